Context: an optimization exercise on an open-source flow, tuned for small area. The choices shown serve that exercise and are no tape-out recipe. Where RTL was checked, it was by simulation tests only, not by an equivalence proof against the original. The runs stand in the order in which they began. Some may have run side by side, so a run need not build on the results above it, and the first need not be the original design. Some runs may be left out. An edit can pass the tests and still lose a function that they never use. For run 20, only the layout was checked, not whether the RTL still works.

### config.mk
export PLATFORM = sky130hd
export DESIGN_NAME = mdc_top
export DESIGN_NICKNAME = mdc_top
export VERILOG_FILES = /design/flow/design.v
export SDC_FILE = /design/flow/constraint.sdc
export NUM_CORES = 8
export LEC_CHECK = 0
export CAP_MARGIN = 20
export CORE_MARGIN = 2
export CORE_UTILIZATION = 40
export SETUP_SLACK_MARGIN = 1.0
export SLEW_MARGIN = 20
### constraint.sdc
create_clock -name core_clock -period 25.0 [get_ports {clk}]
set_input_delay 5.0000 -clock core_clock [delete_from_list [all_inputs] [get_ports {clk}]]
set_output_delay 5.0000 -clock core_clock [all_outputs]
set_load 0.01 [all_outputs]
### design.v
module mdc_top (
    input  logic         clk,
    input  logic         rst_n,
    input  logic         in_valid,
    input  logic [14:0]  in_data,
    input  logic [8:0]   in_mode,
    output logic         out_valid,
    output logic [206:0] out_data
);
    logic [3:0]  syn15, syn9;
    logic [14:0] fix15;
    logic [8:0]  fix9;
    logic [10:0] din;
    logic [4:0]  mdec;
    always_comb begin
        syn15 = '0;
        for (int p = 1; p <= 15; p++) if (in_data[15-p]) syn15 = syn15 ^ 4'(p);
        fix15 = in_data;
        for (int p = 1; p <= 15; p++) if (syn15 == 4'(p)) fix15[15-p] = ~in_data[15-p];
        din = {fix15[12], fix15[10:8], fix15[6:0]};
        syn9 = '0;
        for (int p = 1; p <= 9; p++) if (in_mode[9-p]) syn9 = syn9 ^ 4'(p);
        fix9 = in_mode;
        for (int p = 1; p <= 9; p++) if (syn9 == 4'(p)) fix9[9-p] = ~in_mode[9-p];
        mdec = {fix9[6], fix9[4:2], fix9[0]};
    end
    logic        busy;
    logic [4:0]  c;
    logic        sel3;
    logic signed [10:0] m [16];
    logic signed [21:0] mn [5];
    always_ff @(posedge clk or negedge rst_n) begin
        if (!rst_n) begin
            busy <= 1'b0; c <= '0; out_valid <= 1'b0;
        end else begin
            out_valid <= 1'b0;
            if (!busy) begin
                if (in_valid) begin busy <= 1'b1; c <= 5'd1; end
            end else begin
                c <= c + 5'd1;
                if (c == 5'd27) begin busy <= 1'b0; out_valid <= 1'b1; end
            end
        end
    end
    always_ff @(posedge clk) begin
        if (!busy && in_valid) sel3 <= (mdec == 5'b00110);
    end
    wire [4:0] wi = busy ? c : 5'd0;
    always_ff @(posedge clk) begin
        if (in_valid && wi < 16) m[wi[3:0]] <= din;
    end
    logic signed [10:0] a1, b1, a2, b2, cf;
    logic signed [21:0] bm;
    logic        big;
    logic [3:0]  s;
    logic [2:0]  mi;
    logic [1:0]  kb; logic [1:0] tj;
    always_comb begin
        a1 = '0; b1 = '0; a2 = '0; b2 = '0; cf = '0; bm = '0; big = 1'b0;
        s = 4'(c - 5'd16); mi = 3'(c - 5'd10);
        kb = 2'((c - 5'd15) / 3); tj = 2'((c - 5'd15) % 3);
        if (!sel3) begin
            a1 = m[4*(s/3) + s%3];     b1 = m[4*(s/3) + s%3 + 5];
            a2 = m[4*(s/3) + s%3 + 1]; b2 = m[4*(s/3) + s%3 + 4];
        end else if (c >= 10 && c <= 14) begin
            case (mi)
                3'd0: begin a1 = m[4]; b1 = m[9];  a2 = m[5]; b2 = m[8];  end
                3'd1: begin a1 = m[4]; b1 = m[10]; a2 = m[6]; b2 = m[8];  end
                3'd2: begin a1 = m[5]; b1 = m[10]; a2 = m[6]; b2 = m[9];  end
                3'd3: begin a1 = m[5]; b1 = m[11]; a2 = m[7]; b2 = m[9];  end
                default: begin a1 = m[6]; b1 = m[11]; a2 = m[7]; b2 = m[10]; end
            endcase
        end else begin
            big = 1'b1;
            cf = m[(kb[1] ? 12 : 0) + kb[0] + tj];
            case ({kb[0], tj})
                3'b000: bm = mn[2];  
                3'b001: bm = mn[1];  
                3'b010: bm = mn[0];  
                3'b100: bm = mn[4];  
                3'b101: bm = mn[3];  
                default: bm = mn[2];  
            endcase
        end
    end
    logic signed [33:0] prod;
    logic signed [21:0] d2;
    always_comb begin
        d2 = 22'(a1 * b1) - 22'(a2 * b2);
        prod = 34'(cf) * 34'(bm);
        if (tj == 2'd1) prod = -prod;
    end
    always_ff @(posedge clk) begin
        if (sel3 && busy && c >= 10 && c <= 14) mn[mi] <= d2;
    end
    logic signed [33:0] acc;
    wire  signed [33:0] accn = acc + prod;
    always_ff @(posedge clk) begin
        if (busy) begin
            if (!sel3) begin
                if (c >= 16 && c <= 24) out_data[206 - 23*s -: 23] <= {d2[21], d2};
            end else if (c >= 15 && c <= 26) begin
                if (tj == 2'd0) acc <= prod; else acc <= acc + prod;
                if (tj == 2'd2) out_data[203 - 51*kb -: 51] <= {{17{accn[33]}}, accn};
                out_data[206:204] <= 3'b000;
            end
        end
    end
endmodule
### run.sh
#!/bin/bash
# synth_recipe.tcl (not shown) runs the flow's synth.tcl, then flattens the netlist and writes it again
# the make line also repeats each setting of config.mk as NAME=value (left out here)
make -C /OpenROAD-flow-scripts/flow DESIGN_CONFIG=/design/flow/config.mk WORK_HOME=/design/flow/orfs CLKGATE_MAP_FILE= SYNTH_SCRIPT=/design/flow/synth_recipe.tcl finish
==> results of run 1 <==
## stage by stage
stage | util | setup WS, ns | std cells | instance area [um^2] | hold WS [ns]
floorplan | - | 4.18 | 6970 | 62000 | 0.531
global placement | 0.436 | 6.43 | 9002 | 67100 | 0.611
detailed placement | 0.436 | 6.16 | 9004 | 67200 | 0.611
CTS | 0.450 | 6.15 | 9124 | 69400 | 0.626
global route | 0.451 | 4.78 | 9129 | 69500 | 0.658
finish | 0.451 | 5.93 | 9133 | 69500 | 0.625
## routing by layer
metal  wire length, um  global-route usage  vias to the layer above
met5               175             0.00212                        -
met4             14500               0.148                       20
met3             38900               0.127                      781
met2            118000               0.506                     4241
met1            117000               0.491                    29700
li1                  -                   -                    25000
## worst max-delay path, delay by kind of cell, from the launching register on
| family | cells | cell delay, ns |
|---|---|---|
| AO/OA/AOI/OAI | 20 | 5.31 |
| adder cells (fa/ha/maj) | 12 | 5.48 |
| AND/OR/NAND/NOR | 9 | 1.57 |
| flip-flops | 1 | 0.93 |
| buffers and inverters | 8 | 2.48 |
| XOR/XNOR | 5 | 1.48 |
| multiplexers | 4 | 1.46 |
## layout make-up
type,instances,area [um^2]
Fill cell,15000,84500
Timing Repair Buffer,452,3990
Sequential cell,535,16000
Tap cell,2044,2560
Clock inverter,36,464
Inverter,588,2220
Clock buffer,84,1760
Multi-Input combinational cell,5390,42500
Antenna cell,4,10.0
## synth_stat cells, drive strengths merged, types with 45 or more instances
| cell type | n | area (um^2) |
|---|---|---|
| edfxtp | 528 | 15900 |
| nor2 | 628 | 2360 |
| buf | 83 | 409 |
| and2 | 74 | 463 |
| a211oi | 112 | 846 |
| xnor2 | 134 | 1190 |
| o21ai | 311 | 1570 |
| clkbuf | 374 | 1400 |
| nor2b | 75 | 469 |
| mux2i | 119 | 1190 |
| or2 | 87 | 544 |
| nand2b | 46 | 288 |
| fa | 489 | 9790 |
| o21a | 56 | 420 |
| ha | 241 | 3020 |
| inv | 587 | 2210 |
| nand3 | 108 | 541 |
| nor3 | 112 | 561 |
| a21o | 79 | 593 |
| a221oi | 100 | 895 |
| xor2 | 53 | 479 |
| a31oi | 99 | 619 |
| mux4 | 151 | 3400 |
| a22oi | 77 | 578 |
| o211ai | 45 | 338 |
| a21oi | 652 | 3290 |
| nand2 | 959 | 3600 |
## cell families after synthesis
| logic type | count (synthesis) |
|---|---|
| flops | 535 |
| mux | 299 |
| xor+xnor | 189 |
| compound gates | 1923 |
| simple gates | 2249 |
| buf+inv | 1045 |
| fa+ha+maj | 730 |
## registers in the layout (all words and copies together) (netlist names)
| name | count |
|---|---|
| acc | 34 |
| busy | 1 |
| c | 5 |
| m | 176 |
| mn | 110 |
| out_data | 207 |
| out_valid | 1 |
| sel3 | 1 |
## worst paths after layout
check                                endpoint  cells after the start           from  slack [ns]
worst max-delay path             out_data[11]                     58           c[0]        5.93
worst min-delay path            out_data[206]                      2  out_data[206]        0.63
worst max register to register   out_data[11]                     58           c[0]        5.93
worst min register to register  out_data[206]                      2  out_data[206]        0.63
max in group asynchronous                c[0]                      1          rst_n       19.95
min in group asynchronous           out_valid                      1          rst_n        4.63
==> impl_metrics.toml, run 1 <==
[synthesis]
synth_compound_area_frac = 0.202
synth.avg_cell_area_um2 = 8.89
async_reset_ff_frac = 0.0131
ys_types = 109
syn-cell-area_um2 = 62000
synth_edf_count = 528
synth_cells = 6970
synthMuxAreaShare = 0.0794
yosys.area_share.simple = 0.161
synth-xor-area-share = 0.0276
ys.flop_type = "edfxtp_1"
ys_warn_count = 1
ys_ff_latch = 535
yosys.area_share.adder = 0.207
synth_comb_area_leader = "adder cells"
ys_seq_area_frac = 0.259

[worst_setup_path]
slowest_stage = "dfrtp_4"
cpMostUsedCell = "ha_1"
crit_path_start_kind = "flip-flop"
cp.arrival_ns = 19.52
crit_path_end_kind = "flip-flop"
critPathRequiredTime_ns = 25.45
crit_fanout = 62
slowest_delay_ns = 0.93
path_class = "reg2reg"

[layout]
nets = 7792
syn2layout_area_growth_pct = 12.2
drive_above_1_share = 0.101
final_common_cell = "nand2_1"
final_cell_mix = "958 x nand2_1, 645 x a21oi_1, 595 x nor2_1"

[drt]
ant_nets = 0
via_per_inst = 6.55
drt_first_pass_iters = 10
vias = 59800
drtIter0Drc = 9685
wire_per_inst_um = 31.6
drcViolationCount = 0
wl_um = 289000

[sta]
maxSlewHeadroom = 0.109
post-route-period-util = 0.763
finalSetupTns_ns = 0
fin_crit_ns = 19.07
tightest_slew_ns = 1.33
max_clock_freq_mhz = 52.4
rsz0062_at_grt = "false"
finalClockSkew_ns = 0.0682
maxSlewViolCount = 0
setup-violations-final = 0
hold_viol = 0

[floorplanning]
dieArea_um2 = 158000
std_cell_rows = 144
initial_core_util = 0.402
die_x_um = 398
core_area_um2 = 154000
die_y_um = 398
io_pins = 235

[run_status]
status = "timing/DRC/antenna clean"

[grt]
grt_overflow = 0
grt_usage = 0.357
grt_pass1_vias = 57000
antenna_found_initial = 17
grt_pass1_wl_um = 412000
grt_max_degree = 156

[clocking]
cts_max_level = 3
numClockSinks = 535
clock_latency_ns = 0.72
cts_inserted_buffers = 68
clk_pin_slew_ns = 0.06
cts_resized = 0
cts_root_buf = "clkbuf_16"
cts_tree = "done"
clockBufferDepth = 3
hold_buffers = 0
cts_setup_buffers = 0

[flow_run]
cap_violations = 0

[place]
gp_congestion = 1.08
io_buffer_count = 234
hpwl_um = 214000

[worst_hold_path]
min_path_type = "reg2reg"
Power of run 1 is not shown: default switching activity piles up to over one toggle a cycle in this logic, so the estimate is an artifact.
==> run 2: changes to the inputs <==
==> design.v (replaced) <==
module mdc_top (
    input  logic         clk,
    input  logic         rst_n,
    input  logic         in_valid,
    input  logic [14:0]  in_data,
    input  logic [8:0]   in_mode,
    output logic         out_valid,
    output logic [206:0] out_data
);
    logic [3:0]  syn15, syn9;
    logic [14:0] fix15;
    logic [8:0]  fix9;
    logic [10:0] din;
    logic [4:0]  mdec;
    always_comb begin
        syn15 = '0;
        for (int p = 1; p <= 15; p++) if (in_data[15-p]) syn15 = syn15 ^ 4'(p);
        fix15 = in_data;
        for (int p = 1; p <= 15; p++) if (syn15 == 4'(p)) fix15[15-p] = ~in_data[15-p];
        din = {fix15[12], fix15[10:8], fix15[6:0]};
        syn9 = '0;
        for (int p = 1; p <= 9; p++) if (in_mode[9-p]) syn9 = syn9 ^ 4'(p);
        fix9 = in_mode;
        for (int p = 1; p <= 9; p++) if (syn9 == 4'(p)) fix9[9-p] = ~in_mode[9-p];
        mdec = {fix9[6], fix9[4:2], fix9[0]};
    end
    logic       busy;
    logic [4:0] c;
    logic       sel3;
    always_ff @(posedge clk or negedge rst_n) begin
        if (!rst_n) begin
            busy <= 1'b0; c <= 5'd0; out_valid <= 1'b0;
        end else begin
            out_valid <= busy && (c == 5'd30);
            if (!busy) begin
                if (in_valid) begin busy <= 1'b1; c <= 5'd1; end
            end else begin
                c <= c + 5'd1;
                if (c == 5'd30) busy <= 1'b0;
            end
        end
    end
    always_ff @(posedge clk) begin
        if (!busy && in_valid) sel3 <= (mdec == 5'b00110);
    end
    logic [10:0] ln [0:15];
    always_ff @(posedge clk) begin
        ln[0] <= in_valid ? din : ln[15];
        for (int i = 1; i < 16; i++) ln[i] <= ln[i-1];
    end
    logic signed [10:0] a1, a2, b1, b2;
    logic wr2, big, first, neg;
    logic [1:0] mrwe;
    logic [1:0] mrsel;
    always_comb begin
        a1 = ln[0]; a2 = ln[0]; b1 = ln[0]; b2 = ln[0];
        wr2 = 1'b0; big = 1'b0; first = 1'b0; neg = 1'b0; mrwe = '0; mrsel = 2'd0;
        if (!sel3) begin
            case (c)
                5'd16: begin a1 = ln[15]; a2 = ln[14]; b1 = ln[10]; b2 = ln[11]; wr2 = 1'b1; end
                5'd17: begin a1 = ln[15]; a2 = ln[14]; b1 = ln[10]; b2 = ln[11]; wr2 = 1'b1; end
                5'd18: begin a1 = ln[15]; a2 = ln[14]; b1 = ln[10]; b2 = ln[11]; wr2 = 1'b1; end
                5'd21: begin a1 = ln[15]; a2 = ln[14]; b1 = ln[10]; b2 = ln[11]; wr2 = 1'b1; end
                5'd22: begin a1 = ln[15]; a2 = ln[14]; b1 = ln[10]; b2 = ln[11]; wr2 = 1'b1; end
                5'd23: begin a1 = ln[2]; a2 = ln[1]; b1 = ln[13]; b2 = ln[14]; wr2 = 1'b1; end
                5'd24: begin a1 = ln[15]; a2 = ln[14]; b1 = ln[10]; b2 = ln[11]; wr2 = 1'b1; end
                5'd28: begin a1 = ln[2]; a2 = ln[1]; b1 = ln[13]; b2 = ln[14]; wr2 = 1'b1; end
                5'd29: begin a1 = ln[2]; a2 = ln[1]; b1 = ln[13]; b2 = ln[14]; wr2 = 1'b1; end
                default: ;
            endcase
        end
        if (sel3) begin
            case (c)
                5'd10: begin a1 = ln[0]; a2 = ln[1]; b1 = ln[5]; b2 = ln[4]; mrwe[0] = 1'b1; end
                5'd11: begin a1 = ln[0]; a2 = ln[1]; b1 = ln[5]; b2 = ln[4]; mrwe[1] = 1'b1; end
                5'd12: begin a1 = ln[11]; big = 1'b1; mrsel = 2'd1; first = 1'b1; end
                5'd15: begin a1 = ln[0]; big = 1'b1; mrsel = 2'd0; first = 1'b1; end
                5'd16: begin a1 = ln[13]; big = 1'b1; mrsel = 2'd0; end
                5'd17: begin a1 = ln[13]; big = 1'b1; mrsel = 2'd1; first = 1'b1; end
                5'd18: begin a1 = ln[2]; big = 1'b1; mrsel = 2'd1; first = 1'b1; end
                5'd19: begin a1 = ln[6]; big = 1'b1; mrsel = 2'd1; end
                5'd22: begin a1 = ln[15]; a2 = ln[1]; b1 = ln[13]; b2 = ln[11]; mrwe[0] = 1'b1; end
                5'd23: begin a1 = ln[15]; a2 = ln[1]; b1 = ln[13]; b2 = ln[11]; mrwe[1] = 1'b1; end
                5'd24: begin a1 = ln[6]; big = 1'b1; mrsel = 2'd0; end
                5'd25: begin a1 = ln[6]; big = 1'b1; mrsel = 2'd1; end
                5'd26: begin a1 = ln[11]; big = 1'b1; mrsel = 2'd1; end
                5'd27: begin a1 = ln[13]; big = 1'b1; mrsel = 2'd0; end
                5'd28: begin a1 = ln[0]; a2 = ln[1]; b1 = ln[5]; b2 = ln[4]; mrwe[0] = 1'b1; end
                5'd29: begin a1 = ln[11]; big = 1'b1; mrsel = 2'd0; end
                5'd30: begin a1 = ln[0]; big = 1'b1; mrsel = 2'd0; end
                default: ;
            endcase
        end
        if (!busy) begin wr2 = 1'b0; big = 1'b0; mrwe = '0; end
    end
    logic signed [21:0] mr [0:1];
    logic signed [21:0] d;
    always_ff @(posedge clk) begin
        if (mrwe[0]) mr[0] <= d;
        if (mrwe[1]) mr[1] <= d;
    end
    logic signed [21:0] mrv;
    always_comb begin
        mrv = mr[0];
        if (mrsel == 2'd1) mrv = mr[1];
    end
    logic signed [10:0] ma2, mb2;
    logic signed [11:0] mb1;
    logic signed [22:0] p1;
    logic signed [21:0] p2;
    logic signed [33:0] pb, accin, s;
    logic [206:0] F;
    always_comb begin
        ma2 = big ? a1 : a2;
        mb1 = big ? {1'b0, mrv[10:0]} : {b1[10], b1};
        mb2 = big ? mrv[21:11] : b2;
        p1 = 23'(a1) * 23'(mb1);
        p2 = 22'(ma2) * 22'(mb2);
        d = p1[21:0] - p2;
        pb = big ? ({{1{p2[21]}}, p2, 11'b0} + 34'(p1)) : 34'd0;
        accin = first ? 34'd0 : 34'(F[84:51]);
        s = neg ? accin - pb : accin + pb;
    end
    logic [22:0] h2;
    logic [50:0] h3;
    assign h2 = wr2 ? {d[21], d} : F[91:69];
    assign h3 = {{17{s[33]}}, s};
    always_ff @(posedge clk) begin
        if (sel3) begin
            F[0] <= h3[0];
            F[1] <= h3[1];
            F[2] <= h3[2];
            F[3] <= h3[3];
            F[4] <= h3[4];
            F[5] <= h3[5];
            F[6] <= h3[6];
            F[7] <= h3[7];
            F[8] <= h3[8];
            F[9] <= h3[9];
            F[10] <= h3[10];
            F[11] <= h3[11];
            F[12] <= h3[12];
            F[13] <= h3[13];
            F[14] <= h3[14];
            F[15] <= h3[15];
            F[16] <= h3[16];
            F[17] <= h3[17];
            F[18] <= h3[18];
            F[19] <= h3[19];
            F[20] <= h3[20];
            F[21] <= h3[21];
            F[22] <= h3[22];
            F[23] <= h3[23];
            F[24] <= h3[24];
            F[25] <= h3[25];
            F[26] <= h3[26];
            F[27] <= h3[27];
            F[28] <= h3[28];
            F[29] <= h3[29];
            F[30] <= h3[30];
            F[31] <= h3[31];
            F[32] <= h3[32];
            F[33] <= h3[33];
            F[34] <= h3[34];
            F[35] <= h3[35];
            F[36] <= h3[36];
            F[37] <= h3[37];
            F[38] <= h3[38];
            F[39] <= h3[39];
            F[40] <= h3[40];
            F[41] <= h3[41];
            F[42] <= h3[42];
            F[43] <= h3[43];
            F[44] <= h3[44];
            F[45] <= h3[45];
            F[46] <= h3[46];
            F[47] <= h3[47];
            F[48] <= h3[48];
            F[49] <= h3[49];
            F[50] <= h3[50];
            F[51] <= F[153];
            F[52] <= F[154];
            F[53] <= F[155];
            F[54] <= F[156];
            F[55] <= F[157];
            F[56] <= F[158];
            F[57] <= F[159];
            F[58] <= F[160];
            F[59] <= F[161];
            F[60] <= F[162];
            F[61] <= F[163];
            F[62] <= F[164];
            F[63] <= F[165];
            F[64] <= F[166];
            F[65] <= F[167];
            F[66] <= F[168];
            F[67] <= F[169];
            F[68] <= F[170];
            F[69] <= F[171];
            F[70] <= F[172];
            F[71] <= F[173];
            F[72] <= F[174];
            F[73] <= F[175];
            F[74] <= F[176];
            F[75] <= F[177];
            F[76] <= F[178];
            F[77] <= F[179];
            F[78] <= F[180];
            F[79] <= F[181];
            F[80] <= F[182];
            F[81] <= F[183];
            F[82] <= F[184];
            F[83] <= F[185];
            F[84] <= F[186];
            F[85] <= F[187];
            F[86] <= F[188];
            F[87] <= F[189];
            F[88] <= F[190];
            F[89] <= F[191];
            F[90] <= F[192];
            F[91] <= F[193];
            F[92] <= F[194];
            F[93] <= F[195];
            F[94] <= F[196];
            F[95] <= F[197];
            F[96] <= F[198];
            F[97] <= F[199];
            F[98] <= F[200];
            F[99] <= F[201];
            F[100] <= F[202];
            F[101] <= F[203];
            F[102] <= F[0];
            F[103] <= F[1];
            F[104] <= F[2];
            F[105] <= F[3];
            F[106] <= F[4];
            F[107] <= F[5];
            F[108] <= F[6];
            F[109] <= F[7];
            F[110] <= F[8];
            F[111] <= F[9];
            F[112] <= F[10];
            F[113] <= F[11];
            F[114] <= F[12];
            F[115] <= F[13];
            F[116] <= F[14];
            F[117] <= F[15];
            F[118] <= F[16];
            F[119] <= F[17];
            F[120] <= F[18];
            F[121] <= F[19];
            F[122] <= F[20];
            F[123] <= F[21];
            F[124] <= F[22];
            F[125] <= F[23];
            F[126] <= F[24];
            F[127] <= F[25];
            F[128] <= F[26];
            F[129] <= F[27];
            F[130] <= F[28];
            F[131] <= F[29];
            F[132] <= F[30];
            F[133] <= F[31];
            F[134] <= F[32];
            F[135] <= F[33];
            F[136] <= F[34];
            F[137] <= F[35];
            F[138] <= F[36];
            F[139] <= F[37];
            F[140] <= F[38];
            F[141] <= F[39];
            F[142] <= F[40];
            F[143] <= F[41];
            F[144] <= F[42];
            F[145] <= F[43];
            F[146] <= F[44];
            F[147] <= F[45];
            F[148] <= F[46];
            F[149] <= F[47];
            F[150] <= F[48];
            F[151] <= F[49];
            F[152] <= F[50];
            F[153] <= F[102];
            F[154] <= F[103];
            F[155] <= F[104];
            F[156] <= F[105];
            F[157] <= F[106];
            F[158] <= F[107];
            F[159] <= F[108];
            F[160] <= F[109];
            F[161] <= F[110];
            F[162] <= F[111];
            F[163] <= F[112];
            F[164] <= F[113];
            F[165] <= F[114];
            F[166] <= F[115];
            F[167] <= F[116];
            F[168] <= F[117];
            F[169] <= F[118];
            F[170] <= F[119];
            F[171] <= F[120];
            F[172] <= F[121];
            F[173] <= F[122];
            F[174] <= F[123];
            F[175] <= F[124];
            F[176] <= F[125];
            F[177] <= F[126];
            F[178] <= F[127];
            F[179] <= F[128];
            F[180] <= F[129];
            F[181] <= F[130];
            F[182] <= F[131];
            F[183] <= F[132];
            F[184] <= F[133];
            F[185] <= F[134];
            F[186] <= F[135];
            F[187] <= F[136];
            F[188] <= F[137];
            F[189] <= F[138];
            F[190] <= F[139];
            F[191] <= F[140];
            F[192] <= F[141];
            F[193] <= F[142];
            F[194] <= F[143];
            F[195] <= F[144];
            F[196] <= F[145];
            F[197] <= F[146];
            F[198] <= F[147];
            F[199] <= F[148];
            F[200] <= F[149];
            F[201] <= F[150];
            F[202] <= F[151];
            F[203] <= F[152];
            F[204] <= 1'b0;
            F[205] <= 1'b0;
            F[206] <= 1'b0;
        end else begin
            F[0] <= F[92];
            F[1] <= F[93];
            F[2] <= F[94];
            F[3] <= F[95];
            F[4] <= F[96];
            F[5] <= F[97];
            F[6] <= F[98];
            F[7] <= F[99];
            F[8] <= F[100];
            F[9] <= F[101];
            F[10] <= F[102];
            F[11] <= F[103];
            F[12] <= F[104];
            F[13] <= F[105];
            F[14] <= F[106];
            F[15] <= F[107];
            F[16] <= F[108];
            F[17] <= F[109];
            F[18] <= F[110];
            F[19] <= F[111];
            F[20] <= F[112];
            F[21] <= F[113];
            F[22] <= F[114];
            F[23] <= F[0];
            F[24] <= F[1];
            F[25] <= F[2];
            F[26] <= F[3];
            F[27] <= F[4];
            F[28] <= F[5];
            F[29] <= F[6];
            F[30] <= F[7];
            F[31] <= F[8];
            F[32] <= F[9];
            F[33] <= F[10];
            F[34] <= F[11];
            F[35] <= F[12];
            F[36] <= F[13];
            F[37] <= F[14];
            F[38] <= F[15];
            F[39] <= F[16];
            F[40] <= F[17];
            F[41] <= F[18];
            F[42] <= F[19];
            F[43] <= F[20];
            F[44] <= F[21];
            F[45] <= F[22];
            F[46] <= F[184];
            F[47] <= F[185];
            F[48] <= F[186];
            F[49] <= F[187];
            F[50] <= F[188];
            F[51] <= F[189];
            F[52] <= F[190];
            F[53] <= F[191];
            F[54] <= F[192];
            F[55] <= F[193];
            F[56] <= F[194];
            F[57] <= F[195];
            F[58] <= F[196];
            F[59] <= F[197];
            F[60] <= F[198];
            F[61] <= F[199];
            F[62] <= F[200];
            F[63] <= F[201];
            F[64] <= F[202];
            F[65] <= F[203];
            F[66] <= F[204];
            F[67] <= F[205];
            F[68] <= F[206];
            F[69] <= F[115];
            F[70] <= F[116];
            F[71] <= F[117];
            F[72] <= F[118];
            F[73] <= F[119];
            F[74] <= F[120];
            F[75] <= F[121];
            F[76] <= F[122];
            F[77] <= F[123];
            F[78] <= F[124];
            F[79] <= F[125];
            F[80] <= F[126];
            F[81] <= F[127];
            F[82] <= F[128];
            F[83] <= F[129];
            F[84] <= F[130];
            F[85] <= F[131];
            F[86] <= F[132];
            F[87] <= F[133];
            F[88] <= F[134];
            F[89] <= F[135];
            F[90] <= F[136];
            F[91] <= F[137];
            F[92] <= h2[0];
            F[93] <= h2[1];
            F[94] <= h2[2];
            F[95] <= h2[3];
            F[96] <= h2[4];
            F[97] <= h2[5];
            F[98] <= h2[6];
            F[99] <= h2[7];
            F[100] <= h2[8];
            F[101] <= h2[9];
            F[102] <= h2[10];
            F[103] <= h2[11];
            F[104] <= h2[12];
            F[105] <= h2[13];
            F[106] <= h2[14];
            F[107] <= h2[15];
            F[108] <= h2[16];
            F[109] <= h2[17];
            F[110] <= h2[18];
            F[111] <= h2[19];
            F[112] <= h2[20];
            F[113] <= h2[21];
            F[114] <= h2[22];
            F[115] <= F[46];
            F[116] <= F[47];
            F[117] <= F[48];
            F[118] <= F[49];
            F[119] <= F[50];
            F[120] <= F[51];
            F[121] <= F[52];
            F[122] <= F[53];
            F[123] <= F[54];
            F[124] <= F[55];
            F[125] <= F[56];
            F[126] <= F[57];
            F[127] <= F[58];
            F[128] <= F[59];
            F[129] <= F[60];
            F[130] <= F[61];
            F[131] <= F[62];
            F[132] <= F[63];
            F[133] <= F[64];
            F[134] <= F[65];
            F[135] <= F[66];
            F[136] <= F[67];
            F[137] <= F[68];
            F[138] <= F[23];
            F[139] <= F[24];
            F[140] <= F[25];
            F[141] <= F[26];
            F[142] <= F[27];
            F[143] <= F[28];
            F[144] <= F[29];
            F[145] <= F[30];
            F[146] <= F[31];
            F[147] <= F[32];
            F[148] <= F[33];
            F[149] <= F[34];
            F[150] <= F[35];
            F[151] <= F[36];
            F[152] <= F[37];
            F[153] <= F[38];
            F[154] <= F[39];
            F[155] <= F[40];
            F[156] <= F[41];
            F[157] <= F[42];
            F[158] <= F[43];
            F[159] <= F[44];
            F[160] <= F[45];
            F[161] <= F[138];
            F[162] <= F[139];
            F[163] <= F[140];
            F[164] <= F[141];
            F[165] <= F[142];
            F[166] <= F[143];
            F[167] <= F[144];
            F[168] <= F[145];
            F[169] <= F[146];
            F[170] <= F[147];
            F[171] <= F[148];
            F[172] <= F[149];
            F[173] <= F[150];
            F[174] <= F[151];
            F[175] <= F[152];
            F[176] <= F[153];
            F[177] <= F[154];
            F[178] <= F[155];
            F[179] <= F[156];
            F[180] <= F[157];
            F[181] <= F[158];
            F[182] <= F[159];
            F[183] <= F[160];
            F[184] <= F[161];
            F[185] <= F[162];
            F[186] <= F[163];
            F[187] <= F[164];
            F[188] <= F[165];
            F[189] <= F[166];
            F[190] <= F[167];
            F[191] <= F[168];
            F[192] <= F[169];
            F[193] <= F[170];
            F[194] <= F[171];
            F[195] <= F[172];
            F[196] <= F[173];
            F[197] <= F[174];
            F[198] <= F[175];
            F[199] <= F[176];
            F[200] <= F[177];
            F[201] <= F[178];
            F[202] <= F[179];
            F[203] <= F[180];
            F[204] <= F[181];
            F[205] <= F[182];
            F[206] <= F[183];
        end
    end
    assign out_data = F;
endmodule
==> run 2 against run 1 <==
Worst hold slack worse by 0.35 ns. Non-clock buffer count down 183. Die area is 54% lower. Worst setup slack improved by 5.3 ns. Routed wire length is 69% lower. Flip-flop and latch count decreased by 100. Final cell count decreased by 55%. Clock skew decreased by 0.0074 ns. Via count is 64% lower. Clock-buffer cell count shrank 16. Synthesized area down 54%. Critical path type unchanged. Highest routed layer is now met4.
==> impl_metrics.toml, run 2 <==
[run_status]
status = "timing/DRC/antenna clean"

[place]
dpl_cell_area_um2 = 31700
dp.cells = 4023
dpl_worst_slack_ns = 10.95
io_buffer_count = 234
hpwl_um = 71800
gp_congestion = 0.894

[synthesis]
ys_ff_latch = 435
synth_edf_count = 45
synthTopCellsByCount = "383 x dfxtp_1, 344 x inv_1, 296 x nor2_1"
synthTopCellsByArea = "dfxtp_1 27%, fa_1 18%, ha_1 7.7%"
ys_types = 77
syn-cell-area_um2 = 28300
ys_warn_count = 3
synth.most_common_cell = "dfxtp_1"
yosysTopAreaCell = "dfxtp_1"
yosysTopAreaCellShare = 0.271
synth.avg_cell_area_um2 = 9.66
ys_seq_area_frac = 0.325
synth_cells = 2928
async_reset_ff_frac = 0.0161
ys.flop_type = "dfxtp_1"

[floorplanning]
std_cell_rows = 97
die_y_um = 270
dieArea_um2 = 72900
die_x_um = 270
core_area_um2 = 70000
initial_core_util = 0.404
io_pins = 235

[grt]
grt_usage = 0.249
grt_pass1_vias = 23000
grt_pass1_wl_um = 140000
grt_overflow = 0
grt_max_degree = 173
antenna_found_initial = 0

[worst_setup_path]
crit_fanout = 72
r2r-end = "F[34]"
worstPathBufferInverterCount = 5
cp_top_family = "adder cells"
r2r_cells = 43
r2r_setup_slack_ns = 11.22
cp.arrival_ns = 14.22
r2r-start = "c[0]"
crit_path_start_kind = "flip-flop"
critPathRequiredTime_ns = 25.44
path_class = "reg2reg"
slowest_delay_ns = 0.87
crit_path_end_kind = "flip-flop"
slowest_stage = "xnor2_1"

[layout]
final_cell_mix = "383 x dfxtp_1, 344 x inv_1, 293 x nor2_1"
stdcell_count = 4108
syn2layout_area_growth_pct = 17.7
drive_above_1_share = 0.0963
stdcell_area_um2 = 33300
nets = 3581
final_common_cell = "dfxtp_1"
nFillCells = 6585
largest_reg_flops = 207
n_antenna_cell = 0

[clocking]
cts_setup_buffers = 0
clk_pin_slew_ns = 0.06
hold_buffers = 0
cts_tree = "done"
cts_root_buf = "clkbuf_16"
cts_inserted_buffers = 46
cts_max_level = 2
clockBufferDepth = 3
numClockSinks = 435
clock_latency_ns = 0.62
cts_resized = 0

[sta]
maxSlewViolCount = 0
max_clock_freq_mhz = 72.6
maxSlewHeadroom = 0.219
finalClockSkew_ns = 0.0608
hold_viol = 0
fin_crit_ns = 13.78
finalSetupTns_ns = 0
setup_slack_ns = 11.22
post-route-period-util = 0.551
rsz0062_at_grt = "false"
tightest_slew_ns = 1.16
setup-violations-final = 0

[worst_hold_path]
min_path_cells = 0
worstHoldEndpoint = "ln[8][0]"
min_path_type = "reg2reg"
min-delay-start = "ln[7][0]"

[drt]
vias = 21700
drtIter0Drc = 1505
wl_um = 90600
ant_nets = 0
drcViolationCount = 0
wire_per_inst_um = 22.0
via_per_inst = 5.29
drt_first_pass_iters = 6

[flow_run]
cap_violations = 0
run 2: cell count changes after synthesis, moves of 94 or more:
cell      change
nand2_1     -724
clkbuf_1    -284
mux2_2      +133
fa_1        -241
dfxtp_1     +383
edfxtp_1    -483
mux2i_1      -94
inv_1       -237
o21ai_0     -226
nor2_1      -330
mux4_2      -151
a211oi_1    -100
a21oi_1     -488
run 2: layer usage:
layer / global-route usage / part of all wire / vias to the layer above
met5: 0 / 0 / -
met3: 0.0433 / 0.061 / 128
met4: 0.0939 / 0.040 / 0
met1: 0.313 / 0.42 / 10700
li1: - / - / 10200
met2: 0.427 / 0.48 / 692
run 2: cells by family after synthesis:
logic type,count (synthesis),share of synthesized area
AND/OR/NAND/NOR,737,0.114
AO/OA/AOI/OAI,537,0.127
buffers and inverters,461,0.0620
flip-flops,435,0.325
adder cells (fa/ha/maj),423,0.253
multiplexers,186,0.0730
XOR/XNOR,149,0.0461
run 2: worst max path at each step:
| stage | from | end | slack, ns | cells after the start |
|---|---|---|---|---|
| floorplan | c[0] | F[44] | 13.74 | 46 |
| global route | c[0] | F[34] | 10.16 | 43 |
| finish | c[0] | F[34] | 11.22 | 43 |
| detailed placement | c[0] | F[35] | 10.95 | 44 |
| global placement | c[0] | F[34] | 11.08 | 44 |
| CTS | c[0] | F[34] | 10.83 | 44 |
run 2: worst reg2reg max path: cells and delay by family (launching register included):
kind | cells | cell delay (ns)
AO/OA/AOI/OAI | 14 | 3.44
XOR/XNOR | 2 | 1.03
adder cells (fa/ha/maj) | 9 | 3.87
buffers and inverters | 5 | 1.11
flip-flops | 1 | 0.43
multiplexers | 2 | 1.02
AND/OR/NAND/NOR | 11 | 2.73
run 2: per-stage QoR:
| step | hold slack (ns) | utilization |
|---|---|---|
| 2_1_floorplan | 0.310 | - |
| 3_3_place_gp | 0.310 | 0.452 |
| 3_5_place_dp | 0.312 | 0.452 |
| 4_1_cts | 0.273 | 0.476 |
| 5_1_grt | 0.283 | 0.476 |
| 6_report | 0.274 | 0.476 |
run 2: cell type report:
| class | count | area [um^2] | area share |
|---|---|---|---|
| timing repair buffer | 269 | 2620 | 0.0786 |
| tap | 940 | 1180 | 0.0353 |
| multi-input combinational | 2032 | 17400 | 0.522 |
| clock inverter | 17 | 229 | 0.00687 |
| clock buffer | 68 | 1400 | 0.0420 |
| sequential | 435 | 9190 | 0.276 |
| inverter | 347 | 1300 | 0.0391 |
Power of run 2 is left out for the same reason.
==> run 3: changes to the inputs <==
--- a/design.v
+++ b/design.v
@@ -50,4 +50,5 @@
     end
+    logic [206:0] F;
     logic signed [10:0] a1, a2, b1, b2;
-    logic wr2, big, first, neg;
+    logic wr2, big, accen, h3w;
     logic [1:0] mrwe;
@@ -56,3 +57,4 @@
         a1 = ln[0]; a2 = ln[0]; b1 = ln[0]; b2 = ln[0];
-        wr2 = 1'b0; big = 1'b0; first = 1'b0; neg = 1'b0; mrwe = '0; mrsel = 2'd0;
+        wr2 = 1'b0; big = 1'b0; accen = 1'b0; h3w = 1'b0; a1z = 1'b0; mrwe = '0; mrsel = 2'd0;
+        if (sel3) begin big = 1'b1; accen = 1'b1; a1z = 1'b1; h3w = 1'b1; end
         if (!sel3) begin
@@ -73,19 +75,19 @@
             case (c)
-                5'd10: begin a1 = ln[0]; a2 = ln[1]; b1 = ln[5]; b2 = ln[4]; mrwe[0] = 1'b1; end
-                5'd11: begin a1 = ln[0]; a2 = ln[1]; b1 = ln[5]; b2 = ln[4]; mrwe[1] = 1'b1; end
-                5'd12: begin a1 = ln[11]; big = 1'b1; mrsel = 2'd1; first = 1'b1; end
-                5'd15: begin a1 = ln[0]; big = 1'b1; mrsel = 2'd0; first = 1'b1; end
-                5'd16: begin a1 = ln[13]; big = 1'b1; mrsel = 2'd0; end
-                5'd17: begin a1 = ln[13]; big = 1'b1; mrsel = 2'd1; first = 1'b1; end
-                5'd18: begin a1 = ln[2]; big = 1'b1; mrsel = 2'd1; first = 1'b1; end
-                5'd19: begin a1 = ln[6]; big = 1'b1; mrsel = 2'd1; end
-                5'd22: begin a1 = ln[15]; a2 = ln[1]; b1 = ln[13]; b2 = ln[11]; mrwe[0] = 1'b1; end
-                5'd23: begin a1 = ln[15]; a2 = ln[1]; b1 = ln[13]; b2 = ln[11]; mrwe[1] = 1'b1; end
-                5'd24: begin a1 = ln[6]; big = 1'b1; mrsel = 2'd0; end
-                5'd25: begin a1 = ln[6]; big = 1'b1; mrsel = 2'd1; end
-                5'd26: begin a1 = ln[11]; big = 1'b1; mrsel = 2'd1; end
-                5'd27: begin a1 = ln[13]; big = 1'b1; mrsel = 2'd0; end
-                5'd28: begin a1 = ln[0]; a2 = ln[1]; b1 = ln[5]; b2 = ln[4]; mrwe[0] = 1'b1; end
-                5'd29: begin a1 = ln[11]; big = 1'b1; mrsel = 2'd0; end
-                5'd30: begin a1 = ln[0]; big = 1'b1; mrsel = 2'd0; end
+                5'd10: begin a1 = ln[0]; a2 = ln[1]; b1 = ln[5]; b2 = ln[4]; mrwe[0] = 1'b1; big = 1'b0; accen = 1'b0; a1z = 1'b0; h3w = 1'b0; end
+                5'd11: begin a1 = ln[0]; a2 = ln[1]; b1 = ln[5]; b2 = ln[4]; mrwe[1] = 1'b1; big = 1'b0; accen = 1'b0; a1z = 1'b0; h3w = 1'b0; end
+                5'd12: begin a1 = ln[11]; a1z = 1'b0; mrsel = 2'd1; accen = 1'b0; end
+                5'd15: begin a1 = ln[0]; a1z = 1'b0; mrsel = 2'd0; accen = 1'b0; end
+                5'd16: begin a1 = ln[13]; a1z = 1'b0; mrsel = 2'd0; end
+                5'd17: begin a1 = ln[13]; a1z = 1'b0; mrsel = 2'd1; accen = 1'b0; end
+                5'd18: begin a1 = ln[2]; a1z = 1'b0; mrsel = 2'd1; accen = 1'b0; end
+                5'd19: begin a1 = ln[6]; a1z = 1'b0; mrsel = 2'd1; end
+                5'd22: begin a1 = ln[15]; a2 = ln[1]; b1 = ln[13]; b2 = ln[11]; mrwe[0] = 1'b1; big = 1'b0; accen = 1'b0; a1z = 1'b0; h3w = 1'b0; end
+                5'd23: begin a1 = ln[15]; a2 = ln[1]; b1 = ln[13]; b2 = ln[11]; mrwe[1] = 1'b1; big = 1'b0; accen = 1'b0; a1z = 1'b0; h3w = 1'b0; end
+                5'd24: begin a1 = ln[6]; a1z = 1'b0; mrsel = 2'd0; end
+                5'd25: begin a1 = ln[6]; a1z = 1'b0; mrsel = 2'd1; end
+                5'd26: begin a1 = ln[11]; a1z = 1'b0; mrsel = 2'd1; end
+                5'd27: begin a1 = ln[13]; a1z = 1'b0; mrsel = 2'd0; end
+                5'd28: begin a1 = ln[0]; a2 = ln[1]; b1 = ln[5]; b2 = ln[4]; mrwe[0] = 1'b1; big = 1'b0; accen = 1'b0; a1z = 1'b0; h3w = 1'b0; end
+                5'd29: begin a1 = ln[11]; a1z = 1'b0; mrsel = 2'd0; end
+                5'd30: begin a1 = ln[0]; a1z = 1'b0; mrsel = 2'd0; end
                 default: ;
@@ -93,6 +95,6 @@
         end
-        if (!busy) begin wr2 = 1'b0; big = 1'b0; mrwe = '0; end
+        if (!busy) begin wr2 = 1'b0; mrwe = '0; end
     end
-    logic signed [21:0] mr [0:1];
-    logic signed [21:0] d;
+    logic [21:0] mr [0:1];
+    logic [21:0] d;
     always_ff @(posedge clk) begin
@@ -101,3 +103,3 @@
     end
-    logic signed [21:0] mrv;
+    logic [21:0] mrv;
     always_comb begin
@@ -106,23 +108,11 @@
     end
-    logic signed [10:0] ma2, mb2;
-    logic signed [11:0] mb1;
-    logic signed [22:0] p1;
-    logic signed [21:0] p2;
-    logic signed [33:0] pb, accin, s;
-    logic [206:0] F;
-    always_comb begin
-        ma2 = big ? a1 : a2;
-        mb1 = big ? {1'b0, mrv[10:0]} : {b1[10], b1};
-        mb2 = big ? mrv[21:11] : b2;
-        p1 = 23'(a1) * 23'(mb1);
-        p2 = 22'(ma2) * 22'(mb2);
-        d = p1[21:0] - p2;
-        pb = big ? ({{1{p2[21]}}, p2, 11'b0} + 34'(p1)) : 34'd0;
-        accin = first ? 34'd0 : 34'(F[84:51]);
-        s = neg ? accin - pb : accin + pb;
-    end
+    logic [33:0] t;
+    logic a1z;
+    wire [10:0] a1g = a1z ? 11'd0 : a1;
+    mdc_dp u_dp (.a1(a1g), .a2(a2), .b1(b1), .b2(b2), .mlo(mrv[10:0]), .mhi(mrv[21:11]), .accv(F[84:51]), .big(big), .accen(accen), .t(t));
+    assign d = t[21:0];
     logic [22:0] h2;
     logic [50:0] h3;
-    assign h2 = wr2 ? {d[21], d} : F[91:69];
-    assign h3 = {{17{s[33]}}, s};
+    assign h2 = wr2 ? {t[21], t[21:0]} : F[91:69];
+    assign h3 = h3w ? {{17{t[33]}}, t} : F[101:51];
     always_ff @(posedge clk) begin
@@ -548 +538,1082 @@
 endmodule
+module mdc_dp (
+    input  logic [10:0] a1, a2, b1, b2, mlo, mhi,
+    input  logic [33:0] accv,
+    input  logic        big, accen,
+    output logic [33:0] t
+);
+    wire w1 = big ? a1[0] : a2[0];
+    wire w2 = big ? a1[1] : a2[1];
+    wire w3 = big ? a1[2] : a2[2];
+    wire w4 = big ? a1[3] : a2[3];
+    wire w5 = big ? a1[4] : a2[4];
+    wire w6 = big ? a1[5] : a2[5];
+    wire w7 = big ? a1[6] : a2[6];
+    wire w8 = big ? a1[7] : a2[7];
+    wire w9 = big ? a1[8] : a2[8];
+    wire w10 = big ? a1[9] : a2[9];
+    wire w11 = big ? a1[10] : a2[10];
+    wire w12 = big ? mhi[0] : ~b2[0];
+    wire w13 = big ? mhi[1] : ~b2[1];
+    wire w14 = big ? mhi[2] : ~b2[2];
+    wire w15 = big ? mhi[3] : ~b2[3];
+    wire w16 = big ? mhi[4] : ~b2[4];
+    wire w17 = big ? mhi[5] : ~b2[5];
+    wire w18 = big ? mhi[6] : ~b2[6];
+    wire w19 = big ? mhi[7] : ~b2[7];
+    wire w20 = big ? mhi[8] : ~b2[8];
+    wire w21 = big ? mhi[9] : ~b2[9];
+    wire w22 = big ? mhi[10] : ~b2[10];
+    wire w23 = w1 & w12;
+    wire w24 = w1 & w13;
+    wire w25 = w1 & w14;
+    wire w26 = w1 & w15;
+    wire w27 = w1 & w16;
+    wire w28 = w1 & w17;
+    wire w29 = w1 & w18;
+    wire w30 = w1 & w19;
+    wire w31 = w1 & w20;
+    wire w32 = w1 & w21;
+    wire w33 = ~(w1 & w22);
+    wire w34 = w2 & w12;
+    wire w35 = w2 & w13;
+    wire w36 = w2 & w14;
+    wire w37 = w2 & w15;
+    wire w38 = w2 & w16;
+    wire w39 = w2 & w17;
+    wire w40 = w2 & w18;
+    wire w41 = w2 & w19;
+    wire w42 = w2 & w20;
+    wire w43 = w2 & w21;
+    wire w44 = ~(w2 & w22);
+    wire w45 = w3 & w12;
+    wire w46 = w3 & w13;
+    wire w47 = w3 & w14;
+    wire w48 = w3 & w15;
+    wire w49 = w3 & w16;
+    wire w50 = w3 & w17;
+    wire w51 = w3 & w18;
+    wire w52 = w3 & w19;
+    wire w53 = w3 & w20;
+    wire w54 = w3 & w21;
+    wire w55 = ~(w3 & w22);
+    wire w56 = w4 & w12;
+    wire w57 = w4 & w13;
+    wire w58 = w4 & w14;
+    wire w59 = w4 & w15;
+    wire w60 = w4 & w16;
+    wire w61 = w4 & w17;
+    wire w62 = w4 & w18;
+    wire w63 = w4 & w19;
+    wire w64 = w4 & w20;
+    wire w65 = w4 & w21;
+    wire w66 = ~(w4 & w22);
+    wire w67 = w5 & w12;
+    wire w68 = w5 & w13;
+    wire w69 = w5 & w14;
+    wire w70 = w5 & w15;
+    wire w71 = w5 & w16;
+    wire w72 = w5 & w17;
+    wire w73 = w5 & w18;
+    wire w74 = w5 & w19;
+    wire w75 = w5 & w20;
+    wire w76 = w5 & w21;
+    wire w77 = ~(w5 & w22);
+    wire w78 = w6 & w12;
+    wire w79 = w6 & w13;
+    wire w80 = w6 & w14;
+    wire w81 = w6 & w15;
+    wire w82 = w6 & w16;
+    wire w83 = w6 & w17;
+    wire w84 = w6 & w18;
+    wire w85 = w6 & w19;
+    wire w86 = w6 & w20;
+    wire w87 = w6 & w21;
+    wire w88 = ~(w6 & w22);
+    wire w89 = w7 & w12;
+    wire w90 = w7 & w13;
+    wire w91 = w7 & w14;
+    wire w92 = w7 & w15;
+    wire w93 = w7 & w16;
+    wire w94 = w7 & w17;
+    wire w95 = w7 & w18;
+    wire w96 = w7 & w19;
+    wire w97 = w7 & w20;
+    wire w98 = w7 & w21;
+    wire w99 = ~(w7 & w22);
+    wire w100 = w8 & w12;
+    wire w101 = w8 & w13;
+    wire w102 = w8 & w14;
+    wire w103 = w8 & w15;
+    wire w104 = w8 & w16;
+    wire w105 = w8 & w17;
+    wire w106 = w8 & w18;
+    wire w107 = w8 & w19;
+    wire w108 = w8 & w20;
+    wire w109 = w8 & w21;
+    wire w110 = ~(w8 & w22);
+    wire w111 = w9 & w12;
+    wire w112 = w9 & w13;
+    wire w113 = w9 & w14;
+    wire w114 = w9 & w15;
+    wire w115 = w9 & w16;
+    wire w116 = w9 & w17;
+    wire w117 = w9 & w18;
+    wire w118 = w9 & w19;
+    wire w119 = w9 & w20;
+    wire w120 = w9 & w21;
+    wire w121 = ~(w9 & w22);
+    wire w122 = w10 & w12;
+    wire w123 = w10 & w13;
+    wire w124 = w10 & w14;
+    wire w125 = w10 & w15;
+    wire w126 = w10 & w16;
+    wire w127 = w10 & w17;
+    wire w128 = w10 & w18;
+    wire w129 = w10 & w19;
+    wire w130 = w10 & w20;
+    wire w131 = w10 & w21;
+    wire w132 = ~(w10 & w22);
+    wire w133 = ~(w11 & w12);
+    wire w134 = ~(w11 & w13);
+    wire w135 = ~(w11 & w14);
+    wire w136 = ~(w11 & w15);
+    wire w137 = ~(w11 & w16);
+    wire w138 = ~(w11 & w17);
+    wire w139 = ~(w11 & w18);
+    wire w140 = ~(w11 & w19);
+    wire w141 = ~(w11 & w20);
+    wire w142 = ~(w11 & w21);
+    wire w143 = w11 & w22;
+    wire w144 = ~big & w1;
+    wire w145 = ~big & w2;
+    wire w146 = ~big & w3;
+    wire w147 = ~big & w4;
+    wire w148 = ~big & w5;
+    wire w149 = ~big & w6;
+    wire w150 = ~big & w7;
+    wire w151 = ~big & w8;
+    wire w152 = ~big & w9;
+    wire w153 = ~big & w10;
+    wire w154 = ~big & w11;
+    wire w155, w156;
+    mdc_ha u_ha1 (.a(w31), .b(w41), .s(w155), .co(w156));
+    wire w157, w158;
+    mdc_fa u_fa2 (.a(w32), .b(w42), .c(w52), .s(w157), .co(w158));
+    wire w159, w160;
+    mdc_ha u_ha3 (.a(w62), .b(w72), .s(w159), .co(w160));
+    wire w161, w162;
+    mdc_fa u_fa4 (.a(w33), .b(w43), .c(w53), .s(w161), .co(w162));
+    wire w163, w164;
+    mdc_fa u_fa5 (.a(w63), .b(w73), .c(w83), .s(w163), .co(w164));
+    wire w165, w166;
+    mdc_ha u_ha6 (.a(w93), .b(w103), .s(w165), .co(w166));
+    wire w167, w168;
+    mdc_fa u_fa7 (.a(w44), .b(w54), .c(w64), .s(w167), .co(w168));
+    wire w169, w170;
+    mdc_fa u_fa8 (.a(w74), .b(w84), .c(w94), .s(w169), .co(w170));
+    wire w171, w172;
+    mdc_fa u_fa9 (.a(w104), .b(w114), .c(w124), .s(w171), .co(w172));
+    wire w173, w174;
+    mdc_fa u_fa10 (.a(w55), .b(w65), .c(w75), .s(w173), .co(w174));
+    wire w175, w176;
+    mdc_fa u_fa11 (.a(w85), .b(w95), .c(w105), .s(w175), .co(w176));
+    wire w177, w178;
+    mdc_fa u_fa12 (.a(w66), .b(w76), .c(w86), .s(w177), .co(w178));
+    wire w179, w180;
+    mdc_ha u_ha13 (.a(w28), .b(w38), .s(w179), .co(w180));
+    wire w181, w182;
+    mdc_fa u_fa14 (.a(w29), .b(w39), .c(w49), .s(w181), .co(w182));
+    wire w183, w184;
+    mdc_ha u_ha15 (.a(w59), .b(w69), .s(w183), .co(w184));
+    wire w185, w186;
+    mdc_fa u_fa16 (.a(w30), .b(w40), .c(w50), .s(w185), .co(w186));
+    wire w187, w188;
+    mdc_fa u_fa17 (.a(w60), .b(w70), .c(w80), .s(w187), .co(w188));
+    wire w189, w190;
+    mdc_ha u_ha18 (.a(w90), .b(w100), .s(w189), .co(w190));
+    wire w191, w192;
+    mdc_fa u_fa19 (.a(w155), .b(w51), .c(w61), .s(w191), .co(w192));
+    wire w193, w194;
+    mdc_fa u_fa20 (.a(w71), .b(w81), .c(w91), .s(w193), .co(w194));
+    wire w195, w196;
+    mdc_fa u_fa21 (.a(w101), .b(w111), .c(w152), .s(w195), .co(w196));
+    wire w197, w198;
+    mdc_fa u_fa22 (.a(w156), .b(w157), .c(w159), .s(w197), .co(w198));
+    wire w199, w200;
+    mdc_fa u_fa23 (.a(w82), .b(w92), .c(w102), .s(w199), .co(w200));
+    wire w201, w202;
+    mdc_fa u_fa24 (.a(w112), .b(w122), .c(w153), .s(w201), .co(w202));
+    wire w203, w204;
+    mdc_fa u_fa25 (.a(w158), .b(w160), .c(w161), .s(w203), .co(w204));
+    wire w205, w206;
+    mdc_fa u_fa26 (.a(w163), .b(w165), .c(w113), .s(w205), .co(w206));
+    wire w207, w208;
+    mdc_fa u_fa27 (.a(w123), .b(w133), .c(w154), .s(w207), .co(w208));
+    wire w209, w210;
+    mdc_fa u_fa28 (.a(w162), .b(w164), .c(w166), .s(w209), .co(w210));
+    wire w211, w212;
+    mdc_fa u_fa29 (.a(w167), .b(w169), .c(w171), .s(w211), .co(w212));
+    wire w213, w214;
+    mdc_fa u_fa30 (.a(w134), .b(w154), .c(1'b1), .s(w213), .co(w214));
+    wire w215, w216;
+    mdc_fa u_fa31 (.a(w168), .b(w170), .c(w172), .s(w215), .co(w216));
+    wire w217, w218;
+    mdc_fa u_fa32 (.a(w173), .b(w175), .c(w115), .s(w217), .co(w218));
+    wire w219, w220;
+    mdc_fa u_fa33 (.a(w125), .b(w135), .c(w154), .s(w219), .co(w220));
+    wire w221, w222;
+    mdc_fa u_fa34 (.a(w174), .b(w176), .c(w177), .s(w221), .co(w222));
+    wire w223, w224;
+    mdc_fa u_fa35 (.a(w96), .b(w106), .c(w116), .s(w223), .co(w224));
+    wire w225, w226;
+    mdc_fa u_fa36 (.a(w126), .b(w136), .c(w154), .s(w225), .co(w226));
+    wire w227, w228;
+    mdc_fa u_fa37 (.a(w178), .b(w77), .c(w87), .s(w227), .co(w228));
+    wire w229, w230;
+    mdc_fa u_fa38 (.a(w97), .b(w107), .c(w117), .s(w229), .co(w230));
+    wire w231, w232;
+    mdc_fa u_fa39 (.a(w127), .b(w137), .c(w154), .s(w231), .co(w232));
+    wire w233, w234;
+    mdc_fa u_fa40 (.a(w88), .b(w98), .c(w108), .s(w233), .co(w234));
+    wire w235, w236;
+    mdc_fa u_fa41 (.a(w118), .b(w128), .c(w138), .s(w235), .co(w236));
+    wire w237, w238;
+    mdc_fa u_fa42 (.a(w99), .b(w109), .c(w119), .s(w237), .co(w238));
+    wire w239, w240;
+    mdc_ha u_ha43 (.a(w26), .b(w36), .s(w239), .co(w240));
+    wire w241, w242;
+    mdc_fa u_fa44 (.a(w27), .b(w37), .c(w47), .s(w241), .co(w242));
+    wire w243, w244;
+    mdc_ha u_ha45 (.a(w57), .b(w67), .s(w243), .co(w244));
+    wire w245, w246;
+    mdc_fa u_fa46 (.a(w179), .b(w48), .c(w58), .s(w245), .co(w246));
+    wire w247, w248;
+    mdc_fa u_fa47 (.a(w68), .b(w78), .c(w149), .s(w247), .co(w248));
+    wire w249, w250;
+    mdc_fa u_fa48 (.a(w180), .b(w181), .c(w183), .s(w249), .co(w250));
+    wire w251, w252;
+    mdc_fa u_fa49 (.a(w79), .b(w89), .c(w150), .s(w251), .co(w252));
+    wire w253, w254;
+    mdc_fa u_fa50 (.a(w182), .b(w184), .c(w185), .s(w253), .co(w254));
+    wire w255, w256;
+    mdc_fa u_fa51 (.a(w187), .b(w189), .c(w151), .s(w255), .co(w256));
+    wire w257, w258;
+    mdc_fa u_fa52 (.a(w186), .b(w188), .c(w190), .s(w257), .co(w258));
+    wire w259, w260;
+    mdc_fa u_fa53 (.a(w191), .b(w193), .c(w195), .s(w259), .co(w260));
+    wire w261, w262;
+    mdc_fa u_fa54 (.a(w192), .b(w194), .c(w196), .s(w261), .co(w262));
+    wire w263, w264;
+    mdc_fa u_fa55 (.a(w197), .b(w199), .c(w201), .s(w263), .co(w264));
+    wire w265, w266;
+    mdc_fa u_fa56 (.a(w198), .b(w200), .c(w202), .s(w265), .co(w266));
+    wire w267, w268;
+    mdc_fa u_fa57 (.a(w203), .b(w205), .c(w207), .s(w267), .co(w268));
+    wire w269, w270;
+    mdc_fa u_fa58 (.a(w204), .b(w206), .c(w208), .s(w269), .co(w270));
+    wire w271, w272;
+    mdc_fa u_fa59 (.a(w209), .b(w211), .c(w213), .s(w271), .co(w272));
+    wire w273, w274;
+    mdc_fa u_fa60 (.a(w210), .b(w212), .c(w214), .s(w273), .co(w274));
+    wire w275, w276;
+    mdc_fa u_fa61 (.a(w215), .b(w217), .c(w219), .s(w275), .co(w276));
+    wire w277, w278;
+    mdc_fa u_fa62 (.a(w216), .b(w218), .c(w220), .s(w277), .co(w278));
+    wire w279, w280;
+    mdc_fa u_fa63 (.a(w221), .b(w223), .c(w225), .s(w279), .co(w280));
+    wire w281, w282;
+    mdc_fa u_fa64 (.a(w222), .b(w224), .c(w226), .s(w281), .co(w282));
+    wire w283, w284;
+    mdc_fa u_fa65 (.a(w227), .b(w229), .c(w231), .s(w283), .co(w284));
+    wire w285, w286;
+    mdc_fa u_fa66 (.a(w228), .b(w230), .c(w232), .s(w285), .co(w286));
+    wire w287, w288;
+    mdc_fa u_fa67 (.a(w233), .b(w235), .c(w154), .s(w287), .co(w288));
+    wire w289, w290;
+    mdc_fa u_fa68 (.a(w234), .b(w236), .c(w237), .s(w289), .co(w290));
+    wire w291, w292;
+    mdc_fa u_fa69 (.a(w129), .b(w139), .c(w154), .s(w291), .co(w292));
+    wire w293, w294;
+    mdc_fa u_fa70 (.a(w238), .b(w110), .c(w120), .s(w293), .co(w294));
+    wire w295, w296;
+    mdc_fa u_fa71 (.a(w130), .b(w140), .c(w154), .s(w295), .co(w296));
+    wire w297, w298;
+    mdc_fa u_fa72 (.a(w121), .b(w131), .c(w141), .s(w297), .co(w298));
+    wire w299, w300;
+    mdc_ha u_ha73 (.a(w25), .b(w35), .s(w299), .co(w300));
+    wire w301, w302;
+    mdc_fa u_fa74 (.a(w239), .b(w46), .c(w56), .s(w301), .co(w302));
+    wire w303, w304;
+    mdc_fa u_fa75 (.a(w240), .b(w241), .c(w243), .s(w303), .co(w304));
+    wire w305, w306;
+    mdc_fa u_fa76 (.a(w242), .b(w244), .c(w245), .s(w305), .co(w306));
+    wire w307, w308;
+    mdc_fa u_fa77 (.a(w246), .b(w248), .c(w249), .s(w307), .co(w308));
+    wire w309, w310;
+    mdc_fa u_fa78 (.a(w250), .b(w252), .c(w253), .s(w309), .co(w310));
+    wire w311, w312;
+    mdc_fa u_fa79 (.a(w254), .b(w256), .c(w257), .s(w311), .co(w312));
+    wire w313, w314;
+    mdc_fa u_fa80 (.a(w258), .b(w260), .c(w261), .s(w313), .co(w314));
+    wire w315, w316;
+    mdc_fa u_fa81 (.a(w262), .b(w264), .c(w265), .s(w315), .co(w316));
+    wire w317, w318;
+    mdc_fa u_fa82 (.a(w266), .b(w268), .c(w269), .s(w317), .co(w318));
+    wire w319, w320;
+    mdc_fa u_fa83 (.a(w270), .b(w272), .c(w273), .s(w319), .co(w320));
+    wire w321, w322;
+    mdc_fa u_fa84 (.a(w274), .b(w276), .c(w277), .s(w321), .co(w322));
+    wire w323, w324;
+    mdc_fa u_fa85 (.a(w278), .b(w280), .c(w281), .s(w323), .co(w324));
+    wire w325, w326;
+    mdc_fa u_fa86 (.a(w282), .b(w284), .c(w285), .s(w325), .co(w326));
+    wire w327, w328;
+    mdc_fa u_fa87 (.a(w286), .b(w288), .c(w289), .s(w327), .co(w328));
+    wire w329, w330;
+    mdc_fa u_fa88 (.a(w290), .b(w292), .c(w293), .s(w329), .co(w330));
+    wire w331, w332;
+    mdc_fa u_fa89 (.a(w294), .b(w296), .c(w297), .s(w331), .co(w332));
+    wire w333, w334;
+    mdc_fa u_fa90 (.a(w298), .b(w132), .c(w142), .s(w333), .co(w334));
+    wire w335, w336;
+    mdc_ha u_ha91 (.a(w24), .b(w34), .s(w335), .co(w336));
+    wire w337, w338;
+    mdc_fa u_fa92 (.a(w299), .b(w45), .c(w146), .s(w337), .co(w338));
+    wire w339, w340;
+    mdc_fa u_fa93 (.a(w300), .b(w301), .c(w147), .s(w339), .co(w340));
+    wire w341, w342;
+    mdc_fa u_fa94 (.a(w302), .b(w303), .c(w148), .s(w341), .co(w342));
+    wire w343, w344;
+    mdc_fa u_fa95 (.a(w304), .b(w305), .c(w247), .s(w343), .co(w344));
+    wire w345, w346;
+    mdc_fa u_fa96 (.a(w306), .b(w307), .c(w251), .s(w345), .co(w346));
+    wire w347, w348;
+    mdc_fa u_fa97 (.a(w308), .b(w309), .c(w255), .s(w347), .co(w348));
+    wire w349, w350;
+    mdc_fa u_fa98 (.a(w310), .b(w311), .c(w259), .s(w349), .co(w350));
+    wire w351, w352;
+    mdc_fa u_fa99 (.a(w312), .b(w313), .c(w263), .s(w351), .co(w352));
+    wire w353, w354;
+    mdc_fa u_fa100 (.a(w314), .b(w315), .c(w267), .s(w353), .co(w354));
+    wire w355, w356;
+    mdc_fa u_fa101 (.a(w316), .b(w317), .c(w271), .s(w355), .co(w356));
+    wire w357, w358;
+    mdc_fa u_fa102 (.a(w318), .b(w319), .c(w275), .s(w357), .co(w358));
+    wire w359, w360;
+    mdc_fa u_fa103 (.a(w320), .b(w321), .c(w279), .s(w359), .co(w360));
+    wire w361, w362;
+    mdc_fa u_fa104 (.a(w322), .b(w323), .c(w283), .s(w361), .co(w362));
+    wire w363, w364;
+    mdc_fa u_fa105 (.a(w324), .b(w325), .c(w287), .s(w363), .co(w364));
+    wire w365, w366;
+    mdc_fa u_fa106 (.a(w326), .b(w327), .c(w291), .s(w365), .co(w366));
+    wire w367, w368;
+    mdc_fa u_fa107 (.a(w328), .b(w329), .c(w295), .s(w367), .co(w368));
+    wire w369, w370;
+    mdc_fa u_fa108 (.a(w330), .b(w331), .c(w154), .s(w369), .co(w370));
+    wire w371, w372;
+    mdc_fa u_fa109 (.a(w332), .b(w333), .c(w154), .s(w371), .co(w372));
+    wire w373, w374;
+    mdc_fa u_fa110 (.a(w334), .b(w143), .c(w154), .s(w373), .co(w374));
+    wire w375, w376;
+    mdc_ha u_ha111 (.a(w154), .b(1'b1), .s(w375), .co(w376));
+    wire w377, w378;
+    mdc_ha u_ha112 (.a(w23), .b(w144), .s(w377), .co(w378));
+    wire w379, w380;
+    mdc_fa u_fa113 (.a(w335), .b(w145), .c(w378), .s(w379), .co(w380));
+    wire w381, w382;
+    mdc_fa u_fa114 (.a(w336), .b(w337), .c(w380), .s(w381), .co(w382));
+    wire w383, w384;
+    mdc_fa u_fa115 (.a(w338), .b(w339), .c(w382), .s(w383), .co(w384));
+    wire w385, w386;
+    mdc_fa u_fa116 (.a(w340), .b(w341), .c(w384), .s(w385), .co(w386));
+    wire w387, w388;
+    mdc_fa u_fa117 (.a(w342), .b(w343), .c(w386), .s(w387), .co(w388));
+    wire w389, w390;
+    mdc_fa u_fa118 (.a(w344), .b(w345), .c(w388), .s(w389), .co(w390));
+    wire w391, w392;
+    mdc_fa u_fa119 (.a(w346), .b(w347), .c(w390), .s(w391), .co(w392));
+    wire w393, w394;
+    mdc_fa u_fa120 (.a(w348), .b(w349), .c(w392), .s(w393), .co(w394));
+    wire w395, w396;
+    mdc_fa u_fa121 (.a(w350), .b(w351), .c(w394), .s(w395), .co(w396));
+    wire w397, w398;
+    mdc_fa u_fa122 (.a(w352), .b(w353), .c(w396), .s(w397), .co(w398));
+    wire w399, w400;
+    mdc_fa u_fa123 (.a(w354), .b(w355), .c(w398), .s(w399), .co(w400));
+    wire w401, w402;
+    mdc_fa u_fa124 (.a(w356), .b(w357), .c(w400), .s(w401), .co(w402));
+    wire w403, w404;
+    mdc_fa u_fa125 (.a(w358), .b(w359), .c(w402), .s(w403), .co(w404));
+    wire w405, w406;
+    mdc_fa u_fa126 (.a(w360), .b(w361), .c(w404), .s(w405), .co(w406));
+    wire w407, w408;
+    mdc_fa u_fa127 (.a(w362), .b(w363), .c(w406), .s(w407), .co(w408));
+    wire w409, w410;
+    mdc_fa u_fa128 (.a(w364), .b(w365), .c(w408), .s(w409), .co(w410));
+    wire w411, w412;
+    mdc_fa u_fa129 (.a(w366), .b(w367), .c(w410), .s(w411), .co(w412));
+    wire w413, w414;
+    mdc_fa u_fa130 (.a(w368), .b(w369), .c(w412), .s(w413), .co(w414));
+    wire w415, w416;
+    mdc_fa u_fa131 (.a(w370), .b(w371), .c(w414), .s(w415), .co(w416));
+    wire w417, w418;
+    mdc_fa u_fa132 (.a(w372), .b(w373), .c(w416), .s(w417), .co(w418));
+    wire w419 = w374 ^ w375 ^ w418;
+    wire w420 = big ? mlo[0] : b1[0];
+    wire w421 = big ? mlo[1] : b1[1];
+    wire w422 = big ? mlo[2] : b1[2];
+    wire w423 = big ? mlo[3] : b1[3];
+    wire w424 = big ? mlo[4] : b1[4];
+    wire w425 = big ? mlo[5] : b1[5];
+    wire w426 = big ? mlo[6] : b1[6];
+    wire w427 = big ? mlo[7] : b1[7];
+    wire w428 = big ? mlo[8] : b1[8];
+    wire w429 = big ? mlo[9] : b1[9];
+    wire w430 = big ? mlo[10] : b1[10];
+    wire w431 = ~big & b1[10];
+    wire w432 = a1[0] & w420;
+    wire w433 = a1[0] & w421;
+    wire w434 = a1[0] & w422;
+    wire w435 = a1[0] & w423;
+    wire w436 = a1[0] & w424;
+    wire w437 = a1[0] & w425;
+    wire w438 = a1[0] & w426;
+    wire w439 = a1[0] & w427;
+    wire w440 = a1[0] & w428;
+    wire w441 = a1[0] & w429;
+    wire w442 = a1[0] & w430;
+    wire w443 = ~(a1[0] & w431);
+    wire w444 = a1[1] & w420;
+    wire w445 = a1[1] & w421;
+    wire w446 = a1[1] & w422;
+    wire w447 = a1[1] & w423;
+    wire w448 = a1[1] & w424;
+    wire w449 = a1[1] & w425;
+    wire w450 = a1[1] & w426;
+    wire w451 = a1[1] & w427;
+    wire w452 = a1[1] & w428;
+    wire w453 = a1[1] & w429;
+    wire w454 = a1[1] & w430;
+    wire w455 = ~(a1[1] & w431);
+    wire w456 = a1[2] & w420;
+    wire w457 = a1[2] & w421;
+    wire w458 = a1[2] & w422;
+    wire w459 = a1[2] & w423;
+    wire w460 = a1[2] & w424;
+    wire w461 = a1[2] & w425;
+    wire w462 = a1[2] & w426;
+    wire w463 = a1[2] & w427;
+    wire w464 = a1[2] & w428;
+    wire w465 = a1[2] & w429;
+    wire w466 = a1[2] & w430;
+    wire w467 = ~(a1[2] & w431);
+    wire w468 = a1[3] & w420;
+    wire w469 = a1[3] & w421;
+    wire w470 = a1[3] & w422;
+    wire w471 = a1[3] & w423;
+    wire w472 = a1[3] & w424;
+    wire w473 = a1[3] & w425;
+    wire w474 = a1[3] & w426;
+    wire w475 = a1[3] & w427;
+    wire w476 = a1[3] & w428;
+    wire w477 = a1[3] & w429;
+    wire w478 = a1[3] & w430;
+    wire w479 = ~(a1[3] & w431);
+    wire w480 = a1[4] & w420;
+    wire w481 = a1[4] & w421;
+    wire w482 = a1[4] & w422;
+    wire w483 = a1[4] & w423;
+    wire w484 = a1[4] & w424;
+    wire w485 = a1[4] & w425;
+    wire w486 = a1[4] & w426;
+    wire w487 = a1[4] & w427;
+    wire w488 = a1[4] & w428;
+    wire w489 = a1[4] & w429;
+    wire w490 = a1[4] & w430;
+    wire w491 = ~(a1[4] & w431);
+    wire w492 = a1[5] & w420;
+    wire w493 = a1[5] & w421;
+    wire w494 = a1[5] & w422;
+    wire w495 = a1[5] & w423;
+    wire w496 = a1[5] & w424;
+    wire w497 = a1[5] & w425;
+    wire w498 = a1[5] & w426;
+    wire w499 = a1[5] & w427;
+    wire w500 = a1[5] & w428;
+    wire w501 = a1[5] & w429;
+    wire w502 = a1[5] & w430;
+    wire w503 = ~(a1[5] & w431);
+    wire w504 = a1[6] & w420;
+    wire w505 = a1[6] & w421;
+    wire w506 = a1[6] & w422;
+    wire w507 = a1[6] & w423;
+    wire w508 = a1[6] & w424;
+    wire w509 = a1[6] & w425;
+    wire w510 = a1[6] & w426;
+    wire w511 = a1[6] & w427;
+    wire w512 = a1[6] & w428;
+    wire w513 = a1[6] & w429;
+    wire w514 = a1[6] & w430;
+    wire w515 = ~(a1[6] & w431);
+    wire w516 = a1[7] & w420;
+    wire w517 = a1[7] & w421;
+    wire w518 = a1[7] & w422;
+    wire w519 = a1[7] & w423;
+    wire w520 = a1[7] & w424;
+    wire w521 = a1[7] & w425;
+    wire w522 = a1[7] & w426;
+    wire w523 = a1[7] & w427;
+    wire w524 = a1[7] & w428;
+    wire w525 = a1[7] & w429;
+    wire w526 = a1[7] & w430;
+    wire w527 = ~(a1[7] & w431);
+    wire w528 = a1[8] & w420;
+    wire w529 = a1[8] & w421;
+    wire w530 = a1[8] & w422;
+    wire w531 = a1[8] & w423;
+    wire w532 = a1[8] & w424;
+    wire w533 = a1[8] & w425;
+    wire w534 = a1[8] & w426;
+    wire w535 = a1[8] & w427;
+    wire w536 = a1[8] & w428;
+    wire w537 = a1[8] & w429;
+    wire w538 = a1[8] & w430;
+    wire w539 = ~(a1[8] & w431);
+    wire w540 = a1[9] & w420;
+    wire w541 = a1[9] & w421;
+    wire w542 = a1[9] & w422;
+    wire w543 = a1[9] & w423;
+    wire w544 = a1[9] & w424;
+    wire w545 = a1[9] & w425;
+    wire w546 = a1[9] & w426;
+    wire w547 = a1[9] & w427;
+    wire w548 = a1[9] & w428;
+    wire w549 = a1[9] & w429;
+    wire w550 = a1[9] & w430;
+    wire w551 = ~(a1[9] & w431);
+    wire w552 = ~(a1[10] & w420);
+    wire w553 = ~(a1[10] & w421);
+    wire w554 = ~(a1[10] & w422);
+    wire w555 = ~(a1[10] & w423);
+    wire w556 = ~(a1[10] & w424);
+    wire w557 = ~(a1[10] & w425);
+    wire w558 = ~(a1[10] & w426);
+    wire w559 = ~(a1[10] & w427);
+    wire w560 = ~(a1[10] & w428);
+    wire w561 = ~(a1[10] & w429);
+    wire w562 = ~(a1[10] & w430);
+    wire w563 = a1[10] & w431;
+    wire w564 = ~big & w377;
+    wire w565 = ~big & w379;
+    wire w566 = ~big & w381;
+    wire w567 = ~big & w383;
+    wire w568 = ~big & w385;
+    wire w569 = ~big & w387;
+    wire w570 = ~big & w389;
+    wire w571 = ~big & w391;
+    wire w572 = ~big & w393;
+    wire w573 = ~big & w395;
+    wire w574 = ~big & w397;
+    wire w575 = big ? w377 : w399;
+    wire w576 = big ? w379 : w401;
+    wire w577 = big ? w381 : w403;
+    wire w578 = big ? w383 : w405;
+    wire w579 = big ? w385 : w407;
+    wire w580 = big ? w387 : w409;
+    wire w581 = big ? w389 : w411;
+    wire w582 = big ? w391 : w413;
+    wire w583 = big ? w393 : w415;
+    wire w584 = big ? w395 : w417;
+    wire w585 = big ? w397 : w419;
+    wire w586 = big ? w399 : w419;
+    wire w587 = big ? w401 : w419;
+    wire w588 = big ? w403 : w419;
+    wire w589 = big ? w405 : w419;
+    wire w590 = big ? w407 : w419;
+    wire w591 = big ? w409 : w419;
+    wire w592 = big ? w411 : w419;
+    wire w593 = big ? w413 : w419;
+    wire w594 = big ? w415 : w419;
+    wire w595 = big ? w417 : w419;
+    wire w596 = accen & accv[0];
+    wire w597 = accen & accv[1];
+    wire w598 = accen & accv[2];
+    wire w599 = accen & accv[3];
+    wire w600 = accen & accv[4];
+    wire w601 = accen & accv[5];
+    wire w602 = accen & accv[6];
+    wire w603 = accen & accv[7];
+    wire w604 = accen & accv[8];
+    wire w605 = accen & accv[9];
+    wire w606 = accen & accv[10];
+    wire w607 = accen & accv[11];
+    wire w608 = accen & accv[12];
+    wire w609 = accen & accv[13];
+    wire w610 = accen & accv[14];
+    wire w611 = accen & accv[15];
+    wire w612 = accen & accv[16];
+    wire w613 = accen & accv[17];
+    wire w614 = accen & accv[18];
+    wire w615 = accen & accv[19];
+    wire w616 = accen & accv[20];
+    wire w617 = accen & accv[21];
+    wire w618 = accen & accv[22];
+    wire w619 = accen & accv[23];
+    wire w620 = accen & accv[24];
+    wire w621 = accen & accv[25];
+    wire w622 = accen & accv[26];
+    wire w623 = accen & accv[27];
+    wire w624 = accen & accv[28];
+    wire w625 = accen & accv[29];
+    wire w626 = accen & accv[30];
+    wire w627 = accen & accv[31];
+    wire w628 = accen & accv[32];
+    wire w629 = accen & accv[33];
+    wire w630, w631;
+    mdc_ha u_ha133 (.a(w442), .b(w453), .s(w630), .co(w631));
+    wire w632, w633;
+    mdc_fa u_fa134 (.a(w443), .b(w454), .c(w465), .s(w632), .co(w633));
+    wire w634, w635;
+    mdc_ha u_ha135 (.a(w439), .b(w450), .s(w634), .co(w635));
+    wire w636, w637;
+    mdc_fa u_fa136 (.a(w440), .b(w451), .c(w462), .s(w636), .co(w637));
+    wire w638, w639;
+    mdc_ha u_ha137 (.a(w473), .b(w484), .s(w638), .co(w639));
+    wire w640, w641;
+    mdc_fa u_fa138 (.a(w441), .b(w452), .c(w463), .s(w640), .co(w641));
+    wire w642, w643;
+    mdc_fa u_fa139 (.a(w474), .b(w485), .c(w496), .s(w642), .co(w643));
+    wire w644, w645;
+    mdc_ha u_ha140 (.a(w507), .b(w518), .s(w644), .co(w645));
+    wire w646, w647;
+    mdc_fa u_fa141 (.a(w630), .b(w464), .c(w475), .s(w646), .co(w647));
+    wire w648, w649;
+    mdc_fa u_fa142 (.a(w486), .b(w497), .c(w508), .s(w648), .co(w649));
+    wire w650, w651;
+    mdc_fa u_fa143 (.a(w519), .b(w530), .c(w541), .s(w650), .co(w651));
+    wire w652, w653;
+    mdc_ha u_ha144 (.a(w552), .b(w574), .s(w652), .co(w653));
+    wire w654, w655;
+    mdc_fa u_fa145 (.a(w631), .b(w632), .c(w476), .s(w654), .co(w655));
+    wire w656, w657;
+    mdc_fa u_fa146 (.a(w487), .b(w498), .c(w509), .s(w656), .co(w657));
+    wire w658, w659;
+    mdc_fa u_fa147 (.a(w520), .b(w531), .c(w542), .s(w658), .co(w659));
+    wire w660, w661;
+    mdc_fa u_fa148 (.a(w553), .b(w575), .c(w607), .s(w660), .co(w661));
+    wire w662, w663;
+    mdc_fa u_fa149 (.a(w633), .b(w455), .c(w466), .s(w662), .co(w663));
+    wire w664, w665;
+    mdc_fa u_fa150 (.a(w477), .b(w488), .c(w499), .s(w664), .co(w665));
+    wire w666, w667;
+    mdc_fa u_fa151 (.a(w510), .b(w521), .c(w532), .s(w666), .co(w667));
+    wire w668, w669;
+    mdc_fa u_fa152 (.a(w543), .b(w554), .c(w576), .s(w668), .co(w669));
+    wire w670, w671;
+    mdc_fa u_fa153 (.a(w467), .b(w478), .c(w489), .s(w670), .co(w671));
+    wire w672, w673;
+    mdc_fa u_fa154 (.a(w500), .b(w511), .c(w522), .s(w672), .co(w673));
+    wire w674, w675;
+    mdc_fa u_fa155 (.a(w533), .b(w544), .c(w555), .s(w674), .co(w675));
+    wire w676, w677;
+    mdc_fa u_fa156 (.a(w479), .b(w490), .c(w501), .s(w676), .co(w677));
+    wire w678, w679;
+    mdc_fa u_fa157 (.a(w512), .b(w523), .c(w534), .s(w678), .co(w679));
+    wire w680, w681;
+    mdc_fa u_fa158 (.a(w491), .b(w502), .c(w513), .s(w680), .co(w681));
+    wire w682, w683;
+    mdc_ha u_ha159 (.a(w436), .b(w447), .s(w682), .co(w683));
+    wire w684, w685;
+    mdc_fa u_fa160 (.a(w437), .b(w448), .c(w459), .s(w684), .co(w685));
+    wire w686, w687;
+    mdc_ha u_ha161 (.a(w470), .b(w481), .s(w686), .co(w687));
+    wire w688, w689;
+    mdc_fa u_fa162 (.a(w438), .b(w449), .c(w460), .s(w688), .co(w689));
+    wire w690, w691;
+    mdc_fa u_fa163 (.a(w471), .b(w482), .c(w493), .s(w690), .co(w691));
+    wire w692, w693;
+    mdc_ha u_ha164 (.a(w504), .b(w570), .s(w692), .co(w693));
+    wire w694, w695;
+    mdc_fa u_fa165 (.a(w634), .b(w461), .c(w472), .s(w694), .co(w695));
+    wire w696, w697;
+    mdc_fa u_fa166 (.a(w483), .b(w494), .c(w505), .s(w696), .co(w697));
+    wire w698, w699;
+    mdc_fa u_fa167 (.a(w516), .b(w571), .c(w603), .s(w698), .co(w699));
+    wire w700, w701;
+    mdc_fa u_fa168 (.a(w635), .b(w636), .c(w638), .s(w700), .co(w701));
+    wire w702, w703;
+    mdc_fa u_fa169 (.a(w495), .b(w506), .c(w517), .s(w702), .co(w703));
+    wire w704, w705;
+    mdc_fa u_fa170 (.a(w528), .b(w572), .c(w604), .s(w704), .co(w705));
+    wire w706, w707;
+    mdc_fa u_fa171 (.a(w637), .b(w639), .c(w640), .s(w706), .co(w707));
+    wire w708, w709;
+    mdc_fa u_fa172 (.a(w642), .b(w644), .c(w529), .s(w708), .co(w709));
+    wire w710, w711;
+    mdc_fa u_fa173 (.a(w540), .b(w573), .c(w605), .s(w710), .co(w711));
+    wire w712, w713;
+    mdc_fa u_fa174 (.a(w641), .b(w643), .c(w645), .s(w712), .co(w713));
+    wire w714, w715;
+    mdc_fa u_fa175 (.a(w646), .b(w648), .c(w650), .s(w714), .co(w715));
+    wire w716, w717;
+    mdc_fa u_fa176 (.a(w652), .b(w606), .c(1'b1), .s(w716), .co(w717));
+    wire w718, w719;
+    mdc_fa u_fa177 (.a(w647), .b(w649), .c(w651), .s(w718), .co(w719));
+    wire w720, w721;
+    mdc_fa u_fa178 (.a(w653), .b(w654), .c(w656), .s(w720), .co(w721));
+    wire w722, w723;
+    mdc_fa u_fa179 (.a(w658), .b(w660), .c(1'b1), .s(w722), .co(w723));
+    wire w724, w725;
+    mdc_fa u_fa180 (.a(w655), .b(w657), .c(w659), .s(w724), .co(w725));
+    wire w726, w727;
+    mdc_fa u_fa181 (.a(w661), .b(w662), .c(w664), .s(w726), .co(w727));
+    wire w728, w729;
+    mdc_fa u_fa182 (.a(w666), .b(w668), .c(w608), .s(w728), .co(w729));
+    wire w730, w731;
+    mdc_fa u_fa183 (.a(w663), .b(w665), .c(w667), .s(w730), .co(w731));
+    wire w732, w733;
+    mdc_fa u_fa184 (.a(w669), .b(w670), .c(w672), .s(w732), .co(w733));
+    wire w734, w735;
+    mdc_fa u_fa185 (.a(w674), .b(w577), .c(w609), .s(w734), .co(w735));
+    wire w736, w737;
+    mdc_fa u_fa186 (.a(w671), .b(w673), .c(w675), .s(w736), .co(w737));
+    wire w738, w739;
+    mdc_fa u_fa187 (.a(w676), .b(w678), .c(w545), .s(w738), .co(w739));
+    wire w740, w741;
+    mdc_fa u_fa188 (.a(w556), .b(w578), .c(w610), .s(w740), .co(w741));
+    wire w742, w743;
+    mdc_fa u_fa189 (.a(w677), .b(w679), .c(w680), .s(w742), .co(w743));
+    wire w744, w745;
+    mdc_fa u_fa190 (.a(w524), .b(w535), .c(w546), .s(w744), .co(w745));
+    wire w746, w747;
+    mdc_fa u_fa191 (.a(w557), .b(w579), .c(w611), .s(w746), .co(w747));
+    wire w748, w749;
+    mdc_fa u_fa192 (.a(w681), .b(w503), .c(w514), .s(w748), .co(w749));
+    wire w750, w751;
+    mdc_fa u_fa193 (.a(w525), .b(w536), .c(w547), .s(w750), .co(w751));
+    wire w752, w753;
+    mdc_fa u_fa194 (.a(w558), .b(w580), .c(w612), .s(w752), .co(w753));
+    wire w754, w755;
+    mdc_fa u_fa195 (.a(w515), .b(w526), .c(w537), .s(w754), .co(w755));
+    wire w756, w757;
+    mdc_fa u_fa196 (.a(w548), .b(w559), .c(w581), .s(w756), .co(w757));
+    wire w758, w759;
+    mdc_fa u_fa197 (.a(w527), .b(w538), .c(w549), .s(w758), .co(w759));
+    wire w760, w761;
+    mdc_ha u_ha198 (.a(w434), .b(w445), .s(w760), .co(w761));
+    wire w762, w763;
+    mdc_fa u_fa199 (.a(w435), .b(w446), .c(w457), .s(w762), .co(w763));
+    wire w764, w765;
+    mdc_ha u_ha200 (.a(w468), .b(w567), .s(w764), .co(w765));
+    wire w766, w767;
+    mdc_fa u_fa201 (.a(w682), .b(w458), .c(w469), .s(w766), .co(w767));
+    wire w768, w769;
+    mdc_fa u_fa202 (.a(w480), .b(w568), .c(w600), .s(w768), .co(w769));
+    wire w770, w771;
+    mdc_fa u_fa203 (.a(w683), .b(w684), .c(w686), .s(w770), .co(w771));
+    wire w772, w773;
+    mdc_fa u_fa204 (.a(w492), .b(w569), .c(w601), .s(w772), .co(w773));
+    wire w774, w775;
+    mdc_fa u_fa205 (.a(w685), .b(w687), .c(w688), .s(w774), .co(w775));
+    wire w776, w777;
+    mdc_fa u_fa206 (.a(w690), .b(w692), .c(w602), .s(w776), .co(w777));
+    wire w778, w779;
+    mdc_fa u_fa207 (.a(w689), .b(w691), .c(w693), .s(w778), .co(w779));
+    wire w780, w781;
+    mdc_fa u_fa208 (.a(w694), .b(w696), .c(w698), .s(w780), .co(w781));
+    wire w782, w783;
+    mdc_fa u_fa209 (.a(w695), .b(w697), .c(w699), .s(w782), .co(w783));
+    wire w784, w785;
+    mdc_fa u_fa210 (.a(w700), .b(w702), .c(w704), .s(w784), .co(w785));
+    wire w786, w787;
+    mdc_fa u_fa211 (.a(w701), .b(w703), .c(w705), .s(w786), .co(w787));
+    wire w788, w789;
+    mdc_fa u_fa212 (.a(w706), .b(w708), .c(w710), .s(w788), .co(w789));
+    wire w790, w791;
+    mdc_fa u_fa213 (.a(w707), .b(w709), .c(w711), .s(w790), .co(w791));
+    wire w792, w793;
+    mdc_fa u_fa214 (.a(w712), .b(w714), .c(w716), .s(w792), .co(w793));
+    wire w794, w795;
+    mdc_fa u_fa215 (.a(w713), .b(w715), .c(w717), .s(w794), .co(w795));
+    wire w796, w797;
+    mdc_fa u_fa216 (.a(w718), .b(w720), .c(w722), .s(w796), .co(w797));
+    wire w798, w799;
+    mdc_fa u_fa217 (.a(w719), .b(w721), .c(w723), .s(w798), .co(w799));
+    wire w800, w801;
+    mdc_fa u_fa218 (.a(w724), .b(w726), .c(w728), .s(w800), .co(w801));
+    wire w802, w803;
+    mdc_fa u_fa219 (.a(w725), .b(w727), .c(w729), .s(w802), .co(w803));
+    wire w804, w805;
+    mdc_fa u_fa220 (.a(w730), .b(w732), .c(w734), .s(w804), .co(w805));
+    wire w806, w807;
+    mdc_fa u_fa221 (.a(w731), .b(w733), .c(w735), .s(w806), .co(w807));
+    wire w808, w809;
+    mdc_fa u_fa222 (.a(w736), .b(w738), .c(w740), .s(w808), .co(w809));
+    wire w810, w811;
+    mdc_fa u_fa223 (.a(w737), .b(w739), .c(w741), .s(w810), .co(w811));
+    wire w812, w813;
+    mdc_fa u_fa224 (.a(w742), .b(w744), .c(w746), .s(w812), .co(w813));
+    wire w814, w815;
+    mdc_fa u_fa225 (.a(w743), .b(w745), .c(w747), .s(w814), .co(w815));
+    wire w816, w817;
+    mdc_fa u_fa226 (.a(w748), .b(w750), .c(w752), .s(w816), .co(w817));
+    wire w818, w819;
+    mdc_fa u_fa227 (.a(w749), .b(w751), .c(w753), .s(w818), .co(w819));
+    wire w820, w821;
+    mdc_fa u_fa228 (.a(w754), .b(w756), .c(w613), .s(w820), .co(w821));
+    wire w822, w823;
+    mdc_fa u_fa229 (.a(w755), .b(w757), .c(w758), .s(w822), .co(w823));
+    wire w824, w825;
+    mdc_fa u_fa230 (.a(w560), .b(w582), .c(w614), .s(w824), .co(w825));
+    wire w826, w827;
+    mdc_fa u_fa231 (.a(w759), .b(w539), .c(w550), .s(w826), .co(w827));
+    wire w828, w829;
+    mdc_fa u_fa232 (.a(w561), .b(w583), .c(w615), .s(w828), .co(w829));
+    wire w830, w831;
+    mdc_fa u_fa233 (.a(w551), .b(w562), .c(w584), .s(w830), .co(w831));
+    wire w832, w833;
+    mdc_ha u_ha234 (.a(w433), .b(w444), .s(w832), .co(w833));
+    wire w834, w835;
+    mdc_fa u_fa235 (.a(w760), .b(w456), .c(w566), .s(w834), .co(w835));
+    wire w836, w837;
+    mdc_fa u_fa236 (.a(w761), .b(w762), .c(w764), .s(w836), .co(w837));
+    wire w838, w839;
+    mdc_fa u_fa237 (.a(w763), .b(w765), .c(w766), .s(w838), .co(w839));
+    wire w840, w841;
+    mdc_fa u_fa238 (.a(w767), .b(w769), .c(w770), .s(w840), .co(w841));
+    wire w842, w843;
+    mdc_fa u_fa239 (.a(w771), .b(w773), .c(w774), .s(w842), .co(w843));
+    wire w844, w845;
+    mdc_fa u_fa240 (.a(w775), .b(w777), .c(w778), .s(w844), .co(w845));
+    wire w846, w847;
+    mdc_fa u_fa241 (.a(w779), .b(w781), .c(w782), .s(w846), .co(w847));
+    wire w848, w849;
+    mdc_fa u_fa242 (.a(w783), .b(w785), .c(w786), .s(w848), .co(w849));
+    wire w850, w851;
+    mdc_fa u_fa243 (.a(w787), .b(w789), .c(w790), .s(w850), .co(w851));
+    wire w852, w853;
+    mdc_fa u_fa244 (.a(w791), .b(w793), .c(w794), .s(w852), .co(w853));
+    wire w854, w855;
+    mdc_fa u_fa245 (.a(w795), .b(w797), .c(w798), .s(w854), .co(w855));
+    wire w856, w857;
+    mdc_fa u_fa246 (.a(w799), .b(w801), .c(w802), .s(w856), .co(w857));
+    wire w858, w859;
+    mdc_fa u_fa247 (.a(w803), .b(w805), .c(w806), .s(w858), .co(w859));
+    wire w860, w861;
+    mdc_fa u_fa248 (.a(w807), .b(w809), .c(w810), .s(w860), .co(w861));
+    wire w862, w863;
+    mdc_fa u_fa249 (.a(w811), .b(w813), .c(w814), .s(w862), .co(w863));
+    wire w864, w865;
+    mdc_fa u_fa250 (.a(w815), .b(w817), .c(w818), .s(w864), .co(w865));
+    wire w866, w867;
+    mdc_fa u_fa251 (.a(w819), .b(w821), .c(w822), .s(w866), .co(w867));
+    wire w868, w869;
+    mdc_fa u_fa252 (.a(w823), .b(w825), .c(w826), .s(w868), .co(w869));
+    wire w870, w871;
+    mdc_fa u_fa253 (.a(w827), .b(w829), .c(w830), .s(w870), .co(w871));
+    wire w872, w873;
+    mdc_fa u_fa254 (.a(w831), .b(w563), .c(w585), .s(w872), .co(w873));
+    wire w874, w875;
+    mdc_ha u_ha255 (.a(w586), .b(w618), .s(w874), .co(w875));
+    wire w876, w877;
+    mdc_ha u_ha256 (.a(w587), .b(w619), .s(w876), .co(w877));
+    wire w878, w879;
+    mdc_ha u_ha257 (.a(w588), .b(w620), .s(w878), .co(w879));
+    wire w880, w881;
+    mdc_ha u_ha258 (.a(w589), .b(w621), .s(w880), .co(w881));
+    wire w882, w883;
+    mdc_ha u_ha259 (.a(w590), .b(w622), .s(w882), .co(w883));
+    wire w884, w885;
+    mdc_ha u_ha260 (.a(w591), .b(w623), .s(w884), .co(w885));
+    wire w886, w887;
+    mdc_ha u_ha261 (.a(w592), .b(w624), .s(w886), .co(w887));
+    wire w888, w889;
+    mdc_ha u_ha262 (.a(w593), .b(w625), .s(w888), .co(w889));
+    wire w890, w891;
+    mdc_ha u_ha263 (.a(w594), .b(w626), .s(w890), .co(w891));
+    wire w892, w893;
+    mdc_ha u_ha264 (.a(w595), .b(w627), .s(w892), .co(w893));
+    wire w894, w895;
+    mdc_ha u_ha265 (.a(w419), .b(w628), .s(w894), .co(w895));
+    wire w896, w897;
+    mdc_ha u_ha266 (.a(w419), .b(w629), .s(w896), .co(w897));
+    wire w898, w899;
+    mdc_ha u_ha267 (.a(w432), .b(w564), .s(w898), .co(w899));
+    wire w900, w901;
+    mdc_fa u_fa268 (.a(w832), .b(w565), .c(w597), .s(w900), .co(w901));
+    wire w902, w903;
+    mdc_fa u_fa269 (.a(w833), .b(w834), .c(w598), .s(w902), .co(w903));
+    wire w904, w905;
+    mdc_fa u_fa270 (.a(w835), .b(w836), .c(w599), .s(w904), .co(w905));
+    wire w906, w907;
+    mdc_fa u_fa271 (.a(w837), .b(w838), .c(w768), .s(w906), .co(w907));
+    wire w908, w909;
+    mdc_fa u_fa272 (.a(w839), .b(w840), .c(w772), .s(w908), .co(w909));
+    wire w910, w911;
+    mdc_fa u_fa273 (.a(w841), .b(w842), .c(w776), .s(w910), .co(w911));
+    wire w912, w913;
+    mdc_fa u_fa274 (.a(w843), .b(w844), .c(w780), .s(w912), .co(w913));
+    wire w914, w915;
+    mdc_fa u_fa275 (.a(w845), .b(w846), .c(w784), .s(w914), .co(w915));
+    wire w916, w917;
+    mdc_fa u_fa276 (.a(w847), .b(w848), .c(w788), .s(w916), .co(w917));
+    wire w918, w919;
+    mdc_fa u_fa277 (.a(w849), .b(w850), .c(w792), .s(w918), .co(w919));
+    wire w920, w921;
+    mdc_fa u_fa278 (.a(w851), .b(w852), .c(w796), .s(w920), .co(w921));
+    wire w922, w923;
+    mdc_fa u_fa279 (.a(w853), .b(w854), .c(w800), .s(w922), .co(w923));
+    wire w924, w925;
+    mdc_fa u_fa280 (.a(w855), .b(w856), .c(w804), .s(w924), .co(w925));
+    wire w926, w927;
+    mdc_fa u_fa281 (.a(w857), .b(w858), .c(w808), .s(w926), .co(w927));
+    wire w928, w929;
+    mdc_fa u_fa282 (.a(w859), .b(w860), .c(w812), .s(w928), .co(w929));
+    wire w930, w931;
+    mdc_fa u_fa283 (.a(w861), .b(w862), .c(w816), .s(w930), .co(w931));
+    wire w932, w933;
+    mdc_fa u_fa284 (.a(w863), .b(w864), .c(w820), .s(w932), .co(w933));
+    wire w934, w935;
+    mdc_fa u_fa285 (.a(w865), .b(w866), .c(w824), .s(w934), .co(w935));
+    wire w936, w937;
+    mdc_fa u_fa286 (.a(w867), .b(w868), .c(w828), .s(w936), .co(w937));
+    wire w938, w939;
+    mdc_fa u_fa287 (.a(w869), .b(w870), .c(w616), .s(w938), .co(w939));
+    wire w940, w941;
+    mdc_fa u_fa288 (.a(w871), .b(w872), .c(w617), .s(w940), .co(w941));
+    wire w942, w943;
+    mdc_fa u_fa289 (.a(w873), .b(w874), .c(1'b1), .s(w942), .co(w943));
+    wire w944, w945;
+    mdc_fa u_fa290 (.a(w875), .b(w876), .c(1'b1), .s(w944), .co(w945));
+    wire w946, w947;
+    mdc_fa u_fa291 (.a(w877), .b(w878), .c(1'b1), .s(w946), .co(w947));
+    wire w948, w949;
+    mdc_fa u_fa292 (.a(w879), .b(w880), .c(1'b1), .s(w948), .co(w949));
+    wire w950, w951;
+    mdc_fa u_fa293 (.a(w881), .b(w882), .c(1'b1), .s(w950), .co(w951));
+    wire w952, w953;
+    mdc_fa u_fa294 (.a(w883), .b(w884), .c(1'b1), .s(w952), .co(w953));
+    wire w954, w955;
+    mdc_fa u_fa295 (.a(w885), .b(w886), .c(1'b1), .s(w954), .co(w955));
+    wire w956, w957;
+    mdc_fa u_fa296 (.a(w887), .b(w888), .c(1'b1), .s(w956), .co(w957));
+    wire w958, w959;
+    mdc_fa u_fa297 (.a(w889), .b(w890), .c(1'b1), .s(w958), .co(w959));
+    wire w960, w961;
+    mdc_fa u_fa298 (.a(w891), .b(w892), .c(1'b1), .s(w960), .co(w961));
+    wire w962, w963;
+    mdc_fa u_fa299 (.a(w893), .b(w894), .c(1'b1), .s(w962), .co(w963));
+    wire w964, w965;
+    mdc_fa u_fa300 (.a(w895), .b(w896), .c(1'b1), .s(w964), .co(w965));
+    wire w966, w967;
+    mdc_ha u_ha301 (.a(w898), .b(w596), .s(w966), .co(w967));
+    wire w968, w969;
+    mdc_fa u_fa302 (.a(w899), .b(w900), .c(w967), .s(w968), .co(w969));
+    wire w970, w971;
+    mdc_fa u_fa303 (.a(w901), .b(w902), .c(w969), .s(w970), .co(w971));
+    wire w972, w973;
+    mdc_fa u_fa304 (.a(w903), .b(w904), .c(w971), .s(w972), .co(w973));
+    wire w974, w975;
+    mdc_fa u_fa305 (.a(w905), .b(w906), .c(w973), .s(w974), .co(w975));
+    wire w976, w977;
+    mdc_fa u_fa306 (.a(w907), .b(w908), .c(w975), .s(w976), .co(w977));
+    wire w978, w979;
+    mdc_fa u_fa307 (.a(w909), .b(w910), .c(w977), .s(w978), .co(w979));
+    wire w980, w981;
+    mdc_fa u_fa308 (.a(w911), .b(w912), .c(w979), .s(w980), .co(w981));
+    wire w982, w983;
+    mdc_fa u_fa309 (.a(w913), .b(w914), .c(w981), .s(w982), .co(w983));
+    wire w984, w985;
+    mdc_fa u_fa310 (.a(w915), .b(w916), .c(w983), .s(w984), .co(w985));
+    wire w986, w987;
+    mdc_fa u_fa311 (.a(w917), .b(w918), .c(w985), .s(w986), .co(w987));
+    wire w988, w989;
+    mdc_fa u_fa312 (.a(w919), .b(w920), .c(w987), .s(w988), .co(w989));
+    wire w990, w991;
+    mdc_fa u_fa313 (.a(w921), .b(w922), .c(w989), .s(w990), .co(w991));
+    wire w992, w993;
+    mdc_fa u_fa314 (.a(w923), .b(w924), .c(w991), .s(w992), .co(w993));
+    wire w994, w995;
+    mdc_fa u_fa315 (.a(w925), .b(w926), .c(w993), .s(w994), .co(w995));
+    wire w996, w997;
+    mdc_fa u_fa316 (.a(w927), .b(w928), .c(w995), .s(w996), .co(w997));
+    wire w998, w999;
+    mdc_fa u_fa317 (.a(w929), .b(w930), .c(w997), .s(w998), .co(w999));
+    wire w1000, w1001;
+    mdc_fa u_fa318 (.a(w931), .b(w932), .c(w999), .s(w1000), .co(w1001));
+    wire w1002, w1003;
+    mdc_fa u_fa319 (.a(w933), .b(w934), .c(w1001), .s(w1002), .co(w1003));
+    wire w1004, w1005;
+    mdc_fa u_fa320 (.a(w935), .b(w936), .c(w1003), .s(w1004), .co(w1005));
+    wire w1006, w1007;
+    mdc_fa u_fa321 (.a(w937), .b(w938), .c(w1005), .s(w1006), .co(w1007));
+    wire w1008, w1009;
+    mdc_fa u_fa322 (.a(w939), .b(w940), .c(w1007), .s(w1008), .co(w1009));
+    wire w1010, w1011;
+    mdc_fa u_fa323 (.a(w941), .b(w942), .c(w1009), .s(w1010), .co(w1011));
+    wire w1012, w1013;
+    mdc_fa u_fa324 (.a(w943), .b(w944), .c(w1011), .s(w1012), .co(w1013));
+    wire w1014, w1015;
+    mdc_fa u_fa325 (.a(w945), .b(w946), .c(w1013), .s(w1014), .co(w1015));
+    wire w1016, w1017;
+    mdc_fa u_fa326 (.a(w947), .b(w948), .c(w1015), .s(w1016), .co(w1017));
+    wire w1018, w1019;
+    mdc_fa u_fa327 (.a(w949), .b(w950), .c(w1017), .s(w1018), .co(w1019));
+    wire w1020, w1021;
+    mdc_fa u_fa328 (.a(w951), .b(w952), .c(w1019), .s(w1020), .co(w1021));
+    wire w1022, w1023;
+    mdc_fa u_fa329 (.a(w953), .b(w954), .c(w1021), .s(w1022), .co(w1023));
+    wire w1024, w1025;
+    mdc_fa u_fa330 (.a(w955), .b(w956), .c(w1023), .s(w1024), .co(w1025));
+    wire w1026, w1027;
+    mdc_fa u_fa331 (.a(w957), .b(w958), .c(w1025), .s(w1026), .co(w1027));
+    wire w1028, w1029;
+    mdc_fa u_fa332 (.a(w959), .b(w960), .c(w1027), .s(w1028), .co(w1029));
+    wire w1030, w1031;
+    mdc_fa u_fa333 (.a(w961), .b(w962), .c(w1029), .s(w1030), .co(w1031));
+    wire w1032 = w963 ^ w964 ^ w1031;
+    assign t[0] = w966;
+    assign t[1] = w968;
+    assign t[2] = w970;
+    assign t[3] = w972;
+    assign t[4] = w974;
+    assign t[5] = w976;
+    assign t[6] = w978;
+    assign t[7] = w980;
+    assign t[8] = w982;
+    assign t[9] = w984;
+    assign t[10] = w986;
+    assign t[11] = w988;
+    assign t[12] = w990;
+    assign t[13] = w992;
+    assign t[14] = w994;
+    assign t[15] = w996;
+    assign t[16] = w998;
+    assign t[17] = w1000;
+    assign t[18] = w1002;
+    assign t[19] = w1004;
+    assign t[20] = w1006;
+    assign t[21] = w1008;
+    assign t[22] = w1010;
+    assign t[23] = w1012;
+    assign t[24] = w1014;
+    assign t[25] = w1016;
+    assign t[26] = w1018;
+    assign t[27] = w1020;
+    assign t[28] = w1022;
+    assign t[29] = w1024;
+    assign t[30] = w1026;
+    assign t[31] = w1028;
+    assign t[32] = w1030;
+    assign t[33] = w1032;
+endmodule
+module mdc_fa (input logic a, b, c, output logic s, co);
+    assign s = a ^ b ^ c;
+    assign co = (a & b) | (a & c) | (b & c);
+endmodule
+module mdc_ha (input logic a, b, output logic s, co);
+    assign s = a ^ b;
+    assign co = a & b;
+endmodule
--- a/config.mk
+++ b/config.mk
@@ -7,2 +7,3 @@
 export LEC_CHECK = 0
+export ABC_AREA = 1
 export CAP_MARGIN = 20
@@ -12 +13,3 @@
 export SLEW_MARGIN = 20
+export SYNTH_HIERARCHICAL = 1
+export SYNTH_MINIMUM_KEEP_SIZE = 0
==> run 3 against run 2 <==
Global-route usage grew 2.3 points. Final cell count shrank 6.1%. Non-clock buffer count shrank 13. Critical path type unchanged.
==> impl_metrics.toml, run 3 <==
[worst_setup_path]
path_class = "reg2reg"
slowest_delay_ns = 0.56
cpMostUsedCell = "fa_1"
critPathRequiredTime_ns = 25.40
crit_path_start_kind = "flip-flop"
crit_fanout = 20
crit_path_end_kind = "flip-flop"
slowest_stage = "fa_1"
cp.arrival_ns = 21.09

[clocking]
hold_buffers = 0
cts_max_level = 2
clk_pin_slew_ns = 0.07
cts_tree = "done"
clockBufferDepth = 3
cts_inserted_buffers = 43
numClockSinks = 435
cts_setup_buffers = 0
cts_resized = 0
clock_latency_ns = 0.56
cts_root_buf = "clkbuf_16"

[sta]
tightest_slew_ns = 1.13
hold_viol = 0
finalSetupTns_ns = 0
finalClockSkew_ns = 0.0183
fin_crit_ns = 20.68
maxSlewViolCount = 0
rsz0062_at_grt = "false"
setup-violations-final = 0
maxSlewHeadroom = 0.241
post-route-period-util = 0.827
max_clock_freq_mhz = 48.3

[drt]
wire_per_inst_um = 23.5
drt_first_pass_iters = 5
ant_nets = 0
drcViolationCount = 0
via_per_inst = 5.27
wl_um = 90500
vias = 20300
drtIter0Drc = 2027

[floorplanning]
dieArea_um2 = 66000
die_x_um = 257
io_pins = 235
initial_core_util = 0.405
core_area_um2 = 63200
std_cell_rows = 92
die_y_um = 257

[grt]
grt_usage = 0.272
grt_pass1_wl_um = 135000
grt_max_degree = 193
antenna_found_initial = 1
grt_overflow = 0
grt_pass1_vias = 20600

[synthesis]
ys_ff_latch = 435
syn-cell-area_um2 = 25600
yosysTopAreaCell = "dfxtp_1"
async_reset_ff_frac = 0.0161
ys_warn_count = 9
synthTopCellsByArea = "dfxtp_1 30%, fa_1 23%, nand2_1 10%"
ys_types = 60
yosysTopAreaCellShare = 0.300
synth.most_common_cell = "nand2_1"
synth.avg_cell_area_um2 = 9.01
ys_seq_area_frac = 0.359
ys.flop_type = "dfxtp_1"
synthTopCellsByCount = "709 x nand2_1, 383 x dfxtp_1, 305 x nor2_1"
synth_cells = 2841
synth_edf_count = 45

[layout]
largest_reg_flops = 207
final_cell_mix = "709 x nand2_1, 383 x dfxtp_1, 303 x nor2_1"
fin_util = 0.467
nets = 3344
final_common_cell = "nand2_1"
drive_above_1_share = 0.0791
n_antenna_cell = 0
syn2layout_area_growth_pct = 15.3

[place]
gp_congestion = 1.03
io_buffer_count = 234
hpwl_um = 69600

[run_status]
status = "timing/DRC/antenna clean"

[flow_run]
cap_violations = 0

[worst_hold_path]
min_path_type = "reg2reg"
## run 3: cell types whose count changed after synthesis, moves of 55 or more
cell	delta
nand2_1	+475
mux2_2	-138
ha_1	-132
xnor2_1	-104
a21oi_1	-90
nand3_1	+89
o21ai_0	+81
inv_1	-72
a21o_1	-55
## run 3: stage by stage
stage	cell area (um^2)	setup WS (ns)	hold slack, ns	instances
after floorplan	25700	6.57	0.310	2856
after global routing	29500	3.52	0.325	3856
after detailed placement	28100	4.29	0.312	3779
after global placement	28100	4.74	0.310	3779
final	29500	4.32	0.316	3856
after CTS	29500	4.33	0.319	3856
## run 3: metal layers
layer,track usage,up-vias,routed length (um)
li1,-,9144,-
met1,0.390,10200,39800
met5,0,-,10
met4,0.0904,2,3230
met2,0.421,895,40500
met3,0.0429,147,6940
## run 3: Yosys stat by module, one instance, submodules excluded
module   flops+latches  cell area [um^2]  copies in the design  cells
mdc_dp               0              2790                     1    585
mdc_fa               0              20.0                   296      1
mdc_ha               0              12.5                    37      1
mdc_top            435             16400                     1   1923
## run 3: kinds of logic after synthesis
logic type | count (synthesis) | share of synthesized area
AO/OA/AOI/OAI | 356 | 0.0906
XOR/XNOR | 2 | 0.000685
buffers and inverters | 467 | 0.0873
multiplexers | 22 | 0.00968
adder cells (fa/ha/maj) | 339 | 0.253
flip-flops | 435 | 0.359
other | 1 | 0.000147
AND/OR/NAND/NOR | 1219 | 0.200
## run 3: layout make-up
type                            instances  area (um^2)
Tap cell                              846         1060
Fill cell                            6014        33700
Clock inverter                         21          160
Sequential cell                       435         9190
Inverter                              288         1100
Multi-Input combinational cell       1954        14300
Timing Repair Buffer                  256         2520
Clock buffer                           56         1220
## run 3: worst paths after layout
kind	slack, ns	cells after the start	from	to
worst min-delay path	0.32	0	ln[7][0]	ln[8][0]
min in group asynchronous	4.74	1	rst_n	c[3]
worst max register to register	4.32	61	c[0]	F[33]
max in group asynchronous	20.00	1	rst_n	c[4]
worst min register to register	0.32	0	ln[7][0]	ln[8][0]
worst max-delay path	4.32	61	c[0]	F[33]
## run 3: worst max-delay path, delay by kind of cell (launching register included)
family	cells	cell delay, ns
flops	1	0.42
compound gates	4	0.64
buf+inv	4	0.77
xor+xnor	1	0.15
simple gates	13	2.35
fa+ha+maj	39	16.16
Power of run 3 is left out for the same reason.
==> run 4: changes to the inputs <==
--- a/design.v
+++ b/design.v
@@ -45,6 +45,6 @@
     end
-    logic [10:0] ln [0:15];
+    logic [10:0] ln [0:11];
     always_ff @(posedge clk) begin
-        ln[0] <= in_valid ? din : ln[15];
-        for (int i = 1; i < 16; i++) ln[i] <= ln[i-1];
+        ln[0] <= in_valid ? din : ln[11];
+        for (int i = 1; i < 12; i++) ln[i] <= ln[i-1];
     end
@@ -53,3 +53,3 @@
     logic wr2, big, accen, h3w;
-    logic [1:0] mrwe;
+    logic [2:0] mrwe;
     logic [1:0] mrsel;
@@ -61,11 +61,11 @@
             case (c)
-                5'd16: begin a1 = ln[15]; a2 = ln[14]; b1 = ln[10]; b2 = ln[11]; wr2 = 1'b1; end
-                5'd17: begin a1 = ln[15]; a2 = ln[14]; b1 = ln[10]; b2 = ln[11]; wr2 = 1'b1; end
-                5'd18: begin a1 = ln[15]; a2 = ln[14]; b1 = ln[10]; b2 = ln[11]; wr2 = 1'b1; end
-                5'd21: begin a1 = ln[15]; a2 = ln[14]; b1 = ln[10]; b2 = ln[11]; wr2 = 1'b1; end
-                5'd22: begin a1 = ln[15]; a2 = ln[14]; b1 = ln[10]; b2 = ln[11]; wr2 = 1'b1; end
-                5'd23: begin a1 = ln[2]; a2 = ln[1]; b1 = ln[13]; b2 = ln[14]; wr2 = 1'b1; end
-                5'd24: begin a1 = ln[15]; a2 = ln[14]; b1 = ln[10]; b2 = ln[11]; wr2 = 1'b1; end
-                5'd28: begin a1 = ln[2]; a2 = ln[1]; b1 = ln[13]; b2 = ln[14]; wr2 = 1'b1; end
-                5'd29: begin a1 = ln[2]; a2 = ln[1]; b1 = ln[13]; b2 = ln[14]; wr2 = 1'b1; end
+                5'd7: begin a1 = ln[6]; a2 = ln[5]; b1 = ln[1]; b2 = ln[2]; wr2 = 1'b1; end
+                5'd8: begin a1 = ln[6]; a2 = ln[5]; b1 = ln[1]; b2 = ln[2]; wr2 = 1'b1; end
+                5'd9: begin a1 = ln[6]; a2 = ln[5]; b1 = ln[1]; b2 = ln[2]; wr2 = 1'b1; end
+                5'd12: begin a1 = ln[6]; a2 = ln[5]; b1 = ln[1]; b2 = ln[2]; wr2 = 1'b1; end
+                5'd13: begin a1 = ln[6]; a2 = ln[5]; b1 = ln[1]; b2 = ln[2]; wr2 = 1'b1; end
+                5'd15: begin a1 = ln[6]; a2 = ln[5]; b1 = ln[1]; b2 = ln[2]; wr2 = 1'b1; end
+                5'd23: begin a1 = ln[6]; a2 = ln[5]; b1 = ln[1]; b2 = ln[2]; wr2 = 1'b1; end
+                5'd28: begin a1 = ln[6]; a2 = ln[5]; b1 = ln[1]; b2 = ln[2]; wr2 = 1'b1; end
+                5'd29: begin a1 = ln[6]; a2 = ln[5]; b1 = ln[1]; b2 = ln[2]; wr2 = 1'b1; end
                 default: ;
@@ -75,19 +75,24 @@
             case (c)
-                5'd10: begin a1 = ln[0]; a2 = ln[1]; b1 = ln[5]; b2 = ln[4]; mrwe[0] = 1'b1; big = 1'b0; accen = 1'b0; a1z = 1'b0; h3w = 1'b0; end
-                5'd11: begin a1 = ln[0]; a2 = ln[1]; b1 = ln[5]; b2 = ln[4]; mrwe[1] = 1'b1; big = 1'b0; accen = 1'b0; a1z = 1'b0; h3w = 1'b0; end
-                5'd12: begin a1 = ln[11]; a1z = 1'b0; mrsel = 2'd1; accen = 1'b0; end
-                5'd15: begin a1 = ln[0]; a1z = 1'b0; mrsel = 2'd0; accen = 1'b0; end
-                5'd16: begin a1 = ln[13]; a1z = 1'b0; mrsel = 2'd0; end
-                5'd17: begin a1 = ln[13]; a1z = 1'b0; mrsel = 2'd1; accen = 1'b0; end
-                5'd18: begin a1 = ln[2]; a1z = 1'b0; mrsel = 2'd1; accen = 1'b0; end
-                5'd19: begin a1 = ln[6]; a1z = 1'b0; mrsel = 2'd1; end
-                5'd22: begin a1 = ln[15]; a2 = ln[1]; b1 = ln[13]; b2 = ln[11]; mrwe[0] = 1'b1; big = 1'b0; accen = 1'b0; a1z = 1'b0; h3w = 1'b0; end
-                5'd23: begin a1 = ln[15]; a2 = ln[1]; b1 = ln[13]; b2 = ln[11]; mrwe[1] = 1'b1; big = 1'b0; accen = 1'b0; a1z = 1'b0; h3w = 1'b0; end
-                5'd24: begin a1 = ln[6]; a1z = 1'b0; mrsel = 2'd0; end
-                5'd25: begin a1 = ln[6]; a1z = 1'b0; mrsel = 2'd1; end
-                5'd26: begin a1 = ln[11]; a1z = 1'b0; mrsel = 2'd1; end
-                5'd27: begin a1 = ln[13]; a1z = 1'b0; mrsel = 2'd0; end
-                5'd28: begin a1 = ln[0]; a2 = ln[1]; b1 = ln[5]; b2 = ln[4]; mrwe[0] = 1'b1; big = 1'b0; accen = 1'b0; a1z = 1'b0; h3w = 1'b0; end
+                5'd7: begin a1 = ln[6]; a2 = ln[5]; b1 = ln[1]; b2 = ln[2]; mrwe[0] = 1'b1; big = 1'b0; accen = 1'b0; a1z = 1'b0; h3w = 1'b0; end
+                5'd8: begin a1 = ln[6]; a2 = ln[5]; b1 = ln[1]; b2 = ln[2]; mrwe[1] = 1'b1; big = 1'b0; accen = 1'b0; a1z = 1'b0; h3w = 1'b0; end
+                5'd9: begin a1 = ln[6]; a2 = ln[5]; b1 = ln[1]; b2 = ln[2]; mrwe[2] = 1'b1; big = 1'b0; accen = 1'b0; a1z = 1'b0; h3w = 1'b0; end
+                5'd10: begin a1 = ln[0]; a1z = 1'b0; mrsel = 2'd2; accen = 1'b0; end
+                5'd11: begin a1 = ln[0]; a1z = 1'b0; mrsel = 2'd0; accen = 1'b0; end
+                5'd12: begin a1 = ln[9]; a2 = ln[5]; b1 = ln[7]; b2 = ln[11]; mrwe[0] = 1'b1; big = 1'b0; accen = 1'b0; a1z = 1'b0; h3w = 1'b0; end
+                5'd13: begin a1 = ln[9]; a2 = ln[5]; b1 = ln[7]; b2 = ln[11]; mrwe[2] = 1'b1; big = 1'b0; accen = 1'b0; a1z = 1'b0; h3w = 1'b0; end
+                5'd14: begin a1 = ln[3]; a1z = 1'b0; mrsel = 2'd2; end
+                5'd15: begin a1 = ln[6]; a1z = 1'b0; mrsel = 2'd1; end
+                5'd16: begin a1 = ln[6]; a2 = ln[5]; b1 = ln[1]; b2 = ln[2]; mrwe[2] = 1'b1; big = 1'b0; accen = 1'b0; a1z = 1'b0; h3w = 1'b0; end
+                5'd17: begin a1 = ln[0]; a1z = 1'b0; mrsel = 2'd2; accen = 1'b0; end
+                5'd18: begin a1 = ln[6]; a1z = 1'b0; mrsel = 2'd1; end
+                5'd19: begin a1 = ln[9]; a1z = 1'b0; mrsel = 2'd0; end
+                5'd20: begin a1 = ln[0]; a1z = 1'b0; mrsel = 2'd2; accen = 1'b0; end
+                5'd21: begin a1 = ln[0]; a2 = ln[8]; b1 = ln[7]; b2 = ln[11]; mrwe[0] = 1'b1; big = 1'b0; accen = 1'b0; a1z = 1'b0; h3w = 1'b0; end
+                5'd23: begin a1 = ln[0]; a2 = ln[8]; b1 = ln[7]; b2 = ln[11]; mrwe[1] = 1'b1; big = 1'b0; accen = 1'b0; a1z = 1'b0; h3w = 1'b0; end
+                5'd24: begin a1 = ln[6]; a1z = 1'b0; mrsel = 2'd1; end
+                5'd25: begin a1 = ln[6]; a1z = 1'b0; mrsel = 2'd0; end
+                5'd26: begin a1 = ln[3]; a2 = ln[5]; b1 = ln[1]; b2 = ln[11]; mrwe[0] = 1'b1; big = 1'b0; accen = 1'b0; a1z = 1'b0; h3w = 1'b0; end
+                5'd27: begin a1 = ln[3]; a2 = ln[5]; b1 = ln[1]; b2 = ln[11]; mrwe[1] = 1'b1; big = 1'b0; accen = 1'b0; a1z = 1'b0; h3w = 1'b0; end
+                5'd28: begin a1 = ln[9]; a1z = 1'b0; mrsel = 2'd1; end
                 5'd29: begin a1 = ln[11]; a1z = 1'b0; mrsel = 2'd0; end
-                5'd30: begin a1 = ln[0]; a1z = 1'b0; mrsel = 2'd0; end
                 default: ;
@@ -97,3 +102,3 @@
     end
-    logic [21:0] mr [0:1];
+    logic [21:0] mr [0:2];
     logic [21:0] d;
@@ -102,2 +107,3 @@
         if (mrwe[1]) mr[1] <= d;
+        if (mrwe[2]) mr[2] <= d;
     end
@@ -107,2 +113,3 @@
         if (mrsel == 2'd1) mrv = mr[1];
+        if (mrsel == 2'd2) mrv = mr[2];
     end
@@ -111,3 +118,3 @@
     wire [10:0] a1g = a1z ? 11'd0 : a1;
-    mdc_dp u_dp (.a1(a1g), .a2(a2), .b1(b1), .b2(b2), .mlo(mrv[10:0]), .mhi(mrv[21:11]), .accv(F[84:51]), .big(big), .accen(accen), .t(t));
+    mdc_dp u_dp (.a1(a1g), .a2(a2), .b1(b1), .b2(b2), .mlo(mrv[10:0]), .mhi(mrv[21:11]), .accv(F[186:153]), .big(big), .accen(accen), .t(t));
     assign d = t[21:0];
@@ -116,209 +123,209 @@
     assign h2 = wr2 ? {t[21], t[21:0]} : F[91:69];
-    assign h3 = h3w ? {{17{t[33]}}, t} : F[101:51];
+    assign h3 = h3w ? {{17{t[33]}}, t} : F[203:153];
     always_ff @(posedge clk) begin
         if (sel3) begin
-            F[0] <= h3[0];
-            F[1] <= h3[1];
-            F[2] <= h3[2];
-            F[3] <= h3[3];
-            F[4] <= h3[4];
-            F[5] <= h3[5];
-            F[6] <= h3[6];
-            F[7] <= h3[7];
-            F[8] <= h3[8];
-            F[9] <= h3[9];
-            F[10] <= h3[10];
-            F[11] <= h3[11];
-            F[12] <= h3[12];
-            F[13] <= h3[13];
-            F[14] <= h3[14];
-            F[15] <= h3[15];
-            F[16] <= h3[16];
-            F[17] <= h3[17];
-            F[18] <= h3[18];
-            F[19] <= h3[19];
-            F[20] <= h3[20];
-            F[21] <= h3[21];
-            F[22] <= h3[22];
-            F[23] <= h3[23];
-            F[24] <= h3[24];
-            F[25] <= h3[25];
-            F[26] <= h3[26];
-            F[27] <= h3[27];
-            F[28] <= h3[28];
-            F[29] <= h3[29];
-            F[30] <= h3[30];
-            F[31] <= h3[31];
-            F[32] <= h3[32];
-            F[33] <= h3[33];
-            F[34] <= h3[34];
-            F[35] <= h3[35];
-            F[36] <= h3[36];
-            F[37] <= h3[37];
-            F[38] <= h3[38];
-            F[39] <= h3[39];
-            F[40] <= h3[40];
-            F[41] <= h3[41];
-            F[42] <= h3[42];
-            F[43] <= h3[43];
-            F[44] <= h3[44];
-            F[45] <= h3[45];
-            F[46] <= h3[46];
-            F[47] <= h3[47];
-            F[48] <= h3[48];
-            F[49] <= h3[49];
-            F[50] <= h3[50];
-            F[51] <= F[153];
-            F[52] <= F[154];
-            F[53] <= F[155];
-            F[54] <= F[156];
-            F[55] <= F[157];
-            F[56] <= F[158];
-            F[57] <= F[159];
-            F[58] <= F[160];
-            F[59] <= F[161];
-            F[60] <= F[162];
-            F[61] <= F[163];
-            F[62] <= F[164];
-            F[63] <= F[165];
-            F[64] <= F[166];
-            F[65] <= F[167];
-            F[66] <= F[168];
-            F[67] <= F[169];
-            F[68] <= F[170];
-            F[69] <= F[171];
-            F[70] <= F[172];
-            F[71] <= F[173];
-            F[72] <= F[174];
-            F[73] <= F[175];
-            F[74] <= F[176];
-            F[75] <= F[177];
-            F[76] <= F[178];
-            F[77] <= F[179];
-            F[78] <= F[180];
-            F[79] <= F[181];
-            F[80] <= F[182];
-            F[81] <= F[183];
-            F[82] <= F[184];
-            F[83] <= F[185];
-            F[84] <= F[186];
-            F[85] <= F[187];
-            F[86] <= F[188];
-            F[87] <= F[189];
-            F[88] <= F[190];
-            F[89] <= F[191];
-            F[90] <= F[192];
-            F[91] <= F[193];
-            F[92] <= F[194];
-            F[93] <= F[195];
-            F[94] <= F[196];
-            F[95] <= F[197];
-            F[96] <= F[198];
-            F[97] <= F[199];
-            F[98] <= F[200];
-            F[99] <= F[201];
-            F[100] <= F[202];
-            F[101] <= F[203];
-            F[102] <= F[0];
-            F[103] <= F[1];
-            F[104] <= F[2];
-            F[105] <= F[3];
-            F[106] <= F[4];
-            F[107] <= F[5];
-            F[108] <= F[6];
-            F[109] <= F[7];
-            F[110] <= F[8];
-            F[111] <= F[9];
-            F[112] <= F[10];
-            F[113] <= F[11];
-            F[114] <= F[12];
-            F[115] <= F[13];
-            F[116] <= F[14];
-            F[117] <= F[15];
-            F[118] <= F[16];
-            F[119] <= F[17];
-            F[120] <= F[18];
-            F[121] <= F[19];
-            F[122] <= F[20];
-            F[123] <= F[21];
-            F[124] <= F[22];
-            F[125] <= F[23];
-            F[126] <= F[24];
-            F[127] <= F[25];
-            F[128] <= F[26];
-            F[129] <= F[27];
-            F[130] <= F[28];
-            F[131] <= F[29];
-            F[132] <= F[30];
-            F[133] <= F[31];
-            F[134] <= F[32];
-            F[135] <= F[33];
-            F[136] <= F[34];
-            F[137] <= F[35];
-            F[138] <= F[36];
-            F[139] <= F[37];
-            F[140] <= F[38];
-            F[141] <= F[39];
-            F[142] <= F[40];
-            F[143] <= F[41];
-            F[144] <= F[42];
-            F[145] <= F[43];
-            F[146] <= F[44];
-            F[147] <= F[45];
-            F[148] <= F[46];
-            F[149] <= F[47];
-            F[150] <= F[48];
-            F[151] <= F[49];
-            F[152] <= F[50];
-            F[153] <= F[102];
-            F[154] <= F[103];
-            F[155] <= F[104];
-            F[156] <= F[105];
-            F[157] <= F[106];
-            F[158] <= F[107];
-            F[159] <= F[108];
-            F[160] <= F[109];
-            F[161] <= F[110];
-            F[162] <= F[111];
-            F[163] <= F[112];
-            F[164] <= F[113];
-            F[165] <= F[114];
-            F[166] <= F[115];
-            F[167] <= F[116];
-            F[168] <= F[117];
-            F[169] <= F[118];
-            F[170] <= F[119];
-            F[171] <= F[120];
-            F[172] <= F[121];
-            F[173] <= F[122];
-            F[174] <= F[123];
-            F[175] <= F[124];
-            F[176] <= F[125];
-            F[177] <= F[126];
-            F[178] <= F[127];
-            F[179] <= F[128];
-            F[180] <= F[129];
-            F[181] <= F[130];
-            F[182] <= F[131];
-            F[183] <= F[132];
-            F[184] <= F[133];
-            F[185] <= F[134];
-            F[186] <= F[135];
-            F[187] <= F[136];
-            F[188] <= F[137];
-            F[189] <= F[138];
-            F[190] <= F[139];
-            F[191] <= F[140];
-            F[192] <= F[141];
-            F[193] <= F[142];
-            F[194] <= F[143];
-            F[195] <= F[144];
-            F[196] <= F[145];
-            F[197] <= F[146];
-            F[198] <= F[147];
-            F[199] <= F[148];
-            F[200] <= F[149];
-            F[201] <= F[150];
-            F[202] <= F[151];
-            F[203] <= F[152];
+            F[0] <= F[51];
+            F[1] <= F[52];
+            F[2] <= F[53];
+            F[3] <= F[54];
+            F[4] <= F[55];
+            F[5] <= F[56];
+            F[6] <= F[57];
+            F[7] <= F[58];
+            F[8] <= F[59];
+            F[9] <= F[60];
+            F[10] <= F[61];
+            F[11] <= F[62];
+            F[12] <= F[63];
+            F[13] <= F[64];
+            F[14] <= F[65];
+            F[15] <= F[66];
+            F[16] <= F[67];
+            F[17] <= F[68];
+            F[18] <= F[69];
+            F[19] <= F[70];
+            F[20] <= F[71];
+            F[21] <= F[72];
+            F[22] <= F[73];
+            F[23] <= F[74];
+            F[24] <= F[75];
+            F[25] <= F[76];
+            F[26] <= F[77];
+            F[27] <= F[78];
+            F[28] <= F[79];
+            F[29] <= F[80];
+            F[30] <= F[81];
+            F[31] <= F[82];
+            F[32] <= F[83];
+            F[33] <= F[84];
+            F[34] <= F[85];
+            F[35] <= F[86];
+            F[36] <= F[87];
+            F[37] <= F[88];
+            F[38] <= F[89];
+            F[39] <= F[90];
+            F[40] <= F[91];
+            F[41] <= F[92];
+            F[42] <= F[93];
+            F[43] <= F[94];
+            F[44] <= F[95];
+            F[45] <= F[96];
+            F[46] <= F[97];
+            F[47] <= F[98];
+            F[48] <= F[99];
+            F[49] <= F[100];
+            F[50] <= F[101];
+            F[51] <= F[102];
+            F[52] <= F[103];
+            F[53] <= F[104];
+            F[54] <= F[105];
+            F[55] <= F[106];
+            F[56] <= F[107];
+            F[57] <= F[108];
+            F[58] <= F[109];
+            F[59] <= F[110];
+            F[60] <= F[111];
+            F[61] <= F[112];
+            F[62] <= F[113];
+            F[63] <= F[114];
+            F[64] <= F[115];
+            F[65] <= F[116];
+            F[66] <= F[117];
+            F[67] <= F[118];
+            F[68] <= F[119];
+            F[69] <= F[120];
+            F[70] <= F[121];
+            F[71] <= F[122];
+            F[72] <= F[123];
+            F[73] <= F[124];
+            F[74] <= F[125];
+            F[75] <= F[126];
+            F[76] <= F[127];
+            F[77] <= F[128];
+            F[78] <= F[129];
+            F[79] <= F[130];
+            F[80] <= F[131];
+            F[81] <= F[132];
+            F[82] <= F[133];
+            F[83] <= F[134];
+            F[84] <= F[135];
+            F[85] <= F[136];
+            F[86] <= F[137];
+            F[87] <= F[138];
+            F[88] <= F[139];
+            F[89] <= F[140];
+            F[90] <= F[141];
+            F[91] <= F[142];
+            F[92] <= F[143];
+            F[93] <= F[144];
+            F[94] <= F[145];
+            F[95] <= F[146];
+            F[96] <= F[147];
+            F[97] <= F[148];
+            F[98] <= F[149];
+            F[99] <= F[150];
+            F[100] <= F[151];
+            F[101] <= F[152];
+            F[102] <= h3[0];
+            F[103] <= h3[1];
+            F[104] <= h3[2];
+            F[105] <= h3[3];
+            F[106] <= h3[4];
+            F[107] <= h3[5];
+            F[108] <= h3[6];
+            F[109] <= h3[7];
+            F[110] <= h3[8];
+            F[111] <= h3[9];
+            F[112] <= h3[10];
+            F[113] <= h3[11];
+            F[114] <= h3[12];
+            F[115] <= h3[13];
+            F[116] <= h3[14];
+            F[117] <= h3[15];
+            F[118] <= h3[16];
+            F[119] <= h3[17];
+            F[120] <= h3[18];
+            F[121] <= h3[19];
+            F[122] <= h3[20];
+            F[123] <= h3[21];
+            F[124] <= h3[22];
+            F[125] <= h3[23];
+            F[126] <= h3[24];
+            F[127] <= h3[25];
+            F[128] <= h3[26];
+            F[129] <= h3[27];
+            F[130] <= h3[28];
+            F[131] <= h3[29];
+            F[132] <= h3[30];
+            F[133] <= h3[31];
+            F[134] <= h3[32];
+            F[135] <= h3[33];
+            F[136] <= h3[34];
+            F[137] <= h3[35];
+            F[138] <= h3[36];
+            F[139] <= h3[37];
+            F[140] <= h3[38];
+            F[141] <= h3[39];
+            F[142] <= h3[40];
+            F[143] <= h3[41];
+            F[144] <= h3[42];
+            F[145] <= h3[43];
+            F[146] <= h3[44];
+            F[147] <= h3[45];
+            F[148] <= h3[46];
+            F[149] <= h3[47];
+            F[150] <= h3[48];
+            F[151] <= h3[49];
+            F[152] <= h3[50];
+            F[153] <= F[0];
+            F[154] <= F[1];
+            F[155] <= F[2];
+            F[156] <= F[3];
+            F[157] <= F[4];
+            F[158] <= F[5];
+            F[159] <= F[6];
+            F[160] <= F[7];
+            F[161] <= F[8];
+            F[162] <= F[9];
+            F[163] <= F[10];
+            F[164] <= F[11];
+            F[165] <= F[12];
+            F[166] <= F[13];
+            F[167] <= F[14];
+            F[168] <= F[15];
+            F[169] <= F[16];
+            F[170] <= F[17];
+            F[171] <= F[18];
+            F[172] <= F[19];
+            F[173] <= F[20];
+            F[174] <= F[21];
+            F[175] <= F[22];
+            F[176] <= F[23];
+            F[177] <= F[24];
+            F[178] <= F[25];
+            F[179] <= F[26];
+            F[180] <= F[27];
+            F[181] <= F[28];
+            F[182] <= F[29];
+            F[183] <= F[30];
+            F[184] <= F[31];
+            F[185] <= F[32];
+            F[186] <= F[33];
+            F[187] <= F[34];
+            F[188] <= F[35];
+            F[189] <= F[36];
+            F[190] <= F[37];
+            F[191] <= F[38];
+            F[192] <= F[39];
+            F[193] <= F[40];
+            F[194] <= F[41];
+            F[195] <= F[42];
+            F[196] <= F[43];
+            F[197] <= F[44];
+            F[198] <= F[45];
+            F[199] <= F[46];
+            F[200] <= F[47];
+            F[201] <= F[48];
+            F[202] <= F[49];
+            F[203] <= F[50];
             F[204] <= 1'b0;
==> run 4 against run 3 <==
Still clean. Utilization is 0.098 points lower. Register-to-register slack worse by 0.70 ns. Design area is 0.94% lower. Sequential share of layout area is 0.46 points lower. Worst setup slack worse by 0.70 ns. Die area is 1.4% lower. Non-clock buffer count is 8 higher. Critical path type unchanged.
==> impl_metrics.toml, run 4 <==
[run_status]
status = "timing/DRC/antenna clean"

[layout]
final_common_cell = "nand2_1"
nFillCells = 5977
multi_input_area_um2 = 14300
final_cell_mix = "717 x nand2_1, 339 x dfxtp_1, 326 x nor2_1"
nets = 3314
syn2layout_area_growth_pct = 15.8
fin_util = 0.466
stdcell_area_um2 = 29200
n_antenna_cell = 0
largest_reg_flops = 207
regArea_um2 = 8970
drive_above_1_share = 0.0718

[synthesis]
yosys.area_share.simple = 0.216
synthMuxAreaShare = 0
yosys.area_share.adder = 0.257
synth_cells = 2814
syn-cell-area_um2 = 25200
synth.avg_cell_area_um2 = 8.97
ys_warn_count = 9
synth_compound_area_frac = 0.0903
synth_edf_count = 67
async_reset_ff_frac = 0.0169
synthTopCellsByArea = "dfxtp_1 27%, fa_1 23%, nand2_1 11%"
yosysTopAreaCellShare = 0.269
yosysTopAreaCell = "dfxtp_1"
synth-xor-area-share = 0.000694
ys_types = 54
ys_ff_latch = 413
synth_comb_area_leader = "adder cells"
synthTopCellsByCount = "717 x nand2_1, 339 x dfxtp_1, 327 x nor2_1"
synth.most_common_cell = "nand2_1"
ys.flop_type = "dfxtp_1"
ys_seq_area_frac = 0.356

[drt]
ant_nets = 0
wire_per_inst_um = 23.7
drcViolationCount = 0
drt_first_pass_iters = 6
vias = 20600
via_per_inst = 5.38
drtIter0Drc = 1986
wl_um = 90600

[grt]
grt_pass1_wl_um = 134000
grt_usage = 0.281
grt_max_degree = 106
grt_overflow = 0
antenna_found_initial = 0
grt_pass1_vias = 20700

[flow_run]
cap_violations = 0

[floorplanning]
core_area_um2 = 62700
initial_core_util = 0.402
die_y_um = 255
dieArea_um2 = 65100
io_pins = 235
die_x_um = 255
std_cell_rows = 92

[worst_setup_path]
crit_path_start_kind = "flip-flop"
path_class = "reg2reg"
slowest_stage = "o21ai_1"
crit_fanout = 52
cpMostUsedCell = "fa_1"
cp.arrival_ns = 21.83
slowest_delay_ns = 0.86
crit_path_end_kind = "flip-flop"
critPathRequiredTime_ns = 25.44

[clocking]
cts_max_level = 2
cts_setup_buffers = 0
cts_resized = 0
clock_latency_ns = 0.59
numClockSinks = 413
cts_root_buf = "clkbuf_16"
clockBufferDepth = 3
cts_tree = "done"
hold_buffers = 0
clk_pin_slew_ns = 0.06
cts_inserted_buffers = 42

[place]
hpwl_um = 69200
gp_congestion = 0.998
dpl_cell_area_um2 = 27800
io_buffer_count = 234

[worst_hold_path]
min_path_type = "reg2reg"

[sta]
setup-violations-final = 0
fin_crit_ns = 21.39
max_clock_freq_mhz = 46.8
tightest_slew_ns = 1.16
hold_ws_ns = 0.324
post-route-period-util = 0.856
rsz0062_at_grt = "false"
maxSlewViolCount = 0
finalSetupTns_ns = 0
maxSlewHeadroom = 0.229
hold_viol = 0
finalClockSkew_ns = 0.0316
-- run 4: routing by layer --
layer  vias up  routed length (um)  GRT usage
met4         0                3870      0.105
li1       9164                   -          -
met2       970               40600      0.436
met3       168                8140     0.0584
met5         -                   0          0
met1     10300               38000      0.387
-- run 4: final cells by class --
| cell class | instances | area share |
|---|---|---|
| Clock buffer | 56 | 0.0400 |
| Tap cell | 846 | 0.0362 |
| Sequential cell | 413 | 0.307 |
| Timing Repair Buffer | 264 | 0.0880 |
| Multi-Input combinational cell | 1997 | 0.490 |
| Clock inverter | 22 | 0.00886 |
| Inverter | 229 | 0.0300 |
-- run 4: final timing paths --
check,start,end,slack (ns),depth (start not counted)
max,c[0],F[142],3.61,60
min,ln[4][3],ln[5][3],0.32,0
max reg2reg,c[0],F[142],3.61,60
min reg2reg,ln[4][3],ln[5][3],0.32,0
max in group asynchronous,rst_n,c[3],20.05,1
min in group asynchronous,rst_n,out_valid,4.70,1
-- run 4: per-stage QoR --
stage          setup slack (ns)  cells
2_1_floorplan              6.49   2829
3_3_place_gp               4.17   3746
3_5_place_dp               3.68   3747
4_1_cts                    3.75   3825
5_1_grt                    2.85   3827
6_report                   3.61   3827
-- run 4: kinds of logic (layout without fill, tap and decap cells) --
family | Yosys count | count (layout)
AO/OA/AOI/OAI | 363 | 363
XOR/XNOR | 2 | 2
adder cells (fa/ha/maj) | 340 | 340
buffers and inverters | 419 | 571
flip-flops | 413 | 413
other | 1 | 16
AND/OR/NAND/NOR | 1276 | 1276
-- run 4: critical path: cells and delay by family (launching register included) --
family / cells / cell delay (ns)
xor+xnor: 1 / 0.16
buf+inv: 7 / 1.92
fa+ha+maj: 39 / 16.01
simple gates: 10 / 1.56
flops: 1 / 0.45
compound gates: 3 / 1.12
-- run 4: per-module statistics from Yosys, one instance, submodules excluded --
module,cells,flops+latches,cell area (um^2),times used
mdc_dp,585,0,2790,1
mdc_top,1896,413,16100,1
mdc_ha,1,0,12.5,37
mdc_fa,1,0,20.0,296
Power of run 4 is left out for the same reason.
==> run 5: changes to the inputs <==
--- a/config.mk
+++ b/config.mk
@@ -11,2 +11,3 @@
 export CORE_UTILIZATION = 40
+export CTS_BUF_LIST = sky130_fd_sc_hd__clkbuf_4
 export SETUP_SLACK_MARGIN = 1.0
==> run 5 against run 4 <==
Still clean. Synthesized area is the same. Fmax increased by 0.15%. Via count is 1.7% higher. Utilization shrank 0.28 points. Final cell count is 2.7% higher. First-iteration DRC count fell by 5.1%. Global-route usage up 0.31 points. Highest routed layer is now met5.
==> impl_metrics.toml, run 5 <==
[grt]
grt_pass1_wl_um = 135000
grt_overflow = 0
grt_pass1_vias = 21200
antenna_found_initial = 3
grt_usage = 0.284
grt_max_degree = 106

[synthesis]
ys_seq_area_frac = 0.356
ys_warn_count = 9
ys_ff_latch = 413
async_reset_ff_frac = 0.0169
synth.most_common_cell = "nand2_1"
synthTopCellsByCount = "717 x nand2_1, 339 x dfxtp_1, 327 x nor2_1"
synthTopCellsByArea = "dfxtp_1 27%, fa_1 23%, nand2_1 11%"
ys.flop_type = "dfxtp_1"
yosysTopAreaCellShare = 0.269
synth_cells = 2814
yosysTopAreaCell = "dfxtp_1"
synth_edf_count = 67
synth.avg_cell_area_um2 = 8.97
ys_types = 54
syn-cell-area_um2 = 25200

[sta]
setup-violations-final = 0
maxSlewHeadroom = 0.234
post-route-period-util = 0.854
finalClockSkew_ns = 0.0479
rsz0062_at_grt = "false"
setup_slack_ns = 3.64
maxSlewViolCount = 0
tightest_slew_ns = 1.15
max_clock_freq_mhz = 46.8
finalSetupTns_ns = 0
fin_crit_ns = 21.36
hold_viol = 0

[clocking]
hold_buffers = 0
cts_setup_buffers = 0
cts_resized = 0
cts_inserted_buffers = 103
clk_pin_slew_ns = 0.07
cts_root_buf = "clkbuf_4"
clockBufferDepth = 3
clock_latency_ns = 0.89
numClockSinks = 413
cts_max_level = 3
cts_tree = "done"

[worst_hold_path]
min_path_type = "reg2reg"

[place]
hpwl_um = 69200
dp.cells = 3747
gp_congestion = 0.998
dpl_worst_slack_ns = 3.68
io_buffer_count = 234

[worst_setup_path]
cpMostUsedCell = "fa_1"
cp.arrival_ns = 22.08
crit_path_end_kind = "flip-flop"
path_class = "reg2reg"
crit_path_start_kind = "flip-flop"
crit_fanout = 52
slowest_stage = "o21ai_1"
critPathRequiredTime_ns = 25.72
slowest_delay_ns = 0.85

[floorplanning]
dieArea_um2 = 65100
std_cell_rows = 92
io_pins = 235
die_y_um = 255
initial_core_util = 0.402
die_x_um = 255
core_area_um2 = 62700

[drt]
drt_first_pass_iters = 7
vias = 20900
wire_per_inst_um = 23.1
via_per_inst = 5.32
drcViolationCount = 0
wl_um = 91000
ant_nets = 0
drtIter0Drc = 1884

[flow_run]
cap_violations = 0

[run_status]
status = "timing/DRC/antenna clean"

[layout]
final_common_cell = "nand2_1"
final_cell_mix = "717 x nand2_1, 339 x dfxtp_1, 326 x nor2_1"
drive_above_1_share = 0.0955
syn2layout_area_growth_pct = 15.1
largest_reg_flops = 207
stdcell_count = 3930
nets = 3374
[run 5: cell counts after synthesis]
Identical to the previous run, type by type.
[run 5: area by class of cell]
| class | instances | area [um^2] |
|---|---|---|
| inverters | 229 | 877 |
| fillers | 6082 | 33700 |
| flip-flops and latches | 413 | 8970 |
| multi-input cells | 1997 | 14300 |
| clock inverters | 38 | 198 |
| well taps | 846 | 1060 |
| diodes | 4 | 10.0 |
| repair buffers | 263 | 2560 |
| clock buffers | 140 | 1050 |
[run 5: final timing paths]
kind,depth (start not counted),from,endpoint,slack [ns]
max,60,c[0],F[142],3.64
min,0,ln[4][6],ln[5][6],0.30
max reg2reg,60,c[0],F[142],3.64
min reg2reg,0,ln[4][6],ln[5][6],0.30
max in group asynchronous,1,rst_n,c[2],20.34
min in group asynchronous,1,rst_n,out_valid,4.39
[run 5: routing by layer]
metal | vias to the layer above | wire [um] | track usage
met2 | 1012 | 40900 | 0.435
li1 | 9344 | - | -
met5 | - | 12 | 0
met4 | 2 | 3900 | 0.122
met3 | 174 | 8010 | 0.0644
met1 | 10400 | 38200 | 0.387
[run 5: critical path: cells and delay by family, from the launching register on]
| kind | cells | cell delay [ns] |
|---|---|---|
| buffers and inverters | 7 | 1.93 |
| xor gates and xnor gates | 1 | 0.16 |
| and+or+nand+nor | 10 | 1.55 |
| DFF | 1 | 0.44 |
| adders and majority gates | 39 | 15.98 |
| AOI/OAI and AO/OA | 3 | 1.11 |
[run 5: cell families after synthesis]
family	Yosys count	synth area share
buf+inv	419	0.0805
compound gates	363	0.0903
fa+ha+maj	340	0.257
simple gates	1276	0.216
flops	413	0.356
xor+xnor	2	0.000694
other cells	1	0.000149
[run 5: through the flow]
stage                      util  instance area, um^2  hold WS [ns]
after global placement    0.443                27800         0.310
after global routing      0.463                29100         0.300
final                     0.463                29100         0.296
after floorplan               -                25300         0.310
after detailed placement  0.443                27800         0.312
after CTS                 0.463                29000         0.296
[run 5: per-module statistics from Yosys, one instance, submodules excluded]
module	flops+latches	cell area, um^2	copies in the design	cells inside
mdc_top	413	16100	1	1896
mdc_ha	0	12.5	37	1
mdc_fa	0	20.0	296	1
mdc_dp	0	2790	1	585
Power of run 5 is left out for the same reason.
==> run 6: changes to the inputs <==
--- a/config.mk
+++ b/config.mk
@@ -11,3 +11,3 @@
 export CORE_UTILIZATION = 40
-export CTS_BUF_LIST = sky130_fd_sc_hd__clkbuf_4
+export CTS_BUF_LIST = sky130_fd_sc_hd__clkbuf_8
 export SETUP_SLACK_MARGIN = 1.0
==> run 6 against run 5 <==
Fmax fell by 0.12%. Flip-flop and latch count did not move. First-iteration DRC count fell by 3.2%.
==> impl_metrics.toml, run 6 <==
[worst_setup_path]
r2r-start = "c[0]"
slowest_delay_ns = 0.85
crit_fanout = 52
critPathRequiredTime_ns = 25.50
crit_start = "c[0]"
r2r_cells = 60
r2r-end = "F[135]"
cpMostUsedCell = "fa_1"
cp.arrival_ns = 21.89
crit_path_end_kind = "flip-flop"
slowest_stage = "o21ai_1"
crit_path_start_kind = "flip-flop"
endpoint = "F[135]"
r2r_setup_slack_ns = 3.62
path_class = "reg2reg"

[clocking]
cts_tree = "done"
cts_root_buf = "clkbuf_8"
cts_inserted_buffers = 69
hold_buffers = 0
clockBufferDepth = 3
cts_resized = 0
numClockSinks = 413
clk_pin_slew_ns = 0.06
cts_max_level = 3
clock_latency_ns = 0.67
cts_setup_buffers = 0

[synthesis]
async_reset_ff_frac = 0.0169
synthTopCellsByCount = "717 x nand2_1, 339 x dfxtp_1, 327 x nor2_1"
synth_cells = 2814
ys_seq_area_frac = 0.356
ys_warn_count = 9
yosysTopAreaCell = "dfxtp_1"
syn-cell-area_um2 = 25200
ys_types = 54
yosysTopAreaCellShare = 0.269
synthTopCellsByArea = "dfxtp_1 27%, fa_1 23%, nand2_1 11%"
ys_ff_latch = 413
synth.most_common_cell = "nand2_1"
synth.avg_cell_area_um2 = 8.97
ys.flop_type = "dfxtp_1"
synth_edf_count = 67

[floorplanning]
io_pins = 235
die_x_um = 255
std_cell_rows = 92
core_area_um2 = 62700
die_y_um = 255
dieArea_um2 = 65100
initial_core_util = 0.402

[place]
io_buffer_count = 234
hpwl_um = 69200
gp_congestion = 0.998

[worst_hold_path]
min_path_cells = 0
min_path_type = "reg2reg"

[sta]
rsz0062_at_grt = "false"
finalClockSkew_ns = 0.0441
finalSetupTns_ns = 0
post-route-period-util = 0.855
setup-violations-final = 0
tightest_slew_ns = 1.15
max_clock_freq_mhz = 46.8
fin_crit_ns = 21.38
hold_ws_ns = 0.316
hold_viol = 0
maxSlewViolCount = 0
maxSlewHeadroom = 0.235

[drt]
drcViolationCount = 0
via_per_inst = 5.36
drt_first_pass_iters = 6
drtIter0Drc = 1824
wire_per_inst_um = 23.5
wl_um = 90800
ant_nets = 0
vias = 20700

[layout]
final_common_cell = "nand2_1"
n_antenna_cell = 0
nFillCells = 6020
final_cell_mix = "717 x nand2_1, 339 x dfxtp_1, 326 x nor2_1"
nets = 3341
fin_util = 0.465
drive_above_1_share = 0.0801
syn2layout_area_growth_pct = 15.5
largest_reg_flops = 207

[grt]
grt_pass1_vias = 20800
grt_usage = 0.283
grt_pass1_wl_um = 135000
grt_overflow = 0
antenna_found_initial = 1
grt_max_degree = 106

[run_status]
status = "timing/DRC/antenna clean"

[flow_run]
cap_violations = 0
==> run 6: cell count changes in the layout (fill, tap and decap cells not counted), sizes merged <==
cell    delta
inv       +23
clkbuf    -55
diode      -4
clkinv    -25
==> run 6: metal layers <==
layer / wire, um / up-vias / global-route usage
li1: - / 9221 / -
met5: 9 / - / 0
met3: 7960 / 168 / 0.0609
met1: 38300 / 10400 / 0.388
met2: 40900 / 948 / 0.435
met4: 3740 / 2 / 0.114
==> run 6: cell families after synthesis <==
| group | share of synthesized area |
|---|---|
| xor+xnor | 0.000694 |
| compound gates | 0.0903 |
| simple gates | 0.216 |
| flops | 0.356 |
| buf+inv | 0.0805 |
| fa+ha+maj | 0.257 |
| other cells | 0.000149 |
==> run 6: worst min-delay path by stage <==
| stage | startpoint | endpoint | slack [ns] |
|---|---|---|---|
| after floorplan | ln[10][0] | ln[11][0] | 0.31 |
| after global placement | ln[10][4] | ln[11][4] | 0.31 |
| after detailed placement | ln[4][6] | ln[5][6] | 0.31 |
| after CTS | ln[4][6] | ln[5][6] | 0.31 |
| final | ln[4][6] | ln[5][6] | 0.32 |
| after global routing | ln[4][6] | ln[5][6] | 0.33 |
==> run 6: critical path: cells and delay by family, from the launching register on <==
kind	cells	cell delay, ns
fa+ha+maj	39	16.01
buf+inv	7	1.90
simple gates	10	1.55
compound gates	3	1.12
flops	1	0.45
xor+xnor	1	0.16
==> run 6: cell type report <==
type                            instances  area (um^2)  area share
Clock inverter                         36          190     0.00652
Tap cell                              846         1060      0.0363
Sequential cell                       413         8970       0.308
Clock buffer                           84         1160      0.0397
Timing Repair Buffer                  264         2570      0.0882
Inverter                              229          877      0.0301
Multi-Input combinational cell       1997        14300       0.491
==> run 6: Yosys stat by module (local to each module, per instance) <==
module   times used  cell area [um^2]  cells  flip-flops and latches
mdc_top           1             16100   1896                     413
mdc_fa          296              20.0      1                       0
mdc_ha           37              12.5      1                       0
mdc_dp            1              2790    585                       0
==> run 6: stage by stage <==
step	setup slack (ns)	instance area, um^2	instances
6_report	3.62	29200	3869
2_1_floorplan	6.49	25300	2829
3_3_place_gp	4.17	27800	3746
5_1_grt	2.84	29200	3869
4_1_cts	3.73	29100	3867
3_5_place_dp	3.68	27800	3747
Power of run 6 is left out for the same reason.
==> run 7: changes to the inputs <==
--- a/design.v
+++ b/design.v
@@ -76,22 +76,22 @@
                 5'd7: begin a1 = ln[6]; a2 = ln[5]; b1 = ln[1]; b2 = ln[2]; mrwe[0] = 1'b1; big = 1'b0; accen = 1'b0; a1z = 1'b0; h3w = 1'b0; end
-                5'd8: begin a1 = ln[6]; a2 = ln[5]; b1 = ln[1]; b2 = ln[2]; mrwe[1] = 1'b1; big = 1'b0; accen = 1'b0; a1z = 1'b0; h3w = 1'b0; end
-                5'd9: begin a1 = ln[6]; a2 = ln[5]; b1 = ln[1]; b2 = ln[2]; mrwe[2] = 1'b1; big = 1'b0; accen = 1'b0; a1z = 1'b0; h3w = 1'b0; end
-                5'd10: begin a1 = ln[0]; a1z = 1'b0; mrsel = 2'd2; accen = 1'b0; end
+                5'd8: begin a1 = ln[6]; a2 = ln[5]; b1 = ln[1]; b2 = ln[2]; mrwe[0] = 1'b1; big = 1'b0; accen = 1'b0; a1z = 1'b0; h3w = 1'b0; end
+                5'd9: begin a1 = ln[6]; a2 = ln[5]; b1 = ln[1]; b2 = ln[2]; mrwe[0] = 1'b1; big = 1'b0; accen = 1'b0; a1z = 1'b0; h3w = 1'b0; end
+                5'd10: begin a1 = ln[0]; a1z = 1'b0; mrsel = 2'd0; accen = 1'b0; end
                 5'd11: begin a1 = ln[0]; a1z = 1'b0; mrsel = 2'd0; accen = 1'b0; end
                 5'd12: begin a1 = ln[9]; a2 = ln[5]; b1 = ln[7]; b2 = ln[11]; mrwe[0] = 1'b1; big = 1'b0; accen = 1'b0; a1z = 1'b0; h3w = 1'b0; end
-                5'd13: begin a1 = ln[9]; a2 = ln[5]; b1 = ln[7]; b2 = ln[11]; mrwe[2] = 1'b1; big = 1'b0; accen = 1'b0; a1z = 1'b0; h3w = 1'b0; end
-                5'd14: begin a1 = ln[3]; a1z = 1'b0; mrsel = 2'd2; end
-                5'd15: begin a1 = ln[6]; a1z = 1'b0; mrsel = 2'd1; end
-                5'd16: begin a1 = ln[6]; a2 = ln[5]; b1 = ln[1]; b2 = ln[2]; mrwe[2] = 1'b1; big = 1'b0; accen = 1'b0; a1z = 1'b0; h3w = 1'b0; end
-                5'd17: begin a1 = ln[0]; a1z = 1'b0; mrsel = 2'd2; accen = 1'b0; end
-                5'd18: begin a1 = ln[6]; a1z = 1'b0; mrsel = 2'd1; end
+                5'd13: begin a1 = ln[9]; a2 = ln[5]; b1 = ln[7]; b2 = ln[11]; mrwe[0] = 1'b1; big = 1'b0; accen = 1'b0; a1z = 1'b0; h3w = 1'b0; end
+                5'd14: begin a1 = ln[3]; a1z = 1'b0; mrsel = 2'd0; end
+                5'd15: begin a1 = ln[6]; a1z = 1'b0; mrsel = 2'd0; end
+                5'd16: begin a1 = ln[6]; a2 = ln[5]; b1 = ln[1]; b2 = ln[2]; mrwe[0] = 1'b1; big = 1'b0; accen = 1'b0; a1z = 1'b0; h3w = 1'b0; end
+                5'd17: begin a1 = ln[0]; a1z = 1'b0; mrsel = 2'd0; accen = 1'b0; end
+                5'd18: begin a1 = ln[6]; a1z = 1'b0; mrsel = 2'd0; end
                 5'd19: begin a1 = ln[9]; a1z = 1'b0; mrsel = 2'd0; end
-                5'd20: begin a1 = ln[0]; a1z = 1'b0; mrsel = 2'd2; accen = 1'b0; end
+                5'd20: begin a1 = ln[0]; a1z = 1'b0; mrsel = 2'd0; accen = 1'b0; end
                 5'd21: begin a1 = ln[0]; a2 = ln[8]; b1 = ln[7]; b2 = ln[11]; mrwe[0] = 1'b1; big = 1'b0; accen = 1'b0; a1z = 1'b0; h3w = 1'b0; end
-                5'd23: begin a1 = ln[0]; a2 = ln[8]; b1 = ln[7]; b2 = ln[11]; mrwe[1] = 1'b1; big = 1'b0; accen = 1'b0; a1z = 1'b0; h3w = 1'b0; end
-                5'd24: begin a1 = ln[6]; a1z = 1'b0; mrsel = 2'd1; end
+                5'd22: begin a1 = ln[9]; a2 = ln[1]; b1 = ln[11]; b2 = ln[7]; mrwe[0] = 1'b1; big = 1'b0; accen = 1'b0; a1z = 1'b0; h3w = 1'b0; end
+                5'd23: begin a1 = ln[0]; a2 = ln[8]; b1 = ln[7]; b2 = ln[11]; mrwe[0] = 1'b1; big = 1'b0; accen = 1'b0; a1z = 1'b0; h3w = 1'b0; end
+                5'd24: begin a1 = ln[6]; a1z = 1'b0; mrsel = 2'd0; end
                 5'd25: begin a1 = ln[6]; a1z = 1'b0; mrsel = 2'd0; end
-                5'd26: begin a1 = ln[3]; a2 = ln[5]; b1 = ln[1]; b2 = ln[11]; mrwe[0] = 1'b1; big = 1'b0; accen = 1'b0; a1z = 1'b0; h3w = 1'b0; end
-                5'd27: begin a1 = ln[3]; a2 = ln[5]; b1 = ln[1]; b2 = ln[11]; mrwe[1] = 1'b1; big = 1'b0; accen = 1'b0; a1z = 1'b0; h3w = 1'b0; end
-                5'd28: begin a1 = ln[9]; a1z = 1'b0; mrsel = 2'd1; end
+                5'd27: begin a1 = ln[3]; a2 = ln[5]; b1 = ln[1]; b2 = ln[11]; mrwe[0] = 1'b1; big = 1'b0; accen = 1'b0; a1z = 1'b0; h3w = 1'b0; end
+                5'd28: begin a1 = ln[9]; a1z = 1'b0; mrsel = 2'd0; end
                 5'd29: begin a1 = ln[11]; a1z = 1'b0; mrsel = 2'd0; end
@@ -102,15 +102,11 @@
     end
-    logic [21:0] mr [0:2];
     logic [21:0] d;
-    always_ff @(posedge clk) begin
-        if (mrwe[0]) mr[0] <= d;
-        if (mrwe[1]) mr[1] <= d;
-        if (mrwe[2]) mr[2] <= d;
-    end
     logic [21:0] mrv;
-    always_comb begin
-        mrv = mr[0];
-        if (mrsel == 2'd1) mrv = mr[1];
-        if (mrsel == 2'd2) mrv = mr[2];
+    logic [21:0] mr [0:2];
+    always_ff @(posedge clk) begin
+        mr[0] <= mrwe[0] ? d : mr[2];
+        mr[1] <= mr[0];
+        mr[2] <= mr[1];
     end
+    assign mrv = mr[0];
     logic [33:0] t;
--- a/config.mk
+++ b/config.mk
@@ -11,3 +11,3 @@
 export CORE_UTILIZATION = 40
-export CTS_BUF_LIST = sky130_fd_sc_hd__clkbuf_8
+export CTS_BUF_LIST = sky130_fd_sc_hd__clkbuf_4
 export SETUP_SLACK_MARGIN = 1.0
==> run 7 against run 6 <==
Routed wire length down 5.5%. Final cell count decreased by 0.31%. Clock-buffer cell count increased by 54. Flip-flop and latch count is the same. Synthesized area fell by 4.5%. Non-clock buffer count decreased by 8. First-iteration DRC count up 2.1%. Utilization up 0.45 points. Die area fell by 4.5%. Sequential share of layout area decreased by 0.87 points. Highest routed layer unchanged.
==> impl_metrics.toml, run 7 <==
[drt]
ant_nets = 0
drt_first_pass_iters = 5
vias = 20400
drtIter0Drc = 1862
wire_per_inst_um = 22.2
wl_um = 85800
drcViolationCount = 0
via_per_inst = 5.28

[layout]
drive_above_1_share = 0.0730
final_common_cell = "nand2_1"
final_cell_mix = "827 x nand2_1, 405 x dfxtp_1, 302 x nor2_1"
stdcell_count = 3857
stdcell_area_um2 = 27800
syn2layout_area_growth_pct = 15.4
largest_reg_flops = 207
nets = 3383

[worst_setup_path]
cpMostUsedCell = "fa_1"
cp.arrival_ns = 21.88
crit_path_start_kind = "flip-flop"
slowest_stage = "buf_4"
crit_path_end_kind = "flip-flop"
slowest_delay_ns = 0.73
path_class = "reg2reg"
crit_fanout = 82
critPathRequiredTime_ns = 25.62

[synthesis]
ys.flop_type = "dfxtp_1"
synth.avg_cell_area_um2 = 8.52
ys_ff_latch = 413
yosysTopAreaCell = "dfxtp_1"
yosysTopAreaCellShare = 0.337
ys_warn_count = 9
yosys.area_share.adder = 0.268
synth.most_common_cell = "nand2_1"
yosys.area_share.simple = 0.234
synth_compound_area_frac = 0.0683
syn-cell-area_um2 = 24100
async_reset_ff_frac = 0.0169
synth_comb_area_leader = "adder cells"
synth-xor-area-share = 0.00145
synthTopCellsByArea = "dfxtp_1 34%, fa_1 25%, nand2_1 13%"
ys_seq_area_frac = 0.345
synth_cells = 2829
synth_edf_count = 1
ys_types = 47
synthMuxAreaShare = 0
synthTopCellsByCount = "828 x nand2_1, 405 x dfxtp_1, 302 x nor2_1"

[grt]
grt_usage = 0.274
antenna_found_initial = 4
grt_pass1_vias = 20300
grt_max_degree = 104
grt_overflow = 0
grt_pass1_wl_um = 129000

[place]
dpl_cell_area_um2 = 26600
dp.cells = 3691
hpwl_um = 66200
gp_congestion = 0.968
io_buffer_count = 234

[clocking]
cts_setup_buffers = 0
numClockSinks = 413
cts_inserted_buffers = 98
hold_buffers = 0
cts_root_buf = "clkbuf_4"
clock_latency_ns = 0.84
cts_resized = 0
clk_pin_slew_ns = 0.07
cts_max_level = 3
cts_tree = "done"
clockBufferDepth = 3

[sta]
finalSetupTns_ns = 0
post-route-period-util = 0.850
rsz0062_at_grt = "false"
max_clock_freq_mhz = 47.0
maxSlewHeadroom = 0.282
tightest_slew_ns = 1.08
hold_viol = 0
fin_crit_ns = 21.26
finalClockSkew_ns = 0.0900
setup-violations-final = 0
maxSlewViolCount = 0

[floorplanning]
std_cell_rows = 89
die_x_um = 249
io_pins = 235
core_area_um2 = 59200
dieArea_um2 = 62200
initial_core_util = 0.407
die_y_um = 249

[flow_run]
cap_violations = 0

[run_status]
status = "timing/DRC/antenna clean"

[worst_hold_path]
min_path_type = "reg2reg"
[run 7: layout make-up]
cell class	instances	area, um^2
fill	5752	31400
clock buffer	138	1040
antenna	1	2.50
tap	773	967
multi-input combinational	1997	13900
clock inverter	27	153
inverter	252	956
timing repair buffer	256	2510
sequential	413	8310
[run 7: final timing paths]
path | start | end | slack (ns) | depth (start not counted)
worst min register to register | ln[10][1] | ln[11][1] | 0.30 | 0
worst min-delay path | ln[10][1] | ln[11][1] | 0.30 | 0
max in group asynchronous | rst_n | c[4] | 20.31 | 1
worst max-delay path | c[1] | F[138] | 3.74 | 60
worst max register to register | c[1] | F[138] | 3.74 | 60
min in group asynchronous | rst_n | out_valid | 4.46 | 1
[run 7: per-module statistics from Yosys (local to each module, per instance)]
module | copies in the design | cell area (um^2) | cells
mdc_top | 1 | 14900 | 1911
mdc_fa | 296 | 20.0 | 1
mdc_dp | 1 | 2820 | 585
mdc_ha | 37 | 12.5 | 1
[run 7: metrics by stage]
| step | setup WS (ns) | util | hold slack, ns |
|---|---|---|---|
| final | 3.74 | 0.469 | 0.296 |
| after global routing | 2.97 | 0.469 | 0.322 |
| after CTS | 3.87 | 0.469 | 0.293 |
| after detailed placement | 3.91 | 0.449 | 0.312 |
| after global placement | 4.32 | 0.449 | 0.310 |
| after floorplan | 6.44 | - | 0.310 |
[run 7: kinds of logic after synthesis]
group                      Yosys count
and+or+nand+nor                   1382
buffers and inverters              434
DFF                                413
adders and majority gates          338
AOI/OAI and AO/OA                  257
xor gates and xnor gates             4
other                                1
[run 7: critical path, delay by kind of cell (launching register included)]
kind | cells | cell delay [ns]
AOI/OAI and AO/OA | 4 | 1.23
xor gates and xnor gates | 1 | 0.15
buffers and inverters | 5 | 0.97
adders and majority gates | 39 | 16.28
and+or+nand+nor | 11 | 2.00
DFF | 1 | 0.40
[run 7: layer usage]
| metal | part of all wire | vias up | global-route usage |
|---|---|---|---|
| li1 | - | 9178 | - |
| met1 | 0.41 | 10000 | 0.356 |
| met2 | 0.48 | 1010 | 0.457 |
| met3 | 0.081 | 152 | 0.0524 |
| met4 | 0.034 | 4 | 0.0966 |
| met5 | 0.00031 | - | 0 |
Power of run 7 is left out for the same reason.
==> run 8: changes to the inputs <==
==> design.v (replaced) <==
module mdc_top (
    input  logic         clk,
    input  logic         rst_n,
    input  logic         in_valid,
    input  logic [14:0]  in_data,
    input  logic [8:0]   in_mode,
    output logic         out_valid,
    output logic [206:0] out_data
);
    logic [3:0]  syn15, syn9;
    logic [14:0] fix15;
    logic [8:0]  fix9;
    logic [10:0] din;
    logic [4:0]  mdec;
    always_comb begin
        syn15 = '0;
        for (int p = 1; p <= 15; p++) if (in_data[15-p]) syn15 = syn15 ^ 4'(p);
        fix15 = in_data;
        for (int p = 1; p <= 15; p++) if (syn15 == 4'(p)) fix15[15-p] = ~in_data[15-p];
        din = {fix15[12], fix15[10:8], fix15[6:0]};
        syn9 = '0;
        for (int p = 1; p <= 9; p++) if (in_mode[9-p]) syn9 = syn9 ^ 4'(p);
        fix9 = in_mode;
        for (int p = 1; p <= 9; p++) if (syn9 == 4'(p)) fix9[9-p] = ~in_mode[9-p];
        mdec = {fix9[6], fix9[4:2], fix9[0]};
    end
    logic       busy;
    logic [4:0] c;
    logic       sel3;
    always_ff @(posedge clk or negedge rst_n) begin
        if (!rst_n) begin
            busy <= 1'b0; c <= 5'd0; out_valid <= 1'b0;
        end else begin
            out_valid <= busy && (c == 5'd30);
            if (!busy) begin
                if (in_valid) begin busy <= 1'b1; c <= 5'd1; end
            end else begin
                c <= c + 5'd1;
                if (c == 5'd30) busy <= 1'b0;
            end
        end
    end
    always_ff @(posedge clk) begin
        if (!busy && in_valid) sel3 <= (mdec == 5'b00110);
    end
    logic [10:0] ln [0:11];
    always_ff @(posedge clk) begin
        ln[0] <= in_valid ? din : ln[11];
        for (int i = 1; i < 12; i++) ln[i] <= ln[i-1];
    end
    logic [206:0] F;
    logic signed [10:0] a1, a2, b1, b2;
    logic wr2, big, accen, h3w;
    logic [2:0] mrwe;
    logic [1:0] mrsel;
    always_comb begin
        a1 = ln[0]; a2 = ln[0]; b1 = ln[0]; b2 = ln[0];
        wr2 = 1'b0; big = 1'b0; accen = 1'b0; h3w = 1'b0; a1z = 1'b0; mrwe = '0; mrsel = 2'd0;
        if (sel3) begin big = 1'b1; accen = 1'b1; a1z = 1'b1; h3w = 1'b1; end
        if (!sel3) begin
            case (c)
                5'd7: begin a1 = ln[6]; a2 = ln[5]; b1 = ln[1]; b2 = ln[2]; wr2 = 1'b1; end
                5'd8: begin a1 = ln[6]; a2 = ln[5]; b1 = ln[1]; b2 = ln[2]; wr2 = 1'b1; end
                5'd9: begin a1 = ln[6]; a2 = ln[5]; b1 = ln[1]; b2 = ln[2]; wr2 = 1'b1; end
                5'd12: begin a1 = ln[6]; a2 = ln[5]; b1 = ln[1]; b2 = ln[2]; wr2 = 1'b1; end
                5'd13: begin a1 = ln[6]; a2 = ln[5]; b1 = ln[1]; b2 = ln[2]; wr2 = 1'b1; end
                5'd15: begin a1 = ln[6]; a2 = ln[5]; b1 = ln[1]; b2 = ln[2]; wr2 = 1'b1; end
                5'd23: begin a1 = ln[6]; a2 = ln[5]; b1 = ln[1]; b2 = ln[2]; wr2 = 1'b1; end
                5'd28: begin a1 = ln[6]; a2 = ln[5]; b1 = ln[1]; b2 = ln[2]; wr2 = 1'b1; end
                5'd29: begin a1 = ln[6]; a2 = ln[5]; b1 = ln[1]; b2 = ln[2]; wr2 = 1'b1; end
                default: ;
            endcase
        end
        if (sel3) begin
            case (c)
                5'd7: begin a1 = ln[6]; a2 = ln[5]; b1 = ln[1]; b2 = ln[2]; mrwe[0] = 1'b1; big = 1'b0; accen = 1'b0; a1z = 1'b0; h3w = 1'b0; end
                5'd8: begin a1 = ln[6]; a2 = ln[5]; b1 = ln[1]; b2 = ln[2]; mrwe[0] = 1'b1; big = 1'b0; accen = 1'b0; a1z = 1'b0; h3w = 1'b0; end
                5'd9: begin a1 = ln[6]; a2 = ln[5]; b1 = ln[1]; b2 = ln[2]; mrwe[0] = 1'b1; big = 1'b0; accen = 1'b0; a1z = 1'b0; h3w = 1'b0; end
                5'd10: begin a1 = ln[0]; a1z = 1'b0; mrsel = 2'd0; accen = 1'b0; end
                5'd11: begin a1 = ln[0]; a1z = 1'b0; mrsel = 2'd0; accen = 1'b0; end
                5'd12: begin a1 = ln[9]; a2 = ln[5]; b1 = ln[7]; b2 = ln[11]; mrwe[0] = 1'b1; big = 1'b0; accen = 1'b0; a1z = 1'b0; h3w = 1'b0; end
                5'd13: begin a1 = ln[9]; a2 = ln[5]; b1 = ln[7]; b2 = ln[11]; mrwe[0] = 1'b1; big = 1'b0; accen = 1'b0; a1z = 1'b0; h3w = 1'b0; end
                5'd14: begin a1 = ln[3]; a1z = 1'b0; mrsel = 2'd0; end
                5'd15: begin a1 = ln[6]; a1z = 1'b0; mrsel = 2'd0; end
                5'd16: begin a1 = ln[6]; a2 = ln[5]; b1 = ln[1]; b2 = ln[2]; mrwe[0] = 1'b1; big = 1'b0; accen = 1'b0; a1z = 1'b0; h3w = 1'b0; end
                5'd17: begin a1 = ln[0]; a1z = 1'b0; mrsel = 2'd0; accen = 1'b0; end
                5'd18: begin a1 = ln[6]; a1z = 1'b0; mrsel = 2'd0; end
                5'd19: begin a1 = ln[9]; a1z = 1'b0; mrsel = 2'd0; end
                5'd20: begin a1 = ln[0]; a1z = 1'b0; mrsel = 2'd0; accen = 1'b0; end
                5'd21: begin a1 = ln[0]; a2 = ln[8]; b1 = ln[7]; b2 = ln[11]; mrwe[0] = 1'b1; big = 1'b0; accen = 1'b0; a1z = 1'b0; h3w = 1'b0; end
                5'd22: begin a1 = ln[9]; a2 = ln[1]; b1 = ln[11]; b2 = ln[7]; mrwe[0] = 1'b1; big = 1'b0; accen = 1'b0; a1z = 1'b0; h3w = 1'b0; end
                5'd23: begin a1 = ln[0]; a2 = ln[8]; b1 = ln[7]; b2 = ln[11]; mrwe[0] = 1'b1; big = 1'b0; accen = 1'b0; a1z = 1'b0; h3w = 1'b0; end
                5'd24: begin a1 = ln[6]; a1z = 1'b0; mrsel = 2'd0; end
                5'd25: begin a1 = ln[6]; a1z = 1'b0; mrsel = 2'd0; end
                5'd27: begin a1 = ln[3]; a2 = ln[5]; b1 = ln[1]; b2 = ln[11]; mrwe[0] = 1'b1; big = 1'b0; accen = 1'b0; a1z = 1'b0; h3w = 1'b0; end
                5'd28: begin a1 = ln[9]; a1z = 1'b0; mrsel = 2'd0; end
                5'd29: begin a1 = ln[11]; a1z = 1'b0; mrsel = 2'd0; end
                default: ;
            endcase
        end
        if (!busy) begin wr2 = 1'b0; mrwe = '0; end
    end
    logic [21:0] d;
    logic [21:0] mrv;
    logic [21:0] mr [0:2];
    always_ff @(posedge clk) begin
        mr[0] <= mrwe[0] ? d : mr[2];
        mr[1] <= mr[0];
        mr[2] <= mr[1];
    end
    assign mrv = mr[0];
    logic [33:0] t;
    logic a1z;
    wire [10:0] a1g = a1z ? 11'd0 : a1;
    mdc_dp u_dp (.a1(a1g), .a2(a2), .b1(b1), .b2(b2), .mlo(mrv[10:0]), .mhi(mrv[21:11]), .accv(F[186:153]), .big(big), .accen(accen), .t(t));
    assign d = t[21:0];
    logic [22:0] h2;
    logic [50:0] h3;
    assign h2 = wr2 ? {t[21], t[21:0]} : F[91:69];
    assign h3 = h3w ? {{17{t[33]}}, t} : F[203:153];
    always_ff @(posedge clk) begin
        if (sel3) begin
            F[0] <= F[51];
            F[1] <= F[52];
            F[2] <= F[53];
            F[3] <= F[54];
            F[4] <= F[55];
            F[5] <= F[56];
            F[6] <= F[57];
            F[7] <= F[58];
            F[8] <= F[59];
            F[9] <= F[60];
            F[10] <= F[61];
            F[11] <= F[62];
            F[12] <= F[63];
            F[13] <= F[64];
            F[14] <= F[65];
            F[15] <= F[66];
            F[16] <= F[67];
            F[17] <= F[68];
            F[18] <= F[69];
            F[19] <= F[70];
            F[20] <= F[71];
            F[21] <= F[72];
            F[22] <= F[73];
            F[23] <= F[74];
            F[24] <= F[75];
            F[25] <= F[76];
            F[26] <= F[77];
            F[27] <= F[78];
            F[28] <= F[79];
            F[29] <= F[80];
            F[30] <= F[81];
            F[31] <= F[82];
            F[32] <= F[83];
            F[33] <= F[84];
            F[34] <= F[85];
            F[35] <= F[86];
            F[36] <= F[87];
            F[37] <= F[88];
            F[38] <= F[89];
            F[39] <= F[90];
            F[40] <= F[91];
            F[41] <= F[92];
            F[42] <= F[93];
            F[43] <= F[94];
            F[44] <= F[95];
            F[45] <= F[96];
            F[46] <= F[97];
            F[47] <= F[98];
            F[48] <= F[99];
            F[49] <= F[100];
            F[50] <= F[101];
            F[51] <= F[102];
            F[52] <= F[103];
            F[53] <= F[104];
            F[54] <= F[105];
            F[55] <= F[106];
            F[56] <= F[107];
            F[57] <= F[108];
            F[58] <= F[109];
            F[59] <= F[110];
            F[60] <= F[111];
            F[61] <= F[112];
            F[62] <= F[113];
            F[63] <= F[114];
            F[64] <= F[115];
            F[65] <= F[116];
            F[66] <= F[117];
            F[67] <= F[118];
            F[68] <= F[119];
            F[69] <= F[120];
            F[70] <= F[121];
            F[71] <= F[122];
            F[72] <= F[123];
            F[73] <= F[124];
            F[74] <= F[125];
            F[75] <= F[126];
            F[76] <= F[127];
            F[77] <= F[128];
            F[78] <= F[129];
            F[79] <= F[130];
            F[80] <= F[131];
            F[81] <= F[132];
            F[82] <= F[133];
            F[83] <= F[134];
            F[84] <= F[135];
            F[85] <= F[136];
            F[86] <= F[137];
            F[87] <= F[138];
            F[88] <= F[139];
            F[89] <= F[140];
            F[90] <= F[141];
            F[91] <= F[142];
            F[92] <= F[143];
            F[93] <= F[144];
            F[94] <= F[145];
            F[95] <= F[146];
            F[96] <= F[147];
            F[97] <= F[148];
            F[98] <= F[149];
            F[99] <= F[150];
            F[100] <= F[151];
            F[101] <= F[152];
            F[102] <= h3[0];
            F[103] <= h3[1];
            F[104] <= h3[2];
            F[105] <= h3[3];
            F[106] <= h3[4];
            F[107] <= h3[5];
            F[108] <= h3[6];
            F[109] <= h3[7];
            F[110] <= h3[8];
            F[111] <= h3[9];
            F[112] <= h3[10];
            F[113] <= h3[11];
            F[114] <= h3[12];
            F[115] <= h3[13];
            F[116] <= h3[14];
            F[117] <= h3[15];
            F[118] <= h3[16];
            F[119] <= h3[17];
            F[120] <= h3[18];
            F[121] <= h3[19];
            F[122] <= h3[20];
            F[123] <= h3[21];
            F[124] <= h3[22];
            F[125] <= h3[23];
            F[126] <= h3[24];
            F[127] <= h3[25];
            F[128] <= h3[26];
            F[129] <= h3[27];
            F[130] <= h3[28];
            F[131] <= h3[29];
            F[132] <= h3[30];
            F[133] <= h3[31];
            F[134] <= h3[32];
            F[135] <= h3[33];
            F[136] <= h3[34];
            F[137] <= h3[35];
            F[138] <= h3[36];
            F[139] <= h3[37];
            F[140] <= h3[38];
            F[141] <= h3[39];
            F[142] <= h3[40];
            F[143] <= h3[41];
            F[144] <= h3[42];
            F[145] <= h3[43];
            F[146] <= h3[44];
            F[147] <= h3[45];
            F[148] <= h3[46];
            F[149] <= h3[47];
            F[150] <= h3[48];
            F[151] <= h3[49];
            F[152] <= h3[50];
            F[153] <= F[0];
            F[154] <= F[1];
            F[155] <= F[2];
            F[156] <= F[3];
            F[157] <= F[4];
            F[158] <= F[5];
            F[159] <= F[6];
            F[160] <= F[7];
            F[161] <= F[8];
            F[162] <= F[9];
            F[163] <= F[10];
            F[164] <= F[11];
            F[165] <= F[12];
            F[166] <= F[13];
            F[167] <= F[14];
            F[168] <= F[15];
            F[169] <= F[16];
            F[170] <= F[17];
            F[171] <= F[18];
            F[172] <= F[19];
            F[173] <= F[20];
            F[174] <= F[21];
            F[175] <= F[22];
            F[176] <= F[23];
            F[177] <= F[24];
            F[178] <= F[25];
            F[179] <= F[26];
            F[180] <= F[27];
            F[181] <= F[28];
            F[182] <= F[29];
            F[183] <= F[30];
            F[184] <= F[31];
            F[185] <= F[32];
            F[186] <= F[33];
            F[187] <= F[34];
            F[188] <= F[35];
            F[189] <= F[36];
            F[190] <= F[37];
            F[191] <= F[38];
            F[192] <= F[39];
            F[193] <= F[40];
            F[194] <= F[41];
            F[195] <= F[42];
            F[196] <= F[43];
            F[197] <= F[44];
            F[198] <= F[45];
            F[199] <= F[46];
            F[200] <= F[47];
            F[201] <= F[48];
            F[202] <= F[49];
            F[203] <= F[50];
            F[204] <= 1'b0;
            F[205] <= 1'b0;
            F[206] <= 1'b0;
        end else begin
            F[0] <= F[92];
            F[1] <= F[93];
            F[2] <= F[94];
            F[3] <= F[95];
            F[4] <= F[96];
            F[5] <= F[97];
            F[6] <= F[98];
            F[7] <= F[99];
            F[8] <= F[100];
            F[9] <= F[101];
            F[10] <= F[102];
            F[11] <= F[103];
            F[12] <= F[104];
            F[13] <= F[105];
            F[14] <= F[106];
            F[15] <= F[107];
            F[16] <= F[108];
            F[17] <= F[109];
            F[18] <= F[110];
            F[19] <= F[111];
            F[20] <= F[112];
            F[21] <= F[113];
            F[22] <= F[114];
            F[23] <= F[0];
            F[24] <= F[1];
            F[25] <= F[2];
            F[26] <= F[3];
            F[27] <= F[4];
            F[28] <= F[5];
            F[29] <= F[6];
            F[30] <= F[7];
            F[31] <= F[8];
            F[32] <= F[9];
            F[33] <= F[10];
            F[34] <= F[11];
            F[35] <= F[12];
            F[36] <= F[13];
            F[37] <= F[14];
            F[38] <= F[15];
            F[39] <= F[16];
            F[40] <= F[17];
            F[41] <= F[18];
            F[42] <= F[19];
            F[43] <= F[20];
            F[44] <= F[21];
            F[45] <= F[22];
            F[46] <= F[184];
            F[47] <= F[185];
            F[48] <= F[186];
            F[49] <= F[187];
            F[50] <= F[188];
            F[51] <= F[189];
            F[52] <= F[190];
            F[53] <= F[191];
            F[54] <= F[192];
            F[55] <= F[193];
            F[56] <= F[194];
            F[57] <= F[195];
            F[58] <= F[196];
            F[59] <= F[197];
            F[60] <= F[198];
            F[61] <= F[199];
            F[62] <= F[200];
            F[63] <= F[201];
            F[64] <= F[202];
            F[65] <= F[203];
            F[66] <= F[204];
            F[67] <= F[205];
            F[68] <= F[206];
            F[69] <= F[115];
            F[70] <= F[116];
            F[71] <= F[117];
            F[72] <= F[118];
            F[73] <= F[119];
            F[74] <= F[120];
            F[75] <= F[121];
            F[76] <= F[122];
            F[77] <= F[123];
            F[78] <= F[124];
            F[79] <= F[125];
            F[80] <= F[126];
            F[81] <= F[127];
            F[82] <= F[128];
            F[83] <= F[129];
            F[84] <= F[130];
            F[85] <= F[131];
            F[86] <= F[132];
            F[87] <= F[133];
            F[88] <= F[134];
            F[89] <= F[135];
            F[90] <= F[136];
            F[91] <= F[137];
            F[92] <= h2[0];
            F[93] <= h2[1];
            F[94] <= h2[2];
            F[95] <= h2[3];
            F[96] <= h2[4];
            F[97] <= h2[5];
            F[98] <= h2[6];
            F[99] <= h2[7];
            F[100] <= h2[8];
            F[101] <= h2[9];
            F[102] <= h2[10];
            F[103] <= h2[11];
            F[104] <= h2[12];
            F[105] <= h2[13];
            F[106] <= h2[14];
            F[107] <= h2[15];
            F[108] <= h2[16];
            F[109] <= h2[17];
            F[110] <= h2[18];
            F[111] <= h2[19];
            F[112] <= h2[20];
            F[113] <= h2[21];
            F[114] <= h2[22];
            F[115] <= F[46];
            F[116] <= F[47];
            F[117] <= F[48];
            F[118] <= F[49];
            F[119] <= F[50];
            F[120] <= F[51];
            F[121] <= F[52];
            F[122] <= F[53];
            F[123] <= F[54];
            F[124] <= F[55];
            F[125] <= F[56];
            F[126] <= F[57];
            F[127] <= F[58];
            F[128] <= F[59];
            F[129] <= F[60];
            F[130] <= F[61];
            F[131] <= F[62];
            F[132] <= F[63];
            F[133] <= F[64];
            F[134] <= F[65];
            F[135] <= F[66];
            F[136] <= F[67];
            F[137] <= F[68];
            F[138] <= F[23];
            F[139] <= F[24];
            F[140] <= F[25];
            F[141] <= F[26];
            F[142] <= F[27];
            F[143] <= F[28];
            F[144] <= F[29];
            F[145] <= F[30];
            F[146] <= F[31];
            F[147] <= F[32];
            F[148] <= F[33];
            F[149] <= F[34];
            F[150] <= F[35];
            F[151] <= F[36];
            F[152] <= F[37];
            F[153] <= F[38];
            F[154] <= F[39];
            F[155] <= F[40];
            F[156] <= F[41];
            F[157] <= F[42];
            F[158] <= F[43];
            F[159] <= F[44];
            F[160] <= F[45];
            F[161] <= F[138];
            F[162] <= F[139];
            F[163] <= F[140];
            F[164] <= F[141];
            F[165] <= F[142];
            F[166] <= F[143];
            F[167] <= F[144];
            F[168] <= F[145];
            F[169] <= F[146];
            F[170] <= F[147];
            F[171] <= F[148];
            F[172] <= F[149];
            F[173] <= F[150];
            F[174] <= F[151];
            F[175] <= F[152];
            F[176] <= F[153];
            F[177] <= F[154];
            F[178] <= F[155];
            F[179] <= F[156];
            F[180] <= F[157];
            F[181] <= F[158];
            F[182] <= F[159];
            F[183] <= F[160];
            F[184] <= F[161];
            F[185] <= F[162];
            F[186] <= F[163];
            F[187] <= F[164];
            F[188] <= F[165];
            F[189] <= F[166];
            F[190] <= F[167];
            F[191] <= F[168];
            F[192] <= F[169];
            F[193] <= F[170];
            F[194] <= F[171];
            F[195] <= F[172];
            F[196] <= F[173];
            F[197] <= F[174];
            F[198] <= F[175];
            F[199] <= F[176];
            F[200] <= F[177];
            F[201] <= F[178];
            F[202] <= F[179];
            F[203] <= F[180];
            F[204] <= F[181];
            F[205] <= F[182];
            F[206] <= F[183];
        end
    end
    assign out_data = F;
endmodule
module mdc_dp (
    input  logic [10:0] a1, a2, b1, b2, mlo, mhi,
    input  logic [33:0] accv,
    input  logic        big, accen,
    output logic [33:0] t
);
    wire w1 = big ? a1[0] : a2[0];
    wire w2 = big ? a1[1] : a2[1];
    wire w3 = big ? a1[2] : a2[2];
    wire w4 = big ? a1[3] : a2[3];
    wire w5 = big ? a1[4] : a2[4];
    wire w6 = big ? a1[5] : a2[5];
    wire w7 = big ? a1[6] : a2[6];
    wire w8 = big ? a1[7] : a2[7];
    wire w9 = big ? a1[8] : a2[8];
    wire w10 = big ? a1[9] : a2[9];
    wire w11 = big ? a1[10] : a2[10];
    wire w12 = big ? mhi[0] : b2[0];
    wire w13 = big ? mhi[1] : b2[1];
    wire w14 = big ? mhi[2] : b2[2];
    wire w15 = big ? mhi[3] : b2[3];
    wire w16 = big ? mhi[4] : b2[4];
    wire w17 = big ? mhi[5] : b2[5];
    wire w18 = big ? mhi[6] : b2[6];
    wire w19 = big ? mhi[7] : b2[7];
    wire w20 = big ? mhi[8] : b2[8];
    wire w21 = big ? mhi[9] : b2[9];
    wire w22 = big ? mhi[10] : b2[10];
    wire w23 = w1 & w12;
    wire w24 = w1 & w13;
    wire w25 = w1 & w14;
    wire w26 = w1 & w15;
    wire w27 = w1 & w16;
    wire w28 = w1 & w17;
    wire w29 = w1 & w18;
    wire w30 = w1 & w19;
    wire w31 = w1 & w20;
    wire w32 = w1 & w21;
    wire w33 = ~(w1 & w22);
    wire w34 = w2 & w12;
    wire w35 = w2 & w13;
    wire w36 = w2 & w14;
    wire w37 = w2 & w15;
    wire w38 = w2 & w16;
    wire w39 = w2 & w17;
    wire w40 = w2 & w18;
    wire w41 = w2 & w19;
    wire w42 = w2 & w20;
    wire w43 = w2 & w21;
    wire w44 = ~(w2 & w22);
    wire w45 = w3 & w12;
    wire w46 = w3 & w13;
    wire w47 = w3 & w14;
    wire w48 = w3 & w15;
    wire w49 = w3 & w16;
    wire w50 = w3 & w17;
    wire w51 = w3 & w18;
    wire w52 = w3 & w19;
    wire w53 = w3 & w20;
    wire w54 = w3 & w21;
    wire w55 = ~(w3 & w22);
    wire w56 = w4 & w12;
    wire w57 = w4 & w13;
    wire w58 = w4 & w14;
    wire w59 = w4 & w15;
    wire w60 = w4 & w16;
    wire w61 = w4 & w17;
    wire w62 = w4 & w18;
    wire w63 = w4 & w19;
    wire w64 = w4 & w20;
    wire w65 = w4 & w21;
    wire w66 = ~(w4 & w22);
    wire w67 = w5 & w12;
    wire w68 = w5 & w13;
    wire w69 = w5 & w14;
    wire w70 = w5 & w15;
    wire w71 = w5 & w16;
    wire w72 = w5 & w17;
    wire w73 = w5 & w18;
    wire w74 = w5 & w19;
    wire w75 = w5 & w20;
    wire w76 = w5 & w21;
    wire w77 = ~(w5 & w22);
    wire w78 = w6 & w12;
    wire w79 = w6 & w13;
    wire w80 = w6 & w14;
    wire w81 = w6 & w15;
    wire w82 = w6 & w16;
    wire w83 = w6 & w17;
    wire w84 = w6 & w18;
    wire w85 = w6 & w19;
    wire w86 = w6 & w20;
    wire w87 = w6 & w21;
    wire w88 = ~(w6 & w22);
    wire w89 = w7 & w12;
    wire w90 = w7 & w13;
    wire w91 = w7 & w14;
    wire w92 = w7 & w15;
    wire w93 = w7 & w16;
    wire w94 = w7 & w17;
    wire w95 = w7 & w18;
    wire w96 = w7 & w19;
    wire w97 = w7 & w20;
    wire w98 = w7 & w21;
    wire w99 = ~(w7 & w22);
    wire w100 = w8 & w12;
    wire w101 = w8 & w13;
    wire w102 = w8 & w14;
    wire w103 = w8 & w15;
    wire w104 = w8 & w16;
    wire w105 = w8 & w17;
    wire w106 = w8 & w18;
    wire w107 = w8 & w19;
    wire w108 = w8 & w20;
    wire w109 = w8 & w21;
    wire w110 = ~(w8 & w22);
    wire w111 = w9 & w12;
    wire w112 = w9 & w13;
    wire w113 = w9 & w14;
    wire w114 = w9 & w15;
    wire w115 = w9 & w16;
    wire w116 = w9 & w17;
    wire w117 = w9 & w18;
    wire w118 = w9 & w19;
    wire w119 = w9 & w20;
    wire w120 = w9 & w21;
    wire w121 = ~(w9 & w22);
    wire w122 = w10 & w12;
    wire w123 = w10 & w13;
    wire w124 = w10 & w14;
    wire w125 = w10 & w15;
    wire w126 = w10 & w16;
    wire w127 = w10 & w17;
    wire w128 = w10 & w18;
    wire w129 = w10 & w19;
    wire w130 = w10 & w20;
    wire w131 = w10 & w21;
    wire w132 = ~(w10 & w22);
    wire w133 = ~(w11 & w12);
    wire w134 = ~(w11 & w13);
    wire w135 = ~(w11 & w14);
    wire w136 = ~(w11 & w15);
    wire w137 = ~(w11 & w16);
    wire w138 = ~(w11 & w17);
    wire w139 = ~(w11 & w18);
    wire w140 = ~(w11 & w19);
    wire w141 = ~(w11 & w20);
    wire w142 = ~(w11 & w21);
    wire w143 = w11 & w22;
    wire w144, w145;
    mdc_ha u_ha1 (.a(w32), .b(w42), .s(w144), .co(w145));
    wire w146, w147;
    mdc_fa u_fa2 (.a(w33), .b(w43), .c(w53), .s(w146), .co(w147));
    wire w148, w149;
    mdc_ha u_ha3 (.a(w63), .b(w73), .s(w148), .co(w149));
    wire w150, w151;
    mdc_fa u_fa4 (.a(w44), .b(w54), .c(w64), .s(w150), .co(w151));
    wire w152, w153;
    mdc_fa u_fa5 (.a(w74), .b(w84), .c(w94), .s(w152), .co(w153));
    wire w154, w155;
    mdc_fa u_fa6 (.a(w55), .b(w65), .c(w75), .s(w154), .co(w155));
    wire w156, w157;
    mdc_ha u_ha7 (.a(w29), .b(w39), .s(w156), .co(w157));
    wire w158, w159;
    mdc_fa u_fa8 (.a(w30), .b(w40), .c(w50), .s(w158), .co(w159));
    wire w160, w161;
    mdc_ha u_ha9 (.a(w60), .b(w70), .s(w160), .co(w161));
    wire w162, w163;
    mdc_fa u_fa10 (.a(w31), .b(w41), .c(w51), .s(w162), .co(w163));
    wire w164, w165;
    mdc_fa u_fa11 (.a(w61), .b(w71), .c(w81), .s(w164), .co(w165));
    wire w166, w167;
    mdc_ha u_ha12 (.a(w91), .b(w101), .s(w166), .co(w167));
    wire w168, w169;
    mdc_fa u_fa13 (.a(w144), .b(w52), .c(w62), .s(w168), .co(w169));
    wire w170, w171;
    mdc_fa u_fa14 (.a(w72), .b(w82), .c(w92), .s(w170), .co(w171));
    wire w172, w173;
    mdc_fa u_fa15 (.a(w102), .b(w112), .c(w122), .s(w172), .co(w173));
    wire w174, w175;
    mdc_fa u_fa16 (.a(w145), .b(w146), .c(w148), .s(w174), .co(w175));
    wire w176, w177;
    mdc_fa u_fa17 (.a(w83), .b(w93), .c(w103), .s(w176), .co(w177));
    wire w178, w179;
    mdc_fa u_fa18 (.a(w113), .b(w123), .c(w133), .s(w178), .co(w179));
    wire w180, w181;
    mdc_fa u_fa19 (.a(w147), .b(w149), .c(w150), .s(w180), .co(w181));
    wire w182, w183;
    mdc_fa u_fa20 (.a(w152), .b(w104), .c(w114), .s(w182), .co(w183));
    wire w184, w185;
    mdc_fa u_fa21 (.a(w124), .b(w134), .c(1'b1), .s(w184), .co(w185));
    wire w186, w187;
    mdc_fa u_fa22 (.a(w151), .b(w153), .c(w154), .s(w186), .co(w187));
    wire w188, w189;
    mdc_fa u_fa23 (.a(w85), .b(w95), .c(w105), .s(w188), .co(w189));
    wire w190, w191;
    mdc_fa u_fa24 (.a(w115), .b(w125), .c(w135), .s(w190), .co(w191));
    wire w192, w193;
    mdc_fa u_fa25 (.a(w155), .b(w66), .c(w76), .s(w192), .co(w193));
    wire w194, w195;
    mdc_fa u_fa26 (.a(w86), .b(w96), .c(w106), .s(w194), .co(w195));
    wire w196, w197;
    mdc_fa u_fa27 (.a(w116), .b(w126), .c(w136), .s(w196), .co(w197));
    wire w198, w199;
    mdc_fa u_fa28 (.a(w77), .b(w87), .c(w97), .s(w198), .co(w199));
    wire w200, w201;
    mdc_fa u_fa29 (.a(w107), .b(w117), .c(w127), .s(w200), .co(w201));
    wire w202, w203;
    mdc_fa u_fa30 (.a(w88), .b(w98), .c(w108), .s(w202), .co(w203));
    wire w204, w205;
    mdc_ha u_ha31 (.a(w27), .b(w37), .s(w204), .co(w205));
    wire w206, w207;
    mdc_fa u_fa32 (.a(w28), .b(w38), .c(w48), .s(w206), .co(w207));
    wire w208, w209;
    mdc_ha u_ha33 (.a(w58), .b(w68), .s(w208), .co(w209));
    wire w210, w211;
    mdc_fa u_fa34 (.a(w156), .b(w49), .c(w59), .s(w210), .co(w211));
    wire w212, w213;
    mdc_fa u_fa35 (.a(w69), .b(w79), .c(w89), .s(w212), .co(w213));
    wire w214, w215;
    mdc_fa u_fa36 (.a(w157), .b(w158), .c(w160), .s(w214), .co(w215));
    wire w216, w217;
    mdc_fa u_fa37 (.a(w80), .b(w90), .c(w100), .s(w216), .co(w217));
    wire w218, w219;
    mdc_fa u_fa38 (.a(w159), .b(w161), .c(w162), .s(w218), .co(w219));
    wire w220, w221;
    mdc_fa u_fa39 (.a(w164), .b(w166), .c(w111), .s(w220), .co(w221));
    wire w222, w223;
    mdc_fa u_fa40 (.a(w163), .b(w165), .c(w167), .s(w222), .co(w223));
    wire w224, w225;
    mdc_fa u_fa41 (.a(w168), .b(w170), .c(w172), .s(w224), .co(w225));
    wire w226, w227;
    mdc_fa u_fa42 (.a(w169), .b(w171), .c(w173), .s(w226), .co(w227));
    wire w228, w229;
    mdc_fa u_fa43 (.a(w174), .b(w176), .c(w178), .s(w228), .co(w229));
    wire w230, w231;
    mdc_fa u_fa44 (.a(w175), .b(w177), .c(w179), .s(w230), .co(w231));
    wire w232, w233;
    mdc_fa u_fa45 (.a(w180), .b(w182), .c(w184), .s(w232), .co(w233));
    wire w234, w235;
    mdc_fa u_fa46 (.a(w181), .b(w183), .c(w185), .s(w234), .co(w235));
    wire w236, w237;
    mdc_fa u_fa47 (.a(w186), .b(w188), .c(w190), .s(w236), .co(w237));
    wire w238, w239;
    mdc_fa u_fa48 (.a(w187), .b(w189), .c(w191), .s(w238), .co(w239));
    wire w240, w241;
    mdc_fa u_fa49 (.a(w192), .b(w194), .c(w196), .s(w240), .co(w241));
    wire w242, w243;
    mdc_fa u_fa50 (.a(w193), .b(w195), .c(w197), .s(w242), .co(w243));
    wire w244, w245;
    mdc_fa u_fa51 (.a(w198), .b(w200), .c(w137), .s(w244), .co(w245));
    wire w246, w247;
    mdc_fa u_fa52 (.a(w199), .b(w201), .c(w202), .s(w246), .co(w247));
    wire w248, w249;
    mdc_fa u_fa53 (.a(w118), .b(w128), .c(w138), .s(w248), .co(w249));
    wire w250, w251;
    mdc_fa u_fa54 (.a(w203), .b(w99), .c(w109), .s(w250), .co(w251));
    wire w252, w253;
    mdc_fa u_fa55 (.a(w119), .b(w129), .c(w139), .s(w252), .co(w253));
    wire w254, w255;
    mdc_fa u_fa56 (.a(w110), .b(w120), .c(w130), .s(w254), .co(w255));
    wire w256, w257;
    mdc_ha u_ha57 (.a(w26), .b(w36), .s(w256), .co(w257));
    wire w258, w259;
    mdc_fa u_fa58 (.a(w204), .b(w47), .c(w57), .s(w258), .co(w259));
    wire w260, w261;
    mdc_fa u_fa59 (.a(w205), .b(w206), .c(w208), .s(w260), .co(w261));
    wire w262, w263;
    mdc_fa u_fa60 (.a(w207), .b(w209), .c(w210), .s(w262), .co(w263));
    wire w264, w265;
    mdc_fa u_fa61 (.a(w211), .b(w213), .c(w214), .s(w264), .co(w265));
    wire w266, w267;
    mdc_fa u_fa62 (.a(w215), .b(w217), .c(w218), .s(w266), .co(w267));
    wire w268, w269;
    mdc_fa u_fa63 (.a(w219), .b(w221), .c(w222), .s(w268), .co(w269));
    wire w270, w271;
    mdc_fa u_fa64 (.a(w223), .b(w225), .c(w226), .s(w270), .co(w271));
    wire w272, w273;
    mdc_fa u_fa65 (.a(w227), .b(w229), .c(w230), .s(w272), .co(w273));
    wire w274, w275;
    mdc_fa u_fa66 (.a(w231), .b(w233), .c(w234), .s(w274), .co(w275));
    wire w276, w277;
    mdc_fa u_fa67 (.a(w235), .b(w237), .c(w238), .s(w276), .co(w277));
    wire w278, w279;
    mdc_fa u_fa68 (.a(w239), .b(w241), .c(w242), .s(w278), .co(w279));
    wire w280, w281;
    mdc_fa u_fa69 (.a(w243), .b(w245), .c(w246), .s(w280), .co(w281));
    wire w282, w283;
    mdc_fa u_fa70 (.a(w247), .b(w249), .c(w250), .s(w282), .co(w283));
    wire w284, w285;
    mdc_fa u_fa71 (.a(w251), .b(w253), .c(w254), .s(w284), .co(w285));
    wire w286, w287;
    mdc_fa u_fa72 (.a(w255), .b(w121), .c(w131), .s(w286), .co(w287));
    wire w288, w289;
    mdc_ha u_ha73 (.a(w25), .b(w35), .s(w288), .co(w289));
    wire w290, w291;
    mdc_fa u_fa74 (.a(w256), .b(w46), .c(w56), .s(w290), .co(w291));
    wire w292, w293;
    mdc_fa u_fa75 (.a(w257), .b(w258), .c(w67), .s(w292), .co(w293));
    wire w294, w295;
    mdc_fa u_fa76 (.a(w259), .b(w260), .c(w78), .s(w294), .co(w295));
    wire w296, w297;
    mdc_fa u_fa77 (.a(w261), .b(w262), .c(w212), .s(w296), .co(w297));
    wire w298, w299;
    mdc_fa u_fa78 (.a(w263), .b(w264), .c(w216), .s(w298), .co(w299));
    wire w300, w301;
    mdc_fa u_fa79 (.a(w265), .b(w266), .c(w220), .s(w300), .co(w301));
    wire w302, w303;
    mdc_fa u_fa80 (.a(w267), .b(w268), .c(w224), .s(w302), .co(w303));
    wire w304, w305;
    mdc_fa u_fa81 (.a(w269), .b(w270), .c(w228), .s(w304), .co(w305));
    wire w306, w307;
    mdc_fa u_fa82 (.a(w271), .b(w272), .c(w232), .s(w306), .co(w307));
    wire w308, w309;
    mdc_fa u_fa83 (.a(w273), .b(w274), .c(w236), .s(w308), .co(w309));
    wire w310, w311;
    mdc_fa u_fa84 (.a(w275), .b(w276), .c(w240), .s(w310), .co(w311));
    wire w312, w313;
    mdc_fa u_fa85 (.a(w277), .b(w278), .c(w244), .s(w312), .co(w313));
    wire w314, w315;
    mdc_fa u_fa86 (.a(w279), .b(w280), .c(w248), .s(w314), .co(w315));
    wire w316, w317;
    mdc_fa u_fa87 (.a(w281), .b(w282), .c(w252), .s(w316), .co(w317));
    wire w318, w319;
    mdc_fa u_fa88 (.a(w283), .b(w284), .c(w140), .s(w318), .co(w319));
    wire w320, w321;
    mdc_fa u_fa89 (.a(w285), .b(w286), .c(w141), .s(w320), .co(w321));
    wire w322, w323;
    mdc_fa u_fa90 (.a(w287), .b(w132), .c(w142), .s(w322), .co(w323));
    wire w324, w325;
    mdc_ha u_ha91 (.a(w24), .b(w34), .s(w324), .co(w325));
    wire w326, w327;
    mdc_fa u_fa92 (.a(w288), .b(w45), .c(w325), .s(w326), .co(w327));
    wire w328, w329;
    mdc_fa u_fa93 (.a(w289), .b(w290), .c(w327), .s(w328), .co(w329));
    wire w330, w331;
    mdc_fa u_fa94 (.a(w291), .b(w292), .c(w329), .s(w330), .co(w331));
    wire w332, w333;
    mdc_fa u_fa95 (.a(w293), .b(w294), .c(w331), .s(w332), .co(w333));
    wire w334, w335;
    mdc_fa u_fa96 (.a(w295), .b(w296), .c(w333), .s(w334), .co(w335));
    wire w336, w337;
    mdc_fa u_fa97 (.a(w297), .b(w298), .c(w335), .s(w336), .co(w337));
    wire w338, w339;
    mdc_fa u_fa98 (.a(w299), .b(w300), .c(w337), .s(w338), .co(w339));
    wire w340, w341;
    mdc_fa u_fa99 (.a(w301), .b(w302), .c(w339), .s(w340), .co(w341));
    wire w342, w343;
    mdc_fa u_fa100 (.a(w303), .b(w304), .c(w341), .s(w342), .co(w343));
    wire w344, w345;
    mdc_fa u_fa101 (.a(w305), .b(w306), .c(w343), .s(w344), .co(w345));
    wire w346, w347;
    mdc_fa u_fa102 (.a(w307), .b(w308), .c(w345), .s(w346), .co(w347));
    wire w348, w349;
    mdc_fa u_fa103 (.a(w309), .b(w310), .c(w347), .s(w348), .co(w349));
    wire w350, w351;
    mdc_fa u_fa104 (.a(w311), .b(w312), .c(w349), .s(w350), .co(w351));
    wire w352, w353;
    mdc_fa u_fa105 (.a(w313), .b(w314), .c(w351), .s(w352), .co(w353));
    wire w354, w355;
    mdc_fa u_fa106 (.a(w315), .b(w316), .c(w353), .s(w354), .co(w355));
    wire w356, w357;
    mdc_fa u_fa107 (.a(w317), .b(w318), .c(w355), .s(w356), .co(w357));
    wire w358, w359;
    mdc_fa u_fa108 (.a(w319), .b(w320), .c(w357), .s(w358), .co(w359));
    wire w360, w361;
    mdc_fa u_fa109 (.a(w321), .b(w322), .c(w359), .s(w360), .co(w361));
    wire w362, w363;
    mdc_fa u_fa110 (.a(w323), .b(w143), .c(w361), .s(w362), .co(w363));
    wire w364 = 1'b1 ^ w363;
    wire w365 = big ? mlo[0] : b1[0];
    wire w366 = big ? mlo[1] : b1[1];
    wire w367 = big ? mlo[2] : b1[2];
    wire w368 = big ? mlo[3] : b1[3];
    wire w369 = big ? mlo[4] : b1[4];
    wire w370 = big ? mlo[5] : b1[5];
    wire w371 = big ? mlo[6] : b1[6];
    wire w372 = big ? mlo[7] : b1[7];
    wire w373 = big ? mlo[8] : b1[8];
    wire w374 = big ? mlo[9] : b1[9];
    wire w375 = big ? mlo[10] : b1[10];
    wire w376 = a1[0] & w365;
    wire w377 = a1[0] & w366;
    wire w378 = a1[0] & w367;
    wire w379 = a1[0] & w368;
    wire w380 = a1[0] & w369;
    wire w381 = a1[0] & w370;
    wire w382 = a1[0] & w371;
    wire w383 = a1[0] & w372;
    wire w384 = a1[0] & w373;
    wire w385 = a1[0] & w374;
    wire w386 = (a1[0] & w375) ^ ~big;
    wire w387 = a1[1] & w365;
    wire w388 = a1[1] & w366;
    wire w389 = a1[1] & w367;
    wire w390 = a1[1] & w368;
    wire w391 = a1[1] & w369;
    wire w392 = a1[1] & w370;
    wire w393 = a1[1] & w371;
    wire w394 = a1[1] & w372;
    wire w395 = a1[1] & w373;
    wire w396 = a1[1] & w374;
    wire w397 = (a1[1] & w375) ^ ~big;
    wire w398 = a1[2] & w365;
    wire w399 = a1[2] & w366;
    wire w400 = a1[2] & w367;
    wire w401 = a1[2] & w368;
    wire w402 = a1[2] & w369;
    wire w403 = a1[2] & w370;
    wire w404 = a1[2] & w371;
    wire w405 = a1[2] & w372;
    wire w406 = a1[2] & w373;
    wire w407 = a1[2] & w374;
    wire w408 = (a1[2] & w375) ^ ~big;
    wire w409 = a1[3] & w365;
    wire w410 = a1[3] & w366;
    wire w411 = a1[3] & w367;
    wire w412 = a1[3] & w368;
    wire w413 = a1[3] & w369;
    wire w414 = a1[3] & w370;
    wire w415 = a1[3] & w371;
    wire w416 = a1[3] & w372;
    wire w417 = a1[3] & w373;
    wire w418 = a1[3] & w374;
    wire w419 = (a1[3] & w375) ^ ~big;
    wire w420 = a1[4] & w365;
    wire w421 = a1[4] & w366;
    wire w422 = a1[4] & w367;
    wire w423 = a1[4] & w368;
    wire w424 = a1[4] & w369;
    wire w425 = a1[4] & w370;
    wire w426 = a1[4] & w371;
    wire w427 = a1[4] & w372;
    wire w428 = a1[4] & w373;
    wire w429 = a1[4] & w374;
    wire w430 = (a1[4] & w375) ^ ~big;
    wire w431 = a1[5] & w365;
    wire w432 = a1[5] & w366;
    wire w433 = a1[5] & w367;
    wire w434 = a1[5] & w368;
    wire w435 = a1[5] & w369;
    wire w436 = a1[5] & w370;
    wire w437 = a1[5] & w371;
    wire w438 = a1[5] & w372;
    wire w439 = a1[5] & w373;
    wire w440 = a1[5] & w374;
    wire w441 = (a1[5] & w375) ^ ~big;
    wire w442 = a1[6] & w365;
    wire w443 = a1[6] & w366;
    wire w444 = a1[6] & w367;
    wire w445 = a1[6] & w368;
    wire w446 = a1[6] & w369;
    wire w447 = a1[6] & w370;
    wire w448 = a1[6] & w371;
    wire w449 = a1[6] & w372;
    wire w450 = a1[6] & w373;
    wire w451 = a1[6] & w374;
    wire w452 = (a1[6] & w375) ^ ~big;
    wire w453 = a1[7] & w365;
    wire w454 = a1[7] & w366;
    wire w455 = a1[7] & w367;
    wire w456 = a1[7] & w368;
    wire w457 = a1[7] & w369;
    wire w458 = a1[7] & w370;
    wire w459 = a1[7] & w371;
    wire w460 = a1[7] & w372;
    wire w461 = a1[7] & w373;
    wire w462 = a1[7] & w374;
    wire w463 = (a1[7] & w375) ^ ~big;
    wire w464 = a1[8] & w365;
    wire w465 = a1[8] & w366;
    wire w466 = a1[8] & w367;
    wire w467 = a1[8] & w368;
    wire w468 = a1[8] & w369;
    wire w469 = a1[8] & w370;
    wire w470 = a1[8] & w371;
    wire w471 = a1[8] & w372;
    wire w472 = a1[8] & w373;
    wire w473 = a1[8] & w374;
    wire w474 = (a1[8] & w375) ^ ~big;
    wire w475 = a1[9] & w365;
    wire w476 = a1[9] & w366;
    wire w477 = a1[9] & w367;
    wire w478 = a1[9] & w368;
    wire w479 = a1[9] & w369;
    wire w480 = a1[9] & w370;
    wire w481 = a1[9] & w371;
    wire w482 = a1[9] & w372;
    wire w483 = a1[9] & w373;
    wire w484 = a1[9] & w374;
    wire w485 = (a1[9] & w375) ^ ~big;
    wire w486 = ~(a1[10] & w365);
    wire w487 = ~(a1[10] & w366);
    wire w488 = ~(a1[10] & w367);
    wire w489 = ~(a1[10] & w368);
    wire w490 = ~(a1[10] & w369);
    wire w491 = ~(a1[10] & w370);
    wire w492 = ~(a1[10] & w371);
    wire w493 = ~(a1[10] & w372);
    wire w494 = ~(a1[10] & w373);
    wire w495 = ~(a1[10] & w374);
    wire w496 = (a1[10] & w375) ^ big;
    wire w497 = ~(big | w23);
    wire w498 = ~(big | w324);
    wire w499 = ~(big | w326);
    wire w500 = ~(big | w328);
    wire w501 = ~(big | w330);
    wire w502 = ~(big | w332);
    wire w503 = ~(big | w334);
    wire w504 = ~(big | w336);
    wire w505 = ~(big | w338);
    wire w506 = ~(big | w340);
    wire w507 = ~(big | w342);
    wire w508 = big ? w23 : ~w344;
    wire w509 = big ? w324 : ~w346;
    wire w510 = big ? w326 : ~w348;
    wire w511 = big ? w328 : ~w350;
    wire w512 = big ? w330 : ~w352;
    wire w513 = big ? w332 : ~w354;
    wire w514 = big ? w334 : ~w356;
    wire w515 = big ? w336 : ~w358;
    wire w516 = big ? w338 : ~w360;
    wire w517 = big ? w340 : ~w362;
    wire w518 = big ? w342 : ~w364;
    wire w519 = accen & accv[0];
    wire w520 = accen & accv[1];
    wire w521 = accen & accv[2];
    wire w522 = accen & accv[3];
    wire w523 = accen & accv[4];
    wire w524 = accen & accv[5];
    wire w525 = accen & accv[6];
    wire w526 = accen & accv[7];
    wire w527 = accen & accv[8];
    wire w528 = accen & accv[9];
    wire w529 = accen & accv[10];
    wire w530 = accen & accv[11];
    wire w531 = accen & accv[12];
    wire w532 = accen & accv[13];
    wire w533 = accen & accv[14];
    wire w534 = accen & accv[15];
    wire w535 = accen & accv[16];
    wire w536 = accen & accv[17];
    wire w537 = accen & accv[18];
    wire w538 = accen & accv[19];
    wire w539 = accen & accv[20];
    wire w540 = accen & accv[21];
    wire w541 = accen & accv[22];
    wire w542 = accen & accv[23];
    wire w543 = accen & accv[24];
    wire w544 = accen & accv[25];
    wire w545 = accen & accv[26];
    wire w546 = accen & accv[27];
    wire w547 = accen & accv[28];
    wire w548 = accen & accv[29];
    wire w549 = accen & accv[30];
    wire w550 = accen & accv[31];
    wire w551 = accen & accv[32];
    wire w552 = accen & accv[33];
    wire w553, w554;
    mdc_ha u_ha111 (.a(w386), .b(w396), .s(w553), .co(w554));
    wire w555, w556;
    mdc_ha u_ha112 (.a(w397), .b(w407), .s(w555), .co(w556));
    wire w557, w558;
    mdc_ha u_ha113 (.a(w383), .b(w393), .s(w557), .co(w558));
    wire w559, w560;
    mdc_fa u_fa114 (.a(w384), .b(w394), .c(w404), .s(w559), .co(w560));
    wire w561, w562;
    mdc_ha u_ha115 (.a(w414), .b(w424), .s(w561), .co(w562));
    wire w563, w564;
    mdc_fa u_fa116 (.a(w385), .b(w395), .c(w405), .s(w563), .co(w564));
    wire w565, w566;
    mdc_fa u_fa117 (.a(w415), .b(w425), .c(w435), .s(w565), .co(w566));
    wire w567, w568;
    mdc_ha u_ha118 (.a(w445), .b(w455), .s(w567), .co(w568));
    wire w569, w570;
    mdc_fa u_fa119 (.a(w553), .b(w406), .c(w416), .s(w569), .co(w570));
    wire w571, w572;
    mdc_fa u_fa120 (.a(w426), .b(w436), .c(w446), .s(w571), .co(w572));
    wire w573, w574;
    mdc_fa u_fa121 (.a(w456), .b(w466), .c(w476), .s(w573), .co(w574));
    wire w575, w576;
    mdc_ha u_ha122 (.a(w486), .b(big), .s(w575), .co(w576));
    wire w577, w578;
    mdc_fa u_fa123 (.a(w554), .b(w555), .c(w417), .s(w577), .co(w578));
    wire w579, w580;
    mdc_fa u_fa124 (.a(w427), .b(w437), .c(w447), .s(w579), .co(w580));
    wire w581, w582;
    mdc_fa u_fa125 (.a(w457), .b(w467), .c(w477), .s(w581), .co(w582));
    wire w583, w584;
    mdc_fa u_fa126 (.a(w487), .b(~big), .c(w508), .s(w583), .co(w584));
    wire w585, w586;
    mdc_fa u_fa127 (.a(w556), .b(w408), .c(w418), .s(w585), .co(w586));
    wire w587, w588;
    mdc_fa u_fa128 (.a(w428), .b(w438), .c(w448), .s(w587), .co(w588));
    wire w589, w590;
    mdc_fa u_fa129 (.a(w458), .b(w468), .c(w478), .s(w589), .co(w590));
    wire w591, w592;
    mdc_ha u_ha130 (.a(w488), .b(w509), .s(w591), .co(w592));
    wire w593, w594;
    mdc_fa u_fa131 (.a(w419), .b(w429), .c(w439), .s(w593), .co(w594));
    wire w595, w596;
    mdc_fa u_fa132 (.a(w449), .b(w459), .c(w469), .s(w595), .co(w596));
    wire w597, w598;
    mdc_ha u_ha133 (.a(w479), .b(w489), .s(w597), .co(w598));
    wire w599, w600;
    mdc_fa u_fa134 (.a(w430), .b(w440), .c(w450), .s(w599), .co(w600));
    wire w601, w602;
    mdc_ha u_ha135 (.a(w460), .b(w470), .s(w601), .co(w602));
    wire w603, w604;
    mdc_ha u_ha136 (.a(w441), .b(w451), .s(w603), .co(w604));
    wire w605, w606;
    mdc_ha u_ha137 (.a(w380), .b(w390), .s(w605), .co(w606));
    wire w607, w608;
    mdc_fa u_fa138 (.a(w381), .b(w391), .c(w401), .s(w607), .co(w608));
    wire w609, w610;
    mdc_ha u_ha139 (.a(w411), .b(w421), .s(w609), .co(w610));
    wire w611, w612;
    mdc_fa u_fa140 (.a(w382), .b(w392), .c(w402), .s(w611), .co(w612));
    wire w613, w614;
    mdc_fa u_fa141 (.a(w412), .b(w422), .c(w432), .s(w613), .co(w614));
    wire w615, w616;
    mdc_ha u_ha142 (.a(w442), .b(w503), .s(w615), .co(w616));
    wire w617, w618;
    mdc_fa u_fa143 (.a(w557), .b(w403), .c(w413), .s(w617), .co(w618));
    wire w619, w620;
    mdc_fa u_fa144 (.a(w423), .b(w433), .c(w443), .s(w619), .co(w620));
    wire w621, w622;
    mdc_fa u_fa145 (.a(w453), .b(w504), .c(w526), .s(w621), .co(w622));
    wire w623, w624;
    mdc_fa u_fa146 (.a(w558), .b(w559), .c(w561), .s(w623), .co(w624));
    wire w625, w626;
    mdc_fa u_fa147 (.a(w434), .b(w444), .c(w454), .s(w625), .co(w626));
    wire w627, w628;
    mdc_fa u_fa148 (.a(w464), .b(w505), .c(w527), .s(w627), .co(w628));
    wire w629, w630;
    mdc_fa u_fa149 (.a(w560), .b(w562), .c(w563), .s(w629), .co(w630));
    wire w631, w632;
    mdc_fa u_fa150 (.a(w565), .b(w567), .c(w465), .s(w631), .co(w632));
    wire w633, w634;
    mdc_fa u_fa151 (.a(w475), .b(w506), .c(w528), .s(w633), .co(w634));
    wire w635, w636;
    mdc_fa u_fa152 (.a(w564), .b(w566), .c(w568), .s(w635), .co(w636));
    wire w637, w638;
    mdc_fa u_fa153 (.a(w569), .b(w571), .c(w573), .s(w637), .co(w638));
    wire w639, w640;
    mdc_fa u_fa154 (.a(w575), .b(w507), .c(w529), .s(w639), .co(w640));
    wire w641, w642;
    mdc_fa u_fa155 (.a(w570), .b(w572), .c(w574), .s(w641), .co(w642));
    wire w643, w644;
    mdc_fa u_fa156 (.a(w576), .b(w577), .c(w579), .s(w643), .co(w644));
    wire w645, w646;
    mdc_fa u_fa157 (.a(w581), .b(w583), .c(w530), .s(w645), .co(w646));
    wire w647, w648;
    mdc_fa u_fa158 (.a(w578), .b(w580), .c(w582), .s(w647), .co(w648));
    wire w649, w650;
    mdc_fa u_fa159 (.a(w584), .b(w585), .c(w587), .s(w649), .co(w650));
    wire w651, w652;
    mdc_fa u_fa160 (.a(w589), .b(w591), .c(w531), .s(w651), .co(w652));
    wire w653, w654;
    mdc_fa u_fa161 (.a(w586), .b(w588), .c(w590), .s(w653), .co(w654));
    wire w655, w656;
    mdc_fa u_fa162 (.a(w592), .b(w593), .c(w595), .s(w655), .co(w656));
    wire w657, w658;
    mdc_fa u_fa163 (.a(w597), .b(w510), .c(w532), .s(w657), .co(w658));
    wire w659, w660;
    mdc_fa u_fa164 (.a(w594), .b(w596), .c(w598), .s(w659), .co(w660));
    wire w661, w662;
    mdc_fa u_fa165 (.a(w599), .b(w601), .c(w480), .s(w661), .co(w662));
    wire w663, w664;
    mdc_fa u_fa166 (.a(w490), .b(w511), .c(w533), .s(w663), .co(w664));
    wire w665, w666;
    mdc_fa u_fa167 (.a(w600), .b(w602), .c(w603), .s(w665), .co(w666));
    wire w667, w668;
    mdc_fa u_fa168 (.a(w461), .b(w471), .c(w481), .s(w667), .co(w668));
    wire w669, w670;
    mdc_fa u_fa169 (.a(w491), .b(w512), .c(w534), .s(w669), .co(w670));
    wire w671, w672;
    mdc_fa u_fa170 (.a(w604), .b(w452), .c(w462), .s(w671), .co(w672));
    wire w673, w674;
    mdc_fa u_fa171 (.a(w472), .b(w482), .c(w492), .s(w673), .co(w674));
    wire w675, w676;
    mdc_ha u_ha172 (.a(w513), .b(w535), .s(w675), .co(w676));
    wire w677, w678;
    mdc_fa u_fa173 (.a(w463), .b(w473), .c(w483), .s(w677), .co(w678));
    wire w679, w680;
    mdc_ha u_ha174 (.a(w493), .b(w514), .s(w679), .co(w680));
    wire w681, w682;
    mdc_ha u_ha175 (.a(w474), .b(w484), .s(w681), .co(w682));
    wire w683, w684;
    mdc_ha u_ha176 (.a(w378), .b(w388), .s(w683), .co(w684));
    wire w685, w686;
    mdc_fa u_fa177 (.a(w379), .b(w389), .c(w399), .s(w685), .co(w686));
    wire w687, w688;
    mdc_ha u_ha178 (.a(w409), .b(w500), .s(w687), .co(w688));
    wire w689, w690;
    mdc_fa u_fa179 (.a(w605), .b(w400), .c(w410), .s(w689), .co(w690));
    wire w691, w692;
    mdc_fa u_fa180 (.a(w420), .b(w501), .c(w523), .s(w691), .co(w692));
    wire w693, w694;
    mdc_fa u_fa181 (.a(w606), .b(w607), .c(w609), .s(w693), .co(w694));
    wire w695, w696;
    mdc_fa u_fa182 (.a(w431), .b(w502), .c(w524), .s(w695), .co(w696));
    wire w697, w698;
    mdc_fa u_fa183 (.a(w608), .b(w610), .c(w611), .s(w697), .co(w698));
    wire w699, w700;
    mdc_fa u_fa184 (.a(w613), .b(w615), .c(w525), .s(w699), .co(w700));
    wire w701, w702;
    mdc_fa u_fa185 (.a(w612), .b(w614), .c(w616), .s(w701), .co(w702));
    wire w703, w704;
    mdc_fa u_fa186 (.a(w617), .b(w619), .c(w621), .s(w703), .co(w704));
    wire w705, w706;
    mdc_fa u_fa187 (.a(w618), .b(w620), .c(w622), .s(w705), .co(w706));
    wire w707, w708;
    mdc_fa u_fa188 (.a(w623), .b(w625), .c(w627), .s(w707), .co(w708));
    wire w709, w710;
    mdc_fa u_fa189 (.a(w624), .b(w626), .c(w628), .s(w709), .co(w710));
    wire w711, w712;
    mdc_fa u_fa190 (.a(w629), .b(w631), .c(w633), .s(w711), .co(w712));
    wire w713, w714;
    mdc_fa u_fa191 (.a(w630), .b(w632), .c(w634), .s(w713), .co(w714));
    wire w715, w716;
    mdc_fa u_fa192 (.a(w635), .b(w637), .c(w639), .s(w715), .co(w716));
    wire w717, w718;
    mdc_fa u_fa193 (.a(w636), .b(w638), .c(w640), .s(w717), .co(w718));
    wire w719, w720;
    mdc_fa u_fa194 (.a(w641), .b(w643), .c(w645), .s(w719), .co(w720));
    wire w721, w722;
    mdc_fa u_fa195 (.a(w642), .b(w644), .c(w646), .s(w721), .co(w722));
    wire w723, w724;
    mdc_fa u_fa196 (.a(w647), .b(w649), .c(w651), .s(w723), .co(w724));
    wire w725, w726;
    mdc_fa u_fa197 (.a(w648), .b(w650), .c(w652), .s(w725), .co(w726));
    wire w727, w728;
    mdc_fa u_fa198 (.a(w653), .b(w655), .c(w657), .s(w727), .co(w728));
    wire w729, w730;
    mdc_fa u_fa199 (.a(w654), .b(w656), .c(w658), .s(w729), .co(w730));
    wire w731, w732;
    mdc_fa u_fa200 (.a(w659), .b(w661), .c(w663), .s(w731), .co(w732));
    wire w733, w734;
    mdc_fa u_fa201 (.a(w660), .b(w662), .c(w664), .s(w733), .co(w734));
    wire w735, w736;
    mdc_fa u_fa202 (.a(w665), .b(w667), .c(w669), .s(w735), .co(w736));
    wire w737, w738;
    mdc_fa u_fa203 (.a(w666), .b(w668), .c(w670), .s(w737), .co(w738));
    wire w739, w740;
    mdc_fa u_fa204 (.a(w671), .b(w673), .c(w675), .s(w739), .co(w740));
    wire w741, w742;
    mdc_fa u_fa205 (.a(w672), .b(w674), .c(w676), .s(w741), .co(w742));
    wire w743, w744;
    mdc_fa u_fa206 (.a(w677), .b(w679), .c(w536), .s(w743), .co(w744));
    wire w745, w746;
    mdc_fa u_fa207 (.a(w678), .b(w680), .c(w681), .s(w745), .co(w746));
    wire w747, w748;
    mdc_fa u_fa208 (.a(w494), .b(w515), .c(w537), .s(w747), .co(w748));
    wire w749, w750;
    mdc_fa u_fa209 (.a(w682), .b(w485), .c(w495), .s(w749), .co(w750));
    wire w751, w752;
    mdc_ha u_ha210 (.a(w516), .b(w538), .s(w751), .co(w752));
    wire w753, w754;
    mdc_ha u_ha211 (.a(w496), .b(w517), .s(w753), .co(w754));
    wire w755, w756;
    mdc_ha u_ha212 (.a(w376), .b(~big), .s(w755), .co(w756));
    wire w757, w758;
    mdc_fa u_fa213 (.a(w377), .b(w387), .c(w498), .s(w757), .co(w758));
    wire w759, w760;
    mdc_fa u_fa214 (.a(w683), .b(w398), .c(w499), .s(w759), .co(w760));
    wire w761, w762;
    mdc_fa u_fa215 (.a(w684), .b(w685), .c(w687), .s(w761), .co(w762));
    wire w763, w764;
    mdc_fa u_fa216 (.a(w686), .b(w688), .c(w689), .s(w763), .co(w764));
    wire w765, w766;
    mdc_fa u_fa217 (.a(w690), .b(w692), .c(w693), .s(w765), .co(w766));
    wire w767, w768;
    mdc_fa u_fa218 (.a(w694), .b(w696), .c(w697), .s(w767), .co(w768));
    wire w769, w770;
    mdc_fa u_fa219 (.a(w698), .b(w700), .c(w701), .s(w769), .co(w770));
    wire w771, w772;
    mdc_fa u_fa220 (.a(w702), .b(w704), .c(w705), .s(w771), .co(w772));
    wire w773, w774;
    mdc_fa u_fa221 (.a(w706), .b(w708), .c(w709), .s(w773), .co(w774));
    wire w775, w776;
    mdc_fa u_fa222 (.a(w710), .b(w712), .c(w713), .s(w775), .co(w776));
    wire w777, w778;
    mdc_fa u_fa223 (.a(w714), .b(w716), .c(w717), .s(w777), .co(w778));
    wire w779, w780;
    mdc_fa u_fa224 (.a(w718), .b(w720), .c(w721), .s(w779), .co(w780));
    wire w781, w782;
    mdc_fa u_fa225 (.a(w722), .b(w724), .c(w725), .s(w781), .co(w782));
    wire w783, w784;
    mdc_fa u_fa226 (.a(w726), .b(w728), .c(w729), .s(w783), .co(w784));
    wire w785, w786;
    mdc_fa u_fa227 (.a(w730), .b(w732), .c(w733), .s(w785), .co(w786));
    wire w787, w788;
    mdc_fa u_fa228 (.a(w734), .b(w736), .c(w737), .s(w787), .co(w788));
    wire w789, w790;
    mdc_fa u_fa229 (.a(w738), .b(w740), .c(w741), .s(w789), .co(w790));
    wire w791, w792;
    mdc_fa u_fa230 (.a(w742), .b(w744), .c(w745), .s(w791), .co(w792));
    wire w793, w794;
    mdc_fa u_fa231 (.a(w746), .b(w748), .c(w749), .s(w793), .co(w794));
    wire w795, w796;
    mdc_fa u_fa232 (.a(w750), .b(w752), .c(w753), .s(w795), .co(w796));
    wire w797, w798;
    mdc_fa u_fa233 (.a(w754), .b(1'b1), .c(w518), .s(w797), .co(w798));
    wire w799, w800;
    mdc_ha u_ha234 (.a(1'b1), .b(w344), .s(w799), .co(w800));
    wire w801, w802;
    mdc_ha u_ha235 (.a(1'b1), .b(w346), .s(w801), .co(w802));
    wire w803, w804;
    mdc_ha u_ha236 (.a(1'b1), .b(w348), .s(w803), .co(w804));
    wire w805, w806;
    mdc_ha u_ha237 (.a(1'b1), .b(w350), .s(w805), .co(w806));
    wire w807, w808;
    mdc_ha u_ha238 (.a(1'b1), .b(w352), .s(w807), .co(w808));
    wire w809, w810;
    mdc_ha u_ha239 (.a(1'b1), .b(w354), .s(w809), .co(w810));
    wire w811, w812;
    mdc_ha u_ha240 (.a(1'b1), .b(w356), .s(w811), .co(w812));
    wire w813, w814;
    mdc_ha u_ha241 (.a(1'b1), .b(w358), .s(w813), .co(w814));
    wire w815, w816;
    mdc_ha u_ha242 (.a(1'b1), .b(w360), .s(w815), .co(w816));
    wire w817, w818;
    mdc_ha u_ha243 (.a(1'b1), .b(w362), .s(w817), .co(w818));
    wire w819, w820;
    mdc_ha u_ha244 (.a(1'b1), .b(w364), .s(w819), .co(w820));
    wire w821, w822;
    mdc_ha u_ha245 (.a(1'b1), .b(w364), .s(w821), .co(w822));
    wire w823, w824;
    mdc_ha u_ha246 (.a(w755), .b(w497), .s(w823), .co(w824));
    wire w825, w826;
    mdc_fa u_fa247 (.a(w756), .b(w757), .c(w520), .s(w825), .co(w826));
    wire w827, w828;
    mdc_fa u_fa248 (.a(w758), .b(w759), .c(w521), .s(w827), .co(w828));
    wire w829, w830;
    mdc_fa u_fa249 (.a(w760), .b(w761), .c(w522), .s(w829), .co(w830));
    wire w831, w832;
    mdc_fa u_fa250 (.a(w762), .b(w763), .c(w691), .s(w831), .co(w832));
    wire w833, w834;
    mdc_fa u_fa251 (.a(w764), .b(w765), .c(w695), .s(w833), .co(w834));
    wire w835, w836;
    mdc_fa u_fa252 (.a(w766), .b(w767), .c(w699), .s(w835), .co(w836));
    wire w837, w838;
    mdc_fa u_fa253 (.a(w768), .b(w769), .c(w703), .s(w837), .co(w838));
    wire w839, w840;
    mdc_fa u_fa254 (.a(w770), .b(w771), .c(w707), .s(w839), .co(w840));
    wire w841, w842;
    mdc_fa u_fa255 (.a(w772), .b(w773), .c(w711), .s(w841), .co(w842));
    wire w843, w844;
    mdc_fa u_fa256 (.a(w774), .b(w775), .c(w715), .s(w843), .co(w844));
    wire w845, w846;
    mdc_fa u_fa257 (.a(w776), .b(w777), .c(w719), .s(w845), .co(w846));
    wire w847, w848;
    mdc_fa u_fa258 (.a(w778), .b(w779), .c(w723), .s(w847), .co(w848));
    wire w849, w850;
    mdc_fa u_fa259 (.a(w780), .b(w781), .c(w727), .s(w849), .co(w850));
    wire w851, w852;
    mdc_fa u_fa260 (.a(w782), .b(w783), .c(w731), .s(w851), .co(w852));
    wire w853, w854;
    mdc_fa u_fa261 (.a(w784), .b(w785), .c(w735), .s(w853), .co(w854));
    wire w855, w856;
    mdc_fa u_fa262 (.a(w786), .b(w787), .c(w739), .s(w855), .co(w856));
    wire w857, w858;
    mdc_fa u_fa263 (.a(w788), .b(w789), .c(w743), .s(w857), .co(w858));
    wire w859, w860;
    mdc_fa u_fa264 (.a(w790), .b(w791), .c(w747), .s(w859), .co(w860));
    wire w861, w862;
    mdc_fa u_fa265 (.a(w792), .b(w793), .c(w751), .s(w861), .co(w862));
    wire w863, w864;
    mdc_fa u_fa266 (.a(w794), .b(w795), .c(w539), .s(w863), .co(w864));
    wire w865, w866;
    mdc_fa u_fa267 (.a(w796), .b(w797), .c(w540), .s(w865), .co(w866));
    wire w867, w868;
    mdc_fa u_fa268 (.a(w798), .b(w799), .c(w541), .s(w867), .co(w868));
    wire w869, w870;
    mdc_fa u_fa269 (.a(w800), .b(w801), .c(w542), .s(w869), .co(w870));
    wire w871, w872;
    mdc_fa u_fa270 (.a(w802), .b(w803), .c(w543), .s(w871), .co(w872));
    wire w873, w874;
    mdc_fa u_fa271 (.a(w804), .b(w805), .c(w544), .s(w873), .co(w874));
    wire w875, w876;
    mdc_fa u_fa272 (.a(w806), .b(w807), .c(w545), .s(w875), .co(w876));
    wire w877, w878;
    mdc_fa u_fa273 (.a(w808), .b(w809), .c(w546), .s(w877), .co(w878));
    wire w879, w880;
    mdc_fa u_fa274 (.a(w810), .b(w811), .c(w547), .s(w879), .co(w880));
    wire w881, w882;
    mdc_fa u_fa275 (.a(w812), .b(w813), .c(w548), .s(w881), .co(w882));
    wire w883, w884;
    mdc_fa u_fa276 (.a(w814), .b(w815), .c(w549), .s(w883), .co(w884));
    wire w885, w886;
    mdc_fa u_fa277 (.a(w816), .b(w817), .c(w550), .s(w885), .co(w886));
    wire w887, w888;
    mdc_fa u_fa278 (.a(w818), .b(w819), .c(w551), .s(w887), .co(w888));
    wire w889, w890;
    mdc_fa u_fa279 (.a(w820), .b(w821), .c(w552), .s(w889), .co(w890));
    wire w891, w892;
    mdc_ha u_ha280 (.a(w823), .b(w519), .s(w891), .co(w892));
    wire w893, w894;
    mdc_fa u_fa281 (.a(w824), .b(w825), .c(w892), .s(w893), .co(w894));
    wire w895, w896;
    mdc_fa u_fa282 (.a(w826), .b(w827), .c(w894), .s(w895), .co(w896));
    wire w897, w898;
    mdc_fa u_fa283 (.a(w828), .b(w829), .c(w896), .s(w897), .co(w898));
    wire w899, w900;
    mdc_fa u_fa284 (.a(w830), .b(w831), .c(w898), .s(w899), .co(w900));
    wire w901, w902;
    mdc_fa u_fa285 (.a(w832), .b(w833), .c(w900), .s(w901), .co(w902));
    wire w903, w904;
    mdc_fa u_fa286 (.a(w834), .b(w835), .c(w902), .s(w903), .co(w904));
    wire w905, w906;
    mdc_fa u_fa287 (.a(w836), .b(w837), .c(w904), .s(w905), .co(w906));
    wire w907, w908;
    mdc_fa u_fa288 (.a(w838), .b(w839), .c(w906), .s(w907), .co(w908));
    wire w909, w910;
    mdc_fa u_fa289 (.a(w840), .b(w841), .c(w908), .s(w909), .co(w910));
    wire w911, w912;
    mdc_fa u_fa290 (.a(w842), .b(w843), .c(w910), .s(w911), .co(w912));
    wire w913, w914;
    mdc_fa u_fa291 (.a(w844), .b(w845), .c(w912), .s(w913), .co(w914));
    wire w915, w916;
    mdc_fa u_fa292 (.a(w846), .b(w847), .c(w914), .s(w915), .co(w916));
    wire w917, w918;
    mdc_fa u_fa293 (.a(w848), .b(w849), .c(w916), .s(w917), .co(w918));
    wire w919, w920;
    mdc_fa u_fa294 (.a(w850), .b(w851), .c(w918), .s(w919), .co(w920));
    wire w921, w922;
    mdc_fa u_fa295 (.a(w852), .b(w853), .c(w920), .s(w921), .co(w922));
    wire w923, w924;
    mdc_fa u_fa296 (.a(w854), .b(w855), .c(w922), .s(w923), .co(w924));
    wire w925, w926;
    mdc_fa u_fa297 (.a(w856), .b(w857), .c(w924), .s(w925), .co(w926));
    wire w927, w928;
    mdc_fa u_fa298 (.a(w858), .b(w859), .c(w926), .s(w927), .co(w928));
    wire w929, w930;
    mdc_fa u_fa299 (.a(w860), .b(w861), .c(w928), .s(w929), .co(w930));
    wire w931, w932;
    mdc_fa u_fa300 (.a(w862), .b(w863), .c(w930), .s(w931), .co(w932));
    wire w933, w934;
    mdc_fa u_fa301 (.a(w864), .b(w865), .c(w932), .s(w933), .co(w934));
    wire w935, w936;
    mdc_fa u_fa302 (.a(w866), .b(w867), .c(w934), .s(w935), .co(w936));
    wire w937, w938;
    mdc_fa u_fa303 (.a(w868), .b(w869), .c(w936), .s(w937), .co(w938));
    wire w939, w940;
    mdc_fa u_fa304 (.a(w870), .b(w871), .c(w938), .s(w939), .co(w940));
    wire w941, w942;
    mdc_fa u_fa305 (.a(w872), .b(w873), .c(w940), .s(w941), .co(w942));
    wire w943, w944;
    mdc_fa u_fa306 (.a(w874), .b(w875), .c(w942), .s(w943), .co(w944));
    wire w945, w946;
    mdc_fa u_fa307 (.a(w876), .b(w877), .c(w944), .s(w945), .co(w946));
    wire w947, w948;
    mdc_fa u_fa308 (.a(w878), .b(w879), .c(w946), .s(w947), .co(w948));
    wire w949, w950;
    mdc_fa u_fa309 (.a(w880), .b(w881), .c(w948), .s(w949), .co(w950));
    wire w951, w952;
    mdc_fa u_fa310 (.a(w882), .b(w883), .c(w950), .s(w951), .co(w952));
    wire w953, w954;
    mdc_fa u_fa311 (.a(w884), .b(w885), .c(w952), .s(w953), .co(w954));
    wire w955, w956;
    mdc_fa u_fa312 (.a(w886), .b(w887), .c(w954), .s(w955), .co(w956));
    wire w957 = w888 ^ w889 ^ w956;
    assign t[0] = w891;
    assign t[1] = w893;
    assign t[2] = w895;
    assign t[3] = w897;
    assign t[4] = w899;
    assign t[5] = w901;
    assign t[6] = w903;
    assign t[7] = w905;
    assign t[8] = w907;
    assign t[9] = w909;
    assign t[10] = w911;
    assign t[11] = w913;
    assign t[12] = w915;
    assign t[13] = w917;
    assign t[14] = w919;
    assign t[15] = w921;
    assign t[16] = w923;
    assign t[17] = w925;
    assign t[18] = w927;
    assign t[19] = w929;
    assign t[20] = w931;
    assign t[21] = w933;
    assign t[22] = w935;
    assign t[23] = w937;
    assign t[24] = w939;
    assign t[25] = w941;
    assign t[26] = w943;
    assign t[27] = w945;
    assign t[28] = w947;
    assign t[29] = w949;
    assign t[30] = w951;
    assign t[31] = w953;
    assign t[32] = w955;
    assign t[33] = w957;
endmodule
module mdc_fa (input logic a, b, c, output logic s, co);
    assign s = a ^ b ^ c;
    assign co = (a & b) | (a & c) | (b & c);
endmodule
module mdc_ha (input logic a, b, output logic s, co);
    assign s = a ^ b;
    assign co = a & b;
endmodule
==> flow/run.sh (new file) <==
#!/bin/bash
set -euo pipefail
bash standard.sh "BUFFER_PORTS_ARGS=-buffer_cell sky130_fd_sc_hd__buf_1" finish > standard_flow.log 2>&1
==> standard.sh (new file) <==
#!/bin/bash
# synth_recipe.tcl (not shown) runs the flow's synth.tcl, then flattens the netlist and writes it again
# the make line also repeats each setting of config.mk as NAME=value (left out here)
make -C /OpenROAD-flow-scripts/flow DESIGN_CONFIG=/design/flow/config.mk WORK_HOME=/design/flow/orfs CLKGATE_MAP_FILE= SYNTH_SCRIPT=/design/flow/synth_recipe.tcl "${@:-finish}"
removed: run.sh
==> run 8 against run 7 <==
Flip-flop and latch count did not move. Die area is 3.0% lower. Global-route usage grew 0.42 points. Clock skew grew 0.039 ns. Critical path depth unchanged. Via count is 0.70% lower. Synthesized area is 3.0% lower.
==> impl_metrics.toml, run 8 <==
[clocking]
cts_inserted_buffers = 101
cts_resized = 0
cts_tree = "done"
clk_pin_slew_ns = 0.07
cts_root_buf = "clkbuf_4"
clockBufferDepth = 3
clock_latency_ns = 0.94
numClockSinks = 413
cts_setup_buffers = 0
cts_max_level = 3
hold_buffers = 0

[sta]
fin_crit_ns = 20.48
finalSetupTns_ns = 0
setup-violations-final = 0
hold_ws_ns = 0.276
max_clock_freq_mhz = 48.8
hold_viol = 0
finalClockSkew_ns = 0.129
tightest_slew_ns = 0.928
post-route-period-util = 0.819
maxSlewHeadroom = 0.381
rsz0062_at_grt = "false"
maxSlewViolCount = 0

[synthesis]
yosysTopAreaCell = "dfxtp_1"
synthTopCellsByCount = "882 x nand2_1, 405 x dfxtp_1, 279 x nor2_1"
synth.most_common_cell = "nand2_1"
ys_types = 42
syn-cell-area_um2 = 23400
ys_ff_latch = 413
ys.flop_type = "dfxtp_1"
ys_seq_area_frac = 0.356
yosysTopAreaCellShare = 0.347
ys_warn_count = 9
async_reset_ff_frac = 0.0169
synth_cells = 2795
synthTopCellsByArea = "dfxtp_1 35%, fa_1 23%, nand2_1 14%"
synth.avg_cell_area_um2 = 8.36
synth_edf_count = 1

[worst_setup_path]
cp_top_family = "adder cells"
critPathRequiredTime_ns = 25.74
r2r_cells = 60
cpMostUsedCell = "fa_1"
crit_path_start_kind = "flip-flop"
slowest_delay_ns = 0.57
crit_start = "c[1]"
crit_path_end_kind = "flip-flop"
endpoint = "F[145]"
worst-path-stages = 60
crit_fanout = 33
path_class = "reg2reg"
r2r-start = "c[1]"
r2r_setup_slack_ns = 4.52
cp.arrival_ns = 21.22
slowest_stage = "fa_1"
r2r-end = "F[145]"
worstPathBufferInverterCount = 6

[drt]
drtIter0Drc = 1841
drt_first_pass_iters = 6
ant_nets = 0
wl_um = 84500
drcViolationCount = 0
via_per_inst = 5.28
vias = 20200
wire_per_inst_um = 22.0

[layout]
multi_input_area_um2 = 13300
syn2layout_area_growth_pct = 10.3
nets = 3354
stdcell_area_um2 = 25800
regArea_um2 = 8310
final_common_cell = "nand2_1"
largest_reg_flops = 207
stdcell_count = 3833
final_cell_mix = "881 x nand2_1, 405 x dfxtp_1, 279 x nor2_1"
drive_above_1_share = 0.0711
nFillCells = 5937

[place]
dp.cells = 3672
hpwl_um = 65500
gp_congestion = 0.999
dpl_cell_area_um2 = 24600
io_buffer_count = 234

[floorplanning]
die_y_um = 246
initial_core_util = 0.405
dieArea_um2 = 60400
core_area_um2 = 57700
die_x_um = 246
io_pins = 235
std_cell_rows = 88

[grt]
antenna_found_initial = 1
grt_pass1_vias = 20200
grt_overflow = 0
grt_pass1_wl_um = 126000
grt_usage = 0.278
grt_max_degree = 197

[worst_hold_path]
min_path_type = "reg2reg"

[flow_run]
cap_violations = 0

[run_status]
status = "timing/DRC/antenna clean"
run 8: worst min path at each step:
stage	depth (start not counted)	startpoint	endpoint
5_1_grt	0	mr[1][19]	mr[2][19]
6_report	0	mr[1][19]	mr[2][19]
3_5_place_dp	0	ln[10][2]	ln[11][2]
3_3_place_gp	0	mr[1][10]	mr[2][10]
2_1_floorplan	0	ln[10][0]	ln[11][0]
4_1_cts	0	mr[1][19]	mr[2][19]
run 8: cell families after synthesis:
family	Yosys count	synth area share
compound gates	267	0.0708
xor+xnor	2	0.000750
fa+ha+maj	317	0.256
buf+inv	405	0.0773
flops	413	0.356
other cells	1	0.000161
simple gates	1390	0.240
run 8: final cells by class:
cell class,count,share of cell area
sequential,413,0.323
clock buffer,132,0.0385
tap,765,0.0371
timing repair buffer,252,0.0403
inverter,252,0.0371
clock inverter,26,0.00821
multi-input combinational,1990,0.516
antenna,3,0.000291
run 8: worst reg2reg max path: cells and delay by family, from the launching register on:
| family | cells | cell delay (ns) |
|---|---|---|
| AO/OA/AOI/OAI | 3 | 0.64 |
| adder cells (fa/ha/maj) | 38 | 15.69 |
| buffers and inverters | 6 | 1.16 |
| flip-flops | 1 | 0.40 |
| AND/OR/NAND/NOR | 13 | 2.50 |
run 8: routing by layer:
layer	track usage	vias to the layer above	wire length, um	part of all wire
met1	0.356	9830	33900	0.40
met4	0.131	0	4040	0.048
met3	0.0418	182	6860	0.081
met5	0	-	0	0
li1	-	9177	-	-
met2	0.463	1047	39700	0.47
run 8: through the flow:
step | setup slack [ns] | utilization
after detailed placement | 4.65 | 0.426
final | 4.52 | 0.447
after global placement | 4.88 | 0.426
after global routing | 3.74 | 0.447
after CTS | 4.62 | 0.447
after floorplan | 6.93 | -
run 8: Yosys stat by module, one instance, submodules excluded:
module,flip-flops and latches,times used
mdc_ha,0,45
mdc_fa,0,267
mdc_top,413,1
mdc_dp,0,1
Power of run 8 is left out for the same reason.
==> run 9: changes to the inputs <==
==> run.sh (new file) <==
#!/bin/bash
# synth_recipe.tcl (not shown) runs the flow's synth.tcl, then flattens the netlist and writes it again
# the make line also repeats each setting of config.mk as NAME=value (left out here)
make -C /OpenROAD-flow-scripts/flow DESIGN_CONFIG=/design/flow/config.mk WORK_HOME=/design/flow/orfs CLKGATE_MAP_FILE= SYNTH_SCRIPT=/design/flow/synth_recipe.tcl finish
removed: flow/run.sh
removed: standard.sh
==> run 9 against run 8 <==
Utilization increased by 2.5 points. Clock skew decreased by 0.027 ns. Highest routed layer is now met5. Worst setup slack got worse by 0.017 ns. Critical endpoint is now F[144]. Sequential share of layout area decreased by 1.7 points. Fmax about the same. Register-to-register slack got worse by 0.02 ns. Design area increased by 5.6%.
==> impl_metrics.toml, run 9 <==
[run_status]
status = "timing/DRC/antenna clean"

[synthesis]
ys.flop_type = "dfxtp_1"
async_reset_ff_frac = 0.0169
syn-cell-area_um2 = 23400
ys_types = 42
synthTopCellsByArea = "dfxtp_1 35%, fa_1 23%, nand2_1 14%"
synthTopCellsByCount = "882 x nand2_1, 405 x dfxtp_1, 279 x nor2_1"
synth_cells = 2795
ys_warn_count = 9
ys_ff_latch = 413
synth_edf_count = 1
yosysTopAreaCellShare = 0.347
ys_seq_area_frac = 0.356
synth.most_common_cell = "nand2_1"
yosysTopAreaCell = "dfxtp_1"
synth.avg_cell_area_um2 = 8.36

[drt]
wire_per_inst_um = 22.2
vias = 20300
wl_um = 85200
via_per_inst = 5.30
ant_nets = 0
drcViolationCount = 0
drt_first_pass_iters = 7
drtIter0Drc = 1683

[clocking]
hold_buffers = 0
cts_root_buf = "clkbuf_4"
cts_setup_buffers = 0
cts_inserted_buffers = 101
clockBufferDepth = 3
clk_pin_slew_ns = 0.07
cts_tree = "done"
clock_latency_ns = 0.91
numClockSinks = 413
cts_max_level = 3
cts_resized = 0

[grt]
grt_pass1_wl_um = 127000
antenna_found_initial = 3
grt_usage = 0.281
grt_overflow = 0
grt_max_degree = 198
grt_pass1_vias = 20400

[worst_hold_path]
min_path_type = "reg2reg"
min-delay-start = "mr[1][17]"
min_path_cells = 0
worstHoldEndpoint = "mr[2][17]"

[layout]
syn2layout_area_growth_pct = 16.5
stdcell_area_um2 = 27200
nets = 3352
nFillCells = 5622
largest_reg_flops = 207
drive_above_1_share = 0.0714
stdcell_count = 3837
final_common_cell = "nand2_1"
final_cell_mix = "881 x nand2_1, 405 x dfxtp_1, 279 x nor2_1"

[sta]
max_clock_freq_mhz = 48.8
setup-violations-final = 0
maxSlewViolCount = 0
fin_crit_ns = 20.50
rsz0062_at_grt = "false"
maxSlewHeadroom = 0.307
hold_viol = 0
post-route-period-util = 0.820
finalClockSkew_ns = 0.102
hold_ws_ns = 0.247
finalSetupTns_ns = 0
tightest_slew_ns = 1.04

[worst_setup_path]
critPathRequiredTime_ns = 25.73
crit_path_end_kind = "flip-flop"
path_class = "reg2reg"
r2r-start = "c[1]"
crit_path_start_kind = "flip-flop"
crit_fanout = 51
r2r_setup_slack_ns = 4.50
slowest_stage = "buf_4"
r2r_cells = 59
crit_start = "c[1]"
r2r-end = "F[144]"
slowest_delay_ns = 0.64
cpMostUsedCell = "fa_1"
cp.arrival_ns = 21.23

[floorplanning]
core_area_um2 = 57700
std_cell_rows = 88
io_pins = 235
die_x_um = 246
initial_core_util = 0.405
die_y_um = 246
dieArea_um2 = 60400

[place]
hpwl_um = 65600
dp.cells = 3670
dpl_cell_area_um2 = 26000
io_buffer_count = 234
gp_congestion = 0.962

[flow_run]
cap_violations = 0
==> run 9: cell counts after synthesis <==
Identical to the previous run, type by type.
==> run 9: logic make-up after synthesis <==
kind of cell,Yosys count,synth area share
fa+ha+maj,317,0.256
other cells,1,0.000161
buf+inv,405,0.0773
xor+xnor,2,0.000750
compound gates,267,0.0708
simple gates,1390,0.240
flops,413,0.356
==> run 9: metal layers <==
metal | global-route usage | vias to the layer above | part of all wire
met4 | 0.128 | 4 | 0.044
met3 | 0.0415 | 184 | 0.080
li1 | - | 9205 | -
met2 | 0.475 | 1073 | 0.47
met1 | 0.356 | 9862 | 0.40
met5 | 0 | - | 0.00094
==> run 9: area by class of cell <==
class	count	area, um^2	share of cell area
Inverter	252	956	0.0351
Timing Repair Buffer	250	2470	0.0909
Sequential cell	413	8310	0.305
Clock buffer	135	1010	0.0372
Tap cell	765	957	0.0352
Multi-Input combinational cell	1990	13300	0.489
Clock inverter	28	194	0.00713
Antenna cell	4	10.0	0.000368
==> run 9: metrics by stage <==
step	util	setup WS, ns
3_5_place_dp	0.451	4.72
2_1_floorplan	-	6.93
5_1_grt	0.472	3.79
6_report	0.472	4.50
3_3_place_gp	0.451	4.91
4_1_cts	0.471	4.69
==> run 9: how the worst max path moves through the flow <==
stage,end,slack (ns),cells past startpoint
2_1_floorplan,F[143],6.93,61
3_3_place_gp,F[141],4.91,59
3_5_place_dp,F[136],4.72,59
4_1_cts,F[144],4.69,59
5_1_grt,F[145],3.79,60
6_report,F[144],4.50,59
==> run 9: critical path, delay by kind of cell, from the launching register on <==
| kind | cells | cell delay, ns |
|---|---|---|
| buf+inv | 5 | 1.02 |
| compound gates | 3 | 0.58 |
| simple gates | 13 | 2.55 |
| flops | 1 | 0.39 |
| fa+ha+maj | 38 | 15.82 |
==> run 9: per-module statistics from Yosys, one instance, submodules excluded <==
| module | cells inside | flip-flops and latches | copies in the design |
|---|---|---|---|
| mdc_dp | 572 | 0 | 1 |
| mdc_fa | 1 | 0 | 267 |
| mdc_ha | 1 | 0 | 45 |
| mdc_top | 1911 | 413 | 1 |
Power of run 9 is left out for the same reason.
==> run 10: changes to the inputs <==
--- a/design.v
+++ b/design.v
@@ -31,3 +31,3 @@
         if (!rst_n) begin
-            busy <= 1'b0; c <= 5'd0; out_valid <= 1'b0;
+            busy <= 1'b0; out_valid <= 1'b0;
         end else begin
@@ -35,5 +35,4 @@
             if (!busy) begin
-                if (in_valid) begin busy <= 1'b1; c <= 5'd1; end
+                if (in_valid) busy <= 1'b1;
             end else begin
-                c <= c + 5'd1;
                 if (c == 5'd30) busy <= 1'b0;
@@ -43,2 +42,5 @@
     always_ff @(posedge clk) begin
+        c <= busy ? c + 5'd1 : 5'd1;
+    end
+    always_ff @(posedge clk) begin
         if (!busy && in_valid) sel3 <= (mdec == 5'b00110);
@@ -50,3 +52,3 @@
     end
-    logic [206:0] F;
+    logic [206:0] F;   
     logic signed [10:0] a1, a2, b1, b2;
@@ -61,2 +63,9 @@
             case (c)
+                5'd0: begin a1 = ln[6]; a2 = ln[5]; b1 = ln[1]; b2 = ln[2]; end
+                5'd1: begin a1 = ln[6]; a2 = ln[5]; b1 = ln[1]; b2 = ln[2]; end
+                5'd2: begin a1 = ln[6]; a2 = ln[5]; b1 = ln[1]; b2 = ln[2]; end
+                5'd3: begin a1 = ln[6]; a2 = ln[5]; b1 = ln[1]; b2 = ln[2]; end
+                5'd4: begin a1 = ln[6]; a2 = ln[5]; b1 = ln[1]; b2 = ln[2]; end
+                5'd5: begin a1 = ln[6]; a2 = ln[5]; b1 = ln[1]; b2 = ln[2]; end
+                5'd6: begin a1 = ln[6]; a2 = ln[5]; b1 = ln[1]; b2 = ln[2]; end
                 5'd7: begin a1 = ln[6]; a2 = ln[5]; b1 = ln[1]; b2 = ln[2]; wr2 = 1'b1; end
@@ -64,8 +73,24 @@
                 5'd9: begin a1 = ln[6]; a2 = ln[5]; b1 = ln[1]; b2 = ln[2]; wr2 = 1'b1; end
+                5'd10: begin a1 = ln[6]; a2 = ln[5]; b1 = ln[1]; b2 = ln[2]; end
+                5'd11: begin a1 = ln[6]; a2 = ln[5]; b1 = ln[1]; b2 = ln[2]; end
                 5'd12: begin a1 = ln[6]; a2 = ln[5]; b1 = ln[1]; b2 = ln[2]; wr2 = 1'b1; end
                 5'd13: begin a1 = ln[6]; a2 = ln[5]; b1 = ln[1]; b2 = ln[2]; wr2 = 1'b1; end
+                5'd14: begin a1 = ln[6]; a2 = ln[5]; b1 = ln[1]; b2 = ln[2]; end
                 5'd15: begin a1 = ln[6]; a2 = ln[5]; b1 = ln[1]; b2 = ln[2]; wr2 = 1'b1; end
+                5'd16: begin a1 = ln[6]; a2 = ln[5]; b1 = ln[1]; b2 = ln[2]; end
+                5'd17: begin a1 = ln[6]; a2 = ln[5]; b1 = ln[1]; b2 = ln[2]; end
+                5'd18: begin a1 = ln[6]; a2 = ln[5]; b1 = ln[1]; b2 = ln[2]; end
+                5'd19: begin a1 = ln[6]; a2 = ln[5]; b1 = ln[1]; b2 = ln[2]; end
+                5'd20: begin a1 = ln[6]; a2 = ln[5]; b1 = ln[1]; b2 = ln[2]; end
+                5'd21: begin a1 = ln[6]; a2 = ln[5]; b1 = ln[1]; b2 = ln[2]; end
+                5'd22: begin a1 = ln[6]; a2 = ln[5]; b1 = ln[1]; b2 = ln[2]; end
                 5'd23: begin a1 = ln[6]; a2 = ln[5]; b1 = ln[1]; b2 = ln[2]; wr2 = 1'b1; end
+                5'd24: begin a1 = ln[6]; a2 = ln[5]; b1 = ln[1]; b2 = ln[2]; end
+                5'd25: begin a1 = ln[6]; a2 = ln[5]; b1 = ln[1]; b2 = ln[2]; end
+                5'd26: begin a1 = ln[6]; a2 = ln[5]; b1 = ln[1]; b2 = ln[2]; end
+                5'd27: begin a1 = ln[6]; a2 = ln[5]; b1 = ln[1]; b2 = ln[2]; end
                 5'd28: begin a1 = ln[6]; a2 = ln[5]; b1 = ln[1]; b2 = ln[2]; wr2 = 1'b1; end
                 5'd29: begin a1 = ln[6]; a2 = ln[5]; b1 = ln[1]; b2 = ln[2]; wr2 = 1'b1; end
+                5'd30: begin a1 = ln[6]; a2 = ln[5]; b1 = ln[1]; b2 = ln[2]; end
+                5'd31: begin a1 = ln[6]; a2 = ln[5]; b1 = ln[1]; b2 = ln[2]; end
                 default: ;
@@ -75,2 +100,9 @@
             case (c)
+                5'd0: begin a1 = ln[6]; a2 = ln[5]; b1 = ln[1]; b2 = ln[2]; end
+                5'd1: begin a1 = ln[6]; a2 = ln[5]; b1 = ln[1]; b2 = ln[2]; end
+                5'd2: begin a1 = ln[6]; a2 = ln[5]; b1 = ln[1]; b2 = ln[2]; end
+                5'd3: begin a1 = ln[6]; a2 = ln[5]; b1 = ln[1]; b2 = ln[2]; end
+                5'd4: begin a1 = ln[6]; a2 = ln[5]; b1 = ln[1]; b2 = ln[2]; end
+                5'd5: begin a1 = ln[6]; a2 = ln[5]; b1 = ln[1]; b2 = ln[2]; end
+                5'd6: begin a1 = ln[6]; a2 = ln[5]; b1 = ln[1]; b2 = ln[2]; end
                 5'd7: begin a1 = ln[6]; a2 = ln[5]; b1 = ln[1]; b2 = ln[2]; mrwe[0] = 1'b1; big = 1'b0; accen = 1'b0; a1z = 1'b0; h3w = 1'b0; end
@@ -78,13 +110,13 @@
                 5'd9: begin a1 = ln[6]; a2 = ln[5]; b1 = ln[1]; b2 = ln[2]; mrwe[0] = 1'b1; big = 1'b0; accen = 1'b0; a1z = 1'b0; h3w = 1'b0; end
-                5'd10: begin a1 = ln[0]; a1z = 1'b0; mrsel = 2'd0; accen = 1'b0; end
-                5'd11: begin a1 = ln[0]; a1z = 1'b0; mrsel = 2'd0; accen = 1'b0; end
+                5'd10: begin a1 = ln[0]; a2 = ln[5]; b1 = ln[1]; b2 = ln[2]; a1z = 1'b0; mrsel = 2'd0; accen = 1'b0; end
+                5'd11: begin a1 = ln[0]; a2 = ln[5]; b1 = ln[1]; b2 = ln[2]; a1z = 1'b0; mrsel = 2'd0; accen = 1'b0; end
                 5'd12: begin a1 = ln[9]; a2 = ln[5]; b1 = ln[7]; b2 = ln[11]; mrwe[0] = 1'b1; big = 1'b0; accen = 1'b0; a1z = 1'b0; h3w = 1'b0; end
                 5'd13: begin a1 = ln[9]; a2 = ln[5]; b1 = ln[7]; b2 = ln[11]; mrwe[0] = 1'b1; big = 1'b0; accen = 1'b0; a1z = 1'b0; h3w = 1'b0; end
-                5'd14: begin a1 = ln[3]; a1z = 1'b0; mrsel = 2'd0; end
-                5'd15: begin a1 = ln[6]; a1z = 1'b0; mrsel = 2'd0; end
+                5'd14: begin a1 = ln[3]; a2 = ln[5]; b1 = ln[7]; b2 = ln[11]; a1z = 1'b0; mrsel = 2'd0; end
+                5'd15: begin a1 = ln[6]; a2 = ln[5]; b1 = ln[7]; b2 = ln[11]; a1z = 1'b0; mrsel = 2'd0; end
                 5'd16: begin a1 = ln[6]; a2 = ln[5]; b1 = ln[1]; b2 = ln[2]; mrwe[0] = 1'b1; big = 1'b0; accen = 1'b0; a1z = 1'b0; h3w = 1'b0; end
-                5'd17: begin a1 = ln[0]; a1z = 1'b0; mrsel = 2'd0; accen = 1'b0; end
-                5'd18: begin a1 = ln[6]; a1z = 1'b0; mrsel = 2'd0; end
-                5'd19: begin a1 = ln[9]; a1z = 1'b0; mrsel = 2'd0; end
-                5'd20: begin a1 = ln[0]; a1z = 1'b0; mrsel = 2'd0; accen = 1'b0; end
+                5'd17: begin a1 = ln[0]; a2 = ln[5]; b1 = ln[1]; b2 = ln[2]; a1z = 1'b0; mrsel = 2'd0; accen = 1'b0; end
+                5'd18: begin a1 = ln[6]; a2 = ln[5]; b1 = ln[1]; b2 = ln[2]; a1z = 1'b0; mrsel = 2'd0; end
+                5'd19: begin a1 = ln[9]; a2 = ln[5]; b1 = ln[1]; b2 = ln[2]; a1z = 1'b0; mrsel = 2'd0; end
+                5'd20: begin a1 = ln[0]; a2 = ln[5]; b1 = ln[1]; b2 = ln[2]; a1z = 1'b0; mrsel = 2'd0; accen = 1'b0; end
                 5'd21: begin a1 = ln[0]; a2 = ln[8]; b1 = ln[7]; b2 = ln[11]; mrwe[0] = 1'b1; big = 1'b0; accen = 1'b0; a1z = 1'b0; h3w = 1'b0; end
@@ -92,7 +124,10 @@
                 5'd23: begin a1 = ln[0]; a2 = ln[8]; b1 = ln[7]; b2 = ln[11]; mrwe[0] = 1'b1; big = 1'b0; accen = 1'b0; a1z = 1'b0; h3w = 1'b0; end
-                5'd24: begin a1 = ln[6]; a1z = 1'b0; mrsel = 2'd0; end
-                5'd25: begin a1 = ln[6]; a1z = 1'b0; mrsel = 2'd0; end
+                5'd24: begin a1 = ln[6]; a2 = ln[8]; b1 = ln[7]; b2 = ln[11]; a1z = 1'b0; mrsel = 2'd0; end
+                5'd25: begin a1 = ln[6]; a2 = ln[8]; b1 = ln[7]; b2 = ln[11]; a1z = 1'b0; mrsel = 2'd0; end
+                5'd26: begin a1 = ln[6]; a2 = ln[8]; b1 = ln[7]; b2 = ln[11]; end
                 5'd27: begin a1 = ln[3]; a2 = ln[5]; b1 = ln[1]; b2 = ln[11]; mrwe[0] = 1'b1; big = 1'b0; accen = 1'b0; a1z = 1'b0; h3w = 1'b0; end
-                5'd28: begin a1 = ln[9]; a1z = 1'b0; mrsel = 2'd0; end
-                5'd29: begin a1 = ln[11]; a1z = 1'b0; mrsel = 2'd0; end
+                5'd28: begin a1 = ln[9]; a2 = ln[5]; b1 = ln[1]; b2 = ln[11]; a1z = 1'b0; mrsel = 2'd0; end
+                5'd29: begin a1 = ln[11]; a2 = ln[5]; b1 = ln[1]; b2 = ln[11]; a1z = 1'b0; mrsel = 2'd0; end
+                5'd30: begin a1 = ln[11]; a2 = ln[5]; b1 = ln[1]; b2 = ln[11]; end
+                5'd31: begin a1 = ln[11]; a2 = ln[5]; b1 = ln[1]; b2 = ln[11]; end
                 default: ;
@@ -118,4 +153,4 @@
     logic [50:0] h3;
-    assign h2 = wr2 ? {t[21], t[21:0]} : F[91:69];
-    assign h3 = h3w ? {{17{t[33]}}, t} : F[203:153];
+    assign h2 = wr2 ? {t[21], t[21:0]} : {F[90], F[90:69]};
+    assign h3 = {{17{h3w ? t[33] : F[186]}}, (h3w ? t : F[186:153])};
     always_ff @(posedge clk) begin
@@ -162,3 +197,3 @@
             F[39] <= F[90];
-            F[40] <= F[91];
+            F[40] <= F[84];
             F[41] <= F[92];
@@ -167,3 +202,2 @@
             F[44] <= F[95];
-            F[45] <= F[96];
             F[46] <= F[97];
@@ -208,3 +242,3 @@
             F[85] <= F[136];
-            F[86] <= F[137];
+            F[86] <= F[135];
             F[87] <= F[138];
@@ -213,3 +247,2 @@
             F[90] <= F[141];
-            F[91] <= F[142];
             F[92] <= F[143];
@@ -259,3 +292,2 @@
             F[136] <= h3[34];
-            F[137] <= h3[35];
             F[138] <= h3[36];
@@ -320,3 +352,3 @@
             F[197] <= F[44];
-            F[198] <= F[45];
+            F[198] <= F[33];
             F[199] <= F[46];
@@ -328,3 +360,2 @@
             F[205] <= 1'b0;
-            F[206] <= 1'b0;
         end else begin
@@ -375,3 +406,2 @@
             F[44] <= F[21];
-            F[45] <= F[22];
             F[46] <= F[184];
@@ -398,3 +428,3 @@
             F[67] <= F[205];
-            F[68] <= F[206];
+            F[68] <= F[205];
             F[69] <= F[115];
@@ -421,3 +451,2 @@
             F[90] <= F[136];
-            F[91] <= F[137];
             F[92] <= h2[0];
@@ -467,3 +496,2 @@
             F[136] <= F[67];
-            F[137] <= F[68];
             F[138] <= F[23];
@@ -490,3 +518,3 @@
             F[159] <= F[44];
-            F[160] <= F[45];
+            F[160] <= F[44];
             F[161] <= F[138];
@@ -536,6 +564,11 @@
             F[205] <= F[182];
-            F[206] <= F[183];
         end
     end
-    assign out_data = F;
+    always_comb begin
+        out_data = F;
+        out_data[206] = sel3 ? 1'b0 : F[205];
+        out_data[137] = sel3 ? F[135] : F[136];
+        out_data[91] = sel3 ? F[84] : F[90];
+        out_data[45] = sel3 ? F[33] : F[44];
+    end
 endmodule
==> flow/run.sh (new file) <==
#!/bin/bash
set -euo pipefail
bash standard.sh "BUFFER_PORTS_ARGS=-buffer_cell sky130_fd_sc_hd__buf_1" finish > standard_flow.log 2>&1
==> standard.sh (new file) <==
#!/bin/bash
# synth_recipe.tcl (not shown) runs the flow's synth.tcl, then flattens the netlist and writes it again
# the make line also repeats each setting of config.mk as NAME=value (left out here)
make -C /OpenROAD-flow-scripts/flow DESIGN_CONFIG=/design/flow/config.mk WORK_HOME=/design/flow/orfs CLKGATE_MAP_FILE= SYNTH_SCRIPT=/design/flow/synth_recipe.tcl "${@:-finish}"
removed: run.sh
==> run 10 against run 9 <==
Synthesized cell count shrank 1.9%. Critical path depth shrank 4. Clock skew shrank 0.011 ns. Utilization shrank 2.2 points. Design area shrank 6.6%.
==> impl_metrics.toml, run 10 <==
[run_status]
status = "timing/DRC/antenna clean"

[floorplanning]
io_pins = 235
std_cell_rows = 87
initial_core_util = 0.405
core_area_um2 = 56500
die_x_um = 243
dieArea_um2 = 59200
die_y_um = 243

[worst_setup_path]
path_class = "reg2reg"
worstPathBufferInverterCount = 2
crit_fanout = 17
slowest_delay_ns = 0.76
crit_path_start_kind = "flip-flop"
slowest_stage = "nor3_2"
crit_path_end_kind = "flip-flop"
critPathRequiredTime_ns = 25.72
cp_top_family = "adder cells"
cp.arrival_ns = 20.87
cpMostUsedCell = "fa_1"

[sta]
setup-violations-final = 0
post-route-period-util = 0.806
hold_ws_ns = 0.311
max_clock_freq_mhz = 49.6
rsz0062_at_grt = "false"
finalClockSkew_ns = 0.0905
maxSlewHeadroom = 0.229
maxSlewViolCount = 0
setup_slack_ns = 4.85
finalSetupTns_ns = 0
hold_viol = 0
fin_crit_ns = 20.15
tightest_slew_ns = 1.16

[place]
gp_congestion = 1.06
hpwl_um = 63900
dpl_worst_slack_ns = 4.58
io_buffer_count = 234

[synthesis]
ys_warn_count = 9
yosysTopAreaCellShare = 0.355
synthTopCellsByArea = "dfxtp_1 36%, fa_1 23%, nand2_1 13%"
synthTopCellsByCount = "813 x nand2_1, 406 x dfxtp_1, 267 x fa_1"
ys_seq_area_frac = 0.359
ys.flop_type = "dfxtp_1"
yosysTopAreaCell = "dfxtp_1"
async_reset_ff_frac = 0.00489
synth.most_common_cell = "nand2_1"
synth_edf_count = 1
syn-cell-area_um2 = 22900
synth_cells = 2742
ys_ff_latch = 409
ys_types = 38
synth.avg_cell_area_um2 = 8.35

[clocking]
numClockSinks = 409
cts_max_level = 3
clockBufferDepth = 3
cts_inserted_buffers = 101
cts_resized = 0
cts_setup_buffers = 0
hold_buffers = 0
cts_tree = "done"
clock_latency_ns = 0.87
cts_root_buf = "clkbuf_4"
clk_pin_slew_ns = 0.07

[layout]
syn2layout_area_growth_pct = 11.1
nets = 3306
largest_reg_flops = 203
final_common_cell = "nand2_1"
drive_above_1_share = 0.0723
final_cell_mix = "813 x nand2_1, 406 x dfxtp_1, 267 x fa_1"

[worst_hold_path]
min_path_type = "reg2reg"

[drt]
drtIter0Drc = 1642
wl_um = 81300
vias = 19700
via_per_inst = 5.20
wire_per_inst_um = 21.4
drcViolationCount = 0
drt_first_pass_iters = 6
ant_nets = 0

[flow_run]
cap_violations = 0

[grt]
grt_pass1_wl_um = 122000
grt_pass1_vias = 19700
grt_overflow = 0
grt_usage = 0.273
grt_max_degree = 99
antenna_found_initial = 1
run 10: stage by stage:
step | cells | util | instance area (um^2)
after floorplan | 2755 | - | 22900
after global routing | 3788 | 0.450 | 25400
final | 3791 | 0.450 | 25400
after global placement | 3613 | 0.427 | 24100
after CTS | 3787 | 0.450 | 25400
after detailed placement | 3613 | 0.427 | 24100
run 10: worst reg2reg max path, delay by kind of cell, from the launching register on:
kind	cells	cell delay [ns]
AND/OR/NAND/NOR	14	3.52
buffers and inverters	2	0.19
AO/OA/AOI/OAI	1	0.24
flip-flops	1	0.42
adder cells (fa/ha/maj)	38	15.66
run 10: final cells by class:
| cell class | count | area [um^2] |
|---|---|---|
| diodes | 4 | 10.0 |
| repair buffers | 251 | 1010 |
| fillers | 5721 | 31100 |
| clock buffers | 141 | 1060 |
| flip-flops and latches | 409 | 8210 |
| multi-input cells | 1950 | 13100 |
| clock inverters | 33 | 211 |
| well taps | 756 | 946 |
| inverters | 247 | 935 |
run 10: per-module statistics from Yosys (local to each module, per instance):
module	cells inside	cell area, um^2
mdc_top	1858	14400
mdc_dp	572	2560
mdc_fa	1	20.0
mdc_ha	1	12.5
run 10: final timing paths:
kind	from	to	slack (ns)	cells past startpoint
worst min-delay path	mr[1][15]	mr[2][15]	0.31	0
max in group asynchronous	rst_n	out_valid	20.92	1
worst max-delay path	c[0]	out_data[140]	4.85	55
min in group asynchronous	rst_n	busy	3.95	1
worst min register to register	mr[1][15]	mr[2][15]	0.31	0
worst max register to register	c[0]	out_data[140]	4.85	55
run 10: cells by family after synthesis:
kind of cell | synth area share
adders and majority gates | 0.262
and+or+nand+nor | 0.237
AOI/OAI and AO/OA | 0.0681
buffers and inverters | 0.0744
DFF | 0.359
other | 0.000164
run 10: metal layers:
layer	share of wire	up-vias	track usage
met2	0.47	888	0.449
met4	0.036	0	0.0974
met5	0	-	0
met1	0.42	9662	0.359
li1	-	9037	-
met3	0.074	139	0.0495
Power of run 10 is left out for the same reason.
==> run 11: changes to the inputs <==
--- a/config.mk
+++ b/config.mk
@@ -11,3 +11,5 @@
 export CORE_UTILIZATION = 40
-export CTS_BUF_LIST = sky130_fd_sc_hd__clkbuf_4
+export CTS_BUF_LIST = sky130_fd_sc_hd__clkbuf_16
+export CTS_CLUSTER_DIAMETER = 100
+export CTS_CLUSTER_SIZE = 20
 export SETUP_SLACK_MARGIN = 1.0
==> run 11 against run 10 <==
Global-route usage is 0.62 points lower. Clock-buffer cell count decreased by 117. Synthesized cell count did not move. Non-clock buffer count stayed put. Register-to-register slack lost 0.07 ns. Fmax decreased by 0.35%. Via count is 2.4% lower. Clock skew fell by 0.038 ns. Critical endpoint unchanged. Largest cell class unchanged.
==> impl_metrics.toml, run 11 <==
[floorplanning]
die_x_um = 243
initial_core_util = 0.405
io_pins = 235
core_area_um2 = 56500
std_cell_rows = 87
die_y_um = 243
dieArea_um2 = 59200

[layout]
drive_above_1_share = 0.0319
final_cell_mix = "813 x nand2_1, 406 x dfxtp_1, 267 x fa_1"
stdcell_count = 3642
syn2layout_area_growth_pct = 8.26
n_antenna_cell = 0
nets = 3229
final_common_cell = "nand2_1"
largest_reg_flops = 203

[synthesis]
ys_warn_count = 9
synthTopCellsByArea = "dfxtp_1 36%, fa_1 23%, nand2_1 13%"
synth_cells = 2742
synth.most_common_cell = "nand2_1"
ys_seq_area_frac = 0.359
synth_edf_count = 1
synthTopCellsByCount = "813 x nand2_1, 406 x dfxtp_1, 267 x fa_1"
ys_types = 38
yosysTopAreaCellShare = 0.355
ys.flop_type = "dfxtp_1"
synth.avg_cell_area_um2 = 8.35
syn-cell-area_um2 = 22900
async_reset_ff_frac = 0.00489
yosysTopAreaCell = "dfxtp_1"
ys_ff_latch = 409

[worst_setup_path]
critPathRequiredTime_ns = 25.44
cpMostUsedCell = "fa_1"
crit_path_end_kind = "flip-flop"
slowest_delay_ns = 0.71
path_class = "reg2reg"
r2r-end = "out_data[140]"
crit_path_start_kind = "flip-flop"
slowest_stage = "nor2_4"
r2r_setup_slack_ns = 4.78
r2r_cells = 56
r2r-start = "c[0]"
cp_top_family = "adder cells"
cp.arrival_ns = 20.66
crit_fanout = 49
worstPathBufferInverterCount = 4

[clocking]
cts_max_level = 1
clk_pin_slew_ns = 0.09
numClockSinks = 409
hold_buffers = 0
cts_root_buf = "clkbuf_16"
clock_latency_ns = 0.59
cts_inserted_buffers = 24
clockBufferDepth = 3
cts_resized = 0
cts_setup_buffers = 0
cts_tree = "done"

[sta]
tightest_slew_ns = 1.14
post-route-period-util = 0.809
finalClockSkew_ns = 0.0528
fin_crit_ns = 20.22
hold_viol = 0
rsz0062_at_grt = "false"
maxSlewHeadroom = 0.238
setup-violations-final = 0
maxSlewViolCount = 0
finalSetupTns_ns = 0
max_clock_freq_mhz = 49.5

[drt]
drcViolationCount = 0
drtIter0Drc = 1715
drt_first_pass_iters = 5
vias = 19200
wl_um = 80100
via_per_inst = 5.28
wire_per_inst_um = 22.0
ant_nets = 0

[place]
gp_congestion = 1.06
io_buffer_count = 234
hpwl_um = 63900
dp.cells = 3613

[worst_hold_path]
min-delay-start = "mr[1][20]"
min_path_cells = 0
min_path_type = "reg2reg"
worstHoldEndpoint = "mr[2][20]"

[grt]
grt_pass1_vias = 18900
grt_overflow = 0
grt_usage = 0.266
grt_max_degree = 99
grt_pass1_wl_um = 120000
antenna_found_initial = 1

[run_status]
status = "timing/DRC/antenna clean"

[flow_run]
cap_violations = 0
[run 11: cell types whose count changed in the layout (fill, tap and decap cells not counted), sizes merged]
cell    change
clkinv     -24
bufinv      -2
diode       -4
clkbuf    -117
inv         -2
[run 11: worst max-delay path by stage]
stage,startpoint,endpoint,slack [ns],cells after the start
2_1_floorplan,c[0],out_data[152],6.83,59
3_3_place_gp,c[0],out_data[138],5.04,55
3_5_place_dp,c[0],out_data[140],4.58,55
4_1_cts,c[0],out_data[140],4.55,55
5_1_grt,c[0],out_data[136],3.95,56
6_report,c[0],out_data[140],4.78,56
[run 11: area by class of cell]
cell class                 count  area (um^2)
fill                        5709        31700
multi-input combinational   1950        13100
sequential                   409         8210
timing repair buffer         251         1010
tap                          756          946
inverter                     247          935
clock buffer                  24          601
clock inverter                 5         37.5
[run 11: cells by family (layout without fill, tap and decap cells)]
| logic type | count (synthesis) | after routing | share of synthesized area |
|---|---|---|---|
| buffers and inverters | 396 | 527 | 0.0744 |
| AO/OA/AOI/OAI | 281 | 281 | 0.0681 |
| adder cells (fa/ha/maj) | 319 | 319 | 0.262 |
| other | 1 | 14 | 0.000164 |
| flip-flops | 409 | 409 | 0.359 |
| AND/OR/NAND/NOR | 1336 | 1336 | 0.237 |
[run 11: stage by stage]
stage,util,hold slack [ns],instance area (um^2),worst slack (ns)
after floorplan,-,0.310,22900,6.83
after global placement,0.427,0.310,24100,5.04
after detailed placement,0.427,0.312,24100,4.58
after CTS,0.439,0.331,24800,4.55
after global routing,0.439,0.333,24800,3.95
final,0.439,0.327,24800,4.78
[run 11: per-layer routing]
metal	vias up	global-route usage	routed length, um
met4	0	0.0808	2850
met3	122	0.0348	5690
met1	9529	0.360	33800
li1	8792	-	-
met2	804	0.444	37800
met5	-	0	0
[run 11: modules after synthesis (local to each module, per instance)]
module | cells | flip-flops and latches | copies in the design
mdc_ha | 1 | 0 | 45
mdc_fa | 1 | 0 | 267
mdc_top | 1858 | 409 | 1
mdc_dp | 572 | 0 | 1
Power of run 11 is left out for the same reason.
==> run 12: changes to the inputs <==
--- a/config.mk
+++ b/config.mk
@@ -10,6 +10,6 @@
 export CORE_MARGIN = 2
-export CORE_UTILIZATION = 40
-export CTS_BUF_LIST = sky130_fd_sc_hd__clkbuf_16
-export CTS_CLUSTER_DIAMETER = 100
-export CTS_CLUSTER_SIZE = 20
+export CORE_UTILIZATION = 65
+export CTS_BUF_LIST = sky130_fd_sc_hd__clkbuf_8
+export CTS_CLUSTER_DIAMETER = 80
+export CTS_CLUSTER_SIZE = 15
 export SETUP_SLACK_MARGIN = 1.0
==> run 12 against run 11 <==
Synthesized cell count stayed put. Register-to-register slack gained 0.02 ns. Still clean on timing, DRC and antenna. Worst setup slack improved by 0.017 ns. Largest cell class unchanged. Clock-buffer cell count rose by 8.
==> impl_metrics.toml, run 12 <==
[drt]
drcViolationCount = 0
drtIter0Drc = 2512
vias = 20000
ant_nets = 0
wire_per_inst_um = 22.8
drt_first_pass_iters = 6
via_per_inst = 5.97
wl_um = 76500

[floorplanning]
io_pins = 235
initial_core_util = 0.661
die_x_um = 192
core_area_um2 = 34600
std_cell_rows = 68
die_y_um = 192
dieArea_um2 = 36700

[layout]
nFillCells = 2796
largest_reg_flops = 203
syn2layout_area_growth_pct = 5.88
drive_above_1_share = 0.0335
nets = 3235
final_common_cell = "nand2_1"
final_cell_mix = "813 x nand2_1, 406 x dfxtp_1, 267 x fa_1"

[clocking]
clock_latency_ns = 0.68
cts_root_buf = "clkbuf_8"
numClockSinks = 409
hold_buffers = 0
cts_setup_buffers = 0
cts_inserted_buffers = 31
cts_resized = 0
clk_pin_slew_ns = 0.10
cts_tree = "done"
cts_max_level = 1
clockBufferDepth = 3

[sta]
maxSlewViolCount = 0
finalSetupTns_ns = 0
tightest_slew_ns = 1.07
fin_crit_ns = 20.20
rsz0062_at_grt = "false"
post-route-period-util = 0.808
finalClockSkew_ns = 0.0628
max_clock_freq_mhz = 49.5
setup-violations-final = 0
maxSlewHeadroom = 0.285
hold_viol = 0
hold_ws_ns = 0.290

[worst_setup_path]
slowest_stage = "a21oi_1"
cp.arrival_ns = 20.73
crit_fanout = 17
slowest_delay_ns = 0.83
worstPathBufferInverterCount = 5
critPathRequiredTime_ns = 25.53
cp_top_family = "adder cells"
crit_path_start_kind = "flip-flop"
cpMostUsedCell = "fa_1"
path_class = "reg2reg"
crit_path_end_kind = "flip-flop"

[flow_run]
cap_violations = 0

[synthesis]
ys.flop_type = "dfxtp_1"
synth_comb_area_leader = "adder cells"
yosysTopAreaCell = "dfxtp_1"
ys_warn_count = 9
synthTopCellsByArea = "dfxtp_1 36%, fa_1 23%, nand2_1 13%"
ys_seq_area_frac = 0.359
ys_ff_latch = 409
synth_edf_count = 1
synthTopCellsByCount = "813 x nand2_1, 406 x dfxtp_1, 267 x fa_1"
yosys.area_share.simple = 0.237
yosysTopAreaCellShare = 0.355
synthMuxAreaShare = 0
async_reset_ff_frac = 0.00489
yosys.area_share.adder = 0.262
synth_compound_area_frac = 0.0681
syn-cell-area_um2 = 22900
synth.avg_cell_area_um2 = 8.35
synth.most_common_cell = "nand2_1"
synth_cells = 2742
synth-xor-area-share = 0
ys_types = 38

[place]
gp_congestion = 1.02
io_buffer_count = 234
hpwl_um = 59700

[grt]
antenna_found_initial = 1
grt_pass1_vias = 19300
grt_max_degree = 110
grt_usage = 0.419
grt_pass1_wl_um = 114000
grt_overflow = 0

[run_status]
status = "timing/DRC/antenna clean"

[worst_hold_path]
min_path_type = "reg2reg"
[run 12: cell counts after synthesis]
Identical to the previous run, type by type.
[run 12: worst paths after layout]
kind | from | end | slack [ns] | depth (start not counted)
worst max-delay path | c[0] | out_data[149] | 4.80 | 60
worst min-delay path | mr[1][0] | mr[2][0] | 0.29 | 0
worst max register to register | c[0] | out_data[149] | 4.80 | 60
worst min register to register | mr[1][0] | mr[2][0] | 0.29 | 0
max in group asynchronous | rst_n | busy | 20.75 | 1
min in group asynchronous | rst_n | out_valid | 4.12 | 1
[run 12: layout make-up]
| type | instances | area [um^2] | area share |
|---|---|---|---|
| multi-input cells | 1950 | 13000 | 0.538 |
| diodes | 4 | 10.0 | 0.000413 |
| clock inverters | 4 | 30.0 | 0.00124 |
| inverters | 247 | 935 | 0.0386 |
| clock buffers | 32 | 440 | 0.0182 |
| flip-flops and latches | 409 | 8210 | 0.339 |
| repair buffers | 250 | 998 | 0.0412 |
| well taps | 455 | 569 | 0.0235 |
[run 12: layer usage]
layer  vias to the layer above  global-route usage  share of wire
met1                      9544               0.521           0.36
met5                         -                   0              0
met3                       296              0.0872           0.12
met4                         0               0.266          0.074
met2                      1369               0.668           0.45
li1                       8810                   -              -
[run 12: cell families after synthesis]
| family | after synthesis |
|---|---|
| compound gates | 281 |
| fa+ha+maj | 319 |
| buf+inv | 396 |
| flops | 409 |
| other cells | 1 |
| simple gates | 1336 |
[run 12: Yosys stat by module (local to each module, per instance)]
module / times used / flip-flops and latches / cells inside
mdc_ha: 45 / 0 / 1
mdc_top: 1 / 409 / 1858
mdc_fa: 267 / 0 / 1
mdc_dp: 1 / 0 / 572
[run 12: worst reg2reg max path, delay by kind of cell (launching register included)]
family                     cells  cell delay [ns]
DFF                            1             0.44
and+or+nand+nor               14             2.03
AOI/OAI and AO/OA              3             1.30
adders and majority gates     38            15.81
buffers and inverters          5             0.55
[run 12: per-stage QoR]
step            util  setup slack (ns)  cell area, um^2  cells
3_3_place_gp   0.686              5.51            23800   3311
3_5_place_dp   0.686              5.05            23800   3311
4_1_cts        0.700              5.03            24200   3347
2_1_floorplan      -              6.83            22900   2755
6_report       0.700              4.80            24200   3351
5_1_grt        0.700              3.99            24200   3347
Power of run 12 is left out for the same reason.
==> run 13: changes to the inputs <==
==> flow/run.sh (replaced) <==
#!/bin/bash
set -euo pipefail
rm -rf abcscripts
cp -r "$FLOW_HOME/scripts" abcscripts
cp flow/abc_area.script abcscripts/abc_area.script
bash standard.sh "SCRIPTS_DIR=$PWD/abcscripts" synth > synth.log 2>&1
bash standard.sh "BUFFER_PORTS_ARGS=-buffer_cell sky130_fd_sc_hd__buf_1" finish > layout.log 2>&1
==> flow/abc_area.script (new file) <==
strash
dch
amap -m -F 30 -A 30
topo
stime -c
--- a/config.mk
+++ b/config.mk
@@ -10,3 +10,3 @@
 export CORE_MARGIN = 2
-export CORE_UTILIZATION = 65
+export CORE_UTILIZATION = 40
 export CTS_BUF_LIST = sky130_fd_sc_hd__clkbuf_8
==> run 13 against run 12 <==
Still clean on timing, DRC and antenna. Clock-buffer cell count grew 5. Flip-flop and latch count is the same. Worst setup slack lost 0.38 ns. Die area grew 46%. Global-route usage shrank 16 points. Worst hold slack gained 0.029 ns.
==> impl_metrics.toml, run 13 <==
[drt]
drcViolationCount = 0
drtIter0Drc = 1828
wire_per_inst_um = 23.3
via_per_inst = 5.58
vias = 16500
ant_nets = 0
wl_um = 69000
drt_first_pass_iters = 8

[sta]
maxSlewViolCount = 0
post-route-period-util = 0.823
finalClockSkew_ns = 0.0370
setup-violations-final = 0
rsz0062_at_grt = "false"
fin_crit_ns = 20.59
max_clock_freq_mhz = 48.6
setup_slack_ns = 4.41
tightest_slew_ns = 1.18
hold_viol = 0
maxSlewHeadroom = 0.215

[clocking]
cts_root_buf = "clkbuf_8"
clockBufferDepth = 3
numClockSinks = 409
cts_inserted_buffers = 35
clk_pin_slew_ns = 0.09
cts_resized = 0
clock_latency_ns = 0.63
cts_setup_buffers = 0
cts_max_level = 2
hold_buffers = 0
cts_tree = "done"

[synthesis]
yosys.area_share.simple = 0.104
synthMuxAreaShare = 0
ys_warn_count = 9
yosysTopAreaCellShare = 0.393
yosysTopAreaCell = "dfxtp_1"
ys.flop_type = "dfxtp_1"
ys_ff_latch = 409
synthTopCellsByCount = "406 x dfxtp_1, 269 x nor2_1, 267 x fa_1"
synth_compound_area_frac = 0.159
yosys.area_share.adder = 0.290
synth_comb_area_leader = "adder cells"
async_reset_ff_frac = 0.00489
syn-cell-area_um2 = 20700
ys_types = 41
synth_edf_count = 1
ys_seq_area_frac = 0.397
synth-xor-area-share = 0.00127
synthTopCellsByArea = "dfxtp_1 39%, fa_1 26%, o21ai_0 5.1%"
synth.most_common_cell = "dfxtp_1"
synth.avg_cell_area_um2 = 10.4
synth_cells = 1988

[worst_setup_path]
cp_top_family = "adder cells"
slowest_delay_ns = 0.78
crit_path_start_kind = "flip-flop"
slowest_stage = "o22ai_1"
critPathRequiredTime_ns = 25.48
cpMostUsedCell = "fa_2"
crit_fanout = 36
r2r_setup_slack_ns = 4.41
crit_path_end_kind = "flip-flop"
path_class = "reg2reg"
worstPathBufferInverterCount = 5
cp.arrival_ns = 21.06

[layout]
fin_util = 0.453
nFillCells = 4968
final_cell_mix = "406 x dfxtp_1, 268 x nor2_1, 236 x fa_1"
stdcell_area_um2 = 23200
stdcell_count = 2956
largest_reg_flops = 203
n_antenna_cell = 0
syn2layout_area_growth_pct = 12.0
nets = 2614
drive_above_1_share = 0.0488
final_common_cell = "dfxtp_1"

[place]
dpl_worst_slack_ns = 4.53
io_buffer_count = 234
dp.cells = 2909
gp_congestion = 0.935
dpl_cell_area_um2 = 22500
hpwl_um = 53400

[flow_run]
cap_violations = 0

[run_status]
status = "timing/DRC/antenna clean"

[floorplanning]
std_cell_rows = 83
core_area_um2 = 51200
die_y_um = 231
initial_core_util = 0.404
dieArea_um2 = 53600
io_pins = 235
die_x_um = 231

[grt]
grt_usage = 0.255
antenna_found_initial = 0
grt_overflow = 0
grt_pass1_wl_um = 103000
grt_max_degree = 175
grt_pass1_vias = 16400

[worst_hold_path]
min_path_type = "reg2reg"
-- run 13: metrics by stage --
stage	setup TNS, ns	hold WS [ns]
3_3_place_gp	0	0.310
2_1_floorplan	-136.69	0.310
5_1_grt	0	0.327
3_5_place_dp	0	0.312
6_report	0	0.319
4_1_cts	0	0.329
-- run 13: layer usage --
layer  vias up  GRT usage  part of all wire
li1       7386          -                 -
met1      8128      0.334              0.41
met2       850      0.423              0.47
met3       142     0.0352             0.079
met4         0      0.107             0.044
met5         -          0                 0
-- run 13: cell type report --
type | instances | area (um^2) | share of cell area
Timing Repair Buffer | 264 | 1120 | 0.0482
Clock buffer | 37 | 509 | 0.0220
Sequential cell | 409 | 8210 | 0.354
Multi-Input combinational cell | 1358 | 11600 | 0.502
Tap cell | 680 | 851 | 0.0367
Clock inverter | 8 | 95.1 | 0.00410
Inverter | 200 | 757 | 0.0327
-- run 13: path summary, 6_finish.rpt --
kind	from	to	depth (start not counted)
setup / recovery	c[2]	out_data[148]	59
hold / removal	mr[1][5]	mr[2][5]	0
setup reg to reg	c[2]	out_data[148]	59
hold reg to reg	mr[1][5]	mr[2][5]	0
max in group asynchronous	rst_n	out_valid	1
min in group asynchronous	rst_n	busy	1
-- run 13: worst register-to-register path, delay by kind of cell (launching register included) --
family	cells	cell delay (ns)
adder cells (fa/ha/maj)	38	14.19
AO/OA/AOI/OAI	8	2.32
buffers and inverters	5	1.74
AND/OR/NAND/NOR	7	1.68
flip-flops	1	0.36
XOR/XNOR	1	0.16
-- run 13: per-module statistics from Yosys, one instance, submodules excluded --
module | cells | flip-flops and latches | times used
mdc_top | 1270 | 409 | 1
mdc_dp | 406 | 0 | 1
mdc_ha | 1 | 0 | 45
mdc_fa | 1 | 0 | 267
-- run 13: logic make-up after synthesis --
group                      Yosys count
AOI/OAI and AO/OA                  518
other                                1
adders and majority gates          319
xor gates and xnor gates             3
DFF                                409
buffers and inverters              234
and+or+nand+nor                    504
Power of run 13 is left out for the same reason.
==> run 14: changes to the inputs <==
==> flow/run.sh (replaced) <==
#!/bin/bash
set -euo pipefail
bash standard.sh "BUFFER_PORTS_ARGS=-buffer_cell sky130_fd_sc_hd__buf_1" finish > standard_flow.log 2>&1
removed: flow/abc_area.script
==> run 14 against run 13 <==
Utilization shrank 1.5 points. Worst hold slack worse by 0.0072 ns. Non-clock buffer count is 13 lower.
==> impl_metrics.toml, run 14 <==
[run_status]
status = "timing/DRC/antenna clean"

[synthesis]
synth.avg_cell_area_um2 = 8.35
ys.flop_type = "dfxtp_1"
synth_edf_count = 1
ys_warn_count = 9
synthTopCellsByArea = "dfxtp_1 36%, fa_1 23%, nand2_1 13%"
yosysTopAreaCell = "dfxtp_1"
synthTopCellsByCount = "813 x nand2_1, 406 x dfxtp_1, 267 x fa_1"
synth.most_common_cell = "nand2_1"
syn-cell-area_um2 = 22900
async_reset_ff_frac = 0.00489
ys_types = 38
ys_ff_latch = 409
synth_cells = 2742
yosysTopAreaCellShare = 0.355
ys_seq_area_frac = 0.359

[flow_run]
cap_violations = 0

[worst_setup_path]
cpMostUsedCell = "fa_1"
crit_fanout = 17
crit_path_end_kind = "flip-flop"
critPathRequiredTime_ns = 25.47
slowest_delay_ns = 0.89
crit_path_start_kind = "flip-flop"
cp.arrival_ns = 20.76
slowest_stage = "a21oi_1"
path_class = "reg2reg"

[sta]
maxSlewHeadroom = 0.227
hold_viol = 0
finalClockSkew_ns = 0.0451
setup_slack_ns = 4.71
maxSlewViolCount = 0
rsz0062_at_grt = "false"
post-route-period-util = 0.811
tightest_slew_ns = 1.16
fin_crit_ns = 20.29
finalSetupTns_ns = 0
setup-violations-final = 0
max_clock_freq_mhz = 49.3

[grt]
antenna_found_initial = 1
met3_usage = 0.0404
grt_overflow = 0
grt_usage = 0.269
top_usage_layer = "met2"
grt_max_degree = 99
grtUsageMet1 = 0.360
grt_pass1_vias = 19100
grt_pass1_wl_um = 120000
grt_use_met2 = 0.448

[floorplanning]
io_pins = 235
die_x_um = 243
die_y_um = 243
initial_core_util = 0.405
dieArea_um2 = 59200
std_cell_rows = 87
core_area_um2 = 56500

[drt]
drcViolationCount = 0
drt_first_pass_iters = 8
via_per_inst = 5.28
wl_um = 80700
drtIter0Drc = 1734
ant_nets = 0
vias = 19300
wire_per_inst_um = 22.1

[layout]
final_common_cell = "nand2_1"
drive_above_1_share = 0.0372
largest_reg_flops = 203
syn2layout_area_growth_pct = 7.97
final_cell_mix = "813 x nand2_1, 406 x dfxtp_1, 267 x fa_1"
fin_util = 0.437
n_antenna_cell = 0
nets = 3240

[clocking]
cts_root_buf = "clkbuf_8"
numClockSinks = 409
clockBufferDepth = 3
clock_latency_ns = 0.64
cts_tree = "done"
cts_setup_buffers = 0
clk_pin_slew_ns = 0.10
cts_max_level = 2
hold_buffers = 0
cts_inserted_buffers = 35
cts_resized = 0

[place]
hpwl_um = 63900
io_buffer_count = 234
gp_congestion = 1.06
dpl_worst_slack_ns = 4.58

[worst_hold_path]
min_path_type = "reg2reg"
run 14: cell type report:
class | count | area, um^2
clock buffer | 35 | 482
clock inverter | 9 | 90.1
fill | 5727 | 31800
inverter | 247 | 935
multi-input combinational | 1950 | 13100
sequential | 409 | 8210
tap | 756 | 946
timing repair buffer | 251 | 1010
run 14: critical path, delay by kind of cell (launching register included):
| family | cells | cell delay (ns) |
|---|---|---|
| adders and majority gates | 38 | 15.72 |
| and+or+nand+nor | 14 | 1.98 |
| AOI/OAI and AO/OA | 3 | 1.41 |
| buffers and inverters | 5 | 0.54 |
| DFF | 1 | 0.44 |
run 14: cell families after synthesis:
family,count (synthesis),synth area share
and+or+nand+nor,1336,0.237
AOI/OAI and AO/OA,281,0.0681
DFF,409,0.359
buffers and inverters,396,0.0744
other,1,0.000164
adders and majority gates,319,0.262
run 14: final timing paths:
check,from,endpoint,slack [ns],cells after the start
max in group asynchronous,rst_n,busy,20.73,1
min in group asynchronous,rst_n,out_valid,4.15,1
min,mr[1][15],mr[2][15],0.31,0
min reg2reg,mr[1][15],mr[2][15],0.31,0
max reg2reg,c[0],out_data[147],4.71,60
max,c[0],out_data[147],4.71,60
run 14: Yosys stat by module, one instance, submodules excluded:
module	flops+latches	cells inside	area (um^2)
mdc_dp	0	572	2560
mdc_fa	0	1	20.0
mdc_ha	0	1	12.5
mdc_top	409	1858	14400
run 14: through the flow:
stage               std cells  cell area [um^2]  hold WS [ns]
finish                   3657             24700         0.312
global placement         3613             24100         0.310
global route             3657             24700         0.337
detailed placement       3613             24100         0.312
floorplan                2755             22900         0.310
CTS                      3657             24700         0.314
run 14: routing by layer:
metal | wire length, um | share of wire
met1 | 34400 | 0.43
met4 | 2690 | 0.033
met2 | 38100 | 0.47
met5 | 0 | 0
met3 | 5520 | 0.068
Power of run 14 is left out for the same reason.
==> run 15: changes to the inputs <==
==> flow/run.sh (replaced) <==
#!/bin/bash
set -euo pipefail
rm -rf abcscripts
cp -r "$FLOW_HOME/scripts" abcscripts
cp flow/abc_area.script abcscripts/abc_area.script
bash standard.sh "SCRIPTS_DIR=$PWD/abcscripts" synth > synth.log 2>&1
bash standard.sh "BUFFER_PORTS_ARGS=-buffer_cell sky130_fd_sc_hd__buf_1" finish > layout.log 2>&1
==> flow/abc_area.script (new file) <==
strash
dch
amap -m -F 30 -A 30
topo
stime -c
--- a/config.mk
+++ b/config.mk
@@ -10,3 +10,3 @@
 export CORE_MARGIN = 2
-export CORE_UTILIZATION = 40
+export CORE_UTILIZATION = 65
 export CTS_BUF_LIST = sky130_fd_sc_hd__clkbuf_8
==> run 15 against run 14 <==
Fmax down 0.38%. Critical path depth unchanged. Worst setup slack worse by 0.077 ns. Via count down 12%. Still clean on timing, DRC and antenna. Synthesized area down 9.6%. Final cell count down 27%.
==> impl_metrics.toml, run 15 <==
[synthesis]
yosys.area_share.adder = 0.290
synth.avg_cell_area_um2 = 10.4
ys.flop_type = "dfxtp_1"
synth-xor-area-share = 0.00127
synth_comb_area_leader = "adder cells"
yosysTopAreaCell = "dfxtp_1"
synthMuxAreaShare = 0
synth.most_common_cell = "dfxtp_1"
yosys.area_share.simple = 0.104
ys_types = 41
syn-cell-area_um2 = 20700
synthTopCellsByArea = "dfxtp_1 39%, fa_1 26%, o21ai_0 5.1%"
synthTopCellsByCount = "406 x dfxtp_1, 269 x nor2_1, 267 x fa_1"
async_reset_ff_frac = 0.00489
ys_seq_area_frac = 0.397
yosysTopAreaCellShare = 0.393
ys_ff_latch = 409
ys_warn_count = 9
synth_cells = 1988
synth_edf_count = 1
synth_compound_area_frac = 0.159

[drt]
drt_first_pass_iters = 8
wire_per_inst_um = 24.6
drtIter0Drc = 2057
wl_um = 65800
via_per_inst = 6.36
ant_nets = 0
vias = 17000
drcViolationCount = 0

[worst_hold_path]
min_path_type = "reg2reg"

[sta]
max_clock_freq_mhz = 49.1
rsz0062_at_grt = "false"
hold_ws_ns = 0.326
maxSlewHeadroom = 0.221
post-route-period-util = 0.815
maxSlewViolCount = 0
setup-violations-final = 0
fin_crit_ns = 20.36
hold_viol = 0
tightest_slew_ns = 1.17
finalClockSkew_ns = 0.0331
setup_slack_ns = 4.64

[floorplanning]
die_y_um = 182
core_area_um2 = 31500
die_x_um = 182
io_pins = 235
initial_core_util = 0.657
std_cell_rows = 65
dieArea_um2 = 33300

[worst_setup_path]
path_class = "reg2reg"
crit_fanout = 39
crit_path_start_kind = "flip-flop"
cpMostUsedCell = "fa_2"
cp.arrival_ns = 20.77
slowest_delay_ns = 0.86
crit_path_end_kind = "flip-flop"
slowest_stage = "o22ai_1"
critPathRequiredTime_ns = 25.41

[layout]
drive_above_1_share = 0.0484
n_antenna_cell = 0
syn2layout_area_growth_pct = 10.0
largest_reg_flops = 203
nets = 2616
final_common_cell = "dfxtp_1"
final_cell_mix = "406 x dfxtp_1, 268 x nor2_1, 236 x fa_1"
stdcell_area_um2 = 22800

[place]
dpl_cell_area_um2 = 22200
gp_congestion = 0.986
io_buffer_count = 234
hpwl_um = 50500
dpl_worst_slack_ns = 5.04

[grt]
grt_pass1_vias = 16700
grt_max_degree = 97
grt_usage = 0.396
grt_overflow = 0
grt_pass1_wl_um = 98700
antenna_found_initial = 0

[clocking]
clock_latency_ns = 0.58
hold_buffers = 0
cts_max_level = 2
cts_root_buf = "clkbuf_8"
cts_resized = 0
clk_pin_slew_ns = 0.10
cts_inserted_buffers = 34
numClockSinks = 409
cts_setup_buffers = 0
clockBufferDepth = 3
cts_tree = "done"

[run_status]
status = "timing/DRC/antenna clean"

[flow_run]
cap_violations = 0
[run 15: cell count changes in the layout (fill, tap and decap cells not counted), moves of 24 or more]
cell | previous run | this run
a22o_1 | 0 | 24
or2_0 | 0 | 36
nand2_1 | 813 | 125
nand4_1 | 38 | 8
fa_2 | 0 | 31
o22ai_1 | 1 | 122
inv_1 | 223 | 1
nand3_1 | 203 | 4
clkinv_1 | 10 | 198
a22oi_1 | 0 | 38
a222oi_1 | 0 | 34
nor2b_1 | 1 | 35
fa_1 | 267 | 236
[run 15: worst paths after layout]
check,startpoint,end,slack (ns),cells after the start
max in group asynchronous,rst_n,out_valid,20.71,1
worst min-delay path,ln[4][5],ln[5][5],0.33,0
worst min register to register,ln[4][5],ln[5][5],0.33,0
worst max register to register,c[2],out_data[136],4.64,60
worst max-delay path,c[2],out_data[136],4.64,60
min in group asynchronous,rst_n,busy,4.17,1
[run 15: per-stage QoR]
stage	utilization	cells	TNS [ns]
floorplan	-	2001	-136.69
global placement	0.706	2635	0
detailed placement	0.706	2636	0
CTS	0.723	2676	0
global route	0.723	2676	0
finish	0.723	2676	0
[run 15: cell families (layout without fill, tap and decap cells)]
kind of cell | after synthesis | in the layout
AO/OA/AOI/OAI | 518 | 518
XOR/XNOR | 3 | 3
adder cells (fa/ha/maj) | 319 | 319
buffers and inverters | 234 | 507
flip-flops | 409 | 409
other | 1 | 14
AND/OR/NAND/NOR | 504 | 504
[run 15: per-layer routing]
metal | share of wire | routed length, um | GRT usage | vias up
met2 | 0.46 | 30300 | 0.629 | 1113
met5 | 0 | 0 | 0 | -
met1 | 0.38 | 25100 | 0.525 | 8327
met4 | 0.059 | 3900 | 0.202 | 0
met3 | 0.099 | 6540 | 0.0736 | 208
li1 | - | - | - | 7367
[run 15: layout make-up]
cell class	instances	area (um^2)
Fill cell	2433	8710
Clock buffer	34	468
Inverter	200	757
Clock inverter	6	61.3
Timing Repair Buffer	267	1120
Multi-Input combinational cell	1358	11600
Sequential cell	409	8210
Tap cell	402	503
[run 15: critical path: cells and delay by family, from the launching register on]
kind / cells / cell delay (ns)
adder cells (fa/ha/maj): 38 / 14.14
AO/OA/AOI/OAI: 8 / 2.39
buffers and inverters: 6 / 1.90
AND/OR/NAND/NOR: 7 / 1.17
flip-flops: 1 / 0.37
XOR/XNOR: 1 / 0.16
[run 15: Yosys stat by module (local to each module, per instance)]
module / copies in the design / cells inside
mdc_fa: 267 / 1
mdc_dp: 1 / 406
mdc_top: 1 / 1270
mdc_ha: 45 / 1
Power of run 15 is left out for the same reason.
==> run 16: changes to the inputs <==
==> flow/run.sh (replaced) <==
#!/bin/bash
# Own flow = the standard flow (standard.sh) with these changes:
#  2. the floorplan step only removes the synthesis buffers (REMOVE_ABC_BUFFERS=1) instead of
#     running a timing repair on unplaced, unrouted estimates (later steps still repair timing);
#  3. the port buffers use the smallest buffer cell instead of the default delay buffer.
# Every tool's output goes to a log file in this folder.
set -euo pipefail
rm -rf abcscripts
cp -r "$FLOW_HOME/scripts" abcscripts
cp flow/abc_area.script abcscripts/abc_area.script
bash standard.sh "SCRIPTS_DIR=$PWD/abcscripts" synth > synth.log 2>&1
bash standard.sh REMOVE_ABC_BUFFERS=1 "BUFFER_PORTS_ARGS=-buffer_cell sky130_fd_sc_hd__buf_1" finish > layout.log 2>&1
==> flow/abc_area.script (replaced) <==
strash
dch -f
amap -m -F 50 -A 50 -C 200
topo
stime -c
==> run 16 against run 15 <==
Via count down 2.1%. Clock-buffer cell count up 2. Final cell count decreased by 3.7%. Die area fell by 0.77%. Clock skew fell by 0.010 ns. Highest routed layer unchanged. Fmax is 4.1% lower. Sequential share of layout area up 0.25 points. Critical path type unchanged. Non-clock buffer count up 2. Global-route usage fell by 0.69 points. Critical path depth is 7 lower. Register-to-register slack got worse by 0.87 ns.
==> impl_metrics.toml, run 16 <==
[run_status]
status = "timing/DRC/antenna clean"

[synthesis]
synth_cells = 1883
ys_seq_area_frac = 0.400
synth.most_common_cell = "dfxtp_1"
synth.avg_cell_area_um2 = 10.9
yosysTopAreaCellShare = 0.396
ys_ff_latch = 409
ys.flop_type = "dfxtp_1"
synthTopCellsByArea = "dfxtp_1 40%, fa_1 26%, nor2_1 5.8%"
synthTopCellsByCount = "406 x dfxtp_1, 318 x nor2_1, 267 x fa_1"
syn-cell-area_um2 = 20500
yosysTopAreaCell = "dfxtp_1"
ys_types = 40
async_reset_ff_frac = 0.00489
synth_edf_count = 1
ys_warn_count = 9

[sta]
maxSlewHeadroom = 0.218
hold_viol = 0
finalClockSkew_ns = 0.0231
tightest_slew_ns = 1.17
post-route-period-util = 0.849
fin_crit_ns = 21.23
maxSlewViolCount = 0
setup-violations-final = 0
rsz0062_at_grt = "false"
max_clock_freq_mhz = 47.1

[grt]
grt_overflow = 0
met3_usage = 0.0570
grt_use_met2 = 0.624
grt_usage = 0.389
top_usage_layer = "met2"
grt_max_degree = 108
grt_pass1_wl_um = 96600
grt_pass1_vias = 16300
antenna_found_initial = 0
grtUsageMet1 = 0.524

[place]
gp_congestion = 0.962
hpwl_um = 48500
io_buffer_count = 234
dpl_cell_area_um2 = 22000

[drt]
drcViolationCount = 0
drtIter0Drc = 1961
wl_um = 64100
wire_per_inst_um = 24.9
via_per_inst = 6.47
vias = 16700
drt_first_pass_iters = 7
ant_nets = 0

[layout]
nets = 2514
stdcell_area_um2 = 22600
multi_input_area_um2 = 11700
syn2layout_area_growth_pct = 10.1
regArea_um2 = 8210
n_antenna_cell = 0
drive_above_1_share = 0.0405
final_cell_mix = "406 x dfxtp_1, 317 x nor2_1, 267 x fa_1"
largest_reg_flops = 203
nFillCells = 2402
final_common_cell = "dfxtp_1"

[floorplanning]
dieArea_um2 = 33000
die_x_um = 182
io_pins = 235
initial_core_util = 0.656
std_cell_rows = 65
core_area_um2 = 31300
die_y_um = 182

[worst_setup_path]
crit_fanout = 68
crit_path_end_kind = "flip-flop"
cpMostUsedCell = "fa_1"
crit_path_start_kind = "flip-flop"
slowest_delay_ns = 0.99
path_class = "reg2reg"
critPathRequiredTime_ns = 25.40
cp.arrival_ns = 21.63
slowest_stage = "o22ai_1"

[worst_hold_path]
min_path_type = "reg2reg"

[clocking]
cts_tree = "done"
cts_max_level = 2
cts_setup_buffers = 0
clockBufferDepth = 3
hold_buffers = 0
cts_inserted_buffers = 35
numClockSinks = 409
cts_root_buf = "clkbuf_8"
clock_latency_ns = 0.57
clk_pin_slew_ns = 0.10
cts_resized = 0

[flow_run]
cap_violations = 0
run 16: cells by family after synthesis:
family / Yosys count / synth area share
buf+inv: 157 / 0.0349
compound gates: 523 / 0.173
other cells: 1 / 0.000183
simple gates: 472 / 0.0991
fa+ha+maj: 319 / 0.292
flops: 409 / 0.400
xor+xnor: 2 / 0.000854
run 16: routing by layer:
metal	vias up	wire (um)
li1	7148	-
met1	8221	24500
met2	1090	29500
met3	198	6430
met4	0	3670
met5	-	0
run 16: layout make-up:
| cell class | count | area share |
|---|---|---|
| Multi-Input combinational cell | 1330 | 0.518 |
| Clock inverter | 7 | 0.00332 |
| Timing Repair Buffer | 269 | 0.0505 |
| Inverter | 123 | 0.0206 |
| Sequential cell | 409 | 0.363 |
| Tap cell | 402 | 0.0223 |
| Clock buffer | 36 | 0.0219 |
run 16: final timing paths:
path	endpoint	startpoint	slack, ns	cells past startpoint
worst max-delay path	out_data[146]	c[4]	3.77	53
worst min-delay path	ln[11][2]	ln[10][2]	0.32	0
worst max register to register	out_data[146]	c[4]	3.77	53
worst min register to register	ln[11][2]	ln[10][2]	0.32	0
max in group asynchronous	out_valid	rst_n	20.68	1
min in group asynchronous	busy	rst_n	4.19	1
run 16: metrics by stage:
stage          utilization  TNS [ns]  hold WS, ns  setup WS [ns]  cells
6_report             0.722         0        0.322           3.77   2576
5_1_grt              0.722         0        0.314           2.91   2576
4_1_cts              0.720         0        0.318           4.00   2575
3_5_place_dp         0.702         0        0.312           4.05   2532
3_3_place_gp         0.702         0        0.310           4.42   2531
2_1_floorplan            -   -180.89        0.310          -6.82   1862
run 16: Yosys stat by module (local to each module, per instance):
module	copies in the design	flops+latches
mdc_dp	1	0
mdc_fa	267	0
mdc_ha	45	0
mdc_top	1	409
run 16: critical path, delay by kind of cell, from the launching register on:
kind | cells | cell delay, ns
fa+ha+maj | 38 | 15.74
compound gates | 6 | 1.89
buf+inv | 4 | 1.38
simple gates | 5 | 1.31
flops | 1 | 0.65
Power of run 16 is left out for the same reason.
## Run 17: large edit since run 16, in outline
design.v: 1580 -> 1574 lines; modules unchanged: 2
  mdc_top: edited, 574 -> 1566 lines, shown in part
  removed: mdc_dp
==> module mdc_top, changes in run 17, first 41 of 997 lines <==
@@ -149,3 +149,995 @@
     wire [10:0] a1g = a1z ? 11'd0 : a1;
-    mdc_dp u_dp (.a1(a1g), .a2(a2), .b1(b1), .b2(b2), .mlo(mrv[10:0]), .mhi(mrv[21:11]), .accv(F[186:153]), .big(big), .accen(accen), .t(t));
+    wire [10:0] dp_a1 = a1g, dp_a2 = a2, dp_b1 = b1, dp_b2 = b2, dp_mlo = mrv[10:0], dp_mhi = mrv[21:11];
+    wire [33:0] dp_accv = F[186:153];
+    wire dpw1 = big ? dp_a1[0] : dp_a2[0];
+    wire dpw2 = big ? dp_a1[1] : dp_a2[1];
+    wire dpw3 = big ? dp_a1[2] : dp_a2[2];
+    wire dpw4 = big ? dp_a1[3] : dp_a2[3];
+    wire dpw5 = big ? dp_a1[4] : dp_a2[4];
+    wire dpw6 = big ? dp_a1[5] : dp_a2[5];
+    wire dpw7 = big ? dp_a1[6] : dp_a2[6];
+    wire dpw8 = big ? dp_a1[7] : dp_a2[7];
+    wire dpw9 = big ? dp_a1[8] : dp_a2[8];
+    wire dpw10 = big ? dp_a1[9] : dp_a2[9];
+    wire dpw11 = big ? dp_a1[10] : dp_a2[10];
+    wire dpw12 = big ? dp_mhi[0] : dp_b2[0];
+    wire dpw13 = big ? dp_mhi[1] : dp_b2[1];
+    wire dpw14 = big ? dp_mhi[2] : dp_b2[2];
+    wire dpw15 = big ? dp_mhi[3] : dp_b2[3];
+    wire dpw16 = big ? dp_mhi[4] : dp_b2[4];
+    wire dpw17 = big ? dp_mhi[5] : dp_b2[5];
+    wire dpw18 = big ? dp_mhi[6] : dp_b2[6];
+    wire dpw19 = big ? dp_mhi[7] : dp_b2[7];
+    wire dpw20 = big ? dp_mhi[8] : dp_b2[8];
+    wire dpw21 = big ? dp_mhi[9] : dp_b2[9];
+    wire dpw22 = big ? dp_mhi[10] : dp_b2[10];
+    wire dpw23 = dpw1 & dpw12;
+    wire dpw24 = dpw1 & dpw13;
+    wire dpw25 = dpw1 & dpw14;
+    wire dpw26 = dpw1 & dpw15;
+    wire dpw27 = dpw1 & dpw16;
+    wire dpw28 = dpw1 & dpw17;
+    wire dpw29 = dpw1 & dpw18;
+    wire dpw30 = dpw1 & dpw19;
+    wire dpw31 = dpw1 & dpw20;
+    wire dpw32 = dpw1 & dpw21;
+    wire dpw33 = ~(dpw1 & dpw22);
+    wire dpw34 = dpw2 & dpw12;
+    wire dpw35 = dpw2 & dpw13;
+    wire dpw36 = dpw2 & dpw14;
--- a/config.mk
+++ b/config.mk
@@ -8,3 +8,3 @@
 export ABC_AREA = 1
-export CAP_MARGIN = 20
+export CAP_MARGIN = 0
 export CORE_MARGIN = 2
@@ -14,4 +14,5 @@
 export CTS_CLUSTER_SIZE = 15
+export GPL_TIMING_DRIVEN = 0
 export SETUP_SLACK_MARGIN = 1.0
-export SLEW_MARGIN = 20
+export SLEW_MARGIN = 0
 export SYNTH_HIERARCHICAL = 1
==> run 17 against run 16 <==
Die area decreased by 1.2%. Routed wire length down 3.0%. Largest cell class unchanged. Critical endpoint is now out_data[151]. Critical path depth up 2. Final cell count down 0.54%. Utilization grew 1.7 points. Highest routed layer unchanged. Sequential share of layout area fell by 0.092 points.
==> impl_metrics.toml, run 17 <==
[layout]
syn2layout_area_growth_pct = 11.8
largest_reg_flops = 203
regArea_um2 = 8210
nets = 2509
stdcell_area_um2 = 22700
final_cell_mix = "406 x dfxtp_1, 337 x nor2_1, 267 x fa_1"
drive_above_1_share = 0.0323
multi_input_area_um2 = 11700
n_antenna_cell = 0
nFillCells = 2299
final_common_cell = "dfxtp_1"
fin_util = 0.739

[drt]
drt_first_pass_iters = 7
top_layer = "met4"
wire_per_inst_um = 24.3
wirelength_met1_um = 24100
via_per_inst = 6.39
drcViolationCount = 0
drtIter0Drc = 1761
wl_met3_um = 6110
ant_nets = 0
vias = 16400
wl_um = 62200
dr_wl_met2_um = 28500

[sta]
max_clock_freq_mhz = 43.8
rsz0062_at_grt = "false"
fin_crit_ns = 22.82
maxSlewViolCount = 0
finalClockSkew_ns = 0.0216
hold_ws_ns = 0.333
tightest_slew_ns = 1.37
post-route-period-util = 0.913
setup-violations-final = 0
finalSetupTns_ns = 0
maxSlewHeadroom = 0.0872
hold_viol = 0

[synthesis]
synth_edf_count = 1
ys_seq_area_frac = 0.405
synthTopCellsByArea = "dfxtp_1 40%, fa_1 26%, nor2_1 6.3%"
synth_cells = 1856
yosys.area_share.adder = 0.296
syn-cell-area_um2 = 20300
synth_comb_area_leader = "adder cells"
ys_ff_latch = 409
ys.flop_type = "dfxtp_1"
synth.avg_cell_area_um2 = 10.9
synth_compound_area_frac = 0.167
synth-xor-area-share = 0.000864
ys_warn_count = 9
synthTopCellsByCount = "406 x dfxtp_1, 339 x nor2_1, 267 x fa_1"
yosysTopAreaCellShare = 0.401
yosysTopAreaCell = "dfxtp_1"
async_reset_ff_frac = 0.00489
synthMuxAreaShare = 0
synth.most_common_cell = "dfxtp_1"
ys_types = 34
yosys.area_share.simple = 0.109

[clocking]
hold_buffers = 0
clockBufferDepth = 3
cts_tree = "done"
cts_inserted_buffers = 31
cts_max_level = 1
clock_latency_ns = 0.64
cts_resized = 0
clk_pin_slew_ns = 0.10
cts_root_buf = "clkbuf_8"
numClockSinks = 409
cts_setup_buffers = 0

[floorplanning]
dieArea_um2 = 32600
core_area_um2 = 30700
io_pins = 235
std_cell_rows = 64
die_y_um = 181
initial_core_util = 0.661
die_x_um = 181

[worst_setup_path]
cpMostUsedCell = "fa_1"
crit_fanout = 18
slowest_stage = "nor4_2"
crit_path_end_kind = "flip-flop"
critPathRequiredTime_ns = 25.52
path_class = "reg2reg"
cp.arrival_ns = 23.35
slowest_delay_ns = 0.79
crit_path_start_kind = "flip-flop"

[worst_hold_path]
min_path_type = "reg2reg"

[grt]
grt_pass1_wl_um = 95700
grt_max_degree = 143
grt_overflow = 0
antenna_found_initial = 0
grt_pass1_vias = 16500
grt_usage = 0.382

[place]
gp_congestion = 0.922
dpl_cell_area_um2 = 22200
io_buffer_count = 234
hpwl_um = 47600

[flow_run]
cap_violations = 0

[run_status]
status = "timing/DRC/antenna clean"
-- run 17: kinds of logic (layout without fill, tap and decap cells) --
| family | Yosys count | in the layout |
|---|---|---|
| compound gates | 489 | 489 |
| xor+xnor | 2 | 2 |
| fa+ha+maj | 319 | 319 |
| buf+inv | 117 | 414 |
| flops | 409 | 409 |
| other cells | 1 | 14 |
| simple gates | 519 | 519 |
-- run 17: path summary, 6_finish.rpt --
path                           start  depth (start not counted)  slack, ns            end
setup / recovery                c[4]                         55       2.18  out_data[151]
hold / removal             ln[10][7]                          0       0.33      ln[11][7]
setup reg to reg                c[4]                         55       2.18  out_data[151]
hold reg to reg            ln[10][7]                          0       0.33      ln[11][7]
max in group asynchronous      rst_n                          1      20.75           busy
min in group asynchronous      rst_n                          1       4.13      out_valid
-- run 17: modules after synthesis (local to each module, per instance) --
module / copies in the design / area (um^2) / cells inside
mdc_top: 1 / 14400 / 1544
mdc_fa: 267 / 20.0 / 1
mdc_ha: 45 / 12.5 / 1
-- run 17: per-layer routing --
| metal | GRT usage | up-vias |
|---|---|---|
| li1 | - | 7152 |
| met1 | 0.509 | 8044 |
| met2 | 0.612 | 975 |
| met3 | 0.0669 | 209 |
| met4 | 0.185 | 0 |
| met5 | 0 | - |
-- run 17: through the flow --
step	setup slack, ns	std cells
5_1_grt	1.49	2562
4_1_cts	2.37	2560
3_5_place_dp	2.45	2524
6_report	2.18	2562
3_3_place_gp	-16.43	2499
2_1_floorplan	-5.69	1869
-- run 17: area by class of cell --
type                    instances  share of cell area
inverters                     117              0.0197
well taps                     396              0.0219
repair buffers                261              0.0590
multi-input cells            1343               0.517
flip-flops and latches        409               0.362
clock inverters                 5             0.00155
clock buffers                  31              0.0188
-- run 17: critical path: cells and delay by family (launching register included) --
| family | cells | cell delay [ns] |
|---|---|---|
| flops | 1 | 0.62 |
| buf+inv | 4 | 1.45 |
| fa+ha+maj | 38 | 15.96 |
| compound gates | 7 | 2.36 |
| simple gates | 6 | 2.26 |
Power of run 17 is left out for the same reason.
==> run 18: changes to the inputs <==
--- a/config.mk
+++ b/config.mk
@@ -10,3 +10,3 @@
 export CORE_MARGIN = 2
-export CORE_UTILIZATION = 65
+export CORE_UTILIZATION = 75
 export CTS_BUF_LIST = sky130_fd_sc_hd__clkbuf_8
==> run 18 against run 17 <==
Fmax down 1.5%. First-iteration DRC count increased by 34%. Non-clock buffer count fell by 2. Via count increased by 4.1%. Worst hold slack got worse by 0.0033 ns. Flip-flop and latch count unchanged. Now fails the layout checks on capacitance limit, slew limit.
==> impl_metrics.toml, run 18 <==
[run_status]
status = "failed layout checks"
failed_checks = "capacitance limit, slew limit"

[synthesis]
synthTopCellsByArea = "dfxtp_1 40%, fa_1 26%, nor2_1 6.3%"
async_reset_ff_frac = 0.00489
ys_warn_count = 9
yosysTopAreaCellShare = 0.401
synth_edf_count = 1
synth_cells = 1856
synth.avg_cell_area_um2 = 10.9
synthTopCellsByCount = "406 x dfxtp_1, 339 x nor2_1, 267 x fa_1"
syn-cell-area_um2 = 20300
ys.flop_type = "dfxtp_1"
synth.most_common_cell = "dfxtp_1"
ys_ff_latch = 409
ys_types = 34
yosysTopAreaCell = "dfxtp_1"
ys_seq_area_frac = 0.405

[layout]
final_common_cell = "dfxtp_1"
largest_reg_flops = 203
nets = 2507
drive_above_1_share = 0.0305
syn2layout_area_growth_pct = 11.2
n_antenna_cell = 0
final_cell_mix = "406 x dfxtp_1, 337 x nor2_1, 267 x fa_1"
stdcell_area_um2 = 22500
nFillCells = 1515

[sta]
setup-violations-final = 0
maxSlewHeadroom = -0.00512
finalClockSkew_ns = 0.0337
hold_viol = 0
post-route-period-util = 0.927
maxSlewViolCount = 13
max_clock_freq_mhz = 43.2
rsz0062_at_grt = "false"
tightest_slew_ns = 1.50
fin_crit_ns = 23.16

[worst_setup_path]
crit_path_end_kind = "flip-flop"
critPathRequiredTime_ns = 25.48
path_class = "reg2reg"
cp.arrival_ns = 23.64
slowest_stage = "nor4_2"
crit_fanout = 18
cpMostUsedCell = "fa_1"
crit_path_start_kind = "flip-flop"
slowest_delay_ns = 0.87

[drt]
wl_um = 63200
ant_nets = 0
wire_per_inst_um = 25.3
vias = 17000
via_per_inst = 6.81
drcViolationCount = 0
drt_first_pass_iters = 6
drtIter0Drc = 2354

[floorplanning]
io_pins = 235
dieArea_um2 = 28400
initial_core_util = 0.759
die_y_um = 168
core_area_um2 = 26700
std_cell_rows = 60
die_x_um = 168

[place]
dpl_cell_area_um2 = 22100
io_buffer_count = 234
gp_congestion = 0.948
hpwl_um = 48000

[clocking]
cts_inserted_buffers = 31
clock_latency_ns = 0.62
clockBufferDepth = 3
numClockSinks = 409
cts_tree = "done"
clk_pin_slew_ns = 0.10
hold_buffers = 0
cts_resized = 0
cts_setup_buffers = 0
cts_root_buf = "clkbuf_8"
cts_max_level = 1

[worst_hold_path]
min_path_type = "reg2reg"

[grt]
grt_pass1_vias = 17100
grt_usage = 0.447
grt_pass1_wl_um = 95900
antenna_found_initial = 1
grt_overflow = 0
grt_max_degree = 107

[flow_run]
cap_violations = 1
-- run 18: cell counts after synthesis --
Identical to the previous run, type by type.
-- run 18: final timing paths --
path,slack (ns),to,depth (start not counted),from
setup / recovery,1.84,out_data[143],55,c[4]
hold / removal,0.33,mr[1][0],0,mr[0][0]
setup reg to reg,1.84,out_data[143],55,c[4]
hold reg to reg,0.33,mr[1][0],0,mr[0][0]
max in group asynchronous,20.73,out_valid,1,rst_n
min in group asynchronous,4.14,busy,1,rst_n
-- run 18: modules after synthesis, one instance, submodules excluded --
module | area (um^2) | cells | times used | flip-flops and latches
mdc_top | 14400 | 1544 | 1 | 409
mdc_fa | 20.0 | 1 | 267 | 0
mdc_ha | 12.5 | 1 | 45 | 0
-- run 18: cells by family after synthesis --
family / count (synthesis) / share of synthesized area
other cells: 1 / 0.000185
xor+xnor: 2 / 0.000864
flops: 409 / 0.405
buf+inv: 117 / 0.0217
compound gates: 489 / 0.167
simple gates: 519 / 0.109
fa+ha+maj: 319 / 0.296
-- run 18: critical path, delay by kind of cell, from the launching register on --
kind	cells	cell delay, ns
adder cells (fa/ha/maj)	38	16.13
AND/OR/NAND/NOR	6	2.42
AO/OA/AOI/OAI	7	2.33
buffers and inverters	4	1.49
flip-flops	1	0.63
-- run 18: final cells by class --
class                           instances  area, um^2  area share
Timing Repair Buffer                  259        1300      0.0576
Sequential cell                       409        8210       0.364
Inverter                              117         445      0.0198
Clock inverter                          3        23.8     0.00105
Clock buffer                           31         427      0.0189
Tap cell                              341         427      0.0189
Multi-Input combinational cell       1343       11700       0.520
-- run 18: routing by layer --
layer	global-route usage	routed length (um)
met1	0.554	22100
met2	0.715	28700
met3	0.0947	7350
met4	0.296	5050
met5	0	11
-- run 18: per-stage QoR --
step | setup WS (ns) | utilization | instances | setup TNS (ns) | hold slack, ns
floorplan | -5.69 | - | 1869 | -137.25 | 0.310
global placement | -15.84 | 0.809 | 2444 | -721.02 | 0.310
detailed placement | 2.42 | 0.827 | 2469 | 0 | 0.312
CTS | 2.33 | 0.843 | 2503 | 0 | 0.327
global route | 1.22 | 0.843 | 2503 | 0 | 0.327
finish | 1.84 | 0.843 | 2503 | 0 | 0.330
Power of run 18 is left out for the same reason.
==> run 19: changes to the inputs <==
--- a/config.mk
+++ b/config.mk
@@ -8,5 +8,5 @@
 export ABC_AREA = 1
-export CAP_MARGIN = 0
+export CAP_MARGIN = 20
 export CORE_MARGIN = 2
-export CORE_UTILIZATION = 75
+export CORE_UTILIZATION = 65
 export CTS_BUF_LIST = sky130_fd_sc_hd__clkbuf_8
@@ -14,5 +14,4 @@
 export CTS_CLUSTER_SIZE = 15
-export GPL_TIMING_DRIVEN = 0
 export SETUP_SLACK_MARGIN = 1.0
-export SLEW_MARGIN = 0
+export SLEW_MARGIN = 20
 export SYNTH_HIERARCHICAL = 1
==> run 19 against run 18 <==
Now clean on timing, DRC and antenna. Global-route usage is 5.5 points lower. Worst hold slack lost 0.0068 ns. Final cell count increased by 3.1%. Synthesized area stayed put. Design area increased by 0.25%. Die area is 15% higher. Worst setup slack improved by 1.6 ns.
==> impl_metrics.toml, run 19 <==
[synthesis]
synth_cells = 1856
synth.most_common_cell = "dfxtp_1"
synthTopCellsByCount = "406 x dfxtp_1, 339 x nor2_1, 267 x fa_1"
ys_warn_count = 9
syn-cell-area_um2 = 20300
yosys.area_share.adder = 0.296
synth-xor-area-share = 0.000864
synthTopCellsByArea = "dfxtp_1 40%, fa_1 26%, nor2_1 6.3%"
ys.flop_type = "dfxtp_1"
async_reset_ff_frac = 0.00489
synthMuxAreaShare = 0
yosysTopAreaCellShare = 0.401
synth.avg_cell_area_um2 = 10.9
ys_ff_latch = 409
ys_types = 34
ys_seq_area_frac = 0.405
yosysTopAreaCell = "dfxtp_1"
synth_edf_count = 1
synth_comb_area_leader = "adder cells"
synth_compound_area_frac = 0.167
yosys.area_share.simple = 0.109

[worst_setup_path]
crit_path_end_kind = "flip-flop"
crit_fanout = 18
slowest_delay_ns = 0.77
slowest_stage = "a21oi_1"
path_class = "reg2reg"
cpMostUsedCell = "fa_1"
cp.arrival_ns = 22.00
crit_path_start_kind = "flip-flop"
critPathRequiredTime_ns = 25.42
r2r_setup_slack_ns = 3.42

[grt]
antenna_found_initial = 1
grt_pass1_wl_um = 97800
grt_pass1_vias = 16500
grt_overflow = 0
grt_usage = 0.392
grt_max_degree = 222

[layout]
drive_above_1_share = 0.0408
largest_reg_flops = 203
syn2layout_area_growth_pct = 11.4
stdcell_area_um2 = 22600
final_cell_mix = "406 x dfxtp_1, 337 x nor2_1, 267 x fa_1"
final_common_cell = "dfxtp_1"
n_antenna_cell = 0
nets = 2524

[clocking]
cts_inserted_buffers = 34
clk_pin_slew_ns = 0.11
cts_setup_buffers = 0
cts_tree = "done"
clockBufferDepth = 3
cts_root_buf = "clkbuf_8"
clock_latency_ns = 0.58
hold_buffers = 0
numClockSinks = 409
cts_max_level = 2
cts_resized = 0

[sta]
max_clock_freq_mhz = 46.3
post-route-period-util = 0.863
finalSetupTns_ns = 0
maxSlewHeadroom = 0.229
fin_crit_ns = 21.58
tightest_slew_ns = 1.16
setup-violations-final = 0
finalClockSkew_ns = 0.0340
rsz0062_at_grt = "false"
maxSlewViolCount = 0
hold_viol = 0

[flow_run]
cap_violations = 0

[drt]
drtIter0Drc = 1954
via_per_inst = 6.41
wire_per_inst_um = 24.8
drcViolationCount = 0
wl_um = 63900
vias = 16500
ant_nets = 0
drt_first_pass_iters = 8

[floorplanning]
die_y_um = 181
core_area_um2 = 30700
initial_core_util = 0.661
io_pins = 235
dieArea_um2 = 32600
std_cell_rows = 64
die_x_um = 181

[place]
io_buffer_count = 234
dpl_cell_area_um2 = 22000
gp_congestion = 0.950
hpwl_um = 47400

[run_status]
status = "timing/DRC/antenna clean"

[worst_hold_path]
min_path_type = "reg2reg"
## run 19: worst paths after layout
path	to	cells after the start	from
max	out_data[135]	56	c[4]
min	mr[2][20]	0	mr[1][20]
max reg2reg	out_data[135]	56	c[4]
min reg2reg	mr[2][20]	0	mr[1][20]
max in group asynchronous	out_valid	1	rst_n
min in group asynchronous	busy	1	rst_n
## run 19: cell type report
type / instances / area (um^2)
Fill cell: 2280 / 8070
Timing Repair Buffer: 273 / 1180
Sequential cell: 409 / 8210
Clock inverter: 7 / 58.8
Tap cell: 396 / 495
Inverter: 117 / 444
Multi-Input combinational cell: 1343 / 11700
Clock buffer: 35 / 482
## run 19: critical path: cells and delay by family (launching register included)
family | cells | cell delay [ns]
compound gates | 8 | 2.39
simple gates | 6 | 1.29
fa+ha+maj | 38 | 15.75
flops | 1 | 0.63
buf+inv | 4 | 1.32
## run 19: per-stage QoR
stage | utilization | hold WS, ns | setup slack [ns] | cells
floorplan | - | 0.310 | -5.69 | 1869
global placement | 0.718 | 0.309 | 4.12 | 2538
detailed placement | 0.718 | 0.312 | 3.79 | 2538
CTS | 0.736 | 0.322 | 3.67 | 2580
global route | 0.737 | 0.328 | 2.43 | 2580
finish | 0.737 | 0.323 | 3.42 | 2580
## run 19: logic make-up after synthesis
group,count (synthesis)
DFF,409
and+or+nand+nor,519
AOI/OAI and AO/OA,489
adders and majority gates,319
buffers and inverters,117
xor gates and xnor gates,2
other,1
## run 19: metal layers
layer	global-route usage	part of all wire
met1	0.530	0.39
met5	0	0.00020
met2	0.622	0.46
met4	0.179	0.055
met3	0.0711	0.099
## run 19: Yosys stat by module (local to each module, per instance)
module | copies in the design | area (um^2) | flops+latches
mdc_fa | 267 | 20.0 | 0
mdc_top | 1 | 14400 | 409
mdc_ha | 45 | 12.5 | 0
Power of run 19 is left out for the same reason.
--- run 20: outline of the changes from run 19 ---
design.v: 1574 -> 1550 lines; modules unchanged: 2
  mdc_top: edited, 1566 -> 1542 lines, shown in part
==> module mdc_top, changes in run 20, first 30 of 996 lines <==
@@ -295,181 +295,181 @@
     wire dpw144, dpw145;
-    mdc_ha dpha1 (.a(dpw32), .b(dpw42), .s(dpw144), .co(dpw145));
+    mdc_fa dpfa1 (.a(dpw25), .b(dpw35), .c(dpw45), .s(dpw144), .co(dpw145));
     wire dpw146, dpw147;
-    mdc_fa dpfa2 (.a(dpw33), .b(dpw43), .c(dpw53), .s(dpw146), .co(dpw147));
+    mdc_fa dpfa2 (.a(dpw26), .b(dpw36), .c(dpw46), .s(dpw146), .co(dpw147));
     wire dpw148, dpw149;
-    mdc_ha dpha3 (.a(dpw63), .b(dpw73), .s(dpw148), .co(dpw149));
+    mdc_fa dpfa3 (.a(dpw56), .b(dpw145), .c(dpw146), .s(dpw148), .co(dpw149));
     wire dpw150, dpw151;
-    mdc_fa dpfa4 (.a(dpw44), .b(dpw54), .c(dpw64), .s(dpw150), .co(dpw151));
+    mdc_fa dpfa4 (.a(dpw27), .b(dpw37), .c(dpw47), .s(dpw150), .co(dpw151));
     wire dpw152, dpw153;
-    mdc_fa dpfa5 (.a(dpw74), .b(dpw84), .c(dpw94), .s(dpw152), .co(dpw153));
+    mdc_fa dpfa5 (.a(dpw57), .b(dpw67), .c(dpw147), .s(dpw152), .co(dpw153));
     wire dpw154, dpw155;
-    mdc_fa dpfa6 (.a(dpw55), .b(dpw65), .c(dpw75), .s(dpw154), .co(dpw155));
+    mdc_fa dpfa6 (.a(dpw149), .b(dpw150), .c(dpw152), .s(dpw154), .co(dpw155));
     wire dpw156, dpw157;
-    mdc_ha dpha7 (.a(dpw29), .b(dpw39), .s(dpw156), .co(dpw157));
+    mdc_fa dpfa7 (.a(dpw28), .b(dpw38), .c(dpw48), .s(dpw156), .co(dpw157));
     wire dpw158, dpw159;
-    mdc_fa dpfa8 (.a(dpw30), .b(dpw40), .c(dpw50), .s(dpw158), .co(dpw159));
+    mdc_fa dpfa8 (.a(dpw58), .b(dpw68), .c(dpw78), .s(dpw158), .co(dpw159));
     wire dpw160, dpw161;
-    mdc_ha dpha9 (.a(dpw60), .b(dpw70), .s(dpw160), .co(dpw161));
+    mdc_fa dpfa9 (.a(dpw151), .b(dpw153), .c(dpw155), .s(dpw160), .co(dpw161));
     wire dpw162, dpw163;
-    mdc_fa dpfa10 (.a(dpw31), .b(dpw41), .c(dpw51), .s(dpw162), .co(dpw163));
==> run 20 against run 19 <==
Clock skew is 0.024 ns higher. Register-to-register slack worse by 1.8 ns. Critical path depth is 13 higher. Flip-flop and latch count stayed put. Largest cell class unchanged. Still clean on timing, DRC and antenna. Synthesized area is 0.46% lower. Die area is 0.45% lower. Clock-buffer cell count is 1 higher.
==> impl_metrics.toml, run 20 <==
[drt]
drtIter0Drc = 2292
vias = 17100
via_per_inst = 6.45
drt_first_pass_iters = 6
drcViolationCount = 0
wire_per_inst_um = 24.6
ant_nets = 0
wl_um = 65300

[layout]
nets = 2585
stdcell_area_um2 = 23300
multi_input_area_um2 = 11900
regArea_um2 = 8210
syn2layout_area_growth_pct = 15.4
drive_above_1_share = 0.101
fin_util = 0.761
stdcell_count = 2656
final_cell_mix = "403 x dfxtp_1, 335 x nor2_1, 234 x buf_1"
final_common_cell = "dfxtp_1"
nFillCells = 2205
largest_reg_flops = 203

[grt]
grt_pass1_wl_um = 100000
grt_usage = 0.400
antenna_found_initial = 0
grt_max_degree = 188
grt_pass1_vias = 17300
grt_overflow = 0

[clocking]
numClockSinks = 409
cts_inserted_buffers = 34
clockBufferDepth = 3
clock_latency_ns = 0.59
clk_pin_slew_ns = 0.09
cts_root_buf = "clkbuf_8"
cts_max_level = 2
cts_tree = "done"

[sta]
rsz0062_at_grt = "false"
max_clock_freq_mhz = 42.8
tightest_slew_ns = 1.04
maxSlewHeadroom = 0.309
post-route-period-util = 0.935
hold_viol = 0
finalClockSkew_ns = 0.0578
maxSlewViolCount = 0
setup-violations-final = 0
hold_ws_ns = 0.333
fin_crit_ns = 23.38

[synthesis]
ys_warn_count = 9
yosysTopAreaCellShare = 0.403
ys_types = 40
synth_edf_count = 1
synth.avg_cell_area_um2 = 10.8
yosysTopAreaCell = "dfxtp_1"
syn-cell-area_um2 = 20200
ys_seq_area_frac = 0.407
ys.flop_type = "dfxtp_1"
synthTopCellsByArea = "dfxtp_1 40%, fa_1 27%, nor2_1 6.5%"
async_reset_ff_frac = 0.00489
synthTopCellsByCount = "406 x dfxtp_1, 348 x nor2_1, 268 x fa_1"
ys_ff_latch = 409
synth_cells = 1865
synth.most_common_cell = "dfxtp_1"

[worst_setup_path]
r2r_setup_slack_ns = 1.62
crit_path_start_kind = "flip-flop"
path_class = "reg2reg"
r2r-start = "c[1]"
endpoint = "out_data[144]"
worst-path-stages = 69
r2r_cells = 69
crit_path_end_kind = "flip-flop"
crit_start = "c[1]"
cpMostUsedCell = "fa_2"
cp.arrival_ns = 23.80
crit_fanout = 10
worstPathBufferInverterCount = 6
r2r-end = "out_data[144]"
cp_top_family = "adder cells"
critPathRequiredTime_ns = 25.42
slowest_delay_ns = 0.51
slowest_stage = "or4_4"

[worst_hold_path]
min_path_type = "reg2reg"

[place]
dp.cells = 2598
dpl_cell_area_um2 = 22300
gp_congestion = 0.983
io_buffer_count = 234
hpwl_um = 49000

[floorplanning]
io_pins = 235
dieArea_um2 = 32500
core_area_um2 = 30600
die_x_um = 180
die_y_um = 180
std_cell_rows = 64
initial_core_util = 0.660

[run_status]
status = "timing/DRC/antenna clean"

[flow_run]
cap_violations = 0
==> run 20: per-stage QoR <==
| step | setup TNS (ns) | setup WS (ns) |
|---|---|---|
| 2_1_floorplan | -216.36 | -7.81 |
| 3_3_place_gp | 0 | 0.0644 |
| 3_5_place_dp | -5.84 | -0.392 |
| 4_1_cts | 0 | 1.05 |
| 5_1_grt | 0 | 0.942 |
| 6_report | 0 | 1.62 |
==> run 20: cell families (layout without fill, tap and decap cells) <==
logic type / count (synthesis) / after routing / synth area share
AO/OA/AOI/OAI: 494 / 494 / 0.169
XOR/XNOR: 1 / 1 / 0.000434
adder cells (fa/ha/maj): 307 / 307 / 0.290
buffers and inverters: 124 / 505 / 0.0231
flip-flops: 409 / 409 / 0.407
other: 1 / 15 / 0.000186
AND/OR/NAND/NOR: 529 / 529 / 0.111
==> run 20: area by class of cell <==
class                           count  area share
Inverter                          124      0.0204
Clock inverter                      8     0.00258
Timing Repair Buffer              337      0.0723
Multi-Input combinational cell   1345       0.509
Tap cell                          396      0.0213
Antenna cell                        1    0.000107
Sequential cell                   409       0.353
Clock buffer                       36      0.0213
==> run 20: repair_timing <==
action / CTS / global route
gates resized for setup: 47 / 50
hold buffers: 0 / 0
endpoints found under the setup margin: 20 / 19
pin swaps: 5 / 38
cloned: 1 / 0
setup buffers: 5 / 7
==> run 20: how the worst min path moves through the flow <==
stage                     startpoint  depth (start not counted)  slack (ns)        end
after floorplan            ln[10][0]                          0        0.31  ln[11][0]
after global placement      mr[1][8]                          0        0.31   mr[2][8]
after detailed placement   ln[10][2]                          0        0.31  ln[11][2]
after CTS                  mr[1][18]                          0        0.33  mr[2][18]
after global routing        ln[4][2]                          0        0.34   ln[5][2]
final                      mr[1][13]                          0        0.33  mr[2][13]
==> run 20: metal layers <==
layer	GRT usage	part of all wire	up-vias
li1	-	-	7306
met1	0.524	0.37	8349
met2	0.620	0.45	1196
met3	0.0895	0.11	270
met4	0.229	0.068	0
met5	0	0	-
==> run 20: modules after synthesis, one instance, submodules excluded <==
module / copies in the design / cell area (um^2) / cells inside / flops+latches
mdc_fa: 268 / 20.0 / 1 / 0
mdc_ha: 32 / 12.5 / 1 / 0
mdc_top: 1 / 14400 / 1565 / 409
Power of run 20 is left out for the same reason.
==> run 21: changes to the inputs <==
==> design.v: back to that of run 17 <==
--- a/config.mk
+++ b/config.mk
@@ -11,3 +11,3 @@
 export CORE_UTILIZATION = 65
-export CTS_BUF_LIST = sky130_fd_sc_hd__clkbuf_8
+export CTS_BUF_LIST = sky130_fd_sc_hd__clkbuf_4 sky130_fd_sc_hd__clkbuf_8
 export CTS_CLUSTER_DIAMETER = 80
==> run 21 against run 20 <==
Final cell count fell by 2.9%. Critical endpoint is now out_data[152]. Still clean on timing, DRC and antenna. Clock skew decreased by 0.026 ns. Global-route usage decreased by 0.85 points. Design area down 2.9%. First-iteration DRC count is 15% lower. Critical path depth fell by 13.
==> impl_metrics.toml, run 21 <==
[run_status]
status = "timing/DRC/antenna clean"

[synthesis]
ys_seq_area_frac = 0.405
ys_warn_count = 9
syn-cell-area_um2 = 20300
ys_types = 34
ys.flop_type = "dfxtp_1"
synth.avg_cell_area_um2 = 10.9
synth_edf_count = 1
synth.most_common_cell = "dfxtp_1"
synthTopCellsByCount = "406 x dfxtp_1, 339 x nor2_1, 267 x fa_1"
ys_ff_latch = 409
synth_cells = 1856
synthTopCellsByArea = "dfxtp_1 40%, fa_1 26%, nor2_1 6.3%"
async_reset_ff_frac = 0.00489
yosysTopAreaCellShare = 0.401
yosysTopAreaCell = "dfxtp_1"

[clocking]
clockBufferDepth = 3
cts_setup_buffers = 0
cts_inserted_buffers = 34
numClockSinks = 409
hold_buffers = 0
clock_latency_ns = 0.58
cts_max_level = 2
cts_resized = 0
cts_root_buf = "clkbuf_8"
cts_tree = "done"
clk_pin_slew_ns = 0.11

[drt]
drt_first_pass_iters = 8
drtIter0Drc = 1940
wire_per_inst_um = 24.8
vias = 16600
via_per_inst = 6.42
wl_um = 63900
drcViolationCount = 0
ant_nets = 0

[grt]
grt_pass1_wl_um = 97800
grt_pass1_vias = 16500
antenna_found_initial = 1
grt_overflow = 0
grt_max_degree = 222
grt_usage = 0.392

[worst_setup_path]
slowest_stage = "a21oi_1"
crit_fanout = 18
path_class = "reg2reg"
worstPathBufferInverterCount = 4
crit_path_start_kind = "flip-flop"
crit_start = "c[4]"
endpoint = "out_data[152]"
critPathRequiredTime_ns = 25.41
crit_path_end_kind = "flip-flop"
r2r-end = "out_data[152]"
slowest_delay_ns = 0.77
r2r-start = "c[4]"
r2r_setup_slack_ns = 3.42
r2r_cells = 56
cp.arrival_ns = 22.00
worst-path-stages = 56
cp_top_family = "adder cells"
cpMostUsedCell = "fa_1"

[floorplanning]
std_cell_rows = 64
core_area_um2 = 30700
die_x_um = 181
dieArea_um2 = 32600
io_pins = 235
die_y_um = 181
initial_core_util = 0.661

[sta]
tightest_slew_ns = 1.16
max_clock_freq_mhz = 46.3
rsz0062_at_grt = "false"
hold_viol = 0
setup-violations-final = 0
maxSlewViolCount = 0
post-route-period-util = 0.863
maxSlewHeadroom = 0.227
fin_crit_ns = 21.58
finalClockSkew_ns = 0.0322

[worst_hold_path]
min_path_type = "reg2reg"

[layout]
n_antenna_cell = 0
syn2layout_area_growth_pct = 11.5
drive_above_1_share = 0.0417
final_common_cell = "dfxtp_1"
final_cell_mix = "406 x dfxtp_1, 337 x nor2_1, 267 x fa_1"
nFillCells = 2278
largest_reg_flops = 203
stdcell_area_um2 = 22600
nets = 2524

[place]
dpl_cell_area_um2 = 22000
gp_congestion = 0.950
hpwl_um = 47400
io_buffer_count = 234

[flow_run]
cap_violations = 0
-- run 21: worst min-delay path by stage --
| stage | from | endpoint | cells after the start |
|---|---|---|---|
| floorplan | ln[10][0] | ln[11][0] | 0 |
| global placement | ln[4][2] | ln[5][2] | 0 |
| detailed placement | ln[10][9] | ln[11][9] | 0 |
| CTS | ln[10][10] | ln[11][10] | 0 |
| global route | ln[10][10] | ln[11][10] | 0 |
| finish | mr[1][20] | mr[2][20] | 0 |
-- run 21: metrics by stage --
stage	hold WS, ns	util	worst slack [ns]	setup TNS (ns)	std cells
finish	0.323	0.737	3.42	0	2580
global route	0.329	0.737	2.43	0	2580
CTS	0.323	0.736	3.67	0	2580
detailed placement	0.312	0.718	3.79	0	2538
global placement	0.309	0.718	4.12	0	2538
floorplan	0.310	-	-5.69	-137.25	1869
-- run 21: area by class of cell --
class                           instances  area, um^2  area share
Clock buffer                           37         497      0.0220
Multi-Input combinational cell       1343       11700       0.519
Tap cell                              396         495      0.0219
Inverter                              117         444      0.0197
Clock inverter                          5        51.3     0.00227
Sequential cell                       409        8210       0.363
Timing Repair Buffer                  273        1180      0.0524
-- run 21: layer usage --
layer  vias to the layer above  part of all wire  routed length [um]  track usage
li1                       7187                 -                   -            -
met1                      8077              0.39               24600        0.530
met2                      1085              0.46               29200        0.622
met3                       214              0.10                6410       0.0711
met4                         2             0.056                3580        0.179
met5                         -           0.00020                  13            0
-- run 21: cell families (layout without fill, tap and decap cells) --
kind of cell | Yosys count | after routing | share of synthesized area
and+or+nand+nor | 519 | 519 | 0.109
AOI/OAI and AO/OA | 489 | 489 | 0.167
DFF | 409 | 409 | 0.405
adders and majority gates | 319 | 319 | 0.296
buffers and inverters | 117 | 432 | 0.0217
xor gates and xnor gates | 2 | 2 | 0.000864
other | 1 | 14 | 0.000185
-- run 21: modules after synthesis, one instance, submodules excluded --
module   cells inside  flops+latches  times used
mdc_fa              1              0         267
mdc_top          1544            409           1
mdc_ha              1              0          45
Power of run 21 is left out for the same reason.
==> run 22: changes to the inputs <==
--- a/config.mk
+++ b/config.mk
@@ -10,4 +10,4 @@
 export CORE_MARGIN = 2
-export CORE_UTILIZATION = 65
-export CTS_BUF_LIST = sky130_fd_sc_hd__clkbuf_4 sky130_fd_sc_hd__clkbuf_8
+export CORE_UTILIZATION = 75
+export CTS_BUF_LIST = sky130_fd_sc_hd__clkbuf_8
 export CTS_CLUSTER_DIAMETER = 80
==> run 22 against run 21 <==
Utilization up 11 points. Critical path type unchanged. Via count grew 5.4%. Still clean on timing, DRC and antenna. Highest routed layer unchanged. Register-to-register slack lost 0.51 ns. Non-clock buffer count is 4 lower. Flip-flop and latch count unchanged. Worst hold slack improved by 0.0029 ns. Synthesized cell count stayed put. Die area shrank 13%. Largest cell class unchanged. Clock-buffer cell count is 3 lower. Design area is 0.28% lower.
==> impl_metrics.toml, run 22 <==
[synthesis]
ys_seq_area_frac = 0.405
async_reset_ff_frac = 0.00489
synthMuxAreaShare = 0
syn-cell-area_um2 = 20300
yosysTopAreaCellShare = 0.401
synth_edf_count = 1
synth.avg_cell_area_um2 = 10.9
yosys.area_share.adder = 0.296
ys_ff_latch = 409
ys_types = 34
synth.most_common_cell = "dfxtp_1"
yosysTopAreaCell = "dfxtp_1"
ys_warn_count = 9
synth_cells = 1856
yosys.area_share.simple = 0.109
synthTopCellsByCount = "406 x dfxtp_1, 339 x nor2_1, 267 x fa_1"
synth-xor-area-share = 0.000864
synthTopCellsByArea = "dfxtp_1 40%, fa_1 26%, nor2_1 6.3%"
synth_compound_area_frac = 0.167
synth_comb_area_leader = "adder cells"
ys.flop_type = "dfxtp_1"

[drt]
dr_wl_met2_um = 30200
drcViolationCount = 0
wl_um = 66200
wire_per_inst_um = 26.3
wirelength_met1_um = 22300
wl_met3_um = 8550
ant_nets = 0
drtIter0Drc = 2667
top_layer = "met5"
via_per_inst = 6.92
drt_first_pass_iters = 7
vias = 17500

[worst_setup_path]
worstPathBufferInverterCount = 6
cp_top_family = "adder cells"
crit_fanout = 18
slowest_stage = "nor4_1"
crit_path_start_kind = "flip-flop"
path_class = "reg2reg"
cp.arrival_ns = 22.50
r2r-end = "out_data[135]"
crit_path_end_kind = "flip-flop"
critPathRequiredTime_ns = 25.41
cpMostUsedCell = "fa_1"
slowest_delay_ns = 0.70
r2r_cells = 59
r2r-start = "c[4]"
r2r_setup_slack_ns = 2.91

[clocking]
numClockSinks = 409
cts_tree = "done"
cts_root_buf = "clkbuf_8"
cts_inserted_buffers = 34
hold_buffers = 0
cts_max_level = 2
cts_setup_buffers = 0
clockBufferDepth = 3
clk_pin_slew_ns = 0.10
cts_resized = 0
clock_latency_ns = 0.59

[layout]
nets = 2520
syn2layout_area_growth_pct = 11.2
final_common_cell = "dfxtp_1"
largest_reg_flops = 203
final_cell_mix = "406 x dfxtp_1, 338 x nor2_1, 267 x fa_1"
fin_util = 0.843
drive_above_1_share = 0.0404
stdcell_count = 2522

[worst_hold_path]
worstHoldEndpoint = "mr[2][4]"
min-delay-start = "mr[1][4]"
min_path_cells = 0
min_path_type = "reg2reg"

[place]
hpwl_um = 48700
io_buffer_count = 234
dp.cells = 2478
gp_congestion = 0.972

[sta]
fin_crit_ns = 22.09
rsz0062_at_grt = "false"
post-route-period-util = 0.884
finalClockSkew_ns = 0.0252
maxSlewViolCount = 0
max_clock_freq_mhz = 45.3
tightest_slew_ns = 1.24
hold_viol = 0
setup-violations-final = 0
maxSlewHeadroom = 0.176

[grt]
grt_max_degree = 220
grt_pass1_wl_um = 99100
grt_overflow = 0
grt_usage = 0.465
antenna_found_initial = 1
grt_pass1_vias = 17200

[floorplanning]
initial_core_util = 0.759
die_y_um = 168
die_x_um = 168
core_area_um2 = 26700
std_cell_rows = 60
io_pins = 235
dieArea_um2 = 28400

[flow_run]
cap_violations = 0

[run_status]
status = "timing/DRC/antenna clean"
run 22: changes by cell type in the layout (fill, tap and decap cells not counted), sizes merged:
cell,delta
diode,+1
bufinv,+1
clkbuf,-3
buf,-4
clkinv,+2
run 22: modules after synthesis, one instance, submodules excluded:
| module | flip-flops and latches | copies in the design | cells inside |
|---|---|---|---|
| mdc_top | 409 | 1 | 1544 |
| mdc_fa | 0 | 267 | 1 |
| mdc_ha | 0 | 45 | 1 |
run 22: layout make-up:
type	count	area, um^2
multi-input cells	1343	11700
clock buffers	34	468
well taps	341	427
diodes	1	2.50
clock inverters	8	101
inverters	117	444
fillers	1503	4190
repair buffers	269	1150
flip-flops and latches	409	8210
run 22: layer usage:
metal,vias to the layer above,GRT usage
li1,7163,-
met1,8320,0.585
met2,1573,0.731
met3,394,0.112
met4,2,0.297
met5,-,0
run 22: per-stage QoR:
stage,hold WS [ns],instance area [um^2],setup TNS [ns],setup slack [ns]
after floorplan,0.310,20300,-137.25,-5.69
after detailed placement,0.312,21900,0,3.28
after CTS,0.326,22500,0,3.11
after global placement,0.310,21900,0,3.88
final,0.325,22500,0,2.91
after global routing,0.336,22500,0,2.02
run 22: worst max path at each step:
stage                     startpoint       endpoint  cells past startpoint
after floorplan                 sel3  out_data[135]                     47
after global placement          c[4]  out_data[141]                     59
after detailed placement        c[4]  out_data[152]                     59
after CTS                       c[4]  out_data[152]                     59
after global routing            c[4]  out_data[152]                     59
final                           c[4]  out_data[135]                     59
run 22: cell families after synthesis:
family	Yosys count
adders and majority gates	319
buffers and inverters	117
AOI/OAI and AO/OA	489
other	1
DFF	409
xor gates and xnor gates	2
and+or+nand+nor	519
run 22: worst reg2reg max path, delay by kind of cell (launching register included):
kind	cells	cell delay [ns]
buffers and inverters	6	1.84
DFF	1	0.60
adders and majority gates	38	15.84
AOI/OAI and AO/OA	8	1.38
and+or+nand+nor	7	2.28
Power of run 22 is left out for the same reason.
==> run 23: changes to the inputs <==
--- a/config.mk
+++ b/config.mk
@@ -10,6 +10,6 @@
 export CORE_MARGIN = 2
-export CORE_UTILIZATION = 75
-export CTS_BUF_LIST = sky130_fd_sc_hd__clkbuf_8
-export CTS_CLUSTER_DIAMETER = 80
-export CTS_CLUSTER_SIZE = 15
+export CORE_UTILIZATION = 65
+export CTS_BUF_LIST = sky130_fd_sc_hd__clkbuf_16
+export CTS_CLUSTER_DIAMETER = 70
+export CTS_CLUSTER_SIZE = 24
 export SETUP_SLACK_MARGIN = 1.0
==> run 23 against run 22 <==
Clock-buffer cell count down 9. Utilization down 9.9 points. Largest cell class unchanged. Highest routed layer unchanged. Critical endpoint is now out_data[138]. First-iteration DRC count down 21%. Synthesized cell count unchanged. Routed wire length down 3.9%.
==> impl_metrics.toml, run 23 <==
[layout]
multi_input_area_um2 = 11700
drive_above_1_share = 0.0381
syn2layout_area_growth_pct = 12.5
nFillCells = 2240
final_cell_mix = "406 x dfxtp_1, 337 x nor2_1, 267 x fa_1"
final_common_cell = "dfxtp_1"
largest_reg_flops = 203
regArea_um2 = 8210
n_antenna_cell = 0
stdcell_area_um2 = 22800
nets = 2515

[clocking]
cts_setup_buffers = 0
hold_buffers = 0
cts_root_buf = "clkbuf_16"
numClockSinks = 409
clock_latency_ns = 0.56
cts_resized = 0
clk_pin_slew_ns = 0.09
cts_inserted_buffers = 24
cts_tree = "done"
clockBufferDepth = 3
cts_max_level = 1

[sta]
hold_ws_ns = 0.330
finalSetupTns_ns = 0
max_clock_freq_mhz = 46.4
maxSlewViolCount = 0
finalClockSkew_ns = 0.0229
fin_crit_ns = 21.53
setup-violations-final = 0
post-route-period-util = 0.861
tightest_slew_ns = 1.16
setup_slack_ns = 3.47
rsz0062_at_grt = "false"
maxSlewHeadroom = 0.230
hold_viol = 0

[drt]
drcViolationCount = 0
drtIter0Drc = 2102
vias = 16500
drt_first_pass_iters = 10
via_per_inst = 6.42
ant_nets = 0
wire_per_inst_um = 24.7
wl_um = 63600

[floorplanning]
io_pins = 235
die_y_um = 181
die_x_um = 181
initial_core_util = 0.661
std_cell_rows = 64
core_area_um2 = 30700
dieArea_um2 = 32600

[synthesis]
syn-cell-area_um2 = 20300
synth_edf_count = 1
ys.flop_type = "dfxtp_1"
synth.most_common_cell = "dfxtp_1"
ys_warn_count = 9
ys_seq_area_frac = 0.405
yosysTopAreaCellShare = 0.401
async_reset_ff_frac = 0.00489
synth_cells = 1856
yosysTopAreaCell = "dfxtp_1"
synth.avg_cell_area_um2 = 10.9
synthTopCellsByCount = "406 x dfxtp_1, 339 x nor2_1, 267 x fa_1"
ys_ff_latch = 409
ys_types = 34
synthTopCellsByArea = "dfxtp_1 40%, fa_1 26%, nor2_1 6.3%"

[worst_setup_path]
cp.arrival_ns = 21.93
crit_path_end_kind = "flip-flop"
crit_fanout = 18
crit_path_start_kind = "flip-flop"
slowest_stage = "a21oi_1"
critPathRequiredTime_ns = 25.39
slowest_delay_ns = 0.79
cpMostUsedCell = "fa_1"
r2r_cells = 56
path_class = "reg2reg"
r2r_setup_slack_ns = 3.47

[place]
gp_congestion = 0.950
hpwl_um = 47400
io_buffer_count = 234
dpl_worst_slack_ns = 3.79
dpl_cell_area_um2 = 22000

[run_status]
status = "timing/DRC/antenna clean"

[grt]
grt_usage = 0.389
grt_pass1_wl_um = 97200
antenna_found_initial = 1
grt_max_degree = 222
grt_overflow = 0
grt_pass1_vias = 16300

[flow_run]
cap_violations = 0

[worst_hold_path]
min_path_type = "reg2reg"
min_path_cells = 0
[run 23: cells by family (layout without fill, tap and decap cells)]
| logic type | Yosys count | after routing | share of synthesized area |
|---|---|---|---|
| AOI/OAI and AO/OA | 489 | 489 | 0.167 |
| xor gates and xnor gates | 2 | 2 | 0.000864 |
| adders and majority gates | 319 | 319 | 0.296 |
| buffers and inverters | 117 | 428 | 0.0217 |
| DFF | 409 | 409 | 0.405 |
| other | 1 | 14 | 0.000185 |
| and+or+nand+nor | 519 | 519 | 0.109 |
[run 23: stage by stage]
| step | std cells | utilization |
|---|---|---|
| floorplan | 1869 | - |
| global placement | 2538 | 0.718 |
| detailed placement | 2538 | 0.718 |
| CTS | 2575 | 0.743 |
| global route | 2576 | 0.744 |
| finish | 2576 | 0.744 |
[run 23: worst paths after layout]
| path | from | end |
|---|---|---|
| max | c[4] | out_data[138] |
| min | ln[4][2] | ln[5][2] |
| min reg2reg | ln[4][2] | ln[5][2] |
| max reg2reg | c[4] | out_data[138] |
| max in group asynchronous | rst_n | out_valid |
| min in group asynchronous | rst_n | busy |
[run 23: Yosys stat by module, one instance, submodules excluded]
module	flops+latches	cells	copies in the design
mdc_top	409	1544	1
mdc_fa	0	1	267
mdc_ha	0	1	45
[run 23: cell type report]
class                   count  share of cell area
well taps                 396              0.0217
repair buffers            274              0.0522
flip-flops and latches    409               0.360
clock buffers              25              0.0274
inverters                 117              0.0195
clock inverters            12             0.00559
multi-input cells        1343               0.514
[run 23: worst max-delay path: cells and delay by family, from the launching register on]
| family | cells | cell delay (ns) |
|---|---|---|
| flip-flops | 1 | 0.61 |
| AO/OA/AOI/OAI | 8 | 2.40 |
| buffers and inverters | 4 | 1.30 |
| adder cells (fa/ha/maj) | 38 | 15.76 |
| AND/OR/NAND/NOR | 6 | 1.24 |
[run 23: layer usage]
layer,global-route usage,share of wire,vias to the layer above
met2,0.626,0.46,1064
met3,0.0586,0.096,184
met5,0,0.00020,-
met4,0.167,0.051,2
li1,-,-,7185
met1,0.530,0.39,8112
Power of run 23 is left out for the same reason.
==> run 24: changes to the inputs <==
--- a/config.mk
+++ b/config.mk
@@ -11,5 +11,6 @@
 export CORE_UTILIZATION = 65
-export CTS_BUF_LIST = sky130_fd_sc_hd__clkbuf_16
+export CTS_BUF_LIST = sky130_fd_sc_hd__clkbuf_8
 export CTS_CLUSTER_DIAMETER = 70
-export CTS_CLUSTER_SIZE = 24
+export CTS_CLUSTER_SIZE = 16
+export GPL_TIMING_DRIVEN = 0
 export SETUP_SLACK_MARGIN = 1.0
==> run 24 against run 23 <==
Routed wire length decreased by 1.2%. Worst setup slack got worse by 0.99 ns. Fmax decreased by 4.4%. Sequential share of layout area decreased by 0.053 points. Die area unchanged. Global-route usage decreased by 0.31 points. Critical path depth increased by 1. Clock skew decreased by 0.0044 ns.
==> impl_metrics.toml, run 24 <==
[grt]
grt_pass1_vias = 16500
grt_overflow = 0
grt_usage = 0.386
grt_pass1_wl_um = 96500
grt_max_degree = 107
antenna_found_initial = 0

[synthesis]
synth_edf_count = 1
synthTopCellsByArea = "dfxtp_1 40%, fa_1 26%, nor2_1 6.3%"
ys_warn_count = 9
syn-cell-area_um2 = 20300
synth.most_common_cell = "dfxtp_1"
synthTopCellsByCount = "406 x dfxtp_1, 339 x nor2_1, 267 x fa_1"
yosysTopAreaCell = "dfxtp_1"
synth.avg_cell_area_um2 = 10.9
ys.flop_type = "dfxtp_1"
ys_seq_area_frac = 0.405
synth_cells = 1856
ys_ff_latch = 409
async_reset_ff_frac = 0.00489
ys_types = 34
yosysTopAreaCellShare = 0.401

[sta]
max_clock_freq_mhz = 44.4
maxSlewHeadroom = 0.190
maxSlewViolCount = 0
setup-violations-final = 0
hold_viol = 0
finalClockSkew_ns = 0.0185
fin_crit_ns = 22.53
rsz0062_at_grt = "false"
post-route-period-util = 0.901
tightest_slew_ns = 1.22

[worst_setup_path]
path_class = "reg2reg"
cp.arrival_ns = 23.05
crit_path_start_kind = "flip-flop"
crit_fanout = 18
slowest_stage = "nor4_2"
cpMostUsedCell = "fa_1"
critPathRequiredTime_ns = 25.53
crit_path_end_kind = "flip-flop"
slowest_delay_ns = 0.77

[layout]
final_common_cell = "dfxtp_1"
nFillCells = 2277
n_antenna_cell = 0
final_cell_mix = "406 x dfxtp_1, 335 x nor2_1, 267 x fa_1"
nets = 2509
syn2layout_area_growth_pct = 12.7
stdcell_count = 2564
largest_reg_flops = 203
drive_above_1_share = 0.0457

[clocking]
clk_pin_slew_ns = 0.10
cts_resized = 0
cts_max_level = 1
clock_latency_ns = 0.64
numClockSinks = 409
cts_tree = "done"
cts_setup_buffers = 0
hold_buffers = 0
clockBufferDepth = 3
cts_root_buf = "clkbuf_8"
cts_inserted_buffers = 30

[floorplanning]
core_area_um2 = 30700
die_x_um = 181
die_y_um = 181
io_pins = 235
dieArea_um2 = 32600
std_cell_rows = 64
initial_core_util = 0.661

[place]
gp_congestion = 0.922
dp.cells = 2527
io_buffer_count = 234
hpwl_um = 48100

[drt]
via_per_inst = 6.46
ant_nets = 0
wl_um = 62900
drtIter0Drc = 1807
drcViolationCount = 0
drt_first_pass_iters = 7
vias = 16600
wire_per_inst_um = 24.5

[worst_hold_path]
min_path_type = "reg2reg"

[run_status]
status = "timing/DRC/antenna clean"

[flow_run]
cap_violations = 0
run 24: cell types whose count changed in the layout (fill, tap and decap cells not counted), moves of 3 or more:
cell / change
o21ai_2: +3
buf_8: +11
buf_4: -31
o221ai_2: +8
o221ai_1: -8
buf_16: +7
inv_6: -3
o22ai_1: -5
clkinv_1: -3
clkbuf_16: -25
clkbuf_8: +31
o22ai_2: +5
run 24: Yosys stat by module, one instance, submodules excluded:
| module | flops+latches | cells |
|---|---|---|
| mdc_top | 409 | 1544 |
| mdc_ha | 0 | 1 |
| mdc_fa | 0 | 1 |
run 24: logic make-up after synthesis:
family          after synthesis  share of synthesized area
compound gates              489                      0.167
other cells                   1                   0.000185
buf+inv                     117                     0.0217
fa+ha+maj                   319                      0.296
simple gates                519                      0.109
xor+xnor                      2                   0.000864
flops                       409                      0.405
run 24: per-stage QoR:
step / cell area, um^2 / TNS [ns] / setup WS (ns) / utilization / hold WS (ns)
floorplan: 20300 / -137.25 / -5.69 / - / 0.310
CTS: 22800 / 0 / 2.40 / 0.744 / 0.324
detailed placement: 22300 / 0 / 2.50 / 0.727 / 0.312
global route: 22900 / 0 / 1.64 / 0.745 / 0.339
finish: 22900 / 0 / 2.47 / 0.745 / 0.329
global placement: 21700 / -768.70 / -16.43 / 0.707 / 0.310
run 24: routing by layer:
metal | up-vias | track usage | wire length (um)
li1 | 7158 | - | -
met1 | 8173 | 0.510 | 24200
met2 | 1030 | 0.623 | 28900
met3 | 190 | 0.0679 | 6250
met4 | 0 | 0.184 | 3530
met5 | - | 0 | 0
run 24: final timing paths:
path | from | end | slack, ns | cells after the start
worst max register to register | c[4] | out_data[138] | 2.47 | 57
worst min register to register | mr[1][6] | mr[2][6] | 0.33 | 0
min in group asynchronous | rst_n | out_valid | 4.12 | 1
worst max-delay path | c[4] | out_data[138] | 2.47 | 57
max in group asynchronous | rst_n | busy | 20.75 | 1
worst min-delay path | mr[1][6] | mr[2][6] | 0.33 | 0
run 24: area by class of cell:
class | instances | area, um^2 | share of cell area
Clock inverter | 6 | 77.6 | 0.00339
Inverter | 117 | 447 | 0.0195
Clock buffer | 31 | 427 | 0.0187
Timing Repair Buffer | 262 | 1330 | 0.0583
Sequential cell | 409 | 8210 | 0.359
Tap cell | 396 | 495 | 0.0217
Multi-Input combinational cell | 1343 | 11900 | 0.519
run 24: worst max-delay path: cells and delay by family, from the launching register on:
kind | cells | cell delay (ns)
adder cells (fa/ha/maj) | 38 | 15.94
AND/OR/NAND/NOR | 7 | 2.42
AO/OA/AOI/OAI | 8 | 1.93
buffers and inverters | 4 | 1.46
flip-flops | 1 | 0.62
Power of run 24 is left out for the same reason.
==> run 25: changes to the inputs <==
--- a/config.mk
+++ b/config.mk
@@ -12,5 +12,4 @@
 export CTS_BUF_LIST = sky130_fd_sc_hd__clkbuf_8
-export CTS_CLUSTER_DIAMETER = 70
+export CTS_CLUSTER_DIAMETER = 60
 export CTS_CLUSTER_SIZE = 16
-export GPL_TIMING_DRIVEN = 0
 export SETUP_SLACK_MARGIN = 1.0
==> run 25 against run 24 <==
Final cell count grew 0.90%. Critical path type unchanged. Utilization fell by 0.42 points. Global-route usage rose by 0.38 points.
==> impl_metrics.toml, run 25 <==
[floorplanning]
io_pins = 235
die_y_um = 181
die_x_um = 181
std_cell_rows = 64
dieArea_um2 = 32600
core_area_um2 = 30700
initial_core_util = 0.661

[drt]
dr_wl_met2_um = 28900
vias = 16600
wirelength_met1_um = 24500
via_per_inst = 6.40
wl_um = 63700
top_layer = "met5"
wire_per_inst_um = 24.6
drcViolationCount = 0
drtIter0Drc = 1945
ant_nets = 0
drt_first_pass_iters = 8
wl_met3_um = 6570

[worst_setup_path]
slowest_delay_ns = 0.77
r2r-end = "out_data[152]"
crit_fanout = 18
r2r_setup_slack_ns = 3.40
crit_path_end_kind = "flip-flop"
cpMostUsedCell = "fa_1"
endpoint = "out_data[152]"
crit_start = "c[4]"
worstPathBufferInverterCount = 4
worst-path-stages = 56
crit_path_start_kind = "flip-flop"
cp_top_family = "adder cells"
r2r_cells = 56
cp.arrival_ns = 22.00
r2r-start = "c[4]"
slowest_stage = "a21oi_1"
path_class = "reg2reg"
critPathRequiredTime_ns = 25.40

[layout]
largest_reg_flops = 203
nFillCells = 2247
syn2layout_area_growth_pct = 12.1
drive_above_1_share = 0.0443
final_common_cell = "dfxtp_1"
stdcell_count = 2587
n_antenna_cell = 0
nets = 2525
final_cell_mix = "406 x dfxtp_1, 337 x nor2_1, 267 x fa_1"

[clocking]
hold_buffers = 0
numClockSinks = 409
cts_tree = "done"
clock_latency_ns = 0.57
cts_inserted_buffers = 35
clk_pin_slew_ns = 0.10
cts_setup_buffers = 0
cts_max_level = 2
cts_root_buf = "clkbuf_8"
clockBufferDepth = 3
cts_resized = 0

[place]
gp_congestion = 0.950
dp.cells = 2538
io_buffer_count = 234
hpwl_um = 47400

[worst_hold_path]
min_path_cells = 0
min_path_type = "reg2reg"

[sta]
hold_ws_ns = 0.319
setup-violations-final = 0
finalClockSkew_ns = 0.0216
hold_viol = 0
max_clock_freq_mhz = 46.3
tightest_slew_ns = 1.15
maxSlewHeadroom = 0.233
post-route-period-util = 0.864
rsz0062_at_grt = "false"
finalSetupTns_ns = 0
fin_crit_ns = 21.60
maxSlewViolCount = 0

[flow_run]
cap_violations = 0

[synthesis]
ys_seq_area_frac = 0.405
synth_edf_count = 1
syn-cell-area_um2 = 20300
ys.flop_type = "dfxtp_1"
synth.avg_cell_area_um2 = 10.9
synth.most_common_cell = "dfxtp_1"
async_reset_ff_frac = 0.00489
yosysTopAreaCell = "dfxtp_1"
ys_warn_count = 9
yosysTopAreaCellShare = 0.401
synthTopCellsByCount = "406 x dfxtp_1, 339 x nor2_1, 267 x fa_1"
ys_ff_latch = 409
synthTopCellsByArea = "dfxtp_1 40%, fa_1 26%, nor2_1 6.3%"
synth_cells = 1856
ys_types = 34

[grt]
grt_pass1_vias = 16500
grt_max_degree = 222
grt_usage = 0.389
grt_overflow = 0
grt_pass1_wl_um = 97300
antenna_found_initial = 1

[run_status]
status = "timing/DRC/antenna clean"
-- run 25: cell counts after synthesis --
Identical to the previous run, type by type.
-- run 25: final cells by class --
cell class | count | area [um^2] | area share
inverter | 117 | 444 | 0.0195
clock inverter | 12 | 158 | 0.00694
multi-input combinational | 1343 | 11700 | 0.516
sequential | 409 | 8210 | 0.361
timing repair buffer | 273 | 1180 | 0.0521
tap | 396 | 495 | 0.0218
clock buffer | 37 | 509 | 0.0224
-- run 25: logic make-up after synthesis --
| kind of cell | Yosys count | share of synthesized area |
|---|---|---|
| AO/OA/AOI/OAI | 489 | 0.167 |
| other | 1 | 0.000185 |
| AND/OR/NAND/NOR | 519 | 0.109 |
| flip-flops | 409 | 0.405 |
| buffers and inverters | 117 | 0.0217 |
| XOR/XNOR | 2 | 0.000864 |
| adder cells (fa/ha/maj) | 319 | 0.296 |
-- run 25: per-stage QoR --
step	utilization	cell area, um^2	worst slack [ns]
floorplan	-	20300	-5.69
global placement	0.718	22000	4.12
detailed placement	0.718	22000	3.79
CTS	0.740	22700	3.66
global route	0.741	22700	2.44
finish	0.741	22700	3.40
-- run 25: worst min path at each step --
| stage | slack (ns) | startpoint | end |
|---|---|---|---|
| after global routing | 0.33 | ln[4][7] | ln[5][7] |
| after CTS | 0.32 | ln[4][7] | ln[5][7] |
| after floorplan | 0.31 | ln[10][0] | ln[11][0] |
| after global placement | 0.31 | ln[4][2] | ln[5][2] |
| after detailed placement | 0.31 | ln[10][9] | ln[11][9] |
| final | 0.32 | ln[4][8] | ln[5][8] |
-- run 25: Yosys stat by module, one instance, submodules excluded --
module | cell area, um^2 | times used | flip-flops and latches
mdc_ha | 12.5 | 45 | 0
mdc_top | 14400 | 1 | 409
mdc_fa | 20.0 | 267 | 0
-- run 25: per-layer routing --
| metal | vias up | global-route usage |
|---|---|---|
| met5 | - | 0 |
| li1 | 7189 | - |
| met1 | 8073 | 0.526 |
| met2 | 1081 | 0.614 |
| met4 | 2 | 0.192 |
| met3 | 213 | 0.0693 |
-- run 25: worst register-to-register path: cells and delay by family (launching register included) --
family                   cells  cell delay, ns
flip-flops                   1            0.63
AO/OA/AOI/OAI                8            2.39
AND/OR/NAND/NOR              6            1.31
adder cells (fa/ha/maj)     38           15.77
buffers and inverters        4            1.33
Power of run 25 is left out for the same reason.
==> run 26: changes to the inputs <==
--- a/config.mk
+++ b/config.mk
@@ -12,3 +12,3 @@
 export CTS_BUF_LIST = sky130_fd_sc_hd__clkbuf_8
-export CTS_CLUSTER_DIAMETER = 60
+export CTS_CLUSTER_DIAMETER = 70
 export CTS_CLUSTER_SIZE = 16
==> run 26 against run 25 <==
Register-to-register slack lost 0.05 ns. Largest cell class unchanged. Critical path type unchanged. Die area is the same. Global-route usage shrank 0.15 points.
==> impl_metrics.toml, run 26 <==
[run_status]
status = "timing/DRC/antenna clean"

[synthesis]
ys_warn_count = 9
ys.flop_type = "dfxtp_1"
async_reset_ff_frac = 0.00489
synth_edf_count = 1
ys_types = 34
ys_ff_latch = 409
synthTopCellsByArea = "dfxtp_1 40%, fa_1 26%, nor2_1 6.3%"
yosysTopAreaCellShare = 0.401
synthTopCellsByCount = "406 x dfxtp_1, 339 x nor2_1, 267 x fa_1"
synth.most_common_cell = "dfxtp_1"
yosysTopAreaCell = "dfxtp_1"
synth.avg_cell_area_um2 = 10.9
synth_cells = 1856
syn-cell-area_um2 = 20300
ys_seq_area_frac = 0.405

[sta]
maxSlewViolCount = 0
setup_slack_ns = 3.34
max_clock_freq_mhz = 46.2
fin_crit_ns = 21.66
post-route-period-util = 0.866
maxSlewHeadroom = 0.230
hold_viol = 0
tightest_slew_ns = 1.15
rsz0062_at_grt = "false"
finalClockSkew_ns = 0.0301
setup-violations-final = 0
finalSetupTns_ns = 0

[floorplanning]
dieArea_um2 = 32600
std_cell_rows = 64
core_area_um2 = 30700
io_pins = 235
die_x_um = 181
initial_core_util = 0.661
die_y_um = 181

[layout]
nFillCells = 2273
n_antenna_cell = 0
drive_above_1_share = 0.0390
regArea_um2 = 8210
multi_input_area_um2 = 11700
stdcell_count = 2575
nets = 2521
largest_reg_flops = 203
final_cell_mix = "406 x dfxtp_1, 337 x nor2_1, 267 x fa_1"
final_common_cell = "dfxtp_1"
syn2layout_area_growth_pct = 11.2
fin_util = 0.735

[worst_setup_path]
path_class = "reg2reg"
crit_path_end_kind = "flip-flop"
cp.arrival_ns = 22.13
critPathRequiredTime_ns = 25.47
slowest_delay_ns = 0.78
cp_top_family = "adder cells"
crit_path_start_kind = "flip-flop"
crit_fanout = 18
worstPathBufferInverterCount = 4
slowest_stage = "a21oi_1"
cpMostUsedCell = "fa_1"

[grt]
antenna_found_initial = 1
grt_usage = 0.388
grt_pass1_vias = 16400
grt_max_degree = 222
grt_pass1_wl_um = 97000
grt_overflow = 0

[clocking]
cts_max_level = 1
clockBufferDepth = 3
clock_latency_ns = 0.65
hold_buffers = 0
numClockSinks = 409
cts_root_buf = "clkbuf_8"
clk_pin_slew_ns = 0.11
cts_tree = "done"
cts_inserted_buffers = 31
cts_setup_buffers = 0
cts_resized = 0

[drt]
drcViolationCount = 0
wire_per_inst_um = 24.6
wl_um = 63400
drtIter0Drc = 1968
via_per_inst = 6.44
drt_first_pass_iters = 6
vias = 16600
ant_nets = 0

[flow_run]
cap_violations = 0

[worst_hold_path]
min_path_type = "reg2reg"

[place]
hpwl_um = 47400
io_buffer_count = 234
gp_congestion = 0.950
dp.cells = 2538
dpl_worst_slack_ns = 3.79
[run 26: area by class of cell]
cell class | count | area share
timing repair buffer | 273 | 0.0525
inverter | 117 | 0.0197
clock inverter | 6 | 0.00272
multi-input combinational | 1343 | 0.520
sequential | 409 | 0.364
tap | 396 | 0.0220
clock buffer | 31 | 0.0189
[run 26: layer usage]
metal	track usage	vias up	wire length, um
met1	0.526	8094	24100
met4	0.167	2	3210
li1	-	7164	-
met5	0	-	13
met3	0.0655	187	6680
met2	0.623	1129	29400
[run 26: stage by stage]
step / hold WS (ns) / area (um^2)
3_3_place_gp: 0.309 / 22000
2_1_floorplan: 0.310 / 20300
4_1_cts: 0.324 / 22500
3_5_place_dp: 0.312 / 22000
6_report: 0.317 / 22500
5_1_grt: 0.330 / 22500
[run 26: path summary, 6_finish.rpt]
kind | startpoint | to | slack (ns) | depth (start not counted)
max in group asynchronous | rst_n | out_valid | 20.75 | 1
worst max-delay path | c[4] | out_data[142] | 3.34 | 56
worst max register to register | c[4] | out_data[142] | 3.34 | 56
min in group asynchronous | rst_n | busy | 4.12 | 1
worst min register to register | ln[4][7] | ln[5][7] | 0.32 | 0
worst min-delay path | ln[4][7] | ln[5][7] | 0.32 | 0
[run 26: logic make-up (layout without fill, tap and decap cells)]
logic type	count (synthesis)	in the layout	share of synthesized area
simple gates	519	519	0.109
compound gates	489	489	0.167
other cells	1	14	0.000185
buf+inv	117	427	0.0217
fa+ha+maj	319	319	0.296
flops	409	409	0.405
xor+xnor	2	2	0.000864
[run 26: Yosys stat by module (local to each module, per instance)]
module | cells | cell area (um^2) | copies in the design | flops+latches
mdc_top | 1544 | 14400 | 1 | 409
mdc_fa | 1 | 20.0 | 267 | 0
mdc_ha | 1 | 12.5 | 45 | 0
Power of run 26 is left out for the same reason.
==> run 27: changes to the inputs <==
--- a/design.v
+++ b/design.v
@@ -139,9 +139,3 @@
     logic [21:0] mrv;
-    logic [21:0] mr [0:2];
-    always_ff @(posedge clk) begin
-        mr[0] <= mrwe[0] ? d : mr[2];
-        mr[1] <= mr[0];
-        mr[2] <= mr[1];
-    end
-    assign mrv = mr[0];
+    assign mrv = {F[141], F[140], F[139], F[138], F[136], F[203], F[202], F[201], F[200], F[199], F[198], F[197], F[196], F[195], F[194], F[193], F[192], F[191], F[190], F[189], F[188], F[187]};
     logic [33:0] t;
@@ -1146,4 +1140,5 @@
     assign h2 = wr2 ? {t[21], t[21:0]} : {F[90], F[90:69]};
-    assign h3 = {{17{h3w ? t[33] : F[186]}}, (h3w ? t : F[186:153])};
+    assign h3 = {17'b0, (h3w ? t : F[186:153])};
     always_ff @(posedge clk) begin
+        F[204] <= F[181];
         if (sel3) begin
@@ -1183,18 +1178,18 @@
             F[33] <= F[84];
-            F[34] <= F[85];
-            F[35] <= F[86];
-            F[36] <= F[87];
-            F[37] <= F[88];
-            F[38] <= F[89];
-            F[39] <= F[90];
-            F[40] <= F[84];
-            F[41] <= F[92];
-            F[42] <= F[93];
-            F[43] <= F[94];
-            F[44] <= F[95];
-            F[46] <= F[97];
-            F[47] <= F[98];
-            F[48] <= F[99];
-            F[49] <= F[100];
-            F[50] <= F[101];
+            F[34] <= F[147];
+            F[35] <= F[148];
+            F[36] <= F[149];
+            F[37] <= F[150];
+            F[38] <= F[151];
+            F[39] <= F[152];
+            F[40] <= F[85];
+            F[41] <= F[86];
+            F[42] <= F[87];
+            F[43] <= F[88];
+            F[44] <= F[89];
+            F[46] <= F[90];
+            F[47] <= F[92];
+            F[48] <= F[93];
+            F[49] <= F[94];
+            F[50] <= F[95];
             F[51] <= F[102];
@@ -1233,18 +1228,18 @@
             F[84] <= F[135];
-            F[85] <= F[136];
-            F[86] <= F[135];
-            F[87] <= F[138];
-            F[88] <= F[139];
-            F[89] <= F[140];
-            F[90] <= F[141];
-            F[92] <= F[143];
-            F[93] <= F[144];
-            F[94] <= F[145];
-            F[95] <= F[146];
-            F[96] <= F[147];
-            F[97] <= F[148];
-            F[98] <= F[149];
-            F[99] <= F[150];
-            F[100] <= F[151];
-            F[101] <= F[152];
+            F[85] <= F[198];
+            F[86] <= F[199];
+            F[87] <= F[200];
+            F[88] <= F[201];
+            F[89] <= F[202];
+            F[90] <= F[203];
+            F[92] <= F[136];
+            F[93] <= F[138];
+            F[94] <= F[139];
+            F[95] <= F[140];
+            F[96] <= F[141];
+            F[97] <= F[142];
+            F[98] <= F[143];
+            F[99] <= F[144];
+            F[100] <= F[145];
+            F[101] <= F[146];
             F[102] <= h3[0];
@@ -1283,18 +1278,18 @@
             F[135] <= h3[33];
-            F[136] <= h3[34];
-            F[138] <= h3[36];
-            F[139] <= h3[37];
-            F[140] <= h3[38];
-            F[141] <= h3[39];
-            F[142] <= h3[40];
-            F[143] <= h3[41];
-            F[144] <= h3[42];
-            F[145] <= h3[43];
-            F[146] <= h3[44];
-            F[147] <= h3[45];
-            F[148] <= h3[46];
-            F[149] <= h3[47];
-            F[150] <= h3[48];
-            F[151] <= h3[49];
-            F[152] <= h3[50];
+            F[136] <= (mrwe[0] ? d[17] : F[47]);
+            F[138] <= (mrwe[0] ? d[18] : F[48]);
+            F[139] <= (mrwe[0] ? d[19] : F[49]);
+            F[140] <= (mrwe[0] ? d[20] : F[50]);
+            F[141] <= (mrwe[0] ? d[21] : F[205]);
+            F[142] <= F[187];
+            F[143] <= F[188];
+            F[144] <= F[189];
+            F[145] <= F[190];
+            F[146] <= F[191];
+            F[147] <= F[192];
+            F[148] <= F[193];
+            F[149] <= F[194];
+            F[150] <= F[195];
+            F[151] <= F[196];
+            F[152] <= F[197];
             F[153] <= F[0];
@@ -1333,21 +1328,20 @@
             F[186] <= F[33];
-            F[187] <= F[34];
-            F[188] <= F[35];
-            F[189] <= F[36];
-            F[190] <= F[37];
-            F[191] <= F[38];
-            F[192] <= F[39];
-            F[193] <= F[40];
-            F[194] <= F[41];
-            F[195] <= F[42];
-            F[196] <= F[43];
-            F[197] <= F[44];
-            F[198] <= F[33];
-            F[199] <= F[46];
-            F[200] <= F[47];
-            F[201] <= F[48];
-            F[202] <= F[49];
-            F[203] <= F[50];
-            F[204] <= 1'b0;
-            F[205] <= 1'b0;
+            F[187] <= (mrwe[0] ? d[0] : F[97]);
+            F[188] <= (mrwe[0] ? d[1] : F[98]);
+            F[189] <= (mrwe[0] ? d[2] : F[99]);
+            F[190] <= (mrwe[0] ? d[3] : F[100]);
+            F[191] <= (mrwe[0] ? d[4] : F[101]);
+            F[192] <= (mrwe[0] ? d[5] : F[34]);
+            F[193] <= (mrwe[0] ? d[6] : F[35]);
+            F[194] <= (mrwe[0] ? d[7] : F[36]);
+            F[195] <= (mrwe[0] ? d[8] : F[37]);
+            F[196] <= (mrwe[0] ? d[9] : F[38]);
+            F[197] <= (mrwe[0] ? d[10] : F[39]);
+            F[198] <= (mrwe[0] ? d[11] : F[40]);
+            F[199] <= (mrwe[0] ? d[12] : F[41]);
+            F[200] <= (mrwe[0] ? d[13] : F[42]);
+            F[201] <= (mrwe[0] ? d[14] : F[43]);
+            F[202] <= (mrwe[0] ? d[15] : F[44]);
+            F[203] <= (mrwe[0] ? d[16] : F[46]);
+            F[205] <= F[96];
         end else begin
@@ -1554,3 +1548,2 @@
             F[203] <= F[180];
-            F[204] <= F[181];
             F[205] <= F[182];
@@ -1558,9 +1551,211 @@
     end
-    always_comb begin
-        out_data = F;
-        out_data[206] = sel3 ? 1'b0 : F[205];
-        out_data[137] = sel3 ? F[135] : F[136];
-        out_data[91] = sel3 ? F[84] : F[90];
-        out_data[45] = sel3 ? F[33] : F[44];
-    end
+    assign out_data = {
+        (sel3 ? 1'b0 : F[205]),
+        (sel3 ? 1'b0 : F[205]),
+        (sel3 ? 1'b0 : F[204]),
+        (sel3 ? F[186] : F[203]),
+        (sel3 ? F[186] : F[202]),
+        (sel3 ? F[186] : F[201]),
+        (sel3 ? F[186] : F[200]),
+        (sel3 ? F[186] : F[199]),
+        (sel3 ? F[186] : F[198]),
+        (sel3 ? F[186] : F[197]),
+        (sel3 ? F[186] : F[196]),
+        (sel3 ? F[186] : F[195]),
+        (sel3 ? F[186] : F[194]),
+        (sel3 ? F[186] : F[193]),
+        (sel3 ? F[186] : F[192]),
+        (sel3 ? F[186] : F[191]),
+        (sel3 ? F[186] : F[190]),
+        (sel3 ? F[186] : F[189]),
+        (sel3 ? F[186] : F[188]),
+        (sel3 ? F[186] : F[187]),
+        F[186],
+        F[185],
+        F[184],
+        F[183],
+        F[182],
+        F[181],
+        F[180],
+        F[179],
+        F[178],
+        F[177],
+        F[176],
+        F[175],
+        F[174],
+        F[173],
+        F[172],
+        F[171],
+        F[170],
+        F[169],
+        F[168],
+        F[167],
+        F[166],
+        F[165],
+        F[164],
+        F[163],
+        F[162],
+        F[161],
+        F[160],
+        F[159],
+        F[158],
+        F[157],
+        F[156],
+        F[155],
+        F[154],
+        F[153],
+        (sel3 ? F[135] : F[152]),
+        (sel3 ? F[135] : F[151]),
+        (sel3 ? F[135] : F[150]),
+        (sel3 ? F[135] : F[149]),
+        (sel3 ? F[135] : F[148]),
+        (sel3 ? F[135] : F[147]),
+        (sel3 ? F[135] : F[146]),
+        (sel3 ? F[135] : F[145]),
+        (sel3 ? F[135] : F[144]),
+        (sel3 ? F[135] : F[143]),
+        (sel3 ? F[135] : F[142]),
+        (sel3 ? F[135] : F[141]),
+        (sel3 ? F[135] : F[140]),
+        (sel3 ? F[135] : F[139]),
+        (sel3 ? F[135] : F[138]),
+        (sel3 ? F[135] : F[136]),
+        (sel3 ? F[135] : F[136]),
+        F[135],
+        F[134],
+        F[133],
+        F[132],
+        F[131],
+        F[130],
+        F[129],
+        F[128],
+        F[127],
+        F[126],
+        F[125],
+        F[124],
+        F[123],
+        F[122],
+        F[121],
+        F[120],
+        F[119],
+        F[118],
+        F[117],
+        F[116],
+        F[115],
+        F[114],
+        F[113],
+        F[112],
+        F[111],
+        F[110],
+        F[109],
+        F[108],
+        F[107],
+        F[106],
+        F[105],
+        F[104],
+        F[103],
+        F[102],
+        (sel3 ? F[84] : F[101]),
+        (sel3 ? F[84] : F[100]),
+        (sel3 ? F[84] : F[99]),
+        (sel3 ? F[84] : F[98]),
+        (sel3 ? F[84] : F[97]),
+        (sel3 ? F[84] : F[96]),
+        (sel3 ? F[84] : F[95]),
+        (sel3 ? F[84] : F[94]),
+        (sel3 ? F[84] : F[93]),
+        (sel3 ? F[84] : F[92]),
+        (sel3 ? F[84] : F[90]),
+        (sel3 ? F[84] : F[90]),
+        (sel3 ? F[84] : F[89]),
+        (sel3 ? F[84] : F[88]),
+        (sel3 ? F[84] : F[87]),
+        (sel3 ? F[84] : F[86]),
+        (sel3 ? F[84] : F[85]),
+        F[84],
+        F[83],
+        F[82],
+        F[81],
+        F[80],
+        F[79],
+        F[78],
+        F[77],
+        F[76],
+        F[75],
+        F[74],
+        F[73],
+        F[72],
+        F[71],
+        F[70],
+        F[69],
+        F[68],
+        F[67],
+        F[66],
+        F[65],
+        F[64],
+        F[63],
+        F[62],
+        F[61],
+        F[60],
+        F[59],
+        F[58],
+        F[57],
+        F[56],
+        F[55],
+        F[54],
+        F[53],
+        F[52],
+        F[51],
+        (sel3 ? F[33] : F[50]),
+        (sel3 ? F[33] : F[49]),
+        (sel3 ? F[33] : F[48]),
+        (sel3 ? F[33] : F[47]),
+        (sel3 ? F[33] : F[46]),
+        (sel3 ? F[33] : F[44]),
+        (sel3 ? F[33] : F[44]),
+        (sel3 ? F[33] : F[43]),
+        (sel3 ? F[33] : F[42]),
+        (sel3 ? F[33] : F[41]),
+        (sel3 ? F[33] : F[40]),
+        (sel3 ? F[33] : F[39]),
+        (sel3 ? F[33] : F[38]),
+        (sel3 ? F[33] : F[37]),
+        (sel3 ? F[33] : F[36]),
+        (sel3 ? F[33] : F[35]),
+        (sel3 ? F[33] : F[34]),
+        F[33],
+        F[32],
+        F[31],
+        F[30],
+        F[29],
+        F[28],
+        F[27],
+        F[26],
+        F[25],
+        F[24],
+        F[23],
+        F[22],
+        F[21],
+        F[20],
+        F[19],
+        F[18],
+        F[17],
+        F[16],
+        F[15],
+        F[14],
+        F[13],
+        F[12],
+        F[11],
+        F[10],
+        F[9],
+        F[8],
+        F[7],
+        F[6],
+        F[5],
+        F[4],
+        F[3],
+        F[2],
+        F[1],
+        F[0]
+    };
 endmodule
==> run 27 against run 26 <==
Still clean on timing, DRC and antenna. Non-clock buffer count is 10 higher. Design area is 3.7% lower. First-iteration DRC count is 30% higher. Synthesized area rose by 1.2%. Sequential share of layout area down 4.7 points. Clock-buffer cell count down 4. Critical endpoint is now out_data[134]. Largest cell class unchanged.
==> impl_metrics.toml, run 27 <==
[synthesis]
synth_cells = 2111
syn-cell-area_um2 = 20500
async_reset_ff_frac = 0.00583
yosysTopAreaCellShare = 0.332
ys_types = 42
yosysTopAreaCell = "dfxtp_1"
ys_warn_count = 8
synthTopCellsByArea = "dfxtp_1 33%, fa_1 26%, nor2_1 6.7%"
synth.avg_cell_area_um2 = 9.72
synth.most_common_cell = "nor2_1"
ys.flop_type = "dfxtp_1"
synthTopCellsByCount = "364 x nor2_1, 340 x dfxtp_1, 267 x fa_1"
ys_seq_area_frac = 0.336
synth_edf_count = 1
ys_ff_latch = 343

[layout]
stdcell_area_um2 = 21700
fin_util = 0.693
final_cell_mix = "364 x nor2_1, 340 x dfxtp_1, 267 x fa_1"
syn2layout_area_growth_pct = 5.82
n_antenna_cell = 0
final_common_cell = "nor2_1"
drive_above_1_share = 0.0383
nFillCells = 2567
nets = 2641
largest_reg_flops = 136

[drt]
wl_um = 70100
drtIter0Drc = 2563
drt_first_pass_iters = 9
drcViolationCount = 0
wire_per_inst_um = 26.0
ant_nets = 0
via_per_inst = 6.55
vias = 17700

[worst_setup_path]
cpMostUsedCell = "fa_1"
crit_start = "c[2]"
crit_path_start_kind = "flip-flop"
path_class = "reg2reg"
critPathRequiredTime_ns = 25.47
crit_fanout = 15
cp.arrival_ns = 21.66
slowest_stage = "or2_0"
crit_path_end_kind = "flip-flop"
r2r-start = "c[2]"
slowest_delay_ns = 0.63

[clocking]
clk_pin_slew_ns = 0.10
cts_setup_buffers = 0
numClockSinks = 343
cts_max_level = 1
cts_tree = "done"
clock_latency_ns = 0.60
clockBufferDepth = 3
cts_inserted_buffers = 26
cts_root_buf = "clkbuf_8"
cts_resized = 0
hold_buffers = 0

[sta]
tightest_slew_ns = 1.15
post-route-period-util = 0.848
fin_crit_ns = 21.19
setup_slack_ns = 3.81
finalSetupTns_ns = 0
maxSlewHeadroom = 0.234
maxSlewViolCount = 0
hold_viol = 0
setup-violations-final = 0
rsz0062_at_grt = "false"
finalClockSkew_ns = 0.0347
max_clock_freq_mhz = 47.2

[floorplanning]
std_cell_rows = 65
io_pins = 235
die_y_um = 182
core_area_um2 = 31300
dieArea_um2 = 33000
initial_core_util = 0.655
die_x_um = 182

[grt]
grt_usage = 0.423
grt_overflow = 0
grt_pass1_vias = 16900
antenna_found_initial = 1
grt_max_degree = 192
grt_pass1_wl_um = 104000

[worst_hold_path]
min_path_type = "reg2reg"
min-delay-start = "ln[4][4]"

[place]
io_buffer_count = 234
dpl_cell_area_um2 = 21300
dpl_worst_slack_ns = 3.98
hpwl_um = 53500
gp_congestion = 0.992

[flow_run]
cap_violations = 0

[run_status]
status = "timing/DRC/antenna clean"
## run 27: cell types whose count changed in the layout (fill, tap and decap cells not counted), moves of 23 or more
cell      change
nand2_1      +51
o22ai_1      +29
nor2b_1      -27
dfxtp_1      -66
o221ai_1     +23
o21ai_0      +82
o22a_1       -79
nor2_1       +27
clkinv_1     +40
## run 27: routing by layer
| layer | vias to the layer above | share of wire | track usage |
|---|---|---|---|
| met1 | 8608 | 0.37 | 0.566 |
| met4 | 2 | 0.059 | 0.197 |
| met3 | 246 | 0.12 | 0.0824 |
| met5 | - | 0.00017 | 0 |
| li1 | 7521 | - | - |
| met2 | 1292 | 0.46 | 0.670 |
## run 27: metrics by stage
step / std cells / hold slack [ns]
finish: 2699 / 0.330
global route: 2699 / 0.336
CTS: 2699 / 0.332
detailed placement: 2669 / 0.312
global placement: 2669 / 0.310
floorplan: 1984 / 0.310
## run 27: layout make-up
cell class	instances	area, um^2	share of cell area
Clock inverter	3	28.8	0.00133
Clock buffer	27	372	0.0171
Multi-Input combinational cell	1483	12100	0.556
Inverter	158	596	0.0274
Tap cell	402	503	0.0232
Sequential cell	343	6890	0.317
Timing Repair Buffer	283	1260	0.0580
## run 27: critical path: cells and delay by family (launching register included)
family / cells / cell delay, ns
adder cells (fa/ha/maj): 38 / 15.49
flip-flops: 1 / 0.37
AO/OA/AOI/OAI: 7 / 2.26
AND/OR/NAND/NOR: 7 / 1.71
buffers and inverters: 5 / 1.23
## run 27: path summary, 6_finish.rpt
path	slack (ns)	cells past startpoint	end
min in group asynchronous	4.19	1	busy
max in group asynchronous	20.69	1	out_valid
max reg2reg	3.81	57	out_data[134]
min reg2reg	0.33	0	ln[5][4]
min	0.33	0	ln[5][4]
max	3.81	57	out_data[134]
## run 27: cell families after synthesis
family                   synth area share
AO/OA/AOI/OAI                       0.171
XOR/XNOR                         0.000854
adder cells (fa/ha/maj)             0.292
buffers and inverters              0.0801
flip-flops                          0.336
other                            0.000183
AND/OR/NAND/NOR                     0.120
## run 27: modules after synthesis (local to each module, per instance)
module   cells inside  area [um^2]  flops+latches
mdc_top          1799        14600            343
mdc_ha              1         12.5              0
mdc_fa              1         20.0              0
Power of run 27 is left out for the same reason.
==> run 28: changes to the inputs <==
--- a/config.mk
+++ b/config.mk
@@ -10,3 +10,3 @@
 export CORE_MARGIN = 2
-export CORE_UTILIZATION = 65
+export CORE_UTILIZATION = 75
 export CTS_BUF_LIST = sky130_fd_sc_hd__clkbuf_8
==> run 28 against run 27 <==
Worst hold slack got worse by 0.018 ns. Non-clock buffer count fell by 2. Worst setup slack got worse by 0.43 ns. Critical path type unchanged.
==> impl_metrics.toml, run 28 <==
[synthesis]
ys_ff_latch = 343
syn-cell-area_um2 = 20500
synth_edf_count = 1
ys_seq_area_frac = 0.336
synth_cells = 2111
ys_types = 42
async_reset_ff_frac = 0.00583
ys_warn_count = 8
synth.most_common_cell = "nor2_1"
ys.flop_type = "dfxtp_1"
yosysTopAreaCell = "dfxtp_1"
synthTopCellsByCount = "364 x nor2_1, 340 x dfxtp_1, 267 x fa_1"
yosysTopAreaCellShare = 0.332
synthTopCellsByArea = "dfxtp_1 33%, fa_1 26%, nor2_1 6.7%"
synth.avg_cell_area_um2 = 9.72

[place]
io_buffer_count = 234
gp_congestion = 0.995
dp.cells = 2606
hpwl_um = 53600

[drt]
wire_per_inst_um = 27.4
drcViolationCount = 0
wl_um = 72200
drtIter0Drc = 3613
vias = 18500
drt_first_pass_iters = 8
ant_nets = 0
via_per_inst = 7.01

[sta]
maxSlewHeadroom = 0.234
rsz0062_at_grt = "false"
max_clock_freq_mhz = 46.3
maxSlewViolCount = 0
fin_crit_ns = 21.62
post-route-period-util = 0.865
setup-violations-final = 0
tightest_slew_ns = 1.15
finalClockSkew_ns = 0.0518
hold_viol = 0

[layout]
syn2layout_area_growth_pct = 5.48
final_cell_mix = "364 x nor2_1, 340 x dfxtp_1, 267 x fa_1"
nets = 2640
stdcell_count = 2639
drive_above_1_share = 0.0379
n_antenna_cell = 0
final_common_cell = "nor2_1"
largest_reg_flops = 136

[grt]
grt_usage = 0.507
antenna_found_initial = 2
grt_overflow = 0
grt_max_degree = 173
grt_pass1_wl_um = 108000
grt_pass1_vias = 18100

[worst_setup_path]
slowest_delay_ns = 0.72
crit_path_start_kind = "flip-flop"
r2r_setup_slack_ns = 3.38
path_class = "reg2reg"
crit_fanout = 15
r2r-start = "c[2]"
r2r_cells = 56
r2r-end = "out_data[134]"
crit_path_end_kind = "flip-flop"
critPathRequiredTime_ns = 25.50
cp.arrival_ns = 22.12
cpMostUsedCell = "fa_1"
slowest_stage = "or2_0"

[clocking]
cts_setup_buffers = 0
clock_latency_ns = 0.61
clk_pin_slew_ns = 0.11
numClockSinks = 343
cts_resized = 0
clockBufferDepth = 3
cts_root_buf = "clkbuf_8"
cts_inserted_buffers = 27
cts_max_level = 1
cts_tree = "done"
hold_buffers = 0

[worst_hold_path]
worstHoldEndpoint = "ln[5][10]"
min_path_cells = 0
min-delay-start = "ln[4][10]"
min_path_type = "reg2reg"

[floorplanning]
initial_core_util = 0.763
dieArea_um2 = 28700
die_x_um = 169
io_pins = 235
std_cell_rows = 60
core_area_um2 = 26900
die_y_um = 169

[run_status]
status = "timing/DRC/antenna clean"

[flow_run]
cap_violations = 0
## run 28: cell types whose count changed in the layout (fill, tap and decap cells not counted), sizes merged
cell	change
clkinv	+2
buf	-2
inv	+1
## run 28: how the worst max path moves through the flow
stage | endpoint | from | depth (start not counted) | slack, ns
floorplan | out_data[134] | sel3 | 45 | -3.01
global placement | out_data[134] | c[0] | 55 | 4.19
detailed placement | out_data[134] | c[2] | 56 | 3.70
CTS | out_data[134] | c[2] | 56 | 3.68
global route | out_data[134] | c[2] | 56 | 2.56
finish | out_data[134] | c[2] | 56 | 3.38
## run 28: area by class of cell
type	count	area (um^2)
multi-input combinational	1483	12100
sequential	343	6890
fill	1713	5230
timing repair buffer	281	1240
inverter	158	596
tap	341	427
clock buffer	27	372
clock inverter	6	53.8
## run 28: cells by family after synthesis
family,after synthesis,share of synthesized area
xor+xnor,2,0.000854
other cells,1,0.000183
buf+inv,298,0.0801
fa+ha+maj,319,0.292
compound gates,556,0.171
simple gates,592,0.120
flops,343,0.336
## run 28: routing by layer
metal | track usage | share of wire
met5 | 0 | 0.00050
met4 | 0.344 | 0.091
met3 | 0.163 | 0.15
met2 | 0.767 | 0.43
met1 | 0.627 | 0.32
## run 28: stage by stage
stage	cell area (um^2)	utilization	setup WS (ns)	TNS, ns	hold slack (ns)
after floorplan	19500	-	-3.01	-16.75	0.310
after CTS	21600	0.805	3.68	0	0.329
after detailed placement	21200	0.789	3.70	0	0.312
after global routing	21600	0.805	2.56	0	0.311
final	21600	0.805	3.38	0	0.312
after global placement	21200	0.789	4.19	0	0.310
## run 28: per-module statistics from Yosys (local to each module, per instance)
| module | area, um^2 | copies in the design | cells |
|---|---|---|---|
| mdc_top | 14600 | 1 | 1799 |
| mdc_fa | 20.0 | 267 | 1 |
| mdc_ha | 12.5 | 45 | 1 |
## run 28: critical path: cells and delay by family (launching register included)
kind            cells  cell delay [ns]
compound gates      7             2.43
fa+ha+maj          38            15.76
buf+inv             5             1.22
flops               1             0.38
simple gates        6             1.75
Power of run 28 is left out for the same reason.
==> run 29: changes to the inputs <==
--- a/config.mk
+++ b/config.mk
@@ -10,6 +10,6 @@
 export CORE_MARGIN = 2
-export CORE_UTILIZATION = 75
+export CORE_UTILIZATION = 65
 export CTS_BUF_LIST = sky130_fd_sc_hd__clkbuf_8
-export CTS_CLUSTER_DIAMETER = 70
-export CTS_CLUSTER_SIZE = 16
+export CTS_CLUSTER_DIAMETER = 80
+export CTS_CLUSTER_SIZE = 15
 export SETUP_SLACK_MARGIN = 1.0
==> run 29 against run 28 <==
Synthesized cell count unchanged. Critical path depth up 1. Clock-buffer cell count decreased by 1. Worst hold slack worse by 0.014 ns. Utilization shrank 11 points. Design area is 0.21% higher. Via count decreased by 4.6%. Critical path type unchanged.
==> impl_metrics.toml, run 29 <==
[synthesis]
synth_compound_area_frac = 0.171
ys_seq_area_frac = 0.336
synth.avg_cell_area_um2 = 9.72
yosysTopAreaCell = "dfxtp_1"
syn-cell-area_um2 = 20500
synth_cells = 2111
yosysTopAreaCellShare = 0.332
synth.most_common_cell = "nor2_1"
synth_comb_area_leader = "adder cells"
ys.flop_type = "dfxtp_1"
synthTopCellsByArea = "dfxtp_1 33%, fa_1 26%, nor2_1 6.7%"
synth_edf_count = 1
ys_types = 42
synthTopCellsByCount = "364 x nor2_1, 340 x dfxtp_1, 267 x fa_1"
synth-xor-area-share = 0.000854
yosys.area_share.simple = 0.120
synthMuxAreaShare = 0
yosys.area_share.adder = 0.292
ys_warn_count = 8
ys_ff_latch = 343
async_reset_ff_frac = 0.00583

[layout]
multi_input_area_um2 = 12100
final_cell_mix = "364 x nor2_1, 340 x dfxtp_1, 267 x fa_1"
syn2layout_area_growth_pct = 5.71
regArea_um2 = 6890
largest_reg_flops = 136
final_common_cell = "nor2_1"
drive_above_1_share = 0.0370
nets = 2641
stdcell_area_um2 = 21700
stdcell_count = 2699
nFillCells = 2583

[sta]
rsz0062_at_grt = "false"
post-route-period-util = 0.846
max_clock_freq_mhz = 47.3
setup_slack_ns = 3.84
fin_crit_ns = 21.16
setup-violations-final = 0
hold_viol = 0
tightest_slew_ns = 1.18
maxSlewViolCount = 0
finalClockSkew_ns = 0.0503
maxSlewHeadroom = 0.215

[clocking]
cts_root_buf = "clkbuf_8"
cts_max_level = 1
cts_setup_buffers = 0
hold_buffers = 0
clock_latency_ns = 0.62
numClockSinks = 343
cts_tree = "done"
cts_resized = 0
cts_inserted_buffers = 26
clockBufferDepth = 3
clk_pin_slew_ns = 0.11

[floorplanning]
die_y_um = 182
std_cell_rows = 65
dieArea_um2 = 33000
io_pins = 235
die_x_um = 182
core_area_um2 = 31300
initial_core_util = 0.655

[worst_setup_path]
slowest_stage = "or2_0"
slowest_delay_ns = 0.63
crit_path_end_kind = "flip-flop"
r2r_cells = 57
path_class = "reg2reg"
crit_fanout = 15
cpMostUsedCell = "fa_1"
crit_path_start_kind = "flip-flop"
critPathRequiredTime_ns = 25.50
cp.arrival_ns = 21.66

[grt]
grt_pass1_vias = 16800
grt_overflow = 0
grt_usage = 0.422
grt_pass1_wl_um = 104000
antenna_found_initial = 2
grt_max_degree = 192

[flow_run]
cap_violations = 0

[place]
gp_congestion = 0.992
dp.cells = 2669
io_buffer_count = 234
dpl_cell_area_um2 = 21300
hpwl_um = 53500
dpl_worst_slack_ns = 3.98

[drt]
drt_first_pass_iters = 9
ant_nets = 0
drtIter0Drc = 2604
wl_um = 70000
via_per_inst = 6.54
drcViolationCount = 0
wire_per_inst_um = 25.9
vias = 17600

[run_status]
status = "timing/DRC/antenna clean"

[worst_hold_path]
min_path_cells = 0
min_path_type = "reg2reg"
-- run 29: cell counts after synthesis --
No cell type changed its count.
-- run 29: final timing paths --
kind / from / to / slack [ns]
min in group asynchronous: rst_n / busy / 4.18
worst min-delay path: ln[4][4] / ln[5][4] / 0.30
worst max register to register: c[2] / out_data[134] / 3.84
worst max-delay path: c[2] / out_data[134] / 3.84
worst min register to register: ln[4][4] / ln[5][4] / 0.30
max in group asynchronous: rst_n / out_valid / 20.70
-- run 29: layout make-up --
| type | instances | share of cell area |
|---|---|---|
| Sequential cell | 343 | 0.318 |
| Inverter | 158 | 0.0275 |
| Tap cell | 402 | 0.0232 |
| Clock inverter | 3 | 0.000750 |
| Antenna cell | 1 | 0.000115 |
| Multi-Input combinational cell | 1483 | 0.556 |
| Clock buffer | 26 | 0.0165 |
| Timing Repair Buffer | 283 | 0.0580 |
-- run 29: cells by family after synthesis --
logic type,count (synthesis)
xor+xnor,2
compound gates,556
simple gates,592
flops,343
other cells,1
fa+ha+maj,319
buf+inv,298
-- run 29: per-module statistics from Yosys (local to each module, per instance) --
module	area, um^2	flops+latches	cells inside
mdc_ha	12.5	0	1
mdc_top	14600	343	1799
mdc_fa	20.0	0	1
-- run 29: metal layers --
metal	global-route usage	wire length [um]
met5	0	12
met4	0.186	4040
met3	0.0796	8080
met2	0.673	32000
met1	0.567	25800
-- run 29: critical path, delay by kind of cell, from the launching register on --
| family | cells | cell delay (ns) |
|---|---|---|
| adders and majority gates | 38 | 15.48 |
| buffers and inverters | 5 | 1.22 |
| AOI/OAI and AO/OA | 7 | 2.27 |
| and+or+nand+nor | 7 | 1.68 |
| DFF | 1 | 0.37 |
-- run 29: through the flow --
step                       util  TNS [ns]  hold WS, ns
after floorplan               -    -16.75        0.310
after global placement    0.680         0        0.310
after detailed placement  0.680         0        0.312
after CTS                 0.692         0        0.320
after global routing      0.693         0        0.333
final                     0.693         0        0.298
Power of run 29 is left out for the same reason.

## static timing again, ports no longer ideal
The flow's constraints put no driver on any port. The routed layouts listed below were extracted and timed again, unchanged, in two steps.
Step 1 sets driving cells, clkbuf_16 on the clock port and buf_2 on the other inputs (assumed; they add their load-dependent delay and slew).
Step 2 adds t to the input delays and takes it off the output delays; t is the mean of the earliest and latest rising clock arrival at the registers after step 1. Input paths then give back, and output paths get back, about the clock's delay inside the block.
Three values: ideal ports, drivers, drivers and shift; two values: the first two.
run	shift t [ns]	setup slack, ns	clock arrival spread, ns	slew at the worst register clock pin (ns)
run 1	0.772	5.929 / 5.929 / 5.929	0.069 / 0.068	0.08 / 0.08
run 2	0.651	11.222 / 11.222 / 11.222	0.061 / 0.061	0.07 / 0.07
run 3	0.601	4.316 / 4.316 / 4.316	0.018 / 0.019	0.07 / 0.07
run 4	0.629	3.611 / 3.611 / 3.611	0.032 / 0.032	0.07 / 0.07
run 5	0.920	3.642 / 3.642 / 3.642	0.048 / 0.048	0.08 / 0.08
run 6	0.700	3.618 / 3.618 / 3.618	0.044 / 0.045	0.08 / 0.08
run 7	0.846	3.740 / 3.740 / 3.740	0.090 / 0.090	0.08 / 0.08
run 8	0.934	4.519 / 4.519 / 4.519	0.129 / 0.129	0.10 / 0.10
run 9	0.907	4.502 / 4.502 / 4.502	0.102 / 0.102	0.08 / 0.08
run 10	0.883	4.849 / 4.849 / 4.849	0.091 / 0.090	0.10 / 0.10
run 11	0.620	4.778 / 4.778 / 4.778	0.053 / 0.052	0.09 / 0.09
run 12	0.696	4.795 / 4.795 / 4.795	0.063 / 0.063	0.10 / 0.10
run 13	0.661	4.415 / 4.415 / 4.415	0.037 / 0.037	0.10 / 0.10
run 14	0.672	4.715 / 4.715 / 4.715	0.045 / 0.045	0.11 / 0.11
run 15	0.619	4.638 / 4.638 / 4.638	0.034 / 0.033	0.10 / 0.10
run 16	0.607	3.768 / 3.768 / 3.768	0.024 / 0.024	0.10 / 0.10
run 17	0.680	2.176 / 2.176 / 2.176	0.024 / 0.024	0.10 / 0.10
run 18	0.652	1.836 / 1.836 / 1.836	0.034 / 0.034	0.10 / 0.10
run 19	0.615	3.421 / 3.421 / 3.421	0.034 / 0.034	0.11 / 0.11
run 20	0.618	1.617 / 1.617 / 1.617	0.058 / 0.058	0.10 / 0.10
run 21	0.614	3.419 / 3.419 / 3.419	0.032 / 0.032	0.11 / 0.11
run 22	0.627	2.911 / 2.911 / 2.911	0.026 / 0.026	0.10 / 0.10
run 23	0.599	3.466 / 3.466 / 3.466	0.024 / 0.024	0.10 / 0.10
run 24	0.687	2.475 / 2.475 / 2.475	0.019 / 0.018	0.10 / 0.10
run 25	0.605	3.396 / 3.396 / 3.396	0.022 / 0.022	0.10 / 0.10
run 26	0.679	3.342 / 3.342 / 3.342	0.030 / 0.030	0.11 / 0.11
run 27	0.629	3.811 / 3.811 / 3.811	0.035 / 0.035	0.11 / 0.11
run 28	0.631	3.382 / 3.382 / 3.382	0.052 / 0.052	0.11 / 0.11
run 29	0.645	3.841 / 3.841 / 3.841	0.050 / 0.051	0.11 / 0.11
